Context: an optimization exercise on an open-source flow, tuned for small area and a short achievable clock period. The choices shown serve that exercise and are no tape-out recipe.
RTL that was checked went through simulation tests only; none was proved equivalent to the original.
The runs stand in the order in which they began. Some may have run side by side, so a run need not build on the results above it, and the first need not be the original design.
Some runs may be left out. An edit can pass the tests and still lose a function that they never use.
Only the layout flow was run in runs 4 to 9, 12, 27, 34 and 44; the RTL was not checked for function there.
No driver is modelled on the clock port, so clocking that relies on it looks cheaper here than on a real chip.

==> design/flow/design.v <==
module bus_slave #(
    parameter logic [3:0] SLAVE_ID  = 4'h1,
    parameter int         MEM_DEPTH = 256
) (
    input  logic CLK,
    input  logic RSTN,
    input  logic B_UTIL,
    input  logic B_RW,
    input  logic B_BUS_IN,
    output logic S_ACK,
    output logic S_BUS_OUT,
    output logic S_BSY
);
    localparam int unsigned AW      = (MEM_DEPTH > 1) ? $clog2(MEM_DEPTH) : 1;
    localparam logic [12:0] DEPTH_L = 13'(MEM_DEPTH);
    typedef enum logic [2:0] {
        ST_IDLE,
        ST_ADDR,
        ST_AACK,
        ST_WDATA,
        ST_WACK,
        ST_RDATA
    } state_t;
    state_t      state, state_d;
    logic [3:0]  cnt, cnt_d;
    logic [15:0] addr, addr_d;
    logic        rw, rw_d;
    logic [7:0]  wd, wd_d;
    logic [7:0]  rd, rd_d;
    logic        ack_d, bus_out_d;
    logic        sel, sel_d;
    logic        mem_we;
    logic [7:0]  mem [MEM_DEPTH];
    assign sel   = (addr[15:12] == SLAVE_ID) && ({1'b0, addr[11:0]} < DEPTH_L);
    assign S_BSY = (state != ST_IDLE);
    always_comb begin
        state_d   = state;
        cnt_d     = cnt;
        addr_d    = addr;
        rw_d      = rw;
        wd_d      = wd;
        rd_d      = rd;
        bus_out_d = 1'b0;
        mem_we    = 1'b0;
        case (state)
            ST_IDLE: begin
                if (B_UTIL) begin
                    addr_d[0] = B_BUS_IN;
                    cnt_d     = 4'd1;
                    state_d   = ST_ADDR;
                end
            end
            ST_ADDR: begin
                if (!B_UTIL) begin
                    cnt_d   = '0;
                    state_d = ST_IDLE;
                end else begin
                    addr_d[cnt] = B_BUS_IN;
                    if (cnt == 4'd15) begin
                        rw_d    = B_RW;
                        cnt_d   = '0;
                        state_d = ST_AACK;
                    end else begin
                        cnt_d = cnt + 4'd1;
                    end
                end
            end
            ST_AACK: begin
                if (cnt == 4'd3) begin
                    cnt_d = '0;
                    if (!sel) begin
                        state_d = ST_IDLE;
                    end else if (rw) begin
                        state_d = ST_WDATA;
                    end else begin
                        rd_d    = mem[addr[AW-1:0]];
                        state_d = ST_RDATA;
                    end
                end else begin
                    cnt_d = cnt + 4'd1;
                end
            end
            ST_WDATA: begin
                if (!B_UTIL) begin
                    cnt_d   = '0;
                    state_d = ST_IDLE;
                end else begin
                    wd_d[cnt[2:0]] = B_BUS_IN;
                    if (cnt == 4'd7) begin
                        cnt_d   = '0;
                        state_d = ST_WACK;
                    end else begin
                        cnt_d = cnt + 4'd1;
                    end
                end
            end
            ST_WACK: begin
                mem_we = (cnt == 4'd0);
                if (cnt == 4'd3) begin
                    cnt_d   = '0;
                    state_d = ST_IDLE;
                end else begin
                    cnt_d = cnt + 4'd1;
                end
            end
            ST_RDATA: begin
                if (B_UTIL) begin
                    bus_out_d = rd[cnt[2:0]];
                    if (cnt == 4'd7) begin
                        cnt_d   = '0;
                        state_d = ST_IDLE;
                    end else begin
                        cnt_d = cnt + 4'd1;
                    end
                end else begin
                    cnt_d = '0;
                end
            end
            default: begin
                cnt_d   = '0;
                state_d = ST_IDLE;
            end
        endcase
        sel_d = (addr_d[15:12] == SLAVE_ID) && ({1'b0, addr_d[11:0]} < DEPTH_L);
        ack_d = (state_d == ST_WACK) || ((state_d == ST_AACK) && sel_d);
    end
    always_ff @(posedge CLK or negedge RSTN) begin
        if (!RSTN) begin
            state     <= ST_IDLE;
            cnt       <= '0;
            addr      <= '0;
            rw        <= 1'b0;
            wd        <= '0;
            rd        <= '0;
            S_ACK     <= 1'b0;
            S_BUS_OUT <= 1'b0;
        end else begin
            state     <= state_d;
            cnt       <= cnt_d;
            addr      <= addr_d;
            rw        <= rw_d;
            wd        <= wd_d;
            rd        <= rd_d;
            S_ACK     <= ack_d;
            S_BUS_OUT <= bus_out_d;
        end
    end
    always_ff @(posedge CLK) begin
        if (mem_we) begin
            mem[addr[AW-1:0]] <= wd;
        end
    end
endmodule
==> design/flow/run.sh <==
#!/bin/bash
# synth_recipe.tcl (not shown) runs the flow's synth.tcl, then flattens the netlist and writes it again
# the make line also repeats each setting of config.mk as NAME=value (left out here)
make -C /OpenROAD-flow-scripts/flow DESIGN_CONFIG=/design/flow/config.mk WORK_HOME=/design/flow/orfs CLKGATE_MAP_FILE= SYNTH_SCRIPT=/design/flow/synth_recipe.tcl finish
==> design/flow/config.mk <==
export PLATFORM = sky130hd
export DESIGN_NAME = bus_slave
export DESIGN_NICKNAME = bus_slave
export VERILOG_FILES = /design/flow/design.v
export SDC_FILE = /design/flow/constraint.sdc
export NUM_CORES = 4
export LEC_CHECK = 0
export CAP_MARGIN = 20
export CORE_MARGIN = 2
export CORE_UTILIZATION = 40
export SLEW_MARGIN = 20
==> design/flow/constraint.sdc <==
create_clock -name core_clock -period 4.0 [get_ports {CLK}]
set_input_delay 0.8000 -clock core_clock [delete_from_list [all_inputs] [get_ports {CLK}]]
set_output_delay 0.8000 -clock core_clock [all_outputs]
set_load 0.01 [all_outputs]
==> results_dict.tcl, run 1 <==
set metrics [dict create \
    crit_path_start_kind "register" \
    cts_root_buf "sky130_fd_sc_hd__clkbuf_16" \
    post-route-min-period_ps 3720 \
    finalNetCount 4491 \
    synth-warning-count 1 \
    synth_area_um2 81730 \
    ordered_list_of_cells_on_the_worst_path "buf_12, buf_12, mux4_2, o21ai_0, nand4_1, o211ai_1, o21ai_1, o32a_1" \
    final_critical_path_share_of_the_clock_period_pct 93.01 \
    gp_congestion 0.8643 \
    die_width_um 456.0 \
    fillCellCount 16930 \
    most_repeated_cell_in_the_gate_level_netlist_after_synthesis "sky130_fd_sc_hd__edfxtp_1" \
    timing.final.max_slew_violations 0 \
    timing.critical_path.mode_cell "sky130_fd_sc_hd__buf_12" \
    insertion_delay_ps 850 \
    synthDominantCellAreaShare_pct 75.25 \
    drt.antenna.violating_nets 0 \
    ys_flop_type "sky130_fd_sc_hd__edfxtp_1" \
    post_synth_inst_count 4018 \
    dr_total_vias 42170 \
    finalHoldViolations 0 \
    synth_fp_nets 4028 \
    holdCritPathClass "register to register" \
    clk_transition_reported_paths_ps 60 \
    wirelength_mm 213.2 \
    cts_max_path_buffers 3 \
    grt_pass1_vias 42270 \
    std_cell_rows 165 \
    achievable_frequency_mhz 268.8 \
    cts_tree "done" \
    io_buffers 7 \
    crit_path_max_fanout 30 \
    max_cap_violations 0 \
    via_per_inst 5.751 \
    ys_seq_elements 2090 \
    synth_commonest_cells "2048 x sky130_fd_sc_hd__edfxtp_1, 436 x sky130_fd_sc_hd__mux4_2, 305 x sky130_fd_sc_hd__nor2_1" \
    core_area_um2 202700 \
    cts_sinks 2090 \
    setup_total_negative_slack_ps 0 \
    floorplan.io_pins 8 \
    final-setup-viol-count 0 \
    synth.largest_area_cell "sky130_fd_sc_hd__edfxtp_1" \
    area_growth_pct 15.95 \
    synth_enable_flop_cells 2048 \
    synth_area_leaders "sky130_fd_sc_hd__edfxtp_1 75%, sky130_fd_sc_hd__mux4_2 12%, sky130_fd_sc_hd__mux2i_1 2.2%" \
    critPathSlowestCell "sky130_fd_sc_hd__dfrtp_4" \
    clock_tree.htree_level_count 4 \
    worst-endpoint-required_ps 4730 \
    synth_seq_area_share_pct 76.53 \
    route.detailed.wl_per_inst_um 29.07 \
    timing_worst_setup_path_type "register to register" \
    numCtsBuffers 207 \
    final_layout_size_suffix_gt1_share_pct 27.62 \
    ys_async_sr_fraction_pct 2.010 \
    dp.final_hpwl_mm 134.6 \
    slowest_stage_delay_cp_ps 800 \
    initial_core_util_pct 40.31 \
    tightestPinTransition_ps 1023 \
    grt_antenna_before_repair 4 \
    finish.instance_area_um2 94770 \
    worst_ep_arrival_time_ps 4450 \
    relSlewSlack_pct 31.83 \
    placed_cell_area_um2 88090 \
    synthesis.area_per_instance_um2 20.34 \
    unrepaired_setup_endpoints_after_global_routing "false" \
    outcome "complete, no violations" \
    maximum_number_of_pins_on_one_net_before_global_route_repair 157 \
    drt_first_iter_violations 5353 \
    fin_skew_ps 37.23 \
    timing.reg2reg.setup_slack_ps 280 \
    drc_errors 0 \
    drtPass1Iterations 6 \
    die_outline_height_um 456.0 \
    grt_pass1_wl_mm 306.8 \
    synth_cell_types 74 \
    global_route.overflow_total 0 \
    total_global_routing_track_utilization_pct 20.29 \
    worstSetupEndpointType "register" \
    die_area_um2 208000 \
]
-- logic make-up (layout without fill, tap and decap cells) --
| group | Yosys count | count (layout) | synth area share, % |
|---|---|---|---|
| AND/OR/NAND/NOR | 603 | 603 | 3.339 |
| AO/OA/AOI/OAI | 405 | 405 | 3.357 |
| buffers and inverters | 252 | 894 | 1.695 |
| multiplexers | 660 | 660 | 14.97 |
| XOR/XNOR | 3 | 3 | 0.03215 |
| adder cells (fa/ha/maj) | 5 | 5 | 0.07654 |
| other | 0 | 1 | 0 |
| flip-flops | 2090 | 2090 | 76.53 |
-- worst paths after layout --
kind                         start        to  cells past startpoint
max in group asynchronous     RSTN   addr[0]                      2
min reg2reg                  rd[5]     rd[5]                      1
min in group asynchronous     RSTN  state[1]                      2
max                        addr[1]     rd[3]                      8
max reg2reg                addr[1]     rd[3]                      8
min                          rd[5]     rd[5]                      1
-- flip-flops by register name (all words and copies together) (netlist names) --
name / flops
addr: 16
mem: 2048
wd: 8
S_ACK: 1
S_BUS_OUT: 1
state: 3
cnt: 4
rw: 1
rd: 8
-- layer usage --
layer	routed length (um)	global-route usage (%)	vias up	share of wire [%]
met5	0	0	-	0
met4	6127	6.256	0	2.9
met3	16740	3.689	326	7.9
met2	102000	32.30	1785	48
met1	88300	28.51	22470	41
li1	-	-	17590	-
-- through the flow --
stage          cells  utilization (%)  setup WS, ps  hold WS [ps]
4_1_cts         7331            46.73         363.0         504.0
5_1_grt         7332            46.74         232.6         534.3
3_3_place_gp    6942            43.45         438.1         484.5
2_1_floorplan   4018                -         16.43         464.7
6_report        7333            46.74         279.7         512.2
3_5_place_dp    6942            43.45         396.3         491.3
-- worst max-delay path, delay by kind of cell (launching register included) --
kind            cells  cell delay, ps
simple gates        1             300
compound gates      4            1420
buf+inv             2             470
flops               1             800
mux                 1             520
-- timing repair --
item                      4_1_cts  5_1_grt
setup buffers                   0        0
resized for setup               0        0
hold buffers                    1        0
hold endpoints to repair       30        0
-- cell type report --
type	instances	area [um^2]	share of cell area, %
flip-flops and latches	2090	62600	66.05
multi-input cells	1676	17830	18.81
clock buffers	255	5453	5.754
repair buffers	493	4314	4.552
well taps	2672	3343	3.528
clock inverters	133	1179	1.244
inverters	13	48.80	0.05149
diodes	1	2.502	0.002641
-- placed cells by master (no fill, tap or decap), types with 46 or more instances in the layout --
cell,instances
sky130_fd_sc_hd__edfxtp_1,2048
sky130_fd_sc_hd__buf_4,439
sky130_fd_sc_hd__mux4_2,436
sky130_fd_sc_hd__nor2_1,303
sky130_fd_sc_hd__clkbuf_16,209
sky130_fd_sc_hd__mux2i_1,182
sky130_fd_sc_hd__nand2_1,110
sky130_fd_sc_hd__o22ai_1,98
sky130_fd_sc_hd__a22oi_1,59
sky130_fd_sc_hd__o21ai_0,55
sky130_fd_sc_hd__clkinv_1,54
sky130_fd_sc_hd__a21oi_1,50
sky130_fd_sc_hd__buf_12,46
Power of run 1 is not shown: the default activity estimate is doubtful for this run.
==> run 2: changes to the inputs <==
==> design/flow/design.v (replaced) <==
module bus_slave (
    input  logic CLK,
    input  logic RSTN,
    input  logic B_UTIL,
    input  logic B_RW,
    input  logic B_BUS_IN,
    output logic S_ACK,
    output logic S_BUS_OUT,
    output logic S_BSY
);
    typedef enum logic [2:0] {
        ST_IDLE,
        ST_ADDR,
        ST_AACK,
        ST_WDATA,
        ST_WACK,
        ST_RDATA
    } state_t;
    state_t      state, state_d;
    logic [3:0]  cnt, cnt_d;
    logic        bsy_d, ack_d, bus_out_d;
    logic [7:0]  addr;       
    logic        ok, ok_d;   
    logic        rw;
    logic [7:0]  wd;         
    logic [7:0]  rd;         
    logic [2047:0] ring;     
    logic [7:0]    ph;       
    logic [7:0]    rpos;     
    logic [7:0]    wpos;     
    logic          wpend;    
    logic          mem_we;
    wire sel_bit = (cnt == 4'd12);
    always_comb begin
        state_d   = state;
        cnt_d     = cnt;
        ok_d      = ok;
        bus_out_d = 1'b0;
        mem_we    = 1'b0;
        case (state)
            ST_IDLE: begin
                if (B_UTIL) begin
                    cnt_d   = 4'd1;
                    state_d = ST_ADDR;
                end
            end
            ST_ADDR: begin
                if (!B_UTIL) begin
                    cnt_d   = '0;
                    state_d = ST_IDLE;
                end else begin
                    ok_d = (ok || (cnt == 4'd8)) && (B_BUS_IN == sel_bit);
                    if (cnt == 4'd15) begin
                        cnt_d   = '0;
                        state_d = ST_AACK;
                    end else begin
                        cnt_d = cnt + 4'd1;
                    end
                end
            end
            ST_AACK: begin
                if (cnt == 4'd3) begin
                    cnt_d = '0;
                    if (!ok) begin
                        state_d = ST_IDLE;
                    end else if (rw) begin
                        state_d = ST_WDATA;
                    end else begin
                        state_d = ST_RDATA;
                    end
                end else begin
                    cnt_d = cnt + 4'd1;
                end
            end
            ST_WDATA: begin
                if (!B_UTIL) begin
                    cnt_d   = '0;
                    state_d = ST_IDLE;
                end else if (cnt == 4'd7) begin
                    cnt_d   = '0;
                    state_d = ST_WACK;
                end else begin
                    cnt_d = cnt + 4'd1;
                end
            end
            ST_WACK: begin
                mem_we = (cnt == 4'd0);
                if (cnt == 4'd3) begin
                    cnt_d   = '0;
                    state_d = ST_IDLE;
                end else begin
                    cnt_d = cnt + 4'd1;
                end
            end
            ST_RDATA: begin
                if (B_UTIL) begin
                    bus_out_d = rd[cnt[2:0]];
                    if (cnt == 4'd7) begin
                        cnt_d   = '0;
                        state_d = ST_IDLE;
                    end else begin
                        cnt_d = cnt + 4'd1;
                    end
                end else begin
                    cnt_d = '0;
                end
            end
            default: begin
                cnt_d   = '0;
                state_d = ST_IDLE;
            end
        endcase
        bsy_d = (state_d != ST_IDLE);
        ack_d = (state_d == ST_WACK) || ((state_d == ST_AACK) && ok_d);
    end
    always_ff @(posedge CLK or negedge RSTN) begin
        if (!RSTN) begin
            state     <= ST_IDLE;
            cnt       <= '0;
            S_BSY     <= 1'b0;
            S_ACK     <= 1'b0;
            S_BUS_OUT <= 1'b0;
        end else begin
            state     <= state_d;
            cnt       <= cnt_d;
            S_BSY     <= bsy_d;
            S_ACK     <= ack_d;
            S_BUS_OUT <= bus_out_d;
        end
    end
    wire addr_en = (state == ST_IDLE) || ((state == ST_ADDR) && !cnt[3]);
    wire rwin    = ((state == ST_ADDR) && (cnt >= 4'd9)) || (state == ST_AACK);
    logic [7:0] tap;
    always_comb begin
        tap = '0;
        for (int m = 0; m < 32; m++)
            if (rpos[7:3] == 5'(m)) tap = ring[64*m +: 8];
    end
    wire rcap = rwin && (rpos[2:0] == 3'd0);
    wire rhit = wpend && (rpos == wpos);
    wire wins = wpend && (wpos[3:0] == 4'd0);
    always_ff @(posedge CLK) begin
        if (addr_en) addr <= {B_BUS_IN, addr[7:1]};
        ok <= ok_d;
        if ((state == ST_ADDR) && (cnt == 4'd15)) rw <= B_RW;
        if (state == ST_WDATA) wd <= {B_BUS_IN, wd[7:1]};
        if (rcap) rd <= rhit ? wd : tap;
        ph    <= ph + 8'd1;
        rpos  <= addr + ph + 8'd1;
        wpend <= mem_we || (wpend && !wins);
        if (mem_we) wpos <= addr + ph + 8'd1;
        else        wpos <= wpos + 8'd1;
    end
    always_ff @(posedge CLK) begin
        for (int s = 0; s < 256; s++) begin
            if ((s % 16 == 1) && wins && (wpos[7:4] == 4'(s / 16)))
                ring[8*s +: 8] <= wd;
            else
                ring[8*s +: 8] <= ring[8*((s + 255) % 256) +: 8];
        end
    end
endmodule
==> results_dict.tcl, run 2 <==
set metrics [dict create \
    synth.largest_area_cell "sky130_fd_sc_hd__dfxtp_1" \
    drc_errors 0 \
    io_buffers 7 \
    die_width_um 353.0 \
    dp.final_hpwl_mm 62.32 \
    max_cap_violations 0 \
    ys_seq_elements 2109 \
    post_cts.repair.setup_buffers 0 \
    achievable_frequency_mhz 315.3 \
    crit_path_start_kind "register" \
    wirelength_mm 93.35 \
    synth_area_um2 48730 \
    grt_pass1_vias 20480 \
    timing.final.max_slew_violations 0 \
    crit_path_max_fanout 13 \
    groute.layer.met3.usage_pct 3.276 \
    grtUsageMet2_pct 21.58 \
    ordered_list_of_cells_on_the_worst_path "nand2b_1, nor2_2, nand2_1, o22ai_1, o21ai_1, a32o_1, a221o_1" \
    finalNetCount 3168 \
    placed_cell_area_um2 50610 \
    post-route-min-period_ps 3171 \
    final_layout_size_suffix_gt1_share_pct 14.50 \
    clock_tree.htree_level_count 4 \
    drtPass1Iterations 5 \
    drt.antenna.violating_nets 0 \
    synth_area_leaders "sky130_fd_sc_hd__dfxtp_1 85%, sky130_fd_sc_hd__mux2_2 3.0%, sky130_fd_sc_hd__edfxtp_1 1.5%" \
    fin_skew_ps 53.26 \
    unrepaired_setup_endpoints_after_global_routing "false" \
    total_global_routing_track_utilization_pct 14.93 \
    finish.instance_area_um2 56940 \
    clk_transition_reported_paths_ps 70 \
    cts_root_buf "sky130_fd_sc_hd__clkbuf_16" \
    largest_register_ffs 2048 \
    synthDominantCellAreaShare_pct 85.21 \
    numCtsBuffers 180 \
    core_area_um2 121400 \
    most_repeated_cell_in_the_gate_level_netlist_after_synthesis "sky130_fd_sc_hd__dfxtp_1" \
    synthesis.area_per_instance_um2 16.15 \
    timing.reg2reg.setup_slack_ps 830 \
    drt_first_iter_violations 1555 \
    area_growth_pct 16.86 \
    synth_fp_nets 3036 \
    post_cts.resized_instances 0 \
    cts_tree "done" \
    worstSetupEndpointType "register" \
    die_outline_height_um 353.0 \
    tightestPinTransition_ps 951.9 \
    floorplan.io_pins 8 \
    dr_total_vias 21510 \
    global_route.peak_usage_layer "met1" \
    outcome "complete, no violations" \
    most-common-layout-cells "2071 x sky130_fd_sc_hd__dfxtp_1, 184 x sky130_fd_sc_hd__clkbuf_16, 130 x sky130_fd_sc_hd__mux2_2" \
    grt_pass1_wl_mm 135.1 \
    route.detailed.wl_per_inst_um 18.91 \
    via_per_inst 4.359 \
    gp_congestion 0.8980 \
    worst-endpoint-required_ps 4540 \
    synth_enable_flop_cells 25 \
    relSlewSlack_pct 36.41 \
    setup_total_negative_slack_ps 0 \
    finalHoldViolations 0 \
    synth_seq_area_share_pct 87.26 \
    cts_max_path_buffers 3 \
    ys_async_sr_fraction_pct 0.4742 \
    ys_flop_type "sky130_fd_sc_hd__dfxtp_1" \
    timing_worst_setup_path_type "register to register" \
    post_synth_inst_count 3017 \
    worst_ep_arrival_time_ps 3710 \
    final_critical_path_share_of_the_clock_period_pct 79.28 \
    die_area_um2 124600 \
    synth_commonest_cells "2074 x sky130_fd_sc_hd__dfxtp_1, 130 x sky130_fd_sc_hd__mux2_2, 94 x sky130_fd_sc_hd__nand2_1" \
    holdCritPathClass "register to register" \
    slowest_stage_delay_cp_ps 780 \
    final-setup-viol-count 0 \
    hold_buffers 0 \
    cts_sinks 2109 \
    critPathSlowestCell "sky130_fd_sc_hd__dfxtp_1" \
    mostFrequentLayoutCell "sky130_fd_sc_hd__dfxtp_1" \
    gr-usage-met1_pct 21.74 \
    std_cell_rows 128 \
    insertion_delay_ps 800 \
    grt_antenna_before_repair 9 \
    synth_cell_types 84 \
    initial_core_util_pct 40.14 \
    global_route.overflow_total 0 \
    synth-warning-count 1 \
    maximum_number_of_pins_on_one_net_before_global_route_repair 64 \
]
run 2: cell type report:
| class | count | area (um^2) |
|---|---|---|
| well taps | 1625 | 2033 |
| diodes | 7 | 17.52 |
| fillers | 10450 | 64450 |
| multi-input cells | 807 | 5727 |
| clock buffers | 263 | 5331 |
| inverters | 20 | 75.07 |
| clock inverters | 74 | 979.7 |
| repair buffers | 31 | 250.2 |
| flip-flops and latches | 2109 | 42530 |
run 2: kinds of logic after synthesis:
kind of cell               after synthesis  synth area share, %
AOI/OAI and AO/OA                      303                3.970
xor gates and xnor gates                26               0.4673
adders and majority gates               14               0.3749
buffers and inverters                  101               0.9937
DFF                                   2109                87.26
muxes                                  169                3.946
and+or+nand+nor                        295                2.989
run 2: critical path: cells and delay by family, from the launching register on:
| kind | cells | cell delay, ps |
|---|---|---|
| AND/OR/NAND/NOR | 3 | 1190 |
| AO/OA/AOI/OAI | 4 | 940 |
| flip-flops | 1 | 780 |
run 2: metrics by stage:
stage / hold slack (ps) / utilization [%] / instances / worst slack [ps]
after floorplan: 309.6 / - / 3017 / 1934
after global placement: 309.5 / 41.69 / 4592 / 944.3
after detailed placement: 312.1 / 41.69 / 4592 / 921.6
after CTS: 265.2 / 46.89 / 4929 / 897.6
after global routing: 293.8 / 46.89 / 4930 / 695.3
final: 292.7 / 46.91 / 4936 / 828.9
run 2: worst paths after layout:
kind	start	to	depth (start not counted)
setup / recovery	rpos[6]	rd[4]	7
hold / removal	ring[827]	ring[835]	0
setup reg to reg	rpos[6]	rd[4]	7
hold reg to reg	ring[827]	ring[835]	0
max in group asynchronous	RSTN	state[1]	1
min in group asynchronous	RSTN	S_BUS_OUT	1
run 2: metal layers:
| layer | vias to the layer above | part of all wire [%] | routed length [um] |
|---|---|---|---|
| met3 | 166 | 5.7 | 5323 |
| met2 | 618 | 42 | 39520 |
| met4 | 0 | 2.7 | 2532 |
| li1 | 10290 | - | - |
| met5 | - | 0 | 0 |
| met1 | 10440 | 49 | 45970 |
Power of run 2 is not shown: the default activity estimate is doubtful for this run.
==> run 3: changes to the inputs <==
--- a/design/flow/config.mk
+++ b/design/flow/config.mk
@@ -7,5 +7,8 @@
 export LEC_CHECK = 0
 export CAP_MARGIN = 20
 export CORE_MARGIN = 2
-export CORE_UTILIZATION = 40
+export CORE_UTILIZATION = 60
+export CTS_BUF_LIST = sky130_fd_sc_hd__clkbuf_4
+export CTS_CLUSTER_SIZE = 16
+export SETUP_SLACK_MARGIN = 1.5
 export SLEW_MARGIN = 20
==> results_dict.tcl, run 3 <==
set metrics [dict create \
    synth_seq_area_share_pct 87.26 \
    drt_first_iter_violations 1400 \
    crit_path_start_kind "register" \
    dr_total_vias 23480 \
    cts_root_buf "sky130_fd_sc_hd__clkbuf_4" \
    post-route-min-period_ps 2499 \
    synth_cell_types 84 \
    timing.final.max_slew_violations 0 \
    synth_enable_flop_cells 25 \
    synth_area_um2 48730 \
    worst_ep_arrival_time_ps 1700 \
    finalHoldViolations 0 \
    via_per_inst 4.829 \
    cts_sinks 2109 \
    wirelength_mm 99.01 \
    mostFrequentLayoutCell "sky130_fd_sc_hd__dfxtp_1" \
    slowest_stage_delay_cp_ps 370 \
    holdCritPathClass "input pin to register" \
    relSlewSlack_pct 37.41 \
    total_global_routing_track_utilization_pct 24.29 \
    ordered_list_of_cells_on_the_worst_path "buf_2" \
    io_buffers 7 \
    drt.antenna.violating_nets 0 \
    most-common-layout-cells "2071 x sky130_fd_sc_hd__dfxtp_1, 684 x sky130_fd_sc_hd__clkbuf_4, 131 x sky130_fd_sc_hd__mux2_2" \
    grt_antenna_before_repair 6 \
    ys_seq_elements 2109 \
    achievable_frequency_mhz 400.2 \
    final_critical_path_share_of_the_clock_period_pct 62.47 \
    cts_tree "done" \
    die_area_um2 83510 \
    std_cell_rows 104 \
    multi_input_area_um2 5868 \
    initial_core_util_pct 60.60 \
    die_outline_height_um 289.0 \
    synthesis.area_per_instance_um2 16.15 \
    most_repeated_cell_in_the_gate_level_netlist_after_synthesis "sky130_fd_sc_hd__dfxtp_1" \
    drtPass1Iterations 5 \
    gp_congestion 0.9176 \
    ys_async_sr_fraction_pct 0.4742 \
    grt_pass1_vias 24250 \
    area.sequential_um2 42530 \
    max_cap_violations 0 \
    drc_errors 0 \
    area_growth_pct 15.08 \
    post_synth_inst_count 3017 \
    clk_transition_reported_paths_ps 70 \
    critical_path.top_delay_family "flip-flops" \
    final_layout_size_suffix_gt1_share_pct 25.12 \
    synth-warning-count 1 \
    finalNetCount 3484 \
    unrepaired_setup_endpoints_after_global_routing "true" \
    numCtsBuffers 467 \
    outcome "complete, no violations" \
    worst-endpoint-required_ps 3200 \
    clock_tree.htree_level_count 5 \
    final-setup-viol-count 0 \
    ys_flop_type "sky130_fd_sc_hd__dfxtp_1" \
    critPathSlowestCell "sky130_fd_sc_hd__dfrtp_1" \
    synth_commonest_cells "2074 x sky130_fd_sc_hd__dfxtp_1, 130 x sky130_fd_sc_hd__mux2_2, 94 x sky130_fd_sc_hd__nand2_1" \
    insertion_delay_ps 1240 \
    core_area_um2 80420 \
    synth_fp_nets 3036 \
    synth_area_leaders "sky130_fd_sc_hd__dfxtp_1 85%, sky130_fd_sc_hd__mux2_2 3.0%, sky130_fd_sc_hd__edfxtp_1 1.5%" \
    floorplan.io_pins 8 \
    maximum_number_of_pins_on_one_net_before_global_route_repair 39 \
    tightestPinTransition_ps 938.8 \
    fillCellCount 5427 \
    route.detailed.wl_per_inst_um 20.36 \
    worstSetupEndpointType "output pin" \
    synth.largest_area_cell "sky130_fd_sc_hd__dfxtp_1" \
    synthDominantCellAreaShare_pct 85.21 \
    dp.final_hpwl_mm 64.21 \
    largest_register_ffs 2048 \
    timing_worst_setup_path_type "register to output pin" \
    cts_max_path_buffers 4 \
    fin_skew_ps 93.46 \
    global_route.overflow_total 0 \
    setup_total_negative_slack_ps 0 \
    cp_num_buf_inv 1 \
    die_width_um 289.0 \
    crit_path_max_fanout 1 \
    grt_pass1_wl_mm 146.3 \
]
-- run 3: changes by cell type in the layout (fill, tap and decap cells not counted), sizes merged --
| cell | previous run | this run |
|---|---|---|
| buf | 24 | 55 |
| bufinv | 16 | 4 |
| clkbuf | 263 | 684 |
| clkdlybuf4s50 | 7 | 4 |
| clkinv | 40 | 100 |
| diode | 7 | 8 |
| dlygate4sd3 | 0 | 1 |
| inv | 33 | 25 |
-- run 3: logic make-up (layout without fill, tap and decap cells) --
| group | Yosys count | count (layout) | share of synthesized area, % |
|---|---|---|---|
| DFF | 2109 | 2109 | 87.26 |
| adders and majority gates | 14 | 14 | 0.3749 |
| AOI/OAI and AO/OA | 303 | 303 | 3.970 |
| muxes | 169 | 169 | 3.946 |
| other | 0 | 8 | 0 |
| buffers and inverters | 101 | 878 | 0.9937 |
| and+or+nand+nor | 295 | 295 | 2.989 |
| xor gates and xnor gates | 26 | 26 | 0.4673 |
-- run 3: layer usage --
metal	part of all wire [%]	track usage [%]	vias to the layer above
li1	-	-	11220
met1	48	33.98	11500
met2	46	36.84	615
met3	4.1	5.283	137
met4	2.0	10.30	0
met5	0	0	-
-- run 3: through the flow --
step / instances / utilization (%) / instance area [um^2] / hold WS [ps] / setup slack, ps
6_report: 4862 / 69.74 / 56080 / 177.9 / 1501
5_1_grt: 4860 / 69.73 / 56080 / 76.21 / 1379
4_1_cts: 4845 / 69.49 / 55880 / 73.23 / 1388
3_5_place_dp: 4033 / 62.13 / 49960 / 312.1 / 945.6
3_3_place_gp: 4033 / 62.13 / 49960 / 309.5 / 941.8
2_1_floorplan: 3017 / - / 48730 / 309.6 / 1934
-- run 3: cell type report --
cell class / count / share of cell area (%)
inverters: 20 / 0.1428
clock buffers: 684 / 9.156
repair buffers: 60 / 0.9549
clock inverters: 114 / 1.040
multi-input cells: 807 / 10.46
diodes: 8 / 0.03570
well taps: 1060 / 2.365
flip-flops and latches: 2109 / 75.84
-- run 3: final timing paths --
check | startpoint | slack [ps] | end | cells past startpoint
min in group asynchronous | RSTN | 460 | S_ACK | 2
hold reg to reg | ring[1358] | 250 | ring[1366] | 0
setup reg to reg | rpos[4] | 1530 | rd[4] | 9
max in group asynchronous | RSTN | 3180 | state[0] | 2
hold / removal | B_RW | 180 | rw | 1
setup / recovery | S_BUS_OUT | 1500 | S_BUS_OUT | 1
-- run 3: what timing repair did --
action                                  CTS  global route
setup buffers                            13             9
hold buffers                              1             0
pin swaps                                 2             5
endpoints found under the setup margin   19            28
resized for setup                        38            34
endpoints found under the hold margin    10             0
Power of run 3 is not shown: the default activity estimate is doubtful for this run.
==> run 4: changes to the inputs <==
--- a/design/flow/design.v
+++ b/design/flow/design.v
@@ -26,10 +26,16 @@
     logic [7:0]  rd;         
     logic [2047:0] ring;     
     logic [7:0]    ph;       
-    logic [7:0]    rpos;     
-    logic [7:0]    wpos;     
+    logic [7:0]    rp;       
+    logic [7:0]    wq;       
     logic          wpend;    
     logic          mem_we;
+    logic [3:0]    rlo;      
+    logic [7:0]    rhi;      
+    logic          rcap;     
+    logic          rhit;     
+    logic          wins;     
+    logic [3:0]    wport;
     wire sel_bit = (cnt == 4'd12);
     always_comb begin
         state_d   = state;
@@ -129,16 +135,15 @@
         end
     end
     wire addr_en = (state == ST_IDLE) || ((state == ST_ADDR) && !cnt[3]);
-    wire rwin    = ((state == ST_ADDR) && (cnt >= 4'd9)) || (state == ST_AACK);
+    wire rwin_n  = ((state == ST_ADDR) && (cnt >= 4'd9)) || ((state == ST_AACK) && (cnt != 4'd3));
+    wire       wpend_n = mem_we || (wpend && !wins);
+    wire [7:0] wsel    = mem_we ? rp : wq;    
     logic [7:0] tap;
     always_comb begin
         tap = '0;
         for (int m = 0; m < 32; m++)
-            if (rpos[7:3] == 5'(m)) tap = ring[64*m +: 8];
+            tap = tap | ({8{rhi[m / 4] & rlo[m % 4]}} & ring[64*m +: 8]);
     end
-    wire rcap = rwin && (rpos[2:0] == 3'd0);
-    wire rhit = wpend && (rpos == wpos);
-    wire wins = wpend && (wpos[3:0] == 4'd0);
     always_ff @(posedge CLK) begin
         if (addr_en) addr <= {B_BUS_IN, addr[7:1]};
         ok <= ok_d;
@@ -146,14 +151,19 @@
         if (state == ST_WDATA) wd <= {B_BUS_IN, wd[7:1]};
         if (rcap) rd <= rhit ? wd : tap;
         ph    <= ph + 8'd1;
-        rpos  <= addr + ph + 8'd1;
-        wpend <= mem_we || (wpend && !wins);
-        if (mem_we) wpos <= addr + ph + 8'd1;
-        else        wpos <= wpos + 8'd1;
+        rp    <= addr + ph + 8'd2;
+        wq    <= wsel + 8'd1;
+        wpend <= wpend_n;
+        rcap  <= rwin_n && (rp[2:0] == 3'd0);
+        for (int i = 0; i < 4; i++) rlo[i] <= (rp[4:3] == 2'(i));
+        for (int i = 0; i < 8; i++) rhi[i] <= (rp[7:5] == 3'(i));
+        rhit  <= wpend_n && (rp == wsel);
+        wins  <= wpend_n && (wsel[3:0] == 4'd0);
+        wport <= wsel[7:4];
     end
     always_ff @(posedge CLK) begin
         for (int s = 0; s < 256; s++) begin
-            if ((s % 16 == 1) && wins && (wpos[7:4] == 4'(s / 16)))
+            if ((s % 16 == 1) && wins && (wport == 4'(s / 16)))
                 ring[8*s +: 8] <= wd;
             else
                 ring[8*s +: 8] <= ring[8*((s + 255) % 256) +: 8];
==> design/flow/config.mk (replaced) <==
export PLATFORM = sky130hd
export DESIGN_NAME = bus_slave
export DESIGN_NICKNAME = bus_slave
export VERILOG_FILES = /design/flow/design.v
export SDC_FILE = /design/flow/constraint.sdc
export NUM_CORES = 4
export LEC_CHECK = 0
export CAP_MARGIN = 20
export CORE_MARGIN = 2
export CORE_UTILIZATION = 75
export SETUP_SLACK_MARGIN = 2.0
export SLEW_MARGIN = 20
==> results_dict.tcl, run 4 <==
set metrics [dict create \
    tightestPinTransition_ps 1140 \
    setup_total_negative_slack_ps 0 \
    grt_antenna_before_repair 8 \
    crit_path_start_kind "register" \
    cts_root_buf "sky130_fd_sc_hd__clkbuf_16" \
    cts_tree "done" \
    mostFrequentLayoutCell "sky130_fd_sc_hd__dfxtp_1" \
    place_ws_ps 1475 \
    synth_enable_flop_cells 25 \
    worstHoldEndpoint "ring[1558]" \
    crit_path_max_fanout 6 \
    io_buffers 7 \
    finalNetCount 3021 \
    synth_fp_nets 2813 \
    timing.reg2reg.setup_slack_ps 1780 \
    route.detailed.wl_per_inst_um 32.11 \
    floorplan.io_pins 8 \
    timing_worst_setup_path_type "register to register" \
    clock_tree.htree_level_count 4 \
    cts_sinks 2128 \
    holdCritPathClass "register to register" \
    core_area_um2 62970 \
    insertion_delay_ps 810 \
    global_route.overflow_total 0 \
    dr_total_vias 23320 \
    initial_core_util_pct 75.77 \
    capturing_point_of_the_worst_reg2reg_path "wq[4]" \
    fin_skew_ps 54.57 \
    std_cell_rows 92 \
    synth_area_leaders "sky130_fd_sc_hd__dfxtp_1 88%, sky130_fd_sc_hd__mux2_2 2.6%, sky130_fd_sc_hd__edfxtp_1 1.6%" \
    post-place-cells 3599 \
    post-route-min-period_ps 2223 \
    area_growth_pct 16.64 \
    drc_errors 0 \
    total_global_routing_track_utilization_pct 36.06 \
    postLayoutSetupSlackWorst_ps 1777 \
    grt_pass1_vias 24860 \
    final_layout_size_suffix_gt1_share_pct 18.03 \
    synth.largest_area_cell "sky130_fd_sc_hd__dfxtp_1" \
    hold_path.startpoint "ring[1550]" \
    via_per_inst 5.853 \
    maximum_number_of_pins_on_one_net_before_global_route_repair 22 \
    synth_cell_types 62 \
    post_synth_inst_count 2788 \
    instances_no_fill 3984 \
    wirelength_mm 127.9 \
    dp.final_hpwl_mm 51.44 \
    gp_congestion 0.8244 \
    outcome "complete, no violations" \
    worst_ep_arrival_time_ps 2890 \
    die_outline_height_um 256.2 \
    numCtsBuffers 175 \
    ys_async_sr_fraction_pct 0.4699 \
    synth_seq_area_share_pct 89.93 \
    final_critical_path_share_of_the_clock_period_pct 55.58 \
    die_width_um 256.2 \
    largest_register_ffs 2048 \
    die_area_um2 65640 \
    synthesis.area_per_instance_um2 17.11 \
    synth-warning-count 1 \
    relSlewSlack_pct 23.87 \
    worst-endpoint-required_ps 4660 \
    unrepaired_setup_endpoints_after_global_routing "true" \
    synth_area_um2 47710 \
    final-setup-viol-count 0 \
    synth_commonest_cells "2093 x sky130_fd_sc_hd__dfxtp_1, 112 x sky130_fd_sc_hd__mux2_2, 74 x sky130_fd_sc_hd__a22oi_1" \
    worstSetupEndpointType "register" \
    achievable_frequency_mhz 449.8 \
    grt_pass1_wl_mm 168.7 \
    drt.antenna.violating_nets 0 \
    synthDominantCellAreaShare_pct 87.83 \
    cts_max_path_buffers 3 \
    finalHoldViolations 0 \
    most-common-layout-cells "2077 x sky130_fd_sc_hd__dfxtp_1, 181 x sky130_fd_sc_hd__clkbuf_16, 112 x sky130_fd_sc_hd__mux2_2" \
    drtPass1Iterations 6 \
    max_cap_violations 0 \
    ys_flop_type "sky130_fd_sc_hd__dfxtp_1" \
    timing.final.max_slew_violations 0 \
    most_repeated_cell_in_the_gate_level_netlist_after_synthesis "sky130_fd_sc_hd__dfxtp_1" \
    ys_seq_elements 2128 \
    clk_transition_reported_paths_ps 70 \
    holdPathStages 0 \
    reg2reg_depth 9 \
    drt_first_iter_violations 2573 \
    timing.rr.start "cnt[1]" \
]
## run 4: cell count changes in the layout (fill, tap and decap cells not counted), sizes merged, moves of 36 or more
cell / before / now
nand2: 95 / 51
a22oi: 12 / 74
nor2: 65 / 29
a21oi: 80 / 29
o21ai: 78 / 30
clkinv: 100 / 34
clkbuf: 684 / 259
## run 4: how the worst max path moves through the flow
stage / startpoint / end / slack (ps) / depth (start not counted)
after detailed placement: B_UTIL / S_ACK / 1480 / 6
after CTS: rhi[7] / rd[1] / 1840 / 6
after global placement: B_UTIL / S_ACK / 1490 / 6
after global routing: cnt[1] / wq[4] / 1750 / 9
final: cnt[1] / wq[4] / 1780 / 9
after floorplan: cnt[1] / wq[6] / 1830 / 11
## run 4: cell type report
class | instances | area (um^2)
sequential | 2128 | 42960
fill | 1996 | 7318
clock buffer | 257 | 5152
multi-input combinational | 569 | 4775
tap | 846 | 1059
timing repair buffer | 92 | 907.1
clock inverter | 57 | 654.4
inverter | 30 | 130.1
antenna | 5 | 12.51
## run 4: repair_timing
action | 4_1_cts | 5_1_grt
pin swaps | 27 | 30
gates resized for setup | 90 | 48
endpoints found under the setup margin | 121 | 82
gates cloned | 1 | 2
setup buffers | 36 | 27
hold buffers | 0 | 0
## run 4: stage by stage
stage                     instance area (um^2)  utilization (%)  hold slack [ps]
final                                    55650            88.38            308.0
after global routing                     55630            88.36            306.8
after CTS                                55170            87.62            318.1
after detailed placement                 48790            77.49            312.1
after global placement                   48790            77.49            309.5
after floorplan                          47740                -            309.6
## run 4: cells by family (layout without fill, tap and decap cells)
logic type,Yosys count,after routing,share of synthesized area [%]
other cells,0,5,0
buf+inv,91,436,0.7317
compound gates,240,240,3.687
flops,2128,2128,89.93
mux,120,120,2.885
xor+xnor,28,28,0.5140
simple gates,161,161,1.715
fa+ha+maj,20,20,0.5403
## run 4: metal layers
metal	track usage (%)	vias up	part of all wire, %
li1	-	9612	-
met4	22.77	6	7.4
met2	59.51	1540	49
met1	43.09	11560	36
met3	8.244	598	8.0
met5	0	-	0.029
## run 4: worst max-delay path, cell delays in order, from the launching register on
cell and delay (ps):
sky130_fd_sc_hd__dfrtp_2 430, sky130_fd_sc_hd__inv_2 80, sky130_fd_sc_hd__ha_4 150, sky130_fd_sc_hd__nand2b_4 60, sky130_fd_sc_hd__or4_4 550, sky130_fd_sc_hd__mux2i_4 250, sky130_fd_sc_hd__inv_2 100, sky130_fd_sc_hd__ha_4 180
sky130_fd_sc_hd__o21ai_2 90, sky130_fd_sc_hd__xnor2_1 230
Power of run 4 is not shown: the default activity estimate is doubtful for this run.
==> run 5: changes to the inputs <==
--- a/design/flow/config.mk
+++ b/design/flow/config.mk
@@ -8,5 +8,8 @@
 export CAP_MARGIN = 20
 export CORE_MARGIN = 2
 export CORE_UTILIZATION = 75
+export CTS_BUF_LIST = sky130_fd_sc_hd__clkbuf_8
+export CTS_CLUSTER_DIAMETER = 60
+export CTS_CLUSTER_SIZE = 16
 export SETUP_SLACK_MARGIN = 2.0
 export SLEW_MARGIN = 20
==> results_dict.tcl, run 5 <==
set metrics [dict create \
    outcome "complete, no violations" \
    cts_max_path_buffers 3 \
    grt_pass1_vias 20610 \
    cts_sinks 2128 \
    synthAdderAreaFrac_pct 0.5403 \
    synth_fp_nets 2813 \
    area.sequential_um2 42950 \
    dp.final_hpwl_mm 51.44 \
    slowest_stage_delay_cp_ps 390 \
    drt_first_iter_violations 1550 \
    achievable_frequency_mhz 470.1 \
    critical_path.top_delay_family "flip-flops" \
    crit_path_max_fanout 1 \
    synth.largest_area_cell "sky130_fd_sc_hd__dfxtp_1" \
    reg2reg_depth 6 \
    critPathSlowestCell "sky130_fd_sc_hd__dfrtp_1" \
    largest_register_ffs 2048 \
    clock_tree.htree_level_count 4 \
    cts_tree "done" \
    total_global_routing_track_utilization_pct 25.70 \
    synth_enable_flop_cells 25 \
    synth-compound-area-share_pct 3.687 \
    clk_transition_reported_paths_ps 100 \
    synth_area_leaders "sky130_fd_sc_hd__dfxtp_1 88%, sky130_fd_sc_hd__mux2_2 2.6%, sky130_fd_sc_hd__edfxtp_1 1.6%" \
    route.detailed.wl_per_inst_um 21.83 \
    fillCellCount 2993 \
    cp_num_buf_inv 1 \
    most_repeated_cell_in_the_gate_level_netlist_after_synthesis "sky130_fd_sc_hd__dfxtp_1" \
    core_area_um2 62970 \
    tightestPinTransition_ps 1001 \
    crit_path_start_kind "register" \
    grt_antenna_before_repair 2 \
    wirelength_mm 83.81 \
    worst_ep_arrival_time_ps 1330 \
    relSlewSlack_pct 33.17 \
    drt.antenna.violating_nets 0 \
    holdCritPathClass "register to register" \
    main_combinational_cell_family_by_area_after_synthesis "compound AO/OA/AOI/OAI gates" \
    cts_root_buf "sky130_fd_sc_hd__clkbuf_8" \
    postLayoutSetupSlackWorst_ps 1873 \
    dr_total_vias 20020 \
    timing.rr.start "cnt[3]" \
    maximum_number_of_pins_on_one_net_before_global_route_repair 31 \
    post-route-min-period_ps 2127 \
    synthDominantCellAreaShare_pct 87.83 \
    synth_mux_area_share_pct 2.885 \
    finalHoldViolations 0 \
    ordered_list_of_cells_on_the_worst_path "buf_6" \
    ys_flop_type "sky130_fd_sc_hd__dfxtp_1" \
    capturing_point_of_the_worst_reg2reg_path "wq[6]" \
    drc_errors 0 \
    finalNetCount 2989 \
    final_critical_path_share_of_the_clock_period_pct 53.18 \
    synth_area_um2 47710 \
    global_route.overflow_total 0 \
    io_buffers 7 \
    post_synth_inst_count 2788 \
    synth_cell_types 62 \
    ys_seq_elements 2128 \
    area_growth_pct 8.807 \
    synth-warning-count 1 \
    via_per_inst 5.213 \
    die_outline_height_um 256.2 \
    max_cap_violations 0 \
    grt_pass1_wl_mm 123.5 \
    gp_congestion 0.8244 \
    floorplan.io_pins 8 \
    unrepaired_setup_endpoints_after_global_routing "true" \
    timing.final.max_slew_violations 0 \
    worst-endpoint-required_ps 3200 \
    place_ws_ps 1475 \
    final_layout_size_suffix_gt1_share_pct 14.61 \
    mostFrequentLayoutCell "sky130_fd_sc_hd__dfxtp_1" \
    post_synth_and_or_nand_nor_area_fraction_pct 1.715 \
    synthesis.area_per_instance_um2 17.11 \
    synth_seq_area_share_pct 89.93 \
    fin_skew_ps 45.32 \
    multi_input_area_um2 4715 \
    most-common-layout-cells "2079 x sky130_fd_sc_hd__dfxtp_1, 158 x sky130_fd_sc_hd__clkbuf_8, 112 x sky130_fd_sc_hd__mux2_2" \
    holdPathStages 0 \
    initial_core_util_pct 75.77 \
    std_cell_rows 92 \
    drtPass1Iterations 5 \
    synth_xor_area_share_pct 0.5140 \
    numCtsBuffers 151 \
    insertion_delay_ps 810 \
    synth_commonest_cells "2093 x sky130_fd_sc_hd__dfxtp_1, 112 x sky130_fd_sc_hd__mux2_2, 74 x sky130_fd_sc_hd__a22oi_1" \
    die_area_um2 65640 \
    worstSetupEndpointType "output pin" \
    hold_buffers 0 \
    hold_path.startpoint "ring[950]" \
    die_width_um 256.2 \
    timing.reg2reg.setup_slack_ps 1880 \
    ys_async_sr_fraction_pct 0.4699 \
    final-setup-viol-count 0 \
    setup_total_negative_slack_ps 0 \
    timing_worst_setup_path_type "register to output pin" \
    worstHoldEndpoint "ring[958]" \
]
==> run 5: worst max-delay path by stage <==
stage / start / to / slack [ps] / depth (start not counted)
after floorplan: cnt[1] / wq[6] / 1830 / 11
after global placement: B_UTIL / S_ACK / 1490 / 6
after detailed placement: B_UTIL / S_ACK / 1480 / 6
after CTS: rhi[0] / rd[3] / 1760 / 5
after global routing: S_ACK / S_ACK / 1820 / 1
final: S_ACK / S_ACK / 1870 / 1
==> run 5: timing repair <==
action / in CTS / in global routing
pin swaps: 13 / 28
resized for setup: 59 / 55
setup buffers: 28 / 30
setup endpoints to repair: 96 / 66
==> run 5: cell families after synthesis <==
kind of cell,after synthesis
xor gates and xnor gates,28
and+or+nand+nor,161
DFF,2128
AOI/OAI and AO/OA,240
buffers and inverters,91
muxes,120
adders and majority gates,20
==> run 5: final cells by class <==
cell class | instances | area share, %
Antenna cell | 2 | 0.009642
Clock buffer | 158 | 4.189
Clock inverter | 23 | 0.2603
Inverter | 30 | 0.2362
Multi-Input combinational cell | 569 | 9.082
Sequential cell | 2128 | 82.74
Tap cell | 846 | 2.039
Timing Repair Buffer | 84 | 1.439
==> run 5: metal layers <==
layer / vias up / track usage (%) / part of all wire, %
met5: - / 0 / 0
met4: 0 / 11.78 / 3.9
met3: 203 / 5.160 / 6.5
met2: 701 / 39.05 / 45
met1: 9696 / 36.26 / 45
li1: 9416 / - / -
==> run 5: through the flow <==
stage                     hold slack, ps  instance area, um^2  utilization [%]  std cells
after floorplan                    309.6                47740                -       2788
after global routing               307.3                51910            82.44       3839
after detailed placement           312.1                48790            77.49       3599
after CTS                          241.0                51450            81.72       3808
final                              296.4                51910            82.44       3840
after global placement             309.5                48790            77.49       3599
Power of run 5 is not shown: the default activity estimate is doubtful for this run.
==> run 6: changes to the inputs <==
--- a/design/flow/config.mk
+++ b/design/flow/config.mk
@@ -11,5 +11,4 @@
 export CTS_BUF_LIST = sky130_fd_sc_hd__clkbuf_8
 export CTS_CLUSTER_DIAMETER = 60
 export CTS_CLUSTER_SIZE = 16
-export SETUP_SLACK_MARGIN = 2.0
 export SLEW_MARGIN = 20
==> results_dict.tcl, run 6 <==
set metrics [dict create \
    ys_flop_type "sky130_fd_sc_hd__dfxtp_1" \
    floorplan.io_pins 8 \
    synth.largest_area_cell "sky130_fd_sc_hd__dfxtp_1" \
    grt_pass1_vias 20170 \
    synthesis.area_per_instance_um2 17.11 \
    ys_async_sr_fraction_pct 0.4699 \
    mostFrequentLayoutCell "sky130_fd_sc_hd__dfxtp_1" \
    numCtsBuffers 150 \
    unrepaired_setup_endpoints_after_global_routing "false" \
    io_buffers 7 \
    synth_commonest_cells "2093 x sky130_fd_sc_hd__dfxtp_1, 112 x sky130_fd_sc_hd__mux2_2, 74 x sky130_fd_sc_hd__a22oi_1" \
    cts_sinks 2128 \
    achievable_frequency_mhz 401.4 \
    drt_first_iter_violations 1527 \
    synth_area_um2 47710 \
    largest_register_ffs 2048 \
    crit_path_max_fanout 8 \
    synth-warning-count 1 \
    relSlewSlack_pct 17.06 \
    timing.final.max_slew_violations 0 \
    global_route.overflow_total 0 \
    tightestPinTransition_ps 1243 \
    worst_ep_arrival_time_ps 3160 \
    die_width_um 256.2 \
    postLayoutSetupSlackWorst_ps 1509 \
    core_area_um2 62970 \
    area_growth_pct 6.942 \
    via_per_inst 5.190 \
    initial_core_util_pct 75.77 \
    synth_area_leaders "sky130_fd_sc_hd__dfxtp_1 88%, sky130_fd_sc_hd__mux2_2 2.6%, sky130_fd_sc_hd__edfxtp_1 1.6%" \
    synthDominantCellAreaShare_pct 87.83 \
    post_cts.repair.setup_buffers 0 \
    crit_path_start_kind "register" \
    synth_fp_nets 2813 \
    cts_tree "done" \
    clk_transition_reported_paths_ps 110 \
    post_cts.resized_instances 0 \
    post-route-min-period_ps 2491 \
    grt_antenna_before_repair 4 \
    holdCritPathClass "input pin to async pin" \
    most_repeated_cell_in_the_gate_level_netlist_after_synthesis "sky130_fd_sc_hd__dfxtp_1" \
    outcome "complete, no violations" \
    synth_seq_area_share_pct 89.93 \
    timing_worst_setup_path_type "register to register" \
    clock_tree.htree_level_count 4 \
    finalNetCount 2927 \
    final-setup-viol-count 0 \
    final_critical_path_share_of_the_clock_period_pct 62.29 \
    total_global_routing_track_utilization_pct 24.97 \
    hold_buffers 0 \
    dr_total_vias 19600 \
    die_area_um2 65640 \
    insertion_delay_ps 800 \
    drc_errors 0 \
    finalCoreUtilization_pct 81.03 \
    final_layout_size_suffix_gt1_share_pct 10.78 \
    ys_seq_elements 2128 \
    gp_congestion 0.8255 \
    drtPass1Iterations 6 \
    max_cap_violations 0 \
    place_ws_ps 1471 \
    most-common-layout-cells "2089 x sky130_fd_sc_hd__dfxtp_1, 155 x sky130_fd_sc_hd__clkbuf_8, 112 x sky130_fd_sc_hd__mux2_2" \
    setup_total_negative_slack_ps 0 \
    route.detailed.wl_per_inst_um 21.24 \
    drt.antenna.violating_nets 0 \
    synth_cell_types 62 \
    finalHoldViolations 0 \
    synth_enable_flop_cells 25 \
    maximum_number_of_pins_on_one_net_before_global_route_repair 31 \
    worst-endpoint-required_ps 4670 \
    post_synth_inst_count 2788 \
    cts_root_buf "sky130_fd_sc_hd__clkbuf_8" \
    fin_hold_ws_ps 301.8 \
    cts_max_path_buffers 3 \
    dp.final_hpwl_mm 49.31 \
    std_cell_rows 92 \
    fin_skew_ps 31.10 \
    grt_pass1_wl_mm 120.0 \
    wirelength_mm 80.23 \
    worstSetupEndpointType "register" \
    die_outline_height_um 256.2 \
]
[run 6: per-layer routing]
layer / GRT usage [%] / part of all wire [%] / up-vias / routed length [um]
li1: - / - / 9300 / -
met1: 35.50 / 45 / 9502 / 36190
met2: 37.86 / 44 / 623 / 35670
met3: 5.190 / 6.8 / 178 / 5452
met4: 10.72 / 3.6 / 0 / 2913
met5: 0 / 0 / - / 0
[run 6: path summary, 6_finish.rpt]
check | depth (start not counted) | from | slack (ps) | endpoint
worst max register to register | 6 | cnt[0] | 1510 | S_BSY
max in group asynchronous | 1 | RSTN | 3380 | state[1]
worst min-delay path | 1 | RSTN | 300 | cnt[0]
worst min register to register | 0 | ring[477] | 300 | ring[485]
worst max-delay path | 6 | cnt[0] | 1510 | S_BSY
min in group core_clock | 0 | ring[477] | 300 | ring[485]
[run 6: per-stage QoR]
stage          area [um^2]  std cells
2_1_floorplan        47710       2788
3_3_place_gp         48740       3596
3_5_place_dp         48740       3596
4_1_cts              51010       3776
5_1_grt              51020       3777
6_report             51020       3777
[run 6: kinds of logic (layout without fill, tap and decap cells)]
family	Yosys count	after routing	synth area share [%]
mux	120	120	2.885
flops	2128	2128	89.93
fa+ha+maj	20	20	0.5403
xor+xnor	28	28	0.5140
other cells	0	1	0
buf+inv	91	233	0.7317
compound gates	240	240	3.687
simple gates	161	161	1.715
[run 6: worst max-delay path, cell delays in order, from the launching register on]
cell                       delay (ps)
sky130_fd_sc_hd__dfrtp_1          550
sky130_fd_sc_hd__ha_1             350
sky130_fd_sc_hd__nor3b_1          520
sky130_fd_sc_hd__nor3_1           150
sky130_fd_sc_hd__a211oi_1         330
sky130_fd_sc_hd__inv_1            110
sky130_fd_sc_hd__or3_1            350
[run 6: area by class of cell]
class / count / area [um^2]
fill: 3161 / 11950
multi-input combinational: 569 / 4482
tap: 846 / 1059
clock inverter: 25 / 133.9
antenna: 1 / 2.502
timing repair buffer: 23 / 190.2
sequential: 2128 / 42910
clock buffer: 155 / 2133
inverter: 30 / 112.6
Power of run 6 is not shown: the default activity estimate is doubtful for this run.
==> run 7: changes to the inputs <==
--- a/design/flow/config.mk
+++ b/design/flow/config.mk
@@ -9,6 +9,7 @@
 export CORE_MARGIN = 2
 export CORE_UTILIZATION = 75
 export CTS_BUF_LIST = sky130_fd_sc_hd__clkbuf_8
-export CTS_CLUSTER_DIAMETER = 60
-export CTS_CLUSTER_SIZE = 16
+export CTS_CLUSTER_DIAMETER = 45
+export CTS_CLUSTER_SIZE = 18
+export SETUP_SLACK_MARGIN = 1.0
 export SLEW_MARGIN = 20
==> results_dict.tcl, run 7 <==
set metrics [dict create \
    floorplan.io_pins 8 \
    grt_antenna_before_repair 3 \
    holdCritPathClass "register to register" \
    timing.final.max_slew_violations 0 \
    cts_tree "done" \
    synth_seq_area_share_pct 89.93 \
    ys_flop_type "sky130_fd_sc_hd__dfxtp_1" \
    grt_pass1_wl_mm 119.8 \
    post_cts.repair.setup_buffers 0 \
    fin_hold_ws_ps 313.1 \
    synthDominantCellAreaShare_pct 87.83 \
    setup_total_negative_slack_ps 0 \
    drt_first_iter_violations 1501 \
    synthesis.area_per_instance_um2 17.11 \
    cts_sinks 2128 \
    area_growth_pct 7.425 \
    timing.rr.start "cnt[0]" \
    tightestPinTransition_ps 1228 \
    crit_path_max_fanout 8 \
    crit_path_start_kind "register" \
    capturing_point_of_the_worst_reg2reg_path "S_BSY" \
    worst_ep_arrival_time_ps 3130 \
    unrepaired_setup_endpoints_after_global_routing "false" \
    maximum_number_of_pins_on_one_net_before_global_route_repair 31 \
    ys_async_sr_fraction_pct 0.4699 \
    die_area_um2 65640 \
    slowest_stage_delay_cp_ps 550 \
    finalNetCount 2920 \
    die_width_um 256.2 \
    numCtsBuffers 143 \
    core_area_um2 62970 \
    gp_congestion 0.8255 \
    worstHoldEndpoint "ring[187]" \
    achievable_frequency_mhz 402.9 \
    drt.antenna.violating_nets 0 \
    timing_worst_setup_path_type "register to register" \
    synth.largest_area_cell "sky130_fd_sc_hd__dfxtp_1" \
    synth_area_um2 47710 \
    fin_skew_ps 24.09 \
    area.sequential_um2 42910 \
    critPathSlowestCell "sky130_fd_sc_hd__dfrtp_1" \
    multi_input_area_um2 4482 \
    hold_buffers 0 \
    dp.final_hpwl_mm 49.31 \
    synth_enable_flop_cells 25 \
    std_cell_rows 92 \
    via_per_inst 5.175 \
    most-common-layout-cells "2089 x sky130_fd_sc_hd__dfxtp_1, 162 x sky130_fd_sc_hd__clkbuf_8, 112 x sky130_fd_sc_hd__mux2_2" \
    outcome "complete, no violations" \
    synth-warning-count 1 \
    largest_register_ffs 2048 \
    worstSetupEndpointType "register" \
    mostFrequentLayoutCell "sky130_fd_sc_hd__dfxtp_1" \
    reg2reg_depth 6 \
    final_layout_size_suffix_gt1_share_pct 11.37 \
    cp_num_buf_inv 1 \
    worst-endpoint-required_ps 4650 \
    clk_transition_reported_paths_ps 110 \
    finalHoldViolations 0 \
    timing.reg2reg.setup_slack_ps 1520 \
    wirelength_mm 80.50 \
    insertion_delay_ps 790 \
    clock_tree.htree_level_count 4 \
    hold_path.startpoint "ring[179]" \
    holdPathStages 0 \
    global_route.overflow_total 0 \
    most_repeated_cell_in_the_gate_level_netlist_after_synthesis "sky130_fd_sc_hd__dfxtp_1" \
    cts_max_path_buffers 3 \
    grt_pass1_vias 20050 \
    synth_cell_types 62 \
    post_cts.resized_instances 0 \
    max_cap_violations 0 \
    final_critical_path_share_of_the_clock_period_pct 62.04 \
    die_outline_height_um 256.2 \
    total_global_routing_track_utilization_pct 24.95 \
    relSlewSlack_pct 18.04 \
    drc_errors 0 \
    final-setup-viol-count 0 \
    ordered_list_of_cells_on_the_worst_path "ha_1, nor3b_1, nor3_1, a211oi_1, inv_1, or3_1" \
    critical_path.top_delay_family "simple AND/OR/NAND/NOR gates" \
    route.detailed.wl_per_inst_um 21.17 \
    synth_commonest_cells "2093 x sky130_fd_sc_hd__dfxtp_1, 112 x sky130_fd_sc_hd__mux2_2, 74 x sky130_fd_sc_hd__a22oi_1" \
    initial_core_util_pct 75.77 \
    post_synth_inst_count 2788 \
    drtPass1Iterations 7 \
    io_buffers 7 \
    fillCellCount 3139 \
    ys_seq_elements 2128 \
    dr_total_vias 19680 \
    synth_fp_nets 2813 \
    cts_root_buf "sky130_fd_sc_hd__clkbuf_8" \
    post-route-min-period_ps 2482 \
    synth_area_leaders "sky130_fd_sc_hd__dfxtp_1 88%, sky130_fd_sc_hd__mux2_2 2.6%, sky130_fd_sc_hd__edfxtp_1 1.6%" \
]
run 7: worst max-delay path by stage:
stage | cells past startpoint | end | startpoint | slack [ps]
after CTS | 1 | S_ACK | S_ACK | 1470
after global placement | 6 | S_ACK | B_UTIL | 1480
after detailed placement | 6 | S_ACK | B_UTIL | 1470
final | 6 | S_BSY | cnt[0] | 1520
after floorplan | 11 | wq[6] | cnt[0] | 1690
after global routing | 6 | S_BSY | cnt[0] | 1340
run 7: routing by layer:
layer  wire (um)  share of wire [%]  GRT usage [%]  vias to the layer above
met5           0                  0              0                        -
met4        2804                3.5          10.32                        0
li1            -                  -              -                     9316
met3        5229                6.5          5.546                      177
met2       35880                 45          37.87                      625
met1       36580                 45          35.32                     9558
run 7: kinds of logic after synthesis:
family	share of synthesized area (%)
xor+xnor	0.5140
mux	2.885
simple gates	1.715
buf+inv	0.7317
compound gates	3.687
flops	89.93
fa+ha+maj	0.5403
run 7: cell type report:
type	instances	share of cell area (%)
Clock inverter	43	0.5225
Multi-Input combinational cell	569	8.745
Clock buffer	162	4.351
Antenna cell	1	0.004883
Sequential cell	2128	83.72
Inverter	30	0.2197
Tap cell	846	2.065
Timing Repair Buffer	23	0.3711
run 7: through the flow:
stage / area, um^2 / utilization, % / worst slack (ps) / instances
after floorplan: 47710 / - / 1687 / 2788
after detailed placement: 48740 / 77.41 / 1471 / 3596
after global placement: 48740 / 77.41 / 1476 / 3596
final: 51250 / 81.39 / 1518 / 3802
after CTS: 51240 / 81.38 / 1466 / 3801
after global routing: 51250 / 81.39 / 1336 / 3802
Power of run 7 is not shown: the default activity estimate is doubtful for this run.
==> run 8: changes to the inputs <==
==> design/flow/design.v (replaced) <==
module bus_slave (
    input  logic CLK,
    input  logic RSTN,
    input  logic B_UTIL,
    input  logic B_RW,
    input  logic B_BUS_IN,
    output logic S_ACK,
    output logic S_BUS_OUT,
    output logic S_BSY
);
    logic       s_addr, s_aack, s_wdata, s_wack, s_rdata;
    logic [3:0] cnt;
    logic [7:0] addr;        
    logic       ok;          
    logic       rw;
    logic [7:0] wd;          
    logic [7:0] rd;          
    wire idle = !S_BSY;
    wire last = (s_addr && (cnt == 4'd15)) ||
                ((s_aack || s_wack) && (cnt[1:0] == 2'd3)) ||
                ((s_wdata || s_rdata) && (cnt[2:0] == 3'd7));
    wire ok_d   = s_addr ? ((ok || (cnt == 4'd8)) && (B_BUS_IN == (cnt == 4'd12))) : ok;
    wire addr_d = s_addr && B_UTIL && !last;
    wire aack_d = (s_addr && B_UTIL && last) || (s_aack && !last);
    wire wdata_d = (s_aack && last && ok && rw) || (s_wdata && B_UTIL && !last);
    wire wack_d = (s_wdata && B_UTIL && last) || (s_wack && !last);
    wire rdata_d = (s_aack && last && ok && !rw) || (s_rdata && !(B_UTIL && last));
    wire inc    = (idle && B_UTIL) ||
                  (!last && (s_aack || s_wack || ((s_addr || s_wdata || s_rdata) && B_UTIL)));
    wire mem_we = s_wack && (cnt[1:0] == 2'd0);
    always_ff @(posedge CLK or negedge RSTN) begin
        if (!RSTN) begin
            s_addr    <= 1'b0;
            s_aack    <= 1'b0;
            s_wdata   <= 1'b0;
            s_wack    <= 1'b0;
            s_rdata   <= 1'b0;
            cnt       <= '0;
            S_BSY     <= 1'b0;
            S_ACK     <= 1'b0;
            S_BUS_OUT <= 1'b0;
        end else begin
            s_addr    <= (idle && B_UTIL) || addr_d;
            s_aack    <= aack_d;
            s_wdata   <= wdata_d;
            s_wack    <= wack_d;
            s_rdata   <= rdata_d;
            cnt       <= inc ? cnt + 4'd1 : 4'd0;
            S_BSY     <= (idle && B_UTIL) || addr_d || aack_d || wdata_d || wack_d || rdata_d;
            S_ACK     <= wack_d || (aack_d && ok_d);
            S_BUS_OUT <= s_rdata && B_UTIL && rd[cnt[2:0]];
        end
    end
    logic [2047:0] ring;     
    logic [7:0]    ph;       
    logic [7:0]    wq;       
    logic          wpend;    
    logic [3:0]    rlo;      
    logic [7:0]    rhi;      
    logic          rcap;     
    logic          rhit;     
    logic          wins;     
    logic [3:0]    wport;
    wire rwin_n = (s_addr && (cnt >= 4'd9)) || (s_aack && (cnt[1:0] != 2'd3));
    wire [7:0] rnext   = addr + ph + 8'd1;        
    wire       wpend_n = mem_we || (wpend && !wins);
    wire [7:0] wsel    = mem_we ? rnext : wq;     
    logic [7:0] tap;
    always_comb begin
        tap = '0;
        for (int m = 0; m < 32; m++)
            tap = tap | ({8{rhi[m / 4] & rlo[m % 4]}} & ring[64*m +: 8]);
    end
    always_ff @(posedge CLK) begin
        if (idle || (s_addr && !cnt[3])) addr <= {B_BUS_IN, addr[7:1]};
        ok <= ok_d;
        if (s_addr) rw <= B_RW;
        if (s_wdata) wd <= {B_BUS_IN, wd[7:1]};
        if (rcap) rd <= rhit ? wd : tap;
        ph    <= ph + 8'd1;
        wq    <= wsel + 8'd1;
        wpend <= wpend_n;
        rcap  <= rwin_n && (rnext[2:0] == 3'd0);
        for (int i = 0; i < 4; i++) rlo[i] <= (rnext[4:3] == 2'(i));
        for (int i = 0; i < 8; i++) rhi[i] <= (rnext[7:5] == 3'(i));
        rhit  <= wpend_n && (rnext == wsel);
        wins  <= wpend_n && (wsel[3:0] == 4'd0);
        wport <= wsel[7:4];
    end
    always_ff @(posedge CLK) begin
        for (int s = 0; s < 256; s++) begin
            if ((s % 16 == 1) && wins && (wport == 4'(s / 16)))
                ring[8*s +: 8] <= wd;
            else
                ring[8*s +: 8] <= ring[8*((s + 255) % 256) +: 8];
        end
    end
endmodule
--- a/design/flow/config.mk
+++ b/design/flow/config.mk
@@ -9,7 +9,7 @@
 export CORE_MARGIN = 2
 export CORE_UTILIZATION = 75
 export CTS_BUF_LIST = sky130_fd_sc_hd__clkbuf_8
-export CTS_CLUSTER_DIAMETER = 45
-export CTS_CLUSTER_SIZE = 18
-export SETUP_SLACK_MARGIN = 1.0
+export CTS_CLUSTER_DIAMETER = 60
+export CTS_CLUSTER_SIZE = 16
+export SETUP_SLACK_MARGIN = 2.0
 export SLEW_MARGIN = 20
==> results_dict.tcl, run 8 <==
set metrics [dict create \
    fin_hold_ws_ps 304.2 \
    die_width_um 255.9 \
    post-place-cells 3645 \
    initial_core_util_pct 75.73 \
    timing.final.max_slew_violations 0 \
    synth_enable_flop_cells 25 \
    most-common-layout-cells "2068 x sky130_fd_sc_hd__dfxtp_1, 156 x sky130_fd_sc_hd__clkbuf_8, 104 x sky130_fd_sc_hd__nand2_1" \
    drc_errors 0 \
    cts_tree "done" \
    synth-warning-count 1 \
    synth_commonest_cells "2085 x sky130_fd_sc_hd__dfxtp_1, 111 x sky130_fd_sc_hd__nand2_1, 77 x sky130_fd_sc_hd__a22oi_1" \
    io_buffers 7 \
    largest_register_ffs 2048 \
    synth.largest_area_cell "sky130_fd_sc_hd__dfxtp_1" \
    cts_max_path_buffers 3 \
    tightestPinTransition_ps 838.3 \
    synth_area_um2 47600 \
    total_global_routing_track_utilization_pct 26.70 \
    core_area_um2 62850 \
    cts_sinks 2122 \
    crit_path_max_fanout 3 \
    insertion_delay_ps 820 \
    post-route-min-period_ps 2238 \
    gp_congestion 0.8567 \
    mostFrequentLayoutCell "sky130_fd_sc_hd__dfxtp_1" \
    grt_pass1_vias 20970 \
    worstSetupEndpointType "register" \
    synthesis.area_per_instance_um2 16.82 \
    ys_flop_type "sky130_fd_sc_hd__dfxtp_1" \
    synth_fp_nets 2850 \
    maximum_number_of_pins_on_one_net_before_global_route_repair 30 \
    hold_buffers 0 \
    die_outline_height_um 255.9 \
    critPathSlowestCell "sky130_fd_sc_hd__edfxtp_1" \
    synth_cell_types 72 \
    worst_ep_arrival_time_ps 2980 \
    grt_pass1_wl_mm 127.3 \
    max_cap_violations 0 \
    global_route.overflow_total 0 \
    dr_total_vias 20480 \
    setup_total_negative_slack_ps 0 \
    numCtsBuffers 150 \
    clock_tree.htree_level_count 4 \
    synthDominantCellAreaShare_pct 87.70 \
    dp.final_hpwl_mm 50.39 \
    drt.antenna.violating_nets 0 \
    final_layout_size_suffix_gt1_share_pct 14.12 \
    worst-endpoint-required_ps 4740 \
    synth_area_leaders "sky130_fd_sc_hd__dfxtp_1 88%, sky130_fd_sc_hd__mux2_2 1.7%, sky130_fd_sc_hd__edfxtp_1 1.6%" \
    final-setup-viol-count 0 \
    drt_first_iter_violations 1826 \
    finalHoldViolations 0 \
    ordered_list_of_cells_on_the_worst_path "ha_1, nor2b_4, o2111ai_1, mux2_4, a2111oi_4, o2111ai_2, o31ai_2" \
    outcome "complete, no violations" \
    holdCritPathClass "register to register" \
    final_critical_path_share_of_the_clock_period_pct 55.95 \
    via_per_inst 5.268 \
    finalNetCount 3031 \
    achievable_frequency_mhz 446.8 \
    timing_worst_setup_path_type "register to register" \
    fin_skew_ps 27.01 \
    ys_seq_elements 2122 \
    floorplan.io_pins 8 \
    unrepaired_setup_endpoints_after_global_routing "true" \
    grt_antenna_before_repair 5 \
    route.detailed.wl_per_inst_um 22.31 \
    synth_seq_area_share_pct 89.91 \
    area_growth_pct 9.745 \
    most_repeated_cell_in_the_gate_level_netlist_after_synthesis "sky130_fd_sc_hd__dfxtp_1" \
    crit_path_start_kind "register" \
    post_synth_inst_count 2830 \
    relSlewSlack_pct 44.04 \
    ys_async_sr_fraction_pct 0.5655 \
    fillCellCount 2973 \
    std_cell_rows 92 \
    clk_transition_reported_paths_ps 100 \
    slowest_stage_delay_cp_ps 440 \
    wirelength_mm 86.70 \
    die_area_um2 65490 \
    instances_no_fill 3887 \
    cts_root_buf "sky130_fd_sc_hd__clkbuf_8" \
    drtPass1Iterations 10 \
]
-- run 8: cell types whose count changed in the layout (fill, tap and decap cells not counted), sizes merged, moves of 6 or more --
cell      delta
nand2       +60
a222oi       +9
dfxtp        -8
clkbuf       -6
a22o         -7
inv         -12
o21ai       +38
a21oi        -6
mux2        -39
clkinv       -7
buf         +61
nand3       +11
clkinvlp     -6
-- run 8: logic make-up after synthesis --
logic type	count (synthesis)	synth area share, %
DFF	2122	89.91
AOI/OAI and AO/OA	269	4.148
and+or+nand+nor	240	2.395
muxes	82	1.998
buffers and inverters	79	0.6888
xor gates and xnor gates	23	0.4548
adders and majority gates	15	0.4101
-- run 8: area by class of cell --
cell class / count / area [um^2] / area share, %
tap: 846 / 1059 / 2.027
inverter: 24 / 90.09 / 0.1725
antenna: 2 / 5.005 / 0.009582
clock inverter: 24 / 155.1 / 0.2970
clock buffer: 156 / 2147 / 4.110
multi-input combinational: 629 / 4935 / 9.447
sequential: 2122 / 42850 / 82.03
timing repair buffer: 84 / 994.7 / 1.904
-- run 8: what timing repair did --
item | in CTS | in global routing
cloned | 3 | 0
setup endpoints to repair | 109 | 64
setup buffers | 37 | 20
pin swaps | 28 | 31
resized for setup | 98 | 48
-- run 8: path summary, 6_finish.rpt --
| check | startpoint | endpoint | slack, ps | depth (start not counted) |
|---|---|---|---|---|
| worst max register to register | addr[1] | rhit | 1760 | 7 |
| min in group asynchronous | RSTN | cnt[2] | 340 | 1 |
| worst min register to register | ring[2043] | ring[3] | 300 | 0 |
| worst max-delay path | addr[1] | rhit | 1760 | 7 |
| max in group asynchronous | RSTN | s_wdata | 3230 | 1 |
| worst min-delay path | ring[2043] | ring[3] | 300 | 0 |
-- run 8: metal layers --
| layer | vias to the layer above | routed length [um] | share of wire [%] | GRT usage, % |
|---|---|---|---|---|
| met4 | 2 | 3692 | 4.3 | 12.12 |
| met5 | - | 16 | 0.018 | 0 |
| met2 | 772 | 39370 | 45 | 41.90 |
| met3 | 257 | 5572 | 6.4 | 5.437 |
| met1 | 9871 | 38060 | 44 | 36.45 |
| li1 | 9575 | - | - | - |
-- run 8: worst max-delay path, delay by kind of cell, from the launching register on --
family / cells / cell delay, ps
mux: 1 / 340
simple gates: 1 / 130
compound gates: 4 / 950
fa+ha+maj: 1 / 300
flops: 1 / 440
-- run 8: through the flow --
step	setup slack, ps	instance area (um^2)	utilization, %
CTS	1685	51830	82.47
finish	1762	52230	83.11
floorplan	1879	47680	-
global placement	1408	48750	77.56
global route	1654	52230	83.10
detailed placement	1347	48750	77.56
Power of run 8 is not shown: the default activity estimate is doubtful for this run.
==> run 9: changes to the inputs <==
--- a/design/flow/config.mk
+++ b/design/flow/config.mk
@@ -11,5 +11,5 @@
 export CTS_BUF_LIST = sky130_fd_sc_hd__clkbuf_8
 export CTS_CLUSTER_DIAMETER = 60
 export CTS_CLUSTER_SIZE = 16
-export SETUP_SLACK_MARGIN = 2.0
+export SETUP_SLACK_MARGIN = 1.7
 export SLEW_MARGIN = 20
==> results_dict.tcl, run 9 <==
set metrics [dict create \
    maximum_number_of_pins_on_one_net_before_global_route_repair 26 \
    most_repeated_cell_in_the_gate_level_netlist_after_synthesis "sky130_fd_sc_hd__dfxtp_1" \
    fillCellCount 3037 \
    die_width_um 255.9 \
    gr-usage-met1_pct 36.46 \
    grt_pass1_wl_mm 125.2 \
    drt.antenna.violating_nets 0 \
    clock_tree.htree_level_count 4 \
    ys_async_sr_fraction_pct 0.5655 \
    gp_congestion 0.7877 \
    hold_buffers 0 \
    synthDominantCellAreaShare_pct 87.70 \
    cts_max_path_buffers 3 \
    crit_path_max_fanout 25 \
    critPathSlowestCell "sky130_fd_sc_hd__dfxtp_2" \
    final_critical_path_share_of_the_clock_period_pct 56.96 \
    io_buffers 7 \
    holdPathStages 0 \
    timing.critical_path.mode_cell "sky130_fd_sc_hd__a21oi_1" \
    ys_flop_type "sky130_fd_sc_hd__dfxtp_1" \
    synth_area_um2 47600 \
    slowest_stage_delay_cp_ps 620 \
    ys_seq_elements 2122 \
    holdCritPathClass "register to register" \
    post-place-cells 3654 \
    worstSetupEndpointType "register" \
    via_per_inst 5.229 \
    ordered_list_of_cells_on_the_worst_path "a22oi_1, nand3_1, a222oi_1, o2111ai_1, a21oi_1, a21oi_1" \
    timing.final.max_slew_violations 0 \
    critical_path_cell_count 6 \
    timing.reg2reg.setup_slack_ps 1720 \
    final_layout_size_suffix_gt1_share_pct 11.58 \
    finalNetCount 2996 \
    finalHoldViolations 0 \
    cts_tree "done" \
    crit_path_start_kind "register" \
    synth_fp_nets 2850 \
    largest_register_ffs 2048 \
    max_cap_violations 0 \
    hold_path.startpoint "ring[2043]" \
    capturing_point_of_the_worst_reg2reg_path "rd[7]" \
    die_area_um2 65490 \
    wirelength_mm 83.96 \
    groute.layer.met3.usage_pct 5.377 \
    synthesis.area_per_instance_um2 16.82 \
    cp_num_buf_inv 0 \
    fin_skew_ps 29.54 \
    route.detailed.wl_per_inst_um 21.80 \
    fin_hold_ws_ps 312.2 \
    synth_cell_types 72 \
    dp.final_hpwl_mm 50.88 \
    dr_total_vias 20140 \
    worst-endpoint-required_ps 4540 \
    die_outline_height_um 255.9 \
    insertion_delay_ps 810 \
    cts_sinks 2122 \
    global_route.overflow_total 0 \
    relSlewSlack_pct 30.73 \
    final-setup-viol-count 0 \
    core_area_um2 62850 \
    synth_enable_flop_cells 25 \
    unrepaired_setup_endpoints_after_global_routing "true" \
    timing.rr.start "rhi[1]" \
    synth_area_leaders "sky130_fd_sc_hd__dfxtp_1 88%, sky130_fd_sc_hd__mux2_2 1.7%, sky130_fd_sc_hd__edfxtp_1 1.6%" \
    setup_total_negative_slack_ps 0 \
    instances_no_fill 3852 \
    reg2reg_depth 6 \
    total_global_routing_track_utilization_pct 26.10 \
    synth_seq_area_share_pct 89.91 \
    mostFrequentLayoutCell "sky130_fd_sc_hd__dfxtp_1" \
    drc_errors 0 \
    place_ws_ps 1431 \
    drtPass1Iterations 5 \
    grtUsageMet2_pct 40.50 \
    drt_first_iter_violations 1746 \
    floorplan.io_pins 8 \
    critical_path.top_delay_family "compound AO/OA/AOI/OAI gates" \
    worst_ep_arrival_time_ps 2820 \
    initial_core_util_pct 75.73 \
    clk_transition_reported_paths_ps 100 \
    timing_worst_setup_path_type "register to register" \
    synth_commonest_cells "2085 x sky130_fd_sc_hd__dfxtp_1, 111 x sky130_fd_sc_hd__nand2_1, 77 x sky130_fd_sc_hd__a22oi_1" \
    tightestPinTransition_ps 1036 \
    grt_pass1_vias 20830 \
    area_growth_pct 7.908 \
    synth.largest_area_cell "sky130_fd_sc_hd__dfxtp_1" \
    post-route-min-period_ps 2278 \
    post_synth_inst_count 2830 \
    std_cell_rows 92 \
    postLayoutSetupSlackWorst_ps 1722 \
    numCtsBuffers 151 \
    grt_antenna_before_repair 1 \
    worstHoldEndpoint "ring[3]" \
    most-common-layout-cells "2071 x sky130_fd_sc_hd__dfxtp_1, 157 x sky130_fd_sc_hd__clkbuf_8, 107 x sky130_fd_sc_hd__nand2_1" \
    cts_root_buf "sky130_fd_sc_hd__clkbuf_8" \
    global_route.peak_usage_layer "met2" \
    outcome "complete, no violations" \
    synth-warning-count 1 \
    achievable_frequency_mhz 438.9 \
]
==> run 9: cell counts after synthesis <==
Identical to the previous run, type by type.
==> run 9: cells by family (layout without fill, tap and decap cells) <==
| kind of cell | Yosys count | after routing | share of synthesized area [%] |
|---|---|---|---|
| buf+inv | 79 | 254 | 0.6888 |
| xor+xnor | 23 | 23 | 0.4548 |
| flops | 2122 | 2122 | 89.91 |
| other cells | 0 | 1 | 0 |
| fa+ha+maj | 15 | 15 | 0.4101 |
| compound gates | 269 | 269 | 4.148 |
| mux | 82 | 82 | 1.998 |
| simple gates | 240 | 240 | 2.395 |
==> run 9: worst max-delay path by stage <==
| stage | slack [ps] | end | from |
|---|---|---|---|
| after global routing | 1550 | rhit | addr[5] |
| after floorplan | 1740 | rhit | ph[0] |
| after global placement | 1460 | rhit | ph[0] |
| after detailed placement | 1430 | rd[2] | rhi[2] |
| final | 1720 | rd[7] | rhi[1] |
| after CTS | 1670 | S_BSY | S_BSY |
==> run 9: per-layer routing <==
metal	part of all wire (%)	up-vias	routed length, um
met2	46	593	38340
met1	45	9851	37690
li1	-	9501	-
met5	0	-	0
met4	3.6	0	3021
met3	5.8	197	4910
==> run 9: stage by stage <==
stage	utilization (%)	cell area [um^2]
6_report	81.72	51360
5_1_grt	81.72	51360
4_1_cts	81.45	51190
3_5_place_dp	77.53	48730
3_3_place_gp	77.51	48720
2_1_floorplan	-	47600
==> run 9: layout make-up <==
type | instances | area (um^2) | share of cell area (%)
diodes | 1 | 2.502 | 0.004872
clock inverters | 25 | 167.7 | 0.3264
repair buffers | 48 | 389.1 | 0.7576
inverters | 24 | 90.09 | 0.1754
multi-input cells | 629 | 4678 | 9.109
well taps | 846 | 1059 | 2.061
clock buffers | 157 | 2161 | 4.207
flip-flops and latches | 2122 | 42810 | 83.36
==> run 9: repair_timing <==
action,in CTS,in global routing
endpoints found under the setup margin,21,39
hold endpoints to repair,0,0
gates resized for setup,29,20
cloned,0,0
pin swaps,8,9
setup buffers,7,8
Power of run 9 is not shown: the default activity estimate is doubtful for this run.
==> run 10: changes to the inputs <==
--- a/design/flow/design.v
+++ b/design/flow/design.v
@@ -53,6 +53,7 @@
     end
     logic [2047:0] ring;     
     logic [7:0]    ph;       
+    logic [7:0]    rp;       
     logic [7:0]    wq;       
     logic          wpend;    
     logic [3:0]    rlo;      
@@ -61,10 +62,11 @@
     logic          rhit;     
     logic          wins;     
     logic [3:0]    wport;
-    wire rwin_n = (s_addr && (cnt >= 4'd9)) || (s_aack && (cnt[1:0] != 2'd3));
-    wire [7:0] rnext   = addr + ph + 8'd1;        
+    logic [7:0]    tq;
+    logic          rcap_q, rhit_q;
+    wire rwin_n = (s_addr && (cnt >= 4'd9)) || (s_aack && !cnt[1]);
     wire       wpend_n = mem_we || (wpend && !wins);
-    wire [7:0] wsel    = mem_we ? rnext : wq;     
+    wire [7:0] wsel    = mem_we ? rp : wq;       
     logic [7:0] tap;
     always_comb begin
         tap = '0;
@@ -76,16 +78,20 @@
         ok <= ok_d;
         if (s_addr) rw <= B_RW;
         if (s_wdata) wd <= {B_BUS_IN, wd[7:1]};
-        if (rcap) rd <= rhit ? wd : tap;
         ph    <= ph + 8'd1;
+        rp    <= addr + ph + 8'd2;
         wq    <= wsel + 8'd1;
         wpend <= wpend_n;
-        rcap  <= rwin_n && (rnext[2:0] == 3'd0);
-        for (int i = 0; i < 4; i++) rlo[i] <= (rnext[4:3] == 2'(i));
-        for (int i = 0; i < 8; i++) rhi[i] <= (rnext[7:5] == 3'(i));
-        rhit  <= wpend_n && (rnext == wsel);
+        rcap  <= rwin_n && (rp[2:0] == 3'd0);
+        for (int i = 0; i < 4; i++) rlo[i] <= (rp[4:3] == 2'(i));
+        for (int i = 0; i < 8; i++) rhi[i] <= (rp[7:5] == 3'(i));
+        rhit  <= wpend && !wins && (rp == wq);
         wins  <= wpend_n && (wsel[3:0] == 4'd0);
         wport <= wsel[7:4];
+        tq     <= tap;
+        rcap_q <= rcap;
+        rhit_q <= rhit;
+        if (rcap_q) rd <= rhit_q ? wd : tq;
     end
     always_ff @(posedge CLK) begin
         for (int s = 0; s < 256; s++) begin
--- a/design/flow/config.mk
+++ b/design/flow/config.mk
@@ -11,5 +11,5 @@
 export CTS_BUF_LIST = sky130_fd_sc_hd__clkbuf_8
 export CTS_CLUSTER_DIAMETER = 60
 export CTS_CLUSTER_SIZE = 16
-export SETUP_SLACK_MARGIN = 1.7
+export SETUP_SLACK_MARGIN = 1.5
 export SLEW_MARGIN = 20
==> results_dict.tcl, run 10 <==
set metrics [dict create \
    drc_errors 0 \
    drtPass1Iterations 6 \
    synth_area_leaders "sky130_fd_sc_hd__dfxtp_1 88%, sky130_fd_sc_hd__mux2_2 2.4%, sky130_fd_sc_hd__edfxtp_1 1.6%" \
    floorplan.io_pins 8 \
    total_global_routing_track_utilization_pct 24.79 \
    max_cap_violations 0 \
    placed_cell_area_um2 49010 \
    reg2reg_depth 8 \
    ys_seq_elements 2140 \
    setup_total_negative_slack_ps 0 \
    instances_no_fill 3757 \
    achievable_frequency_mhz 433.5 \
    dp.final_hpwl_mm 48.02 \
    finish.instance_area_um2 51340 \
    numCtsBuffers 151 \
    synth_seq_area_share_pct 90.01 \
    timing.rr.start "cnt[1]" \
    worst_ep_arrival_time_ps 1510 \
    hold_path.startpoint "ring[1232]" \
    unrepaired_setup_endpoints_after_global_routing "false" \
    synth.largest_area_cell "sky130_fd_sc_hd__dfxtp_1" \
    die_outline_height_um 256.8 \
    cts_sinks 2140 \
    clk_transition_reported_paths_ps 100 \
    timing.reg2reg.setup_slack_ps 1780 \
    clock_tree.htree_level_count 4 \
    synthesis.area_per_instance_um2 17.38 \
    ordered_list_of_cells_on_the_worst_path "dlygate4sd2_1" \
    synth_cell_types 58 \
    crit_path_max_fanout 2 \
    area_growth_pct 7.086 \
    synth_commonest_cells "2103 x sky130_fd_sc_hd__dfxtp_1, 103 x sky130_fd_sc_hd__mux2_2, 69 x sky130_fd_sc_hd__a22oi_1" \
    ys_async_sr_fraction_pct 0.5607 \
    maximum_number_of_pins_on_one_net_before_global_route_repair 35 \
    worstSetupEndpointType "output pin" \
    final_layout_size_suffix_gt1_share_pct 11.24 \
    critPathSlowestCell "sky130_fd_sc_hd__dfrtp_1" \
    dr_total_vias 19450 \
    most_repeated_cell_in_the_gate_level_netlist_after_synthesis "sky130_fd_sc_hd__dfxtp_1" \
    grt_pass1_vias 19890 \
    final-setup-viol-count 0 \
    cp_num_buf_inv 1 \
    grt_pass1_wl_mm 119.4 \
    post_synth_inst_count 2758 \
    capturing_point_of_the_worst_reg2reg_path "wq[4]" \
    cts_root_buf "sky130_fd_sc_hd__clkbuf_8" \
    outcome "complete, no violations" \
    holdPathStages 0 \
    post-place-cells 3576 \
    fin_skew_ps 28.59 \
    final_critical_path_share_of_the_clock_period_pct 57.68 \
    mostFrequentLayoutCell "sky130_fd_sc_hd__dfxtp_1" \
    synth_fp_nets 2784 \
    drt.antenna.violating_nets 0 \
    tightestPinTransition_ps 1058 \
    largest_register_ffs 2048 \
    via_per_inst 5.176 \
    grt_antenna_before_repair 3 \
    cts_tree "done" \
    holdCritPathClass "register to register" \
    insertion_delay_ps 810 \
    finalHoldViolations 0 \
    initial_core_util_pct 76.00 \
    slowest_stage_delay_cp_ps 410 \
    ys_flop_type "sky130_fd_sc_hd__dfxtp_1" \
    finalNetCount 2910 \
    die_width_um 256.8 \
    synth-warning-count 1 \
    crit_path_start_kind "register" \
    gp_congestion 0.8212 \
    global_route.overflow_total 0 \
    timing_worst_setup_path_type "register to output pin" \
    critical_path.top_delay_family "flip-flops" \
    cts_max_path_buffers 3 \
    io_buffers 7 \
    route.detailed.wl_per_inst_um 21.35 \
    relSlewSlack_pct 29.38 \
    std_cell_rows 92 \
    core_area_um2 63080 \
    die_area_um2 65960 \
    worst-endpoint-required_ps 3200 \
    wirelength_mm 80.20 \
    drt_first_iter_violations 1468 \
    worstHoldEndpoint "ring[1240]" \
    synthDominantCellAreaShare_pct 87.82 \
    synth_area_um2 47940 \
    most-common-layout-cells "2100 x sky130_fd_sc_hd__dfxtp_1, 159 x sky130_fd_sc_hd__clkbuf_8, 103 x sky130_fd_sc_hd__mux2_2" \
    post-route-min-period_ps 2307 \
    finalCoreUtilization_pct 81.38 \
    synth_enable_flop_cells 25 \
    timing.final.max_slew_violations 0 \
]
## run 10: cell types whose count changed in the layout (fill, tap and decap cells not counted), sizes merged, moves of 7 or more
cell	before	now
a22o	24	32
mux2	75	139
nand2	111	50
nor2	33	24
a22oi	77	69
dfxtp	2085	2103
buf	41	23
xnor2	15	22
o21ai	68	13
## run 10: layout make-up
type,count,area (um^2)
multi-input combinational,539,4466
inverter,22,82.58
sequential,2140,43160
fill,3199,11740
antenna,1,2.502
clock inverter,20,132.6
clock buffer,159,2188
tap,846,1059
timing repair buffer,30,251.5
## run 10: kinds of logic after synthesis
kind of cell               synth area share, %
DFF                                      90.01
AOI/OAI and AO/OA                        3.015
and+or+nand+nor                          1.655
muxes                                    3.589
buffers and inverters                   0.6734
xor gates and xnor gates                0.4933
adders and majority gates               0.5637
## run 10: worst max-delay path by stage
stage,from,end,slack [ps],cells after the start
floorplan,ph[1],rp[7],2090,11
global placement,B_BUS_IN,S_ACK,1740,5
detailed placement,B_BUS_IN,S_ACK,1740,5
CTS,S_BSY,S_BSY,1630,1
global route,cnt[0],wq[4],1550,8
finish,S_BSY,S_BSY,1690,1
## run 10: layer usage
metal	vias up	track usage [%]	part of all wire (%)
met3	179	4.508	4.6
li1	9188	-	-
met5	-	0	0.016
met1	9515	35.55	47
met4	2	10.69	3.6
met2	563	37.67	45
## run 10: repair_timing
item                                    CTS  global route
setup buffers                             1             0
hold buffers                              0             0
gates resized for setup                   3             0
endpoints found under the setup margin    3             0
## run 10: worst reg2reg max path, cell delays in order, from the launching register on
cell	delay [ps]
sky130_fd_sc_hd__dfrtp_1	450
sky130_fd_sc_hd__inv_1	130
sky130_fd_sc_hd__ha_1	260
sky130_fd_sc_hd__and2_1	460
sky130_fd_sc_hd__mux2i_1	340
sky130_fd_sc_hd__inv_1	80
sky130_fd_sc_hd__ha_1	230
sky130_fd_sc_hd__nand2_1	100
sky130_fd_sc_hd__xnor2_1	110
## run 10: through the flow
stage                     hold WS, ps  worst slack, ps
after CTS                       296.9             1626
after detailed placement        312.1             1738
after floorplan                 309.6             2091
final                           305.9             1693
after global placement          309.5             1740
after global routing            317.3             1546
Power of run 10 is not shown: the default activity estimate is doubtful for this run.
==> run 11: changes to the inputs <==
--- a/design/flow/config.mk
+++ b/design/flow/config.mk
@@ -11,5 +11,5 @@
 export CTS_BUF_LIST = sky130_fd_sc_hd__clkbuf_8
 export CTS_CLUSTER_DIAMETER = 60
 export CTS_CLUSTER_SIZE = 16
-export SETUP_SLACK_MARGIN = 1.5
+export SETUP_SLACK_MARGIN = 2.0
 export SLEW_MARGIN = 20
==> results_dict.tcl, run 11 <==
set metrics [dict create \
    global_route.overflow_total 0 \
    finalHoldViolations 0 \
    insertion_delay_ps 810 \
    synth_seq_area_share_pct 90.01 \
    dr_total_vias 19360 \
    finish.instance_area_um2 51450 \
    die_outline_height_um 256.8 \
    timing.reg2reg.setup_slack_ps 2000 \
    final_layout_size_suffix_gt1_share_pct 11.98 \
    holdCritPathClass "register to register" \
    critical_path_cell_count 1 \
    drtPass1Iterations 7 \
    placed_cell_area_um2 49010 \
    synth_area_um2 47940 \
    crit_path_max_fanout 2 \
    synth_area_leaders "sky130_fd_sc_hd__dfxtp_1 88%, sky130_fd_sc_hd__mux2_2 2.4%, sky130_fd_sc_hd__edfxtp_1 1.6%" \
    synthesis.area_per_instance_um2 17.38 \
    io_buffers 7 \
    critPathSlowestCell "sky130_fd_sc_hd__dfrtp_1" \
    cts_tree "done" \
    ys_async_sr_fraction_pct 0.5607 \
    die_width_um 256.8 \
    fin_skew_ps 29.58 \
    crit_path_start "S_BSY" \
    worst_ep_arrival_time_ps 1370 \
    largest_register_ffs 2048 \
    grt_pass1_wl_mm 119.4 \
    cts_sinks 2140 \
    synth-warning-count 1 \
    synth.largest_area_cell "sky130_fd_sc_hd__dfxtp_1" \
    timing.final.max_slew_violations 0 \
    synth_commonest_cells "2103 x sky130_fd_sc_hd__dfxtp_1, 103 x sky130_fd_sc_hd__mux2_2, 69 x sky130_fd_sc_hd__a22oi_1" \
    die_area_um2 65960 \
    slowest_stage_delay_cp_ps 410 \
    drt_first_iter_violations 1287 \
    grt_pass1_vias 19920 \
    ys_seq_elements 2140 \
    finalNetCount 2914 \
    final_critical_path_share_of_the_clock_period_pct 54.15 \
    synth_fp_nets 2784 \
    synthDominantCellAreaShare_pct 87.82 \
    setup_total_negative_slack_ps 0 \
    route.detailed.wl_per_inst_um 21.34 \
    finalCoreUtilization_pct 81.57 \
    ys_flop_type "sky130_fd_sc_hd__dfxtp_1" \
    outcome "complete, no violations" \
    worstSetupEndpointType "output pin" \
    floorplan.io_pins 8 \
    cts_max_path_buffers 3 \
    reg2reg_depth 11 \
    critical_path.top_delay_family "flip-flops" \
    postLayoutSetupSlackWorst_ps 1834 \
    capturing_point_of_the_worst_reg2reg_path "rp[7]" \
    max_cap_violations 0 \
    dp.final_hpwl_mm 48.02 \
    cts_root_buf "sky130_fd_sc_hd__clkbuf_8" \
    numCtsBuffers 151 \
    worst-endpoint-required_ps 3200 \
    drt.antenna.violating_nets 0 \
    place_ws_ps 1738 \
    clock_tree.htree_level_count 4 \
    drc_errors 0 \
    most_repeated_cell_in_the_gate_level_netlist_after_synthesis "sky130_fd_sc_hd__dfxtp_1" \
    unrepaired_setup_endpoints_after_global_routing "true" \
    std_cell_rows 92 \
    ordered_list_of_cells_on_the_worst_path "buf_2" \
    via_per_inst 5.148 \
    total_global_routing_track_utilization_pct 24.80 \
    wirelength_mm 80.25 \
    synth_enable_flop_cells 25 \
    achievable_frequency_mhz 461.7 \
    worstSetupEndpoint "S_BSY" \
    gp_congestion 0.8212 \
    clk_transition_reported_paths_ps 100 \
    cp_num_buf_inv 1 \
    synth_cell_types 58 \
    crit_path_start_kind "register" \
    most-common-layout-cells "2097 x sky130_fd_sc_hd__dfxtp_1, 159 x sky130_fd_sc_hd__clkbuf_8, 103 x sky130_fd_sc_hd__mux2_2" \
    area_growth_pct 7.326 \
    grt_antenna_before_repair 3 \
    core_area_um2 63080 \
    post_synth_inst_count 2758 \
    timing_worst_setup_path_type "register to output pin" \
    post-route-min-period_ps 2166 \
    maximum_number_of_pins_on_one_net_before_global_route_repair 35 \
    final-setup-viol-count 0 \
    initial_core_util_pct 76.00 \
    relSlewSlack_pct 31.89 \
    mostFrequentLayoutCell "sky130_fd_sc_hd__dfxtp_1" \
    timing.rr.start "addr[1]" \
    tightestPinTransition_ps 1022 \
]
==> run 11: through the flow <==
step / hold WS, ps / cells
3_3_place_gp: 309.5 / 3576
2_1_floorplan: 309.6 / 2758
3_5_place_dp: 312.1 / 3576
5_1_grt: 315.6 / 3760
4_1_cts: 296.9 / 3757
6_report: 305.3 / 3761
==> run 11: routing by layer <==
| metal | up-vias | share of wire [%] | track usage, % |
|---|---|---|---|
| met5 | - | 0.016 | 0 |
| met4 | 2 | 3.6 | 10.77 |
| met3 | 183 | 4.6 | 4.508 |
| met2 | 517 | 45 | 37.64 |
| met1 | 9467 | 47 | 35.58 |
| li1 | 9192 | - | - |
==> run 11: how the worst min path moves through the flow <==
stage / to / slack (ps) / depth (start not counted) / startpoint
after floorplan: rcap_q / 310 / 0 / rcap
after global placement: ring[1819] / 310 / 0 / ring[1811]
after detailed placement: ring[1262] / 310 / 0 / ring[1254]
after CTS: S_BUS_OUT / 300 / 1 / RSTN
after global routing: ring[2025] / 320 / 0 / ring[2017]
final: ring[1240] / 310 / 0 / ring[1232]
==> run 11: cell type report <==
cell class / count / area (um^2)
diodes: 1 / 2.502
clock buffers: 159 / 2188
clock inverters: 20 / 132.6
fillers: 3175 / 11630
inverters: 22 / 82.58
multi-input cells: 539 / 4542
flip-flops and latches: 2140 / 43160
well taps: 846 / 1059
repair buffers: 34 / 282.8
==> run 11: what timing repair did <==
item / CTS / global route
resized for setup: 19 / 18
pin swaps: 2 / 1
hold buffers: 0 / 0
setup endpoints to repair: 21 / 71
setup buffers: 2 / 3
cloned: 0 / 0
==> run 11: cell families after synthesis <==
kind of cell / count (synthesis) / share of synthesized area [%]
flops: 2140 / 90.01
compound gates: 188 / 3.015
simple gates: 157 / 1.655
mux: 146 / 3.589
buf+inv: 79 / 0.6734
xor+xnor: 27 / 0.4933
fa+ha+maj: 21 / 0.5637
Power of run 11 is not shown: the default activity estimate is doubtful for this run.
==> run 12: changes to the inputs <==
--- a/design/flow/design.v
+++ b/design/flow/design.v
@@ -15,7 +15,7 @@
     logic       rw;
     logic [7:0] wd;          
     logic [7:0] rd;          
-    wire idle = !S_BSY;
+    wire idle = !(s_addr || s_aack || s_wdata || s_wack || s_rdata);
     wire last = (s_addr && (cnt == 4'd15)) ||
                 ((s_aack || s_wack) && (cnt[1:0] == 2'd3)) ||
                 ((s_wdata || s_rdata) && (cnt[2:0] == 3'd7));
--- a/design/flow/config.mk
+++ b/design/flow/config.mk
@@ -8,7 +8,7 @@
 export CAP_MARGIN = 20
 export CORE_MARGIN = 2
 export CORE_UTILIZATION = 75
-export CTS_BUF_LIST = sky130_fd_sc_hd__clkbuf_8
+export CTS_BUF_LIST = sky130_fd_sc_hd__clkbuf_8 sky130_fd_sc_hd__clkbuf_16
 export CTS_CLUSTER_DIAMETER = 60
 export CTS_CLUSTER_SIZE = 16
 export SETUP_SLACK_MARGIN = 2.0
==> results_dict.tcl, run 12 <==
set metrics [dict create \
    die_outline_height_um 256.8 \
    synth_area_leaders "sky130_fd_sc_hd__dfxtp_1 88%, sky130_fd_sc_hd__mux2_2 2.4%, sky130_fd_sc_hd__edfxtp_1 1.6%" \
    ys_async_sr_fraction_pct 0.5607 \
    timing_worst_setup_path_type "register to register" \
    cts_tree "done" \
    cts_root_buf "sky130_fd_sc_hd__clkbuf_16" \
    finish.instance_area_um2 53460 \
    hold_buffers 0 \
    synth.largest_area_cell "sky130_fd_sc_hd__dfxtp_1" \
    mostFrequentLayoutCell "sky130_fd_sc_hd__dfxtp_1" \
    setup_total_negative_slack_ps 0 \
    finalNetCount 2925 \
    clk_transition_reported_paths_ps 110 \
    synth_area_um2 47930 \
    die_area_um2 65950 \
    crit_path_start_kind "register" \
    clock_tree.htree_level_count 4 \
    worstSetupEndpointType "register" \
    relSlewSlack_pct 25.60 \
    post_synth_and_or_nand_nor_area_fraction_pct 1.488 \
    synth_fp_nets 2778 \
    finalHoldViolations 0 \
    outcome "complete, no violations" \
    synth_enable_flop_cells 25 \
    final_critical_path_share_of_the_clock_period_pct 51.84 \
    initial_core_util_pct 75.99 \
    numCtsBuffers 151 \
    std_cell_rows 92 \
    die_width_um 256.8 \
    synth_seq_area_share_pct 90.03 \
    synth-warning-count 1 \
    dr_total_vias 20690 \
    gp_congestion 0.8189 \
    insertion_delay_ps 750 \
    ys_seq_elements 2140 \
    grt_pass1_vias 21860 \
    post-place-cells 3569 \
    area_growth_pct 11.54 \
    worst_ep_arrival_time_ps 2680 \
    final-setup-viol-count 0 \
    crit_path_max_fanout 8 \
    placed_cell_area_um2 49000 \
    drtPass1Iterations 6 \
    cts_max_path_buffers 3 \
    drc_errors 0 \
    dp.final_hpwl_mm 48.24 \
    most_repeated_cell_in_the_gate_level_netlist_after_synthesis "sky130_fd_sc_hd__dfxtp_1" \
    core_area_um2 63080 \
    cts_sinks 2140 \
    wirelength_mm 99.51 \
    fillCellCount 2667 \
    synthDominantCellAreaShare_pct 87.83 \
    post_synth_inst_count 2752 \
    synthesis.area_per_instance_um2 17.42 \
    timing.reg2reg.setup_slack_ps 1930 \
    timing.final.max_slew_violations 0 \
    route.detailed.wl_per_inst_um 26.42 \
    maximum_number_of_pins_on_one_net_before_global_route_repair 32 \
    area.sequential_um2 43160 \
    ys_flop_type "sky130_fd_sc_hd__dfxtp_1" \
    max_cap_violations 0 \
    global_route.overflow_total 0 \
    most-common-layout-cells "2097 x sky130_fd_sc_hd__dfxtp_1, 158 x sky130_fd_sc_hd__clkbuf_16, 102 x sky130_fd_sc_hd__mux2_2" \
    synthAdderAreaFrac_pct 0.5638 \
    main_combinational_cell_family_by_area_after_synthesis "multiplexers" \
    synth_xor_area_share_pct 0.5116 \
    grt_pass1_wl_mm 139.6 \
    drt_first_iter_violations 1782 \
    grt_antenna_before_repair 6 \
    synth_mux_area_share_pct 3.608 \
    synth_commonest_cells "2103 x sky130_fd_sc_hd__dfxtp_1, 102 x sky130_fd_sc_hd__mux2_2, 77 x sky130_fd_sc_hd__a22oi_1" \
    post-route-min-period_ps 2073 \
    total_global_routing_track_utilization_pct 29.23 \
    final_layout_size_suffix_gt1_share_pct 13.19 \
    worst-endpoint-required_ps 4600 \
    largest_register_ffs 2048 \
    via_per_inst 5.492 \
    achievable_frequency_mhz 482.3 \
    fin_skew_ps 41.33 \
    tightestPinTransition_ps 1116 \
    finalCoreUtilization_pct 84.75 \
    io_buffers 7 \
    floorplan.io_pins 8 \
    unrepaired_setup_endpoints_after_global_routing "true" \
    synth-compound-area-share_pct 3.101 \
    holdCritPathClass "register to register" \
    drt.antenna.violating_nets 0 \
    synth_cell_types 62 \
    instances_no_fill 3767 \
    multi_input_area_um2 4608 \
]
[run 12: changes by cell type in the layout (fill, tap and decap cells not counted), moves of 4 or more]
cell,previous run,this run
sky130_fd_sc_hd__buf_4,25,43
sky130_fd_sc_hd__nor2b_1,7,2
sky130_fd_sc_hd__clkbuf_8,159,0
sky130_fd_sc_hd__nand2_1,50,38
sky130_fd_sc_hd__inv_1,34,22
sky130_fd_sc_hd__a22oi_1,69,77
sky130_fd_sc_hd__inv_2,0,5
sky130_fd_sc_hd__clkbuf_16,0,158
sky130_fd_sc_hd__nor2_2,5,1
sky130_fd_sc_hd__nor2_4,4,8
[run 12: repair_timing]
action                     4_1_cts  5_1_grt
gates resized for setup         37       24
pin swaps                        8        5
setup endpoints to repair       82       77
setup buffers                   13       10
[run 12: per-layer routing]
| metal | vias up | track usage (%) | routed length, um |
|---|---|---|---|
| met3 | 248 | 5.654 | 6109 |
| met4 | 4 | 10.26 | 3437 |
| met1 | 10370 | 39.71 | 41480 |
| li1 | 9255 | - | - |
| met2 | 815 | 47.64 | 48470 |
| met5 | - | 0 | 21 |
[run 12: logic make-up (layout without fill, tap and decap cells)]
group,Yosys count,in the layout
compound gates,195,195
xor+xnor,28,28
fa+ha+maj,21,21
buf+inv,83,249
flops,2140,2140
mux,147,147
other cells,0,3
simple gates,138,138
[run 12: through the flow]
step	hold WS [ps]	setup slack [ps]
finish	296.7	1927
detailed placement	312.1	1458
floorplan	309.6	2091
global route	308.7	1894
global placement	309.5	1448
CTS	297.1	1774
[run 12: final timing paths]
kind	startpoint	cells past startpoint	end
max in group asynchronous	RSTN	1	cnt[0]
hold / removal	ring[221]	0	ring[229]
setup reg to reg	wport[2]	3	ring[1032]
min in group asynchronous	RSTN	1	S_BUS_OUT
setup / recovery	wport[2]	3	ring[1032]
hold reg to reg	ring[221]	0	ring[229]
[run 12: cell type report]
cell class | instances | share of cell area, %
Antenna cell | 3 | 0.01404
Clock buffer | 158 | 7.395
Clock inverter | 14 | 0.2411
Inverter | 22 | 0.1545
Multi-Input combinational cell | 529 | 8.619
Sequential cell | 2140 | 80.73
Tap cell | 846 | 1.980
Timing Repair Buffer | 55 | 0.8612
[run 12: critical path, cell delays in order (launching register included)]
cell                       delay (ps)
sky130_fd_sc_hd__dfxtp_1          340
sky130_fd_sc_hd__nand3b_1         360
sky130_fd_sc_hd__or3_2            830
sky130_fd_sc_hd__mux2_4           410
Power of run 12 is not shown: the default activity estimate is doubtful for this run.
==> run 13: changes to the inputs <==
--- a/design/flow/design.v
+++ b/design/flow/design.v
@@ -60,11 +60,12 @@
     logic [7:0]    rhi;      
     logic          rcap;     
     logic          rhit;     
-    logic          wins;     
-    logic [3:0]    wport;
+    logic [3:0]    whi;      
+    logic [3:0]    wlo;
     logic [7:0]    tq;
     logic          rcap_q, rhit_q;
     wire rwin_n = (s_addr && (cnt >= 4'd9)) || (s_aack && !cnt[1]);
+    wire       wins    = |whi;
     wire       wpend_n = mem_we || (wpend && !wins);
     wire [7:0] wsel    = mem_we ? rp : wq;       
     logic [7:0] tap;
@@ -86,8 +87,8 @@
         for (int i = 0; i < 4; i++) rlo[i] <= (rp[4:3] == 2'(i));
         for (int i = 0; i < 8; i++) rhi[i] <= (rp[7:5] == 3'(i));
         rhit  <= wpend && !wins && (rp == wq);
-        wins  <= wpend_n && (wsel[3:0] == 4'd0);
-        wport <= wsel[7:4];
+        for (int i = 0; i < 4; i++) whi[i] <= wpend_n && (wsel[3:0] == 4'd0) && (wsel[7:6] == 2'(i));
+        for (int i = 0; i < 4; i++) wlo[i] <= (wsel[5:4] == 2'(i));
         tq     <= tap;
         rcap_q <= rcap;
         rhit_q <= rhit;
@@ -95,7 +96,7 @@
     end
     always_ff @(posedge CLK) begin
         for (int s = 0; s < 256; s++) begin
-            if ((s % 16 == 1) && wins && (wport == 4'(s / 16)))
+            if ((s % 16 == 1) && whi[s / 64] && wlo[(s / 16) % 4])
                 ring[8*s +: 8] <= wd;
             else
                 ring[8*s +: 8] <= ring[8*((s + 255) % 256) +: 8];
--- a/design/flow/config.mk
+++ b/design/flow/config.mk
@@ -8,8 +8,8 @@
 export CAP_MARGIN = 20
 export CORE_MARGIN = 2
 export CORE_UTILIZATION = 75
-export CTS_BUF_LIST = sky130_fd_sc_hd__clkbuf_8 sky130_fd_sc_hd__clkbuf_16
-export CTS_CLUSTER_DIAMETER = 60
-export CTS_CLUSTER_SIZE = 16
+export CTS_BUF_LIST = sky130_fd_sc_hd__clkbuf_8
+export CTS_CLUSTER_DIAMETER = 35
+export CTS_CLUSTER_SIZE = 20
 export SETUP_SLACK_MARGIN = 2.0
 export SLEW_MARGIN = 20
==> results_dict.tcl, run 13 <==
set metrics [dict create \
    slowest_stage_delay_cp_ps 400 \
    ys_seq_elements 2143 \
    cts_max_path_buffers 3 \
    die_width_um 257.0 \
    critPathSlowestCell "sky130_fd_sc_hd__dfrtp_1" \
    die_outline_height_um 257.0 \
    timing.final.max_slew_violations 0 \
    wirelength_mm 82.76 \
    most-common-layout-cells "2100 x sky130_fd_sc_hd__dfxtp_1, 177 x sky130_fd_sc_hd__clkbuf_8, 136 x sky130_fd_sc_hd__mux2_2" \
    die_area_um2 66050 \
    core_area_um2 63200 \
    timing.reg2reg.setup_slack_ps 2040 \
    antenna-diode-count 0 \
    worstSetupEndpointType "output pin" \
    post-route-min-period_ps 2165 \
    synthAdderAreaFrac_pct 0.5629 \
    synth-compound-area-share_pct 3.060 \
    max_cap_violations 0 \
    floorplan.io_pins 8 \
    unrepaired_setup_endpoints_after_global_routing "true" \
    grt_pass1_wl_mm 125.4 \
    maximum_number_of_pins_on_one_net_before_global_route_repair 31 \
    cts_tree "done" \
    numCtsBuffers 170 \
    dr_total_vias 19890 \
    initial_core_util_pct 75.97 \
    synth_fp_nets 2792 \
    crit_path_start_kind "register" \
    main_combinational_cell_family_by_area_after_synthesis "multiplexers" \
    dp.final_hpwl_mm 45.42 \
    finalNetCount 2938 \
    insertion_delay_ps 840 \
    cp_num_buf_inv 1 \
    final_layout_size_suffix_gt1_share_pct 16.72 \
    critical_path.top_delay_family "flip-flops" \
    clock_tree.htree_level_count 4 \
    final-setup-viol-count 0 \
    synth_enable_flop_cells 25 \
    achievable_frequency_mhz 461.8 \
    ordered_list_of_cells_on_the_worst_path "buf_2" \
    synth_seq_area_share_pct 90.00 \
    synth_commonest_cells "2106 x sky130_fd_sc_hd__dfxtp_1, 136 x sky130_fd_sc_hd__mux2_2, 65 x sky130_fd_sc_hd__a22oi_1, 65 x sky130_fd_sc_hd__nand2_1, 54 x sky130_fd_sc_hd__a22o_1" \
    synth_mux_area_share_pct 3.476 \
    drt_first_iter_violations 1352 \
    grt_antenna_before_repair 3 \
    relSlewSlack_pct 18.68 \
    synth.largest_area_cell "sky130_fd_sc_hd__dfxtp_1" \
    global_route.overflow_total 0 \
    worst_ep_arrival_time_ps 1370 \
    io_buffers 7 \
    drt.antenna.violating_nets 0 \
    fin_skew_ps 33.60 \
    setup_total_negative_slack_ps 0 \
    synth_xor_area_share_pct 0.4925 \
    synth_area_leaders "sky130_fd_sc_hd__dfxtp_1 88%, sky130_fd_sc_hd__mux2_2 3.2%, sky130_fd_sc_hd__edfxtp_1 1.6%" \
    mostFrequentLayoutCell "sky130_fd_sc_hd__dfxtp_1" \
    largest_register_ffs 2048 \
    post_synth_and_or_nand_nor_area_fraction_pct 1.710 \
    grt_pass1_vias 20900 \
    via_per_inst 5.096 \
    holdCritPathClass "register to register" \
    ys_flop_type "sky130_fd_sc_hd__dfxtp_1" \
    std_cell_rows 92 \
    timing_worst_setup_path_type "register to output pin" \
    post_synth_inst_count 2766 \
    worst-endpoint-required_ps 3200 \
    finalHoldViolations 0 \
    final_critical_path_share_of_the_clock_period_pct 54.13 \
    total_global_routing_track_utilization_pct 25.79 \
    cts_root_buf "sky130_fd_sc_hd__clkbuf_8" \
    most_repeated_cell_in_the_gate_level_netlist_after_synthesis "sky130_fd_sc_hd__dfxtp_1" \
    synthesis.area_per_instance_um2 17.36 \
    gp_congestion 0.7886 \
    cts_sinks 2143 \
    synthDominantCellAreaShare_pct 87.81 \
    ys_async_sr_fraction_pct 0.5600 \
    crit_path_max_fanout 1 \
    synth_area_um2 48010 \
    area_growth_pct 10.89 \
    route.detailed.wl_per_inst_um 21.20 \
    synth_cell_types 56 \
    drc_errors 0 \
    tightestPinTransition_ps 1217 \
    synth-warning-count 1 \
    outcome "complete, no violations" \
    clk_transition_reported_paths_ps 110 \
    drtPass1Iterations 6 \
]
[run 13: cell count changes after synthesis, moves of 5 or more]
cell / before / now
sky130_fd_sc_hd__mux2_2: 102 / 136
sky130_fd_sc_hd__a21oi_1: 24 / 8
sky130_fd_sc_hd__clkbuf_1: 41 / 28
sky130_fd_sc_hd__mux2_1: 20 / 0
sky130_fd_sc_hd__a22oi_1: 77 / 65
sky130_fd_sc_hd__nor2_2: 9 / 1
sky130_fd_sc_hd__nand4_1: 10 / 15
sky130_fd_sc_hd__a22o_1: 30 / 54
sky130_fd_sc_hd__nand2_1: 39 / 65
sky130_fd_sc_hd__buf_2: 11 / 17
sky130_fd_sc_hd__nor3_1: 4 / 13
sky130_fd_sc_hd__mux2_4: 16 / 1
[run 13: area by class of cell]
cell class	instances	area (um^2)
Multi-Input combinational cell	547	4563
Fill cell	2736	9955
Clock buffer	177	2436
Timing Repair Buffer	30	234.0
Inverter	20	75.07
Tap cell	846	1059
Clock inverter	140	1649
Sequential cell	2143	43230
[run 13: worst paths after layout]
check | startpoint | endpoint | depth (start not counted)
worst max-delay path | S_BSY | S_BSY | 1
worst min-delay path | ring[701] | ring[709] | 0
max in group asynchronous | RSTN | s_wdata | 1
worst max register to register | addr[1] | rp[7] | 11
worst min register to register | ring[701] | ring[709] | 0
min in group asynchronous | RSTN | cnt[2] | 1
[run 13: what timing repair did]
item                       4_1_cts  5_1_grt
pin swaps                        5        1
gates cloned                     0        0
setup endpoints to repair       20       20
setup buffers                    4        5
hold buffers                     0        0
gates resized for setup         26       12
[run 13: cells by family after synthesis]
kind of cell,after synthesis
compound gates,184
xor+xnor,27
fa+ha+maj,21
buf+inv,76
flops,2143
mux,146
simple gates,169
[run 13: layer usage]
layer	track usage (%)	part of all wire, %	vias to the layer above
met5	0	0	-
met4	11.11	3.4	0
li1	-	-	9428
met3	4.442	4.4	170
met2	41.32	47	515
met1	35.19	45	9776
[run 13: through the flow]
stage / util [%] / setup slack (ps) / hold WS (ps) / instances / cell area (um^2)
detailed placement: 77.53 / 1810 / 312.1 / 3577 / 48990
floorplan: - / 2031 / 309.6 / 2766 / 48010
global route: 84.25 / 1782 / 304.4 / 3903 / 53240
finish: 84.25 / 1835 / 308.3 / 3903 / 53240
CTS: 84.10 / 1770 / 264.3 / 3898 / 53150
global placement: 77.53 / 1807 / 309.6 / 3577 / 48990
Power of run 13 is not shown: the default activity estimate is doubtful for this run.
==> run 14: changes to the inputs <==
--- a/design/flow/config.mk
+++ b/design/flow/config.mk
@@ -9,7 +9,7 @@
 export CORE_MARGIN = 2
 export CORE_UTILIZATION = 75
 export CTS_BUF_LIST = sky130_fd_sc_hd__clkbuf_8
-export CTS_CLUSTER_DIAMETER = 35
-export CTS_CLUSTER_SIZE = 20
+export CTS_CLUSTER_DIAMETER = 60
+export CTS_CLUSTER_SIZE = 16
 export SETUP_SLACK_MARGIN = 2.0
 export SLEW_MARGIN = 20
==> results_dict.tcl, run 14 <==
set metrics [dict create \
    outcome "complete, no violations" \
    most-common-layout-cells "2100 x sky130_fd_sc_hd__dfxtp_1, 154 x sky130_fd_sc_hd__clkbuf_8, 136 x sky130_fd_sc_hd__mux2_2" \
    io_buffers 7 \
    worst-endpoint-required_ps 3200 \
    setup_total_negative_slack_ps 0 \
    synthDominantCellAreaShare_pct 87.81 \
    timing.final.max_slew_violations 0 \
    drt.antenna.violating_nets 0 \
    holdCritPathClass "register to register" \
    synth_area_um2 48010 \
    drtPass1Iterations 8 \
    unrepaired_setup_endpoints_after_global_routing "true" \
    area.sequential_um2 43220 \
    post-route-min-period_ps 2112 \
    global_route.overflow_total 0 \
    tightestPinTransition_ps 1189 \
    die_area_um2 66050 \
    die_outline_height_um 257.0 \
    critical_path.top_delay_family "flip-flops" \
    grt_antenna_before_repair 5 \
    cts_root_buf "sky130_fd_sc_hd__clkbuf_8" \
    worst_ep_arrival_time_ps 1310 \
    critPathSlowestCell "sky130_fd_sc_hd__dfrtp_1" \
    insertion_delay_ps 790 \
    fin_skew_ps 25.50 \
    drt_first_iter_violations 1246 \
    final_layout_size_suffix_gt1_share_pct 12.25 \
    finalHoldViolations 0 \
    final_critical_path_share_of_the_clock_period_pct 52.79 \
    multi_input_area_um2 4563 \
    fillCellCount 3095 \
    clock_tree.htree_level_count 4 \
    dp.final_hpwl_mm 45.42 \
    ys_flop_type "sky130_fd_sc_hd__dfxtp_1" \
    initial_core_util_pct 75.97 \
    drc_errors 0 \
    cts_sinks 2143 \
    core_area_um2 63200 \
    wirelength_mm 77.84 \
    ys_async_sr_fraction_pct 0.5600 \
    total_global_routing_track_utilization_pct 24.16 \
    synth_enable_flop_cells 25 \
    synth_commonest_cells "2106 x sky130_fd_sc_hd__dfxtp_1, 136 x sky130_fd_sc_hd__mux2_2, 65 x sky130_fd_sc_hd__a22oi_1, 65 x sky130_fd_sc_hd__nand2_1, 54 x sky130_fd_sc_hd__a22o_1" \
    achievable_frequency_mhz 473.6 \
    most_repeated_cell_in_the_gate_level_netlist_after_synthesis "sky130_fd_sc_hd__dfxtp_1" \
    relSlewSlack_pct 20.51 \
    synth_area_leaders "sky130_fd_sc_hd__dfxtp_1 88%, sky130_fd_sc_hd__mux2_2 3.2%, sky130_fd_sc_hd__edfxtp_1 1.6%" \
    post_synth_inst_count 2766 \
    crit_path_max_fanout 1 \
    synth-warning-count 1 \
    largest_register_ffs 2048 \
    slowest_stage_delay_cp_ps 410 \
    cp_num_buf_inv 1 \
    ys_seq_elements 2143 \
    finalCoreUtilization_pct 81.22 \
    synth_seq_area_share_pct 90.00 \
    cts_tree "done" \
    postLayoutSetupSlackWorst_ps 1888 \
    max_cap_violations 0 \
    grt_pass1_wl_mm 117.6 \
    finalNetCount 2918 \
    synth_cell_types 56 \
    place_ws_ps 1810 \
    grt_pass1_vias 20230 \
    timing_worst_setup_path_type "register to output pin" \
    synth.largest_area_cell "sky130_fd_sc_hd__dfxtp_1" \
    floorplan.io_pins 8 \
    final-setup-viol-count 0 \
    crit_path_start_kind "register" \
    clk_transition_reported_paths_ps 100 \
    via_per_inst 5.146 \
    std_cell_rows 92 \
    synth_fp_nets 2792 \
    dr_total_vias 19320 \
    worstSetupEndpointType "output pin" \
    cts_max_path_buffers 3 \
    area_growth_pct 6.914 \
    numCtsBuffers 151 \
    mostFrequentLayoutCell "sky130_fd_sc_hd__dfxtp_1" \
    synthesis.area_per_instance_um2 17.36 \
    gp_congestion 0.7886 \
    route.detailed.wl_per_inst_um 20.73 \
    hold_buffers 0 \
    maximum_number_of_pins_on_one_net_before_global_route_repair 31 \
    die_width_um 257.0 \
    ordered_list_of_cells_on_the_worst_path "buf_6" \
]
==> run 14: worst register-to-register path, cell delays in order, from the launching register on <==
cell	delay (ps)
sky130_fd_sc_hd__dfxtp_1	430
sky130_fd_sc_hd__buf_4	340
sky130_fd_sc_hd__a222oi_1	470
sky130_fd_sc_hd__inv_1	80
sky130_fd_sc_hd__a222oi_1	430
sky130_fd_sc_hd__nand2_1	110
==> run 14: stage by stage <==
step / cells / hold WS (ps) / cell area, um^2
after floorplan: 2766 / 309.6 / 48010
after global placement: 3577 / 309.6 / 48990
after detailed placement: 3577 / 312.1 / 48990
after CTS: 3746 / 314.5 / 51230
after global routing: 3752 / 325.3 / 51330
final: 3754 / 321.8 / 51330
==> run 14: final timing paths <==
| check | cells after the start | start | end | slack, ps |
|---|---|---|---|---|
| hold reg to reg | 0 | ring[993] | ring[1001] | 320 |
| hold / removal | 0 | ring[993] | ring[1001] | 320 |
| setup / recovery | 1 | S_ACK | S_ACK | 1890 |
| max in group asynchronous | 1 | RSTN | s_wdata | 3210 |
| min in group asynchronous | 1 | RSTN | cnt[3] | 370 |
| setup reg to reg | 5 | rhi[3] | tq[7] | 2050 |
==> run 14: logic make-up after synthesis <==
family	count (synthesis)	synth area share, %
adder cells (fa/ha/maj)	21	0.5629
multiplexers	146	3.476
flip-flops	2143	90.00
AO/OA/AOI/OAI	184	3.060
buffers and inverters	76	0.6958
XOR/XNOR	27	0.4926
AND/OR/NAND/NOR	169	1.710
==> run 14: final cells by class <==
cell class | instances | share of cell area, %
Antenna cell | 3 | 0.01463
Multi-Input combinational cell | 547 | 8.890
Clock buffer | 154 | 4.129
Tap cell | 846 | 2.062
Sequential cell | 2143 | 84.20
Timing Repair Buffer | 29 | 0.4412
Inverter | 20 | 0.1463
Clock inverter | 12 | 0.1121
==> run 14: per-layer routing <==
layer	up-vias	global-route usage, %	share of wire, %
li1	9216	-	-
met1	9428	33.69	46
met2	517	37.86	46
met3	156	4.275	5.0
met4	0	10.30	3.4
met5	-	0	0
==> run 14: repair_timing <==
action,in CTS,in global routing
pin swaps,5,1
setup endpoints to repair,19,20
setup buffers,3,5
resized for setup,26,11
Power of run 14 is not shown: the default activity estimate is doubtful for this run.
==> run 15: changes to the inputs <==
==> design/flow/flow/run.sh (new file) <==
#!/bin/bash
# The standard layout, with two changes to clock tree synthesis: a clkbuf_16 root
# and tree above clkbuf_8 sink buffers, and larger flip-flops on the output ports.
set -euo pipefail
here=$(pwd)
export CTS_ARGS="-sink_clustering_enable -repair_clock_nets -sink_clustering_size 16 -sink_clustering_max_diameter 60 -buf_list {sky130_fd_sc_hd__clkbuf_8 sky130_fd_sc_hd__clkbuf_16} -root_buf sky130_fd_sc_hd__clkbuf_16 -tree_buf sky130_fd_sc_hd__clkbuf_16 -sink_clustering_buffer sky130_fd_sc_hd__clkbuf_8"
export PRE_CTS_TCL="$here/flow/pre_cts.tcl"
bash standard.sh > "$here/standard_flow.log" 2>&1
==> design/flow/flow/pre_cts.tcl (new file) <==
# Upsize the flip-flops that drive the output ports: their clock-to-output delay
# is on the output paths. The registers keep their cell type, only the drive changes.
foreach name {S_ACK$_DFF_PN0_ S_BUS_OUT$_DFF_PN0_ S_BSY$_DFF_PN0_} {
  set inst [get_cells -quiet $name]
  if { [llength $inst] == 1 } {
    puts "pre_cts: resizing $name to sky130_fd_sc_hd__dfrtp_4"
    replace_cell $inst sky130_fd_sc_hd__dfrtp_4
  }
}
==> design/flow/standard.sh (new file) <==
#!/bin/bash
# synth_recipe.tcl (not shown) runs the flow's synth.tcl, then flattens the netlist and writes it again
# the make line also repeats each setting of config.mk as NAME=value (left out here)
make -C /OpenROAD-flow-scripts/flow DESIGN_CONFIG=/design/flow/config.mk WORK_HOME=/design/flow/orfs CLKGATE_MAP_FILE= SYNTH_SCRIPT=/design/flow/synth_recipe.tcl "${@:-finish}"
--- a/design/flow/config.mk
+++ b/design/flow/config.mk
@@ -8,8 +8,5 @@
 export CAP_MARGIN = 20
 export CORE_MARGIN = 2
 export CORE_UTILIZATION = 75
-export CTS_BUF_LIST = sky130_fd_sc_hd__clkbuf_8
-export CTS_CLUSTER_DIAMETER = 60
-export CTS_CLUSTER_SIZE = 16
 export SETUP_SLACK_MARGIN = 2.0
 export SLEW_MARGIN = 20
removed: design/flow/run.sh
==> results_dict.tcl, run 15 <==
set metrics [dict create \
    std_cell_rows 92 \
    outcome "complete, no violations" \
    holdPathStages 0 \
    synth_fp_nets 2792 \
    hold_buffers 0 \
    worstSetupEndpointType "output pin" \
    die_area_um2 66050 \
    die_width_um 257.0 \
    critical_path.top_delay_family "flip-flops" \
    grt_antenna_before_repair 5 \
    via_per_inst 5.169 \
    mostFrequentLayoutCell "sky130_fd_sc_hd__dfxtp_1" \
    capturing_point_of_the_worst_reg2reg_path "rp[7]" \
    core_area_um2 63200 \
    synth_commonest_cells "2106 x sky130_fd_sc_hd__dfxtp_1, 136 x sky130_fd_sc_hd__mux2_2, 65 x sky130_fd_sc_hd__a22oi_1, 65 x sky130_fd_sc_hd__nand2_1, 54 x sky130_fd_sc_hd__a22o_1" \
    initial_core_util_pct 75.97 \
    timing.rr.start "addr[1]" \
    timing_worst_setup_path_type "register to output pin" \
    synthDominantCellAreaShare_pct 87.81 \
    post_synth_inst_count 2766 \
    timing.final.max_slew_violations 0 \
    grt_pass1_vias 20180 \
    fin_hold_ws_ps 322.4 \
    ys_flop_type "sky130_fd_sc_hd__dfxtp_1" \
    ys_async_sr_fraction_pct 0.5600 \
    finalHoldViolations 0 \
    ys_seq_elements 2143 \
    cts_sinks 2143 \
    most_repeated_cell_in_the_gate_level_netlist_after_synthesis "sky130_fd_sc_hd__dfxtp_1" \
    drt.antenna.violating_nets 0 \
    worst-endpoint-required_ps 3200 \
    drc_errors 0 \
    total_global_routing_track_utilization_pct 24.40 \
    synth_enable_flop_cells 25 \
    slowest_stage_delay_cp_ps 490 \
    tightestPinTransition_ps 1202 \
    setup_total_negative_slack_ps 0 \
    most-common-layout-cells "2100 x sky130_fd_sc_hd__dfxtp_1, 137 x sky130_fd_sc_hd__clkbuf_8, 136 x sky130_fd_sc_hd__mux2_2" \
    finalNetCount 2919 \
    cp_num_buf_inv 1 \
    largest_register_ffs 2048 \
    synth.largest_area_cell "sky130_fd_sc_hd__dfxtp_1" \
    wirelength_mm 78.47 \
    holdCritPathClass "register to register" \
    relSlewSlack_pct 19.66 \
    drtPass1Iterations 6 \
    synth-warning-count 1 \
    dr_total_vias 19400 \
    synth_seq_area_share_pct 90.00 \
    fin_skew_ps 20.45 \
    grt_pass1_wl_mm 118.6 \
    hold_path.startpoint "ring[993]" \
    achievable_frequency_mhz 473.5 \
    reg2reg_depth 11 \
    ordered_list_of_cells_on_the_worst_path "buf_6" \
    final-setup-viol-count 0 \
    crit_path_start_kind "register" \
    drt_first_iter_violations 1318 \
    synth_cell_types 56 \
    clk_transition_reported_paths_ps 100 \
    route.detailed.wl_per_inst_um 20.91 \
    dp.final_hpwl_mm 45.42 \
    insertion_delay_ps 700 \
    floorplan.io_pins 8 \
    numCtsBuffers 151 \
    unrepaired_setup_endpoints_after_global_routing "true" \
    cts_tree "done" \
    max_cap_violations 0 \
    worstHoldEndpoint "ring[1001]" \
    crit_path_max_fanout 1 \
    critical_path_cell_count 1 \
    synth_area_leaders "sky130_fd_sc_hd__dfxtp_1 88%, sky130_fd_sc_hd__mux2_2 3.2%, sky130_fd_sc_hd__edfxtp_1 1.6%" \
    post-route-min-period_ps 2112 \
    timing.reg2reg.setup_slack_ps 2060 \
    final_critical_path_share_of_the_clock_period_pct 52.80 \
    global_route.overflow_total 0 \
    final_layout_size_suffix_gt1_share_pct 12.32 \
    io_buffers 7 \
    synthesis.area_per_instance_um2 17.36 \
    worst_ep_arrival_time_ps 1310 \
    area_growth_pct 7.427 \
    critPathSlowestCell "sky130_fd_sc_hd__dfrtp_4" \
    die_outline_height_um 257.0 \
    gp_congestion 0.7886 \
    maximum_number_of_pins_on_one_net_before_global_route_repair 31 \
    synth_area_um2 48010 \
]
run 15: cell counts after synthesis:
Identical to the previous run, type by type.
run 15: worst max path at each step:
stage | from | endpoint | slack, ps
2_1_floorplan | cnt[0] | wq[6] | 2030
3_3_place_gp | rhi[7] | tq[5] | 1810
3_5_place_dp | B_BUS_IN | S_ACK | 1810
4_1_cts | S_ACK | S_ACK | 1840
5_1_grt | S_ACK | S_ACK | 1840
6_report | S_ACK | S_ACK | 1890
run 15: area by class of cell:
type                       instances  area [um^2]
antenna                            1        2.502
clock buffer                     156         2361
clock inverter                    10        42.54
fill                            3056        11620
inverter                          20        75.07
multi-input combinational        547         4551
sequential                      2143        43240
tap                              846         1059
timing repair buffer              30        250.2
run 15: routing by layer:
metal	vias up	track usage [%]	wire length, um
met4	2	10.27	2528
met5	-	0	13
met1	9495	34.06	35750
li1	9233	-	-
met2	515	38.30	36090
met3	153	4.295	4091
run 15: kinds of logic (layout without fill, tap and decap cells):
logic type	Yosys count	after routing	synth area share, %
multiplexers	146	146	3.476
flip-flops	2143	2143	90.00
XOR/XNOR	27	27	0.4926
adder cells (fa/ha/maj)	21	21	0.5629
AND/OR/NAND/NOR	169	169	1.710
AO/OA/AOI/OAI	184	184	3.060
buffers and inverters	76	216	0.6958
other	0	1	0
run 15: per-stage QoR:
stage / cell area, um^2 / utilization, % / setup slack [ps] / instances
2_1_floorplan: 48010 / - / 2031 / 2766
3_3_place_gp: 48990 / 77.53 / 1807 / 3577
3_5_place_dp: 48990 / 77.53 / 1810 / 3577
4_1_cts: 51490 / 81.48 / 1841 / 3746
5_1_grt: 51570 / 81.61 / 1835 / 3752
6_report: 51580 / 81.61 / 1888 / 3753
run 15: repair_timing:
| action | in CTS | in global routing |
|---|---|---|
| pin swaps | 5 | 1 |
| resized for setup | 29 | 9 |
| cloned | 0 | 0 |
| setup buffers | 3 | 6 |
| endpoints found under the setup margin | 19 | 21 |
Power of run 15 is not shown: the default activity estimate is doubtful for this run.
==> run 16: changes to the inputs <==
==> design/flow/flow/run.sh (replaced) <==
#!/bin/bash
# The standard layout, with one change to clock tree synthesis: a clkbuf_16 root
# and tree above clkbuf_8 sink buffers, for a shorter clock insertion delay.
set -euo pipefail
here=$(pwd)
export CTS_ARGS="-sink_clustering_enable -repair_clock_nets -sink_clustering_size 16 -sink_clustering_max_diameter 60 -buf_list {sky130_fd_sc_hd__clkbuf_8 sky130_fd_sc_hd__clkbuf_16} -root_buf sky130_fd_sc_hd__clkbuf_16 -tree_buf sky130_fd_sc_hd__clkbuf_16 -sink_clustering_buffer sky130_fd_sc_hd__clkbuf_8"
bash standard.sh > "$here/standard_flow.log" 2>&1
removed: design/flow/flow/pre_cts.tcl
==> results_dict.tcl, run 16 <==
set metrics [dict create \
    area_growth_pct 7.362 \
    multi_input_area_um2 4551 \
    cts_root_buf "sky130_fd_sc_hd__clkbuf_16" \
    setup_total_negative_slack_ps 0 \
    fin_hold_ws_ps 321.7 \
    instances_no_fill 3752 \
    crit_path_max_fanout 1 \
    final_layout_size_suffix_gt1_share_pct 12.19 \
    wirelength_mm 78.47 \
    ys_flop_type "sky130_fd_sc_hd__dfxtp_1" \
    drt_first_iter_violations 1212 \
    std_cell_rows 92 \
    worst-endpoint-required_ps 3200 \
    route.detailed.wl_per_inst_um 20.91 \
    global_route.overflow_total 0 \
    synth_fp_nets 2792 \
    slowest_stage_delay_cp_ps 410 \
    final_critical_path_share_of_the_clock_period_pct 50.73 \
    total_global_routing_track_utilization_pct 24.38 \
    drc_errors 0 \
    area.sequential_um2 43230 \
    cts_tree "done" \
    insertion_delay_ps 700 \
    post-route-min-period_ps 2029 \
    critical_path.top_delay_family "flip-flops" \
    via_per_inst 5.165 \
    gp_congestion 0.7886 \
    final-setup-viol-count 0 \
    ys_async_sr_fraction_pct 0.5600 \
    maximum_number_of_pins_on_one_net_before_global_route_repair 31 \
    clk_transition_reported_paths_ps 100 \
    fin_skew_ps 20.98 \
    core_area_um2 63200 \
    post-place-cells 3577 \
    io_buffers 7 \
    timing.rr.start "addr[1]" \
    crit_path_start_kind "register" \
    largest_register_ffs 2048 \
    grt_antenna_before_repair 5 \
    cp_num_buf_inv 1 \
    timing_worst_setup_path_type "register to output pin" \
    fillCellCount 3069 \
    tightestPinTransition_ps 1188 \
    numCtsBuffers 151 \
    most_repeated_cell_in_the_gate_level_netlist_after_synthesis "sky130_fd_sc_hd__dfxtp_1" \
    die_width_um 257.0 \
    ys_seq_elements 2143 \
    outcome "complete, no violations" \
    dr_total_vias 19380 \
    hold_path.startpoint "ring[993]" \
    clock_tree.htree_level_count 4 \
    post_synth_inst_count 2766 \
    synth_commonest_cells "2106 x sky130_fd_sc_hd__dfxtp_1, 136 x sky130_fd_sc_hd__mux2_2, 65 x sky130_fd_sc_hd__a22oi_1, 65 x sky130_fd_sc_hd__nand2_1, 54 x sky130_fd_sc_hd__a22o_1" \
    synthesis.area_per_instance_um2 17.36 \
    synth_seq_area_share_pct 90.00 \
    die_area_um2 66050 \
    synth_cell_types 56 \
    synth_area_um2 48010 \
    max_cap_violations 0 \
    most-common-layout-cells "2100 x sky130_fd_sc_hd__dfxtp_1, 137 x sky130_fd_sc_hd__clkbuf_8, 136 x sky130_fd_sc_hd__mux2_2" \
    initial_core_util_pct 75.97 \
    synth-warning-count 1 \
    achievable_frequency_mhz 492.8 \
    drt.antenna.violating_nets 0 \
    grt_pass1_vias 20180 \
    mostFrequentLayoutCell "sky130_fd_sc_hd__dfxtp_1" \
    cts_max_path_buffers 3 \
    relSlewSlack_pct 20.59 \
    dp.final_hpwl_mm 45.42 \
    ordered_list_of_cells_on_the_worst_path "buf_6" \
    crit_path_start "S_ACK" \
    floorplan.io_pins 8 \
    finalNetCount 2918 \
    synth.largest_area_cell "sky130_fd_sc_hd__dfxtp_1" \
    grt_pass1_wl_mm 118.5 \
    timing.final.max_slew_violations 0 \
    worst_ep_arrival_time_ps 1230 \
    finalHoldViolations 0 \
    worstSetupEndpointType "output pin" \
    synthDominantCellAreaShare_pct 87.81 \
    drtPass1Iterations 6 \
    die_outline_height_um 257.0 \
    holdCritPathClass "register to register" \
    critPathSlowestCell "sky130_fd_sc_hd__dfrtp_1" \
    unrepaired_setup_endpoints_after_global_routing "true" \
    synth_area_leaders "sky130_fd_sc_hd__dfxtp_1 88%, sky130_fd_sc_hd__mux2_2 3.2%, sky130_fd_sc_hd__edfxtp_1 1.6%" \
    place_ws_ps 1810 \
    postLayoutSetupSlackWorst_ps 1971 \
    cts_sinks 2143 \
    synth_enable_flop_cells 25 \
    timing.reg2reg.setup_slack_ps 2060 \
]
run 16: cell count changes in the layout (fill, tap and decap cells not counted):
| cell | change |
|---|---|
| sky130_fd_sc_hd__buf_4 | -1 |
| sky130_fd_sc_hd__buf_6 | -2 |
| sky130_fd_sc_hd__buf_2 | +2 |
| sky130_fd_sc_hd__dfrtp_1 | +3 |
| sky130_fd_sc_hd__dfrtp_4 | -3 |
run 16: repair_timing:
action | 4_1_cts | 5_1_grt
endpoints found under the setup margin | 19 | 21
hold buffers | 0 | 0
pin swaps | 5 | 1
setup buffers | 3 | 5
resized for setup | 26 | 10
run 16: per-stage QoR:
step | util, % | cell area [um^2]
final | 81.57 | 51550
after global routing | 81.56 | 51540
after CTS | 81.43 | 51460
after detailed placement | 77.53 | 48990
after global placement | 77.53 | 48990
after floorplan | - | 48010
run 16: worst paths after layout:
check                                  end  cells past startpoint
min in group asynchronous           cnt[3]                      1
worst max register to register       rp[7]                     11
worst max-delay path                 S_ACK                      1
worst min-delay path            ring[1001]                      0
max in group asynchronous          s_wdata                      1
worst min register to register  ring[1001]                      0
run 16: kinds of logic after synthesis:
| kind of cell | Yosys count | share of synthesized area (%) |
|---|---|---|
| buf+inv | 76 | 0.6958 |
| compound gates | 184 | 3.060 |
| xor+xnor | 27 | 0.4926 |
| flops | 2143 | 90.00 |
| fa+ha+maj | 21 | 0.5629 |
| simple gates | 169 | 1.710 |
| mux | 146 | 3.476 |
run 16: per-layer routing:
layer / vias up / global-route usage (%) / wire [um]
met3: 158 / 4.295 / 4150
met4: 2 / 10.29 / 2540
met5: - / 0 / 21
met1: 9455 / 34.03 / 35790
met2: 539 / 38.24 / 35960
li1: 9225 / - / -
run 16: layout make-up:
class | instances | area share [%]
Sequential cell | 2143 | 83.86
Multi-Input combinational cell | 547 | 8.828
Clock buffer | 156 | 4.580
Tap cell | 846 | 2.054
Timing Repair Buffer | 29 | 0.4466
Inverter | 20 | 0.1456
Clock inverter | 10 | 0.08253
Antenna cell | 1 | 0.004855
Power of run 16 is not shown: the default activity estimate is doubtful for this run.
==> run 17: changes to the inputs <==
==> design/flow/flow/run.sh (replaced) <==
#!/bin/bash
# The standard layout, with one change to clock tree synthesis: a clkbuf_16 root
# and tree with clkbuf_16 sink buffers, for a shorter clock insertion delay.
set -euo pipefail
here=$(pwd)
export CTS_ARGS="-sink_clustering_enable -repair_clock_nets -sink_clustering_size 28 -sink_clustering_max_diameter 40 -buf_list {sky130_fd_sc_hd__clkbuf_8 sky130_fd_sc_hd__clkbuf_16} -root_buf sky130_fd_sc_hd__clkbuf_16 -tree_buf sky130_fd_sc_hd__clkbuf_16 -sink_clustering_buffer sky130_fd_sc_hd__clkbuf_16"
bash standard.sh > "$here/standard_flow.log" 2>&1
==> results_dict.tcl, run 17 <==
set metrics [dict create \
    ys_seq_elements 2143 \
    ys_async_sr_fraction_pct 0.5600 \
    via_per_inst 5.345 \
    grt_pass1_wl_mm 140.4 \
    initial_core_util_pct 75.97 \
    relSlewSlack_pct 22.54 \
    gp_congestion 0.7886 \
    critical_path.top_delay_family "flip-flops" \
    synth.largest_area_cell "sky130_fd_sc_hd__dfxtp_1" \
    synth_seq_area_share_pct 90.00 \
    wirelength_mm 94.08 \
    holdCritPathClass "register to register" \
    area.sequential_um2 43230 \
    timing_worst_setup_path_type "register to output pin" \
    outcome "complete, no violations" \
    dp.final_hpwl_mm 45.42 \
    synth_fp_nets 2792 \
    setup_total_negative_slack_ps 0 \
    die_width_um 257.0 \
    std_cell_rows 92 \
    grt_pass1_vias 22410 \
    fillCellCount 2305 \
    post_synth_inst_count 2766 \
    drtPass1Iterations 6 \
    cts_tree "done" \
    finalHoldViolations 0 \
    cts_sinks 2143 \
    numCtsBuffers 145 \
    synth-warning-count 1 \
    synth_enable_flop_cells 25 \
    unrepaired_setup_endpoints_after_global_routing "true" \
    most_repeated_cell_in_the_gate_level_netlist_after_synthesis "sky130_fd_sc_hd__dfxtp_1" \
    ordered_list_of_cells_on_the_worst_path "buf_2" \
    drt.antenna.violating_nets 0 \
    cts_max_path_buffers 3 \
    crit_path_start_kind "register" \
    clock_tree.htree_level_count 4 \
    core_area_um2 63200 \
    most-common-layout-cells "2099 x sky130_fd_sc_hd__dfxtp_1, 154 x sky130_fd_sc_hd__clkbuf_16, 136 x sky130_fd_sc_hd__mux2_2" \
    cts_root_buf "sky130_fd_sc_hd__clkbuf_16" \
    drt_first_iter_violations 1732 \
    max_cap_violations 0 \
    worstSetupEndpointType "output pin" \
    worst-endpoint-required_ps 3200 \
    final_layout_size_suffix_gt1_share_pct 15.70 \
    largest_register_ffs 2048 \
    synthDominantCellAreaShare_pct 87.81 \
    final_critical_path_share_of_the_clock_period_pct 51.55 \
    post-route-min-period_ps 2062 \
    total_global_routing_track_utilization_pct 29.11 \
    timing.final.max_slew_violations 0 \
    mostFrequentLayoutCell "sky130_fd_sc_hd__dfxtp_1" \
    ys_flop_type "sky130_fd_sc_hd__dfxtp_1" \
    finalNetCount 2918 \
    die_area_um2 66050 \
    achievable_frequency_mhz 485.0 \
    io_buffers 7 \
    area_growth_pct 13.35 \
    maximum_number_of_pins_on_one_net_before_global_route_repair 31 \
    synthesis.area_per_instance_um2 17.36 \
    global_route.overflow_total 0 \
    synth_cell_types 56 \
    cp_num_buf_inv 1 \
    timing.reg2reg.setup_slack_ps 2020 \
    dr_total_vias 20630 \
    postLayoutSetupSlackWorst_ps 1938 \
    route.detailed.wl_per_inst_um 24.37 \
    slowest_stage_delay_cp_ps 390 \
    die_outline_height_um 257.0 \
    clk_transition_reported_paths_ps 100 \
    worst_ep_arrival_time_ps 1260 \
    critPathSlowestCell "sky130_fd_sc_hd__dfrtp_1" \
    synth_area_um2 48010 \
    floorplan.io_pins 8 \
    synth_area_leaders "sky130_fd_sc_hd__dfxtp_1 88%, sky130_fd_sc_hd__mux2_2 3.2%, sky130_fd_sc_hd__edfxtp_1 1.6%" \
    fin_skew_ps 36.18 \
    tightestPinTransition_ps 1159 \
    synth_commonest_cells "2106 x sky130_fd_sc_hd__dfxtp_1, 136 x sky130_fd_sc_hd__mux2_2, 65 x sky130_fd_sc_hd__a22oi_1, 65 x sky130_fd_sc_hd__nand2_1, 54 x sky130_fd_sc_hd__a22o_1" \
    finish.instance_area_um2 54420 \
    drc_errors 0 \
    place_ws_ps 1810 \
    final-setup-viol-count 0 \
    grt_antenna_before_repair 5 \
    placed_cell_area_um2 48990 \
    insertion_delay_ps 740 \
    crit_path_max_fanout 1 \
    multi_input_area_um2 4568 \
]
run 17: final timing paths:
path | endpoint | from | cells past startpoint
worst min register to register | ring[1251] | ring[1243] | 0
worst max-delay path | S_BUS_OUT | S_BUS_OUT | 1
worst max register to register | rp[7] | addr[1] | 11
max in group asynchronous | s_wdata | RSTN | 1
worst min-delay path | ring[1251] | ring[1243] | 0
min in group asynchronous | cnt[2] | RSTN | 1
run 17: cells by family (layout without fill, tap and decap cells):
family,after synthesis,after routing,share of synthesized area [%]
AOI/OAI and AO/OA,184,184,3.060
muxes,146,146,3.476
adders and majority gates,21,21,0.5629
and+or+nand+nor,169,169,1.710
buffers and inverters,76,323,0.6958
other,0,1,0
DFF,2143,2143,90.00
xor gates and xnor gates,27,27,0.4926
run 17: layer usage:
layer	wire, um	up-vias	share of wire, %	track usage (%)
met5	0	-	0	0
met4	4492	0	4.8	14.95
met3	5107	246	5.4	5.467
met2	45330	745	48	47.48
met1	39150	10260	42	37.58
li1	-	9380	-	-
run 17: cell type report:
class                   count  area share, %
diodes                      1       0.004598
clock buffers             159          7.208
clock inverters           109          2.350
inverters                  20         0.1425
multi-input cells         547          8.394
flip-flops and latches   2143          79.44
well taps                 846          1.945
repair buffers             35         0.5196
run 17: per-stage QoR:
stage / hold slack, ps / std cells / utilization (%)
after floorplan: 309.6 / 2766 / -
after global placement: 309.6 / 3577 / 77.53
after detailed placement: 312.1 / 3577 / 77.53
after CTS: 313.9 / 3854 / 85.97
after global routing: 313.9 / 3859 / 86.11
final: 310.0 / 3860 / 86.11
run 17: what timing repair did:
action | CTS | global route
pin swaps | 6 | 4
gates cloned | 0 | 0
resized for setup | 32 | 13
setup buffers | 9 | 5
endpoints found under the setup margin | 23 | 22
hold buffers | 0 | 0
Power of run 17 is not shown: the default activity estimate is doubtful for this run.
==> run 18: changes to the inputs <==
==> design/flow/flow/run.sh (replaced) <==
#!/bin/bash
# The standard layout, with one change to clock tree synthesis: a clkbuf_16 root
# and tree above clkbuf_8 sink buffers, for a shorter clock insertion delay.
set -euo pipefail
here=$(pwd)
export CTS_ARGS="-sink_clustering_enable -repair_clock_nets -sink_clustering_size 16 -sink_clustering_max_diameter 60 -buf_list {sky130_fd_sc_hd__clkbuf_8 sky130_fd_sc_hd__clkbuf_16} -root_buf sky130_fd_sc_hd__clkbuf_16 -tree_buf sky130_fd_sc_hd__clkbuf_16 -sink_clustering_buffer sky130_fd_sc_hd__clkbuf_8"
bash standard.sh > "$here/standard_flow.log" 2>&1
--- a/design/flow/config.mk
+++ b/design/flow/config.mk
@@ -7,6 +7,6 @@
 export LEC_CHECK = 0
 export CAP_MARGIN = 20
 export CORE_MARGIN = 2
-export CORE_UTILIZATION = 75
+export CORE_UTILIZATION = 85
 export SETUP_SLACK_MARGIN = 2.0
 export SLEW_MARGIN = 20
==> results_dict.tcl, run 18 <==
set metrics [dict create \
    most_repeated_cell_in_the_gate_level_netlist_after_synthesis "sky130_fd_sc_hd__dfxtp_1" \
    io_buffers 7 \
    initial_core_util_pct 85.48 \
    ys_async_sr_fraction_pct 0.5600 \
    clock_tree.htree_level_count 4 \
    floorplan.io_pins 8 \
    cts_max_path_buffers 3 \
    cts_sinks 2143 \
    synth.largest_area_cell "sky130_fd_sc_hd__dfxtp_1" \
    die_outline_height_um 241.7 \
    synth-warning-count 1 \
    ys_flop_type "sky130_fd_sc_hd__dfxtp_1" \
    hold_buffers 0 \
    synth_area_um2 48010 \
    gp_congestion 0.8415 \
    post_cts.repair.setup_buffers 8 \
    post_synth_inst_count 2766 \
    stop_stage "clock tree synthesis (4_1_cts)" \
    cts_root_buf "sky130_fd_sc_hd__clkbuf_16" \
    synthDominantCellAreaShare_pct 87.81 \
    die_width_um 241.7 \
    numCtsBuffers 151 \
    post_cts.resized_instances 47 \
    error_line "[ERROR DPL-0033] detailed placement checks failed during check placement." \
    synthesis.area_per_instance_um2 17.36 \
    synth_enable_flop_cells 25 \
    std_cell_rows 87 \
    synth_fp_nets 2792 \
    dp.final_hpwl_mm 58.01 \
    synth_seq_area_share_pct 90.00 \
    ys_seq_elements 2143 \
    synth_area_leaders "sky130_fd_sc_hd__dfxtp_1 88%, sky130_fd_sc_hd__mux2_2 3.2%, sky130_fd_sc_hd__edfxtp_1 1.6%" \
    synth_commonest_cells "2106 x sky130_fd_sc_hd__dfxtp_1, 136 x sky130_fd_sc_hd__mux2_2, 65 x sky130_fd_sc_hd__a22oi_1, 65 x sky130_fd_sc_hd__nand2_1, 54 x sky130_fd_sc_hd__a22o_1" \
    outcome "did not finish" \
    synth_cell_types 56 \
]
[run 18: cell counts after synthesis]
No cell type changed its count.
[run 18: how the worst min path moves through the flow]
| stage | from | to | cells after the start |
|---|---|---|---|
| floorplan | rcap | rcap_q | 0 |
| global placement | ring[591] | ring[599] | 0 |
| detailed placement | ring[996] | ring[1004] | 0 |
[run 18: cell families after synthesis]
kind of cell / after synthesis / share of synthesized area, %
mux: 146 / 3.476
simple gates: 169 / 1.710
flops: 2143 / 90.00
xor+xnor: 27 / 0.4926
compound gates: 184 / 3.060
fa+ha+maj: 21 / 0.5629
buf+inv: 76 / 0.6958
[run 18: metrics by stage]
| stage | instances | setup WS (ps) | util, % | instance area [um^2] |
|---|---|---|---|---|
| after floorplan | 2766 | 2031 | - | 48010 |
| after global placement | 3485 | 1901 | 86.99 | 48860 |
| after detailed placement | 3485 | 1685 | 87.00 | 48860 |
==> run 19: changes to the inputs <==
==> design/flow/flow/run.sh (replaced) <==
#!/bin/bash
# The standard layout with a shallower clock tree: clock tree synthesis builds
# clkbuf_8 leaf buffers as usual, then flow/post_cts.tcl replaces its root and
# first tree level with four clkbuf_16 buffers fed by the clock port.
set -euo pipefail
here=$(pwd)
export CTS_ARGS="-sink_clustering_enable -repair_clock_nets -sink_clustering_size 16 -sink_clustering_max_diameter 60 -buf_list {sky130_fd_sc_hd__clkbuf_8 sky130_fd_sc_hd__clkbuf_16} -root_buf sky130_fd_sc_hd__clkbuf_16 -tree_buf sky130_fd_sc_hd__clkbuf_16 -sink_clustering_buffer sky130_fd_sc_hd__clkbuf_8"
export POST_CTS_TCL="$here/flow/post_cts.tcl"
bash standard.sh > "$here/standard_flow.log" 2>&1
==> design/flow/flow/post_cts.tcl (new file) <==
# Runs after clock tree synthesis (POST_CTS_TCL). It replaces the root buffer and
# the first tree level that clock tree synthesis built with four buffers driven
# straight from the clock port, each feeding the leaf buffers of one quarter of
# the core. Every register is then two buffers from the clock port (root, leaf),
# so the tree stays balanced, with one buffer level less of insertion delay.
proc flatten_clock_tree { {nroot 4} {master_name sky130_fd_sc_hd__clkbuf_16} } {
  set block [ord::get_db_block]
  set db [ord::get_db]
  set master [$db findMaster $master_name]
  set clk [$block findNet CLK]
  set root_its {}
  foreach it [$clk getITerms] { lappend root_its $it }
  if { [llength $root_its] != 1 } { error "flatten: CLK drives [llength $root_its] pins" }
  set root [[lindex $root_its 0] getInst]
  set rootnet [[$root findITerm X] getNet]
  set tree {}
  foreach it [$rootnet getITerms] {
    if { [$it getInst] ne $root } { lappend tree [$it getInst] }
  }
  # loads of the tree level: leaf buffer inputs (or register clock pins)
  set loads {}
  foreach t $tree {
    set tn [[$t findITerm X] getNet]
    foreach it [$tn getITerms] {
      if { [$it getInst] ne $t } { lappend loads [list $it [$tn getName]] }
    }
  }
  # split the loads into nroot groups of equal size: by x, then each half by y
  set pts {}
  foreach l $loads {
    set inst [[lindex $l 0] getInst]
    set bb [$inst getBBox]
    lappend pts [list [expr {([$bb xMin] + [$bb xMax]) / 2}] [expr {([$bb yMin] + [$bb yMax]) / 2}] [lindex $l 0]]
  }
  set groups [list $pts]
  set axis 0
  while { [llength $groups] < $nroot } {
    set ng {}
    foreach g $groups {
      set s [lsort -integer -index $axis $g]
      set h [expr {[llength $s] / 2}]
      lappend ng [lrange $s 0 [expr {$h - 1}]] [lrange $s $h end]
    }
    set groups $ng
    set axis [expr {1 - $axis}]
  }
  set k 0
  foreach g $groups {
    set sx 0; set sy 0
    foreach p $g { incr sx [lindex $p 0]; incr sy [lindex $p 1] }
    set cx [expr {$sx / [llength $g]}]; set cy [expr {$sy / [llength $g]}]
    set inst [odb::dbInst_create $block $master "clkroot_$k"]
    $inst setLocation $cx $cy
    $inst setPlacementStatus PLACED
    $inst setSourceType TIMING
    set net [odb::dbNet_create $block "clknet_root_$k"]
    $net setSigType CLOCK
    [$inst findITerm A] connect $clk
    [$inst findITerm X] connect $net
    foreach p $g {
      set it [lindex $p 2]
      $it disconnect
      $it connect $net
    }
    puts "flatten: clkroot_$k at ($cx $cy) drives [llength $g] loads"
    incr k
  }
  # remove the old root and tree level
  foreach t $tree {
    set tn [[$t findITerm X] getNet]
    odb::dbInst_destroy $t
    odb::dbNet_destroy $tn
  }
  odb::dbInst_destroy $root
  odb::dbNet_destroy $rootnet
}

flatten_clock_tree 4
detailed_placement
check_placement -verbose
estimate_parasitics -placement
report_clock_skew
report_worst_slack -max
report_worst_slack -min
--- a/design/flow/config.mk
+++ b/design/flow/config.mk
@@ -7,6 +7,6 @@
 export LEC_CHECK = 0
 export CAP_MARGIN = 20
 export CORE_MARGIN = 2
-export CORE_UTILIZATION = 85
+export CORE_UTILIZATION = 75
 export SETUP_SLACK_MARGIN = 2.0
 export SLEW_MARGIN = 20
==> results_dict.tcl, run 19 <==
set metrics [dict create \
    drt_first_iter_violations 1195 \
    timing.reg2reg.setup_slack_ps 2060 \
    via_per_inst 5.184 \
    synth-warning-count 1 \
    setup_total_negative_slack_ps 0 \
    final_critical_path_share_of_the_clock_period_pct 48.58 \
    die_area_um2 66050 \
    post_synth_inst_count 2766 \
    dp.final_hpwl_mm 45.42 \
    crit_path_max_fanout 2 \
    ordered_list_of_cells_on_the_worst_path "inv_2, ha_4, inv_2, ha_4, inv_2, fa_2, nor2b_2, nor3_2, o21bai_1, a21oi_1, xnor2_1" \
    post-route-min-period_ps 1943 \
    synth_seq_area_share_pct 90.00 \
    synthDominantCellAreaShare_pct 87.81 \
    final-setup-viol-count 0 \
    synth_cell_types 56 \
    worst-endpoint-required_ps 4470 \
    critPathSlowestCell "sky130_fd_sc_hd__edfxtp_1" \
    floorplan.io_pins 8 \
    clk_transition_reported_paths_ps 110 \
    fin_skew_ps 51.47 \
    timing.rr.start "addr[1]" \
    area.sequential_um2 43230 \
    area_growth_pct 6.674 \
    unrepaired_setup_endpoints_after_global_routing "false" \
    synth_commonest_cells "2106 x sky130_fd_sc_hd__dfxtp_1, 136 x sky130_fd_sc_hd__mux2_2, 65 x sky130_fd_sc_hd__a22oi_1, 65 x sky130_fd_sc_hd__nand2_1, 54 x sky130_fd_sc_hd__a22o_1" \
    ys_seq_elements 2143 \
    antenna-diode-count 0 \
    outcome "complete, no violations" \
    synthesis.area_per_instance_um2 17.36 \
    drc_errors 0 \
    drtPass1Iterations 6 \
    grt_pass1_wl_mm 118.5 \
    cts_tree "done" \
    largest_register_ffs 2048 \
    ys_flop_type "sky130_fd_sc_hd__dfxtp_1" \
    drt.antenna.violating_nets 0 \
    worst_ep_arrival_time_ps 2420 \
    std_cell_rows 92 \
    achievable_frequency_mhz 514.6 \
    insertion_delay_ps 570 \
    grt_pass1_vias 20110 \
    timing_worst_setup_path_type "register to register" \
    gp_congestion 0.7886 \
    hold_path.startpoint "ring[974]" \
    cts_sinks 2143 \
    reg2reg_depth 11 \
    holdCritPathClass "register to register" \
    synth_fp_nets 2792 \
    maximum_number_of_pins_on_one_net_before_global_route_repair 36 \
    final_layout_size_suffix_gt1_share_pct 11.79 \
    crit_path_start_kind "register" \
    finalCoreUtilization_pct 81.04 \
    total_global_routing_track_utilization_pct 24.01 \
    mostFrequentLayoutCell "sky130_fd_sc_hd__dfxtp_1" \
    synth_enable_flop_cells 25 \
    ys_async_sr_fraction_pct 0.5600 \
    capturing_point_of_the_worst_reg2reg_path "rp[7]" \
    cp_num_buf_inv 3 \
    postLayoutSetupSlackWorst_ps 2057 \
    fillCellCount 3091 \
    slowest_stage_delay_cp_ps 420 \
    finalNetCount 2905 \
    max_cap_violations 0 \
    initial_core_util_pct 75.97 \
    holdPathStages 0 \
    grt_antenna_before_repair 3 \
    finalHoldViolations 0 \
    synth_area_um2 48010 \
    global_route.overflow_total 0 \
    tightestPinTransition_ps 1172 \
    relSlewSlack_pct 21.69 \
    place_ws_ps 1810 \
    critical_path.top_delay_family "adder cells" \
    worstSetupEndpointType "register" \
    multi_input_area_um2 4551 \
    io_buffers 7 \
    synth.largest_area_cell "sky130_fd_sc_hd__dfxtp_1" \
    placed_cell_area_um2 48990 \
    wirelength_mm 78.18 \
    route.detailed.wl_per_inst_um 20.92 \
    synth_area_leaders "sky130_fd_sc_hd__dfxtp_1 88%, sky130_fd_sc_hd__mux2_2 3.2%, sky130_fd_sc_hd__edfxtp_1 1.6%" \
    die_width_um 257.0 \
    timing.critical_path.mode_cell "sky130_fd_sc_hd__inv_2" \
    worstHoldEndpoint "ring[982]" \
    dr_total_vias 19380 \
    timing.final.max_slew_violations 0 \
    die_outline_height_um 257.0 \
    core_area_um2 63200 \
    finish.instance_area_um2 51220 \
    most-common-layout-cells "2100 x sky130_fd_sc_hd__dfxtp_1, 137 x sky130_fd_sc_hd__clkbuf_8, 136 x sky130_fd_sc_hd__mux2_2" \
    most_repeated_cell_in_the_gate_level_netlist_after_synthesis "sky130_fd_sc_hd__dfxtp_1" \
]
-- run 19: how the worst max path moves through the flow --
stage          endpoint  slack (ps)  startpoint  cells after the start
2_1_floorplan     wq[6]        2030      cnt[0]                     10
3_3_place_gp      tq[5]        1810      rhi[7]                      6
3_5_place_dp      S_ACK        1810    B_BUS_IN                      6
5_1_grt           rp[7]        2000     addr[1]                     11
6_report          rp[7]        2060     addr[1]                     11
-- run 19: layout make-up, clock buffers not listed --
cell class	instances	share of cell area, %
Inverter	20	0.1466
Multi-Input combinational cell	547	8.885
Timing Repair Buffer	29	0.4446
Tap cell	846	2.067
Clock inverter	10	0.08306
Sequential cell	2143	84.40
-- run 19: worst reg2reg max path, delay by kind of cell, from the launching register on --
family,cells,cell delay [ps]
adder cells (fa/ha/maj),3,700
flip-flops,1,420
AO/OA/AOI/OAI,2,220
AND/OR/NAND/NOR,2,210
buffers and inverters,3,200
XOR/XNOR,1,120
-- run 19: logic make-up (layout without fill, tap and decap cells) --
kind of cell	after synthesis	count (layout)	synth area share (%)
flops	2143	2143	90.00
simple gates	169	169	1.710
mux	146	146	3.476
xor+xnor	27	27	0.4926
buf+inv	76	202	0.6958
fa+ha+maj	21	21	0.5629
compound gates	184	184	3.060
-- run 19: layer usage --
| layer | wire [um] | vias to the layer above | global-route usage, % | share of wire, % |
|---|---|---|---|---|
| met5 | 13 | - | 0 | 0.017 |
| met3 | 3912 | 161 | 3.940 | 5.0 |
| met4 | 2380 | 2 | 7.881 | 3.0 |
| met2 | 35990 | 537 | 38.37 | 46 |
| met1 | 35880 | 9487 | 34.04 | 46 |
| li1 | - | 9190 | - | - |
-- run 19: stage by stage --
step | hold WS, ps | instances
after floorplan | 309.6 | 2766
after global placement | 309.6 | 3577
after detailed placement | 312.1 | 3577
after global routing | 306.2 | 3738
final | 303.3 | 3738
Power of run 19 is not shown: the default activity estimate is doubtful for this run.
==> run 20: changes to the inputs <==
==> design/flow/flow/run.sh (replaced) <==
#!/bin/bash
# The standard layout with a shallower clock tree: clock tree synthesis builds
# clkbuf_8 leaf buffers as usual, then flow/post_cts.tcl replaces its root and
# first tree level with four clkbuf_16 buffers fed by the clock port.
set -euo pipefail
here=$(pwd)
export CTS_ARGS="-sink_clustering_enable -repair_clock_nets -sink_clustering_size 18 -sink_clustering_max_diameter 50 -buf_list {sky130_fd_sc_hd__clkbuf_8 sky130_fd_sc_hd__clkbuf_16} -root_buf sky130_fd_sc_hd__clkbuf_16 -tree_buf sky130_fd_sc_hd__clkbuf_16 -sink_clustering_buffer sky130_fd_sc_hd__clkbuf_8"
export POST_CTS_TCL="$here/flow/post_cts.tcl"
bash standard.sh > "$here/standard_flow.log" 2>&1
==> results_dict.tcl, run 20 <==
set metrics [dict create \
    via_per_inst 5.161 \
    unrepaired_setup_endpoints_after_global_routing "true" \
    final-setup-viol-count 0 \
    tightestPinTransition_ps 1162 \
    crit_path_start_kind "register" \
    timing_worst_setup_path_type "register to register" \
    fin_skew_ps 43.56 \
    most_repeated_cell_in_the_gate_level_netlist_after_synthesis "sky130_fd_sc_hd__dfxtp_1" \
    synth_fp_nets 2792 \
    mostFrequentLayoutCell "sky130_fd_sc_hd__dfxtp_1" \
    initial_core_util_pct 75.97 \
    ordered_list_of_cells_on_the_worst_path "inv_2, ha_4, inv_2, ha_4, inv_2, fa_2, nor2b_2, nor3_2, o21bai_1, a21oi_1, xnor2_1" \
    finalHoldViolations 0 \
    relSlewSlack_pct 22.35 \
    synth_cell_types 56 \
    cts_tree "done" \
    synth-warning-count 1 \
    drt_first_iter_violations 1251 \
    synthesis.area_per_instance_um2 17.36 \
    io_buffers 7 \
    maximum_number_of_pins_on_one_net_before_global_route_repair 36 \
    slowest_stage_delay_cp_ps 420 \
    max_cap_violations 0 \
    total_global_routing_track_utilization_pct 24.29 \
    drtPass1Iterations 6 \
    synth.largest_area_cell "sky130_fd_sc_hd__dfxtp_1" \
    timing.final.max_slew_violations 0 \
    outcome "complete, no violations" \
    grt_pass1_wl_mm 120.0 \
    dp.final_hpwl_mm 45.42 \
    std_cell_rows 92 \
    grt_antenna_before_repair 3 \
    largest_register_ffs 2048 \
    cts_sinks 2143 \
    worst_ep_arrival_time_ps 2400 \
    ys_flop_type "sky130_fd_sc_hd__dfxtp_1" \
    core_area_um2 63200 \
    area_growth_pct 7.039 \
    timing.critical_path.mode_cell "sky130_fd_sc_hd__inv_2" \
    ys_seq_elements 2143 \
    fillCellCount 3054 \
    die_area_um2 66050 \
    wirelength_mm 79.32 \
    die_outline_height_um 257.0 \
    ys_async_sr_fraction_pct 0.5600 \
    synth_seq_area_share_pct 90.00 \
    gp_congestion 0.7886 \
    floorplan.io_pins 8 \
    worstSetupEndpointType "register" \
    synth_area_leaders "sky130_fd_sc_hd__dfxtp_1 88%, sky130_fd_sc_hd__mux2_2 3.2%, sky130_fd_sc_hd__edfxtp_1 1.6%" \
    crit_path_max_fanout 2 \
    holdCritPathClass "register to register" \
    synth_area_um2 48010 \
    global_route.overflow_total 0 \
    critPathSlowestCell "sky130_fd_sc_hd__edfxtp_1" \
    final_layout_size_suffix_gt1_share_pct 12.13 \
    clk_transition_reported_paths_ps 100 \
    post_synth_inst_count 2766 \
    synth_enable_flop_cells 25 \
    most-common-layout-cells "2100 x sky130_fd_sc_hd__dfxtp_1, 136 x sky130_fd_sc_hd__mux2_2, 136 x sky130_fd_sc_hd__clkbuf_8" \
    setup_total_negative_slack_ps 0 \
    drt.antenna.violating_nets 0 \
    insertion_delay_ps 560 \
    synth_commonest_cells "2106 x sky130_fd_sc_hd__dfxtp_1, 136 x sky130_fd_sc_hd__mux2_2, 65 x sky130_fd_sc_hd__a22oi_1, 65 x sky130_fd_sc_hd__nand2_1, 54 x sky130_fd_sc_hd__a22o_1" \
    finalNetCount 2893 \
    grt_pass1_vias 20210 \
    drc_errors 0 \
    route.detailed.wl_per_inst_um 21.16 \
    dr_total_vias 19350 \
    post-route-min-period_ps 1946 \
    die_width_um 257.0 \
    synthDominantCellAreaShare_pct 87.81 \
    final_critical_path_share_of_the_clock_period_pct 48.65 \
    achievable_frequency_mhz 513.8 \
    worst-endpoint-required_ps 4460 \
]
[run 20: cell types whose count changed in the layout (fill, tap and decap cells not counted), sizes merged]
cell | previous run | this run
buf | 25 | 24
clkbuf | 143 | 146
clkinv | 0 | 3
diode | 0 | 1
inv | 30 | 33
clkinvlp | 0 | 1
bufinv | 0 | 1
[run 20: worst paths after layout]
| check | from | to | slack [ps] | depth (start not counted) |
|---|---|---|---|---|
| setup reg to reg | addr[1] | rp[7] | 2050 | 11 |
| hold / removal | ring[211] | ring[219] | 310 | 0 |
| max in group asynchronous | RSTN | s_wdata | 3010 | 1 |
| setup / recovery | addr[1] | rp[7] | 2050 | 11 |
| min in group asynchronous | RSTN | S_BUS_OUT | 590 | 1 |
| hold reg to reg | ring[211] | ring[219] | 310 | 0 |
[run 20: per-layer routing]
metal / GRT usage [%] / wire length, um
met5: 0 / 0
met4: 9.012 / 2637
met3: 3.172 / 3197
met2: 38.81 / 36550
met1: 34.56 / 36930
[run 20: kinds of logic (layout without fill, tap and decap cells)]
logic type	after synthesis	in the layout	synth area share (%)
and+or+nand+nor	169	169	1.710
xor gates and xnor gates	27	27	0.4926
DFF	2143	2143	90.00
buffers and inverters	76	212	0.6958
AOI/OAI and AO/OA	184	184	3.060
other	0	1	0
adders and majority gates	21	21	0.5629
muxes	146	146	3.476
[run 20: worst max-delay path: cells and delay by family (launching register included)]
kind                       cells  cell delay (ps)
and+or+nand+nor                2              210
DFF                            1              420
adders and majority gates      3              700
xor gates and xnor gates       1              120
AOI/OAI and AO/OA              2              210
buffers and inverters          3              200
[run 20: cell type report, clock buffers not listed]
| cell class | instances | area (um^2) | share of cell area [%] |
|---|---|---|---|
| multi-input combinational | 547 | 4554 | 8.862 |
| antenna | 1 | 2.502 | 0.004869 |
| clock inverter | 18 | 136.4 | 0.2654 |
| timing repair buffer | 28 | 216.5 | 0.4212 |
| inverter | 20 | 75.07 | 0.1461 |
| sequential | 2143 | 43230 | 84.11 |
| tap | 846 | 1059 | 2.060 |
[run 20: per-stage QoR]
step / hold slack [ps] / instances / worst slack [ps] / area [um^2] / util [%]
after floorplan: 309.6 / 2766 / 2031 / 48010 / -
after global placement: 309.6 / 3577 / 1807 / 48990 / 77.53
after detailed placement: 312.1 / 3577 / 1810 / 48990 / 77.53
after global routing: 319.3 / 3748 / 1942 / 51390 / 81.32
final: 307.0 / 3749 / 2054 / 51390 / 81.32
Power of run 20 is not shown: the default activity estimate is doubtful for this run.
==> run 21: changes to the inputs <==
==> design/flow/flow/run.sh (replaced) <==
#!/bin/bash
# The standard layout with a shallower clock tree: clock tree synthesis builds
# clkbuf_8 leaf buffers as usual, then flow/post_cts.tcl replaces its root and
# first tree level with four clkbuf_16 buffers fed by the clock port.
set -euo pipefail
here=$(pwd)
export CTS_ARGS="-sink_clustering_enable -repair_clock_nets -sink_clustering_size 16 -sink_clustering_max_diameter 60 -buf_list {sky130_fd_sc_hd__clkbuf_8 sky130_fd_sc_hd__clkbuf_16} -root_buf sky130_fd_sc_hd__clkbuf_16 -tree_buf sky130_fd_sc_hd__clkbuf_16 -sink_clustering_buffer sky130_fd_sc_hd__clkbuf_8"
export POST_CTS_TCL="$here/flow/post_cts.tcl"
bash standard.sh > "$here/standard_flow.log" 2>&1
--- a/design/flow/config.mk
+++ b/design/flow/config.mk
@@ -8,5 +8,5 @@
 export CAP_MARGIN = 20
 export CORE_MARGIN = 2
 export CORE_UTILIZATION = 75
-export SETUP_SLACK_MARGIN = 2.0
+export SETUP_SLACK_MARGIN = 2.3
 export SLEW_MARGIN = 20
==> results_dict.tcl, run 21 <==
set metrics [dict create \
    outcome "complete, no violations" \
    finalNetCount 2937 \
    total_global_routing_track_utilization_pct 24.90 \
    io_buffers 7 \
    ordered_list_of_cells_on_the_worst_path "inv_2, ha_4, inv_4, ha_4, inv_2, fa_2, nor2b_4, nor3_2, o21bai_1, a21oi_1, xnor2_1" \
    final-setup-viol-count 0 \
    synth_area_leaders "sky130_fd_sc_hd__dfxtp_1 88%, sky130_fd_sc_hd__mux2_2 3.2%, sky130_fd_sc_hd__edfxtp_1 1.6%" \
    groute.layer.met3.usage_pct 4.423 \
    ys_async_sr_fraction_pct 0.5600 \
    synth-warning-count 1 \
    relSlewSlack_pct 36.36 \
    final_critical_path_share_of_the_clock_period_pct 48.58 \
    grt_pass1_vias 20580 \
    synth_area_um2 48010 \
    via_per_inst 5.213 \
    timing.final.max_slew_violations 0 \
    synth_enable_flop_cells 25 \
    timing_worst_setup_path_type "register to register" \
    grt_pass1_wl_mm 122.4 \
    dp.final_hpwl_mm 46.95 \
    grt_antenna_before_repair 2 \
    timing.reg2reg.setup_slack_ps 2060 \
    holdCritPathClass "register to register" \
    synth_cell_types 56 \
    core_area_um2 63200 \
    cts_sinks 2143 \
    achievable_frequency_mhz 514.6 \
    critPathSlowestCell "sky130_fd_sc_hd__edfxtp_1" \
    worst-endpoint-required_ps 4480 \
    post_synth_inst_count 2766 \
    wirelength_mm 82.61 \
    mostFrequentLayoutCell "sky130_fd_sc_hd__dfxtp_1" \
    drt.antenna.violating_nets 0 \
    drtPass1Iterations 7 \
    synthDominantCellAreaShare_pct 87.81 \
    maximum_number_of_pins_on_one_net_before_global_route_repair 38 \
    crit_path_start_kind "register" \
    std_cell_rows 92 \
    drt_first_iter_violations 1359 \
    crit_path_max_fanout 2 \
    largest_register_ffs 2048 \
    die_outline_height_um 257.0 \
    critical_path.top_delay_family "adder cells" \
    fin_skew_ps 72.86 \
    insertion_delay_ps 590 \
    synth.largest_area_cell "sky130_fd_sc_hd__dfxtp_1" \
    clk_transition_reported_paths_ps 100 \
    grtUsageMet2_pct 39.91 \
    synthesis.area_per_instance_um2 17.36 \
    final_layout_size_suffix_gt1_share_pct 14.60 \
    dr_total_vias 19700 \
    synth_commonest_cells "2106 x sky130_fd_sc_hd__dfxtp_1, 136 x sky130_fd_sc_hd__mux2_2, 65 x sky130_fd_sc_hd__a22oi_1, 65 x sky130_fd_sc_hd__nand2_1, 54 x sky130_fd_sc_hd__a22o_1" \
    synth_seq_area_share_pct 90.00 \
    slowest_stage_delay_cp_ps 420 \
    finalHoldViolations 0 \
    unrepaired_setup_endpoints_after_global_routing "true" \
    global_route.overflow_total 0 \
    most-common-layout-cells "2096 x sky130_fd_sc_hd__dfxtp_1, 140 x sky130_fd_sc_hd__clkbuf_8, 136 x sky130_fd_sc_hd__mux2_2" \
    route.detailed.wl_per_inst_um 21.86 \
    max_cap_violations 0 \
    worst_ep_arrival_time_ps 2420 \
    worstSetupEndpointType "register" \
    gr-usage-met1_pct 34.79 \
    synth_fp_nets 2792 \
    tightestPinTransition_ps 954.7 \
    die_area_um2 66050 \
    global_route.peak_usage_layer "met2" \
    ys_flop_type "sky130_fd_sc_hd__dfxtp_1" \
    most_repeated_cell_in_the_gate_level_netlist_after_synthesis "sky130_fd_sc_hd__dfxtp_1" \
    area_growth_pct 8.321 \
    post-route-min-period_ps 1943 \
    drc_errors 0 \
    setup_total_negative_slack_ps 0 \
    initial_core_util_pct 75.97 \
    cp_num_buf_inv 3 \
    cts_tree "done" \
    gp_congestion 0.8242 \
    die_width_um 257.0 \
    ys_seq_elements 2143 \
    floorplan.io_pins 8 \
]
-- run 21: cell types whose count changed in the layout (fill, tap and decap cells not counted), sizes merged --
| cell | delta |
|---|---|
| clkbuf | +5 |
| inv | -4 |
| buf | +32 |
| clkinv | -1 |
| clkinvlp | -1 |
| bufinv | -1 |
-- run 21: logic make-up (layout without fill, tap and decap cells) --
logic type      after synthesis  in the layout  synth area share [%]
flops                      2143           2143                 90.00
compound gates              184            184                 3.060
simple gates                169            169                 1.710
mux                         146            146                 3.476
buf+inv                      76            242                0.6958
xor+xnor                     27             27                0.4926
fa+ha+maj                    21             21                0.5629
other cells                   0              1                     0
-- run 21: per-layer routing --
layer | part of all wire [%] | vias up | wire length (um)
met4 | 3.2 | 0 | 2608
met1 | 46 | 9682 | 37970
li1 | - | 9265 | -
met3 | 4.8 | 170 | 3947
met5 | 0 | - | 0
met2 | 46 | 583 | 38090
-- run 21: final cells by class, clock buffers not listed --
cell class	instances	area, um^2
antenna	1	2.502
clock inverter	11	67.56
fill	2877	11190
inverter	20	77.57
multi-input combinational	547	4770
sequential	2143	43250
tap	846	1059
timing repair buffer	60	581.8
-- run 21: final timing paths --
kind,start,end,depth (start not counted)
worst max-delay path,addr[1],rp[7],11
worst min-delay path,ring[2030],ring[2038],0
max in group asynchronous,RSTN,cnt[0],1
worst max register to register,addr[1],rp[7],11
min in group asynchronous,RSTN,S_BSY,1
worst min register to register,ring[2030],ring[2038],0
-- run 21: metrics by stage --
step / std cells / cell area [um^2] / utilization (%) / hold slack [ps] / setup slack [ps]
2_1_floorplan: 2766 / 48040 / - / 309.6 / 2149
3_3_place_gp: 3575 / 49010 / 77.55 / 309.5 / 1873
3_5_place_dp: 3575 / 49010 / 77.55 / 312.1 / 1816
5_1_grt: 3778 / 52000 / 82.29 / 309.6 / 1987
6_report: 3779 / 52010 / 82.29 / 290.6 / 2057
Power of run 21 is not shown: the default activity estimate is doubtful for this run.
==> run 22: changes to the inputs <==
--- a/design/flow/config.mk
+++ b/design/flow/config.mk
@@ -8,5 +8,5 @@
 export CAP_MARGIN = 20
 export CORE_MARGIN = 2
 export CORE_UTILIZATION = 75
-export SETUP_SLACK_MARGIN = 2.3
+export SETUP_SLACK_MARGIN = 2.15
 export SLEW_MARGIN = 20
==> results_dict.tcl, run 22 <==
set metrics [dict create \
    dp.final_hpwl_mm 44.99 \
    area.sequential_um2 43230 \
    multi_input_area_um2 4586 \
    drt_first_iter_violations 1334 \
    final_layout_size_suffix_gt1_share_pct 12.36 \
    crit_path_start_kind "register" \
    synth_seq_area_share_pct 90.00 \
    grt_pass1_vias 20070 \
    die_outline_height_um 257.0 \
    dr_total_vias 19420 \
    synth-warning-count 1 \
    post_synth_inst_count 2766 \
    tightestPinTransition_ps 1149 \
    finalHoldViolations 0 \
    max_cap_violations 0 \
    timing.reg2reg.setup_slack_ps 2010 \
    ordered_list_of_cells_on_the_worst_path "inv_1, ha_1, inv_1, ha_2, inv_2, fa_2, nor2b_4, nor3_2, o21bai_1, a21oi_2, xnor2_1" \
    timing_worst_setup_path_type "register to register" \
    drt.antenna.violating_nets 0 \
    worstSetupEndpointType "register" \
    global_route.overflow_total 0 \
    fillCellCount 3064 \
    slowest_stage_delay_cp_ps 400 \
    insertion_delay_ps 550 \
    grt_pass1_wl_mm 119.8 \
    mostFrequentLayoutCell "sky130_fd_sc_hd__dfxtp_1" \
    synth_area_leaders "sky130_fd_sc_hd__dfxtp_1 88%, sky130_fd_sc_hd__mux2_2 3.2%, sky130_fd_sc_hd__edfxtp_1 1.6%" \
    cp_num_buf_inv 3 \
    synth_area_um2 48010 \
    initial_core_util_pct 75.97 \
    synthAdderAreaFrac_pct 0.5629 \
    post_synth_and_or_nand_nor_area_fraction_pct 1.710 \
    cts_sinks 2143 \
    synth_fp_nets 2792 \
    synthDominantCellAreaShare_pct 87.81 \
    synth_mux_area_share_pct 3.476 \
    relSlewSlack_pct 23.22 \
    synth-compound-area-share_pct 3.060 \
    antenna-diode-count 0 \
    timing.final.max_slew_violations 0 \
    route.detailed.wl_per_inst_um 21.29 \
    crit_path_max_fanout 2 \
    largest_register_ffs 2048 \
    worst-endpoint-required_ps 4450 \
    timing.critical_path.mode_cell "sky130_fd_sc_hd__inv_1" \
    final-setup-viol-count 0 \
    worst_ep_arrival_time_ps 2440 \
    synth.largest_area_cell "sky130_fd_sc_hd__dfxtp_1" \
    die_area_um2 66050 \
    total_global_routing_track_utilization_pct 24.32 \
    ys_seq_elements 2143 \
    grt_antenna_before_repair 0 \
    drtPass1Iterations 5 \
    synth_enable_flop_cells 25 \
    gp_congestion 0.8190 \
    area_growth_pct 6.862 \
    final_critical_path_share_of_the_clock_period_pct 49.83 \
    synth_xor_area_share_pct 0.4925 \
    synth_commonest_cells "2106 x sky130_fd_sc_hd__dfxtp_1, 136 x sky130_fd_sc_hd__mux2_2, 65 x sky130_fd_sc_hd__a22oi_1, 65 x sky130_fd_sc_hd__nand2_1, 54 x sky130_fd_sc_hd__a22o_1" \
    setup_total_negative_slack_ps 0 \
    critPathSlowestCell "sky130_fd_sc_hd__edfxtp_1" \
    synthesis.area_per_instance_um2 17.36 \
    cts_tree "done" \
    critical_path.top_delay_family "adder cells" \
    wirelength_mm 79.68 \
    die_width_um 257.0 \
    drc_errors 0 \
    holdCritPathClass "register to register" \
    ys_async_sr_fraction_pct 0.5600 \
    core_area_um2 63200 \
    maximum_number_of_pins_on_one_net_before_global_route_repair 38 \
    finalNetCount 2910 \
    most_repeated_cell_in_the_gate_level_netlist_after_synthesis "sky130_fd_sc_hd__dfxtp_1" \
    std_cell_rows 92 \
    io_buffers 7 \
    main_combinational_cell_family_by_area_after_synthesis "multiplexers" \
    via_per_inst 5.188 \
    ys_flop_type "sky130_fd_sc_hd__dfxtp_1" \
    floorplan.io_pins 8 \
    clk_transition_reported_paths_ps 100 \
    outcome "complete, no violations" \
    unrepaired_setup_endpoints_after_global_routing "true" \
    most-common-layout-cells "2098 x sky130_fd_sc_hd__dfxtp_1, 137 x sky130_fd_sc_hd__clkbuf_8, 136 x sky130_fd_sc_hd__mux2_2" \
    synth_cell_types 56 \
    post-route-min-period_ps 1993 \
    achievable_frequency_mhz 501.7 \
    fin_skew_ps 42.38 \
]
run 22: cell counts after synthesis:
No cell type changed its count.
run 22: worst reg2reg max path: cells and delay by family (launching register included):
kind            cells  cell delay, ps
compound gates      2             230
xor+xnor            1             130
fa+ha+maj           3             770
buf+inv             3             170
flops               1             400
simple gates        2             190
run 22: path summary, 6_finish.rpt:
kind / cells past startpoint / end / startpoint
max: 11 / rp[7] / addr[1]
min: 0 / ring[22] / ring[14]
max reg2reg: 11 / rp[7] / addr[1]
min reg2reg: 0 / ring[22] / ring[14]
max in group asynchronous: 1 / s_wdata / RSTN
min in group asynchronous: 1 / S_BSY / RSTN
run 22: logic make-up after synthesis:
family	Yosys count
fa+ha+maj	21
flops	2143
buf+inv	76
xor+xnor	27
simple gates	169
compound gates	184
mux	146
run 22: layout make-up, clock buffers not listed:
cell class | count | share of cell area, %
sequential | 2143 | 84.27
multi-input combinational | 547 | 8.938
tap | 846 | 2.063
timing repair buffer | 34 | 0.5365
inverter | 20 | 0.1512
clock inverter | 9 | 0.07560
run 22: metrics by stage:
step / utilization, % / hold WS, ps / area, um^2 / cells / setup slack [ps]
floorplan: - / 309.6 / 48030 / 2766 / 2144
global placement: 77.57 / 309.5 / 49020 / 3578 / 1861
detailed placement: 77.57 / 312.1 / 49020 / 3578 / 1851
global route: 81.19 / 313.0 / 51310 / 3742 / 1852
finish: 81.19 / 307.9 / 51310 / 3742 / 2007
run 22: metal layers:
metal | wire [um] | GRT usage, % | vias up
met5 | 0 | 0 | -
met2 | 36410 | 38.17 | 532
met1 | 36750 | 34.64 | 9511
met4 | 2235 | 7.558 | 0
li1 | - | - | 9218
met3 | 4285 | 4.935 | 154
Power of run 22 is not shown: the default activity estimate is doubtful for this run.
==> run 23: changes to the inputs <==
--- a/design/flow/design.v
+++ b/design/flow/design.v
@@ -54,6 +54,8 @@
     logic [2047:0] ring;     
     logic [7:0]    ph;       
     logic [7:0]    rp;       
+    logic [5:0]    rlo6;     
+    logic [3:0]    rhi4;
     logic [7:0]    wq;       
     logic          wpend;    
     logic [3:0]    rlo;      
@@ -64,9 +66,10 @@
     logic [3:0]    wlo;
     logic [7:0]    tq;
     logic          rcap_q, rhit_q;
-    wire rwin_n = (s_addr && (cnt >= 4'd9)) || (s_aack && !cnt[1]);
+    wire rwin_n = (s_addr && (cnt >= 4'd10)) || (s_aack && !cnt[1]);
     wire       wins    = |whi;
     wire       wpend_n = mem_we || (wpend && !wins);
+    wire [7:0] rp_n    = {rhi4 + 4'(rlo6[5:4]), rlo6[3:0]};    
     wire [7:0] wsel    = mem_we ? rp : wq;       
     logic [7:0] tap;
     always_comb begin
@@ -80,8 +83,10 @@
         if (s_addr) rw <= B_RW;
         if (s_wdata) wd <= {B_BUS_IN, wd[7:1]};
         ph    <= ph + 8'd1;
-        rp    <= addr + ph + 8'd2;
-        wq    <= wsel + 8'd1;
+        rlo6  <= 6'(addr[3:0]) + 6'(ph[3:0]) + 6'd3;
+        rhi4  <= addr[7:4] + ph[7:4];
+        rp    <= rp_n;
+        wq    <= mem_we ? rp_n : wq + 8'd1;
         wpend <= wpend_n;
         rcap  <= rwin_n && (rp[2:0] == 3'd0);
         for (int i = 0; i < 4; i++) rlo[i] <= (rp[4:3] == 2'(i));
--- a/design/flow/config.mk
+++ b/design/flow/config.mk
@@ -8,5 +8,5 @@
 export CAP_MARGIN = 20
 export CORE_MARGIN = 2
 export CORE_UTILIZATION = 75
-export SETUP_SLACK_MARGIN = 2.15
+export SETUP_SLACK_MARGIN = 2.0
 export SLEW_MARGIN = 20
==> results_dict.tcl, run 23 <==
set metrics [dict create \
    unrepaired_setup_endpoints_after_global_routing "false" \
    synthDominantCellAreaShare_pct 87.86 \
    outcome "complete, no violations" \
    synth_enable_flop_cells 25 \
    capturing_point_of_the_worst_reg2reg_path "tq[4]" \
    finalHoldViolations 0 \
    ordered_list_of_cells_on_the_worst_path "buf_2" \
    detailroute.wirelength.met3_mm 3.671 \
    cts_tree "done" \
    post_synth_and_or_nand_nor_area_fraction_pct 1.721 \
    worst_ep_arrival_time_ps 1090 \
    floorplan.io_pins 8 \
    most-common-layout-cells "2110 x sky130_fd_sc_hd__dfxtp_1, 141 x sky130_fd_sc_hd__clkbuf_8, 137 x sky130_fd_sc_hd__mux2_2" \
    cts_sinks 2153 \
    antenna-diode-count 0 \
    grt_pass1_vias 20370 \
    gp_congestion 0.8073 \
    final_critical_path_share_of_the_clock_period_pct 47.35 \
    multi_input_area_um2 4433 \
    ys_flop_type "sky130_fd_sc_hd__dfxtp_1" \
    worstSetupEndpointType "output pin" \
    die_width_um 257.5 \
    synth_commonest_cells "2116 x sky130_fd_sc_hd__dfxtp_1, 137 x sky130_fd_sc_hd__mux2_2, 75 x sky130_fd_sc_hd__a22oi_1" \
    maximum_number_of_pins_on_one_net_before_global_route_repair 39 \
    std_cell_rows 92 \
    timing.rr.start "rhi[5]" \
    synth_fp_nets 2824 \
    mostFrequentLayoutCell "sky130_fd_sc_hd__dfxtp_1" \
    via_per_inst 5.171 \
    post_synth_inst_count 2798 \
    clk_transition_reported_paths_ps 100 \
    slowest_stage_delay_cp_ps 390 \
    drt.antenna.violating_nets 0 \
    synth_seq_area_share_pct 90.04 \
    timing.reg2reg.setup_slack_ps 2120 \
    met1_length_mm 38.17 \
    crit_path_max_fanout 1 \
    critical_path.top_delay_family "flip-flops" \
    grt_antenna_before_repair 0 \
    insertion_delay_ps 570 \
    critPathSlowestCell "sky130_fd_sc_hd__dfrtp_1" \
    drtPass1Iterations 6 \
    critical_path_cell_count 1 \
    fillCellCount 3125 \
    worstSetupEndpoint "S_ACK" \
    timing_worst_setup_path_type "register to output pin" \
    synth_mux_area_share_pct 3.335 \
    post-route-min-period_ps 1894 \
    finalNetCount 2926 \
    crit_path_start "S_ACK" \
    dp.final_hpwl_mm 47.59 \
    timing.final.max_slew_violations 0 \
    synth_area_leaders "sky130_fd_sc_hd__dfxtp_1 88%, sky130_fd_sc_hd__mux2_2 3.2%, sky130_fd_sc_hd__edfxtp_1 1.6%" \
    cp_num_buf_inv 1 \
    drc_errors 0 \
    synth-compound-area-share_pct 3.023 \
    die_outline_height_um 257.5 \
    drt_first_iter_violations 1266 \
    crit_path_start_kind "register" \
    grt_pass1_wl_mm 120.8 \
    highest_layer "met4" \
    holdPathStages 0 \
    global_route.overflow_total 0 \
    dr_total_vias 19490 \
    relSlewSlack_pct 21.90 \
    worst-endpoint-required_ps 3200 \
    wirelength_mm 80.36 \
    ys_seq_elements 2153 \
    largest_register_ffs 2048 \
    main_combinational_cell_family_by_area_after_synthesis "multiplexers" \
    setup_total_negative_slack_ps 0 \
    synth-warning-count 1 \
    fin_hold_ws_ps 320.7 \
    holdCritPathClass "register to register" \
    initial_core_util_pct 76.15 \
    synthesis.area_per_instance_um2 17.23 \
    finish.instance_area_um2 51450 \
    final-setup-viol-count 0 \
    core_area_um2 63310 \
    wl_met2_mm 36.69 \
    area_growth_pct 6.716 \
    synthAdderAreaFrac_pct 0.5917 \
    fin_skew_ps 41.53 \
    area.sequential_um2 43420 \
    max_cap_violations 0 \
    ys_async_sr_fraction_pct 0.5574 \
    synth_cell_types 59 \
    synth_xor_area_share_pct 0.5086 \
    final_layout_size_suffix_gt1_share_pct 11.19 \
    die_area_um2 66330 \
    placed_cell_area_um2 49190 \
    synth_area_um2 48210 \
    achievable_frequency_mhz 528.0 \
    io_buffers 7 \
    reg2reg_depth 4 \
    most_repeated_cell_in_the_gate_level_netlist_after_synthesis "sky130_fd_sc_hd__dfxtp_1" \
    tightestPinTransition_ps 1169 \
    synth.largest_area_cell "sky130_fd_sc_hd__dfxtp_1" \
    route.detailed.wl_per_inst_um 21.33 \
    total_global_routing_track_utilization_pct 24.41 \
]
==> run 23: changes by cell type in the layout (fill, tap and decap cells not counted), moves of 5 or more <==
| cell | previous run | this run |
|---|---|---|
| sky130_fd_sc_hd__a21oi_1 | 5 | 24 |
| sky130_fd_sc_hd__a22o_1 | 53 | 24 |
| sky130_fd_sc_hd__a22oi_1 | 65 | 75 |
| sky130_fd_sc_hd__buf_4 | 24 | 13 |
| sky130_fd_sc_hd__dfxtp_1 | 2098 | 2110 |
| sky130_fd_sc_hd__inv_1 | 23 | 41 |
| sky130_fd_sc_hd__nand2_1 | 64 | 59 |
| sky130_fd_sc_hd__nand3_1 | 33 | 39 |
| sky130_fd_sc_hd__nand3b_1 | 0 | 8 |
| sky130_fd_sc_hd__o22ai_1 | 0 | 6 |
==> run 23: metrics by stage <==
| stage | util (%) | worst slack (ps) | std cells |
|---|---|---|---|
| after global routing | 81.27 | 2050 | 3768 |
| final | 81.27 | 2106 | 3768 |
| after detailed placement | 77.70 | 1662 | 3604 |
| after global placement | 77.70 | 1667 | 3604 |
| after floorplan | - | 2262 | 2798 |
==> run 23: final cells by class, clock buffers not listed <==
| type | instances | area share, % |
|---|---|---|
| multi-input combinational | 552 | 8.616 |
| sequential | 2153 | 84.39 |
| clock inverter | 13 | 0.1337 |
| timing repair buffer | 21 | 0.3502 |
| inverter | 33 | 0.2407 |
| tap | 846 | 2.057 |
==> run 23: worst min path at each step <==
stage	start	endpoint	slack, ps
after global placement	ring[94]	ring[102]	310
after floorplan	rcap	rcap_q	310
final	ring[1203]	ring[1211]	320
after detailed placement	ring[2022]	ring[2030]	310
after global routing	ring[860]	ring[868]	320
==> run 23: kinds of logic (layout without fill, tap and decap cells) <==
logic type	count (synthesis)	in the layout
buffers and inverters	93	217
adders and majority gates	21	21
xor gates and xnor gates	28	28
DFF	2153	2153
AOI/OAI and AO/OA	193	193
muxes	141	141
and+or+nand+nor	169	169
==> run 23: per-layer routing <==
layer / global-route usage (%) / up-vias
li1: - / 9247
met4: 7.081 / 0
met3: 4.103 / 134
met2: 38.03 / 510
met1: 35.96 / 9594
met5: 0 / -
Power of run 23 is not shown: the default activity estimate is doubtful for this run.
==> run 24: changes to the inputs <==
--- a/design/flow/config.mk
+++ b/design/flow/config.mk
@@ -8,5 +8,5 @@
 export CAP_MARGIN = 20
 export CORE_MARGIN = 2
 export CORE_UTILIZATION = 75
-export SETUP_SLACK_MARGIN = 2.0
+export SETUP_SLACK_MARGIN = 2.15
 export SLEW_MARGIN = 20
==> results_dict.tcl, run 24 <==
set metrics [dict create \
    outcome "complete, no violations" \
    fillCellCount 3123 \
    final_critical_path_share_of_the_clock_period_pct 47.40 \
    setup_total_negative_slack_ps 0 \
    drc_errors 0 \
    synth_seq_area_share_pct 90.04 \
    maximum_number_of_pins_on_one_net_before_global_route_repair 39 \
    max_cap_violations 0 \
    total_global_routing_track_utilization_pct 24.40 \
    std_cell_rows 92 \
    worst-endpoint-required_ps 3200 \
    slowest_stage_delay_cp_ps 390 \
    crit_path_max_fanout 1 \
    timing.final.max_slew_violations 0 \
    post-route-min-period_ps 1896 \
    synth-compound-area-share_pct 3.023 \
    wirelength_mm 80.39 \
    synth_commonest_cells "2116 x sky130_fd_sc_hd__dfxtp_1, 137 x sky130_fd_sc_hd__mux2_2, 75 x sky130_fd_sc_hd__a22oi_1" \
    final-setup-viol-count 0 \
    synth_area_um2 48210 \
    unrepaired_setup_endpoints_after_global_routing "true" \
    synth_area_leaders "sky130_fd_sc_hd__dfxtp_1 88%, sky130_fd_sc_hd__mux2_2 3.2%, sky130_fd_sc_hd__edfxtp_1 1.6%" \
    synth.largest_area_cell "sky130_fd_sc_hd__dfxtp_1" \
    synth_fp_nets 2824 \
    initial_core_util_pct 76.15 \
    cp_num_buf_inv 1 \
    synth_cell_types 59 \
    grt_antenna_before_repair 0 \
    area_growth_pct 6.763 \
    die_area_um2 66330 \
    drt.antenna.violating_nets 0 \
    tightestPinTransition_ps 1167 \
    mostFrequentLayoutCell "sky130_fd_sc_hd__dfxtp_1" \
    route.detailed.wl_per_inst_um 21.33 \
    antenna-diode-count 0 \
    synth-warning-count 1 \
    post_synth_and_or_nand_nor_area_fraction_pct 1.721 \
    critPathSlowestCell "sky130_fd_sc_hd__dfrtp_1" \
    via_per_inst 5.167 \
    dp.final_hpwl_mm 47.59 \
    ordered_list_of_cells_on_the_worst_path "buf_2" \
    most_repeated_cell_in_the_gate_level_netlist_after_synthesis "sky130_fd_sc_hd__dfxtp_1" \
    ys_async_sr_fraction_pct 0.5574 \
    most-common-layout-cells "2109 x sky130_fd_sc_hd__dfxtp_1, 141 x sky130_fd_sc_hd__clkbuf_8, 137 x sky130_fd_sc_hd__mux2_2" \
    worstSetupEndpointType "output pin" \
    gp_congestion 0.8073 \
    die_outline_height_um 257.5 \
    synth_xor_area_share_pct 0.5086 \
    io_buffers 7 \
    achievable_frequency_mhz 527.4 \
    synth_enable_flop_cells 25 \
    largest_register_ffs 2048 \
    synthesis.area_per_instance_um2 17.23 \
    core_area_um2 63310 \
    timing_worst_setup_path_type "register to output pin" \
    synth_mux_area_share_pct 3.335 \
    synthAdderAreaFrac_pct 0.5917 \
    post_synth_inst_count 2798 \
    floorplan.io_pins 8 \
    insertion_delay_ps 570 \
    ys_seq_elements 2153 \
    synthDominantCellAreaShare_pct 87.86 \
    relSlewSlack_pct 22.02 \
    drt_first_iter_violations 1264 \
    crit_path_start_kind "register" \
    worst_ep_arrival_time_ps 1100 \
    clk_transition_reported_paths_ps 100 \
    fin_skew_ps 40.24 \
    holdCritPathClass "register to register" \
    cts_tree "done" \
    finalNetCount 2926 \
    drtPass1Iterations 9 \
    dr_total_vias 19470 \
    finalHoldViolations 0 \
    fin_hold_ws_ps 320.7 \
    ys_flop_type "sky130_fd_sc_hd__dfxtp_1" \
    final_layout_size_suffix_gt1_share_pct 11.40 \
    global_route.overflow_total 0 \
    main_combinational_cell_family_by_area_after_synthesis "multiplexers" \
    grt_pass1_vias 20370 \
    die_width_um 257.5 \
    critical_path.top_delay_family "flip-flops" \
    grt_pass1_wl_mm 120.8 \
    cts_sinks 2153 \
]
-- run 24: cell count changes in the layout (fill, tap and decap cells not counted), moves of 2 or more --
cell                         delta
sky130_fd_sc_hd__dfxtp_4        +2
sky130_fd_sc_hd__dfrtp_1        -3
sky130_fd_sc_hd__dfrtp_2        +3
sky130_fd_sc_hd__clkinvlp_4     +2
-- run 24: logic make-up after synthesis --
logic type,count (synthesis)
xor+xnor,28
buf+inv,93
fa+ha+maj,21
mux,141
simple gates,169
compound gates,193
flops,2153
-- run 24: per-layer routing --
metal / track usage (%) / vias to the layer above / share of wire, %
li1: - / 9251 / -
met1: 35.94 / 9576 / 48
met2: 38.03 / 506 / 46
met3: 4.103 / 138 / 4.6
met4: 7.065 / 0 / 2.3
met5: 0 / - / 0
-- run 24: layout make-up, clock buffers not listed --
type | instances | area, um^2 | area share (%)
clock inverter | 13 | 68.82 | 0.1337
inverter | 33 | 131.4 | 0.2552
multi-input combinational | 552 | 4438 | 8.622
sequential | 2153 | 43430 | 84.38
tap | 846 | 1059 | 2.056
timing repair buffer | 21 | 180.2 | 0.3500
-- run 24: per-stage QoR --
stage / setup slack [ps] / cells / utilization (%) / area [um^2]
floorplan: 2262 / 2798 / - / 48210
global placement: 1667 / 3604 / 77.70 / 49190
detailed placement: 1662 / 3604 / 77.70 / 49190
global route: 2053 / 3768 / 81.30 / 51470
finish: 2104 / 3768 / 81.30 / 51470
-- run 24: worst paths after layout --
path,startpoint,endpoint,slack (ps),depth (start not counted)
min,ring[1203],ring[1211],320,0
max reg2reg,whi[2],ring[1161],2150,2
min reg2reg,ring[1203],ring[1211],320,0
min in group asynchronous,RSTN,S_ACK,600,1
max in group asynchronous,RSTN,cnt[0],2980,1
max,S_ACK,S_ACK,2100,1
Power of run 24 is not shown: the default activity estimate is doubtful for this run.
==> run 25: changes to the inputs <==
==> design/flow/flow/run.sh (replaced) <==
#!/bin/bash
# The standard layout with a faster clock tree: clock tree synthesis builds
# clkbuf_8 leaf buffers as usual, then flow/post_cts.tcl turns its root and its
# first tree level into inverters (four root inverters fed by the clock port).
set -euo pipefail
here=$(pwd)
export CTS_ARGS="-sink_clustering_enable -repair_clock_nets -sink_clustering_size 16 -sink_clustering_max_diameter 60 -buf_list {sky130_fd_sc_hd__clkbuf_8 sky130_fd_sc_hd__clkbuf_16} -root_buf sky130_fd_sc_hd__clkbuf_16 -tree_buf sky130_fd_sc_hd__clkbuf_16 -sink_clustering_buffer sky130_fd_sc_hd__clkbuf_8"
export POST_CTS_TCL="$here/flow/post_cts.tcl"
bash standard.sh > "$here/standard_flow.log" 2>&1
==> design/flow/flow/post_cts.tcl (replaced) <==
# Runs after clock tree synthesis (POST_CTS_TCL). Clock tree synthesis builds a
# root buffer driving one level of tree buffers, which drive the leaf buffers.
# This turns the root and the tree level into inverters (two inversions, so the
# registers still see the clock's rising edge): the root becomes four inverters
# fed by the clock port, each driving the tree inverters of one quarter of the
# core. Inverters are single-stage cells, so the insertion delay shrinks, and the
# tree stays balanced: every register is three cells from the clock port.
proc replace_with { inst master_name } {
  set block [ord::get_db_block]
  set master [[ord::get_db] findMaster $master_name]
  set in [[$inst findITerm A] getNet]
  set out ""
  foreach it [$inst getITerms] { if { [[$it getMTerm] getIoType] eq "OUTPUT" } { set out [$it getNet] } }
  set loc [$inst getLocation]
  set name [$inst getName]
  odb::dbInst_destroy $inst
  set ni [odb::dbInst_create $block $master $name]
  $ni setLocation [lindex $loc 0] [lindex $loc 1]
  $ni setPlacementStatus PLACED
  $ni setSourceType TIMING
  [$ni findITerm A] connect $in
  foreach it [$ni getITerms] { if { [[$it getMTerm] getIoType] eq "OUTPUT" } { $it connect $out } }
  return $ni
}

proc invert_clock_tree { nroot root_master tree_master } {
  set block [ord::get_db_block]
  set master [[ord::get_db] findMaster $root_master]
  set clk [$block findNet CLK]
  set its [$clk getITerms]
  if { [llength $its] != 1 } { error "invert_clock_tree: CLK drives [llength $its] pins" }
  set root [[lindex $its 0] getInst]
  set rootnet ""
  foreach it [$root getITerms] { if { [[$it getMTerm] getIoType] eq "OUTPUT" } { set rootnet [$it getNet] } }
  set pts {}
  foreach it [$rootnet getITerms] {
    set t [$it getInst]
    if { $t eq $root } { continue }
    set bb [$t getBBox]
    lappend pts [list [expr {([$bb xMin] + [$bb xMax]) / 2}] [expr {([$bb yMin] + [$bb yMax]) / 2}] $t]
  }
  set groups [list $pts]
  set axis 0
  while { [llength $groups] < $nroot } {
    set ng {}
    foreach g $groups {
      set s [lsort -integer -index $axis $g]
      set h [expr {[llength $s] / 2}]
      lappend ng [lrange $s 0 [expr {$h - 1}]] [lrange $s $h end]
    }
    set groups $ng
    set axis [expr {1 - $axis}]
  }
  set k 0
  foreach g $groups {
    set sx 0; set sy 0
    foreach p $g { incr sx [lindex $p 0]; incr sy [lindex $p 1] }
    set cx [expr {$sx / [llength $g]}]; set cy [expr {$sy / [llength $g]}]
    set inst [odb::dbInst_create $block $master "clkroot_$k"]
    $inst setLocation $cx $cy
    $inst setPlacementStatus PLACED
    $inst setSourceType TIMING
    set net [odb::dbNet_create $block "clknet_root_$k"]
    $net setSigType CLOCK
    [$inst findITerm A] connect $clk
    foreach it [$inst getITerms] { if { [[$it getMTerm] getIoType] eq "OUTPUT" } { $it connect $net } }
    foreach p $g {
      set t [replace_with [lindex $p 2] $tree_master]
      set a [$t findITerm A]
      $a disconnect
      $a connect $net
    }
    puts "invert_clock_tree: clkroot_$k at ($cx $cy) drives [llength $g] tree inverters"
    incr k
  }
  odb::dbInst_destroy $root
  odb::dbNet_destroy $rootnet
}

invert_clock_tree 4 sky130_fd_sc_hd__inv_16 sky130_fd_sc_hd__inv_8
detailed_placement
check_placement -verbose
estimate_parasitics -placement
report_clock_skew
report_worst_slack -max
report_worst_slack -min
--- a/design/flow/config.mk
+++ b/design/flow/config.mk
@@ -8,5 +8,5 @@
 export CAP_MARGIN = 20
 export CORE_MARGIN = 2
 export CORE_UTILIZATION = 75
-export SETUP_SLACK_MARGIN = 2.15
+export SETUP_SLACK_MARGIN = 2.3
 export SLEW_MARGIN = 20
==> results_dict.tcl, run 25 <==
set metrics [dict create \
    synthDominantCellAreaShare_pct 87.86 \
    ordered_list_of_cells_on_the_worst_path "nand2_1, mux2_2" \
    mostFrequentLayoutCell "sky130_fd_sc_hd__dfxtp_1" \
    drt.antenna.violating_nets 0 \
    worstSetupEndpointType "register" \
    crit_path_max_fanout 8 \
    worst-endpoint-required_ps 4210 \
    synthesis.area_per_instance_um2 17.23 \
    core_area_um2 63310 \
    synth_area_um2 48210 \
    relSlewSlack_pct 31.48 \
    final-setup-viol-count 0 \
    synth_cell_types 59 \
    finalCoreUtilization_pct 81.89 \
    achievable_frequency_mhz 556.1 \
    cts_sinks 2153 \
    dr_total_vias 19800 \
    grt_antenna_before_repair 2 \
    ys_flop_type "sky130_fd_sc_hd__dfxtp_1" \
    crit_path_start_kind "register" \
    setup_total_negative_slack_ps 0 \
    timing.final.max_slew_violations 0 \
    most_repeated_cell_in_the_gate_level_netlist_after_synthesis "sky130_fd_sc_hd__dfxtp_1" \
    area.sequential_um2 43440 \
    synth_area_leaders "sky130_fd_sc_hd__dfxtp_1 88%, sky130_fd_sc_hd__mux2_2 3.2%, sky130_fd_sc_hd__edfxtp_1 1.6%" \
    timing_worst_setup_path_type "register to register" \
    reg2reg_depth 2 \
    timing.rr.start "whi[1]" \
    largest_register_ffs 2048 \
    antenna-diode-count 0 \
    capturing_point_of_the_worst_reg2reg_path "ring[653]" \
    unrepaired_setup_endpoints_after_global_routing "true" \
    synth_xor_area_share_pct 0.5086 \
    holdCritPathClass "register to register" \
    cts_tree "done" \
    main_combinational_cell_family_by_area_after_synthesis "multiplexers" \
    post-route-min-period_ps 1798 \
    post_synth_inst_count 2798 \
    critical_path.top_delay_family "simple AND/OR/NAND/NOR gates" \
    slowest_stage_delay_cp_ps 660 \
    global_route.overflow_total 0 \
    area_growth_pct 7.534 \
    fin_skew_ps 27.80 \
    most-common-layout-cells "2108 x sky130_fd_sc_hd__dfxtp_1, 144 x sky130_fd_sc_hd__clkbuf_8, 137 x sky130_fd_sc_hd__mux2_2" \
    via_per_inst 5.219 \
    insertion_delay_ps 360 \
    outcome "complete, no violations" \
    synth_commonest_cells "2116 x sky130_fd_sc_hd__dfxtp_1, 137 x sky130_fd_sc_hd__mux2_2, 75 x sky130_fd_sc_hd__a22oi_1" \
    postLayoutSetupSlackWorst_ps 2202 \
    critPathSlowestCell "sky130_fd_sc_hd__nand2_1" \
    initial_core_util_pct 76.15 \
    fin_hold_ws_ps 314.2 \
    synth.largest_area_cell "sky130_fd_sc_hd__dfxtp_1" \
    std_cell_rows 92 \
    grt_pass1_vias 20430 \
    synth_seq_area_share_pct 90.04 \
    hold_path.startpoint "ring[1373]" \
    fillCellCount 3084 \
    finalNetCount 2951 \
    place_ws_ps 1665 \
    tightestPinTransition_ps 1025 \
    cp_num_buf_inv 0 \
    drtPass1Iterations 7 \
    floorplan.io_pins 8 \
    drt_first_iter_violations 1505 \
    io_buffers 7 \
    timing.reg2reg.setup_slack_ps 2200 \
    final_critical_path_share_of_the_clock_period_pct 44.96 \
    die_area_um2 66330 \
    route.detailed.wl_per_inst_um 21.50 \
    maximum_number_of_pins_on_one_net_before_global_route_repair 31 \
    die_width_um 257.5 \
    finalHoldViolations 0 \
    crit_path_start "whi[1]" \
    wirelength_mm 81.54 \
    synth-warning-count 1 \
    synthAdderAreaFrac_pct 0.5917 \
    holdPathStages 0 \
    worst_ep_arrival_time_ps 2010 \
    synth_mux_area_share_pct 3.335 \
    ys_seq_elements 2153 \
    drc_errors 0 \
    gp_congestion 0.8398 \
    max_cap_violations 0 \
    dp.final_hpwl_mm 47.49 \
    final_layout_size_suffix_gt1_share_pct 12.96 \
    grt_pass1_wl_mm 121.9 \
    synth_fp_nets 2824 \
    synth-compound-area-share_pct 3.023 \
    multi_input_area_um2 4512 \
    post_synth_and_or_nand_nor_area_fraction_pct 1.721 \
    worstHoldEndpoint "ring[1381]" \
    clk_transition_reported_paths_ps 100 \
    die_outline_height_um 257.5 \
    total_global_routing_track_utilization_pct 24.67 \
    synth_enable_flop_cells 25 \
    ys_async_sr_fraction_pct 0.5574 \
]
==> run 25: how the worst max path moves through the flow <==
stage          cells past startpoint         to  slack [ps]
2_1_floorplan                      4      S_ACK        2310
3_3_place_gp                       5      S_ACK        1710
3_5_place_dp                       5      S_ACK        1660
5_1_grt                            2  ring[653]        2260
6_report                           2  ring[653]        2200
==> run 25: worst register-to-register path: cells and delay by family (launching register included) <==
family,cells,cell delay [ps]
flip-flops,1,440
AND/OR/NAND/NOR,1,660
multiplexers,1,570
==> run 25: logic make-up after synthesis <==
| family | after synthesis |
|---|---|
| flops | 2153 |
| xor+xnor | 28 |
| fa+ha+maj | 21 |
| simple gates | 169 |
| buf+inv | 93 |
| mux | 141 |
| compound gates | 193 |
==> run 25: area by class of cell, clock buffers not listed <==
type                       instances  area share, %
tap                              846          2.042
inverter                          33         0.2510
sequential                      2153          83.79
multi-input combinational        552          8.702
timing repair buffer              30         0.5744
clock inverter                    32         0.6757
==> run 25: metrics by stage <==
stage	std cells	cell area [um^2]
floorplan	2798	48220
global placement	3602	49180
detailed placement	3602	49180
global route	3793	51850
finish	3793	51850
==> run 25: per-layer routing <==
metal  global-route usage [%]  routed length, um  part of all wire, %
met4                    9.586               3278                  4.0
met3                    3.877               3994                  4.9
met1                    35.68              37780                   46
met5                        0                 13                0.016
met2                    38.22              36480                   45
Power of run 25 is not shown: the default activity estimate is doubtful for this run.
==> run 26: changes to the inputs <==
--- a/design/flow/config.mk
+++ b/design/flow/config.mk
@@ -8,5 +8,5 @@
 export CAP_MARGIN = 20
 export CORE_MARGIN = 2
 export CORE_UTILIZATION = 75
-export SETUP_SLACK_MARGIN = 2.3
+export SETUP_SLACK_MARGIN = 2.15
 export SLEW_MARGIN = 20
==> results_dict.tcl, run 26 <==
set metrics [dict create \
    ys_flop_type "sky130_fd_sc_hd__dfxtp_1" \
    grt_pass1_wl_mm 121.2 \
    timing.rr.start "whi[0]" \
    holdCritPathClass "register to register" \
    finalHoldViolations 0 \
    unrepaired_setup_endpoints_after_global_routing "true" \
    synth_cell_types 59 \
    synth_seq_area_share_pct 90.04 \
    timing.final.max_slew_violations 0 \
    drt.antenna.violating_nets 0 \
    die_area_um2 66330 \
    main_combinational_cell_family_by_area_after_synthesis "multiplexers" \
    timing.reg2reg.setup_slack_ps 2190 \
    synth_mux_area_share_pct 3.335 \
    antenna-diode-count 0 \
    synth_area_um2 48210 \
    finalNetCount 2942 \
    synthesis.area_per_instance_um2 17.23 \
    area.sequential_um2 43430 \
    gp_congestion 0.8073 \
    synth_xor_area_share_pct 0.5086 \
    relSlewSlack_pct 24.00 \
    max_cap_violations 0 \
    mostFrequentLayoutCell "sky130_fd_sc_hd__dfxtp_1" \
    worst_ep_arrival_time_ps 2030 \
    post-route-min-period_ps 1811 \
    synth_commonest_cells "2116 x sky130_fd_sc_hd__dfxtp_1, 137 x sky130_fd_sc_hd__mux2_2, 75 x sky130_fd_sc_hd__a22oi_1" \
    synth.largest_area_cell "sky130_fd_sc_hd__dfxtp_1" \
    most_repeated_cell_in_the_gate_level_netlist_after_synthesis "sky130_fd_sc_hd__dfxtp_1" \
    synth-warning-count 1 \
    std_cell_rows 92 \
    setup_total_negative_slack_ps 0 \
    grt_pass1_vias 20490 \
    tightestPinTransition_ps 1137 \
    synth_fp_nets 2824 \
    largest_register_ffs 2048 \
    synth-compound-area-share_pct 3.023 \
    finish.instance_area_um2 51620 \
    crit_path_max_fanout 8 \
    fin_skew_ps 31.93 \
    via_per_inst 5.174 \
    cts_sinks 2153 \
    groute.layer.met3.usage_pct 4.437 \
    synth_area_leaders "sky130_fd_sc_hd__dfxtp_1 88%, sky130_fd_sc_hd__mux2_2 3.2%, sky130_fd_sc_hd__edfxtp_1 1.6%" \
    io_buffers 7 \
    synth_enable_flop_cells 25 \
    area_growth_pct 7.064 \
    core_area_um2 63310 \
    dr_total_vias 19580 \
    post_synth_inst_count 2798 \
    initial_core_util_pct 76.15 \
    route.detailed.wl_per_inst_um 21.33 \
    cts_tree "done" \
    timing_worst_setup_path_type "register to register" \
    clk_transition_reported_paths_ps 100 \
    final_layout_size_suffix_gt1_share_pct 11.91 \
    hold_path.startpoint "ring[288]" \
    crit_path_start "whi[0]" \
    synthDominantCellAreaShare_pct 87.86 \
    worstSetupEndpointType "register" \
    grt_antenna_before_repair 0 \
    multi_input_area_um2 4441 \
    wirelength_mm 80.70 \
    outcome "complete, no violations" \
    global_route.peak_usage_layer "met2" \
    drc_errors 0 \
    ys_seq_elements 2153 \
    final_critical_path_share_of_the_clock_period_pct 45.29 \
    floorplan.io_pins 8 \
    gr-usage-met1_pct 35.74 \
    placed_cell_area_um2 49190 \
    crit_path_start_kind "register" \
    ys_async_sr_fraction_pct 0.5574 \
    grtUsageMet2_pct 37.97 \
    fillCellCount 3108 \
    post_synth_and_or_nand_nor_area_fraction_pct 1.721 \
    maximum_number_of_pins_on_one_net_before_global_route_repair 31 \
    dp.final_hpwl_mm 47.59 \
    final-setup-viol-count 0 \
    achievable_frequency_mhz 552.0 \
    drt_first_iter_violations 1331 \
    most-common-layout-cells "2109 x sky130_fd_sc_hd__dfxtp_1, 141 x sky130_fd_sc_hd__clkbuf_8, 137 x sky130_fd_sc_hd__mux2_2" \
    die_outline_height_um 257.5 \
    total_global_routing_track_utilization_pct 24.54 \
    global_route.overflow_total 0 \
    worst-endpoint-required_ps 4220 \
    insertion_delay_ps 350 \
    synthAdderAreaFrac_pct 0.5917 \
    drtPass1Iterations 7 \
    die_width_um 257.5 \
]
[run 26: routing by layer]
layer  share of wire [%]  routed length [um]
met1                  48               38340
met2                  45               36480
met3                 4.5                3642
met4                 2.8                2243
met5                   0                   0
[run 26: logic make-up (layout without fill, tap and decap cells)]
logic type | count (synthesis) | count (layout)
multiplexers | 141 | 141
XOR/XNOR | 28 | 28
buffers and inverters | 93 | 233
adder cells (fa/ha/maj) | 21 | 21
AO/OA/AOI/OAI | 193 | 193
AND/OR/NAND/NOR | 169 | 169
flip-flops | 2153 | 2153
[run 26: final cells by class, clock buffers not listed]
cell class | count | area share (%)
sequential | 2153 | 84.14
inverter | 33 | 0.2545
timing repair buffer | 21 | 0.3151
clock inverter | 33 | 0.6375
multi-input combinational | 552 | 8.602
tap | 846 | 2.051
[run 26: through the flow]
step,utilization (%),setup WS [ps],cells,hold slack (ps)
finish,81.53,2189,3784,308.5
global route,81.53,2122,3784,322.1
detailed placement,77.70,1662,3604,312.1
floorplan,-,2262,2798,309.6
global placement,77.70,1667,3604,309.5
[run 26: critical path, stage by stage, from the launching register on]
cell and delay, ps:
sky130_fd_sc_hd__dfxtp_1 420, sky130_fd_sc_hd__nand2_1 680, sky130_fd_sc_hd__mux2_2 570
[run 26: worst paths after layout]
path | endpoint | cells after the start
worst min-delay path | ring[296] | 0
max in group asynchronous | cnt[0] | 1
worst min register to register | ring[296] | 0
worst max-delay path | ring[269] | 2
worst max register to register | ring[269] | 2
min in group asynchronous | S_ACK | 1
Power of run 26 is not shown: the default activity estimate is doubtful for this run.
==> run 27: changes to the inputs <==
--- a/design/flow/design.v
+++ b/design/flow/design.v
@@ -62,12 +62,11 @@
     logic [7:0]    rhi;      
     logic          rcap;     
     logic          rhit;     
-    logic [3:0]    whi;      
-    logic [3:0]    wlo;
+    logic [15:0]   wen;      
     logic [7:0]    tq;
     logic          rcap_q, rhit_q;
     wire rwin_n = (s_addr && (cnt >= 4'd10)) || (s_aack && !cnt[1]);
-    wire       wins    = |whi;
+    wire       wins    = |wen;
     wire       wpend_n = mem_we || (wpend && !wins);
     wire [7:0] rp_n    = {rhi4 + 4'(rlo6[5:4]), rlo6[3:0]};    
     wire [7:0] wsel    = mem_we ? rp : wq;       
@@ -92,8 +91,7 @@
         for (int i = 0; i < 4; i++) rlo[i] <= (rp[4:3] == 2'(i));
         for (int i = 0; i < 8; i++) rhi[i] <= (rp[7:5] == 3'(i));
         rhit  <= wpend && !wins && (rp == wq);
-        for (int i = 0; i < 4; i++) whi[i] <= wpend_n && (wsel[3:0] == 4'd0) && (wsel[7:6] == 2'(i));
-        for (int i = 0; i < 4; i++) wlo[i] <= (wsel[5:4] == 2'(i));
+        for (int j = 0; j < 16; j++) wen[j] <= wpend_n && (wsel[3:0] == 4'd0) && (wsel[7:4] == 4'(j));
         tq     <= tap;
         rcap_q <= rcap;
         rhit_q <= rhit;
@@ -101,7 +99,7 @@
     end
     always_ff @(posedge CLK) begin
         for (int s = 0; s < 256; s++) begin
-            if ((s % 16 == 1) && whi[s / 64] && wlo[(s / 16) % 4])
+            if ((s % 16 == 1) && wen[s / 16])
                 ring[8*s +: 8] <= wd;
             else
                 ring[8*s +: 8] <= ring[8*((s + 255) % 256) +: 8];
--- a/design/flow/config.mk
+++ b/design/flow/config.mk
@@ -8,5 +8,5 @@
 export CAP_MARGIN = 20
 export CORE_MARGIN = 2
 export CORE_UTILIZATION = 75
-export SETUP_SLACK_MARGIN = 2.15
+export SETUP_SLACK_MARGIN = 2.35
 export SLEW_MARGIN = 20
==> results_dict.tcl, run 27 <==
set metrics [dict create \
    outcome "complete, no violations" \
    synth_commonest_cells "2124 x sky130_fd_sc_hd__dfxtp_1, 136 x sky130_fd_sc_hd__mux2_2, 74 x sky130_fd_sc_hd__a22oi_1" \
    grt_antenna_before_repair 4 \
    io_buffers 7 \
    setup_total_negative_slack_ps 0 \
    total_global_routing_track_utilization_pct 24.94 \
    holdCritPathClass "register to register" \
    grt_pass1_vias 20440 \
    timing_worst_setup_path_type "register to register" \
    worst_ep_arrival_time_ps 2010 \
    global_route.overflow_total 0 \
    wirelength_mm 83.61 \
    crit_path_max_fanout 15 \
    synth.largest_area_cell "sky130_fd_sc_hd__dfxtp_1" \
    clk_transition_reported_paths_ps 120 \
    post_synth_inst_count 2823 \
    finish.instance_area_um2 52790 \
    via_per_inst 5.228 \
    drc_errors 0 \
    dp.final_hpwl_mm 48.69 \
    cts_tree "done" \
    mostFrequentLayoutCell "sky130_fd_sc_hd__dfxtp_1" \
    ys_seq_elements 2161 \
    slowest_stage_delay_cp_ps 440 \
    synthesis.area_per_instance_um2 17.21 \
    synth_area_leaders "sky130_fd_sc_hd__dfxtp_1 88%, sky130_fd_sc_hd__mux2_2 3.2%, sky130_fd_sc_hd__edfxtp_1 1.5%" \
    fin_hold_ws_ps 312.5 \
    die_width_um 258.5 \
    finalHoldViolations 0 \
    final_layout_size_suffix_gt1_share_pct 15.39 \
    maximum_number_of_pins_on_one_net_before_global_route_repair 40 \
    most-common-layout-cells "2100 x sky130_fd_sc_hd__dfxtp_1, 140 x sky130_fd_sc_hd__clkbuf_8, 136 x sky130_fd_sc_hd__mux2_2" \
    crit_path_start_kind "register" \
    synthDominantCellAreaShare_pct 87.52 \
    drtPass1Iterations 6 \
    worstSetupEndpointType "register" \
    fin_skew_ps 27.56 \
    synth_cell_types 60 \
    critPathSlowestCell "sky130_fd_sc_hd__dfrtp_2" \
    unrepaired_setup_endpoints_after_global_routing "true" \
    ordered_list_of_cells_on_the_worst_path "inv_1, ha_4, nand2_4, nor3b_2, a31oi_4, nor3_2" \
    area_growth_pct 8.655 \
    max_cap_violations 0 \
    dr_total_vias 20100 \
    largest_register_ffs 2048 \
    grt_pass1_wl_mm 122.7 \
    synth-warning-count 1 \
    initial_core_util_pct 75.64 \
    finalNetCount 2989 \
    relSlewSlack_pct 32.80 \
    drt.antenna.violating_nets 0 \
    achievable_frequency_mhz 579.3 \
    finalCoreUtilization_pct 82.19 \
    post-route-min-period_ps 1726 \
    insertion_delay_ps 370 \
    route.detailed.wl_per_inst_um 21.75 \
    synth_fp_nets 2849 \
    drt_first_iter_violations 1613 \
    die_outline_height_um 258.5 \
    synth_area_um2 48590 \
    synth_seq_area_share_pct 89.68 \
    final_critical_path_share_of_the_clock_period_pct 43.15 \
    most_repeated_cell_in_the_gate_level_netlist_after_synthesis "sky130_fd_sc_hd__dfxtp_1" \
    timing.final.max_slew_violations 0 \
    std_cell_rows 93 \
    placed_cell_area_um2 49510 \
    worst-endpoint-required_ps 4280 \
    synth_enable_flop_cells 25 \
    final-setup-viol-count 0 \
    ys_async_sr_fraction_pct 0.5553 \
    tightestPinTransition_ps 1008 \
    floorplan.io_pins 8 \
    core_area_um2 64230 \
    ys_flop_type "sky130_fd_sc_hd__dfxtp_1" \
    cts_sinks 2161 \
    die_area_um2 66840 \
    gp_congestion 0.8099 \
]
-- run 27: cell types whose count changed after synthesis, sizes merged, moves of 6 or more --
cell and delta:
a21oi -18, a22o +16, clkbuf +18, dfxtp +8
nand3 -7, nand3b -6, nor3 +17, xnor2 -8
xor2 +8
-- run 27: kinds of logic after synthesis --
logic type | count (synthesis) | share of synthesized area (%)
DFF | 2161 | 89.68
AOI/OAI and AO/OA | 193 | 3.113
and+or+nand+nor | 173 | 1.885
muxes | 139 | 3.265
buffers and inverters | 108 | 0.9657
xor gates and xnor gates | 28 | 0.5047
adders and majority gates | 21 | 0.5872
-- run 27: per-stage QoR --
step	setup slack [ps]	cells
after floorplan	2355	2823
after global placement	1852	3624
after detailed placement	1776	3624
after global routing	2187	3843
final	2274	3844
-- run 27: cell type report, clock buffers not listed --
class	instances	area (um^2)
Inverter	33	127.6
Antenna cell	1	2.502
Tap cell	855	1070
Fill cell	3003	11440
Timing Repair Buffer	56	563.0
Clock inverter	39	395.4
Sequential cell	2161	43660
Multi-Input combinational cell	555	4946
-- run 27: worst paths after layout --
check	startpoint	end	slack [ps]	cells after the start
setup / recovery	cnt[0]	wen[7]	2270	6
hold / removal	ring[604]	ring[612]	310	0
setup reg to reg	cnt[0]	wen[7]	2270	6
hold reg to reg	ring[604]	ring[612]	310	0
max in group asynchronous	RSTN	cnt[1]	2820	1
min in group asynchronous	RSTN	S_BUS_OUT	780	1
-- run 27: layer usage --
| metal | global-route usage [%] | vias to the layer above | share of wire, % |
|---|---|---|---|
| met3 | 4.617 | 198 | 5.4 |
| met2 | 37.73 | 595 | 44 |
| met5 | 0 | - | 0 |
| met1 | 36.43 | 9871 | 46 |
| met4 | 9.586 | 0 | 3.9 |
| li1 | - | 9433 | - |
-- run 27: worst max-delay path, delay by kind of cell, from the launching register on --
family                   cells  cell delay [ps]
buffers and inverters        1              140
adder cells (fa/ha/maj)      1              210
AND/OR/NAND/NOR              3              730
flip-flops                   1              440
AO/OA/AOI/OAI                1              120
Power of run 27 is not shown: the default activity estimate is doubtful for this run.
==> run 28: changes to the inputs <==
--- a/design/flow/design.v
+++ b/design/flow/design.v
@@ -63,13 +63,12 @@
     logic          rcap;     
     logic          rhit;     
     logic [15:0]   wen;      
+    logic          wins;     
     logic [7:0]    tq;
     logic          rcap_q, rhit_q;
     wire rwin_n = (s_addr && (cnt >= 4'd10)) || (s_aack && !cnt[1]);
-    wire       wins    = |wen;
     wire       wpend_n = mem_we || (wpend && !wins);
     wire [7:0] rp_n    = {rhi4 + 4'(rlo6[5:4]), rlo6[3:0]};    
-    wire [7:0] wsel    = mem_we ? rp : wq;       
     logic [7:0] tap;
     always_comb begin
         tap = '0;
@@ -91,7 +90,9 @@
         for (int i = 0; i < 4; i++) rlo[i] <= (rp[4:3] == 2'(i));
         for (int i = 0; i < 8; i++) rhi[i] <= (rp[7:5] == 3'(i));
         rhit  <= wpend && !wins && (rp == wq);
-        for (int j = 0; j < 16; j++) wen[j] <= wpend_n && (wsel[3:0] == 4'd0) && (wsel[7:4] == 4'(j));
+        for (int j = 0; j < 16; j++)
+            wen[j] <= mem_we ? (rp == 8'(16 * j)) : (wpend && !wins && (wq == 8'(16 * j)));
+        wins  <= mem_we ? (rp[3:0] == 4'd0) : (wpend && !wins && (wq[3:0] == 4'd0));
         tq     <= tap;
         rcap_q <= rcap;
         rhit_q <= rhit;
--- a/design/flow/config.mk
+++ b/design/flow/config.mk
@@ -8,5 +8,5 @@
 export CAP_MARGIN = 20
 export CORE_MARGIN = 2
 export CORE_UTILIZATION = 75
-export SETUP_SLACK_MARGIN = 2.35
+export SETUP_SLACK_MARGIN = 2.3
 export SLEW_MARGIN = 20
==> results_dict.tcl, run 28 <==
set metrics [dict create \
    outcome "complete, no violations" \
    maximum_number_of_pins_on_one_net_before_global_route_repair 31 \
    fin_hold_ws_ps 314.2 \
    postLayoutSetupSlackWorst_ps 2246 \
    synth_cell_types 56 \
    synth.largest_area_cell "sky130_fd_sc_hd__dfxtp_1" \
    timing.reg2reg.setup_slack_ps 2270 \
    synthDominantCellAreaShare_pct 87.91 \
    crit_path_start_kind "input pin" \
    io_buffers 7 \
    critical_path.top_delay_family "compound AO/OA/AOI/OAI gates" \
    synthAdderAreaFrac_pct 0.6154 \
    core_area_um2 64120 \
    critical_path_cell_count 5 \
    crit_path_start "B_BUS_IN" \
    ys_flop_type "sky130_fd_sc_hd__dfxtp_1" \
    drtPass1Iterations 5 \
    drt.antenna.violating_nets 0 \
    synth_enable_flop_cells 25 \
    die_width_um 258.0 \
    ordered_list_of_cells_on_the_worst_path "dlymetal6s2s_1, and3_1, o211ai_1, a21boi_1, o32a_1" \
    synth_mux_area_share_pct 3.346 \
    wirelength_mm 82.61 \
    post_synth_and_or_nand_nor_area_fraction_pct 1.471 \
    worst-endpoint-required_ps 4240 \
    insertion_delay_ps 360 \
    floorplan.io_pins 8 \
    largest_register_ffs 2048 \
    slowest_stage_delay_cp_ps 380 \
    grt_antenna_before_repair 0 \
    global_route.overflow_total 0 \
    most-common-layout-cells "2109 x sky130_fd_sc_hd__dfxtp_1, 138 x sky130_fd_sc_hd__mux2_2, 138 x sky130_fd_sc_hd__clkbuf_8" \
    crit_path_max_fanout 5 \
    synth_area_leaders "sky130_fd_sc_hd__dfxtp_1 88%, sky130_fd_sc_hd__mux2_2 3.2%, sky130_fd_sc_hd__edfxtp_1 1.6%" \
    worstSetupEndpoint "S_ACK" \
    tightestPinTransition_ps 1235 \
    unrepaired_setup_endpoints_after_global_routing "true" \
    achievable_frequency_mhz 570.0 \
    reg2reg_depth 1 \
    finalHoldViolations 0 \
    most_repeated_cell_in_the_gate_level_netlist_after_synthesis "sky130_fd_sc_hd__dfxtp_1" \
    worst_ep_arrival_time_ps 2000 \
    die_outline_height_um 258.0 \
    holdPathStages 0 \
    max_cap_violations 0 \
    cts_sinks 2162 \
    grt_pass1_wl_mm 120.3 \
    ys_seq_elements 2162 \
    placed_cell_area_um2 49370 \
    dp.final_hpwl_mm 46.37 \
    final-setup-viol-count 0 \
    cts_tree "done" \
    capturing_point_of_the_worst_reg2reg_path "ring[142]" \
    main_combinational_cell_family_by_area_after_synthesis "multiplexers" \
    synth_seq_area_share_pct 90.08 \
    via_per_inst 5.200 \
    synth-warning-count 1 \
    finish.instance_area_um2 52340 \
    mostFrequentLayoutCell "sky130_fd_sc_hd__dfxtp_1" \
    gp_congestion 0.8344 \
    cp_num_buf_inv 1 \
    critPathSlowestCell "sky130_fd_sc_hd__o32a_1" \
    post_synth_inst_count 2796 \
    route.detailed.wl_per_inst_um 21.65 \
    total_global_routing_track_utilization_pct 24.37 \
    fin_skew_ps 29.23 \
    relSlewSlack_pct 17.58 \
    grt_pass1_vias 20360 \
    synthesis.area_per_instance_um2 17.31 \
    dr_total_vias 19840 \
    synth_fp_nets 2823 \
    synth-compound-area-share_pct 3.123 \
    drc_errors 0 \
    initial_core_util_pct 75.48 \
    die_area_um2 66570 \
    worstSetupEndpointType "register" \
    clk_transition_reported_paths_ps 90 \
    final_layout_size_suffix_gt1_share_pct 14.08 \
    synth_xor_area_share_pct 0.5068 \
    timing_worst_setup_path_type "input pin to register" \
    setup_total_negative_slack_ps 0 \
    std_cell_rows 93 \
    synth_commonest_cells "2125 x sky130_fd_sc_hd__dfxtp_1, 138 x sky130_fd_sc_hd__mux2_2, 77 x sky130_fd_sc_hd__a22oi_1" \
    final_critical_path_share_of_the_clock_period_pct 43.86 \
    timing.final.max_slew_violations 0 \
    ys_async_sr_fraction_pct 0.5550 \
    antenna-diode-count 0 \
    drt_first_iter_violations 1571 \
    place_ws_ps 1582 \
    area_growth_pct 8.168 \
    post-route-min-period_ps 1754 \
    finalNetCount 2965 \
    timing.rr.start "wen[1]" \
    holdCritPathClass "register to register" \
    synth_area_um2 48390 \
]
run 28: cell types whose count changed after synthesis, moves of 6 or more:
| cell | change |
|---|---|
| sky130_fd_sc_hd__nand2_1 | -19 |
| sky130_fd_sc_hd__xor2_1 | -6 |
| sky130_fd_sc_hd__o22ai_1 | +15 |
| sky130_fd_sc_hd__inv_1 | +8 |
| sky130_fd_sc_hd__xnor2_1 | +6 |
| sky130_fd_sc_hd__nor3_1 | -21 |
run 28: kinds of logic (layout without fill, tap and decap cells):
family | count (synthesis) | after routing
fa+ha+maj | 22 | 22
mux | 142 | 142
flops | 2162 | 2162
buf+inv | 108 | 273
compound gates | 197 | 197
xor+xnor | 28 | 28
simple gates | 137 | 137
run 28: worst min-delay path by stage:
stage | startpoint | end | slack (ps)
final | ring[1831] | ring[1839] | 310
after global routing | ring[1831] | ring[1839] | 320
after detailed placement | ring[1686] | ring[1694] | 310
after global placement | ring[1446] | ring[1454] | 310
after floorplan | rcap | rcap_q | 310
run 28: cell type report, clock buffers not listed:
cell class                      instances  area, um^2
Inverter                               41       160.2
Multi-Input combinational cell        526        4556
Timing Repair Buffer                   51       538.0
Clock inverter                         40       402.9
Tap cell                              855        1070
Fill cell                            3113       11770
Sequential cell                      2162       43640
run 28: stage by stage:
| stage | util, % | instances |
|---|---|---|
| 5_1_grt | 81.64 | 3816 |
| 2_1_floorplan | - | 2796 |
| 3_3_place_gp | 77.01 | 3602 |
| 3_5_place_dp | 77.01 | 3602 |
| 6_report | 81.64 | 3816 |
run 28: routing by layer:
| layer | track usage, % | wire, um | share of wire [%] | up-vias |
|---|---|---|---|---|
| li1 | - | - | - | 9333 |
| met1 | 35.48 | 38090 | 46 | 9709 |
| met2 | 37.13 | 36950 | 45 | 613 |
| met3 | 4.280 | 4466 | 5.4 | 189 |
| met4 | 9.489 | 3113 | 3.8 | 0 |
| met5 | 0 | 0 | 0 | - |
Power of run 28 is not shown: the default activity estimate is doubtful for this run.
==> run 29: changes to the inputs <==
--- a/design/flow/config.mk
+++ b/design/flow/config.mk
@@ -8,5 +8,5 @@
 export CAP_MARGIN = 20
 export CORE_MARGIN = 2
 export CORE_UTILIZATION = 75
-export SETUP_SLACK_MARGIN = 2.3
+export SETUP_SLACK_MARGIN = 2.4
 export SLEW_MARGIN = 20
==> results_dict.tcl, run 29 <==
set metrics [dict create \
    outcome "complete, no violations" \
    synth_seq_area_share_pct 90.08 \
    mostFrequentLayoutCell "sky130_fd_sc_hd__dfxtp_1" \
    final_layout_size_suffix_gt1_share_pct 15.21 \
    grt_antenna_before_repair 0 \
    ys_seq_elements 2162 \
    dp.final_hpwl_mm 46.84 \
    post-route-min-period_ps 1707 \
    die_width_um 258.0 \
    max_cap_violations 0 \
    drt.antenna.violating_nets 0 \
    drc_errors 0 \
    synthDominantCellAreaShare_pct 87.91 \
    die_outline_height_um 258.0 \
    route.detailed.wl_per_inst_um 21.99 \
    via_per_inst 5.192 \
    std_cell_rows 93 \
    timing.reg2reg.setup_slack_ps 2290 \
    crit_path_max_fanout 8 \
    fillCellCount 2994 \
    ys_async_sr_fraction_pct 0.5550 \
    slowest_stage_delay_cp_ps 450 \
    drtPass1Iterations 6 \
    place_ws_ps 1730 \
    finalNetCount 2982 \
    area_growth_pct 8.641 \
    crit_path_start_kind "register" \
    worstSetupEndpointType "register" \
    ys_flop_type "sky130_fd_sc_hd__dfxtp_1" \
    wirelength_mm 84.34 \
    grt_pass1_vias 20660 \
    tightestPinTransition_ps 1051 \
    global_route.overflow_total 0 \
    synth_area_um2 48390 \
    worstSetupEndpoint "tq[2]" \
    io_buffers 7 \
    largest_register_ffs 2048 \
    synth_fp_nets 2823 \
    timing.rr.start "rhi[3]" \
    post_synth_inst_count 2796 \
    postLayoutSetupSlackWorst_ps 2293 \
    fin_skew_ps 34.57 \
    critPathSlowestCell "sky130_fd_sc_hd__a222oi_1" \
    cts_tree "done" \
    maximum_number_of_pins_on_one_net_before_global_route_repair 31 \
    timing_worst_setup_path_type "register to register" \
    insertion_delay_ps 360 \
    holdCritPathClass "register to register" \
    grt_pass1_wl_mm 124.3 \
    unrepaired_setup_endpoints_after_global_routing "true" \
    synthesis.area_per_instance_um2 17.31 \
    gp_congestion 0.8062 \
    total_global_routing_track_utilization_pct 25.38 \
    synth_cell_types 56 \
    reg2reg_depth 4 \
    drt_first_iter_violations 1452 \
    relSlewSlack_pct 29.83 \
    synth_area_leaders "sky130_fd_sc_hd__dfxtp_1 88%, sky130_fd_sc_hd__mux2_2 3.2%, sky130_fd_sc_hd__edfxtp_1 1.6%" \
    final-setup-viol-count 0 \
    final_critical_path_share_of_the_clock_period_pct 42.67 \
    capturing_point_of_the_worst_reg2reg_path "tq[2]" \
    worst-endpoint-required_ps 4190 \
    synth_commonest_cells "2125 x sky130_fd_sc_hd__dfxtp_1, 138 x sky130_fd_sc_hd__mux2_2, 77 x sky130_fd_sc_hd__a22oi_1" \
    synth.largest_area_cell "sky130_fd_sc_hd__dfxtp_1" \
    dr_total_vias 19920 \
    die_area_um2 66570 \
    cts_sinks 2162 \
    floorplan.io_pins 8 \
    worst_ep_arrival_time_ps 1900 \
    initial_core_util_pct 75.48 \
    most_repeated_cell_in_the_gate_level_netlist_after_synthesis "sky130_fd_sc_hd__dfxtp_1" \
    setup_total_negative_slack_ps 0 \
    synth-warning-count 1 \
    most-common-layout-cells "2100 x sky130_fd_sc_hd__dfxtp_1, 141 x sky130_fd_sc_hd__clkbuf_8, 138 x sky130_fd_sc_hd__mux2_2" \
    ordered_list_of_cells_on_the_worst_path "a222oi_1, nand3_1, a222oi_1, o211ai_1" \
    synth_enable_flop_cells 25 \
    crit_path_start "rhi[3]" \
    achievable_frequency_mhz 585.8 \
    core_area_um2 64120 \
    timing.critical_path.mode_cell "sky130_fd_sc_hd__a222oi_1" \
    clk_transition_reported_paths_ps 100 \
    finalHoldViolations 0 \
    fin_hold_ws_ps 311.5 \
    finalCoreUtilization_pct 82.00 \
    timing.final.max_slew_violations 0 \
]
==> run 29: cell counts after synthesis <==
No cell type changed its count.
==> run 29: worst min-delay path by stage <==
stage	start	end	slack, ps	cells past startpoint
2_1_floorplan	rcap	rcap_q	310	0
6_report	ring[1131]	ring[1139]	310	0
5_1_grt	ring[297]	ring[305]	320	0
3_5_place_dp	ring[1336]	ring[1344]	310	0
3_3_place_gp	ring[286]	ring[294]	310	0
==> run 29: layout make-up, clock buffers not listed <==
class	instances	area (um^2)	area share (%)
Antenna cell	3	7.507	0.01428
Clock inverter	36	355.3	0.6759
Inverter	41	157.7	0.2999
Multi-Input combinational cell	526	4607	8.763
Sequential cell	2162	43650	83.03
Tap cell	855	1070	2.035
Timing Repair Buffer	68	685.7	1.304
==> run 29: cell families (layout without fill, tap and decap cells) <==
family | Yosys count | count (layout) | synth area share [%]
flip-flops | 2162 | 2162 | 90.08
AO/OA/AOI/OAI | 197 | 197 | 3.123
multiplexers | 142 | 142 | 3.346
AND/OR/NAND/NOR | 137 | 137 | 1.471
buffers and inverters | 108 | 290 | 0.8558
XOR/XNOR | 28 | 28 | 0.5068
adder cells (fa/ha/maj) | 22 | 22 | 0.6154
other | 0 | 3 | 0
==> run 29: per-layer routing <==
metal	up-vias	GRT usage, %	wire [um]
li1	9360	-	-
met1	9751	36.39	38710
met2	615	38.81	37800
met3	190	4.250	4538
met4	0	11.16	3295
met5	-	0	0
==> run 29: critical path, delay by kind of cell, from the launching register on <==
| family | cells | cell delay (ps) |
|---|---|---|
| and+or+nand+nor | 1 | 140 |
| DFF | 1 | 440 |
| AOI/OAI and AO/OA | 3 | 970 |
==> run 29: stage by stage <==
| stage | cells | area, um^2 |
|---|---|---|
| final | 3836 | 52570 |
| after global placement | 3602 | 49380 |
| after floorplan | 2796 | 48420 |
| after global routing | 3833 | 52570 |
| after detailed placement | 3602 | 49380 |
Power of run 29 is not shown: the default activity estimate is doubtful for this run.
==> run 30: changes to the inputs <==
--- a/design/flow/config.mk
+++ b/design/flow/config.mk
@@ -8,5 +8,5 @@
 export CAP_MARGIN = 20
 export CORE_MARGIN = 2
 export CORE_UTILIZATION = 75
-export SETUP_SLACK_MARGIN = 2.4
+export SETUP_SLACK_MARGIN = 2.5
 export SLEW_MARGIN = 20
==> results_dict.tcl, run 30 <==
set metrics [dict create \
    outcome "complete, no violations" \
    fillCellCount 2989 \
    route.detailed.wl_per_inst_um 21.95 \
    timing.reg2reg.setup_slack_ps 2170 \
    initial_core_util_pct 75.48 \
    ys_seq_elements 2162 \
    via_per_inst 5.255 \
    clk_transition_reported_paths_ps 120 \
    synth_area_um2 48390 \
    fin_skew_ps 48.89 \
    synth_commonest_cells "2125 x sky130_fd_sc_hd__dfxtp_1, 138 x sky130_fd_sc_hd__mux2_2, 77 x sky130_fd_sc_hd__a22oi_1" \
    unrepaired_setup_endpoints_after_global_routing "true" \
    tightestPinTransition_ps 866.4 \
    most_repeated_cell_in_the_gate_level_netlist_after_synthesis "sky130_fd_sc_hd__dfxtp_1" \
    worst-endpoint-required_ps 4220 \
    dr_total_vias 20250 \
    std_cell_rows 93 \
    synth_mux_area_share_pct 3.346 \
    synth_enable_flop_cells 25 \
    hold_path.startpoint "ring[157]" \
    synth.largest_area_cell "sky130_fd_sc_hd__dfxtp_1" \
    drt_first_iter_violations 1573 \
    timing_worst_setup_path_type "register to register" \
    crit_path_max_fanout 3 \
    reg2reg_depth 5 \
    post_synth_inst_count 2796 \
    synth_area_leaders "sky130_fd_sc_hd__dfxtp_1 88%, sky130_fd_sc_hd__mux2_2 3.2%, sky130_fd_sc_hd__edfxtp_1 1.6%" \
    area_growth_pct 9.324 \
    drc_errors 0 \
    synth-compound-area-share_pct 3.123 \
    most-common-layout-cells "2094 x sky130_fd_sc_hd__dfxtp_1, 139 x sky130_fd_sc_hd__clkbuf_8, 138 x sky130_fd_sc_hd__mux2_2" \
    grt_pass1_wl_mm 125.0 \
    capturing_point_of_the_worst_reg2reg_path "tq[2]" \
    timing.rr.start "rhi[1]" \
    synth_fp_nets 2823 \
    main_combinational_cell_family_by_area_after_synthesis "multiplexers" \
    worstHoldEndpoint "ring[165]" \
    global_route.overflow_total 0 \
    synthesis.area_per_instance_um2 17.31 \
    die_area_um2 66570 \
    worst_ep_arrival_time_ps 2050 \
    synth_cell_types 56 \
    drtPass1Iterations 6 \
    synth-warning-count 1 \
    ys_flop_type "sky130_fd_sc_hd__dfxtp_1" \
    dp.final_hpwl_mm 47.47 \
    finalHoldViolations 0 \
    achievable_frequency_mhz 545.3 \
    gp_congestion 0.8183 \
    relSlewSlack_pct 42.16 \
    setup_total_negative_slack_ps 0 \
    largest_register_ffs 2048 \
    synthDominantCellAreaShare_pct 87.91 \
    synthAdderAreaFrac_pct 0.6154 \
    ys_async_sr_fraction_pct 0.5550 \
    timing.final.max_slew_violations 0 \
    finalNetCount 3000 \
    drt.antenna.violating_nets 0 \
    cts_tree "done" \
    post_synth_and_or_nand_nor_area_fraction_pct 1.471 \
    insertion_delay_ps 390 \
    holdCritPathClass "register to register" \
    crit_path_start_kind "register" \
    final_layout_size_suffix_gt1_share_pct 16.75 \
    maximum_number_of_pins_on_one_net_before_global_route_repair 21 \
    post-route-min-period_ps 1834 \
    worstSetupEndpointType "register" \
    die_outline_height_um 258.0 \
    holdPathStages 0 \
    die_width_um 258.0 \
    core_area_um2 64120 \
    final-setup-viol-count 0 \
    final_critical_path_share_of_the_clock_period_pct 45.84 \
    synth_seq_area_share_pct 90.08 \
    mostFrequentLayoutCell "sky130_fd_sc_hd__dfxtp_1" \
    synth_xor_area_share_pct 0.5068 \
    total_global_routing_track_utilization_pct 25.45 \
    grt_pass1_vias 20740 \
    grt_antenna_before_repair 2 \
    floorplan.io_pins 8 \
    wirelength_mm 84.58 \
    io_buffers 7 \
    max_cap_violations 0 \
    cts_sinks 2162 \
]
## run 30: cell count changes in the layout (fill, tap and decap cells not counted), sizes merged
cell and delta:
diode -2, buf +19, clkbuf -2, inv +2
## run 30: layout make-up, clock buffers not listed
type	count	area, um^2	share of cell area (%)
Clock inverter	38	392.9	0.7426
Tap cell	855	1070	2.022
Inverter	41	160.2	0.3027
Antenna cell	1	2.502	0.004730
Multi-Input combinational cell	526	4760	8.997
Sequential cell	2162	43670	82.54
Timing Repair Buffer	86	814.5	1.540
## run 30: how the worst max path moves through the flow
stage                  to  slack, ps  startpoint  cells past startpoint
global route        tq[2]       2150      rhi[1]                      5
detailed placement  S_ACK       1730    B_BUS_IN                      5
finish              tq[2]       2170      rhi[1]                      5
global placement    S_ACK       1730    B_BUS_IN                      5
floorplan           S_ACK       2350    B_BUS_IN                      4
## run 30: per-layer routing
layer | share of wire, % | track usage (%) | up-vias
li1 | - | - | 9418
met1 | 47 | 36.92 | 10020
met2 | 45 | 38.99 | 588
met3 | 4.9 | 4.584 | 218
met4 | 3.7 | 9.570 | 2
met5 | 0.015 | 0 | -
## run 30: cells by family (layout without fill, tap and decap cells)
group           count (synthesis)  count (layout)
compound gates                197             197
xor+xnor                       28              28
fa+ha+maj                      22              22
buf+inv                       108             309
flops                        2162            2162
mux                           142             142
other cells                     0               1
simple gates                  137             137
## run 30: worst max-delay path, cell delays in order, from the launching register on
cell	delay, ps
sky130_fd_sc_hd__dfxtp_2	350
sky130_fd_sc_hd__buf_12	140
sky130_fd_sc_hd__a222oi_1	430
sky130_fd_sc_hd__nand3_1	150
sky130_fd_sc_hd__a222oi_1	410
sky130_fd_sc_hd__o211ai_1	190
## run 30: metrics by stage
stage	worst slack [ps]	instances	area [um^2]	utilization, %	hold WS, ps
2_1_floorplan	2352	2796	48430	-	309.6
3_3_place_gp	1730	3605	49420	77.08	309.6
3_5_place_dp	1734	3605	49420	77.08	312.1
5_1_grt	2151	3852	52900	82.51	291.3
6_report	2166	3853	52900	82.51	281.4
Power of run 30 is not shown: the default activity estimate is doubtful for this run.
==> run 31: changes to the inputs <==
--- a/design/flow/design.v
+++ b/design/flow/design.v
@@ -19,14 +19,21 @@
     wire last = (s_addr && (cnt == 4'd15)) ||
                 ((s_aack || s_wack) && (cnt[1:0] == 2'd3)) ||
                 ((s_wdata || s_rdata) && (cnt[2:0] == 3'd7));
-    wire ok_d   = s_addr ? ((ok || (cnt == 4'd8)) && (B_BUS_IN == (cnt == 4'd12))) : ok;
-    wire addr_d = s_addr && B_UTIL && !last;
-    wire aack_d = (s_addr && B_UTIL && last) || (s_aack && !last);
-    wire wdata_d = (s_aack && last && ok && rw) || (s_wdata && B_UTIL && !last);
-    wire wack_d = (s_wdata && B_UTIL && last) || (s_wack && !last);
+    wire e8     = (cnt == 4'd8);
+    wire e12    = (cnt == 4'd12);
+    wire ok_d   = s_addr ? ((ok || e8) && (B_BUS_IN ^ !e12)) : ok;
+    wire aack_d = (B_UTIL && s_addr && last) || (s_aack && !last);
+    wire wdata_d = (s_aack && last && ok && rw) || (B_UTIL && s_wdata && !last);
+    wire wack_d = (B_UTIL && s_wdata && last) || (s_wack && !last);
     wire rdata_d = (s_aack && last && ok && !rw) || (s_rdata && !(B_UTIL && last));
-    wire inc    = (idle && B_UTIL) ||
-                  (!last && (s_aack || s_wack || ((s_addr || s_wdata || s_rdata) && B_UTIL)));
+    wire addr_d = B_UTIL && (idle || (s_addr && !last));
+    wire inc    = (!last && (s_aack || s_wack)) ||
+                  (B_UTIL && (idle || (!last && (s_addr || s_wdata || s_rdata))));
+    wire stay_hi = !((s_aack && last && !ok) || (s_wack && last) || (s_rdata && last));
+    wire stay_lo = (s_aack && !(last && !ok)) || (s_wack && !last) || s_rdata;
+    wire bsy_d  = B_UTIL ? stay_hi : stay_lo;
+    wire ack_d  = (s_wack && !last) || (s_aack && !last && ok) ||
+                  (B_UTIL && ((s_wdata && last) || (s_addr && last && ok && !B_BUS_IN)));
     wire mem_we = s_wack && (cnt[1:0] == 2'd0);
     always_ff @(posedge CLK or negedge RSTN) begin
         if (!RSTN) begin
@@ -40,14 +47,14 @@
             S_ACK     <= 1'b0;
             S_BUS_OUT <= 1'b0;
         end else begin
-            s_addr    <= (idle && B_UTIL) || addr_d;
+            s_addr    <= addr_d;
             s_aack    <= aack_d;
             s_wdata   <= wdata_d;
             s_wack    <= wack_d;
             s_rdata   <= rdata_d;
             cnt       <= inc ? cnt + 4'd1 : 4'd0;
-            S_BSY     <= (idle && B_UTIL) || addr_d || aack_d || wdata_d || wack_d || rdata_d;
-            S_ACK     <= wack_d || (aack_d && ok_d);
+            S_BSY     <= bsy_d;
+            S_ACK     <= ack_d;
             S_BUS_OUT <= s_rdata && B_UTIL && rd[cnt[2:0]];
         end
     end
--- a/design/flow/config.mk
+++ b/design/flow/config.mk
@@ -8,5 +8,5 @@
 export CAP_MARGIN = 20
 export CORE_MARGIN = 2
 export CORE_UTILIZATION = 75
-export SETUP_SLACK_MARGIN = 2.5
+export SETUP_SLACK_MARGIN = 2.4
 export SLEW_MARGIN = 20
==> results_dict.tcl, run 31 <==
set metrics [dict create \
    holdCritPathClass "register to register" \
    most_repeated_cell_in_the_gate_level_netlist_after_synthesis "sky130_fd_sc_hd__dfxtp_1" \
    finalNetCount 2991 \
    drt.antenna.violating_nets 0 \
    insertion_delay_ps 360 \
    timing.final.max_slew_violations 0 \
    grt_pass1_wl_mm 127.2 \
    setup_total_negative_slack_ps 0 \
    via_per_inst 5.235 \
    crit_path_start_kind "register" \
    crit_path_max_fanout 1 \
    io_buffers 7 \
    synth_cell_types 54 \
    gp_congestion 0.8286 \
    drt_first_iter_violations 1547 \
    instances_no_fill 3843 \
    wirelength_mm 86.51 \
    synth_enable_flop_cells 26 \
    ys_async_sr_fraction_pct 0.5550 \
    finalCoreUtilization_pct 82.13 \
    unrepaired_setup_endpoints_after_global_routing "true" \
    final-setup-viol-count 0 \
    synth_area_leaders "sky130_fd_sc_hd__dfxtp_1 88%, sky130_fd_sc_hd__mux2_2 3.2%, sky130_fd_sc_hd__edfxtp_1 1.6%" \
    synth-warning-count 1 \
    floorplan.io_pins 8 \
    std_cell_rows 93 \
    placed_cell_area_um2 49450 \
    synth_commonest_cells "2124 x sky130_fd_sc_hd__dfxtp_1, 138 x sky130_fd_sc_hd__mux2_2, 74 x sky130_fd_sc_hd__a22oi_1" \
    initial_core_util_pct 75.47 \
    finish.instance_area_um2 52750 \
    post-place-cells 3614 \
    synth_seq_area_share_pct 89.95 \
    dp.final_hpwl_mm 50.27 \
    cts_tree "done" \
    ys_flop_type "sky130_fd_sc_hd__dfxtp_1" \
    synth.largest_area_cell "sky130_fd_sc_hd__dfxtp_1" \
    post_synth_inst_count 2812 \
    relSlewSlack_pct 29.46 \
    outcome "complete, no violations" \
    global_route.overflow_total 0 \
    total_global_routing_track_utilization_pct 25.89 \
    max_cap_violations 0 \
    maximum_number_of_pins_on_one_net_before_global_route_repair 30 \
    final_layout_size_suffix_gt1_share_pct 15.26 \
    crit_path_start "S_BUS_OUT" \
    final_critical_path_share_of_the_clock_period_pct 42.27 \
    die_area_um2 66680 \
    post-route-min-period_ps 1691 \
    most-common-layout-cells "2103 x sky130_fd_sc_hd__dfxtp_1, 138 x sky130_fd_sc_hd__mux2_2, 138 x sky130_fd_sc_hd__clkbuf_8" \
    hold_path.startpoint "ring[1995]" \
    worst-endpoint-required_ps 3200 \
    grt_antenna_before_repair 4 \
    critical_path.top_delay_family "flip-flops" \
    ys_seq_elements 2162 \
    drc_errors 0 \
    route.detailed.wl_per_inst_um 22.51 \
    grt_pass1_vias 20860 \
    tightestPinTransition_ps 1057 \
    synthDominantCellAreaShare_pct 87.72 \
    dr_total_vias 20120 \
    critPathSlowestCell "sky130_fd_sc_hd__dfrtp_1" \
    achievable_frequency_mhz 591.5 \
    cp_num_buf_inv 1 \
    fillCellCount 2958 \
    antenna-diode-count 0 \
    timing.rr.start "cnt[2]" \
    cts_sinks 2162 \
    worst_ep_arrival_time_ps 890 \
    largest_register_ffs 2048 \
    die_outline_height_um 258.2 \
    area_growth_pct 8.830 \
    mostFrequentLayoutCell "sky130_fd_sc_hd__dfxtp_1" \
    die_width_um 258.2 \
    clk_transition_reported_paths_ps 100 \
    ordered_list_of_cells_on_the_worst_path "buf_6" \
    slowest_stage_delay_cp_ps 410 \
    drtPass1Iterations 5 \
    synth_fp_nets 2839 \
    synthesis.area_per_instance_um2 17.24 \
    core_area_um2 64230 \
    synth_area_um2 48470 \
    fin_skew_ps 29.73 \
    worstSetupEndpointType "output pin" \
    finalHoldViolations 0 \
    timing_worst_setup_path_type "register to output pin" \
]
## run 31: changes by cell type in the layout (fill, tap and decap cells not counted), moves of 4 or more
cell / before / now
sky130_fd_sc_hd__buf_4: 58 / 41
sky130_fd_sc_hd__dfxtp_2: 21 / 9
sky130_fd_sc_hd__dfxtp_1: 2094 / 2103
sky130_fd_sc_hd__o22ai_1: 7 / 16
sky130_fd_sc_hd__nand2_1: 36 / 44
sky130_fd_sc_hd__o22ai_2: 9 / 4
sky130_fd_sc_hd__buf_12: 9 / 5
## run 31: final timing paths
path | cells after the start | to | slack, ps
worst max-delay path | 1 | S_BUS_OUT | 2310
worst min-delay path | 0 | ring[2003] | 310
worst max register to register | 4 | S_ACK | 2340
worst min register to register | 0 | ring[2003] | 310
max in group asynchronous | 1 | cnt[1] | 2810
min in group asynchronous | 1 | s_addr | 790
## run 31: cell families after synthesis
logic type / after synthesis / synth area share (%)
compound gates: 197 / 3.082
mux: 144 / 3.381
fa+ha+maj: 22 / 0.6143
buf+inv: 112 / 0.8828
flops: 2162 / 89.95
xor+xnor: 28 / 0.5059
simple gates: 147 / 1.585
## run 31: layout make-up, clock buffers not listed
class | count | area [um^2] | area share, %
clock inverters | 38 | 390.4 | 0.7400
inverters | 40 | 152.6 | 0.2894
multi-input cells | 538 | 4760 | 9.022
flip-flops and latches | 2162 | 43660 | 82.77
well taps | 855 | 1070 | 2.028
repair buffers | 66 | 668.1 | 1.267
## run 31: through the flow
step | hold slack (ps) | setup WS (ps)
floorplan | 309.6 | 2378
global placement | 309.5 | 1974
detailed placement | 312.1 | 1867
global route | 319.0 | 2256
finish | 311.7 | 2309
## run 31: per-layer routing
metal	up-vias	routed length [um]	global-route usage [%]
li1	9392	-	-
met1	9789	38120	35.71
met2	703	39690	41.09
met3	232	5058	5.057
met4	2	3623	10.44
met5	-	13	0
Power of run 31 is not shown: the default activity estimate is doubtful for this run.
==> run 32: changes to the inputs <==
--- a/design/flow/config.mk
+++ b/design/flow/config.mk
@@ -8,5 +8,5 @@
 export CAP_MARGIN = 20
 export CORE_MARGIN = 2
 export CORE_UTILIZATION = 75
-export SETUP_SLACK_MARGIN = 2.4
+export SETUP_SLACK_MARGIN = 2.3
 export SLEW_MARGIN = 20
==> results_dict.tcl, run 32 <==
set metrics [dict create \
    synth_commonest_cells "2124 x sky130_fd_sc_hd__dfxtp_1, 138 x sky130_fd_sc_hd__mux2_2, 74 x sky130_fd_sc_hd__a22oi_1" \
    drc_errors 0 \
    most_repeated_cell_in_the_gate_level_netlist_after_synthesis "sky130_fd_sc_hd__dfxtp_1" \
    fin_skew_ps 22.92 \
    io_buffers 7 \
    outcome "complete, no violations" \
    area_growth_pct 7.723 \
    grt_pass1_wl_mm 123.8 \
    ys_seq_elements 2162 \
    grt_antenna_before_repair 1 \
    tightestPinTransition_ps 1182 \
    synthesis.area_per_instance_um2 17.24 \
    synth_area_leaders "sky130_fd_sc_hd__dfxtp_1 88%, sky130_fd_sc_hd__mux2_2 3.2%, sky130_fd_sc_hd__edfxtp_1 1.6%" \
    total_global_routing_track_utilization_pct 25.11 \
    gp_congestion 0.8010 \
    synth_seq_area_share_pct 89.95 \
    largest_register_ffs 2048 \
    via_per_inst 5.201 \
    final-setup-viol-count 0 \
    synth-warning-count 1 \
    achievable_frequency_mhz 573.7 \
    die_outline_height_um 258.2 \
    synth_fp_nets 2839 \
    synthDominantCellAreaShare_pct 87.72 \
    worst_ep_arrival_time_ps 1940 \
    core_area_um2 64230 \
    unrepaired_setup_endpoints_after_global_routing "true" \
    post_synth_inst_count 2812 \
    most-common-layout-cells "2111 x sky130_fd_sc_hd__dfxtp_1, 143 x sky130_fd_sc_hd__clkbuf_8, 138 x sky130_fd_sc_hd__mux2_2" \
    drt.antenna.violating_nets 0 \
    final_critical_path_share_of_the_clock_period_pct 43.58 \
    ordered_list_of_cells_on_the_worst_path "buf_6, inv_1, o22ai_1, a221oi_1, nand4_1" \
    wirelength_mm 83.43 \
    dp.final_hpwl_mm 49.23 \
    critical_path.top_delay_family "buffers and inverters" \
    drtPass1Iterations 7 \
    mostFrequentLayoutCell "sky130_fd_sc_hd__dfxtp_1" \
    timing.final.max_slew_violations 0 \
    cts_sinks 2162 \
    grt_pass1_vias 20710 \
    worstSetupEndpointType "register" \
    synth_area_um2 48470 \
    worst-endpoint-required_ps 4200 \
    slowest_stage_delay_cp_ps 420 \
    critPathSlowestCell "sky130_fd_sc_hd__dfxtp_2" \
    ys_async_sr_fraction_pct 0.5550 \
    clk_transition_reported_paths_ps 90 \
    floorplan.io_pins 8 \
    cts_tree "done" \
    die_area_um2 66680 \
    route.detailed.wl_per_inst_um 21.85 \
    post-route-min-period_ps 1743 \
    maximum_number_of_pins_on_one_net_before_global_route_repair 32 \
    ys_flop_type "sky130_fd_sc_hd__dfxtp_1" \
    relSlewSlack_pct 21.09 \
    max_cap_violations 0 \
    std_cell_rows 93 \
    synth_enable_flop_cells 26 \
    cp_num_buf_inv 2 \
    crit_path_start_kind "register" \
    finalNetCount 2969 \
    final_layout_size_suffix_gt1_share_pct 13.50 \
    initial_core_util_pct 75.47 \
    synth.largest_area_cell "sky130_fd_sc_hd__dfxtp_1" \
    synth_cell_types 54 \
    crit_path_max_fanout 21 \
    die_width_um 258.2 \
    drt_first_iter_violations 1400 \
    timing_worst_setup_path_type "register to register" \
    insertion_delay_ps 350 \
    setup_total_negative_slack_ps 0 \
    finalHoldViolations 0 \
    global_route.overflow_total 0 \
    holdCritPathClass "register to register" \
    dr_total_vias 19860 \
]
[run 32: cell counts after synthesis]
Identical to the previous run, type by type.
[run 32: metal layers]
| layer | share of wire [%] | up-vias | global-route usage, % |
|---|---|---|---|
| met5 | 0 | - | 0 |
| met4 | 4.3 | 0 | 10.60 |
| met3 | 5.2 | 213 | 3.971 |
| met2 | 45 | 645 | 39.36 |
| met1 | 45 | 9659 | 35.54 |
| li1 | - | 9346 | - |
[run 32: cell type report, clock buffers not listed]
cell class	count	area, um^2
antenna	1	2.502
fill	3076	12010
clock inverter	34	347.8
inverter	40	150.1
multi-input combinational	538	4559
timing repair buffer	44	426.7
tap	855	1070
sequential	2162	43640
[run 32: final timing paths]
kind                                    to       start  cells past startpoint  slack [ps]
worst max-delay path                 tq[5]      rhi[1]                      5        2260
worst min-delay path            ring[1852]  ring[1844]                      0         320
worst max register to register       tq[5]      rhi[1]                      5        2260
worst min register to register  ring[1852]  ring[1844]                      0         320
max in group asynchronous           cnt[1]        RSTN                      1        2800
min in group asynchronous            S_BSY        RSTN                      1         800
[run 32: cell families (layout without fill, tap and decap cells)]
family	count (synthesis)	after routing	synth area share (%)
fa+ha+maj	22	22	0.6143
xor+xnor	28	28	0.5059
compound gates	197	197	3.082
simple gates	147	147	1.585
mux	144	144	3.381
flops	2162	2162	89.95
other cells	0	1	0
buf+inv	112	263	0.8828
[run 32: through the flow]
step | cell area (um^2) | setup WS, ps | utilization (%) | hold slack, ps | instances
floorplan | 48480 | 2325 | - | 309.6 | 2812
global placement | 49430 | 1945 | 76.96 | 309.6 | 3614
detailed placement | 49430 | 1890 | 76.96 | 312.1 | 3614
global route | 52220 | 2233 | 81.29 | 324.3 | 3818
finish | 52220 | 2257 | 81.30 | 316.0 | 3819
Power of run 32 is not shown: the default activity estimate is doubtful for this run.
==> run 33: changes to the inputs <==
==> design/flow/flow/run.sh (replaced) <==
#!/bin/bash
# The standard layout with a faster clock tree: clock tree synthesis builds
# clkbuf_8 leaf buffers as usual, then flow/post_cts.tcl turns its root and its
# first tree level into inverters (four root inverters fed by the clock port).
set -euo pipefail
here=$(pwd)
export CTS_ARGS="-sink_clustering_enable -repair_clock_nets -sink_clustering_size 20 -sink_clustering_max_diameter 50 -buf_list {sky130_fd_sc_hd__clkbuf_8 sky130_fd_sc_hd__clkbuf_16} -root_buf sky130_fd_sc_hd__clkbuf_16 -tree_buf sky130_fd_sc_hd__clkbuf_16 -sink_clustering_buffer sky130_fd_sc_hd__clkbuf_8"
export POST_CTS_TCL="$here/flow/post_cts.tcl"
bash standard.sh > "$here/standard_flow.log" 2>&1
--- a/design/flow/config.mk
+++ b/design/flow/config.mk
@@ -8,5 +8,5 @@
 export CAP_MARGIN = 20
 export CORE_MARGIN = 2
 export CORE_UTILIZATION = 75
-export SETUP_SLACK_MARGIN = 2.3
+export SETUP_SLACK_MARGIN = 2.4
 export SLEW_MARGIN = 20
==> results_dict.tcl, run 33 <==
set metrics [dict create \
    outcome "complete, no violations" \
    area.sequential_um2 43660 \
    post_synth_and_or_nand_nor_area_fraction_pct 1.585 \
    synth-compound-area-share_pct 3.082 \
    grt_pass1_vias 20480 \
    cts_tree "done" \
    die_width_um 258.2 \
    worst-endpoint-required_ps 4250 \
    holdPathStages 0 \
    die_outline_height_um 258.2 \
    crit_path_start_kind "register" \
    synth_commonest_cells "2124 x sky130_fd_sc_hd__dfxtp_1, 138 x sky130_fd_sc_hd__mux2_2, 74 x sky130_fd_sc_hd__a22oi_1" \
    final_layout_size_suffix_gt1_share_pct 14.78 \
    dr_total_vias 19870 \
    synthesis.area_per_instance_um2 17.24 \
    setup_total_negative_slack_ps 0 \
    worstSetupEndpointType "register" \
    insertion_delay_ps 350 \
    synth_area_leaders "sky130_fd_sc_hd__dfxtp_1 88%, sky130_fd_sc_hd__mux2_2 3.2%, sky130_fd_sc_hd__edfxtp_1 1.6%" \
    core_area_um2 64230 \
    timing.rr.start "cnt[0]" \
    route.detailed.wl_per_inst_um 22.19 \
    most-common-layout-cells "2103 x sky130_fd_sc_hd__dfxtp_1, 138 x sky130_fd_sc_hd__mux2_2, 130 x sky130_fd_sc_hd__clkbuf_8" \
    mostFrequentLayoutCell "sky130_fd_sc_hd__dfxtp_1" \
    fin_skew_ps 23.13 \
    main_combinational_cell_family_by_area_after_synthesis "multiplexers" \
    synth-warning-count 1 \
    post_synth_inst_count 2812 \
    fin_hold_ws_ps 323.0 \
    ys_flop_type "sky130_fd_sc_hd__dfxtp_1" \
    floorplan.io_pins 8 \
    dp.final_hpwl_mm 50.27 \
    synth_area_um2 48470 \
    synth_fp_nets 2839 \
    synthDominantCellAreaShare_pct 87.72 \
    tightestPinTransition_ps 1050 \
    relSlewSlack_pct 29.88 \
    initial_core_util_pct 75.47 \
    most_repeated_cell_in_the_gate_level_netlist_after_synthesis "sky130_fd_sc_hd__dfxtp_1" \
    ys_seq_elements 2162 \
    largest_register_ffs 2048 \
    io_buffers 7 \
    clk_transition_reported_paths_ps 120 \
    drtPass1Iterations 8 \
    drt_first_iter_violations 1417 \
    synth.largest_area_cell "sky130_fd_sc_hd__dfxtp_1" \
    final-setup-viol-count 0 \
    area_growth_pct 8.190 \
    multi_input_area_um2 4679 \
    timing.reg2reg.setup_slack_ps 2260 \
    timing.final.max_slew_violations 0 \
    synthAdderAreaFrac_pct 0.6143 \
    synth_seq_area_share_pct 89.95 \
    finalHoldViolations 0 \
    synth_mux_area_share_pct 3.381 \
    worstHoldEndpoint "ring[1587]" \
    post-route-min-period_ps 1740 \
    global_route.overflow_total 0 \
    reg2reg_depth 9 \
    unrepaired_setup_endpoints_after_global_routing "true" \
    timing_worst_setup_path_type "register to register" \
    via_per_inst 5.183 \
    finalCoreUtilization_pct 81.65 \
    die_area_um2 66680 \
    synth_enable_flop_cells 26 \
    hold_path.startpoint "ring[1579]" \
    finalNetCount 2956 \
    ys_async_sr_fraction_pct 0.5550 \
    fillCellCount 3034 \
    gp_congestion 0.8286 \
    crit_path_max_fanout 7 \
    achievable_frequency_mhz 574.8 \
    drc_errors 0 \
    grt_pass1_wl_mm 125.3 \
    drt.antenna.violating_nets 0 \
    final_critical_path_share_of_the_clock_period_pct 43.50 \
    synth_xor_area_share_pct 0.5059 \
    holdCritPathClass "register to register" \
    synth_cell_types 54 \
    wirelength_mm 85.06 \
    maximum_number_of_pins_on_one_net_before_global_route_repair 32 \
    std_cell_rows 93 \
    worst_ep_arrival_time_ps 1990 \
    total_global_routing_track_utilization_pct 25.52 \
    max_cap_violations 0 \
    grt_antenna_before_repair 2 \
    cts_sinks 2162 \
]
-- run 33: worst max-delay path: stages (launching register included) --
cell                      delay [ps]
sky130_fd_sc_hd__dfrtp_2         440
sky130_fd_sc_hd__buf_6           140
sky130_fd_sc_hd__ha_4            160
sky130_fd_sc_hd__ha_4            150
sky130_fd_sc_hd__o21a_1          120
sky130_fd_sc_hd__a21oi_4         220
sky130_fd_sc_hd__buf_4           160
sky130_fd_sc_hd__buf_6           100
sky130_fd_sc_hd__nand2_2          50
sky130_fd_sc_hd__o31ai_2          80
-- run 33: layer usage --
metal | GRT usage, % | wire length (um) | vias up
li1 | - | - | 9351
met1 | 35.93 | 37670 | 9682
met2 | 40.33 | 38880 | 632
met3 | 3.942 | 4793 | 202
met4 | 10.69 | 3719 | 0
met5 | 0 | 0 | -
-- run 33: cells by family (layout without fill, tap and decap cells) --
logic type | Yosys count | count (layout)
other | 0 | 1
muxes | 144 | 144
AOI/OAI and AO/OA | 197 | 197
adders and majority gates | 22 | 22
buffers and inverters | 112 | 277
DFF | 2162 | 2162
xor gates and xnor gates | 28 | 28
and+or+nand+nor | 147 | 147
-- run 33: layout make-up, clock buffers not listed --
class,count,share of cell area (%)
sequential,2162,83.24
multi-input combinational,538,8.923
tap,855,2.040
clock inverter,53,1.031
timing repair buffer,52,0.9591
inverter,40,0.2911
antenna,1,0.004772
-- run 33: through the flow --
step / instances / setup WS, ps / cell area, um^2
6_report: 3833 / 2260 / 52440
5_1_grt: 3832 / 2201 / 52440
3_5_place_dp: 3614 / 1867 / 49450
3_3_place_gp: 3614 / 1974 / 49450
2_1_floorplan: 2812 / 2378 / 48490
-- run 33: worst max path at each step --
stage / depth (start not counted) / startpoint / to
after floorplan: 6 / cnt[1] / wen[1]
after global placement: 4 / B_BUS_IN / ok
after detailed placement: 6 / cnt[1] / cnt[1]
after global routing: 9 / cnt[1] / register
final: 9 / cnt[0] / register
Power of run 33 is not shown: the default activity estimate is doubtful for this run.
==> run 34: changes to the inputs <==
--- a/design/flow/design.v
+++ b/design/flow/design.v
@@ -10,7 +10,7 @@
 );
     logic       s_addr, s_aack, s_wdata, s_wack, s_rdata;
     logic [3:0] cnt;
-    logic [7:0] addr;        
+    logic       b_q;         
     logic       ok;          
     logic       rw;
     logic [7:0] wd;          
@@ -58,11 +58,23 @@
             S_BUS_OUT <= s_rdata && B_UTIL && rd[cnt[2:0]];
         end
     end
+    function automatic logic [7:0] add1hot(input logic [7:0] x, input logic [7:0] o);
+        logic [7:0] y;
+        logic       c, t;
+        for (int i = 0; i < 8; i++) begin
+            c = 1'b0;
+            for (int j = 0; j < i; j++) begin
+                t = o[j];
+                for (int k = j; k < i; k++) t = t & x[k];
+                c = c | t;
+            end
+            y[i] = x[i] ^ o[i] ^ c;
+        end
+        add1hot = y;
+    endfunction
     logic [2047:0] ring;     
     logic [7:0]    ph;       
     logic [7:0]    rp;       
-    logic [5:0]    rlo6;     
-    logic [3:0]    rhi4;
     logic [7:0]    wq;       
     logic          wpend;    
     logic [3:0]    rlo;      
@@ -73,9 +85,13 @@
     logic          wins;     
     logic [7:0]    tq;
     logic          rcap_q, rhit_q;
-    wire rwin_n = (s_addr && (cnt >= 4'd10)) || (s_aack && !cnt[1]);
+    wire rwin_n = (s_addr && (cnt >= 4'd9)) || (s_aack && !cnt[1]);
     wire       wpend_n = mem_we || (wpend && !wins);
-    wire [7:0] rp_n    = {rhi4 + 4'(rlo6[5:4]), rlo6[3:0]};    
+    logic [7:0] abit;        
+    always_comb
+        for (int k = 0; k < 8; k++) abit[k] = s_addr && b_q && (cnt == 4'(k + 1));
+    wire [7:0] rp_n  = add1hot(rp, 8'd1);     
+    wire [7:0] rp_d  = idle ? add1hot(ph, 8'd2) : add1hot(rp_n, abit);
     logic [7:0] tap;
     always_comb begin
         tap = '0;
@@ -83,15 +99,13 @@
             tap = tap | ({8{rhi[m / 4] & rlo[m % 4]}} & ring[64*m +: 8]);
     end
     always_ff @(posedge CLK) begin
-        if (idle || (s_addr && !cnt[3])) addr <= {B_BUS_IN, addr[7:1]};
+        b_q <= B_BUS_IN;
         ok <= ok_d;
         if (s_addr) rw <= B_RW;
         if (s_wdata) wd <= {B_BUS_IN, wd[7:1]};
-        ph    <= ph + 8'd1;
-        rlo6  <= 6'(addr[3:0]) + 6'(ph[3:0]) + 6'd3;
-        rhi4  <= addr[7:4] + ph[7:4];
-        rp    <= rp_n;
-        wq    <= mem_we ? rp_n : wq + 8'd1;
+        ph    <= add1hot(ph, 8'd1);
+        rp    <= rp_d;
+        wq    <= mem_we ? rp_n : add1hot(wq, 8'd1);
         wpend <= wpend_n;
         rcap  <= rwin_n && (rp[2:0] == 3'd0);
         for (int i = 0; i < 4; i++) rlo[i] <= (rp[4:3] == 2'(i));
==> design/flow/flow/run.sh (replaced) <==
#!/bin/bash
# The standard layout with a faster clock tree: clock tree synthesis builds
# clkbuf_8 leaf buffers as usual, then flow/post_cts.tcl turns its root and its
# first tree level into inverters (four root inverters fed by the clock port).
set -euo pipefail
here=$(pwd)
export CTS_ARGS="-sink_clustering_enable -repair_clock_nets -sink_clustering_size 16 -sink_clustering_max_diameter 60 -buf_list {sky130_fd_sc_hd__clkbuf_8 sky130_fd_sc_hd__clkbuf_16} -root_buf sky130_fd_sc_hd__clkbuf_16 -tree_buf sky130_fd_sc_hd__clkbuf_16 -sink_clustering_buffer sky130_fd_sc_hd__clkbuf_8"
export POST_CTS_TCL="$here/flow/post_cts.tcl"
bash standard.sh > "$here/standard_flow.log" 2>&1
==> results_dict.tcl, run 34 <==
set metrics [dict create \
    crit_path_start "rp[0]" \
    post-route-min-period_ps 2202 \
    crit_path_start_kind "register" \
    synth-warning-count 1 \
    ys_flop_type "sky130_fd_sc_hd__dfxtp_1" \
    core_area_um2 63310 \
    mostFrequentLayoutCell "sky130_fd_sc_hd__dfxtp_1" \
    achievable_frequency_mhz 454.1 \
    synth_seq_area_share_pct 89.70 \
    maximum_number_of_pins_on_one_net_before_global_route_repair 26 \
    most_repeated_cell_in_the_gate_level_netlist_after_synthesis "sky130_fd_sc_hd__dfxtp_1" \
    synthAdderAreaFrac_pct 0.9616 \
    area_growth_pct 11.06 \
    relSlewSlack_pct 25.35 \
    grt_pass1_vias 21590 \
    holdPathStages 0 \
    synth_xor_area_share_pct 0.3820 \
    final-setup-viol-count 0 \
    die_outline_height_um 257.4 \
    die_area_um2 66230 \
    main_combinational_cell_family_by_area_after_synthesis "multiplexers" \
    finalHoldViolations 0 \
    synth-compound-area-share_pct 3.197 \
    ys_seq_elements 2145 \
    initial_core_util_pct 76.04 \
    outcome "complete, no violations" \
    timing.final.max_slew_violations 0 \
    unrepaired_setup_endpoints_after_global_routing "true" \
    insertion_delay_ps 350 \
    cts_tree "done" \
    global_route.overflow_total 0 \
    via_per_inst 5.404 \
    instances_no_fill 3860 \
    post-place-cells 3591 \
    grt_pass1_wl_mm 135.0 \
    most-common-layout-cells "2092 x sky130_fd_sc_hd__dfxtp_1, 141 x sky130_fd_sc_hd__mux2_2, 140 x sky130_fd_sc_hd__clkbuf_8" \
    grt_antenna_before_repair 1 \
    io_buffers 7 \
    max_cap_violations 0 \
    synth_fp_nets 2835 \
    die_width_um 257.4 \
    ys_async_sr_fraction_pct 0.5594 \
    std_cell_rows 92 \
    drt.antenna.violating_nets 0 \
    worst_ep_arrival_time_ps 2450 \
    holdCritPathClass "register to register" \
    hold_path.startpoint "ring[767]" \
    post_synth_and_or_nand_nor_area_fraction_pct 1.570 \
    worstSetupEndpointType "register" \
    floorplan.io_pins 8 \
    drtPass1Iterations 6 \
    post_synth_inst_count 2793 \
    synth_enable_flop_cells 18 \
    clk_transition_reported_paths_ps 110 \
    reg2reg_depth 10 \
    antenna-diode-count 0 \
    synth.largest_area_cell "sky130_fd_sc_hd__dfxtp_1" \
    timing_worst_setup_path_type "register to register" \
    final_layout_size_suffix_gt1_share_pct 19.01 \
    total_global_routing_track_utilization_pct 27.83 \
    drt_first_iter_violations 1755 \
    crit_path_max_fanout 3 \
    worst-endpoint-required_ps 4250 \
    synth_commonest_cells "2115 x sky130_fd_sc_hd__dfxtp_1, 143 x sky130_fd_sc_hd__mux2_2, 59 x sky130_fd_sc_hd__a22oi_1" \
    gp_congestion 0.8330 \
    timing.rr.start "rp[0]" \
    setup_total_negative_slack_ps 0 \
    dp.final_hpwl_mm 49.45 \
    tightestPinTransition_ps 1118 \
    largest_register_ffs 2048 \
    synth_mux_area_share_pct 3.480 \
    synth_cell_types 60 \
    dr_total_vias 20860 \
    synthDominantCellAreaShare_pct 87.95 \
    cts_sinks 2145 \
    finalNetCount 3035 \
    wirelength_mm 93.70 \
    final_critical_path_share_of_the_clock_period_pct 55.06 \
    synth_area_um2 48140 \
    route.detailed.wl_per_inst_um 24.27 \
    synth_area_leaders "sky130_fd_sc_hd__dfxtp_1 88%, sky130_fd_sc_hd__mux2_2 3.3%, sky130_fd_sc_hd__edfxtp_1 1.1%" \
    fin_skew_ps 30.78 \
    synthesis.area_per_instance_um2 17.24 \
    drc_errors 0 \
    timing.reg2reg.setup_slack_ps 1800 \
]
run 34: changes by cell type after synthesis, sizes merged, moves of 5 or more:
| cell | before | now |
|---|---|---|
| a221oi | 4 | 10 |
| ha | 19 | 37 |
| inv | 40 | 19 |
| nor2 | 16 | 27 |
| xnor2 | 20 | 11 |
| dfxtp | 2124 | 2115 |
| clkbuf | 60 | 53 |
| nand4 | 12 | 7 |
| a22oi | 74 | 59 |
| edfxtp | 26 | 18 |
| o22ai | 22 | 11 |
| o21ai | 9 | 26 |
| mux2 | 138 | 143 |
run 34: metrics by stage:
step / setup WS [ps] / hold WS [ps] / area (um^2) / utilization [%]
2_1_floorplan: 1861 / 309.6 / 48460 / -
3_3_place_gp: 1738 / 309.6 / 49430 / 78.07
3_5_place_dp: 1705 / 312.1 / 49430 / 78.07
5_1_grt: 1770 / 320.6 / 53470 / 84.45
6_report: 1798 / 306.2 / 53470 / 84.45
run 34: cell families (layout without fill, tap and decap cells):
logic type               count (synthesis)  in the layout
AO/OA/AOI/OAI                          201            201
adder cells (fa/ha/maj)                 37             37
buffers and inverters                   89            310
flip-flops                            2145           2145
XOR/XNOR                                21             21
multiplexers                           147            147
AND/OR/NAND/NOR                        153            153
run 34: critical path, cell delays in order, from the launching register on:
cell and delay (ps):
sky130_fd_sc_hd__dfxtp_4 370, sky130_fd_sc_hd__ha_4 160, sky130_fd_sc_hd__ha_4 150, sky130_fd_sc_hd__ha_4 150, sky130_fd_sc_hd__ha_4 160, sky130_fd_sc_hd__ha_4 150
sky130_fd_sc_hd__ha_4 230, sky130_fd_sc_hd__ha_4 170, sky130_fd_sc_hd__o41ai_4 310, sky130_fd_sc_hd__xnor2_1 170, sky130_fd_sc_hd__o21ai_1 90
run 34: area by class of cell, clock buffers not listed:
| type | instances | area [um^2] |
|---|---|---|
| clock inverters | 35 | 375.4 |
| well taps | 846 | 1059 |
| flip-flops and latches | 2145 | 43250 |
| multi-input cells | 559 | 5497 |
| fillers | 2700 | 9842 |
| repair buffers | 112 | 1210 |
| inverters | 20 | 78.83 |
run 34: per-layer routing:
| layer | vias up | wire [um] | global-route usage (%) |
|---|---|---|---|
| li1 | 9481 | - | - |
| met1 | 10410 | 40600 | 39.15 |
| met3 | 223 | 5456 | 4.758 |
| met4 | 0 | 3800 | 10.05 |
| met5 | - | 0 | 0 |
| met2 | 750 | 43840 | 44.26 |
run 34: worst paths after layout:
path                                  end
worst max-delay path                rp[7]
worst max register to register      rp[7]
max in group asynchronous          s_addr
min in group asynchronous          cnt[3]
worst min register to register  ring[775]
worst min-delay path            ring[775]
Power of run 34 is not shown: the default activity estimate is doubtful for this run.
==> run 35: changes to the inputs <==
==> design/flow/design.v: back to that of run 31 <==
==> design/flow/flow/run.sh (replaced) <==
#!/bin/bash
# The standard layout with a faster clock tree: clock tree synthesis builds
# clkbuf_4 leaf buffers as usual, then flow/post_cts.tcl turns its root and its
# first tree level into inverters (four root inverters fed by the clock port).
set -euo pipefail
here=$(pwd)
export CTS_ARGS="-sink_clustering_enable -repair_clock_nets -sink_clustering_size 10 -sink_clustering_max_diameter 40 -buf_list {sky130_fd_sc_hd__clkbuf_4 sky130_fd_sc_hd__clkbuf_16} -root_buf sky130_fd_sc_hd__clkbuf_16 -tree_buf sky130_fd_sc_hd__clkbuf_16 -sink_clustering_buffer sky130_fd_sc_hd__clkbuf_4"
export POST_CTS_TCL="$here/flow/post_cts.tcl"
bash standard.sh > "$here/standard_flow.log" 2>&1
==> results_dict.tcl, run 35 <==
set metrics [dict create \
    mostFrequentLayoutCell "sky130_fd_sc_hd__dfxtp_1" \
    holdCritPathClass "register to register" \
    ys_flop_type "sky130_fd_sc_hd__dfxtp_1" \
    finalHoldViolations 0 \
    most-common-layout-cells "2104 x sky130_fd_sc_hd__dfxtp_1, 230 x sky130_fd_sc_hd__clkbuf_4, 138 x sky130_fd_sc_hd__mux2_2" \
    worstSetupEndpointType "register" \
    timing.final.max_slew_violations 0 \
    instances_no_fill 3918 \
    crit_path_start "cnt[1]" \
    cts_sinks 2162 \
    relSlewSlack_pct 26.63 \
    ys_async_sr_fraction_pct 0.5550 \
    worst-endpoint-required_ps 4270 \
    synth_seq_area_share_pct 89.95 \
    finalNetCount 3059 \
    initial_core_util_pct 75.47 \
    synth_enable_flop_cells 26 \
    die_width_um 258.2 \
    die_outline_height_um 258.2 \
    synthDominantCellAreaShare_pct 87.72 \
    post_synth_inst_count 2812 \
    dp.final_hpwl_mm 50.27 \
    fillCellCount 3110 \
    ys_seq_elements 2162 \
    worstSetupEndpoint "S_ACK" \
    placed_cell_area_um2 49450 \
    fin_skew_ps 28.78 \
    route.detailed.wl_per_inst_um 22.19 \
    crit_path_start_kind "register" \
    wirelength_mm 86.92 \
    tightestPinTransition_ps 1099 \
    finalCoreUtilization_pct 81.47 \
    std_cell_rows 93 \
    synth_commonest_cells "2124 x sky130_fd_sc_hd__dfxtp_1, 138 x sky130_fd_sc_hd__mux2_2, 74 x sky130_fd_sc_hd__a22oi_1" \
    worst_ep_arrival_time_ps 2000 \
    synthesis.area_per_instance_um2 17.24 \
    maximum_number_of_pins_on_one_net_before_global_route_repair 32 \
    finish.instance_area_um2 52330 \
    synth-warning-count 1 \
    via_per_inst 5.195 \
    final-setup-viol-count 0 \
    synth_cell_types 54 \
    total_global_routing_track_utilization_pct 26.07 \
    synth.largest_area_cell "sky130_fd_sc_hd__dfxtp_1" \
    reg2reg_depth 7 \
    most_repeated_cell_in_the_gate_level_netlist_after_synthesis "sky130_fd_sc_hd__dfxtp_1" \
    synth_area_leaders "sky130_fd_sc_hd__dfxtp_1 88%, sky130_fd_sc_hd__mux2_2 3.2%, sky130_fd_sc_hd__edfxtp_1 1.6%" \
    capturing_point_of_the_worst_reg2reg_path "S_ACK" \
    unrepaired_setup_endpoints_after_global_routing "true" \
    final_layout_size_suffix_gt1_share_pct 17.35 \
    dr_total_vias 20350 \
    grt_pass1_wl_mm 128.2 \
    drc_errors 0 \
    timing.reg2reg.setup_slack_ps 2270 \
    setup_total_negative_slack_ps 0 \
    timing.rr.start "cnt[1]" \
    gp_congestion 0.8286 \
    floorplan.io_pins 8 \
    post-route-min-period_ps 1731 \
    final_critical_path_share_of_the_clock_period_pct 43.27 \
    post-place-cells 3614 \
    grt_pass1_vias 21410 \
    synth_fp_nets 2839 \
    achievable_frequency_mhz 577.7 \
    grt_antenna_before_repair 2 \
    synth_area_um2 48470 \
    crit_path_max_fanout 5 \
    outcome "complete, no violations" \
    die_area_um2 66680 \
    largest_register_ffs 2048 \
    drt_first_iter_violations 1313 \
    clk_transition_reported_paths_ps 120 \
    insertion_delay_ps 370 \
    timing_worst_setup_path_type "register to register" \
    area_growth_pct 7.958 \
    drtPass1Iterations 8 \
    drt.antenna.violating_nets 0 \
    max_cap_violations 0 \
    io_buffers 7 \
    cts_tree "done" \
    global_route.overflow_total 0 \
    core_area_um2 64230 \
]
==> run 35: changes by cell type after synthesis, sizes merged, moves of 8 or more <==
cell / change
inv: +21
ha: -18
o21ai: -17
a22oi: +15
nor2: -11
o22ai: +11
dfxtp: +9
xnor2: +9
edfxtp: +8
==> run 35: cell families after synthesis <==
kind of cell	count (synthesis)	share of synthesized area, %
muxes	144	3.381
buffers and inverters	112	0.8828
and+or+nand+nor	147	1.585
AOI/OAI and AO/OA	197	3.082
xor gates and xnor gates	28	0.5059
adders and majority gates	22	0.6143
DFF	2162	89.95
==> run 35: layer usage <==
layer | GRT usage (%) | up-vias | wire, um
li1 | - | 9621 | -
met1 | 35.37 | 9868 | 37830
met2 | 41.73 | 680 | 40960
met3 | 5.086 | 182 | 4886
met4 | 11.08 | 2 | 3236
met5 | 0 | - | 12
==> run 35: how the worst min path moves through the flow <==
stage	from	endpoint	slack (ps)	depth (start not counted)
detailed placement	ring[1752]	ring[1760]	310	0
finish	ring[593]	ring[601]	310	0
floorplan	rcap	rcap_q	310	0
global route	ring[15]	ring[23]	310	0
global placement	ring[727]	ring[735]	310	0
==> run 35: per-stage QoR <==
stage                     hold WS [ps]  worst slack (ps)
after floorplan                  309.6              2378
after global placement           309.5              1974
after detailed placement         312.1              1867
after global routing             312.8              2254
final                            308.2              2269
==> run 35: final cells by class, clock buffers not listed <==
cell class                 instances  area [um^2]  share of cell area [%]
sequential                      2162        43660                   83.43
multi-input combinational        538         4707                   8.995
tap                              855         1070                   2.044
timing repair buffer              52        516.7                  0.9874
clock inverter                    39        495.5                  0.9468
inverter                          40        152.6                  0.2917
antenna                            2        5.005                0.009564
==> run 35: critical path, cell delays in order (launching register included) <==
cell,delay (ps)
sky130_fd_sc_hd__dfrtp_2,450
sky130_fd_sc_hd__buf_6,130
sky130_fd_sc_hd__ha_4,170
sky130_fd_sc_hd__ha_4,150
sky130_fd_sc_hd__o21a_1,120
sky130_fd_sc_hd__a21oi_4,210
sky130_fd_sc_hd__buf_12,160
sky130_fd_sc_hd__mux2i_1,230
Power of run 35 is not shown: the default activity estimate is doubtful for this run.
==> run 36: changes to the inputs <==
==> design/flow/flow/run.sh (replaced) <==
#!/bin/bash
# The standard layout with a faster clock tree: clock tree synthesis builds
# clkbuf_8 leaf buffers as usual, then flow/post_cts.tcl turns its root and its
# first tree level into inverters (four root inverters fed by the clock port).
set -euo pipefail
here=$(pwd)
export CTS_ARGS="-sink_clustering_enable -repair_clock_nets -sink_clustering_size 16 -sink_clustering_max_diameter 60 -buf_list {sky130_fd_sc_hd__clkbuf_8 sky130_fd_sc_hd__clkbuf_16} -root_buf sky130_fd_sc_hd__clkbuf_16 -tree_buf sky130_fd_sc_hd__clkbuf_16 -sink_clustering_buffer sky130_fd_sc_hd__clkbuf_8"
export POST_CTS_TCL="$here/flow/post_cts.tcl"
bash standard.sh > "$here/standard_flow.log" 2>&1
--- a/design/flow/config.mk
+++ b/design/flow/config.mk
@@ -7,6 +7,7 @@
 export LEC_CHECK = 0
 export CAP_MARGIN = 20
 export CORE_MARGIN = 2
-export CORE_UTILIZATION = 75
+export CORE_UTILIZATION = 70
 export SETUP_SLACK_MARGIN = 2.4
 export SLEW_MARGIN = 20
+export TNS_END_PERCENT = 5
==> results_dict.tcl, run 36 <==
set metrics [dict create \
    hold_path.startpoint "ring[848]" \
    clk_transition_reported_paths_ps 110 \
    post_synth_and_or_nand_nor_area_fraction_pct 1.585 \
    via_per_inst 5.056 \
    outcome "complete, no violations" \
    finalHoldViolations 0 \
    global_route.overflow_total 0 \
    fin_skew_ps 31.97 \
    worst-endpoint-required_ps 4290 \
    finalNetCount 2969 \
    dr_total_vias 19680 \
    main_combinational_cell_family_by_area_after_synthesis "multiplexers" \
    synth-compound-area-share_pct 3.082 \
    relSlewSlack_pct 22.53 \
    largest_register_ffs 2048 \
    die_outline_height_um 267.2 \
    holdCritPathClass "register to register" \
    holdPathStages 0 \
    synth_area_leaders "sky130_fd_sc_hd__dfxtp_1 88%, sky130_fd_sc_hd__mux2_2 3.2%, sky130_fd_sc_hd__edfxtp_1 1.6%" \
    timing.reg2reg.setup_slack_ps 2280 \
    cts_tree "done" \
    synth_commonest_cells "2124 x sky130_fd_sc_hd__dfxtp_1, 138 x sky130_fd_sc_hd__mux2_2, 74 x sky130_fd_sc_hd__a22oi_1" \
    synth_area_um2 48470 \
    timing.rr.start "cnt[0]" \
    synth_fp_nets 2839 \
    grt_pass1_wl_mm 117.7 \
    route.detailed.wl_per_inst_um 20.32 \
    capturing_point_of_the_worst_reg2reg_path "wen[0]" \
    fillCellCount 3970 \
    core_area_um2 68590 \
    slowest_stage_delay_cp_ps 460 \
    synthAdderAreaFrac_pct 0.6143 \
    reg2reg_depth 6 \
    ys_seq_elements 2162 \
    most_repeated_cell_in_the_gate_level_netlist_after_synthesis "sky130_fd_sc_hd__dfxtp_1" \
    drt_first_iter_violations 1460 \
    wirelength_mm 79.07 \
    area_growth_pct 7.749 \
    maximum_number_of_pins_on_one_net_before_global_route_repair 32 \
    ordered_list_of_cells_on_the_worst_path "inv_2, ha_4, nand2_8, nor4b_4, or3b_4, o22ai_2" \
    dp.final_hpwl_mm 49.02 \
    crit_path_start "cnt[0]" \
    critical_path.top_delay_family "simple AND/OR/NAND/NOR gates" \
    drc_errors 0 \
    area.sequential_um2 43630 \
    timing_worst_setup_path_type "register to register" \
    worst_ep_arrival_time_ps 2010 \
    post_synth_inst_count 2812 \
    setup_total_negative_slack_ps 0 \
    synth_xor_area_share_pct 0.5059 \
    achievable_frequency_mhz 582.7 \
    unrepaired_setup_endpoints_after_global_routing "true" \
    critPathSlowestCell "sky130_fd_sc_hd__or3b_4" \
    ys_flop_type "sky130_fd_sc_hd__dfxtp_1" \
    io_buffers 7 \
    finalCoreUtilization_pct 76.15 \
    floorplan.io_pins 8 \
    synthDominantCellAreaShare_pct 87.72 \
    final-setup-viol-count 0 \
    insertion_delay_ps 360 \
    max_cap_violations 0 \
    synth-warning-count 1 \
    post-route-min-period_ps 1716 \
    worstHoldEndpoint "ring[856]" \
    total_global_routing_track_utilization_pct 22.38 \
    drtPass1Iterations 6 \
    synth_cell_types 54 \
    tightestPinTransition_ps 1160 \
    synth_seq_area_share_pct 89.95 \
    final_layout_size_suffix_gt1_share_pct 13.04 \
    grt_pass1_vias 20020 \
    synth_enable_flop_cells 26 \
    cp_num_buf_inv 1 \
    std_cell_rows 96 \
    synth_mux_area_share_pct 3.381 \
    final_critical_path_share_of_the_clock_period_pct 42.90 \
    worstSetupEndpointType "register" \
    synthesis.area_per_instance_um2 17.24 \
    ys_async_sr_fraction_pct 0.5550 \
    multi_input_area_um2 4528 \
    gp_congestion 0.8436 \
    mostFrequentLayoutCell "sky130_fd_sc_hd__dfxtp_1" \
    timing.final.max_slew_violations 0 \
    initial_core_util_pct 70.68 \
    synth.largest_area_cell "sky130_fd_sc_hd__dfxtp_1" \
    drt.antenna.violating_nets 0 \
    die_width_um 267.2 \
    crit_path_start_kind "register" \
    cts_sinks 2162 \
    grt_antenna_before_repair 3 \
    crit_path_max_fanout 6 \
    most-common-layout-cells "2114 x sky130_fd_sc_hd__dfxtp_1, 138 x sky130_fd_sc_hd__mux2_2, 137 x sky130_fd_sc_hd__clkbuf_8" \
    die_area_um2 71370 \
]
-- run 36: worst max-delay path by stage --
stage | depth (start not counted) | end
5_1_grt | 6 | wen[1]
2_1_floorplan | 6 | wen[1]
3_3_place_gp | 4 | ok
6_report | 6 | wen[0]
3_5_place_dp | 6 | cnt[3]
-- run 36: cell families (layout without fill, tap and decap cells) --
logic type,Yosys count,after routing
DFF,2162,2162
AOI/OAI and AO/OA,197,197
and+or+nand+nor,147,147
muxes,144,144
buffers and inverters,112,260
xor gates and xnor gates,28,28
adders and majority gates,22,22
other,0,1
-- run 36: cell type report, clock buffers not listed --
class                           count  share of cell area [%]
Tap cell                          931                   2.230
Multi-Input combinational cell    538                   8.670
Antenna cell                        1                0.004791
Inverter                           40                  0.2947
Sequential cell                  2162                   83.54
Timing Repair Buffer               44                  0.6755
Clock inverter                     32                  0.6372
-- run 36: worst register-to-register path, cell delays in order, from the launching register on --
cell                      delay (ps)
sky130_fd_sc_hd__dfrtp_2         440
sky130_fd_sc_hd__inv_2            80
sky130_fd_sc_hd__ha_4            180
sky130_fd_sc_hd__nand2_8          70
sky130_fd_sc_hd__nor4b_4         260
sky130_fd_sc_hd__or3b_4          460
sky130_fd_sc_hd__o22ai_2         160
-- run 36: metal layers --
metal	track usage (%)	routed length, um	vias up
li1	-	-	9348
met1	33.22	38430	9660
met2	33.55	34290	518
met3	4.294	4079	151
met4	7.182	2269	0
met5	0	0	-
-- run 36: stage by stage --
| step | setup slack [ps] | area, um^2 | hold WS [ps] | std cells |
|---|---|---|---|---|
| finish | 2284 | 52230 | 315.0 | 3892 |
| global route | 2207 | 52230 | 323.1 | 3891 |
| detailed placement | 1879 | 49620 | 312.1 | 3698 |
| global placement | 1970 | 49620 | 309.6 | 3698 |
| floorplan | 2378 | 48490 | 309.6 | 2812 |
Power of run 36 is not shown: the default activity estimate is doubtful for this run.
==> run 37: changes to the inputs <==
--- a/design/flow/config.mk
+++ b/design/flow/config.mk
@@ -10,4 +10,4 @@
 export CORE_UTILIZATION = 70
 export SETUP_SLACK_MARGIN = 2.4
 export SLEW_MARGIN = 20
-export TNS_END_PERCENT = 5
+export TNS_END_PERCENT = 20
==> results_dict.tcl, run 37 <==
set metrics [dict create \
    initial_core_util_pct 70.68 \
    via_per_inst 5.062 \
    capturing_point_of_the_worst_reg2reg_path "wen[0]" \
    multi_input_area_um2 4618 \
    ys_flop_type "sky130_fd_sc_hd__dfxtp_1" \
    antenna-diode-count 0 \
    synth_cell_types 54 \
    worst_ep_arrival_time_ps 1990 \
    fin_hold_ws_ps 313.7 \
    holdCritPathClass "register to register" \
    unrepaired_setup_endpoints_after_global_routing "true" \
    final_critical_path_share_of_the_clock_period_pct 42.76 \
    die_outline_height_um 267.2 \
    finalHoldViolations 0 \
    cts_sinks 2162 \
    synth_seq_area_share_pct 89.95 \
    tightestPinTransition_ps 1156 \
    synthDominantCellAreaShare_pct 87.72 \
    worstSetupEndpointType "register" \
    drt_first_iter_violations 1360 \
    crit_path_start_kind "register" \
    global_route.overflow_total 0 \
    setup_total_negative_slack_ps 0 \
    synth_enable_flop_cells 26 \
    cts_tree "done" \
    ys_seq_elements 2162 \
    reg2reg_depth 6 \
    timing_worst_setup_path_type "register to register" \
    drtPass1Iterations 5 \
    timing.rr.start "cnt[1]" \
    timing.reg2reg.setup_slack_ps 2290 \
    synth_area_leaders "sky130_fd_sc_hd__dfxtp_1 88%, sky130_fd_sc_hd__mux2_2 3.2%, sky130_fd_sc_hd__edfxtp_1 1.6%" \
    clk_transition_reported_paths_ps 90 \
    max_cap_violations 0 \
    die_width_um 267.2 \
    relSlewSlack_pct 22.84 \
    most-common-layout-cells "2110 x sky130_fd_sc_hd__dfxtp_1, 138 x sky130_fd_sc_hd__mux2_2, 137 x sky130_fd_sc_hd__clkbuf_8" \
    crit_path_max_fanout 6 \
    grt_pass1_vias 20100 \
    grt_antenna_before_repair 3 \
    die_area_um2 71370 \
    synthesis.area_per_instance_um2 17.24 \
    route.detailed.wl_per_inst_um 20.69 \
    timing.final.max_slew_violations 0 \
    post_synth_inst_count 2812 \
    largest_register_ffs 2048 \
    synth_commonest_cells "2124 x sky130_fd_sc_hd__dfxtp_1, 138 x sky130_fd_sc_hd__mux2_2, 74 x sky130_fd_sc_hd__a22oi_1" \
    fin_skew_ps 28.34 \
    outcome "complete, no violations" \
    floorplan.io_pins 8 \
    post-route-min-period_ps 1711 \
    synth.largest_area_cell "sky130_fd_sc_hd__dfxtp_1" \
    area_growth_pct 8.371 \
    finalNetCount 2981 \
    area.sequential_um2 43640 \
    synth-warning-count 1 \
    std_cell_rows 96 \
    most_repeated_cell_in_the_gate_level_netlist_after_synthesis "sky130_fd_sc_hd__dfxtp_1" \
    final_layout_size_suffix_gt1_share_pct 14.13 \
    dr_total_vias 19760 \
    drt.antenna.violating_nets 0 \
    insertion_delay_ps 360 \
    grt_pass1_wl_mm 118.2 \
    maximum_number_of_pins_on_one_net_before_global_route_repair 32 \
    io_buffers 7 \
    synth_area_um2 48470 \
    fillCellCount 3932 \
    ys_async_sr_fraction_pct 0.5550 \
    worst-endpoint-required_ps 4280 \
    gp_congestion 0.8436 \
    core_area_um2 68590 \
    total_global_routing_track_utilization_pct 22.47 \
    crit_path_start "cnt[1]" \
    drc_errors 0 \
    synth_fp_nets 2839 \
    achievable_frequency_mhz 584.6 \
    wirelength_mm 80.76 \
    final-setup-viol-count 0 \
    worstSetupEndpoint "wen[0]" \
    mostFrequentLayoutCell "sky130_fd_sc_hd__dfxtp_1" \
    dp.final_hpwl_mm 49.02 \
]
==> run 37: worst max-delay path, cell delays in order, from the launching register on <==
cell and delay, ps:
sky130_fd_sc_hd__dfrtp_2 420, sky130_fd_sc_hd__inv_2 70, sky130_fd_sc_hd__ha_4 180, sky130_fd_sc_hd__nand2_8 70
sky130_fd_sc_hd__nor4b_4 250, sky130_fd_sc_hd__or3b_4 480, sky130_fd_sc_hd__o22ai_2 180
==> run 37: how the worst min path moves through the flow <==
stage                          start         end  cells past startpoint
after global routing      ring[1292]  ring[1300]                      0
after detailed placement  ring[1428]  ring[1436]                      0
after floorplan                 rcap      rcap_q                      0
final                      ring[848]   ring[856]                      0
after global placement     ring[861]   ring[869]                      0
==> run 37: layout make-up, clock buffers not listed <==
class                           instances  area share, %
Clock inverter                         32         0.6336
Inverter                               40         0.2977
Multi-Input combinational cell        538          8.791
Sequential cell                      2162          83.08
Tap cell                              931          2.217
Timing Repair Buffer                   56          1.058
==> run 37: metrics by stage <==
step                setup slack, ps  cells  area [um^2]  utilization [%]
floorplan                      2378   2812        48490                -
global placement               1970   3698        49620            72.34
detailed placement             1879   3698        49620            72.34
global route                   2229   3903        52530            76.59
finish                         2289   3903        52530            76.59
==> run 37: logic make-up after synthesis <==
logic type	Yosys count	synth area share [%]
DFF	2162	89.95
AOI/OAI and AO/OA	197	3.082
and+or+nand+nor	147	1.585
muxes	144	3.381
buffers and inverters	112	0.8828
xor gates and xnor gates	28	0.5059
adders and majority gates	22	0.6143
==> run 37: routing by layer <==
metal	vias up	wire length [um]	global-route usage (%)	part of all wire [%]
met5	-	0	0	0
met4	0	2453	7.212	3.0
met3	158	4122	4.275	5.1
met2	507	34850	33.77	43
met1	9724	39330	33.29	49
li1	9367	-	-	-
Power of run 37 is not shown: the default activity estimate is doubtful for this run.
==> run 38: changes to the inputs <==
--- a/design/flow/config.mk
+++ b/design/flow/config.mk
@@ -10,4 +10,3 @@
 export CORE_UTILIZATION = 70
 export SETUP_SLACK_MARGIN = 2.4
 export SLEW_MARGIN = 20
-export TNS_END_PERCENT = 20
==> results_dict.tcl, run 38 <==
set metrics [dict create \
    postLayoutSetupSlackWorst_ps 2328 \
    timing_worst_setup_path_type "register to output pin" \
    dr_total_vias 19910 \
    grt_pass1_vias 20310 \
    ordered_list_of_cells_on_the_worst_path "buf_2" \
    final_critical_path_share_of_the_clock_period_pct 41.79 \
    crit_path_max_fanout 1 \
    cp_num_buf_inv 1 \
    worst_ep_arrival_time_ps 870 \
    timing.final.max_slew_violations 0 \
    reg2reg_depth 7 \
    dp.final_hpwl_mm 47.63 \
    synth_cell_types 54 \
    critical_path.top_delay_family "flip-flops" \
    synth.largest_area_cell "sky130_fd_sc_hd__dfxtp_1" \
    std_cell_rows 96 \
    fillCellCount 3926 \
    grt_antenna_before_repair 3 \
    fin_skew_ps 26.28 \
    worst-endpoint-required_ps 3200 \
    insertion_delay_ps 350 \
    max_cap_violations 0 \
    io_buffers 7 \
    synthesis.area_per_instance_um2 17.24 \
    core_area_um2 68590 \
    global_route.overflow_total 0 \
    route.detailed.wl_per_inst_um 20.85 \
    ys_seq_elements 2162 \
    holdPathStages 0 \
    unrepaired_setup_endpoints_after_global_routing "true" \
    cts_sinks 2162 \
    via_per_inst 5.085 \
    die_width_um 267.2 \
    crit_path_start_kind "register" \
    outcome "complete, no violations" \
    place_ws_ps 1865 \
    critPathSlowestCell "sky130_fd_sc_hd__dfrtp_1" \
    ys_async_sr_fraction_pct 0.5550 \
    setup_total_negative_slack_ps 0 \
    largest_register_ffs 2048 \
    finalNetCount 2989 \
    tightestPinTransition_ps 1081 \
    total_global_routing_track_utilization_pct 22.86 \
    clk_transition_reported_paths_ps 100 \
    synth_area_leaders "sky130_fd_sc_hd__dfxtp_1 88%, sky130_fd_sc_hd__mux2_2 3.2%, sky130_fd_sc_hd__edfxtp_1 1.6%" \
    slowest_stage_delay_cp_ps 380 \
    drt.antenna.violating_nets 0 \
    synth_seq_area_share_pct 89.95 \
    synth_commonest_cells "2124 x sky130_fd_sc_hd__dfxtp_1, 138 x sky130_fd_sc_hd__mux2_2, 74 x sky130_fd_sc_hd__a22oi_1" \
    antenna-diode-count 0 \
    die_outline_height_um 267.2 \
    synth-warning-count 1 \
    critical_path_cell_count 1 \
    drc_errors 0 \
    grt_pass1_wl_mm 120.2 \
    area.sequential_um2 43650 \
    area_growth_pct 8.879 \
    drtPass1Iterations 7 \
    wirelength_mm 81.64 \
    initial_core_util_pct 70.68 \
    synth_area_um2 48470 \
    synthDominantCellAreaShare_pct 87.72 \
    post-route-min-period_ps 1672 \
    relSlewSlack_pct 27.85 \
    cts_tree "done" \
    most_repeated_cell_in_the_gate_level_netlist_after_synthesis "sky130_fd_sc_hd__dfxtp_1" \
    final-setup-viol-count 0 \
    drt_first_iter_violations 1444 \
    worstSetupEndpointType "output pin" \
    synth_enable_flop_cells 26 \
    multi_input_area_um2 4728 \
    holdCritPathClass "register to register" \
    final_layout_size_suffix_gt1_share_pct 15.05 \
    post_synth_inst_count 2812 \
    finalHoldViolations 0 \
    mostFrequentLayoutCell "sky130_fd_sc_hd__dfxtp_1" \
    floorplan.io_pins 8 \
    fin_hold_ws_ps 307.8 \
    most-common-layout-cells "2108 x sky130_fd_sc_hd__dfxtp_1, 142 x sky130_fd_sc_hd__clkbuf_8, 138 x sky130_fd_sc_hd__mux2_2" \
    achievable_frequency_mhz 598.2 \
    synth_fp_nets 2839 \
    die_area_um2 71370 \
    maximum_number_of_pins_on_one_net_before_global_route_repair 33 \
    gp_congestion 0.8170 \
    ys_flop_type "sky130_fd_sc_hd__dfxtp_1" \
]
run 38: cell counts after synthesis:
No cell type changed its count.
run 38: worst paths after layout:
path | start | end | slack, ps
worst min register to register | ring[1639] | ring[1647] | 310
worst max register to register | cnt[0] | cnt[1] | 2350
max in group asynchronous | RSTN | cnt[1] | 2820
min in group asynchronous | RSTN | S_BUS_OUT | 790
worst max-delay path | S_BUS_OUT | S_BUS_OUT | 2330
worst min-delay path | ring[1639] | ring[1647] | 310
run 38: area by class of cell, clock buffers not listed:
| type | count | area share [%] |
|---|---|---|
| clock inverters | 33 | 0.6282 |
| well taps | 931 | 2.207 |
| inverters | 40 | 0.2916 |
| flip-flops and latches | 2162 | 82.70 |
| multi-input cells | 538 | 8.959 |
| repair buffers | 64 | 1.273 |
run 38: cells by family after synthesis:
family	after synthesis	synth area share, %
compound gates	197	3.082
xor+xnor	28	0.5059
fa+ha+maj	22	0.6143
buf+inv	112	0.8828
flops	2162	89.95
mux	144	3.381
simple gates	147	1.585
run 38: metrics by stage:
step / util, % / std cells / cell area (um^2)
global route: 76.95 / 3915 / 52780
floorplan: - / 2812 / 48490
global placement: 72.33 / 3697 / 49610
finish: 76.95 / 3915 / 52780
detailed placement: 72.33 / 3697 / 49610
run 38: layer usage:
metal	routed length, um	global-route usage [%]	up-vias
li1	-	-	9393
met1	38500	32.95	9761
met2	35610	34.44	553
met3	4346	4.625	202
met4	3186	8.958	0
met5	0	0	-
Power of run 38 is not shown: the default activity estimate is doubtful for this run.
==> run 39: changes to the inputs <==
--- a/design/flow/config.mk
+++ b/design/flow/config.mk
@@ -7,6 +7,6 @@
 export LEC_CHECK = 0
 export CAP_MARGIN = 20
 export CORE_MARGIN = 2
-export CORE_UTILIZATION = 70
+export CORE_UTILIZATION = 65
 export SETUP_SLACK_MARGIN = 2.4
 export SLEW_MARGIN = 20
==> results_dict.tcl, run 39 <==
set metrics [dict create \
    postLayoutSetupSlackWorst_ps 2217 \
    synth_cell_types 54 \
    insertion_delay_ps 360 \
    critPathSlowestCell "sky130_fd_sc_hd__clkdlybuf4s50_1" \
    drc_errors 0 \
    gp_congestion 0.7888 \
    floorplan.io_pins 8 \
    capturing_point_of_the_worst_reg2reg_path "s_rdata" \
    synth_area_um2 48470 \
    unrepaired_setup_endpoints_after_global_routing "true" \
    global_route.overflow_total 0 \
    worst-endpoint-required_ps 4240 \
    die_width_um 277.1 \
    synth.largest_area_cell "sky130_fd_sc_hd__dfxtp_1" \
    synth_seq_area_share_pct 89.95 \
    relSlewSlack_pct 33.46 \
    achievable_frequency_mhz 560.7 \
    final-setup-viol-count 0 \
    final_critical_path_share_of_the_clock_period_pct 44.58 \
    synth_enable_flop_cells 26 \
    ys_seq_elements 2162 \
    die_outline_height_um 277.1 \
    max_cap_violations 0 \
    grt_pass1_wl_mm 121.4 \
    core_area_um2 74200 \
    wirelength_mm 82.35 \
    initial_core_util_pct 65.33 \
    reg2reg_depth 9 \
    cts_tree "done" \
    crit_path_start_kind "input pin" \
    drtPass1Iterations 5 \
    synth_area_leaders "sky130_fd_sc_hd__dfxtp_1 88%, sky130_fd_sc_hd__mux2_2 3.2%, sky130_fd_sc_hd__edfxtp_1 1.6%" \
    crit_path_start "B_UTIL" \
    synth_commonest_cells "2124 x sky130_fd_sc_hd__dfxtp_1, 138 x sky130_fd_sc_hd__mux2_2, 74 x sky130_fd_sc_hd__a22oi_1" \
    synth_fp_nets 2839 \
    total_global_routing_track_utilization_pct 21.32 \
    largest_register_ffs 2048 \
    cts_sinks 2162 \
    drt.antenna.violating_nets 0 \
    synthDominantCellAreaShare_pct 87.72 \
    post-place-cells 3736 \
    ordered_list_of_cells_on_the_worst_path "clkdlybuf4s50_1, o21ai_0, a31oi_4, a21oi_2" \
    setup_total_negative_slack_ps 0 \
    dr_total_vias 19770 \
    fillCellCount 4830 \
    critical_path_cell_count 4 \
    timing.rr.start "cnt[0]" \
    most-common-layout-cells "2104 x sky130_fd_sc_hd__dfxtp_1, 139 x sky130_fd_sc_hd__clkbuf_8, 138 x sky130_fd_sc_hd__mux2_2" \
    fin_skew_ps 31.07 \
    route.detailed.wl_per_inst_um 20.76 \
    timing_worst_setup_path_type "input pin to register" \
    grt_pass1_vias 19860 \
    worstSetupEndpointType "register" \
    finalHoldViolations 0 \
    mostFrequentLayoutCell "sky130_fd_sc_hd__dfxtp_1" \
    crit_path_max_fanout 8 \
    most_repeated_cell_in_the_gate_level_netlist_after_synthesis "sky130_fd_sc_hd__dfxtp_1" \
    tightestPinTransition_ps 996.8 \
    critical_path.top_delay_family "buffers and inverters" \
    synth-warning-count 1 \
    io_buffers 7 \
    clk_transition_reported_paths_ps 100 \
    instances_no_fill 3967 \
    ys_flop_type "sky130_fd_sc_hd__dfxtp_1" \
    worstSetupEndpoint "S_BSY" \
    timing.reg2reg.setup_slack_ps 2250 \
    worst_ep_arrival_time_ps 2020 \
    holdCritPathClass "register to register" \
    die_area_um2 76780 \
    place_ws_ps 1807 \
    grt_antenna_before_repair 3 \
    timing.final.max_slew_violations 0 \
    outcome "complete, no violations" \
    slowest_stage_delay_cp_ps 680 \
    maximum_number_of_pins_on_one_net_before_global_route_repair 31 \
    final_layout_size_suffix_gt1_share_pct 15.68 \
    std_cell_rows 100 \
    post_synth_inst_count 2812 \
    dp.final_hpwl_mm 47.89 \
    ys_async_sr_fraction_pct 0.5550 \
    drt_first_iter_violations 1390 \
    post-route-min-period_ps 1783 \
    area_growth_pct 9.612 \
    synthesis.area_per_instance_um2 17.24 \
    cp_num_buf_inv 1 \
    finalNetCount 3000 \
    via_per_inst 4.982 \
]
-- run 39: cell types whose count changed in the layout (fill, tap and decap cells not counted), moves of 3 or more --
cell	previous run	this run
sky130_fd_sc_hd__buf_12	6	11
sky130_fd_sc_hd__buf_16	0	4
sky130_fd_sc_hd__buf_4	34	43
sky130_fd_sc_hd__buf_6	13	7
sky130_fd_sc_hd__clkbuf_8	142	139
sky130_fd_sc_hd__dfxtp_1	2108	2104
sky130_fd_sc_hd__dfxtp_4	8	13
sky130_fd_sc_hd__ha_4	4	7
sky130_fd_sc_hd__inv_8	17	21
sky130_fd_sc_hd__o21ai_2	4	0
sky130_fd_sc_hd__o22ai_2	9	6
-- run 39: worst min path at each step --
| stage | start | to | slack [ps] | cells past startpoint |
|---|---|---|---|---|
| after floorplan | rcap | rcap_q | 310 | 0 |
| after global placement | ring[946] | ring[954] | 310 | 0 |
| after detailed placement | ring[1179] | ring[1187] | 310 | 0 |
| after global routing | ring[1234] | ring[1242] | 310 | 0 |
| final | ring[501] | ring[509] | 310 | 0 |
-- run 39: layout make-up, clock buffers not listed --
type                       instances  area (um^2)  area share (%)
sequential                      2162        43670           82.18
multi-input combinational        538         4777           8.991
tap                              969         1212           2.282
timing repair buffer              75        862.1           1.622
clock inverter                    36        372.9          0.7017
inverter                          40        152.6          0.2873
antenna                            1        2.502        0.004710
-- run 39: per-layer routing --
layer  vias to the layer above  part of all wire [%]  global-route usage [%]
met2                       463                    43                   31.63
met1                      9689                    49                   32.01
li1                       9433                     -                       -
met5                         -                     0                       0
met3                       180                   4.5                   3.240
met4                         0                   3.4                   7.943
-- run 39: metrics by stage --
| step | util [%] | instance area (um^2) | hold WS, ps |
|---|---|---|---|
| floorplan | - | 48490 | 309.6 |
| global route | 71.61 | 53130 | 311.4 |
| detailed placement | 66.93 | 49660 | 312.1 |
| global placement | 66.93 | 49660 | 309.6 |
| finish | 71.61 | 53130 | 311.8 |
-- run 39: logic make-up (layout without fill, tap and decap cells) --
group | after synthesis | in the layout | synth area share [%]
flops | 2162 | 2162 | 89.95
compound gates | 197 | 197 | 3.082
simple gates | 147 | 147 | 1.585
mux | 144 | 144 | 3.381
buf+inv | 112 | 297 | 0.8828
xor+xnor | 28 | 28 | 0.5059
fa+ha+maj | 22 | 22 | 0.6143
other cells | 0 | 1 | 0
Power of run 39 is not shown: the default activity estimate is doubtful for this run.
==> run 40: changes to the inputs <==
==> design/flow/flow/run.sh (replaced) <==
#!/bin/bash
# The standard layout with a faster clock tree: clock tree synthesis builds
# clkbuf_8 leaf buffers as usual, then flow/post_cts.tcl turns its root and its
# first tree level into inverters (four root inverters fed by the clock port)
# and runs the post-CTS timing repair on that final tree.
set -euo pipefail
here=$(pwd)
export CTS_ARGS="-sink_clustering_enable -repair_clock_nets -sink_clustering_size 16 -sink_clustering_max_diameter 60 -buf_list {sky130_fd_sc_hd__clkbuf_8 sky130_fd_sc_hd__clkbuf_16} -root_buf sky130_fd_sc_hd__clkbuf_16 -tree_buf sky130_fd_sc_hd__clkbuf_16 -sink_clustering_buffer sky130_fd_sc_hd__clkbuf_8"
export POST_CTS_TCL="$here/flow/post_cts.tcl"
export SKIP_CTS_REPAIR_TIMING=1
bash standard.sh > "$here/standard_flow.log" 2>&1
--- a/design/flow/flow/post_cts.tcl
+++ b/design/flow/flow/post_cts.tcl
@@ -79,6 +79,11 @@
 
 invert_clock_tree 4 sky130_fd_sc_hd__inv_16 sky130_fd_sc_hd__inv_8
 detailed_placement
+estimate_parasitics -placement
+# The timing repair that cts.tcl runs after clock tree synthesis is skipped
+# (SKIP_CTS_REPAIR_TIMING=1 in run.sh) and run here instead, on the final tree.
+repair_timing_helper
+detailed_placement
 check_placement -verbose
 estimate_parasitics -placement
 report_clock_skew
--- a/design/flow/config.mk
+++ b/design/flow/config.mk
@@ -7,6 +7,6 @@
 export LEC_CHECK = 0
 export CAP_MARGIN = 20
 export CORE_MARGIN = 2
-export CORE_UTILIZATION = 65
+export CORE_UTILIZATION = 70
 export SETUP_SLACK_MARGIN = 2.4
 export SLEW_MARGIN = 20
==> results_dict.tcl, run 40 <==
set metrics [dict create \
    grt_antenna_before_repair 3 \
    relSlewSlack_pct 30.08 \
    timing_worst_setup_path_type "register to output pin" \
    synth-warning-count 1 \
    achievable_frequency_mhz 596.1 \
    gp_congestion 0.8170 \
    fin_hold_ws_ps 308.5 \
    global_route.overflow_total 0 \
    synth_seq_area_share_pct 89.95 \
    cts_sinks 2162 \
    hold_path.startpoint "ring[1639]" \
    floorplan.io_pins 8 \
    synth_area_um2 48470 \
    timing.reg2reg.setup_slack_ps 2340 \
    initial_core_util_pct 70.68 \
    setup_total_negative_slack_ps 0 \
    ys_flop_type "sky130_fd_sc_hd__dfxtp_1" \
    wirelength_mm 81.08 \
    critical_path_cell_count 1 \
    cts_tree "done" \
    synth_commonest_cells "2124 x sky130_fd_sc_hd__dfxtp_1, 138 x sky130_fd_sc_hd__mux2_2, 74 x sky130_fd_sc_hd__a22oi_1" \
    dr_total_vias 19800 \
    finalNetCount 2985 \
    cp_num_buf_inv 1 \
    mostFrequentLayoutCell "sky130_fd_sc_hd__dfxtp_1" \
    die_width_um 267.2 \
    capturing_point_of_the_worst_reg2reg_path "wen[3]" \
    area.sequential_um2 43640 \
    io_buffers 7 \
    post_synth_inst_count 2812 \
    tightestPinTransition_ps 1047 \
    synthDominantCellAreaShare_pct 87.72 \
    synth_enable_flop_cells 26 \
    crit_path_max_fanout 1 \
    most-common-layout-cells "2108 x sky130_fd_sc_hd__dfxtp_1, 142 x sky130_fd_sc_hd__clkbuf_8, 138 x sky130_fd_sc_hd__mux2_2" \
    postLayoutSetupSlackWorst_ps 2322 \
    via_per_inst 5.062 \
    fillCellCount 3929 \
    timing.rr.start "cnt[0]" \
    die_outline_height_um 267.2 \
    multi_input_area_um2 4713 \
    final-setup-viol-count 0 \
    grt_pass1_wl_mm 119.8 \
    finalHoldViolations 0 \
    ys_seq_elements 2162 \
    area_growth_pct 8.766 \
    unrepaired_setup_endpoints_after_global_routing "true" \
    clk_transition_reported_paths_ps 100 \
    synth_fp_nets 2839 \
    total_global_routing_track_utilization_pct 22.81 \
    place_ws_ps 1865 \
    post-route-min-period_ps 1678 \
    timing.final.max_slew_violations 0 \
    final_critical_path_share_of_the_clock_period_pct 41.94 \
    dp.final_hpwl_mm 47.63 \
    slowest_stage_delay_cp_ps 390 \
    critical_path.top_delay_family "flip-flops" \
    die_area_um2 71370 \
    synth_area_leaders "sky130_fd_sc_hd__dfxtp_1 88%, sky130_fd_sc_hd__mux2_2 3.2%, sky130_fd_sc_hd__edfxtp_1 1.6%" \
    synthesis.area_per_instance_um2 17.24 \
    worstSetupEndpointType "output pin" \
    synth.largest_area_cell "sky130_fd_sc_hd__dfxtp_1" \
    ys_async_sr_fraction_pct 0.5550 \
    drc_errors 0 \
    crit_path_start_kind "register" \
    route.detailed.wl_per_inst_um 20.73 \
    grt_pass1_vias 20290 \
    reg2reg_depth 6 \
    maximum_number_of_pins_on_one_net_before_global_route_repair 33 \
    final_layout_size_suffix_gt1_share_pct 14.83 \
    std_cell_rows 96 \
    outcome "complete, no violations" \
    drt_first_iter_violations 1420 \
    worst_ep_arrival_time_ps 880 \
    critPathSlowestCell "sky130_fd_sc_hd__dfrtp_1" \
    core_area_um2 68590 \
    largest_register_ffs 2048 \
    worstHoldEndpoint "ring[1647]" \
    worst-endpoint-required_ps 3200 \
    synth_cell_types 54 \
    drtPass1Iterations 7 \
    holdCritPathClass "register to register" \
    drt.antenna.violating_nets 0 \
    insertion_delay_ps 360 \
    finalCoreUtilization_pct 76.87 \
    ordered_list_of_cells_on_the_worst_path "buf_2" \
    most_repeated_cell_in_the_gate_level_netlist_after_synthesis "sky130_fd_sc_hd__dfxtp_1" \
    max_cap_violations 0 \
    fin_skew_ps 25.19 \
    holdPathStages 0 \
]
-- run 40: worst register-to-register path, stage by stage (launching register included) --
cell                      delay [ps]
sky130_fd_sc_hd__dfrtp_2         410
sky130_fd_sc_hd__inv_2            70
sky130_fd_sc_hd__ha_4            180
sky130_fd_sc_hd__nand2_8          60
sky130_fd_sc_hd__nor4b_4         230
sky130_fd_sc_hd__or3b_4          470
sky130_fd_sc_hd__o22ai_2         170
-- run 40: kinds of logic after synthesis --
family          Yosys count  synth area share, %
compound gates          197                3.082
xor+xnor                 28               0.5059
fa+ha+maj                22               0.6143
buf+inv                 112               0.8828
flops                  2162                89.95
mux                     144                3.381
simple gates            147                1.585
-- run 40: layer usage --
layer	vias up	share of wire (%)	GRT usage, %
met2	543	44	34.18
met1	9686	47	32.92
li1	9385	-	-
met4	0	3.9	9.186
met5	-	0	0
met3	187	5.5	4.643
-- run 40: layout make-up, clock buffers not listed --
class / count / area share (%)
Timing Repair Buffer: 60 / 1.201
Sequential cell: 2162 / 82.78
Clock inverter: 33 / 0.6289
Antenna cell: 1 / 0.004746
Multi-Input combinational cell: 538 / 8.940
Inverter: 40 / 0.2966
Tap cell: 931 / 2.209
-- run 40: per-stage QoR --
stage               instances  cell area [um^2]
detailed placement       3697             49610
finish                   3912             52720
global route             3911             52720
global placement         3697             49610
floorplan                2812             48490
-- run 40: worst max path at each step --
stage	from	endpoint	slack, ps
after floorplan	cnt[1]	wen[1]	2380
after global placement	B_BUS_IN	ok	1990
after detailed placement	cnt[1]	cnt[1]	1870
after global routing	cnt[0]	wen[0]	2270
final	S_BUS_OUT	S_BUS_OUT	2320
Power of run 40 is not shown: the default activity estimate is doubtful for this run.
==> run 41: changes to the inputs <==
==> design/flow/flow/run.sh (replaced) <==
#!/bin/bash
# The standard layout with a faster clock tree: clock tree synthesis builds
# clkbuf_8 leaf buffers as usual, then flow/post_cts.tcl turns its root and its
# first tree level into inverters (four root inverters fed by the clock port)
# and runs the post-CTS timing repair on that final tree.
set -euo pipefail
here=$(pwd)
export CTS_ARGS="-sink_clustering_enable -repair_clock_nets -dont_use_dummy_load -sink_clustering_size 16 -sink_clustering_max_diameter 60 -buf_list {sky130_fd_sc_hd__clkbuf_8 sky130_fd_sc_hd__clkbuf_16} -root_buf sky130_fd_sc_hd__clkbuf_16 -tree_buf sky130_fd_sc_hd__clkbuf_16 -sink_clustering_buffer sky130_fd_sc_hd__clkbuf_8"
export POST_CTS_TCL="$here/flow/post_cts.tcl"
export SKIP_CTS_REPAIR_TIMING=1
bash standard.sh > "$here/standard_flow.log" 2>&1
==> results_dict.tcl, run 41 <==
set metrics [dict create \
    place_ws_ps 1865 \
    worst_ep_arrival_time_ps 1940 \
    grt_antenna_before_repair 3 \
    worst-endpoint-required_ps 4260 \
    global_route.overflow_total 0 \
    route.detailed.wl_per_inst_um 20.77 \
    post-route-min-period_ps 1682 \
    mostFrequentLayoutCell "sky130_fd_sc_hd__dfxtp_1" \
    outcome "complete, no violations" \
    tightestPinTransition_ps 1086 \
    crit_path_start "cnt[0]" \
    worstSetupEndpointType "register" \
    clk_transition_reported_paths_ps 90 \
    area_growth_pct 7.953 \
    largest_register_ffs 2048 \
    synth-warning-count 1 \
    total_global_routing_track_utilization_pct 22.68 \
    synthesis.area_per_instance_um2 17.24 \
    synth_area_um2 48470 \
    die_area_um2 71370 \
    dp.final_hpwl_mm 47.63 \
    synth_seq_area_share_pct 89.95 \
    finalHoldViolations 0 \
    max_cap_violations 0 \
    fin_skew_ps 48.70 \
    ys_flop_type "sky130_fd_sc_hd__dfxtp_1" \
    post_synth_inst_count 2812 \
    synth_enable_flop_cells 26 \
    gp_congestion 0.8170 \
    synth_cell_types 54 \
    crit_path_start_kind "register" \
    timing.final.max_slew_violations 0 \
    initial_core_util_pct 70.68 \
    io_buffers 7 \
    reg2reg_depth 6 \
    holdCritPathClass "register to register" \
    achievable_frequency_mhz 594.4 \
    relSlewSlack_pct 27.51 \
    std_cell_rows 96 \
    synth_area_leaders "sky130_fd_sc_hd__dfxtp_1 88%, sky130_fd_sc_hd__mux2_2 3.2%, sky130_fd_sc_hd__edfxtp_1 1.6%" \
    postLayoutSetupSlackWorst_ps 2318 \
    synth_commonest_cells "2124 x sky130_fd_sc_hd__dfxtp_1, 138 x sky130_fd_sc_hd__mux2_2, 74 x sky130_fd_sc_hd__a22oi_1" \
    cts_sinks 2162 \
    most-common-layout-cells "2109 x sky130_fd_sc_hd__dfxtp_1, 138 x sky130_fd_sc_hd__mux2_2, 136 x sky130_fd_sc_hd__clkbuf_8" \
    most_repeated_cell_in_the_gate_level_netlist_after_synthesis "sky130_fd_sc_hd__dfxtp_1" \
    capturing_point_of_the_worst_reg2reg_path "wen[3]" \
    final-setup-viol-count 0 \
    drt.antenna.violating_nets 0 \
    unrepaired_setup_endpoints_after_global_routing "true" \
    die_outline_height_um 267.2 \
    grt_pass1_vias 20140 \
    maximum_number_of_pins_on_one_net_before_global_route_repair 33 \
    wirelength_mm 80.72 \
    gr-usage-met1_pct 32.68 \
    grt_pass1_wl_mm 119.1 \
    timing_worst_setup_path_type "register to register" \
    drt_first_iter_violations 1312 \
    worstSetupEndpoint "wen[3]" \
    ys_async_sr_fraction_pct 0.5550 \
    antenna-diode-count 0 \
    crit_path_max_fanout 4 \
    timing.rr.start "cnt[0]" \
    insertion_delay_ps 350 \
    synth_fp_nets 2839 \
    via_per_inst 5.082 \
    synthDominantCellAreaShare_pct 87.72 \
    drtPass1Iterations 5 \
    floorplan.io_pins 8 \
    die_width_um 267.2 \
    grtUsageMet2_pct 34.16 \
    ys_seq_elements 2162 \
    synth.largest_area_cell "sky130_fd_sc_hd__dfxtp_1" \
    final_layout_size_suffix_gt1_share_pct 14.11 \
    cts_tree "done" \
    core_area_um2 68590 \
    finalNetCount 2984 \
    setup_total_negative_slack_ps 0 \
    final_critical_path_share_of_the_clock_period_pct 42.06 \
    global_route.peak_usage_layer "met2" \
    drc_errors 0 \
    timing.reg2reg.setup_slack_ps 2320 \
    dr_total_vias 19750 \
    groute.layer.met3.usage_pct 4.496 \
]
## run 41: critical path: stages (launching register included)
cell,delay (ps)
sky130_fd_sc_hd__dfrtp_2,400
sky130_fd_sc_hd__inv_2,70
sky130_fd_sc_hd__ha_4,180
sky130_fd_sc_hd__nand2_8,60
sky130_fd_sc_hd__nor4b_4,250
sky130_fd_sc_hd__or3b_4,470
sky130_fd_sc_hd__o22ai_2,170
## run 41: cell type report, clock buffers not listed
cell class | count | area [um^2]
clock inverters | 20 | 260.3
fillers | 3975 | 16260
inverters | 40 | 153.9
multi-input cells | 538 | 4638
flip-flops and latches | 2162 | 43650
well taps | 931 | 1165
repair buffers | 59 | 594.3
## run 41: layer usage
metal / vias up / part of all wire, %
met3: 187 / 5.4
met2: 536 / 44
met5: - / 0
li1: 9355 / -
met4: 0 / 3.8
met1: 9669 / 47
## run 41: how the worst min path moves through the flow
| stage | depth (start not counted) | slack (ps) | from | endpoint |
|---|---|---|---|---|
| global placement | 0 | 310 | ring[671] | ring[679] |
| finish | 0 | 290 | ring[1639] | ring[1647] |
| detailed placement | 0 | 310 | ring[1151] | ring[1159] |
| floorplan | 0 | 310 | rcap | rcap_q |
| global route | 0 | 300 | ring[1639] | ring[1647] |
## run 41: cells by family (layout without fill, tap and decap cells)
| kind of cell | Yosys count | count (layout) | share of synthesized area (%) |
|---|---|---|---|
| AO/OA/AOI/OAI | 197 | 197 | 3.082 |
| XOR/XNOR | 28 | 28 | 0.5059 |
| adder cells (fa/ha/maj) | 22 | 22 | 0.6143 |
| buffers and inverters | 112 | 255 | 0.8828 |
| flip-flops | 2162 | 2162 | 89.95 |
| multiplexers | 144 | 144 | 3.381 |
| AND/OR/NAND/NOR | 147 | 147 | 1.585 |
## run 41: per-stage QoR
| step | hold slack (ps) | instances | cell area (um^2) | utilization, % |
|---|---|---|---|---|
| 2_1_floorplan | 309.6 | 2812 | 48490 | - |
| 3_3_place_gp | 309.5 | 3697 | 49610 | 72.33 |
| 3_5_place_dp | 312.1 | 3697 | 49610 | 72.33 |
| 5_1_grt | 300.6 | 3886 | 52330 | 76.30 |
| 6_report | 287.2 | 3886 | 52330 | 76.30 |
Power of run 41 is not shown: the default activity estimate is doubtful for this run.
==> run 42: changes to the inputs <==
--- a/design/flow/design.v
+++ b/design/flow/design.v
@@ -65,8 +65,8 @@
     logic [3:0]    rhi4;
     logic [7:0]    wq;       
     logic          wpend;    
-    logic [3:0]    rlo;      
-    logic [7:0]    rhi;      
+    logic [7:0]    rlo;      
+    logic [3:0]    rhi;      
     logic          rcap;     
     logic          rhit;     
     logic [15:0]   wen;      
@@ -77,10 +77,15 @@
     wire       wpend_n = mem_we || (wpend && !wins);
     wire [7:0] rp_n    = {rhi4 + 4'(rlo6[5:4]), rlo6[3:0]};    
     logic [7:0] tap;
+    logic [7:0] grp [4];
     always_comb begin
         tap = '0;
-        for (int m = 0; m < 32; m++)
-            tap = tap | ({8{rhi[m / 4] & rlo[m % 4]}} & ring[64*m +: 8]);
+        for (int h = 0; h < 4; h++) begin
+            grp[h] = '0;
+            for (int l = 0; l < 8; l++)
+                grp[h] = grp[h] | ({8{rlo[l]}} & ring[64*(8*h + l) +: 8]);
+            tap = tap | ({8{rhi[h]}} & grp[h]);
+        end
     end
     always_ff @(posedge CLK) begin
         if (idle || (s_addr && !cnt[3])) addr <= {B_BUS_IN, addr[7:1]};
@@ -94,8 +99,8 @@
         wq    <= mem_we ? rp_n : wq + 8'd1;
         wpend <= wpend_n;
         rcap  <= rwin_n && (rp[2:0] == 3'd0);
-        for (int i = 0; i < 4; i++) rlo[i] <= (rp[4:3] == 2'(i));
-        for (int i = 0; i < 8; i++) rhi[i] <= (rp[7:5] == 3'(i));
+        for (int i = 0; i < 8; i++) rlo[i] <= (rp[5:3] == 3'(i));
+        for (int i = 0; i < 4; i++) rhi[i] <= (rp[7:6] == 2'(i));
         rhit  <= wpend && !wins && (rp == wq);
         for (int j = 0; j < 16; j++)
             wen[j] <= mem_we ? (rp == 8'(16 * j)) : (wpend && !wins && (wq == 8'(16 * j)));
==> design/flow/flow/run.sh (replaced) <==
#!/bin/bash
# The standard layout with a faster clock tree: clock tree synthesis builds
# clkbuf_8 leaf buffers as usual, then flow/post_cts.tcl turns its root and its
# first tree level into inverters (four root inverters fed by the clock port).
set -euo pipefail
here=$(pwd)
export CTS_ARGS="-sink_clustering_enable -repair_clock_nets -sink_clustering_size 16 -sink_clustering_max_diameter 60 -buf_list {sky130_fd_sc_hd__clkbuf_8 sky130_fd_sc_hd__clkbuf_16} -root_buf sky130_fd_sc_hd__clkbuf_16 -tree_buf sky130_fd_sc_hd__clkbuf_16 -sink_clustering_buffer sky130_fd_sc_hd__clkbuf_8"
export POST_CTS_TCL="$here/flow/post_cts.tcl"
bash standard.sh > "$here/standard_flow.log" 2>&1
--- a/design/flow/flow/post_cts.tcl
+++ b/design/flow/flow/post_cts.tcl
@@ -79,11 +79,6 @@
 
 invert_clock_tree 4 sky130_fd_sc_hd__inv_16 sky130_fd_sc_hd__inv_8
 detailed_placement
-estimate_parasitics -placement
-# The timing repair that cts.tcl runs after clock tree synthesis is skipped
-# (SKIP_CTS_REPAIR_TIMING=1 in run.sh) and run here instead, on the final tree.
-repair_timing_helper
-detailed_placement
 check_placement -verbose
 estimate_parasitics -placement
 report_clock_skew
==> results_dict.tcl, run 42 <==
set metrics [dict create \
    fillCellCount 3960 \
    synthesis.area_per_instance_um2 17.42 \
    final_critical_path_share_of_the_clock_period_pct 42.19 \
    synth.largest_area_cell "sky130_fd_sc_hd__dfxtp_1" \
    grtUsageMet2_pct 32.03 \
    fin_skew_ps 28.23 \
    cts_tree "done" \
    ys_async_sr_fraction_pct 0.5550 \
    die_width_um 266.5 \
    most-common-layout-cells "2111 x sky130_fd_sc_hd__dfxtp_1, 145 x sky130_fd_sc_hd__a22oi_1, 138 x sky130_fd_sc_hd__mux2_2" \
    critPathSlowestCell "sky130_fd_sc_hd__dfrtp_1" \
    area_growth_pct 7.856 \
    achievable_frequency_mhz 592.6 \
    synth_seq_area_share_pct 90.38 \
    dr_total_vias 19490 \
    tightestPinTransition_ps 1092 \
    mostFrequentLayoutCell "sky130_fd_sc_hd__dfxtp_1" \
    critical_path.top_delay_family "flip-flops" \
    floorplan.io_pins 8 \
    clk_transition_reported_paths_ps 100 \
    final_layout_size_suffix_gt1_share_pct 13.93 \
    finalHoldViolations 0 \
    dp.final_hpwl_mm 50.52 \
    post_synth_inst_count 2769 \
    core_area_um2 68470 \
    slowest_stage_delay_cp_ps 400 \
    timing.final.max_slew_violations 0 \
    synth_commonest_cells "2124 x sky130_fd_sc_hd__dfxtp_1, 145 x sky130_fd_sc_hd__a22oi_1, 138 x sky130_fd_sc_hd__mux2_2" \
    finalNetCount 2926 \
    global_route.overflow_total 0 \
    setup_total_negative_slack_ps 0 \
    holdCritPathClass "register to register" \
    ordered_list_of_cells_on_the_worst_path "buf_6" \
    maximum_number_of_pins_on_one_net_before_global_route_repair 23 \
    grt_antenna_before_repair 6 \
    area.sequential_um2 43640 \
    global_route.peak_usage_layer "met1" \
    worst_ep_arrival_time_ps 890 \
    drt_first_iter_violations 1263 \
    synth_fp_nets 2796 \
    most_repeated_cell_in_the_gate_level_netlist_after_synthesis "sky130_fd_sc_hd__dfxtp_1" \
    crit_path_start_kind "register" \
    outcome "complete, no violations" \
    synth_cell_types 47 \
    synth_area_leaders "sky130_fd_sc_hd__dfxtp_1 88%, sky130_fd_sc_hd__mux2_2 3.2%, sky130_fd_sc_hd__a22oi_1 2.3%" \
    grt_pass1_vias 19460 \
    multi_input_area_um2 4497 \
    largest_register_ffs 2048 \
    initial_core_util_pct 70.46 \
    grt_pass1_wl_mm 117.5 \
    die_area_um2 71030 \
    final-setup-viol-count 0 \
    cp_num_buf_inv 1 \
    crit_path_max_fanout 1 \
    io_buffers 7 \
    insertion_delay_ps 370 \
    die_outline_height_um 266.5 \
    total_global_routing_track_utilization_pct 22.51 \
    drc_errors 0 \
    unrepaired_setup_endpoints_after_global_routing "true" \
    groute.layer.met3.usage_pct 3.801 \
    ys_seq_elements 2162 \
    timing_worst_setup_path_type "register to output pin" \
    drtPass1Iterations 5 \
    synth_area_um2 48240 \
    post-route-min-period_ps 1688 \
    synthDominantCellAreaShare_pct 88.14 \
    synth_enable_flop_cells 26 \
    std_cell_rows 96 \
    gr-usage-met1_pct 35.11 \
    worst-endpoint-required_ps 3200 \
    via_per_inst 5.118 \
    wirelength_mm 79.04 \
    ys_flop_type "sky130_fd_sc_hd__dfxtp_1" \
    gp_congestion 0.8736 \
    cts_sinks 2162 \
    relSlewSlack_pct 27.12 \
    max_cap_violations 0 \
    route.detailed.wl_per_inst_um 20.76 \
    synth-warning-count 2 \
    drt.antenna.violating_nets 0 \
    worstSetupEndpointType "output pin" \
]
run 42: worst paths after layout:
path                       startpoint         to  slack (ps)  cells after the start
min                         ring[436]  ring[444]         310                      0
min in group asynchronous        RSTN  S_BUS_OUT         790                      1
max                             S_BSY      S_BSY        2310                      1
min reg2reg                 ring[436]  ring[444]         310                      0
max in group asynchronous        RSTN  async pin        2790                      1
max reg2reg                    cnt[1]     wen[3]        2320                      6
run 42: metal layers:
layer	routed length (um)	part of all wire, %	vias to the layer above
met4	2545	3.2	0
met2	32660	41	548
met5	0	0	-
met1	40010	51	9521
li1	-	-	9232
met3	3832	4.8	184
run 42: final cells by class, clock buffers not listed:
type                    count  share of cell area [%]
diodes                      3                 0.01443
inverters                  29                  0.2092
flip-flops and latches   2162                   83.88
well taps                 882                   2.121
multi-input cells         515                   8.643
clock inverters            43                  0.8970
repair buffers             35                  0.5459
run 42: metrics by stage:
| stage | worst slack (ps) | utilization (%) | hold WS, ps | area, um^2 | instances |
|---|---|---|---|---|---|
| after floorplan | 2354 | - | 309.6 | 48260 | 2769 |
| after global placement | 2004 | 71.97 | 309.5 | 49270 | 3605 |
| after global routing | 2248 | 75.99 | 317.5 | 52020 | 3804 |
| final | 2312 | 76.00 | 313.0 | 52030 | 3807 |
| after detailed placement | 1940 | 71.97 | 312.1 | 49270 | 3605 |
run 42: cell families after synthesis:
family | count (synthesis) | share of synthesized area, %
mux | 142 | 3.356
simple gates | 130 | 1.517
compound gates | 192 | 2.871
fa+ha+maj | 22 | 0.6173
flops | 2162 | 90.38
buf+inv | 93 | 0.7470
xor+xnor | 28 | 0.5084
Power of run 42 is not shown: the default activity estimate is doubtful for this run.
==> run 43: changes to the inputs <==
==> design/flow/flow/run.sh (replaced) <==
#!/bin/bash
# The standard layout with a faster clock tree: clock tree synthesis builds
# clkbuf_8 leaf buffers as usual, then flow/post_cts.tcl turns its root and its
# first tree level into inverters (four root inverters fed by the clock port)
# and runs the post-CTS timing repair on that final tree.
set -euo pipefail
here=$(pwd)
export CTS_ARGS="-sink_clustering_enable -repair_clock_nets -sink_clustering_size 16 -sink_clustering_max_diameter 60 -buf_list {sky130_fd_sc_hd__clkbuf_8 sky130_fd_sc_hd__clkbuf_16} -root_buf sky130_fd_sc_hd__clkbuf_16 -tree_buf sky130_fd_sc_hd__clkbuf_16 -sink_clustering_buffer sky130_fd_sc_hd__clkbuf_8"
export POST_CTS_TCL="$here/flow/post_cts.tcl"
export SKIP_CTS_REPAIR_TIMING=1
bash standard.sh > "$here/standard_flow.log" 2>&1
--- a/design/flow/flow/post_cts.tcl
+++ b/design/flow/flow/post_cts.tcl
@@ -79,6 +79,11 @@
 
 invert_clock_tree 4 sky130_fd_sc_hd__inv_16 sky130_fd_sc_hd__inv_8
 detailed_placement
+estimate_parasitics -placement
+# The timing repair that cts.tcl runs after clock tree synthesis is skipped
+# (SKIP_CTS_REPAIR_TIMING=1 in run.sh) and run here instead, on the final tree.
+repair_timing_helper
+detailed_placement
 check_placement -verbose
 estimate_parasitics -placement
 report_clock_skew
==> results_dict.tcl, run 43 <==
set metrics [dict create \
    ys_async_sr_fraction_pct 0.5550 \
    crit_path_start_kind "register" \
    ys_flop_type "sky130_fd_sc_hd__dfxtp_1" \
    wirelength_mm 79.08 \
    initial_core_util_pct 70.46 \
    synthesis.area_per_instance_um2 17.42 \
    most-common-layout-cells "2111 x sky130_fd_sc_hd__dfxtp_1, 145 x sky130_fd_sc_hd__a22oi_1, 138 x sky130_fd_sc_hd__mux2_2" \
    critPathSlowestCell "sky130_fd_sc_hd__dfrtp_1" \
    route.detailed.wl_per_inst_um 20.77 \
    max_cap_violations 0 \
    multi_input_area_um2 4458 \
    dr_total_vias 19490 \
    cts_tree "done" \
    area.sequential_um2 43640 \
    outcome "complete, no violations" \
    maximum_number_of_pins_on_one_net_before_global_route_repair 23 \
    die_width_um 266.5 \
    synth_commonest_cells "2124 x sky130_fd_sc_hd__dfxtp_1, 145 x sky130_fd_sc_hd__a22oi_1, 138 x sky130_fd_sc_hd__mux2_2" \
    synth-warning-count 2 \
    most_repeated_cell_in_the_gate_level_netlist_after_synthesis "sky130_fd_sc_hd__dfxtp_1" \
    post_synth_inst_count 2769 \
    ordered_list_of_cells_on_the_worst_path "buf_2" \
    highest_layer "met4" \
    ys_seq_elements 2162 \
    finalNetCount 2926 \
    fillCellCount 3960 \
    synth_cell_types 47 \
    drtPass1Iterations 7 \
    largest_register_ffs 2048 \
    cp_num_buf_inv 1 \
    setup_total_negative_slack_ps 0 \
    synth.largest_area_cell "sky130_fd_sc_hd__dfxtp_1" \
    timing_worst_setup_path_type "register to output pin" \
    floorplan.io_pins 8 \
    drt.antenna.violating_nets 0 \
    std_cell_rows 96 \
    met1_length_mm 40.01 \
    core_area_um2 68470 \
    holdCritPathClass "register to register" \
    total_global_routing_track_utilization_pct 22.51 \
    worstSetupEndpointType "output pin" \
    cts_sinks 2162 \
    grt_antenna_before_repair 6 \
    drt_first_iter_violations 1189 \
    fin_hold_ws_ps 313.2 \
    achievable_frequency_mhz 592.5 \
    placed_cell_area_um2 49270 \
    gp_congestion 0.8736 \
    final-setup-viol-count 0 \
    timing.final.max_slew_violations 0 \
    finish.instance_area_um2 51990 \
    mostFrequentLayoutCell "sky130_fd_sc_hd__dfxtp_1" \
    synth_enable_flop_cells 26 \
    grt_pass1_vias 19460 \
    synth_fp_nets 2796 \
    worst-endpoint-required_ps 3200 \
    via_per_inst 5.118 \
    tightestPinTransition_ps 1081 \
    insertion_delay_ps 370 \
    clk_transition_reported_paths_ps 100 \
    detailroute.wirelength.met3_mm 3.941 \
    grt_pass1_wl_mm 117.5 \
    wl_met2_mm 32.61 \
    area_growth_pct 7.768 \
    die_outline_height_um 266.5 \
    synth_seq_area_share_pct 90.38 \
    post-route-min-period_ps 1688 \
    final_critical_path_share_of_the_clock_period_pct 42.20 \
    global_route.overflow_total 0 \
    finalHoldViolations 0 \
    crit_path_max_fanout 1 \
    unrepaired_setup_endpoints_after_global_routing "true" \
    critical_path.top_delay_family "flip-flops" \
    synth_area_leaders "sky130_fd_sc_hd__dfxtp_1 88%, sky130_fd_sc_hd__mux2_2 3.2%, sky130_fd_sc_hd__a22oi_1 2.3%" \
    dp.final_hpwl_mm 50.52 \
    drc_errors 0 \
    relSlewSlack_pct 27.80 \
    synth_area_um2 48240 \
    fin_skew_ps 26.44 \
    die_area_um2 71030 \
    final_layout_size_suffix_gt1_share_pct 13.79 \
    slowest_stage_delay_cp_ps 390 \
    finalCoreUtilization_pct 75.93 \
    worst_ep_arrival_time_ps 890 \
    io_buffers 7 \
    synthDominantCellAreaShare_pct 88.14 \
]
-- run 43: logic make-up (layout without fill, tap and decap cells) --
kind of cell,Yosys count,after routing,share of synthesized area [%]
DFF,2162,2162,90.38
AOI/OAI and AO/OA,192,193,2.871
muxes,142,142,3.356
and+or+nand+nor,130,130,1.517
buffers and inverters,93,245,0.7470
xor gates and xnor gates,28,28,0.5084
adders and majority gates,22,22,0.6173
other,0,4,0
-- run 43: path summary, 6_finish.rpt --
check / startpoint / endpoint / slack, ps / depth (start not counted)
worst max-delay path: S_BUS_OUT / S_BUS_OUT / 2310 / 1
worst min-delay path: ring[436] / ring[444] / 310 / 0
worst max register to register: cnt[1] / wen[3] / 2310 / 6
worst min register to register: ring[436] / ring[444] / 310 / 0
max in group asynchronous: RSTN / async pin / 2800 / 1
min in group asynchronous: RSTN / S_ACK / 790 / 1
-- run 43: area by class of cell, clock buffers not listed --
class                   instances  share of cell area (%)
flip-flops and latches       2162                   83.94
multi-input cells             515                   8.575
well taps                     882                   2.123
clock inverters                43                  0.8977
repair buffers                 35                  0.5391
inverters                      29                  0.2094
diodes                          4                 0.01925
-- run 43: routing by layer --
layer / up-vias / GRT usage (%)
met4: 0 / 7.850
met2: 561 / 32.03
met5: - / 0
met3: 185 / 3.801
met1: 9517 / 35.11
li1: 9227 / -
-- run 43: metrics by stage --
step	std cells	setup slack, ps
2_1_floorplan	2769	2354
3_3_place_gp	3605	2004
3_5_place_dp	3605	1940
5_1_grt	3804	2248
6_report	3808	2312
Power of run 43 is not shown: the default activity estimate is doubtful for this run.
==> run 44: changes to the inputs <==
--- a/design/flow/design.v
+++ b/design/flow/design.v
@@ -70,6 +70,7 @@
     logic          rcap;     
     logic          rhit;     
     logic [15:0]   wen;      
+    logic [15:0]   wen_n;    
     logic          wins;     
     logic [7:0]    tq;
     logic          rcap_q, rhit_q;
@@ -104,6 +105,8 @@
         rhit  <= wpend && !wins && (rp == wq);
         for (int j = 0; j < 16; j++)
             wen[j] <= mem_we ? (rp == 8'(16 * j)) : (wpend && !wins && (wq == 8'(16 * j)));
+        for (int j = 0; j < 16; j++)
+            wen_n[j] <= !(mem_we ? (rp == 8'(16 * j)) : (wpend && !wins && (wq == 8'(16 * j))));
         wins  <= mem_we ? (rp[3:0] == 4'd0) : (wpend && !wins && (wq[3:0] == 4'd0));
         tq     <= tap;
         rcap_q <= rcap;
@@ -113,9 +116,13 @@
     always_ff @(posedge CLK) begin
         for (int s = 0; s < 256; s++) begin
             if ((s % 16 == 1) && wen[s / 16])
-                ring[8*s +: 8] <= wd;
+                ring[8*s +: 4] <= wd[3:0];
             else
-                ring[8*s +: 8] <= ring[8*((s + 255) % 256) +: 8];
+                ring[8*s +: 4] <= ring[8*((s + 255) % 256) +: 4];
+            if ((s % 16 == 1) && !wen_n[s / 16])
+                ring[8*s+4 +: 4] <= wd[7:4];
+            else
+                ring[8*s+4 +: 4] <= ring[8*((s + 255) % 256)+4 +: 4];
         end
     end
 endmodule
==> design/flow/flow/run.sh (replaced) <==
#!/bin/bash
# The standard layout with a faster clock tree: clock tree synthesis builds
# clkbuf_8 leaf buffers as usual, then flow/post_cts.tcl turns its root and its
# first tree level into inverters (four root inverters fed by the clock port).
set -euo pipefail
here=$(pwd)
export CTS_ARGS="-sink_clustering_enable -repair_clock_nets -sink_clustering_size 16 -sink_clustering_max_diameter 60 -buf_list {sky130_fd_sc_hd__clkbuf_8 sky130_fd_sc_hd__clkbuf_16} -root_buf sky130_fd_sc_hd__clkbuf_16 -tree_buf sky130_fd_sc_hd__clkbuf_16 -sink_clustering_buffer sky130_fd_sc_hd__clkbuf_8"
export POST_CTS_TCL="$here/flow/post_cts.tcl"
bash standard.sh > "$here/standard_flow.log" 2>&1
--- a/design/flow/flow/post_cts.tcl
+++ b/design/flow/flow/post_cts.tcl
@@ -79,11 +79,6 @@
 
 invert_clock_tree 4 sky130_fd_sc_hd__inv_16 sky130_fd_sc_hd__inv_8
 detailed_placement
-estimate_parasitics -placement
-# The timing repair that cts.tcl runs after clock tree synthesis is skipped
-# (SKIP_CTS_REPAIR_TIMING=1 in run.sh) and run here instead, on the final tree.
-repair_timing_helper
-detailed_placement
 check_placement -verbose
 estimate_parasitics -placement
 report_clock_skew
==> results_dict.tcl, run 44 <==
set metrics [dict create \
    outcome "complete, no violations" \
    gp_congestion 0.8765 \
    achievable_frequency_mhz 575.0 \
    most_repeated_cell_in_the_gate_level_netlist_after_synthesis "sky130_fd_sc_hd__dfxtp_1" \
    floorplan.io_pins 8 \
    crit_path_max_fanout 6 \
    synth_xor_area_share_pct 0.5036 \
    finalNetCount 2978 \
    synthAdderAreaFrac_pct 0.6115 \
    clk_transition_reported_paths_ps 100 \
    synth-compound-area-share_pct 3.132 \
    mostFrequentLayoutCell "sky130_fd_sc_hd__dfxtp_1" \
    die_width_um 267.8 \
    tightestPinTransition_ps 1025 \
    post_synth_inst_count 2799 \
    synthesis.area_per_instance_um2 17.40 \
    instances_no_fill 3905 \
    synth-warning-count 2 \
    via_per_inst 5.090 \
    drtPass1Iterations 5 \
    synth_mux_area_share_pct 3.325 \
    worst_ep_arrival_time_ps 1990 \
    antenna-diode-count 0 \
    main_combinational_cell_family_by_area_after_synthesis "multiplexers" \
    global_route.overflow_total 0 \
    most-common-layout-cells "2127 x sky130_fd_sc_hd__dfxtp_1, 144 x sky130_fd_sc_hd__a22oi_1, 138 x sky130_fd_sc_hd__mux2_2, 138 x sky130_fd_sc_hd__clkbuf_8, 38 x sky130_fd_sc_hd__buf_4" \
    synth_area_um2 48700 \
    synth_fp_nets 2826 \
    std_cell_rows 96 \
    ys_flop_type "sky130_fd_sc_hd__dfxtp_1" \
    final_layout_size_suffix_gt1_share_pct 14.46 \
    max_cap_violations 0 \
    post-route-min-period_ps 1739 \
    crit_path_start_kind "register" \
    ys_async_sr_fraction_pct 0.5510 \
    fin_skew_ps 32.00 \
    relSlewSlack_pct 31.65 \
    maximum_number_of_pins_on_one_net_before_global_route_repair 28 \
    core_area_um2 68710 \
    final-setup-viol-count 0 \
    dr_total_vias 19880 \
    wirelength_mm 81.52 \
    worstSetupEndpointType "register" \
    ys_seq_elements 2178 \
    synth_enable_flop_cells 26 \
    final_critical_path_share_of_the_clock_period_pct 43.48 \
    initial_core_util_pct 70.88 \
    insertion_delay_ps 380 \
    synth_cell_types 49 \
    holdCritPathClass "register to register" \
    largest_register_ffs 2048 \
    dp.final_hpwl_mm 52.78 \
    grt_pass1_wl_mm 119.6 \
    synth_seq_area_share_pct 90.20 \
    cts_tree "done" \
    synthDominantCellAreaShare_pct 87.98 \
    timing.final.max_slew_violations 0 \
    post_synth_and_or_nand_nor_area_fraction_pct 1.506 \
    die_area_um2 71690 \
    route.detailed.wl_per_inst_um 20.88 \
    grt_pass1_vias 19900 \
    io_buffers 7 \
    drt.antenna.violating_nets 0 \
    post-place-cells 3690 \
    synth_commonest_cells "2140 x sky130_fd_sc_hd__dfxtp_1, 146 x sky130_fd_sc_hd__a22oi_1, 138 x sky130_fd_sc_hd__mux2_2" \
    synth.largest_area_cell "sky130_fd_sc_hd__dfxtp_1" \
    setup_total_negative_slack_ps 0 \
    unrepaired_setup_endpoints_after_global_routing "true" \
    die_outline_height_um 267.8 \
    cts_sinks 2178 \
    timing_worst_setup_path_type "register to register" \
    place_ws_ps 1901 \
    worst-endpoint-required_ps 4250 \
    finish.instance_area_um2 52840 \
    postLayoutSetupSlackWorst_ps 2261 \
    fillCellCount 3897 \
    grt_antenna_before_repair 4 \
    area_growth_pct 8.505 \
    finalHoldViolations 0 \
    drc_errors 0 \
    placed_cell_area_um2 49810 \
    drt_first_iter_violations 1391 \
    total_global_routing_track_utilization_pct 22.73 \
    synth_area_leaders "sky130_fd_sc_hd__dfxtp_1 88%, sky130_fd_sc_hd__mux2_2 3.2%, sky130_fd_sc_hd__a22oi_1 2.3%" \
]
[run 44: cell count changes after synthesis, sizes merged, moves of 4 or more]
| cell | delta |
|---|---|
| clkbuf | -18 |
| dfxtp | +16 |
| o22a | +15 |
| buf | +11 |
| and2 | +4 |
| or3 | +4 |
[run 44: layer usage]
metal / GRT usage (%) / share of wire [%] / up-vias
met5: 0 / 0.016 / -
met4: 6.795 / 2.3 / 2
met3: 4.719 / 6.0 / 157
met2: 33.22 / 43 / 632
met1: 34.58 / 49 / 9672
li1: - / - / 9415
[run 44: final timing paths]
| path | start | endpoint | slack (ps) | depth (start not counted) |
|---|---|---|---|---|
| worst max-delay path | cnt[1] | wen_n[1] | 2260 | 7 |
| worst min-delay path | ring[2009] | ring[2017] | 310 | 0 |
| worst max register to register | cnt[1] | wen_n[1] | 2260 | 7 |
| worst min register to register | ring[2009] | ring[2017] | 310 | 0 |
| max in group asynchronous | RSTN | async pin | 2790 | 1 |
| min in group asynchronous | RSTN | S_BUS_OUT | 790 | 1 |
[run 44: cell families after synthesis]
family          after synthesis
compound gates              209
xor+xnor                     28
fa+ha+maj                    22
buf+inv                      87
flops                      2178
mux                         142
simple gates                133
[run 44: layout make-up, clock buffers not listed]
type | instances | area, um^2 | share of cell area, %
Sequential cell | 2178 | 43960 | 83.21
Multi-Input combinational cell | 535 | 4785 | 9.055
Tap cell | 931 | 1165 | 2.205
Clock inverter | 42 | 462.9 | 0.8762
Timing Repair Buffer | 49 | 399.1 | 0.7554
Inverter | 30 | 112.6 | 0.2131
[run 44: worst max-delay path, stage by stage (launching register included)]
cell and delay, ps:
sky130_fd_sc_hd__dfrtp_2 440, sky130_fd_sc_hd__inv_2 90, sky130_fd_sc_hd__ha_4 170, sky130_fd_sc_hd__nand2_8 60
sky130_fd_sc_hd__nor3_4 330, sky130_fd_sc_hd__buf_4 200, sky130_fd_sc_hd__nand2_4 80, sky130_fd_sc_hd__o22a_1 260
[run 44: through the flow]
stage,hold slack [ps],utilization [%]
finish,309.7,76.90
global route,310.2,76.90
detailed placement,312.1,72.50
global placement,309.5,72.50
floorplan,309.6,-
Power of run 44 is not shown: the default activity estimate is doubtful for this run.
==> run 45: changes to the inputs <==
--- a/design/flow/design.v
+++ b/design/flow/design.v
@@ -70,7 +70,6 @@
     logic          rcap;     
     logic          rhit;     
     logic [15:0]   wen;      
-    logic [15:0]   wen_n;    
     logic          wins;     
     logic [7:0]    tq;
     logic          rcap_q, rhit_q;
@@ -105,8 +104,6 @@
         rhit  <= wpend && !wins && (rp == wq);
         for (int j = 0; j < 16; j++)
             wen[j] <= mem_we ? (rp == 8'(16 * j)) : (wpend && !wins && (wq == 8'(16 * j)));
-        for (int j = 0; j < 16; j++)
-            wen_n[j] <= !(mem_we ? (rp == 8'(16 * j)) : (wpend && !wins && (wq == 8'(16 * j))));
         wins  <= mem_we ? (rp[3:0] == 4'd0) : (wpend && !wins && (wq[3:0] == 4'd0));
         tq     <= tap;
         rcap_q <= rcap;
@@ -116,13 +113,9 @@
     always_ff @(posedge CLK) begin
         for (int s = 0; s < 256; s++) begin
             if ((s % 16 == 1) && wen[s / 16])
-                ring[8*s +: 4] <= wd[3:0];
+                ring[8*s +: 8] <= wd;
             else
-                ring[8*s +: 4] <= ring[8*((s + 255) % 256) +: 4];
-            if ((s % 16 == 1) && !wen_n[s / 16])
-                ring[8*s+4 +: 4] <= wd[7:4];
-            else
-                ring[8*s+4 +: 4] <= ring[8*((s + 255) % 256)+4 +: 4];
+                ring[8*s +: 8] <= ring[8*((s + 255) % 256) +: 8];
         end
     end
 endmodule
==> design/flow/flow/run.sh (replaced) <==
#!/bin/bash
# The standard layout with a faster clock tree: clock tree synthesis builds
# clkbuf_8 leaf buffers as usual, then flow/post_cts.tcl turns its root and its
# first tree level into inverters (four root inverters fed by the clock port).
set -euo pipefail
here=$(pwd)
export CTS_ARGS="-sink_clustering_enable -repair_clock_nets -dont_use_dummy_load -sink_clustering_size 16 -sink_clustering_max_diameter 60 -buf_list {sky130_fd_sc_hd__clkbuf_8 sky130_fd_sc_hd__clkbuf_16} -root_buf sky130_fd_sc_hd__clkbuf_16 -tree_buf sky130_fd_sc_hd__clkbuf_16 -sink_clustering_buffer sky130_fd_sc_hd__clkbuf_8"
export POST_CTS_TCL="$here/flow/post_cts.tcl"
bash standard.sh > "$here/standard_flow.log" 2>&1
==> results_dict.tcl, run 45 <==
set metrics [dict create \
    outcome "complete, no violations" \
    holdCritPathClass "register to register" \
    ys_async_sr_fraction_pct 0.5550 \
    grt_pass1_vias 19340 \
    ys_flop_type "sky130_fd_sc_hd__dfxtp_1" \
    worst-endpoint-required_ps 4270 \
    worstSetupEndpointType "register" \
    cts_tree "done" \
    critPathSlowestCell "sky130_fd_sc_hd__or3b_4" \
    post_synth_inst_count 2769 \
    main_combinational_cell_family_by_area_after_synthesis "multiplexers" \
    synth_mux_area_share_pct 3.356 \
    core_area_um2 68470 \
    unrepaired_setup_endpoints_after_global_routing "true" \
    synth-compound-area-share_pct 2.871 \
    setup_total_negative_slack_ps 0 \
    wirelength_mm 78.79 \
    tightestPinTransition_ps 1090 \
    global_route.overflow_total 0 \
    synth-warning-count 2 \
    most-common-layout-cells "2111 x sky130_fd_sc_hd__dfxtp_1, 145 x sky130_fd_sc_hd__a22oi_1, 138 x sky130_fd_sc_hd__mux2_2" \
    max_cap_violations 0 \
    std_cell_rows 96 \
    crit_path_start_kind "register" \
    postLayoutSetupSlackWorst_ps 2320 \
    via_per_inst 5.149 \
    finalHoldViolations 0 \
    synth_xor_area_share_pct 0.5084 \
    achievable_frequency_mhz 595.3 \
    drt_first_iter_violations 1212 \
    synthDominantCellAreaShare_pct 88.14 \
    total_global_routing_track_utilization_pct 22.41 \
    gp_congestion 0.8736 \
    die_width_um 266.5 \
    drc_errors 0 \
    place_ws_ps 1940 \
    relSlewSlack_pct 27.24 \
    grt_antenna_before_repair 3 \
    dr_total_vias 19470 \
    synth_commonest_cells "2124 x sky130_fd_sc_hd__dfxtp_1, 145 x sky130_fd_sc_hd__a22oi_1, 138 x sky130_fd_sc_hd__mux2_2" \
    floorplan.io_pins 8 \
    fin_hold_ws_ps 280.6 \
    post_synth_and_or_nand_nor_area_fraction_pct 1.517 \
    final-setup-viol-count 0 \
    drtPass1Iterations 5 \
    synthesis.area_per_instance_um2 17.42 \
    io_buffers 7 \
    grt_pass1_wl_mm 116.7 \
    largest_register_ffs 2048 \
    crit_path_max_fanout 4 \
    placed_cell_area_um2 49270 \
    finalNetCount 2926 \
    final_critical_path_share_of_the_clock_period_pct 42.00 \
    cts_sinks 2162 \
    most_repeated_cell_in_the_gate_level_netlist_after_synthesis "sky130_fd_sc_hd__dfxtp_1" \
    post-route-min-period_ps 1680 \
    synth_area_um2 48240 \
    timing.final.max_slew_violations 0 \
    die_area_um2 71030 \
    synthAdderAreaFrac_pct 0.6173 \
    maximum_number_of_pins_on_one_net_before_global_route_repair 23 \
    synth_area_leaders "sky130_fd_sc_hd__dfxtp_1 88%, sky130_fd_sc_hd__mux2_2 3.2%, sky130_fd_sc_hd__a22oi_1 2.3%" \
    die_outline_height_um 266.5 \
    synth_cell_types 47 \
    slowest_stage_delay_cp_ps 460 \
    ordered_list_of_cells_on_the_worst_path "inv_2, ha_4, nand2_8, nor4b_4, or3b_4, o22ai_2" \
    synth_seq_area_share_pct 90.38 \
    ys_seq_elements 2162 \
    insertion_delay_ps 360 \
    mostFrequentLayoutCell "sky130_fd_sc_hd__dfxtp_1" \
    area_growth_pct 7.311 \
    route.detailed.wl_per_inst_um 20.84 \
    synth_enable_flop_cells 26 \
    initial_core_util_pct 70.46 \
    synth.largest_area_cell "sky130_fd_sc_hd__dfxtp_1" \
    drt.antenna.violating_nets 0 \
    final_layout_size_suffix_gt1_share_pct 13.46 \
    clk_transition_reported_paths_ps 90 \
    dp.final_hpwl_mm 50.52 \
    fin_skew_ps 50.20 \
    timing_worst_setup_path_type "register to register" \
    worst_ep_arrival_time_ps 1950 \
    synth_fp_nets 2796 \
    finish.instance_area_um2 51770 \
]
==> run 45: cell count changes after synthesis, sizes merged, moves of 2 or more <==
cell / delta
buf: -11
and3: -2
clkbuf: +18
dfxtp: -16
nor2b: -2
nand2b: +3
o22a: -15
and2: -4
nor2: +3
or3: -4
==> run 45: final cells by class, clock buffers not listed <==
class | count | area, um^2
inverters | 29 | 108.9
clock inverters | 20 | 260.3
repair buffers | 35 | 284.0
multi-input cells | 515 | 4491
well taps | 882 | 1104
fillers | 3979 | 16700
flip-flops and latches | 2162 | 43640
diodes | 2 | 5.005
==> run 45: kinds of logic (layout without fill, tap and decap cells) <==
kind of cell / after synthesis / count (layout)
fa+ha+maj: 22 / 22
xor+xnor: 28 / 28
simple gates: 130 / 130
mux: 142 / 142
flops: 2162 / 2162
buf+inv: 93 / 220
compound gates: 192 / 193
other cells: 0 / 2
==> run 45: worst paths after layout <==
path	from	to	slack, ps	cells after the start
min in group asynchronous	RSTN	S_BUS_OUT	840	1
worst min register to register	ring[401]	ring[409]	280	0
worst min-delay path	ring[401]	ring[409]	280	0
max in group asynchronous	RSTN	async pin	2750	1
worst max-delay path	cnt[1]	wen[3]	2320	6
worst max register to register	cnt[1]	wen[3]	2320	6
==> run 45: worst max-delay path: cells and delay by family (launching register included) <==
kind / cells / cell delay, ps
AND/OR/NAND/NOR: 3 / 780
buffers and inverters: 1 / 70
AO/OA/AOI/OAI: 1 / 160
flip-flops: 1 / 430
adder cells (fa/ha/maj): 1 / 180
==> run 45: per-layer routing <==
metal / track usage (%) / share of wire, % / vias up
met5: 0 / 0 / -
met3: 4.004 / 5.3 / 208
li1: - / - / 9200
met2: 31.88 / 41 / 563
met4: 7.364 / 3.3 / 0
met1: 34.99 / 50 / 9496
==> run 45: stage by stage <==
stage	utilization [%]	cells
final	75.61	3781
after global routing	75.60	3779
after detailed placement	71.97	3605
after global placement	71.97	3605
after floorplan	-	2769
Power of run 45 is not shown: the default activity estimate is doubtful for this run.
==> run 46: changes to the inputs <==
==> design/flow/flow/run.sh (replaced) <==
#!/bin/bash
# The standard layout with a faster clock tree: clock tree synthesis builds
# clkbuf_8 leaf buffers as usual, then flow/post_cts.tcl turns its root and its
# first tree level into inverters (four root inverters fed by the clock port).
# flow/pre_cts.tcl keeps the output port buffers at their placement size.
set -euo pipefail
here=$(pwd)
export CTS_ARGS="-sink_clustering_enable -repair_clock_nets -dont_use_dummy_load -sink_clustering_size 16 -sink_clustering_max_diameter 60 -buf_list {sky130_fd_sc_hd__clkbuf_8 sky130_fd_sc_hd__clkbuf_16} -root_buf sky130_fd_sc_hd__clkbuf_16 -tree_buf sky130_fd_sc_hd__clkbuf_16 -sink_clustering_buffer sky130_fd_sc_hd__clkbuf_8"
export PRE_CTS_TCL="$here/flow/pre_cts.tcl"
export POST_CTS_TCL="$here/flow/post_cts.tcl"
bash standard.sh > "$here/standard_flow.log" 2>&1
==> design/flow/flow/pre_cts.tcl (new file) <==
# Runs before clock tree synthesis (PRE_CTS_TCL). Keeps the buffers on the output
# ports at the size the placement step gave them (buf_2): later timing repair
# tends to upsize them, and a larger buffer's input load slows the flip-flop that
# drives it by more than the larger buffer gains.
foreach port {S_ACK S_BUS_OUT S_BSY} {
  foreach pin [get_pins -of_objects [get_nets -of_objects [get_ports $port]]] {
    set inst [get_cells -of_objects $pin]
    puts "pre_cts: dont_touch [get_full_name $inst] ([get_property $inst ref_name])"
    set_dont_touch $inst
  }
}
==> results_dict.tcl, run 46 <==
set metrics [dict create \
    post_synth_inst_count 2769 \
    ys_flop_type "sky130_fd_sc_hd__dfxtp_1" \
    initial_core_util_pct 70.46 \
    synthDominantCellAreaShare_pct 88.14 \
    post-place-cells 3605 \
    synth_fp_nets 2796 \
    synth_area_leaders "sky130_fd_sc_hd__dfxtp_1 88%, sky130_fd_sc_hd__mux2_2 3.2%, sky130_fd_sc_hd__a22oi_1 2.3%" \
    synth.largest_area_cell "sky130_fd_sc_hd__dfxtp_1" \
    outcome "did not finish" \
    error_line "[ERROR STA-0100] unsupported object type Port." \
    ys_seq_elements 2162 \
    gp_congestion 0.8736 \
    synth_area_um2 48240 \
    ys_async_sr_fraction_pct 0.5550 \
    floorplan.io_pins 8 \
    io_buffers 7 \
    synth_cell_types 47 \
    synth_enable_flop_cells 26 \
    dp.final_hpwl_mm 50.52 \
    synth_seq_area_share_pct 90.38 \
    placed_cell_area_um2 49270 \
    synthesis.area_per_instance_um2 17.42 \
    die_outline_height_um 266.5 \
    std_cell_rows 96 \
    synth_commonest_cells "2124 x sky130_fd_sc_hd__dfxtp_1, 145 x sky130_fd_sc_hd__a22oi_1, 138 x sky130_fd_sc_hd__mux2_2" \
    stop_stage "clock tree synthesis (4_1_cts)" \
    most_repeated_cell_in_the_gate_level_netlist_after_synthesis "sky130_fd_sc_hd__dfxtp_1" \
    die_width_um 266.5 \
    synth-warning-count 2 \
]
[run 46: cell counts after synthesis]
Identical to the previous run, type by type.
[run 46: worst max path at each step]
stage / endpoint / start / depth (start not counted)
after floorplan: wen[3] / cnt[1] / 6
after detailed placement: ok / B_BUS_IN / 4
after global placement: ok / B_BUS_IN / 4
[run 46: logic make-up after synthesis]
logic type	synth area share (%)
AO/OA/AOI/OAI	2.871
adder cells (fa/ha/maj)	0.6173
AND/OR/NAND/NOR	1.517
multiplexers	3.356
flip-flops	90.38
buffers and inverters	0.7470
XOR/XNOR	0.5084
[run 46: through the flow]
step	util (%)	setup WS, ps
3_3_place_gp	71.97	2004
3_5_place_dp	71.97	1940
2_1_floorplan	-	2354
==> run 47: changes to the inputs <==
==> design/flow/flow/pre_cts.tcl (replaced) <==
# Runs before clock tree synthesis (PRE_CTS_TCL). Keeps the buffers on the output
# ports at the size the placement step gave them: later timing repair tends to
# upsize them, and a larger buffer's input load slows the flip-flop that drives it
# by more than the larger buffer gains.
set block [ord::get_db_block]
foreach port {S_ACK S_BUS_OUT S_BSY} {
  set net [[$block findBTerm $port] getNet]
  foreach it [$net getITerms] {
    set inst [$it getInst]
    puts "pre_cts: dont_touch [$inst getName] ([[$inst getMaster] getName])"
    $inst setDoNotTouch 1
  }
}
==> results_dict.tcl, run 47 <==
set metrics [dict create \
    critPathSlowestCell "sky130_fd_sc_hd__clkdlybuf4s50_1" \
    tightestPinTransition_ps 1038 \
    most-common-layout-cells "2111 x sky130_fd_sc_hd__dfxtp_1, 145 x sky130_fd_sc_hd__a22oi_1, 138 x sky130_fd_sc_hd__mux2_2" \
    max_cap_violations 0 \
    drc_errors 0 \
    grt_pass1_wl_mm 116.7 \
    achievable_frequency_mhz 493.7 \
    wirelength_mm 78.97 \
    io_buffers 7 \
    synth_area_um2 48240 \
    post-route-min-period_ps 2025 \
    final_critical_path_share_of_the_clock_period_pct 50.63 \
    fin_skew_ps 47.85 \
    drtPass1Iterations 5 \
    total_global_routing_track_utilization_pct 22.41 \
    finalHoldViolations 0 \
    setup_total_negative_slack_ps 0 \
    synth_area_leaders "sky130_fd_sc_hd__dfxtp_1 88%, sky130_fd_sc_hd__mux2_2 3.2%, sky130_fd_sc_hd__a22oi_1 2.3%" \
    die_area_um2 71030 \
    synth_cell_types 47 \
    finalNetCount 2926 \
    die_width_um 266.5 \
    synth.largest_area_cell "sky130_fd_sc_hd__dfxtp_1" \
    post_synth_inst_count 2769 \
    synthDominantCellAreaShare_pct 88.14 \
    ys_flop_type "sky130_fd_sc_hd__dfxtp_1" \
    synth_enable_flop_cells 26 \
    critical_path_cell_count 1 \
    crit_path_start_kind "register" \
    cp_num_buf_inv 1 \
    worst-endpoint-required_ps 3200 \
    reg2reg_depth 6 \
    worst_ep_arrival_time_ps 1230 \
    via_per_inst 5.141 \
    ys_seq_elements 2162 \
    die_outline_height_um 266.5 \
    floorplan.io_pins 8 \
    clk_transition_reported_paths_ps 90 \
    final-setup-viol-count 0 \
    initial_core_util_pct 70.46 \
    route.detailed.wl_per_inst_um 20.88 \
    ordered_list_of_cells_on_the_worst_path "clkdlybuf4s50_1" \
    most_repeated_cell_in_the_gate_level_netlist_after_synthesis "sky130_fd_sc_hd__dfxtp_1" \
    holdPathStages 0 \
    grt_antenna_before_repair 3 \
    relSlewSlack_pct 30.69 \
    dp.final_hpwl_mm 50.52 \
    insertion_delay_ps 360 \
    final_layout_size_suffix_gt1_share_pct 13.39 \
    holdCritPathClass "register to register" \
    crit_path_max_fanout 1 \
    timing_worst_setup_path_type "register to output pin" \
    worstSetupEndpointType "output pin" \
    gp_congestion 0.8736 \
    largest_register_ffs 2048 \
    synthesis.area_per_instance_um2 17.42 \
    area_growth_pct 7.340 \
    core_area_um2 68470 \
    cts_tree "done" \
    cts_sinks 2162 \
    synth-warning-count 2 \
    maximum_number_of_pins_on_one_net_before_global_route_repair 23 \
    drt_first_iter_violations 1201 \
    synth_commonest_cells "2124 x sky130_fd_sc_hd__dfxtp_1, 145 x sky130_fd_sc_hd__a22oi_1, 138 x sky130_fd_sc_hd__mux2_2" \
    critical_path.top_delay_family "buffers and inverters" \
    outcome "complete, no violations" \
    unrepaired_setup_endpoints_after_global_routing "true" \
    grt_pass1_vias 19340 \
    timing.final.max_slew_violations 0 \
    synth_fp_nets 2796 \
    ys_async_sr_fraction_pct 0.5550 \
    drt.antenna.violating_nets 0 \
    slowest_stage_delay_cp_ps 550 \
    dr_total_vias 19440 \
    synth_seq_area_share_pct 90.38 \
    std_cell_rows 96 \
    global_route.overflow_total 0 \
    mostFrequentLayoutCell "sky130_fd_sc_hd__dfxtp_1" \
]
==> run 47: kinds of logic (layout without fill, tap and decap cells) <==
| logic type | count (synthesis) | after routing | synth area share (%) |
|---|---|---|---|
| buf+inv | 93 | 220 | 0.7470 |
| xor+xnor | 28 | 28 | 0.5084 |
| simple gates | 130 | 130 | 1.517 |
| flops | 2162 | 2162 | 90.38 |
| mux | 142 | 142 | 3.356 |
| fa+ha+maj | 22 | 22 | 0.6173 |
| other cells | 0 | 2 | 0 |
| compound gates | 192 | 193 | 2.871 |
==> run 47: final timing paths <==
path	start	to	slack, ps
worst max-delay path	S_BSY	S_BSY	1970
worst min-delay path	ring[401]	ring[409]	280
worst max register to register	cnt[1]	wen[3]	2310
worst min register to register	ring[401]	ring[409]	280
max in group asynchronous	RSTN	async pin	2750
min in group asynchronous	RSTN	S_BUS_OUT	830
==> run 47: layout make-up, clock buffers not listed <==
type	count	area (um^2)
antenna	2	5.005
clock inverter	20	260.3
fill	3978	16680
inverter	29	108.9
multi-input combinational	515	4496
sequential	2162	43640
tap	882	1104
timing repair buffer	35	292.8
==> run 47: layer usage <==
metal / GRT usage (%) / routed length [um]
met5: 0 / 0
met4: 7.364 / 2684
met3: 4.004 / 4314
met2: 31.88 / 32340
met1: 34.99 / 39630
==> run 47: worst reg2reg max path: cells and delay by family (launching register included) <==
family / cells / cell delay, ps
buffers and inverters: 1 / 70
adder cells (fa/ha/maj): 1 / 180
AO/OA/AOI/OAI: 1 / 160
flip-flops: 1 / 430
AND/OR/NAND/NOR: 3 / 780
==> run 47: stage by stage <==
stage | hold slack [ps] | std cells | setup slack [ps] | instance area, um^2 | utilization (%)
finish | 280.6 | 3781 | 1975 | 51780 | 75.63
global route | 279.7 | 3779 | 1926 | 51780 | 75.63
detailed placement | 312.1 | 3605 | 1940 | 49270 | 71.97
global placement | 309.5 | 3605 | 2004 | 49270 | 71.97
floorplan | 309.6 | 2769 | 2354 | 48260 | -
Power of run 47 is not shown: the default activity estimate is doubtful for this run.
==> run 48: changes to the inputs <==
==> design/flow/flow/run.sh (replaced) <==
#!/bin/bash
# The standard layout with a faster clock tree: clock tree synthesis builds
# clkbuf_8 leaf buffers as usual, then flow/post_cts.tcl turns its root and its
# first tree level into inverters (four root inverters fed by the clock port).
# flow/pre_cts.tcl sets the output port buffers to buf_2 and keeps them so.
set -euo pipefail
here=$(pwd)
export CTS_ARGS="-sink_clustering_enable -repair_clock_nets -dont_use_dummy_load -sink_clustering_size 16 -sink_clustering_max_diameter 60 -buf_list {sky130_fd_sc_hd__clkbuf_8 sky130_fd_sc_hd__clkbuf_16} -root_buf sky130_fd_sc_hd__clkbuf_16 -tree_buf sky130_fd_sc_hd__clkbuf_16 -sink_clustering_buffer sky130_fd_sc_hd__clkbuf_8"
export PRE_CTS_TCL="$here/flow/pre_cts.tcl"
export POST_CTS_TCL="$here/flow/post_cts.tcl"
bash standard.sh > "$here/standard_flow.log" 2>&1
==> design/flow/flow/pre_cts.tcl (replaced) <==
# Runs before clock tree synthesis (PRE_CTS_TCL). Sets the buffers on the output
# ports to buf_2 and keeps them so: later timing repair tends to upsize them, and
# a larger buffer's input load slows the flip-flop that drives it by more than the
# larger buffer gains on the 0.01 pF port load.
set block [ord::get_db_block]
set buf2 [[ord::get_db] findMaster sky130_fd_sc_hd__buf_2]
foreach port {S_ACK S_BUS_OUT S_BSY} {
  set net [[$block findBTerm $port] getNet]
  foreach it [$net getITerms] {
    set inst [$it getInst]
    puts "pre_cts: [$inst getName] [[$inst getMaster] getName] -> buf_2, dont_touch"
    $inst swapMaster $buf2
    $inst setDoNotTouch 1
  }
}
==> results_dict.tcl, run 48 <==
set metrics [dict create \
    clk_transition_reported_paths_ps 100 \
    drt.antenna.violating_nets 0 \
    detailroute.wirelength.met3_mm 4.120 \
    drt_first_iter_violations 1207 \
    dr_total_vias 19460 \
    crit_path_start_kind "register" \
    core_area_um2 68470 \
    most-common-layout-cells "2111 x sky130_fd_sc_hd__dfxtp_1, 145 x sky130_fd_sc_hd__a22oi_1, 138 x sky130_fd_sc_hd__mux2_2" \
    cts_sinks 2162 \
    die_width_um 266.5 \
    die_outline_height_um 266.5 \
    fin_skew_ps 49.99 \
    final_layout_size_suffix_gt1_share_pct 13.46 \
    most_repeated_cell_in_the_gate_level_netlist_after_synthesis "sky130_fd_sc_hd__dfxtp_1" \
    met1_length_mm 39.75 \
    synth_seq_area_share_pct 90.38 \
    grt_pass1_wl_mm 116.7 \
    ys_seq_elements 2162 \
    total_global_routing_track_utilization_pct 22.41 \
    worstSetupEndpointType "register" \
    ys_flop_type "sky130_fd_sc_hd__dfxtp_1" \
    initial_core_util_pct 70.46 \
    synth_commonest_cells "2124 x sky130_fd_sc_hd__dfxtp_1, 145 x sky130_fd_sc_hd__a22oi_1, 138 x sky130_fd_sc_hd__mux2_2" \
    timing_worst_setup_path_type "register to register" \
    unrepaired_setup_endpoints_after_global_routing "true" \
    final-setup-viol-count 0 \
    tightestPinTransition_ps 1092 \
    synth_fp_nets 2796 \
    ys_async_sr_fraction_pct 0.5550 \
    insertion_delay_ps 360 \
    synth.largest_area_cell "sky130_fd_sc_hd__dfxtp_1" \
    highest_layer "met4" \
    gp_congestion 0.8736 \
    std_cell_rows 96 \
    maximum_number_of_pins_on_one_net_before_global_route_repair 23 \
    outcome "complete, no violations" \
    synthDominantCellAreaShare_pct 88.14 \
    mostFrequentLayoutCell "sky130_fd_sc_hd__dfxtp_1" \
    setup_total_negative_slack_ps 0 \
    synth_area_um2 48240 \
    crit_path_max_fanout 4 \
    drtPass1Iterations 5 \
    timing.final.max_slew_violations 0 \
    place_ws_ps 1940 \
    grt_pass1_vias 19340 \
    holdCritPathClass "register to register" \
    io_buffers 7 \
    postLayoutSetupSlackWorst_ps 2318 \
    relSlewSlack_pct 27.11 \
    area_growth_pct 7.298 \
    finalHoldViolations 0 \
    dp.final_hpwl_mm 50.52 \
    cts_tree "done" \
    drc_errors 0 \
    instances_no_fill 3781 \
    synth_cell_types 47 \
    synth_area_leaders "sky130_fd_sc_hd__dfxtp_1 88%, sky130_fd_sc_hd__mux2_2 3.2%, sky130_fd_sc_hd__a22oi_1 2.3%" \
    finalNetCount 2926 \
    achievable_frequency_mhz 594.4 \
    wl_met2_mm 32.27 \
    route.detailed.wl_per_inst_um 20.84 \
    largest_register_ffs 2048 \
    max_cap_violations 0 \
    synth_enable_flop_cells 26 \
    post-route-min-period_ps 1682 \
    post_synth_inst_count 2769 \
    via_per_inst 5.147 \
    synthesis.area_per_instance_um2 17.42 \
    grt_antenna_before_repair 3 \
    finalCoreUtilization_pct 75.60 \
    worst_ep_arrival_time_ps 1950 \
    floorplan.io_pins 8 \
    die_area_um2 71030 \
    wirelength_mm 78.78 \
    synth-warning-count 2 \
    worst-endpoint-required_ps 4270 \
    post-place-cells 3605 \
    final_critical_path_share_of_the_clock_period_pct 42.06 \
    global_route.overflow_total 0 \
]
[run 48: cell types whose count changed in the layout (fill, tap and decap cells not counted)]
| cell | change |
|---|---|
| sky130_fd_sc_hd__nand3_2 | -1 |
| sky130_fd_sc_hd__nand3_1 | +1 |
| sky130_fd_sc_hd__buf_2 | +3 |
| sky130_fd_sc_hd__clkdlybuf4s50_1 | -3 |
[run 48: logic make-up after synthesis]
logic type                 count (synthesis)  share of synthesized area, %
muxes                                    142                         3.356
and+or+nand+nor                          130                         1.517
xor gates and xnor gates                  28                        0.5084
AOI/OAI and AO/OA                        192                         2.871
adders and majority gates                 22                        0.6173
buffers and inverters                     93                        0.7470
DFF                                     2162                         90.38
[run 48: final timing paths]
kind	cells past startpoint	start	slack, ps	end
worst max-delay path	6	cnt[1]	2320	wen[3]
worst min-delay path	0	ring[401]	280	ring[409]
worst max register to register	6	cnt[1]	2320	wen[3]
worst min register to register	0	ring[401]	280	ring[409]
max in group asynchronous	1	RSTN	2750	async pin
min in group asynchronous	1	RSTN	830	S_ACK
[run 48: routing by layer]
layer / vias to the layer above / global-route usage [%]
met5: - / 0
met4: 0 / 7.364
met3: 212 / 4.004
met2: 564 / 31.88
met1: 9485 / 34.99
li1: 9200 / -
[run 48: critical path, cell delays in order, from the launching register on]
cell                      delay (ps)
sky130_fd_sc_hd__dfrtp_2         430
sky130_fd_sc_hd__inv_2            70
sky130_fd_sc_hd__ha_4            180
sky130_fd_sc_hd__nand2_8          70
sky130_fd_sc_hd__nor4b_4         250
sky130_fd_sc_hd__or3b_4          460
sky130_fd_sc_hd__o22ai_2         160
[run 48: layout make-up, clock buffers not listed]
cell class / count / area, um^2
diodes: 2 / 5.005
well taps: 882 / 1104
flip-flops and latches: 2162 / 43640
inverters: 29 / 108.9
clock inverters: 20 / 260.3
multi-input cells: 515 / 4491
repair buffers: 35 / 277.8
fillers: 3981 / 16700
[run 48: stage by stage]
stage / hold WS [ps] / area [um^2]
2_1_floorplan: 309.6 / 48260
3_3_place_gp: 309.5 / 49270
3_5_place_dp: 312.1 / 49270
5_1_grt: 279.7 / 51760
6_report: 280.6 / 51760
Power of run 48 is not shown: the default activity estimate is doubtful for this run.

## afterwards: timing with drivers on the ports
The results above use ideal ports. As a check the final layouts listed here were re-extracted and re-timed, cells and wires unchanged.
Step 1 (the two cells are an assumption about what drives the block):
set clk [get_ports {CLK}]
set_driving_cell -lib_cell sky130_fd_sc_hd__clkbuf_16 $clk
set_driving_cell -lib_cell sky130_fd_sc_hd__buf_2 [delete_from_list [all_inputs] $clk]
Step 2 also shifts input and output timing later by t, the mid clock arrival at the registers, as if the neighbouring blocks saw the same clock.
a / b / c = ideal ports / drivers / drivers and shift; a / b = the first two.
run	t (ns)	setup WS [ns]	worst hold slack (ns)
run 1	0.907	0.280 / 0.280 / 0.280	0.512 / 0.512 / 0.512
run 2	0.845	0.829 / 0.829 / 0.829	0.293 / 0.287 / 0.293
run 3	1.271	1.501 / 1.432 / 1.254	0.178 / 0.132 / 0.246
run 4	0.847	1.777 / 1.777 / 1.247	0.308 / 0.308 / 0.308
run 5	0.852	1.873 / 1.807 / 1.478	0.296 / 0.282 / 0.296
run 6	0.843	1.509 / 1.475 / 1.441	0.302 / 0.277 / 0.303
run 7	0.839	1.518 / 1.495 / 1.403	0.313 / 0.313 / 0.313
run 8	0.875	1.762 / 1.762 / 1.498	0.304 / 0.300 / 0.304
run 9	0.861	1.722 / 1.722 / 1.572	0.312 / 0.305 / 0.312
run 10	0.857	1.693 / 1.634 / 1.712	0.306 / 0.306 / 0.306
run 11	0.853	1.834 / 1.779 / 1.715	0.305 / 0.305 / 0.305
run 12	0.798	1.927 / 1.896 / 1.335	0.297 / 0.297 / 0.297
run 13	0.884	1.835 / 1.780 / 1.739	0.308 / 0.296 / 0.308
run 14	0.833	1.888 / 1.827 / 1.795	0.322 / 0.322 / 0.322
run 15	0.754	1.888 / 1.822 / 1.792	0.322 / 0.322 / 0.322
run 16	0.754	1.971 / 1.904 / 1.785	0.322 / 0.322 / 0.322
run 17	0.784	1.938 / 1.875 / 1.731	0.310 / 0.310 / 0.310
run 19	0.668	2.057 / 1.979 / 1.800	0.303 / 0.303 / 0.303
run 20	0.671	2.054 / 1.977 / 1.807	0.307 / 0.307 / 0.307
run 21	0.693	2.057 / 1.938 / 1.815	0.291 / 0.291 / 0.291
run 22	0.663	2.007 / 1.959 / 1.730	0.308 / 0.308 / 0.308
run 23	0.683	2.106 / 1.967 / 1.652	0.321 / 0.321 / 0.321
run 24	0.684	2.104 / 1.965 / 1.641	0.321 / 0.321 / 0.321
run 25	0.563	2.202 / 2.102 / 2.052	0.314 / 0.314 / 0.314
run 26	0.567	2.189 / 2.095 / 1.956	0.309 / 0.308 / 0.308
run 27	0.581	2.274 / 2.062 / 2.192	0.312 / 0.312 / 0.312
run 28	0.575	2.246 / 2.084 / 1.879	0.314 / 0.314 / 0.314
run 29	0.567	2.293 / 2.103 / 1.957	0.311 / 0.311 / 0.311
run 30	0.587	2.166 / 2.071 / 2.046	0.281 / 0.281 / 0.281
run 31	0.579	2.309 / 2.081 / 2.246	0.312 / 0.312 / 0.312
run 32	0.566	2.257 / 2.096 / 2.013	0.316 / 0.316 / 0.316
run 33	0.561	2.260 / 2.072 / 2.260	0.323 / 0.323 / 0.323
run 34	0.568	1.798 / 1.797 / 1.797	0.306 / 0.306 / 0.306
run 35	0.593	2.269 / 2.042 / 2.131	0.308 / 0.308 / 0.308
run 36	0.574	2.284 / 2.078 / 1.955	0.315 / 0.315 / 0.315
run 37	0.568	2.289 / 2.088 / 1.970	0.314 / 0.314 / 0.314
run 38	0.566	2.328 / 2.103 / 2.303	0.308 / 0.308 / 0.308
run 39	0.571	2.217 / 2.089 / 1.842	0.312 / 0.312 / 0.312
run 40	0.570	2.322 / 2.095 / 2.249	0.309 / 0.309 / 0.309
run 41	0.547	2.318 / 2.109 / 2.234	0.287 / 0.288 / 0.288
run 42	0.577	2.312 / 2.089 / 2.159	0.313 / 0.313 / 0.313
run 43	0.577	2.312 / 2.087 / 2.234	0.313 / 0.313 / 0.313
run 44	0.581	2.261 / 2.082 / 2.261	0.310 / 0.310 / 0.310
run 45	0.555	2.320 / 2.116 / 2.143	0.281 / 0.281 / 0.281
run 47	0.557	1.975 / 1.746 / 2.146	0.281 / 0.281 / 0.281
run 48	0.555	2.318 / 2.119 / 2.146	0.281 / 0.281 / 0.281
After both steps every run listed still meets setup and hold. For run 12, which loses most, drivers alone change the setup slack by -0.031 ns; drivers and shift together by -0.592 ns.
